From an optimization exercise on the open Yosys and OpenROAD flow, aimed at small area, a short achievable clock period and few clock cycles per item; shortcuts taken in it are not production practice.
RTL that was checked went through simulation tests only; none was proved equivalent to the original.
Order is by start time. A run may have started before the one above it ended, and the first run may already hold edits.
The series may have gaps, and a smaller design here may also do less where the tests do not look.
The RTL of runs 4 to 6, 11, 12, 14, 19, 23, 29, 31 to 33 and 35 was laid out without a check of its function.
Power is estimated from default activity; no workload was simulated.

===== design/flow/config.mk =====
export PLATFORM = sky130hd
export DESIGN_NAME = bellmanFordTop
export DESIGN_NICKNAME = bellmanFordTop
export VERILOG_FILES = /design/flow/design.v
export SDC_FILE = /design/flow/constraint.sdc
export NUM_CORES = 4
export LEC_CHECK = 0
export CAP_MARGIN = 20
export CORE_MARGIN = 2
export CORE_UTILIZATION = 40
export SLEW_MARGIN = 20

===== design/flow/constraint.sdc =====
create_clock -name core_clock -period 8.0 [get_ports {clock}]
set_input_delay 1.6000 -clock core_clock [delete_from_list [all_inputs] [get_ports {clock}]]
set_output_delay 1.6000 -clock core_clock [all_outputs]
set_load 0.01 [all_outputs]

===== design/flow/design.v =====
package bellmanFordPkg;
    typedef logic [8-1:0] nodeId_t;
    typedef logic signed [8-1:0] weight_t;
    typedef logic signed [16-1:0] distance_t;
    typedef logic [13-1:0] graphAddress_t;
    typedef logic [128-1:0] graphLine_t;
endpackage
module distanceTable (
    input  logic                      clock,
    input  logic                      reset,
    input  logic                      initialize,
    input  bellmanFordPkg::nodeId_t   initNode,
    input  logic                      writeEnable,
    input  bellmanFordPkg::nodeId_t   writeNode,
    input  bellmanFordPkg::nodeId_t   writePredecessor,
    input  bellmanFordPkg::distance_t writeDistance,
    input  bellmanFordPkg::nodeId_t   scanNode,
    output logic                      scanReached,
    output bellmanFordPkg::distance_t scanDistance,
    input  bellmanFordPkg::nodeId_t   relaxNode,
    output logic                      relaxReached,
    output bellmanFordPkg::distance_t relaxDistance,
    input  bellmanFordPkg::nodeId_t   pathNode,
    output logic                      pathReached,
    output bellmanFordPkg::distance_t pathDistance,
    output bellmanFordPkg::nodeId_t   pathPredecessor
);
    localparam int indexWidth = $clog2(32);
    logic                      reached [32];
    bellmanFordPkg::distance_t distance [32];
    bellmanFordPkg::nodeId_t   predecessor [32];
    always_ff @(posedge clock)
    begin
        if (reset || initialize)
        begin
            for (int i = 0; i < 32; i++)
                reached[i] <= 1'b0;
        end
        if (!reset && initialize)
        begin
            reached[initNode[indexWidth-1:0]] <= 1'b1;
            distance[initNode[indexWidth-1:0]] <= '0;
            predecessor[initNode[indexWidth-1:0]] <= initNode;
        end
        else if (!reset && writeEnable)
        begin
            reached[writeNode[indexWidth-1:0]] <= 1'b1;
            distance[writeNode[indexWidth-1:0]] <= writeDistance;
            predecessor[writeNode[indexWidth-1:0]] <= writePredecessor;
        end
    end
    assign scanReached = reached[scanNode[indexWidth-1:0]];
    assign scanDistance = distance[scanNode[indexWidth-1:0]];
    assign relaxReached = reached[relaxNode[indexWidth-1:0]];
    assign relaxDistance = distance[relaxNode[indexWidth-1:0]];
    assign pathReached = reached[pathNode[indexWidth-1:0]];
    assign pathDistance = distance[pathNode[indexWidth-1:0]];
    assign pathPredecessor = predecessor[pathNode[indexWidth-1:0]];
endmodule
module adjacencyFetch (
    input  logic                          clock,
    input  logic                          reset,
    input  logic                          fetchStart,
    input  bellmanFordPkg::nodeId_t       fetchNode,
    input  bellmanFordPkg::nodeId_t       nodeCount,
    output logic                          graphReadEnable,
    output bellmanFordPkg::graphAddress_t graphAddress,
    input  bellmanFordPkg::graphLine_t    graphData,
    output logic                          edgeValid,
    output bellmanFordPkg::nodeId_t       edgeNode,
    output bellmanFordPkg::weight_t       edgeWeight,
    output logic                          fetchDone
);
    localparam int pairWidth = 8 + 8;
    typedef enum logic [2:0] {
        stateIdle,
        stateIndexWait,
        stateIndex,
        stateLineWait,
        stateLine,
        stateEmit,
        stateDone
    } fetchState_t;
    fetchState_t                state;
    bellmanFordPkg::graphLine_t pairBuffer;
    bellmanFordPkg::nodeId_t    linksLeft;
    bellmanFordPkg::nodeId_t    pairsLeft;
    bellmanFordPkg::nodeId_t    linkTotal;
    bellmanFordPkg::nodeId_t    linePairs;
    bellmanFordPkg::nodeId_t    lineCapacity;
    logic                       firstLine;
    always_comb
    begin
        lineCapacity = firstLine ? bellmanFordPkg::nodeId_t'(7)
                                 : bellmanFordPkg::nodeId_t'(8);
        linkTotal = firstLine ? graphData[119:112] : linksLeft;
        linePairs = (linkTotal < lineCapacity) ? linkTotal : lineCapacity;
    end
    always_ff @(posedge clock)
    begin
        if (reset)
        begin
            state <= stateIdle;
            graphReadEnable <= 1'b0;
            edgeValid <= 1'b0;
            fetchDone <= 1'b0;
        end
        else
        begin
            graphReadEnable <= 1'b0;
            edgeValid <= 1'b0;
            fetchDone <= 1'b0;
            case (state)
                stateIdle:
                begin
                    if (fetchStart)
                    begin
                        graphReadEnable <= 1'b1;
                        graphAddress <= bellmanFordPkg::graphAddress_t'(fetchNode);
                        state <= stateIndexWait;
                    end
                end
                stateIndexWait:
                    state <= stateIndex;
                stateIndex:
                begin
                    graphReadEnable <= 1'b1;
                    graphAddress <= graphData[13-1:0];
                    firstLine <= 1'b1;
                    state <= stateLineWait;
                end
                stateLineWait:
                    state <= stateLine;
                stateLine:
                begin
                    linksLeft <= linkTotal;
                    pairsLeft <= linePairs;
                    pairBuffer <= firstLine ? graphData << pairWidth : graphData;
                    firstLine <= 1'b0;
                    if (linkTotal == '0)
                    begin
                        fetchDone <= 1'b1;
                        state <= stateIdle;
                    end
                    else
                        state <= stateEmit;
                end
                stateEmit:
                begin
                    edgeValid <= 1'b1;
                    edgeNode <= pairBuffer[128-1 -: 8];
                    edgeWeight <= pairBuffer[128-8-1 -: 8];
                    pairBuffer <= pairBuffer << pairWidth;
                    pairsLeft <= pairsLeft - 1'b1;
                    linksLeft <= linksLeft - 1'b1;
                    if (linksLeft == 8'd1)
                        state <= stateDone;
                    else if (pairsLeft == 8'd1)
                    begin
                        graphReadEnable <= 1'b1;
                        graphAddress <= graphAddress + 1'b1;
                        state <= stateLineWait;
                    end
                end
                stateDone:
                begin
                    fetchDone <= 1'b1;
                    state <= stateIdle;
                end
                default:
                    state <= stateIdle;
            endcase
        end
    end
endmodule
module edgeRelaxer (
    input  logic                      clock,
    input  logic                      reset,
    input  logic                      edgeValid,
    input  bellmanFordPkg::nodeId_t   edgeNode,
    input  bellmanFordPkg::weight_t   edgeWeight,
    input  bellmanFordPkg::nodeId_t   sourceNode,
    input  bellmanFordPkg::distance_t sourceDistance,
    output bellmanFordPkg::nodeId_t   relaxNode,
    input  logic                      relaxReached,
    input  bellmanFordPkg::distance_t relaxDistance,
    output logic                      writeEnable,
    output bellmanFordPkg::nodeId_t   writeNode,
    output bellmanFordPkg::nodeId_t   writePredecessor,
    output bellmanFordPkg::distance_t writeDistance,
    output logic                      relaxerIdle
);
    logic                      stageValid;
    bellmanFordPkg::nodeId_t   stageNode;
    bellmanFordPkg::distance_t stageCandidate;
    logic                      targetReached;
    bellmanFordPkg::distance_t targetDistance;
    logic                      improves;
    assign relaxNode = stageNode;
    assign relaxerIdle = !stageValid && !writeEnable;
    always_comb
    begin
        if (writeEnable && writeNode == stageNode)
        begin
            targetReached = 1'b1;
            targetDistance = writeDistance;
        end
        else
        begin
            targetReached = relaxReached;
            targetDistance = relaxDistance;
        end
        improves = stageValid && (!targetReached || stageCandidate < targetDistance);
    end
    always_ff @(posedge clock)
    begin
        if (reset)
        begin
            stageValid <= 1'b0;
            writeEnable <= 1'b0;
        end
        else
        begin
            stageValid <= edgeValid;
            writeEnable <= improves;
        end
    end
    always_ff @(posedge clock)
    begin
        if (edgeValid)
        begin
            stageNode <= edgeNode;
            stageCandidate <= sourceDistance + bellmanFordPkg::distance_t'(edgeWeight);
        end
        if (improves)
        begin
            writeNode <= stageNode;
            writeDistance <= stageCandidate;
            writePredecessor <= sourceNode;
        end
    end
endmodule
module passController (
    input  logic                      clock,
    input  logic                      reset,
    input  logic                      start,
    input  bellmanFordPkg::nodeId_t   source,
    input  bellmanFordPkg::nodeId_t   destination,
    input  bellmanFordPkg::nodeId_t   nodeCount,
    output logic                      busy,
    output logic                      finish,
    output logic                      negCycle,
    output logic                      initialize,
    output bellmanFordPkg::nodeId_t   initNode,
    output bellmanFordPkg::nodeId_t   scanNode,
    input  logic                      scanReached,
    input  bellmanFordPkg::distance_t scanDistance,
    output logic                      fetchStart,
    output bellmanFordPkg::nodeId_t   fetchNode,
    output bellmanFordPkg::nodeId_t   sourceNode,
    output bellmanFordPkg::distance_t sourceDistance,
    input  logic                      fetchDone,
    input  logic                      relaxerIdle,
    input  logic                      updated,
    output logic                      walkStart,
    output bellmanFordPkg::nodeId_t   walkSource,
    output bellmanFordPkg::nodeId_t   walkDestination,
    input  logic                      pathDone
);
    typedef enum logic [2:0] {
        stateIdle,
        stateInit,
        stateScan,
        stateWaitFetch,
        stateWaitRelax,
        stateEndPass,
        stateWalk,
        stateFinish
    } passState_t;
    passState_t              state;
    bellmanFordPkg::nodeId_t sourceReg;
    bellmanFordPkg::nodeId_t destinationReg;
    bellmanFordPkg::nodeId_t nodeCountReg;
    bellmanFordPkg::nodeId_t currentNode;
    bellmanFordPkg::nodeId_t passCount;
    logic                    passUpdated;
    logic                    advance;
    assign busy = state != stateIdle;
    assign finish = state == stateFinish;
    assign initialize = state == stateInit;
    assign initNode = sourceReg;
    assign scanNode = currentNode;
    assign fetchStart = state == stateScan && scanReached;
    assign fetchNode = currentNode;
    assign sourceNode = currentNode;
    assign walkStart = state == stateEndPass && !passUpdated;
    assign walkSource = sourceReg;
    assign walkDestination = destinationReg;
    assign advance = (state == stateScan && !scanReached)
                  || (state == stateWaitRelax && relaxerIdle);
    always_ff @(posedge clock)
    begin
        if (reset)
        begin
            state <= stateIdle;
            negCycle <= 1'b0;
            passUpdated <= 1'b0;
        end
        else
        begin
            if (updated)
                passUpdated <= 1'b1;
            case (state)
                stateIdle:
                begin
                    if (start)
                    begin
                        sourceReg <= source;
                        destinationReg <= destination;
                        nodeCountReg <= nodeCount;
                        negCycle <= 1'b0;
                        state <= stateInit;
                    end
                end
                stateInit:
                begin
                    currentNode <= 8'd1;
                    passCount <= 8'd1;
                    passUpdated <= 1'b0;
                    state <= stateScan;
                end
                stateScan:
                begin
                    sourceDistance <= scanDistance;
                    if (scanReached)
                        state <= stateWaitFetch;
                end
                stateWaitFetch:
                begin
                    if (fetchDone)
                        state <= stateWaitRelax;
                end
                stateEndPass:
                begin
                    if (!passUpdated)
                        state <= stateWalk;
                    else if (passCount == nodeCountReg)
                    begin
                        negCycle <= 1'b1;
                        state <= stateFinish;
                    end
                    else
                    begin
                        passCount <= passCount + 1'b1;
                        currentNode <= 8'd1;
                        passUpdated <= 1'b0;
                        state <= stateScan;
                    end
                end
                stateWalk:
                begin
                    if (pathDone)
                        state <= stateFinish;
                end
                stateFinish:
                    state <= stateIdle;
                default:
                    ;
            endcase
            if (advance)
            begin
                if (currentNode == nodeCountReg)
                    state <= stateEndPass;
                else
                begin
                    currentNode <= currentNode + 1'b1;
                    state <= stateScan;
                end
            end
        end
    end
endmodule
module pathWriter (
    input  logic                          clock,
    input  logic                          reset,
    input  logic                          walkStart,
    input  bellmanFordPkg::nodeId_t       walkSource,
    input  bellmanFordPkg::nodeId_t       walkDestination,
    output bellmanFordPkg::nodeId_t       pathNode,
    input  logic                          pathReached,
    input  bellmanFordPkg::distance_t     pathDistance,
    input  bellmanFordPkg::nodeId_t       pathPredecessor,
    output logic                          outWriteEnable,
    output bellmanFordPkg::graphAddress_t outAddress,
    output bellmanFordPkg::distance_t     outData,
    output logic                          pathDone
);
    typedef enum logic [1:0] {stateIdle, stateHead, stateNodes, stateEnd} walkState_t;
    walkState_t                    state;
    bellmanFordPkg::nodeId_t       currentNode;
    bellmanFordPkg::nodeId_t       sourceReg;
    bellmanFordPkg::nodeId_t       steps;
    bellmanFordPkg::graphAddress_t nextAddress;
    assign pathNode = currentNode;
    always_ff @(posedge clock)
    begin
        if (reset)
        begin
            state <= stateIdle;
            outWriteEnable <= 1'b0;
            pathDone <= 1'b0;
        end
        else
        begin
            outWriteEnable <= state != stateIdle;
            pathDone <= 1'b0;
            case (state)
                stateIdle:
                begin
                    if (walkStart)
                        state <= stateHead;
                end
                stateHead:
                begin
                    pathDone <= !pathReached;
                    state <= pathReached ? stateNodes : stateIdle;
                end
                stateNodes:
                begin
                    if (currentNode == sourceReg)
                        state <= stateEnd;
                end
                default:
                begin
                    pathDone <= 1'b1;
                    state <= stateIdle;
                end
            endcase
        end
    end
    always_ff @(posedge clock)
    begin
        case (state)
            stateIdle:
            begin
                currentNode <= walkDestination;
                sourceReg <= walkSource;
                steps <= '0;
                nextAddress <= '0;
            end
            stateHead:
                outData <= pathReached ? pathDistance : 16'hFFFF;
            stateNodes:
            begin
                outData <= bellmanFordPkg::distance_t'(currentNode);
                currentNode <= pathPredecessor;
                steps <= steps + 1'b1;
            end
            default:
                outData <= 16'hFFFF;
        endcase
        if (state != stateIdle)
        begin
            outAddress <= nextAddress;
            nextAddress <= nextAddress + 1'b1;
        end
    end
endmodule
module bellmanFordTop (
    input  logic                          clock,
    input  logic                          reset,
    input  logic                          start,
    input  bellmanFordPkg::nodeId_t       source,
    input  bellmanFordPkg::nodeId_t       destination,
    input  bellmanFordPkg::nodeId_t       nodeCount,
    output logic                          graphReadEnable,
    output bellmanFordPkg::graphAddress_t graphAddress,
    input  bellmanFordPkg::graphLine_t    graphData,
    output logic                          outWriteEnable,
    output bellmanFordPkg::graphAddress_t outAddress,
    output bellmanFordPkg::distance_t     outData,
    output logic                          busy,
    output logic                          finish,
    output logic                          negCycle
);
    logic                      initialize;
    bellmanFordPkg::nodeId_t   initNode;
    logic                      writeEnable;
    bellmanFordPkg::nodeId_t   writeNode;
    bellmanFordPkg::nodeId_t   writePredecessor;
    bellmanFordPkg::distance_t writeDistance;
    bellmanFordPkg::nodeId_t   scanNode;
    logic                      scanReached;
    bellmanFordPkg::distance_t scanDistance;
    bellmanFordPkg::nodeId_t   relaxNode;
    logic                      relaxReached;
    bellmanFordPkg::distance_t relaxDistance;
    bellmanFordPkg::nodeId_t   pathNode;
    logic                      pathReached;
    bellmanFordPkg::distance_t pathDistance;
    bellmanFordPkg::nodeId_t   pathPredecessor;
    logic                      fetchStart;
    bellmanFordPkg::nodeId_t   fetchNode;
    logic                      fetchDone;
    logic                      edgeValid;
    bellmanFordPkg::nodeId_t   edgeNode;
    bellmanFordPkg::weight_t   edgeWeight;
    bellmanFordPkg::nodeId_t   sourceNode;
    bellmanFordPkg::distance_t sourceDistance;
    logic                      relaxerIdle;
    logic                      walkStart;
    bellmanFordPkg::nodeId_t   walkSource;
    bellmanFordPkg::nodeId_t   walkDestination;
    logic                      pathDone;
    distanceTable distances (.*);
    adjacencyFetch fetch (.*);
    edgeRelaxer relaxer (.*);
    passController controller (.*, .updated(writeEnable));
    pathWriter writer (.*);
endmodule

===== design/flow/run.sh =====
#!/bin/bash
# synth_recipe.tcl (not shown) runs the flow's synth.tcl, then flattens the netlist and writes it again
# the make line also repeats each setting of config.mk as NAME=value (left out here)
make -C /OpenROAD-flow-scripts/flow DESIGN_CONFIG=/design/flow/config.mk WORK_HOME=/design/flow/orfs CLKGATE_MAP_FILE= SYNTH_SCRIPT=/design/flow/synth_recipe.tcl finish

==> out/results.ini, run 1 <==
[clock_network]
cts_buffer_depth=3
cts_tree=done
numCtsBuffers=121
clkTransAtPathRegs_ps=60
postCtsResizedCells=0
cts_hold_buf=0
post_cts_buffers=0
cts_root_buffer=clkbuf_16
cts.sinks=1176
insertion_delay_ps=780
htree_levels=3

[die]
core_mm2=0.141
ioPinCount=202
start_util=0.401
row_count=138
die_x_um=380
die_area_mm2=0.145
die_h_um=380

[route]
route.detailed.drc=0
first_pass_iters=5
wirelength_mm=164
antenna_left=0
wire_per_inst_um=30.2
vias_per_cell=6.02
dr.first_iter.drc_count=3536
vias=32600

[setup_path]
crit_fanout=54
required_ps=8470
cpMaxStageDelayCell=dfxtp_4
worstPathArrival_ps=6210
start_kind=register
path_class=register to register
critical_path.cell_chain=buf_4, mux4_2, mux4_2, mux2i_1, nand2_1, o21ai_0, ha_1, a21o_1, a2111oi_0, or2_2, o2111ai_1, a31oi_4, buf_4
rr_worst_depth=13
crit_cells=13
endpoint_kind=register
path_buf_inv=2
critPathTopFamily=compound AO/OA/AOI/OAI gates
slowest_delay_ps=930

[grt]
grt_start_max_net_pins=122
gr-total-overflow=0
grt_pass1_vias=32200
grt.total_usage=0.225
grt_pass1_wl_mm=235
antenna_found_initial=1

[yosys]
synthAdderAreaFrac=0.0107
yosysTopAreaCellShare=0.583
synth_area_mm2=0.0566
synthTopCellsByCount=edfxtp_1 (1,099), mux4_2 (584), nand2_1 (210)
synth-simple-area-share=0.0410
synthArstFlopShare=0
synth_seq_cells=1176
netlist_top_cells_area=edfxtp_1 (58%), mux4_2 (23%), mux2i_1 (3.0%)
synth.largest_area_cell=edfxtp_1
synth_cell_types=67
avgSynthCellArea_um2=17.5
synth.most_common_cell=edfxtp_1
synthMuxAreaShare=0.271
synth_xor_xnor_area_share=0.0111
ys_seq_area_frac=0.610
ys.flop_type=edfxtp_1
synth_warnings=5
syn_inst=3227
synth_compound_area_frac=0.0369
synth_comb_area_leader=multiplexers
synth_edf_count=1099

[placed_design]
numPortBuffers=201
dpl.hpwl_mm=103
place_congestion=0.836

[timing]
rsz0062_at_grt=no
slew-limit-headroom=0.192
finalHoldViolations=0
fmax_mhz=174
min_period_over_period=0.718
skew_ps=66.5
period_minus_slack_ps=5740
finalMaxSlewViolations=0
timing.hold.ws_ps=404
fin_setup_tns_ps=0
tightestPinTransition_ps=1210
setup_violations=0

[layout]
drive_above_1_share=0.277
area_delta_synth_final_pct=15.3
nNetsFinal=3624
fillerInstances=11900
final_util=0.463

[worst_hold_path]
hold_path.class=register to register
holdPathStages=0

[flow_run]
cap_violations=0

[pwr]
irDropWorstVdd_mv=0.228
power.leakage_nw=22.1
p_per_area_mw_per_mm2=243

[status]
status=no timing/DRC/antenna violations

-- final timing paths --
check / startpoint / to / slack [ps]
max reg2reg: register / relaxer.writeDistance[14]$_DFFE_PP_ / 2260
min: fetch.pairBuffer[127]$_DFFE_PP_ / fetch.edgeNode[7]$_DFFE_PP_ / 400
min reg2reg: fetch.pairBuffer[127]$_DFFE_PP_ / fetch.edgeNode[7]$_DFFE_PP_ / 400
max: register / relaxer.writeDistance[14]$_DFFE_PP_ / 2260
-- kinds of logic after synthesis --
logic type,after synthesis
xor+xnor,72
fa+ha+maj,48
simple gates,510
flops,1176
mux,797
compound gates,358
buf+inv,266
-- per-layer routing --
| metal | global-route usage | part of all wire | routed length [um] | up-vias |
|---|---|---|---|---|
| met5 | 0 | 0 | 0 | - |
| met4 | 0.0816 | 0.035 | 5770 | 0 |
| met3 | 0.0379 | 0.072 | 11800 | 254 |
| met2 | 0.361 | 0.48 | 79200 | 1386 |
| met1 | 0.311 | 0.41 | 66900 | 17300 |
| li1 | - | - | - | 13700 |
-- power by group --
part           total, mW  internal, mW  switching [mW]
Clock               5.81          3.27            2.54
Sequential          7.08          6.89           0.191
Combinational       2.96          1.34            1.62
-- cell usage in the layout (no fill, tap or decap), types with 10 or more instances in the layout --
| master | count |
|---|---|
| mux4_2 | 584 |
| nand2b_1 | 11 |
| mux2_2 | 41 |
| nand4_1 | 12 |
| nand2_1 | 209 |
| nor2_1 | 86 |
| buf_4 | 86 |
| nor2b_1 | 10 |
| clkbuf_1 | 31 |
| clkinv_2 | 18 |
| nor3_1 | 22 |
| clkbuf_16 | 123 |
| xnor2_1 | 47 |
| a21o_1 | 35 |
| or3_1 | 11 |
| nand3_1 | 47 |
| edfxtp_1 | 1099 |
| a21oi_1 | 63 |
| dfxtp_1 | 67 |
| clkdlybuf4s50_1 | 200 |
| o21ai_0 | 179 |
| ha_1 | 47 |
| mux2i_1 | 171 |
| bufinv_16 | 11 |
| xor2_1 | 25 |
| buf_12 | 11 |
| clkinv_1 | 17 |
| and2_1 | 32 |
| nor3_2 | 24 |
| inv_1 | 36 |
-- metrics by stage --
| step | instance area, um^2 | std cells | total power, mW | worst slack (ps) |
|---|---|---|---|---|
| after global placement | 61100 | 5183 | 10.2 | 2090 |
| after global routing | 65300 | 5419 | 16.3 | 2000 |
| after detailed placement | 61200 | 5186 | 10.2 | 2020 |
| after CTS | 65200 | 5416 | 16.0 | 2020 |
| final | 65300 | 5419 | 15.8 | 2260 |
| after floorplan | 56600 | 3227 | 9.20 | 1810 |
-- area by class of cell --
| class | count | area, um^2 | area share |
|---|---|---|---|
| flip-flops and latches | 1176 | 34600 | 0.529 |
| well taps | 1890 | 2360 | 0.0362 |
| clock buffers | 160 | 3280 | 0.0502 |
| multi-input cells | 1785 | 21200 | 0.325 |
| clock inverters | 70 | 803 | 0.0123 |
| repair buffers | 299 | 2900 | 0.0444 |
| inverters | 38 | 143 | 0.00218 |
| diodes | 1 | 2.50 | 0.0000383 |
-- worst reg2reg max path: stages (launching register included) --
cell and delay [ps]:
dfxtp_4 930, buf_4 530, mux4_2 350, mux4_2 470, mux2i_1 330, nand2_1 90
o21ai_0 100, ha_1 270, a21o_1 160, a2111oi_0 640, or2_2 240, o2111ai_1 180
a31oi_4 860, buf_4 360
-- sequential cells by signal, summed over array words and instances (netlist names), 13 cells and up, named ones only --
name                       count
relaxer.stageCandidate        16
writer.nextAddress            13
distances.reached             32
fetch.pairBuffer             128
relaxer.writeDistance         16
writer.outAddress             13
fetch.graphAddress            13
distances.distance           512
writer.outData                16
controller.sourceDistance     16
distances.predecessor        256
Testbench counts, summed over its fixed seeds: cycles 99,437, queries 96.
==> run 2: changes to the inputs <==
==> design/flow/design.v (replaced) <==
package bellmanFordPkg;
    typedef logic [8-1:0] nodeId_t;
    typedef logic signed [8-1:0] weight_t;
    typedef logic signed [16-1:0] distance_t;
    typedef logic [13-1:0] graphAddress_t;
    typedef logic [128-1:0] graphLine_t;
endpackage
module bellmanFordTop (
    input  logic                          clock,
    input  logic                          reset,
    input  logic                          start,
    input  bellmanFordPkg::nodeId_t       source,
    input  bellmanFordPkg::nodeId_t       destination,
    input  bellmanFordPkg::nodeId_t       nodeCount,
    output logic                          graphReadEnable,
    output bellmanFordPkg::graphAddress_t graphAddress,
    input  bellmanFordPkg::graphLine_t    graphData,
    output logic                          outWriteEnable,
    output bellmanFordPkg::graphAddress_t outAddress,
    output bellmanFordPkg::distance_t     outData,
    output logic                          busy,
    output logic                          finish,
    output logic                          negCycle
);
    localparam int NN = 31;
    localparam int DW = 13;
    typedef enum logic [2:0] {S_IDLE, S_RUN, S_PD, S_PN, S_PE, S_FIN} state_t;
    typedef enum logic [2:0] {F_WAIT, F_IDXW, F_IDX, F_ADJW, F_LINE, F_GAP} fetch_t;
    state_t st;
    fetch_t fst;
    logic [4:0] srcR, dstR;
    logic [4:0] nR;
    logic [5:0] passCnt;
    logic [DW-1:0] distT [1:NN];
    logic [4:0]    predT [1:NN];
    logic [NN:1]   reached;
    logic [NN:1]   dirty;
    logic                 aValid;
    logic [4:0]           aNode;
    logic signed [7:0]    aW;
    logic                 bValid, bInit, bDuRead;
    logic [4:0]           bNode;
    logic signed [DW-1:0] bCand;
    logic signed [DW-1:0] du;
    logic [4:0]           procNode, selNode;
    logic                 selPend;
    logic [5:0]           pos;
    logic [2:0] slot;
    logic [7:0] rem;
    logic       firstLine;
    logic       reqPend, pendIdx;
    logic [5:0] outCnt;
    logic signed [DW-1:0] pDist;
    logic [4:0]           pPred;
    logic                 pReached;
    assign pDist    = distT[bNode];
    assign pPred    = predT[bNode];
    assign pReached = reached[bNode];
    logic wrEn;
    logic negDetect;
    assign wrEn = bValid && (bInit || !pReached || (bCand < pDist));
    assign negDetect = bValid && !bInit && (bCand < -13'sd960);
    logic [NN:1] hiM;
    logic        anyHi, anyD, wrap;
    logic [4:0]  selHi, selLo, sel;
    always_comb
    begin
        for (int i = 1; i <= NN; i++)
            hiM[i] = dirty[i] && (6'(i) >= pos);
        anyHi = |hiM;
        anyD  = |dirty;
        selHi = '0;
        selLo = '0;
        for (int i = NN; i >= 1; i--)
        begin
            if (hiM[i])  selHi = 5'(i);
            if (dirty[i]) selLo = 5'(i);
        end
        sel  = anyHi ? selHi : selLo;
        wrap = !anyHi;
    end
    logic [7:0] lCur, remAfter;
    logic       emit, lastInLine, nextLast;
    logic [7:0] slotW;
    always_comb
    begin
        lCur       = firstLine ? graphData[119:112] : rem;
        emit       = lCur != 8'd0;
        remAfter   = lCur - 8'(emit);
        lastInLine = (lCur <= 8'd1) || (slot == 3'd7);
        nextLast   = !lastInLine && ((lCur == 8'd2) || (slot == 3'd6));
        slotW      = graphData[119 - 16*slot -: 8];
    end
    logic [4:0] slotNodeLo;
    always_comb
        slotNodeLo = graphData[120 - 16*slot +: 5];
    logic issueIdx, issueCont, negPass, doneNow;
    logic lineNodeDone;
    always_comb
    begin
        issueIdx  = 1'b0;
        issueCont = 1'b0;
        doneNow   = 1'b0;
        lineNodeDone = 1'b0;
        if (st == S_RUN)
        begin
            case (fst)
                F_LINE:
                    if (!reqPend)
                    begin
                        if (nextLast)
                        begin
                            if (lCur != 8'd2) issueCont = 1'b1;
                            else if (anyD)    issueIdx = 1'b1;
                        end
                        else if (lastInLine)
                        begin
                            if (lCur > 8'd1) issueCont = 1'b1;
                            else if (anyD)   issueIdx = 1'b1;
                        end
                    end
                F_WAIT:
                    if (anyD) issueIdx = 1'b1;
                    else if (!aValid && !bValid) doneNow = 1'b1;
                default: ;
            endcase
        end
        negPass = issueIdx && wrap && (passCnt == {nR, 1'b0});
    end
    logic [NN:1] clr;
    always_comb
        for (int i = 1; i <= NN; i++)
            clr[i] = issueIdx && !negPass && (sel == 5'(i));
    always_ff @(posedge clock)
    begin
        for (int i = 1; i <= NN; i++)
        begin
            if (wrEn && bNode == 5'(i))
            begin
                distT[i] <= bCand;
                predT[i] <= procNode;
            end
        end
    end
    always_ff @(posedge clock)
    begin
        for (int i = 1; i <= NN; i++)
        begin
            if (st == S_IDLE)
            begin
                reached[i] <= 1'b0;
                dirty[i] <= 1'b0;
            end
            else
            begin
                if (wrEn && bNode == 5'(i))
                    reached[i] <= 1'b1;
                if (clr[i])
                    dirty[i] <= 1'b0;
                else if (wrEn && !bInit && bNode == 5'(i) && !(selPend && selNode == 5'(i)))
                    dirty[i] <= 1'b1;
            end
        end
    end
    always_ff @(posedge clock)
    begin
        if (reset)
        begin
            st <= S_IDLE;
            fst <= F_WAIT;
            graphReadEnable <= 1'b0;
            outWriteEnable <= 1'b0;
            finish <= 1'b0;
            negCycle <= 1'b0;
            aValid <= 1'b0;
            bValid <= 1'b0;
            bInit <= 1'b0;
            bDuRead <= 1'b0;
            reqPend <= 1'b0;
            selPend <= 1'b0;
        end
        else
        begin
            graphReadEnable <= 1'b0;
            outWriteEnable <= 1'b0;
            finish <= 1'b0;
            aValid <= (st == S_RUN) && (fst == F_LINE) && emit;
            bValid <= aValid;
            bInit <= 1'b0;
            bDuRead <= 1'b0;
            if (bDuRead)
                du <= pDist;
            case (st)
                S_IDLE:
                begin
                    fst <= F_WAIT;
                    if (start)
                    begin
                        srcR <= source[4:0];
                        dstR <= destination[4:0];
                        nR <= nodeCount[4:0];
                        negCycle <= 1'b0;
                        passCnt <= 6'd1;
                        bValid <= 1'b1;
                        bInit <= 1'b1;
                        bNode <= source[4:0];
                        bCand <= '0;
                        procNode <= source[4:0];
                        selNode <= source[4:0];
                        selPend <= 1'b0;
                        pos <= {1'b0, source[4:0]} + 6'd1;
                        graphReadEnable <= 1'b1;
                        graphAddress <= bellmanFordPkg::graphAddress_t'(source[4:0]);
                        reqPend <= 1'b0;
                        fst <= F_IDXW;
                        st <= S_RUN;
                    end
                end
                S_RUN:
                begin
                    if (aValid)
                    begin
                        bNode <= aNode;
                        bCand <= du + {{(DW-8){aW[7]}}, aW};
                    end
                    if (issueIdx && !negPass)
                    begin
                        graphReadEnable <= 1'b1;
                        graphAddress <= bellmanFordPkg::graphAddress_t'(sel);
                        selNode <= sel;
                        selPend <= 1'b1;
                        pos <= {1'b0, sel} + 6'd1;
                        if (wrap)
                            passCnt <= passCnt + 6'd1;
                    end
                    if (issueCont)
                    begin
                        graphReadEnable <= 1'b1;
                        graphAddress <= graphAddress + 13'd1;
                    end
                    case (fst)
                        F_WAIT:
                            if (issueIdx) fst <= F_IDXW;
                        F_IDXW:
                            fst <= F_IDX;
                        F_IDX:
                        begin
                            graphReadEnable <= 1'b1;
                            graphAddress <= graphData[13-1:0];
                            fst <= F_ADJW;
                        end
                        F_ADJW:
                        begin
                            bNode <= selNode;
                            bDuRead <= 1'b1;
                            procNode <= selNode;
                            selPend <= 1'b0;
                            firstLine <= 1'b1;
                            slot <= 3'd1;
                            fst <= F_LINE;
                        end
                        F_GAP:
                            fst <= F_LINE;
                        F_LINE:
                        begin
                            firstLine <= 1'b0;
                            rem <= remAfter;
                            slot <= slot + 3'd1;
                            if (nextLast && (issueCont || issueIdx))
                            begin
                                reqPend <= 1'b1;
                                pendIdx <= issueIdx;
                            end
                            if (lastInLine)
                            begin
                                reqPend <= 1'b0;
                                slot <= 3'd0;
                                if (reqPend)
                                    fst <= pendIdx ? F_IDX : F_LINE;
                                else if (issueCont)
                                    fst <= F_GAP;
                                else if (issueIdx)
                                    fst <= F_IDXW;
                                else
                                    fst <= F_WAIT;
                            end
                        end
                        default:
                            fst <= F_WAIT;
                    endcase
                    if (doneNow)
                    begin
                        bNode <= dstR;
                        st <= S_PD;
                    end
                    if (negDetect || negPass)
                    begin
                        negCycle <= 1'b1;
                        finish <= 1'b1;
                        graphReadEnable <= 1'b0;
                        aValid <= 1'b0;
                        bValid <= 1'b0;
                        fst <= F_WAIT;
                        st <= S_FIN;
                    end
                end
                S_PD:
                begin
                    outWriteEnable <= 1'b1;
                    outCnt <= 6'd0;
                    outAddress <= '0;
                    outData <= pReached ? {{(16-DW){pDist[DW-1]}}, pDist} : 16'hFFFF;
                    if (pReached)
                        st <= S_PN;
                    else
                    begin
                        finish <= 1'b1;
                        st <= S_FIN;
                    end
                end
                S_PN:
                begin
                    outWriteEnable <= 1'b1;
                    outCnt <= outCnt + 6'd1;
                    outAddress <= bellmanFordPkg::graphAddress_t'(outCnt + 6'd1);
                    outData <= 16'(bNode);
                    if (bNode == srcR)
                        st <= S_PE;
                    else
                        bNode <= pPred;
                end
                S_PE:
                begin
                    outWriteEnable <= 1'b1;
                    outCnt <= outCnt + 6'd1;
                    outAddress <= bellmanFordPkg::graphAddress_t'(outCnt + 6'd1);
                    outData <= 16'hFFFF;
                    finish <= 1'b1;
                    st <= S_FIN;
                end
                default:
                    st <= S_IDLE;
            endcase
        end
    end
    always_ff @(posedge clock)
    begin
        aNode <= slotNodeLo;
        aW <= slotW;
    end
    assign busy = st != S_IDLE;
endmodule
==> out/results.ini, run 2 <==
[layout]
largest_reg_flops=403  ; was 512
area_delta_synth_final_pct=19.0  ; was 15.3%
nNetsFinal=2764  ; was 3,624
drive_above_1_share=0.139  ; was 0.277
seq_area_mm2=0.0220  ; was 0.0346 mm^2
multi_input_area_mm2=0.0100  ; was 0.0212 mm^2
layout.cells.most_common=edfxtp_1  ; unchanged
final_cell_mix=edfxtp_1 (672), clkdlybuf4s50_1 (162), a22oi_1 (160), nand2_1 (142), nor2_1 (116)  ; was edfxtp_1 (1,099), mux4_2 (584), nand2_1 (209), clkdlybuf4s50_1 (200), o21ai_0 (179)
fillerInstances=6861  ; was 11,900

[yosys]
synth.most_common_cell=edfxtp_1  ; unchanged
synthTopCellsByCount=edfxtp_1 (672), a22oi_1 (160), nand2_1 (142)  ; was edfxtp_1 (1,099), mux4_2 (584), nand2_1 (210)
synth_seq_cells=763  ; was 1,176
synth_warnings=21  ; was 5
netlist_top_cells_area=edfxtp_1 (62%), dfxtp_1 (5.6%), a22oi_1 (3.7%)  ; was edfxtp_1 (58%), mux4_2 (23%), mux2i_1 (3.0%)
yosysTopAreaCellShare=0.618  ; was 0.583
synth_edf_count=672  ; was 1,099
avgSynthCellArea_um2=14.0  ; was 17.5 um^2
synthArstFlopShare=0  ; unchanged
ys.flop_type=edfxtp_1  ; unchanged
synth.largest_area_cell=edfxtp_1  ; unchanged
synth_cell_types=90  ; was 67
synth_area_mm2=0.0327  ; was 0.0566 mm^2
ys_seq_area_frac=0.674  ; was 0.610
syn_inst=2339  ; was 3,227

[grt]
antenna_found_initial=3  ; was 1
grt_pass1_vias=22100  ; was 32,200
grt_pass1_wl_mm=153  ; was 235 mm
gr-total-overflow=0  ; unchanged
grt_start_max_net_pins=42  ; was 122
grt.total_usage=0.253  ; was 0.225

[die]
die_x_um=290  ; was 380 um
die_area_mm2=0.0839  ; was 0.145 mm^2
core_mm2=0.0807  ; was 0.141 mm^2
die_h_um=290  ; was 380 um
start_util=0.405  ; was 0.401
ioPinCount=202  ; unchanged
row_count=104  ; was 138

[worst_hold_path]
hold_path.class=register to register  ; unchanged
hold-path-endpoint=reached[2]$_SDFFE_PP0P_  ; was fetch.edgeNode[7]$_DFFE_PP_
holdPathStages=1  ; was 0
holdCritStartpoint=reached[2]$_SDFFE_PP0P_  ; was fetch.pairBuffer[127]$_DFFE_PP_

[route]
antenna_left=0  ; unchanged
dr.first_iter.drc_count=3095  ; was 3,536
vias_per_cell=6.25  ; was 6.02
wire_per_inst_um=29.4  ; was 30.2 um
wirelength_mm=109  ; was 164 mm
first_pass_iters=6  ; was 5
vias=23100  ; was 32,600
route.detailed.drc=0  ; unchanged

[status]
status=no timing/DRC/antenna violations  ; unchanged

[pwr]
p_seq_frac=0.464  ; was 0.447
p_switching_mw=3.03  ; was 4.35 mW
power.leakage_nw=12.9  ; was 22.1 nW
switching_share=0.290  ; was 0.274
clkPwrFrac=0.356  ; was 0.366
p_per_area_mw_per_mm2=268  ; was 243 mW/mm^2
irDropWorstVdd_mv=0.167  ; was 0.228 mV
p_int_mw=7.40  ; was 11.5 mW
p_comb_frac=0.180  ; was 0.187

[clock_network]
cts.sinks=763  ; was 1,176
htree_levels=3  ; unchanged
insertion_delay_ps=640  ; was 780 ps
cts_tree=done  ; unchanged
post_cts_buffers=0  ; unchanged
numCtsBuffers=79  ; was 121
cts_hold_buf=0  ; unchanged
cts_root_buffer=clkbuf_16  ; unchanged
postCtsResizedCells=0  ; unchanged
cts_buffer_depth=3  ; unchanged
clkTransAtPathRegs_ps=60  ; about the same

[timing]
fin_setup_tns_ps=0  ; unchanged
finalMaxSlewViolations=0  ; unchanged
setup_violations=0  ; unchanged
finalWorstSetupSlack_ps=1200  ; was 2260 ps
fmax_mhz=147  ; was 174 MHz
min_period_over_period=0.850  ; was 0.718
finalHoldViolations=0  ; unchanged
slew-limit-headroom=0.196  ; was 0.192
skew_ps=38.4  ; was 66.5 ps
period_minus_slack_ps=6800  ; was 5740 ps
rsz0062_at_grt=no  ; unchanged
tightestPinTransition_ps=1190  ; was 1210 ps

[placed_design]
place_congestion=0.900  ; was 0.836
post-place-ws_ps=1350  ; was 2020 ps
dpl.hpwl_mm=70.8  ; was 103 mm
numPortBuffers=162  ; was 201

[setup_path]
r2r_slack_ps=1200  ; was 2260 ps
required_ps=8270  ; was 8470 ps
critical_path.cell_chain=nand2b_1, nor2_2, buf_4, a22o_1, a221oi_1, nand4_1, nor4_1, a21oi_1, inv_1, ha_1, nand4_1, nor2_1, o311ai_1, a32oi_1, a31oi_1, buf_4, buf_4, and2_1, buf_4  ; was buf_4, mux4_2, mux4_2, mux2i_1, nand2_1, o21ai_0, ha_1, a21o_1, a2111oi_0, or2_2, o2111ai_1, a31oi_4, buf_4
worstReg2RegEnd=predT[5][3]$_DFFE_PP_  ; was relaxer.writeDistance[14]$_DFFE_PP_
crit_top_cell=buf_4
r2r-start=bNode[2]$_DFFE_PP_
cpMaxStageDelayCell=nor4_1  ; was dfxtp_4
worstPathArrival_ps=7080  ; was 6210 ps
start_kind=register  ; unchanged
rr_worst_depth=19  ; was 13
endpoint_kind=register  ; unchanged
path_class=register to register  ; unchanged
crit_fanout=24  ; was 54
slowest_delay_ps=1060  ; was 930 ps

[flow_run]
cap_violations=0  ; unchanged

-- run 2: how the worst max path moves through the flow --
| stage | depth (start not counted) | endpoint | startpoint |
|---|---|---|---|
| 2_1_floorplan | 20 | distT[1][0]$_DFFE_PP_ | bNode[0]$_DFFE_PP_ |
| 3_3_place_gp | 21 | distT[28][0]$_DFFE_PP_ | bNode[0]$_DFFE_PP_ |
| 3_5_place_dp | 21 | distT[30][7]$_DFFE_PP_ | bNode[4]$_DFFE_PP_ |
| 4_1_cts | 21 | predT[5][3]$_DFFE_PP_ | bNode[4]$_DFFE_PP_ |
| 5_1_grt | 20 | predT[5][3]$_DFFE_PP_ | bNode[4]$_DFFE_PP_ |
| 6_report | 19 | predT[5][3]$_DFFE_PP_ | bNode[2]$_DFFE_PP_ |
-- run 2: kinds of logic after synthesis --
logic type / after synthesis / synth area share
AOI/OAI and AO/OA: 614 / 0.140
adders and majority gates: 39 / 0.0152
buffers and inverters: 196 / 0.0255
other: 1 / 0.000115
and+or+nand+nor: 610 / 0.0970
DFF: 763 / 0.674
muxes: 66 / 0.0347
xor gates and xnor gates: 50 / 0.0136
-- run 2: routing by layer --
metal  GRT usage  up-vias  share of wire
met1       0.341    11700           0.39
met2       0.413     1438           0.46
met5           0        -        0.00012
li1            -     9785              -
met3      0.0534      216           0.11
met4      0.0783        2          0.029
-- run 2: layout make-up --
cell class / instances / area share
tap: 1060 / 0.0341
sequential: 763 / 0.566
clock buffer: 91 / 0.0525
timing repair buffer: 289 / 0.0699
inverter: 52 / 0.00502
antenna: 1 / 0.0000644
clock inverter: 53 / 0.0147
multi-input combinational: 1385 / 0.258
-- run 2: worst max-delay path, delay by kind of cell, from the launching register on --
kind                       cells  cell delay [ps]
AOI/OAI and AO/OA              6             1210
adders and majority gates      1              230
buffers and inverters          5             1400
DFF                            1              920
and+or+nand+nor                7             2640
-- run 2: power by group through the flow --
| stage | sequential (mW) | combinational, mW | clock [mW] |
|---|---|---|---|
| 5_1_grt | 4.87 | 2.01 | 3.89 |
| 4_1_cts | 4.88 | 1.80 | 3.74 |
| 2_1_floorplan | 4.85 | 1.05 | 0 |
| 3_3_place_gp | 4.95 | 1.77 | 0 |
| 6_report | 4.84 | 1.88 | 3.71 |
| 3_5_place_dp | 4.96 | 1.79 | 0 |
-- run 2: per-stage QoR --
step	cells	util	power [mW]	hold slack (ps)	instance area, um^2
after detailed placement	3541	0.448	6.75	450	36100
final	3694	0.482	10.4	463	38900
after floorplan	2344	-	5.90	435	32700
after global routing	3693	0.482	10.8	480	38900
after CTS	3685	0.480	10.4	463	38700
after global placement	3540	0.448	6.72	443	36100
Testbench counts for the RTL of run 2, summed over its fixed seeds: cycles 21,796, queries 96.
==> run 3: changes to the inputs <==
--- a/design/flow/config.mk
+++ b/design/flow/config.mk
@@ -9,3 +9,5 @@
 export CORE_MARGIN = 2
 export CORE_UTILIZATION = 40
+export SETUP_SLACK_MARGIN = 4.5
 export SLEW_MARGIN = 20
+export TNS_END_PERCENT = 100
==> out/results.ini, run 3 <==
[status]
status=no timing/DRC/antenna violations  ; unchanged

[grt]
grt.total_usage=0.296  ; was 0.253
grt_pass1_wl_mm=176  ; was 153 mm
grt_start_max_net_pins=43  ; was 42
grt_pass1_vias=24500  ; was 22,100
antenna_found_initial=5  ; was 3
gr-total-overflow=0  ; unchanged

[yosys]
synth_warnings=21  ; unchanged
ys_seq_area_frac=0.674  ; unchanged
syn_inst=2339  ; unchanged
synth.most_common_cell=edfxtp_1  ; unchanged
synth_seq_cells=763  ; unchanged
ys.flop_type=edfxtp_1  ; unchanged
synth_edf_count=672  ; unchanged
yosysTopAreaCellShare=0.618  ; unchanged
avgSynthCellArea_um2=14.0  ; unchanged
synth_cell_types=90  ; unchanged
synth_area_mm2=0.0327  ; unchanged
netlist_top_cells_area=edfxtp_1 (62%), dfxtp_1 (5.6%), a22oi_1 (3.7%)  ; unchanged
synth.largest_area_cell=edfxtp_1  ; unchanged
synthTopCellsByCount=edfxtp_1 (672), a22oi_1 (160), nand2_1 (142)  ; unchanged
synthArstFlopShare=0  ; unchanged

[die]
die_x_um=290  ; unchanged
start_util=0.405  ; unchanged
die_h_um=290  ; unchanged
core_mm2=0.0807  ; unchanged
die_area_mm2=0.0839  ; unchanged
row_count=104  ; unchanged
ioPinCount=202  ; unchanged

[clock_network]
cts_tree=done  ; unchanged
insertion_delay_ps=660  ; was 640 ps
cts.sinks=763  ; unchanged
cts_root_buffer=clkbuf_16  ; unchanged
cts_buffer_depth=3  ; unchanged
numCtsBuffers=77  ; was 79
htree_levels=3  ; unchanged
clkTransAtPathRegs_ps=60  ; about the same
cts_hold_buf=0  ; unchanged

[setup_path]
crit_fanout=8  ; was 24
endpoint_kind=register  ; unchanged
required_ps=8410  ; was 8270 ps
worstPathArrival_ps=5510  ; was 7080 ps
start_kind=register  ; unchanged
path_class=register to register  ; unchanged

[layout]
layout.cells.most_common=edfxtp_1  ; unchanged
final_cell_mix=edfxtp_1 (672), buf_4 (187), clkdlybuf4s50_1 (153), a22oi_1 (143), nand2_1 (132)  ; was edfxtp_1 (672), clkdlybuf4s50_1 (162), a22oi_1 (160), nand2_1 (142), nor2_1 (116)
multi_input_area_mm2=0.0119  ; was 0.0100 mm^2
fillerInstances=6257  ; was 6,861
nNetsFinal=3042  ; was 2,764
seq_area_mm2=0.0220  ; about the same
final_util=0.549  ; was 0.482
drive_above_1_share=0.296  ; was 0.139
largest_reg_flops=403  ; unchanged
area_delta_synth_final_pct=35.5  ; was 19.0%

[route]
wirelength_mm=128  ; was 109 mm
vias_per_cell=6.41  ; was 6.25
vias=25500  ; was 23,100
antenna_left=0  ; unchanged
route.detailed.drc=0  ; unchanged
dr.first_iter.drc_count=3869  ; was 3,095
first_pass_iters=6  ; unchanged
wire_per_inst_um=32.2  ; was 29.4 um

[pwr]
irDropWorstVdd_mv=0.164  ; was 0.167 mV
p_per_area_mw_per_mm2=257  ; was 268 mW/mm^2
power.leakage_nw=15.1  ; was 12.9 nW

[placed_design]
numPortBuffers=162  ; unchanged
dpl.hpwl_mm=69.1  ; was 70.8 mm
place_congestion=0.900  ; about the same

[timing]
skew_ps=49.6  ; was 38.4 ps
period_minus_slack_ps=5110  ; was 6800 ps
slew-limit-headroom=0.203  ; was 0.196
tightestPinTransition_ps=1200  ; was 1190 ps
finalMaxSlewViolations=0  ; unchanged
finalHoldViolations=0  ; unchanged
setup_violations=0  ; unchanged
fin_setup_tns_ps=0  ; unchanged
min_period_over_period=0.639  ; was 0.850
fmax_mhz=196  ; was 147 MHz
rsz0062_at_grt=yes  ; was no

[flow_run]
cap_violations=0  ; unchanged

[worst_hold_path]
hold_path.class=register to register  ; unchanged

[run 3: cell counts after synthesis]
No cell type changed its count.
[run 3: final cells by class]
class,instances,area share
flip-flops and latches,763,0.497
repair buffers,537,0.142
clock inverters,41,0.00956
well taps,1060,0.0300
clock buffers,102,0.0475
multi-input cells,1417,0.269
inverters,52,0.00467
diodes,2,0.000113
[run 3: what timing repair did]
item                       CTS  global route
setup buffers              228            54
gates resized for setup    243           161
hold endpoints to repair     0             0
pin swaps                   87            93
setup endpoints to repair  725           681
gates cloned                40             6
[run 3: worst max-delay path: stages (launching register included)]
cell and delay [ps]:
edfxtp_1 460, buf_6 160, buf_6 120, inv_6 70, ha_4 260, buf_6 130, mux2i_1 60, a21oi_1 190
o221ai_2 150, and2_4 220, buf_12 150, buf_6 130, nor4_4 670, a21oi_2 100, inv_1 90, ha_1 140
a21o_1 110, a21o_1 120, a21oi_2 50, o2111a_1 230, a32oi_2 270, a31oi_4 180, buf_12 180, buf_16 140
and2_4 200, buf_12 150, buf_12 140
[run 3: through the flow]
stage | cells | total power [mW] | hold slack (ps) | cell area [um^2] | setup WS (ps)
final | 3974 | 11.4 | 461 | 44300 | 2890
after global routing | 3972 | 11.7 | 473 | 44200 | 2760
after CTS | 3901 | 11.0 | 459 | 42700 | 3070
after detailed placement | 3490 | 6.83 | 446 | 36100 | 1310
after global placement | 3486 | 6.80 | 441 | 36000 | 1320
after floorplan | 2344 | 6.03 | 423 | 33300 | 3580
[run 3: layer usage]
metal	GRT usage	part of all wire
met1	0.373	0.35
met2	0.457	0.45
met3	0.0929	0.13
met4	0.156	0.063
met5	0	0.0014
[run 3: logic make-up (layout without fill, tap and decap cells)]
| family | count (synthesis) | in the layout | synth area share |
|---|---|---|---|
| AO/OA/AOI/OAI | 614 | 614 | 0.140 |
| XOR/XNOR | 50 | 50 | 0.0136 |
| adder cells (fa/ha/maj) | 39 | 39 | 0.0152 |
| buffers and inverters | 196 | 732 | 0.0255 |
| flip-flops | 763 | 763 | 0.674 |
| multiplexers | 66 | 66 | 0.0347 |
| other | 1 | 8 | 0.000115 |
| AND/OR/NAND/NOR | 610 | 642 | 0.0970 |
[run 3: path summary, 6_finish.rpt]
path,depth (start not counted),start,slack [ps],end
worst max-delay path,26,bNode[0]$_DFFE_PP_,2890,distT[28][10]$_DFFE_PP_
worst min-delay path,1,reached[1]$_SDFFE_PP0P_,460,reached[1]$_SDFFE_PP0P_
worst max register to register,26,bNode[0]$_DFFE_PP_,2890,distT[28][10]$_DFFE_PP_
worst min register to register,1,reached[1]$_SDFFE_PP0P_,460,reached[1]$_SDFFE_PP0P_
[run 3: where the power goes]
| part | leakage [nW] | switching, mW | internal [mW] | total [mW] |
|---|---|---|---|---|
| sequential | 6.82 | 0.195 | 4.63 | 4.82 |
| clock | 1.23 | 1.60 | 2.06 | 3.66 |
| combinational | 7.01 | 1.68 | 1.23 | 2.90 |
==> run 4: changes to the inputs <==
--- a/design/flow/design.v
+++ b/design/flow/design.v
@@ -26,5 +26,5 @@
     localparam int DW = 13;
     typedef enum logic [2:0] {S_IDLE, S_RUN, S_PD, S_PN, S_PE, S_FIN} state_t;
-    typedef enum logic [2:0] {F_WAIT, F_IDXW, F_IDX, F_ADJW, F_LINE, F_GAP} fetch_t;
+    typedef enum logic [2:0] {F_WAIT, F_IDXW, F_IDX, F_ADJW, F_FIRST, F_LINE, F_GAP} fetch_t;
     state_t st;
     fetch_t fst;
@@ -36,10 +36,11 @@
     logic [NN:1]   reached;
     logic [NN:1]   dirty;
-    logic                 aValid;
-    logic [4:0]           aNode;
+    logic                 aValid, duRd;
+    logic [4:0]           pAddr;
     logic signed [7:0]    aW;
-    logic                 bValid, bInit, bDuRead;
+    logic                 bValid, bInit;
     logic [4:0]           bNode;
-    logic signed [DW-1:0] bCand;
+    logic signed [DW-1:0] bCand, bTD;
+    logic                 bTR;
     logic signed [DW-1:0] du;
     logic [4:0]           procNode, selNode;
@@ -48,5 +49,4 @@
     logic [2:0] slot;
     logic [7:0] rem;
-    logic       firstLine;
     logic       reqPend, pendIdx;
     logic [5:0] outCnt;
@@ -54,14 +54,25 @@
     logic [4:0]           pPred;
     logic                 pReached;
-    assign pDist    = distT[bNode];
-    assign pPred    = predT[bNode];
-    assign pReached = reached[bNode];
-    logic wrEn;
-    logic negDetect;
-    assign wrEn = bValid && (bInit || !pReached || (bCand < pDist));
+    assign pDist    = distT[pAddr];
+    assign pPred    = predT[pAddr];
+    assign pReached = reached[pAddr];
+    logic wrEn, negDetect, fwd;
+    logic [NN:1] bSel;
+    always_comb
+        for (int i = 1; i <= NN; i++)
+            bSel[i] = bNode == 5'(i);
+    assign wrEn = bValid && (bInit || !bTR || (bCand < bTD));
     assign negDetect = bValid && !bInit && (bCand < -13'sd960);
-    logic [NN:1] hiM;
-    logic        anyHi, anyD, wrap;
-    logic [4:0]  selHi, selLo, sel;
+    assign fwd = wrEn && (bNode == pAddr);
+    logic signed [DW-1:0] fDist;
+    logic                 fReached;
+    assign fDist    = fwd ? bCand : pDist;
+    assign fReached = fwd || pReached;
+    logic [NN:1] hiM, loOH, hiOH;
+    logic        anyHi, anyD;
+    logic [4:0]  selHi, selLo;
+    logic [4:0]  selR;
+    logic [NN:1] selOH;
+    logic        selAny, selWrap;
     always_comb
     begin
@@ -70,31 +81,38 @@
         anyHi = |hiM;
         anyD  = |dirty;
+        for (int i = 1; i <= NN; i++)
+        begin
+            hiOH[i] = hiM[i];
+            loOH[i] = dirty[i];
+            for (int j = 1; j < i; j++)
+            begin
+                if (hiM[j]) hiOH[i] = 1'b0;
+                if (dirty[j]) loOH[i] = 1'b0;
+            end
+        end
         selHi = '0;
         selLo = '0;
-        for (int i = NN; i >= 1; i--)
+        for (int i = 1; i <= NN; i++)
         begin
-            if (hiM[i])  selHi = 5'(i);
-            if (dirty[i]) selLo = 5'(i);
+            if (hiOH[i]) selHi = selHi | 5'(i);
+            if (loOH[i]) selLo = selLo | 5'(i);
         end
-        sel  = anyHi ? selHi : selLo;
-        wrap = !anyHi;
     end
-    logic [7:0] lCur, remAfter;
-    logic       emit, lastInLine, nextLast;
-    logic [7:0] slotW;
+    logic       lastInLine, nextLast;
     always_comb
     begin
-        lCur       = firstLine ? graphData[119:112] : rem;
-        emit       = lCur != 8'd0;
-        remAfter   = lCur - 8'(emit);
-        lastInLine = (lCur <= 8'd1) || (slot == 3'd7);
-        nextLast   = !lastInLine && ((lCur == 8'd2) || (slot == 3'd6));
-        slotW      = graphData[119 - 16*slot -: 8];
+        lastInLine = (rem <= 8'd1) || (slot == 3'd7);
+        nextLast   = !lastInLine && ((rem == 8'd2) || (slot == 3'd6));
     end
-    logic [4:0] slotNodeLo;
+    logic [4:0] slotNode;
+    logic [7:0] slotW;
     always_comb
-        slotNodeLo = graphData[120 - 16*slot +: 5];
+    begin
+        slotNode = graphData[120 - 16*slot +: 5];
+        slotW    = graphData[112 - 16*slot +: 8];
+    end
+    logic [7:0] lFirst;
+    assign lFirst = graphData[119:112];
     logic issueIdx, issueCont, negPass, doneNow;
-    logic lineNodeDone;
     always_comb
     begin
@@ -102,5 +120,4 @@
         issueCont = 1'b0;
         doneNow   = 1'b0;
-        lineNodeDone = 1'b0;
         if (st == S_RUN)
         begin
@@ -111,30 +128,28 @@
                         if (nextLast)
                         begin
-                            if (lCur != 8'd2) issueCont = 1'b1;
-                            else if (anyD)    issueIdx = 1'b1;
+                            if (rem != 8'd2) issueCont = 1'b1;
+                            else if (selAny) issueIdx = 1'b1;
                         end
                         else if (lastInLine)
                         begin
-                            if (lCur > 8'd1) issueCont = 1'b1;
-                            else if (anyD)   issueIdx = 1'b1;
+                            if (rem > 8'd1)  issueCont = 1'b1;
+                            else if (selAny) issueIdx = 1'b1;
                         end
                     end
                 F_WAIT:
-                    if (anyD) issueIdx = 1'b1;
-                    else if (!aValid && !bValid) doneNow = 1'b1;
+                    if (selAny) issueIdx = 1'b1;
+                    else if (!anyD && !aValid && !bValid) doneNow = 1'b1;
                 default: ;
             endcase
         end
-        negPass = issueIdx && wrap && (passCnt == {nR, 1'b0});
+        negPass = issueIdx && selWrap && (passCnt == {nR, 1'b0});
     end
-    logic [NN:1] clr;
-    always_comb
-        for (int i = 1; i <= NN; i++)
-            clr[i] = issueIdx && !negPass && (sel == 5'(i));
+    logic issueNode;
+    assign issueNode = issueIdx && !negPass;
     always_ff @(posedge clock)
     begin
         for (int i = 1; i <= NN; i++)
         begin
-            if (wrEn && bNode == 5'(i))
+            if (wrEn && bSel[i])
             begin
                 distT[i] <= bCand;
@@ -154,9 +169,9 @@
             else
             begin
-                if (wrEn && bNode == 5'(i))
+                if (wrEn && bSel[i])
                     reached[i] <= 1'b1;
-                if (clr[i])
+                if (issueNode && selOH[i])
                     dirty[i] <= 1'b0;
-                else if (wrEn && !bInit && bNode == 5'(i) && !(selPend && selNode == 5'(i)))
+                else if (wrEn && !bInit && bSel[i] && !(selPend && selNode == 5'(i)))
                     dirty[i] <= 1'b1;
             end
@@ -165,7 +180,15 @@
     always_ff @(posedge clock)
     begin
+        selR <= anyHi ? selHi : selLo;
+        selOH <= anyHi ? hiOH : loOH;
+        selAny <= anyD;
+        selWrap <= !anyHi;
+    end
+    always_ff @(posedge clock)
+    begin
         if (reset)
         begin
             st <= S_IDLE;
+            busy <= 1'b0;
             fst <= F_WAIT;
             graphReadEnable <= 1'b0;
@@ -174,7 +197,7 @@
             negCycle <= 1'b0;
             aValid <= 1'b0;
+            duRd <= 1'b0;
             bValid <= 1'b0;
             bInit <= 1'b0;
-            bDuRead <= 1'b0;
             reqPend <= 1'b0;
             selPend <= 1'b0;
@@ -185,10 +208,19 @@
             outWriteEnable <= 1'b0;
             finish <= 1'b0;
-            aValid <= (st == S_RUN) && (fst == F_LINE) && emit;
+            aValid <= 1'b0;
+            duRd <= 1'b0;
+            pAddr <= slotNode;
+            aW <= slotW;
             bValid <= aValid;
             bInit <= 1'b0;
-            bDuRead <= 1'b0;
-            if (bDuRead)
-                du <= pDist;
+            bNode <= pAddr;
+            bCand <= du + {{(DW-8){aW[7]}}, aW};
+            bTD <= fDist;
+            bTR <= fReached;
+            if (duRd)
+            begin
+                du <= fDist;
+                selPend <= 1'b0;
+            end
             case (st)
                 S_IDLE:
@@ -215,21 +247,17 @@
                         fst <= F_IDXW;
                         st <= S_RUN;
+                        busy <= 1'b1;
                     end
                 end
                 S_RUN:
                 begin
-                    if (aValid)
-                    begin
-                        bNode <= aNode;
-                        bCand <= du + {{(DW-8){aW[7]}}, aW};
-                    end
-                    if (issueIdx && !negPass)
+                    if (issueNode)
                     begin
                         graphReadEnable <= 1'b1;
-                        graphAddress <= bellmanFordPkg::graphAddress_t'(sel);
-                        selNode <= sel;
+                        graphAddress <= bellmanFordPkg::graphAddress_t'(selR);
+                        selNode <= selR;
                         selPend <= 1'b1;
-                        pos <= {1'b0, sel} + 6'd1;
-                        if (wrap)
+                        pos <= {1'b0, selR} + 6'd1;
+                        if (selWrap)
                             passCnt <= passCnt + 6'd1;
                     end
@@ -252,10 +280,15 @@
                         F_ADJW:
                         begin
-                            bNode <= selNode;
-                            bDuRead <= 1'b1;
+                            pAddr <= selNode;
+                            duRd <= 1'b1;
                             procNode <= selNode;
-                            selPend <= 1'b0;
-                            firstLine <= 1'b1;
                             slot <= 3'd1;
+                            fst <= F_FIRST;
+                        end
+                        F_FIRST:
+                        begin
+                            aValid <= lFirst != 8'd0;
+                            rem <= (lFirst == 8'd0) ? 8'd0 : lFirst - 8'd1;
+                            slot <= 3'd2;
                             fst <= F_LINE;
                         end
@@ -264,6 +297,7 @@
                         F_LINE:
                         begin
-                            firstLine <= 1'b0;
-                            rem <= remAfter;
+                            aValid <= rem != 8'd0;
+                            if (rem != 8'd0)
+                                rem <= rem - 8'd1;
                             slot <= slot + 3'd1;
                             if (nextLast && (issueCont || issueIdx))
@@ -291,5 +325,5 @@
                     if (doneNow)
                     begin
-                        bNode <= dstR;
+                        pAddr <= dstR;
                         st <= S_PD;
                     end
@@ -307,4 +341,5 @@
                 S_PD:
                 begin
+                    pAddr <= pAddr;
                     outWriteEnable <= 1'b1;
                     outCnt <= 6'd0;
@@ -324,9 +359,9 @@
                     outCnt <= outCnt + 6'd1;
                     outAddress <= bellmanFordPkg::graphAddress_t'(outCnt + 6'd1);
-                    outData <= 16'(bNode);
-                    if (bNode == srcR)
+                    outData <= 16'(pAddr);
+                    if (pAddr == srcR)
                         st <= S_PE;
                     else
-                        bNode <= pPred;
+                        pAddr <= pPred;
                 end
                 S_PE:
@@ -340,13 +375,10 @@
                 end
                 default:
+                begin
                     st <= S_IDLE;
+                    busy <= 1'b0;
+                end
             endcase
         end
     end
-    always_ff @(posedge clock)
-    begin
-        aNode <= slotNodeLo;
-        aW <= slotW;
-    end
-    assign busy = st != S_IDLE;
 endmodule
--- a/design/flow/config.mk
+++ b/design/flow/config.mk
@@ -9,5 +9,3 @@
 export CORE_MARGIN = 2
 export CORE_UTILIZATION = 40
-export SETUP_SLACK_MARGIN = 4.5
 export SLEW_MARGIN = 20
-export TNS_END_PERCENT = 100
==> out/results.ini, run 4 <==
[die]
die_x_um=299  ; was 290 um
ioPinCount=202  ; unchanged
start_util=0.402  ; was 0.405
die_area_mm2=0.0895  ; was 0.0839 mm^2
die_h_um=299  ; was 290 um
core_mm2=0.0866  ; was 0.0807 mm^2
row_count=108  ; was 104

[placed_design]
numPortBuffers=162  ; unchanged
placed_area_mm2=0.0381  ; was 0.0361 mm^2
place_congestion=0.924  ; was 0.900
dpl.hpwl_mm=72.1  ; was 69.1 mm

[grt]
grt_pass1_wl_mm=164  ; was 176 mm
grt_pass1_vias=23300  ; was 24,500
grt_start_max_net_pins=64  ; was 43
gr-total-overflow=0  ; unchanged
antenna_found_initial=1  ; was 5
grt.total_usage=0.251  ; was 0.296

[clock_network]
htree_levels=3  ; unchanged
cts_tree=done  ; unchanged
clkTransAtPathRegs_ps=60  ; about the same
insertion_delay_ps=660  ; about the same
cts_root_buffer=clkbuf_16  ; unchanged
postCtsResizedCells=0  ; was 243
cts.sinks=815  ; was 763
post_cts_buffers=0  ; was 228
numCtsBuffers=87  ; was 77
cts_buffer_depth=3  ; unchanged
cts_hold_buf=0  ; unchanged

[timing]
min_period_over_period=0.576  ; was 0.639
fin_setup_tns_ps=0  ; unchanged
fmax_mhz=217  ; was 196 MHz
period_minus_slack_ps=4600  ; was 5110 ps
setup_violations=0  ; unchanged
skew_ps=35.6  ; was 49.6 ps
finalMaxSlewViolations=0  ; unchanged
rsz0062_at_grt=no  ; was yes
slew-limit-headroom=0.205  ; was 0.203
tightestPinTransition_ps=1180  ; was 1200 ps
finalHoldViolations=0  ; unchanged

[layout]
antenna_cells=0  ; was 2
drive_above_1_share=0.120  ; was 0.296
final_area_mm2=0.0409  ; was 0.0443 mm^2
nNetsFinal=2885  ; was 3,042
largest_reg_flops=403  ; unchanged
layout.cells.most_common=edfxtp_1  ; unchanged
area_delta_synth_final_pct=17.5  ; was 35.5%
final_cell_mix=edfxtp_1 (698), clkdlybuf4s50_1 (162), a22oi_1 (142), nand2_1 (134), nor2_1 (124)  ; was edfxtp_1 (672), buf_4 (187), clkdlybuf4s50_1 (153), a22oi_1 (143), nand2_1 (132)

[flow_run]
cap_violations=0  ; unchanged

[route]
wire_per_inst_um=29.4  ; was 32.2 um
vias=24400  ; was 25,500
first_pass_iters=5  ; was 6
antenna_left=0  ; unchanged
dr.first_iter.drc_count=3136  ; was 3,869
route.detailed.drc=0  ; unchanged
wirelength_mm=115  ; was 128 mm
vias_per_cell=6.22  ; was 6.41

[worst_hold_path]
holdPathStages=1  ; unchanged
hold_path.class=register to register  ; unchanged

[setup_path]
critical_path.cell_chain=inv_1, ha_1, and4b_1, buf_4, a22oi_1, nand4_1, nor3_1, a21oi_1, a221oi_2, o22ai_1
cpMaxStageDelayCell=nor3_1  ; was nor4_4
endpoint_kind=register  ; unchanged
path_class=register to register  ; unchanged
crit_cells=10  ; was 26
worstPathArrival_ps=4970  ; was 5510 ps
slowest_delay_ps=920  ; was 670 ps
path_buf_inv=2  ; was 11
critPathTopFamily=simple AND/OR/NAND/NOR gates  ; was buffers and inverters
start_kind=register  ; unchanged
required_ps=8360  ; was 8410 ps
crit_fanout=12  ; was 8
rr_worst_depth=10  ; was 26

[pwr]
p_per_area_mw_per_mm2=254  ; was 257 mW/mm^2
irDropWorstVdd_mv=0.257  ; was 0.164 mV
power_mw=10.4  ; was 11.4 mW
power.leakage_nw=13.5  ; was 15.1 nW

[yosys]
synth.largest_area_cell=edfxtp_1  ; unchanged
synth_seq_cells=815  ; was 763
synth_area_mm2=0.0348  ; was 0.0327 mm^2
syn_inst=2529  ; was 2,339
netlist_top_cells_area=edfxtp_1 (60%), dfxtp_1 (6.7%), a22oi_1 (3.1%)  ; was edfxtp_1 (62%), dfxtp_1 (5.6%), a22oi_1 (3.7%)
synth_edf_count=698  ; was 672
synth_cell_types=102  ; was 90
avgSynthCellArea_um2=13.8  ; was 14.0 um^2
synth.most_common_cell=edfxtp_1  ; unchanged
synth_warnings=21  ; unchanged
ys.flop_type=edfxtp_1  ; unchanged
synthArstFlopShare=0  ; unchanged
ys_seq_area_frac=0.669  ; was 0.674
yosysTopAreaCellShare=0.601  ; was 0.618
synthTopCellsByCount=edfxtp_1 (698), nor2_1 (153), a22oi_1 (142)  ; was edfxtp_1 (672), a22oi_1 (160), nand2_1 (142)

[status]
status=no timing/DRC/antenna violations  ; unchanged

run 4: power by group:
group	switching [mW]	internal (mW)
registers	0.155	4.83
logic	0.923	0.489
clock network	1.68	2.32
total	2.76	7.64
run 4: metal layers:
metal  track usage  routed length [um]
met5             0                   0
met4        0.0813                3950
met3        0.0370               10700
met2         0.402               53800
met1         0.352               46500
run 4: layout make-up:
class | instances | area, um^2
fill | 7462 | 45700
sequential | 815 | 23300
clock buffer | 108 | 2310
timing repair buffer | 230 | 2160
tap | 1155 | 1450
multi-input combinational | 1497 | 11000
inverter | 58 | 218
clock inverter | 53 | 524
run 4: worst reg2reg max path, stage by stage, from the launching register on:
cell      delay [ps]
edfxtp_1         820
inv_1            370
ha_1             420
and4b_1          540
buf_4            350
a22oi_1          190
nand4_1          100
nor3_1           920
a21oi_1          270
a221oi_2         250
o22ai_1          110
run 4: logic make-up (layout without fill, tap and decap cells):
family                   after synthesis  in the layout  share of synthesized area
AND/OR/NAND/NOR                      617            617                     0.0949
flip-flops                           815            815                      0.669
other                                  1              6                   0.000108
buffers and inverters                222            449                     0.0276
multiplexers                          67             67                     0.0318
adder cells (fa/ha/maj)               41             41                     0.0149
XOR/XNOR                              59             59                     0.0148
AO/OA/AOI/OAI                        707            707                      0.147
run 4: final timing paths:
| check | start | endpoint | slack (ps) |
|---|---|---|---|
| worst max-delay path | pAddr[0]$_DFFE_PP_ | pAddr[4]$_DFFE_PP_ | 3400 |
| worst min-delay path | selOH[1]$_DFF_P_ | dirty[1]$_SDFFE_PP0P_ | 420 |
| worst min register to register | selOH[1]$_DFF_P_ | dirty[1]$_SDFFE_PP0P_ | 420 |
| worst max register to register | pAddr[0]$_DFFE_PP_ | pAddr[4]$_DFFE_PP_ | 3400 |
run 4: metrics by stage:
stage / utilization / hold WS (ps) / cells / setup slack, ps
after global placement: 0.439 / 412 / 3753 / 3360
after CTS: 0.472 / 424 / 3914 / 3420
final: 0.473 / 422 / 3916 / 3400
after detailed placement: 0.439 / 415 / 3753 / 3420
after global routing: 0.473 / 430 / 3916 / 3190
after floorplan: - / 401 / 2534 / 3470
==> run 5: changes to the inputs <==
--- a/design/flow/config.mk
+++ b/design/flow/config.mk
@@ -6,6 +6,9 @@
 export NUM_CORES = 4
 export LEC_CHECK = 0
+export ABC_CLOCK_PERIOD_IN_PS = 3000
 export CAP_MARGIN = 20
 export CORE_MARGIN = 2
 export CORE_UTILIZATION = 40
+export SETUP_SLACK_MARGIN = 5.0
 export SLEW_MARGIN = 20
+export TNS_END_PERCENT = 100
==> out/results.ini, run 5 <==
[status]
status=no timing/DRC/antenna violations  ; unchanged

[clock_network]
clkTransAtPathRegs_ps=60  ; about the same
cts_root_buffer=clkbuf_16  ; unchanged
cts_hold_buf=0  ; unchanged
cts_tree=done  ; unchanged
htree_levels=3  ; unchanged
numCtsBuffers=86  ; was 87
cts.sinks=815  ; unchanged
insertion_delay_ps=690  ; was 660 ps
cts_buffer_depth=3  ; unchanged

[yosys]
synth_cell_types=102  ; unchanged
synth_area_mm2=0.0348  ; unchanged
yosysTopAreaCellShare=0.601  ; unchanged
avgSynthCellArea_um2=13.8  ; unchanged
synthTopCellsByCount=edfxtp_1 (698), nor2_1 (153), a22oi_1 (142)  ; unchanged
synth.largest_area_cell=edfxtp_1  ; unchanged
ys.flop_type=edfxtp_1  ; unchanged
syn_inst=2529  ; unchanged
synth_seq_cells=815  ; unchanged
synthArstFlopShare=0  ; unchanged
ys_seq_area_frac=0.669  ; unchanged
synth_edf_count=698  ; unchanged
synth.most_common_cell=edfxtp_1  ; unchanged
netlist_top_cells_area=edfxtp_1 (60%), dfxtp_1 (6.7%), a22oi_1 (3.1%)  ; unchanged
synth_warnings=21  ; unchanged

[die]
die_x_um=299  ; unchanged
ioPinCount=202  ; unchanged
die_area_mm2=0.0895  ; unchanged
row_count=108  ; unchanged
die_h_um=299  ; unchanged
core_mm2=0.0866  ; unchanged
start_util=0.402  ; unchanged

[layout]
final_cell_mix=edfxtp_1 (698), buf_4 (195), a22oi_1 (141), nand2_1 (129), nor2_1 (120)  ; was edfxtp_1 (698), clkdlybuf4s50_1 (162), a22oi_1 (142), nand2_1 (134), nor2_1 (124)
nNetsFinal=3262  ; was 2,885
area_delta_synth_final_pct=36.7  ; was 17.5%
antenna_cells=0  ; unchanged
layout.cells.most_common=edfxtp_1  ; unchanged
drive_above_1_share=0.277  ; was 0.120
fillerInstances=6730  ; was 7,462
largest_reg_flops=403  ; unchanged
final_util=0.550  ; was 0.473

[pwr]
power.leakage_nw=16.5  ; was 13.5 nW
irDropWorstVdd_mv=0.215  ; was 0.257 mV
p_per_area_mw_per_mm2=230  ; was 254 mW/mm^2
power_mw=11.0  ; was 10.4 mW

[setup_path]
start_kind=register  ; unchanged
crit_fanout=17  ; was 12
cpMaxStageDelayCell=edfxtp_1  ; was nor3_1
endpoint_kind=register  ; unchanged
path_buf_inv=8  ; was 2
path_class=register to register  ; unchanged
critPathTopFamily=buffers and inverters  ; was simple AND/OR/NAND/NOR gates
worstPathArrival_ps=3790  ; was 4970 ps
critical_path.cell_chain=buf_12, ha_1, a21o_1, a21oi_2, o21ai_2, a21oi_2, o21ai_2, buf_12, buf_6, buf_6, buf_6, or3_4, buf_6, nor2_4, buf_12, buf_12  ; was inv_1, ha_1, and4b_1, buf_4, a22oi_1, nand4_1, nor3_1, a21oi_1, a221oi_2, o22ai_1
required_ps=8370  ; was 8360 ps
slowest_delay_ps=430  ; was 920 ps

[timing]
min_period_over_period=0.428  ; was 0.576
fmax_mhz=292  ; was 217 MHz
setup_violations=0  ; unchanged
tightestPinTransition_ps=1140  ; was 1180 ps
slew-limit-headroom=0.239  ; was 0.205
finalMaxSlewViolations=0  ; unchanged
period_minus_slack_ps=3420  ; was 4600 ps
skew_ps=66.5  ; was 35.6 ps
rsz0062_at_grt=yes  ; was no
finalHoldViolations=0  ; unchanged
fin_setup_tns_ps=0  ; unchanged

[route]
vias_per_cell=6.39  ; was 6.22
wl_met2_mm=62.0  ; was 53.8 mm
vias=27400  ; was 24,400
wire_per_inst_um=32.3  ; was 29.4 um
antenna_left=0  ; unchanged
wirelength_mm=139  ; was 115 mm
met3_length_mm=18.0  ; was 10.7 mm
m1WireLength_mm=50.6  ; was 46.5 mm
dr.first_iter.drc_count=4188  ; was 3,136
route.detailed.drc=0  ; unchanged
top_layer_used=met5  ; was met4
first_pass_iters=8  ; was 5

[placed_design]
dpl.hpwl_mm=71.8  ; was 72.1 mm
place_congestion=0.879  ; was 0.924
numPortBuffers=162  ; unchanged

[grt]
grt_pass1_vias=25200  ; was 23,300
grt.total_usage=0.280  ; was 0.251
grt_pass1_wl_mm=181  ; was 164 mm
gr-total-overflow=0  ; unchanged
grt_start_max_net_pins=64  ; unchanged
antenna_found_initial=3  ; was 1

[worst_hold_path]
hold_path.class=register to register  ; unchanged

[flow_run]
cap_violations=0  ; unchanged

run 5: cell counts after synthesis:
Identical to the previous run, type by type.
run 5: power breakdown:
part           total (mW)  internal [mW]  switching, mW
sequential           4.94           4.83          0.109
combinational        2.07          0.828           1.24
clock                3.95           2.15           1.80
total                11.0           7.80           3.15
run 5: cell families after synthesis:
| logic type | after synthesis | synth area share |
|---|---|---|
| xor+xnor | 59 | 0.0148 |
| compound gates | 707 | 0.147 |
| buf+inv | 222 | 0.0276 |
| flops | 815 | 0.669 |
| simple gates | 617 | 0.0949 |
| mux | 67 | 0.0318 |
| fa+ha+maj | 41 | 0.0149 |
| other cells | 1 | 0.000108 |
run 5: path summary, 6_finish.rpt:
kind	from	to	slack, ps	cells after the start
worst max-delay path	bCand[7]$_DFFE_PN_	predT[21][1]$_DFFE_PP_	4580	16
worst min register to register	selOH[11]$_DFF_P_	dirty[11]$_SDFFE_PP0P_	430	1
worst max register to register	bCand[7]$_DFFE_PN_	predT[21][1]$_DFFE_PP_	4580	16
worst min-delay path	selOH[11]$_DFF_P_	dirty[11]$_SDFFE_PP0P_	430	1
run 5: repair_timing:
action,in CTS,in global routing
gates resized for setup,293,213
setup buffers,192,141
endpoints found under the setup margin,802,709
cloned,25,33
endpoints found under the hold margin,0,0
pin swaps,61,92
run 5: per-stage QoR:
step | instance area, um^2 | std cells | setup WS, ps | hold WS, ps
after floorplan | 35200 | 2534 | 4910 | 401
after global placement | 38100 | 3741 | 3470 | 414
after detailed placement | 38100 | 3741 | 3420 | 416
after CTS | 44600 | 4120 | 4660 | 430
after global routing | 47600 | 4295 | 4550 | 436
final | 47600 | 4295 | 4580 | 428
run 5: layer usage:
metal / track usage / vias to the layer above
met5: 0 / -
met4: 0.115 / 6
met1: 0.381 / 13700
met3: 0.0594 / 423
li1: - / 11200
met2: 0.437 / 2168
run 5: area by class of cell:
| type | count | area, um^2 | share of cell area |
|---|---|---|---|
| sequential | 815 | 23300 | 0.489 |
| multi-input combinational | 1501 | 12200 | 0.257 |
| timing repair buffer | 604 | 7640 | 0.160 |
| clock buffer | 102 | 2210 | 0.0464 |
| tap | 1155 | 1450 | 0.0303 |
| clock inverter | 60 | 554 | 0.0116 |
| inverter | 58 | 233 | 0.00489 |
==> run 6: changes to the inputs <==
--- a/design/flow/config.mk
+++ b/design/flow/config.mk
@@ -6,5 +6,4 @@
 export NUM_CORES = 4
 export LEC_CHECK = 0
-export ABC_CLOCK_PERIOD_IN_PS = 3000
 export CAP_MARGIN = 20
 export CORE_MARGIN = 2
==> out/results.ini, run 6 <==
[status]
status=no timing/DRC/antenna violations  ; unchanged

[setup_path]
endpoint_kind=register  ; unchanged
start_kind=register  ; unchanged
crit_fanout=17  ; unchanged
r2r-start=bCand[7]$_DFFE_PN_  ; unchanged
r2r_slack_ps=4580  ; about the same
worstPathArrival_ps=3790  ; about the same
required_ps=8370  ; about the same
cp-startpoint=bCand[7]$_DFFE_PN_  ; unchanged
path_class=register to register  ; unchanged

[timing]
setup_violations=0  ; unchanged
timing.hold.ws_ps=428  ; unchanged
slew-limit-headroom=0.239  ; unchanged
fin_setup_tns_ps=0  ; unchanged
finalHoldViolations=0  ; unchanged
finalMaxSlewViolations=0  ; unchanged
skew_ps=66.5  ; unchanged
fmax_mhz=292  ; unchanged
min_period_over_period=0.428  ; unchanged
rsz0062_at_grt=yes  ; unchanged
tightestPinTransition_ps=1140  ; unchanged
period_minus_slack_ps=3420  ; unchanged

[layout]
area_delta_synth_final_pct=36.7  ; unchanged
fin_cells=4295  ; unchanged
drive_above_1_share=0.277  ; unchanged
largest_reg_flops=403  ; unchanged
layout.cells.most_common=edfxtp_1  ; unchanged
final_cell_mix=edfxtp_1 (698), buf_4 (195), a22oi_1 (141), nand2_1 (129), nor2_1 (120)  ; unchanged
nNetsFinal=3262  ; unchanged
antenna_cells=0  ; unchanged

[route]
wirelength_mm=139  ; unchanged
wire_per_inst_um=32.3  ; unchanged
first_pass_iters=8  ; unchanged
antenna_left=0  ; unchanged
route.detailed.drc=0  ; unchanged
dr.first_iter.drc_count=4188  ; unchanged
vias_per_cell=6.39  ; unchanged
vias=27400  ; unchanged

[worst_hold_path]
holdCritStartpoint=selOH[11]$_DFF_P_  ; unchanged
hold_path.class=register to register  ; unchanged

[clock_network]
clkTransAtPathRegs_ps=60  ; about the same
cts_buffer_depth=3  ; unchanged
cts_tree=done  ; unchanged
cts_root_buffer=clkbuf_16  ; unchanged
htree_levels=3  ; unchanged
numCtsBuffers=86  ; unchanged
insertion_delay_ps=690  ; about the same
cts_hold_buf=0  ; unchanged
cts.sinks=815  ; unchanged

[die]
die_area_mm2=0.0895  ; unchanged
ioPinCount=202  ; unchanged
die_h_um=299  ; unchanged
start_util=0.402  ; unchanged
core_mm2=0.0866  ; unchanged
die_x_um=299  ; unchanged
row_count=108  ; unchanged

[flow_run]
cap_violations=0  ; unchanged

[placed_design]
numPortBuffers=162  ; unchanged
place_inst=3741  ; unchanged
dpl.hpwl_mm=71.8  ; unchanged
place_congestion=0.879  ; unchanged

[yosys]
ys.flop_type=edfxtp_1  ; unchanged
synth.most_common_cell=edfxtp_1  ; unchanged
synthArstFlopShare=0  ; unchanged
synth_area_mm2=0.0348  ; unchanged
synth_cell_types=102  ; unchanged
synth.largest_area_cell=edfxtp_1  ; unchanged
synth_edf_count=698  ; unchanged
ys_seq_area_frac=0.669  ; unchanged
avgSynthCellArea_um2=13.8  ; unchanged
syn_inst=2529  ; unchanged
synth_seq_cells=815  ; unchanged
netlist_top_cells_area=edfxtp_1 (60%), dfxtp_1 (6.7%), a22oi_1 (3.1%)  ; unchanged
synth_warnings=21  ; unchanged
synthTopCellsByCount=edfxtp_1 (698), nor2_1 (153), a22oi_1 (142)  ; unchanged
yosysTopAreaCellShare=0.601  ; unchanged

[pwr]
irDropWorstVdd_mv=0.215  ; unchanged
power.leakage_nw=16.5  ; unchanged
p_per_area_mw_per_mm2=230  ; unchanged

[grt]
grt.total_usage=0.280  ; unchanged
gr-total-overflow=0  ; unchanged
grt_pass1_wl_mm=181  ; unchanged
antenna_found_initial=3  ; unchanged
grt_start_max_net_pins=64  ; unchanged
grt_pass1_vias=25200  ; unchanged

[run 6: cell counts after synthesis]
Identical to the previous run, type by type.
[run 6: timing repair]
item | 4_1_cts | 5_1_grt
setup buffers | 192 | 141
pin swaps | 61 | 92
gates cloned | 25 | 33
gates resized for setup | 293 | 213
endpoints found under the setup margin | 802 | 709
hold endpoints to repair | 0 | 0
[run 6: metrics by stage]
stage	instance area (um^2)	util	power, mW	setup slack (ps)
2_1_floorplan	35200	-	5.85	4910
3_3_place_gp	38100	0.439	6.44	3470
3_5_place_dp	38100	0.440	6.45	3420
4_1_cts	44600	0.515	10.6	4660
5_1_grt	47600	0.550	11.2	4550
6_report	47600	0.550	11.0	4580
[run 6: layer usage]
layer | routed length [um] | GRT usage
met1 | 50600 | 0.381
met2 | 62000 | 0.437
met3 | 18000 | 0.0594
met4 | 7900 | 0.115
met5 | 45 | 0
[run 6: final cells by class]
type	count	area (um^2)
multi-input combinational	1501	12200
fill	6730	39000
timing repair buffer	604	7640
inverter	58	233
sequential	815	23300
clock inverter	60	554
clock buffer	102	2210
tap	1155	1450
[run 6: critical path, cell delays in order (launching register included)]
cell and delay [ps]:
edfxtp_1 430, buf_12 180, ha_1 310, a21o_1 200
a21oi_2 170, o21ai_2 80, a21oi_2 130, o21ai_2 80
buf_12 150, buf_6 120, buf_6 120, buf_6 110
or3_4 410, buf_6 150, nor2_4 110, buf_12 170
buf_12 150
[run 6: cell families after synthesis]
family | synth area share
flip-flops | 0.669
AO/OA/AOI/OAI | 0.147
XOR/XNOR | 0.0148
multiplexers | 0.0318
other | 0.000108
buffers and inverters | 0.0276
adder cells (fa/ha/maj) | 0.0149
AND/OR/NAND/NOR | 0.0949
[run 6: path summary, 6_finish.rpt]
| check | to | cells after the start |
|---|---|---|
| worst max-delay path | predT[21][1]$_DFFE_PP_ | 16 |
| worst min-delay path | dirty[11]$_SDFFE_PP0P_ | 1 |
| worst max register to register | predT[21][1]$_DFFE_PP_ | 16 |
| worst min register to register | dirty[11]$_SDFFE_PP0P_ | 1 |
[run 6: power by group]
group | leakage, nW | total, mW | switching (mW) | internal, mW
sequential | 7.29 | 4.94 | 0.109 | 4.83
combinational | 7.90 | 2.07 | 1.24 | 0.828
clock | 1.35 | 3.95 | 1.80 | 2.15
==> run 7: changes to the inputs <==
--- a/design/flow/design.v
+++ b/design/flow/design.v
@@ -25,29 +25,35 @@
     localparam int NN = 31;
     localparam int DW = 13;
+    localparam logic [5:0] FREE_ROUNDS = 6'd8;
     typedef enum logic [2:0] {S_IDLE, S_RUN, S_PD, S_PN, S_PE, S_FIN} state_t;
     typedef enum logic [2:0] {F_WAIT, F_IDXW, F_IDX, F_ADJW, F_FIRST, F_LINE, F_GAP} fetch_t;
+    typedef enum logic [1:0] {R_CONT, R_ADJY, R_IDX} req_t;
     state_t st;
     fetch_t fst;
     logic [4:0] srcR, dstR;
-    logic [4:0] nR;
-    logic [5:0] passCnt;
+    logic [5:0] passCnt, passLimit;
     logic [DW-1:0] distT [1:NN];
     logic [4:0]    predT [1:NN];
     logic [NN:1]   reached;
     logic [NN:1]   dirty;
-    logic                 aValid, duRd;
-    logic [4:0]           pAddr;
+    logic                 aValid;
+    logic [4:0]           pAddr, aProc;
     logic signed [7:0]    aW;
     logic                 bValid, bInit;
-    logic [4:0]           bNode;
+    logic [4:0]           bNode, bProc;
     logic signed [DW-1:0] bCand, bTD;
     logic                 bTR;
-    logic signed [DW-1:0] du;
-    logic [4:0]           procNode, selNode;
-    logic                 selPend;
-    logic [5:0]           pos;
+    logic signed [DW-1:0] du, du2;
+    logic                 duRd, du2Rd;
+    logic [4:0]  xNode, yNode, curNode;
+    logic        xPend, yPend, yPair, curIsX;
+    logic [12:0] addrY;
+    logic        issueY;
+    logic [5:0]  pos;
+    logic [1:0]  quiet;
     logic [2:0] slot;
     logic [7:0] rem;
-    logic       reqPend, pendIdx;
+    logic       reqPend;
+    req_t       reqKind;
     logic [5:0] outCnt;
     logic signed [DW-1:0] pDist;
@@ -69,35 +75,52 @@
     assign fDist    = fwd ? bCand : pDist;
     assign fReached = fwd || pReached;
-    logic [NN:1] hiM, loOH, hiOH;
-    logic        anyHi, anyD;
-    logic [4:0]  selHi, selLo;
-    logic [4:0]  selR;
-    logic [NN:1] selOH;
-    logic        selAny, selWrap;
+    logic [NN:1] geM, ltM, mM, oh1, m2M, oh2;
+    logic        anyGe, anyD;
+    logic [4:0]  n1, n2;
+    logic [4:0]  sel1R, sel2R;
+    logic [NN:1] sel1OH, sel2OH;
+    logic        selAny, selPair, selWrap;
     always_comb
     begin
         for (int i = 1; i <= NN; i++)
-            hiM[i] = dirty[i] && (6'(i) >= pos);
-        anyHi = |hiM;
+        begin
+            geM[i] = dirty[i] && (6'(i) >= pos);
+            ltM[i] = dirty[i] && (6'(i) < pos);
+        end
+        anyGe = |geM;
         anyD  = |dirty;
+        mM = anyGe ? geM : ltM;
         for (int i = 1; i <= NN; i++)
         begin
-            hiOH[i] = hiM[i];
-            loOH[i] = dirty[i];
+            oh1[i] = mM[i];
             for (int j = 1; j < i; j++)
-            begin
-                if (hiM[j]) hiOH[i] = 1'b0;
-                if (dirty[j]) loOH[i] = 1'b0;
-            end
+                if (mM[j]) oh1[i] = 1'b0;
         end
-        selHi = '0;
-        selLo = '0;
+        m2M = mM & ~oh1;
         for (int i = 1; i <= NN; i++)
         begin
-            if (hiOH[i]) selHi = selHi | 5'(i);
-            if (loOH[i]) selLo = selLo | 5'(i);
+            oh2[i] = m2M[i];
+            for (int j = 1; j < i; j++)
+                if (m2M[j]) oh2[i] = 1'b0;
         end
+        n1 = '0;
+        n2 = '0;
+        for (int i = 1; i <= NN; i++)
+        begin
+            if (oh1[i]) n1 = n1 | 5'(i);
+            if (oh2[i]) n2 = n2 | 5'(i);
+        end
+    end
+    always_ff @(posedge clock)
+    begin
+        sel1R <= n1;
+        sel2R <= n2;
+        sel1OH <= oh1;
+        sel2OH <= oh2;
+        selAny <= anyD;
+        selPair <= |m2M;
+        selWrap <= !anyGe;
     end
-    logic       lastInLine, nextLast;
+    logic lastInLine, nextLast;
     always_comb
     begin
@@ -114,9 +137,13 @@
     logic [7:0] lFirst;
     assign lFirst = graphData[119:112];
-    logic issueIdx, issueCont, negPass, doneNow;
+    logic drained, canIdx;
+    logic issueCont, issueAdjY, issueIdx, negPass, doneNow;
     always_comb
     begin
-        issueIdx  = 1'b0;
+        drained = passCnt >= FREE_ROUNDS;
+        canIdx = selAny && (!selWrap || !drained || (fst == F_WAIT && quiet == 2'd2));
         issueCont = 1'b0;
+        issueAdjY = 1'b0;
+        issueIdx  = 1'b0;
         doneNow   = 1'b0;
         if (st == S_RUN)
@@ -124,24 +151,20 @@
             case (fst)
                 F_LINE:
-                    if (!reqPend)
+                    if (!reqPend && (nextLast || lastInLine))
                     begin
-                        if (nextLast)
-                        begin
-                            if (rem != 8'd2) issueCont = 1'b1;
-                            else if (selAny) issueIdx = 1'b1;
-                        end
-                        else if (lastInLine)
-                        begin
-                            if (rem > 8'd1)  issueCont = 1'b1;
-                            else if (selAny) issueIdx = 1'b1;
-                        end
+                        if (nextLast ? (rem != 8'd2) : (rem > 8'd1))
+                            issueCont = 1'b1;
+                        else if (curIsX && yPair)
+                            issueAdjY = 1'b1;
+                        else if (canIdx)
+                            issueIdx = 1'b1;
                     end
                 F_WAIT:
-                    if (selAny) issueIdx = 1'b1;
+                    if (canIdx) issueIdx = 1'b1;
                     else if (!anyD && !aValid && !bValid) doneNow = 1'b1;
                 default: ;
             endcase
         end
-        negPass = issueIdx && selWrap && (passCnt == {nR, 1'b0});
+        negPass = issueIdx && selWrap && (passCnt == passLimit);
     end
     logic issueNode;
@@ -154,5 +177,5 @@
             begin
                 distT[i] <= bCand;
-                predT[i] <= procNode;
+                predT[i] <= bProc;
             end
         end
@@ -171,7 +194,9 @@
                 if (wrEn && bSel[i])
                     reached[i] <= 1'b1;
-                if (issueNode && selOH[i])
+                if (issueNode && (sel1OH[i] || (selPair && sel2OH[i])))
                     dirty[i] <= 1'b0;
-                else if (wrEn && !bInit && bSel[i] && !(selPend && selNode == 5'(i)))
+                else if (wrEn && !bInit && bSel[i]
+                         && !(xPend && xNode == 5'(i))
+                         && !(yPend && yNode == 5'(i)))
                     dirty[i] <= 1'b1;
             end
@@ -180,11 +205,4 @@
     always_ff @(posedge clock)
     begin
-        selR <= anyHi ? selHi : selLo;
-        selOH <= anyHi ? hiOH : loOH;
-        selAny <= anyD;
-        selWrap <= !anyHi;
-    end
-    always_ff @(posedge clock)
-    begin
         if (reset)
         begin
@@ -198,8 +216,12 @@
             aValid <= 1'b0;
             duRd <= 1'b0;
+            du2Rd <= 1'b0;
             bValid <= 1'b0;
             bInit <= 1'b0;
             reqPend <= 1'b0;
-            selPend <= 1'b0;
+            xPend <= 1'b0;
+            yPend <= 1'b0;
+            yPair <= 1'b0;
+            issueY <= 1'b0;
         end
         else
@@ -208,11 +230,15 @@
             outWriteEnable <= 1'b0;
             finish <= 1'b0;
+            issueY <= 1'b0;
             aValid <= 1'b0;
             duRd <= 1'b0;
+            du2Rd <= 1'b0;
             pAddr <= slotNode;
             aW <= slotW;
+            aProc <= curNode;
             bValid <= aValid;
             bInit <= 1'b0;
             bNode <= pAddr;
+            bProc <= aProc;
             bCand <= du + {{(DW-8){aW[7]}}, aW};
             bTD <= fDist;
@@ -221,6 +247,14 @@
             begin
                 du <= fDist;
-                selPend <= 1'b0;
+                xPend <= 1'b0;
             end
+            if (du2Rd)
+                du2 <= fDist;
+            else if (yPend && wrEn && bNode == yNode)
+                du2 <= bCand;
+            if (quiet != 2'd2)
+                quiet <= quiet + 2'd1;
+            if (fst != F_WAIT || aValid || bValid)
+                quiet <= 2'd0;
             case (st)
                 S_IDLE:
@@ -231,5 +265,5 @@
                         srcR <= source[4:0];
                         dstR <= destination[4:0];
-                        nR <= nodeCount[4:0];
+                        passLimit <= {1'b0, nodeCount[4:0]} + FREE_ROUNDS;
                         negCycle <= 1'b0;
                         passCnt <= 6'd1;
@@ -237,8 +271,10 @@
                         bInit <= 1'b1;
                         bNode <= source[4:0];
+                        bProc <= source[4:0];
                         bCand <= '0;
-                        procNode <= source[4:0];
-                        selNode <= source[4:0];
-                        selPend <= 1'b0;
+                        xNode <= source[4:0];
+                        xPend <= 1'b0;
+                        yPend <= 1'b0;
+                        yPair <= 1'b0;
                         pos <= {1'b0, source[4:0]} + 6'd1;
                         graphReadEnable <= 1'b1;
@@ -255,11 +291,20 @@
                     begin
                         graphReadEnable <= 1'b1;
-                        graphAddress <= bellmanFordPkg::graphAddress_t'(selR);
-                        selNode <= selR;
-                        selPend <= 1'b1;
-                        pos <= {1'b0, selR} + 6'd1;
+                        graphAddress <= bellmanFordPkg::graphAddress_t'(sel1R);
+                        xNode <= sel1R;
+                        xPend <= 1'b1;
+                        yNode <= sel2R;
+                        yPend <= selPair;
+                        yPair <= selPair;
+                        issueY <= selPair;
+                        pos <= (selPair ? {1'b0, sel2R} : {1'b0, sel1R}) + 6'd1;
                         if (selWrap)
                             passCnt <= passCnt + 6'd1;
                     end
+                    if (issueY)
+                    begin
+                        graphReadEnable <= 1'b1;
+                        graphAddress <= bellmanFordPkg::graphAddress_t'(yNode);
+                    end
                     if (issueCont)
                     begin
@@ -267,4 +312,9 @@
                         graphAddress <= graphAddress + 13'd1;
                     end
+                    if (issueAdjY)
+                    begin
+                        graphReadEnable <= 1'b1;
+                        graphAddress <= addrY;
+                    end
                     case (fst)
                         F_WAIT:
@@ -276,11 +326,15 @@
                             graphReadEnable <= 1'b1;
                             graphAddress <= graphData[13-1:0];
+                            pAddr <= yNode;
+                            du2Rd <= 1'b1;
                             fst <= F_ADJW;
                         end
                         F_ADJW:
                         begin
-                            pAddr <= selNode;
+                            addrY <= graphData[13-1:0];
+                            pAddr <= xNode;
                             duRd <= 1'b1;
-                            procNode <= selNode;
+                            curNode <= xNode;
+                            curIsX <= 1'b1;
                             slot <= 3'd1;
                             fst <= F_FIRST;
@@ -291,8 +345,24 @@
                             rem <= (lFirst == 8'd0) ? 8'd0 : lFirst - 8'd1;
                             slot <= 3'd2;
+                            if (!curIsX)
+                            begin
+                                du <= (wrEn && bNode == yNode) ? bCand : du2;
+                                yPend <= 1'b0;
+                            end
                             fst <= F_LINE;
                         end
                         F_GAP:
-                            fst <= F_LINE;
+                        begin
+                            if (reqKind == R_ADJY)
+                            begin
+                                curNode <= yNode;
+                                curIsX <= 1'b0;
+                                yPair <= 1'b0;
+                                slot <= 3'd1;
+                                fst <= F_FIRST;
+                            end
+                            else
+                                fst <= F_LINE;
+                        end
                         F_LINE:
                         begin
@@ -301,8 +371,8 @@
                                 rem <= rem - 8'd1;
                             slot <= slot + 3'd1;
-                            if (nextLast && (issueCont || issueIdx))
+                            if (nextLast && (issueCont || issueAdjY || issueIdx))
                             begin
                                 reqPend <= 1'b1;
-                                pendIdx <= issueIdx;
+                                reqKind <= issueCont ? R_CONT : issueAdjY ? R_ADJY : R_IDX;
                             end
                             if (lastInLine)
@@ -311,7 +381,23 @@
                                 slot <= 3'd0;
                                 if (reqPend)
-                                    fst <= pendIdx ? F_IDX : F_LINE;
-                                else if (issueCont)
+                                begin
+                                    case (reqKind)
+                                        R_CONT: fst <= F_LINE;
+                                        R_ADJY:
+                                        begin
+                                            curNode <= yNode;
+                                            curIsX <= 1'b0;
+                                            yPair <= 1'b0;
+                                            slot <= 3'd1;
+                                            fst <= F_FIRST;
+                                        end
+                                        default: fst <= F_IDX;
+                                    endcase
+                                end
+                                else if (issueCont || issueAdjY)
+                                begin
+                                    reqKind <= issueCont ? R_CONT : R_ADJY;
                                     fst <= F_GAP;
+                                end
                                 else if (issueIdx)
                                     fst <= F_IDXW;
==> out/results.ini, run 7 <==
[timing]
fmax_mhz=248  ; was 292 MHz
fin_setup_tns_ps=0  ; unchanged
setup_violations=0  ; unchanged
tightestPinTransition_ps=1230  ; was 1140 ps
skew_ps=71.1  ; was 66.5 ps
period_minus_slack_ps=4030  ; was 3420 ps
finalWorstSetupSlack_ps=3970  ; was 4580 ps
finalHoldViolations=0  ; unchanged
rsz0062_at_grt=yes  ; unchanged
finalMaxSlewViolations=0  ; unchanged
min_period_over_period=0.503  ; was 0.428
slew-limit-headroom=0.174  ; was 0.239

[pwr]
irDropWorstVdd_mv=0.216  ; was 0.215 mV
power.leakage_nw=19.4  ; was 16.5 nW
p_per_area_mw_per_mm2=238  ; was 230 mW/mm^2

[die]
start_util=0.402  ; about the same
ioPinCount=202  ; unchanged
die_h_um=318  ; was 299 um
core_mm2=0.0981  ; was 0.0866 mm^2
die_x_um=318  ; was 299 um
die_area_mm2=0.101  ; was 0.0895 mm^2
row_count=115  ; was 108

[setup_path]
path_buf_inv=5  ; was 8
critical_path.cell_chain=buf_12, inv_1, or4_4, a32oi_2, nand4_1, buf_6, o31a_1, o211a_4, buf_4, a31oi_2, a211oi_4, buf_4, and3_4, a211o_1, or4b_1  ; was buf_12, ha_1, a21o_1, a21oi_2, o21ai_2, a21oi_2, o21ai_2, buf_12, buf_6, buf_6, buf_6, or3_4, buf_6, nor2_4, buf_12, buf_12
critPathTopFamily=compound AO/OA/AOI/OAI gates  ; was buffers and inverters
endpoint_kind=register  ; unchanged
required_ps=8560  ; was 8370 ps
crit_fanout=13  ; was 17
worstPathArrival_ps=4580  ; was 3790 ps
crit_top_cell=buf_4
start_kind=register  ; unchanged
cpMaxStageDelayCell=or4_4  ; was edfxtp_1
path_class=register to register  ; unchanged
slowest_delay_ps=490  ; was 430 ps

[yosys]
ys.flop_type=edfxtp_1  ; unchanged
synth_warnings=21  ; unchanged
netlist_top_cells_area=edfxtp_1 (57%), dfxtp_1 (8.0%), a22oi_1 (3.3%)  ; was edfxtp_1 (60%), dfxtp_1 (6.7%), a22oi_1 (3.1%)
ys_seq_area_frac=0.646  ; was 0.669
synth.largest_area_cell=edfxtp_1  ; unchanged
synth_cell_types=101  ; was 102
synth_area_mm2=0.0394  ; was 0.0348 mm^2
yosysTopAreaCellShare=0.566  ; was 0.601
synth.most_common_cell=edfxtp_1  ; unchanged
synth_edf_count=744  ; was 698
synthArstFlopShare=0  ; unchanged
syn_inst=3031  ; was 2,529
avgSynthCellArea_um2=13.0  ; was 13.8 um^2
synthTopCellsByCount=edfxtp_1 (744), nor2_1 (261), a22oi_1 (172)  ; was edfxtp_1 (698), nor2_1 (153), a22oi_1 (142)
synth_seq_cells=901  ; was 815

[clock_network]
cts_buffer_depth=3  ; unchanged
numCtsBuffers=94  ; was 86
clkTransAtPathRegs_ps=60  ; about the same
cts_tree=done  ; unchanged
cts_hold_buf=0  ; unchanged
cts_root_buffer=clkbuf_16  ; unchanged
insertion_delay_ps=710  ; was 690 ps
cts.sinks=901  ; was 815
htree_levels=3  ; unchanged

[flow_run]
cap_violations=0  ; unchanged

[grt]
grt_pass1_vias=29900  ; was 25,200
grt.total_usage=0.283  ; was 0.280
antenna_found_initial=5  ; was 3
gr-total-overflow=0  ; unchanged
use_met1=0.377  ; was 0.381
grtUsageMet3=0.0594  ; about the same
grt_start_max_net_pins=62  ; was 64
gr-max-usage-layer=met2  ; unchanged
grt_pass1_wl_mm=210  ; was 181 mm
met2_usage=0.450  ; was 0.437

[route]
vias_per_cell=6.33  ; was 6.39
vias=32000  ; was 27,400
antenna_left=0  ; unchanged
wire_per_inst_um=31.0  ; was 32.3 um
first_pass_iters=7  ; was 8
route.detailed.drc=0  ; unchanged
wirelength_mm=156  ; was 139 mm
dr.first_iter.drc_count=4193  ; was 4,188

[layout]
final_cell_mix=edfxtp_1 (744), buf_4 (273), a22oi_1 (165), nor2_1 (158), dfxtp_1 (152)  ; was edfxtp_1 (698), buf_4 (195), a22oi_1 (141), nand2_1 (129), nor2_1 (120)
fin_cells=5049  ; was 4,295
nNetsFinal=3886  ; was 3,262
area_delta_synth_final_pct=40.5  ; was 36.7%
fillerInstances=7642  ; was 6,730
layout.cells.most_common=edfxtp_1  ; unchanged
largest_reg_flops=403  ; unchanged
drive_above_1_share=0.335  ; was 0.277

[status]
status=no timing/DRC/antenna violations  ; unchanged

[placed_design]
post-place-ws_ps=2470  ; was 3420 ps
dpl.hpwl_mm=82.4  ; was 71.8 mm
numPortBuffers=162  ; unchanged
place_inst=4386  ; was 3,741
place_congestion=0.917  ; was 0.879

[worst_hold_path]
hold_path.class=register to register  ; unchanged

-- run 7: changes by cell type after synthesis, moves of 25 or more --
cell and delta:
a21oi_1 +38, mux2i_1 +25, nor3_1 +33, nand3_1 +40
dfxtp_1 +40, a22oi_1 +30, nor2_1 +108, edfxtp_1 +46
a22o_1 -25
-- run 7: repair_timing --
| action | in CTS | in global routing |
|---|---|---|
| gates cloned | 31 | 22 |
| setup buffers | 323 | 115 |
| setup endpoints to repair | 915 | 841 |
| pin swaps | 194 | 133 |
| gates resized for setup | 672 | 228 |
-- run 7: through the flow --
| step | cell area, um^2 | hold slack (ps) | util | total power [mW] |
|---|---|---|---|---|
| 3_5_place_dp | 43100 | 405 | 0.440 | 7.76 |
| 6_report | 55400 | 419 | 0.565 | 13.2 |
| 5_1_grt | 55400 | 426 | 0.565 | 13.6 |
| 3_3_place_gp | 43100 | 402 | 0.439 | 7.73 |
| 4_1_cts | 52800 | 423 | 0.538 | 12.8 |
| 2_1_floorplan | 40100 | 391 | - | 6.91 |
-- run 7: final timing paths --
path | start | end | slack (ps) | depth (start not counted)
worst min register to register | curNode[4]$_DFFE_PP_ | aProc[4]$_DFFE_PN_ | 420 | 0
worst max register to register | pos[4]$_DFFE_PP_ | sel2R[2]$_SDFF_PP1_ | 3970 | 15
worst max-delay path | pos[4]$_DFFE_PP_ | sel2R[2]$_SDFF_PP1_ | 3970 | 15
worst min-delay path | curNode[4]$_DFFE_PP_ | aProc[4]$_DFFE_PN_ | 420 | 0
-- run 7: worst reg2reg max path, delay by kind of cell, from the launching register on --
family | cells | cell delay, ps
compound gates | 6 | 1500
flops | 1 | 380
buf+inv | 5 | 750
simple gates | 4 | 1280
-- run 7: routing by layer --
metal,vias to the layer above,routed length [um]
li1,13300,-
met1,16100,58200
met2,2082,70700
met3,501,17900
met4,6,9530
met5,-,36
-- run 7: layout make-up --
type,instances,area [um^2],area share
sequential,901,25500,0.460
multi-input combinational,1906,16400,0.297
timing repair buffer,714,8550,0.154
timing repair inverter,2,13.8,0.000248
tap,1287,1610,0.0291
clock inverter,56,572,0.0103
antenna,1,2.50,0.0000452
clock buffer,114,2460,0.0444
inverter,68,282,0.00508
-- run 7: cell families after synthesis --
logic type,synth area share
flip-flops,0.646
multiplexers,0.0408
AND/OR/NAND/NOR,0.106
AO/OA/AOI/OAI,0.152
XOR/XNOR,0.0164
buffers and inverters,0.0246
adder cells (fa/ha/maj),0.0144
other,0.0000951
-- run 7: where the power goes --
group	switching, mW	leakage [nW]	total, mW	internal [mW]
clock network	1.94	1.46	4.40	2.46
registers	0.180	8.06	5.58	5.40
logic	1.91	9.90	3.24	1.32
Testbench counts for the RTL of run 7, summed over its fixed seeds: cycles 19,660, queries 96.
==> run 8: changes to the inputs <==
--- a/design/flow/config.mk
+++ b/design/flow/config.mk
@@ -8,5 +8,5 @@
 export CAP_MARGIN = 20
 export CORE_MARGIN = 2
-export CORE_UTILIZATION = 40
+export CORE_UTILIZATION = 55
 export SETUP_SLACK_MARGIN = 5.0
 export SLEW_MARGIN = 20
==> out/results.ini, run 8 <==
[status]
status=no timing/DRC/antenna violations  ; unchanged

[pwr]
p_per_area_mw_per_mm2=245  ; was 238 mW/mm^2
irDropWorstVdd_mv=0.207  ; was 0.216 mV
power.leakage_nw=20.4  ; was 19.4 nW

[yosys]
ys_seq_area_frac=0.646  ; unchanged
netlist_top_cells_area=edfxtp_1 (57%), dfxtp_1 (8.0%), a22oi_1 (3.3%)  ; unchanged
syn_inst=3031  ; unchanged
yosysTopAreaCellShare=0.566  ; unchanged
synth_edf_count=744  ; unchanged
synth_area_mm2=0.0394  ; unchanged
synth.largest_area_cell=edfxtp_1  ; unchanged
synth_seq_cells=901  ; unchanged
synth_cell_types=101  ; unchanged
synth.most_common_cell=edfxtp_1  ; unchanged
synth_warnings=21  ; unchanged
synthTopCellsByCount=edfxtp_1 (744), nor2_1 (261), a22oi_1 (172)  ; unchanged
ys.flop_type=edfxtp_1  ; unchanged
synthArstFlopShare=0  ; unchanged
avgSynthCellArea_um2=13.0  ; unchanged

[route]
first_pass_iters=10  ; was 7
dr.first_iter.drc_count=5743  ; was 4,193
antenna_left=0  ; unchanged
vias_per_cell=7.16  ; was 6.33
wirelength_mm=182  ; was 156 mm
route.detailed.drc=0  ; unchanged
vias=34700  ; was 32,000
wire_per_inst_um=37.7  ; was 31.0 um

[worst_hold_path]
hold-path-endpoint=aProc[0]$_DFFE_PN_  ; was aProc[4]$_DFFE_PN_
holdCritStartpoint=curNode[0]$_DFFE_PP_  ; was curNode[4]$_DFFE_PP_
holdPathStages=0  ; unchanged
hold_path.class=register to register  ; unchanged

[timing]
period_minus_slack_ps=4240  ; was 4030 ps
tightestPinTransition_ps=1350  ; was 1230 ps
slew-limit-headroom=0.0923  ; was 0.174
min_period_over_period=0.530  ; was 0.503
fmax_mhz=236  ; was 248 MHz
rsz0062_at_grt=yes  ; unchanged
finalMaxSlewViolations=0  ; unchanged
finalHoldViolations=0  ; unchanged
fin_setup_tns_ps=0  ; unchanged
skew_ps=61.8  ; was 71.1 ps
setup_violations=0  ; unchanged

[die]
ioPinCount=202  ; unchanged
core_mm2=0.0712  ; was 0.0981 mm^2
die_h_um=272  ; was 318 um
row_count=98  ; was 115
die_x_um=272  ; was 318 um
die_area_mm2=0.0739  ; was 0.101 mm^2
start_util=0.554  ; was 0.402

[grt]
antenna_found_initial=15  ; was 5
grt_pass1_wl_mm=221  ; was 210 mm
grt.total_usage=0.420  ; was 0.283
gr-total-overflow=0  ; unchanged
grt_pass1_vias=31400  ; was 29,900
grt_start_max_net_pins=62  ; unchanged

[placed_design]
numPortBuffers=162  ; unchanged
dpl.hpwl_mm=82.1  ; was 82.4 mm
place_congestion=0.965  ; was 0.917

[layout]
drive_above_1_share=0.375  ; was 0.335
area_delta_synth_final_pct=44.5  ; was 40.5%
largest_reg_flops=403  ; unchanged
layout.cells.most_common=edfxtp_1  ; unchanged
final_util=0.800  ; was 0.565
nNetsFinal=4013  ; was 3,886
final_cell_mix=edfxtp_1 (744), buf_4 (313), nor2_1 (164), buf_6 (164), dfxtp_1 (153)  ; was edfxtp_1 (744), buf_4 (273), a22oi_1 (165), nor2_1 (158), dfxtp_1 (152)

[setup_path]
required_ps=8510  ; was 8560 ps
worstReg2RegEnd=sel2R[4]$_SDFF_PP1_  ; was sel2R[2]$_SDFF_PP1_
path_class=register to register  ; unchanged
endpoint_kind=register  ; unchanged
start_kind=register  ; unchanged
r2r_slack_ps=3760  ; was 3970 ps
worstPathArrival_ps=4750  ; was 4580 ps
rr_worst_depth=18  ; was 15
crit_fanout=5  ; was 13
r2r-start=pos[2]$_DFFE_PP_  ; was pos[4]$_DFFE_PP_

[clock_network]
cts.sinks=901  ; unchanged
cts_hold_buf=0  ; unchanged
cts_buffer_depth=3  ; unchanged
cts_root_buffer=clkbuf_16  ; unchanged
insertion_delay_ps=710  ; about the same
htree_levels=3  ; unchanged
numCtsBuffers=92  ; was 94
cts_tree=done  ; unchanged
clkTransAtPathRegs_ps=60  ; about the same

[flow_run]
cap_violations=0  ; unchanged

## run 8: changes by cell type in the layout (fill, tap and decap cells not counted), moves of 8 or more
cell / previous run / this run
a221oi_2: 19 / 36
a21oi_1: 110 / 96
a22oi_1: 165 / 146
nor2_4: 74 / 65
nand3_2: 11 / 19
buf_6: 105 / 164
buf_4: 273 / 313
a22oi_2: 7 / 26
a221oi_1: 32 / 10
a21oi_2: 38 / 46
buf_8: 12 / 29
## run 8: power by group
| part | switching [mW] | total, mW | internal [mW] |
|---|---|---|---|
| Sequential | 0.204 | 5.60 | 5.40 |
| Clock | 2.06 | 4.52 | 2.46 |
| Combinational | 2.27 | 3.83 | 1.57 |
## run 8: cell type report
| cell class | count | area (um^2) |
|---|---|---|
| clock buffers | 117 | 2470 |
| inverters | 68 | 292 |
| repair buffers | 842 | 10000 |
| well taps | 950 | 1190 |
| fillers | 3671 | 14200 |
| flip-flops and latches | 901 | 25500 |
| repair inverters | 2 | 16.3 |
| diodes | 4 | 10.0 |
| multi-input cells | 1907 | 16900 |
| clock inverters | 54 | 576 |
## run 8: cell families (layout without fill, tap and decap cells)
group | count (synthesis) | count (layout) | synth area share
and+or+nand+nor | 837 | 839 | 0.106
other | 1 | 10 | 0.0000951
AOI/OAI and AO/OA | 828 | 830 | 0.152
muxes | 113 | 113 | 0.0408
adders and majority gates | 45 | 45 | 0.0144
buffers and inverters | 232 | 1083 | 0.0246
DFF | 901 | 901 | 0.646
xor gates and xnor gates | 74 | 74 | 0.0164
## run 8: worst max path at each step
stage	start	end	slack (ps)	cells after the start
after floorplan	bCand[1]$_DFFE_PN_	distT[12][0]$_DFFE_PP_	4170	12
after global placement	pos[3]$_DFFE_PP_	sel2R[2]$_SDFF_PP1_	2400	12
after detailed placement	pos[3]$_DFFE_PP_	sel2R[4]$_SDFF_PP1_	2330	13
after CTS	pos[2]$_DFFE_PP_	sel2R[4]$_SDFF_PP1_	3910	15
after global routing	pos[3]$_DFFE_PP_	sel2R[2]$_SDFF_PP1_	3720	17
final	pos[2]$_DFFE_PP_	sel2R[4]$_SDFF_PP1_	3760	18
## run 8: stage by stage
stage          setup WS (ps)  hold WS, ps  area (um^2)  total power [mW]  cells
6_report                3760          401        57000              14.0   4845
5_1_grt                 3720          409        57000              14.2   4842
4_1_cts                 3910          395        53300              13.0   4625
3_5_place_dp            2330          405        42700              7.74   4044
3_3_place_gp            2400          404        42600              7.69   4042
2_1_floorplan           4170          391        40100              6.91   3036
## run 8: what timing repair did
action                                  4_1_cts  5_1_grt
cloned                                       43       24
setup buffers                               367      191
gates resized for setup                     745      370
pin swaps                                   208      216
hold endpoints to repair                      0        0
endpoints found under the setup margin      989      853
## run 8: per-layer routing
layer / track usage / routed length, um / vias to the layer above
met5: 0 / 255 / -
met4: 0.265 / 19600 / 18
met3: 0.126 / 29300 / 1099
met2: 0.642 / 76500 / 3382
met1: 0.527 / 56900 / 16700
li1: - / - / 13500
## run 8: critical path, cell delays in order (launching register included)
cell	delay, ps
edfxtp_1	480
buf_6	140
nand2_2	90
or4_1	540
a32oi_2	330
nand4_1	180
buf_6	180
buf_6	130
nor3_4	220
buf_6	150
o31ai_4	90
buf_4	160
and4_4	210
buf_4	130
buf_4	160
xnor2_1	300
nor3_4	80
a311oi_4	350
nand4_1	180
==> run 9: changes to the inputs <==
--- a/design/flow/design.v
+++ b/design/flow/design.v
@@ -25,5 +25,5 @@
     localparam int NN = 31;
     localparam int DW = 13;
-    localparam logic [5:0] FREE_ROUNDS = 6'd8;
+    localparam logic [5:0] PHASE1_NODES = 6'd60;
     typedef enum logic [2:0] {S_IDLE, S_RUN, S_PD, S_PN, S_PE, S_FIN} state_t;
     typedef enum logic [2:0] {F_WAIT, F_IDXW, F_IDX, F_ADJW, F_FIRST, F_LINE, F_GAP} fetch_t;
@@ -33,4 +33,6 @@
     logic [4:0] srcR, dstR;
     logic [5:0] passCnt, passLimit;
+    logic [5:0] bT, procCnt;
+    logic       phase2;
     logic [DW-1:0] distT [1:NN];
     logic [4:0]    predT [1:NN];
@@ -44,4 +46,7 @@
     logic signed [DW-1:0] bCand, bTD;
     logic                 bTR;
+    logic                 cValid, cInit, cSupp;
+    logic [4:0]           cNode, cProc;
+    logic signed [DW-1:0] cCand;
     logic signed [DW-1:0] du, du2;
     logic                 duRd, du2Rd;
@@ -51,5 +56,5 @@
     logic        issueY;
     logic [5:0]  pos;
-    logic [1:0]  quiet;
+    logic [1:0]  quiet, raiseWait;
     logic [2:0] slot;
     logic [7:0] rem;
@@ -63,16 +68,17 @@
     assign pPred    = predT[pAddr];
     assign pReached = reached[pAddr];
-    logic wrEn, negDetect, fwd;
-    logic [NN:1] bSel;
+    logic improve, negDetect, fwdB, fwdC;
+    logic [NN:1] cSel;
     always_comb
         for (int i = 1; i <= NN; i++)
-            bSel[i] = bNode == 5'(i);
-    assign wrEn = bValid && (bInit || !bTR || (bCand < bTD));
+            cSel[i] = cNode == 5'(i);
+    assign improve = bValid && (bInit || !bTR || (bCand < bTD));
     assign negDetect = bValid && !bInit && (bCand < -13'sd960);
-    assign fwd = wrEn && (bNode == pAddr);
+    assign fwdB = improve && (bNode == pAddr);
+    assign fwdC = cValid && (cNode == pAddr);
     logic signed [DW-1:0] fDist;
     logic                 fReached;
-    assign fDist    = fwd ? bCand : pDist;
-    assign fReached = fwd || pReached;
+    assign fDist    = fwdB ? bCand : fwdC ? cCand : pDist;
+    assign fReached = fwdB || fwdC || pReached;
     logic [NN:1] geM, ltM, mM, oh1, m2M, oh2;
     logic        anyGe, anyD;
@@ -80,27 +86,44 @@
     logic [4:0]  sel1R, sel2R;
     logic [NN:1] sel1OH, sel2OH;
-    logic        selAny, selPair, selWrap;
+    logic        selAny, selPair, selWrap, selDirty;
+    logic [NN:1] elig;
+    logic [5:0]  bucket [1:NN];
+    logic [NN:1] mR;
+    logic        below2;
+    logic        mWrap, mDirty;
     always_comb
     begin
         for (int i = 1; i <= NN; i++)
         begin
-            geM[i] = dirty[i] && (6'(i) >= pos);
-            ltM[i] = dirty[i] && (6'(i) < pos);
+            bucket[i] = distT[i][DW-1] ? 6'd0
+                      : (distT[i][11] || distT[i][10]) ? 6'd63 : distT[i][9:4];
+            elig[i] = dirty[i] && (phase2 || bucket[i] <= bT);
+            geM[i] = elig[i] && (6'(i) >= pos);
+            ltM[i] = elig[i] && (6'(i) < pos);
         end
         anyGe = |geM;
         anyD  = |dirty;
         mM = anyGe ? geM : ltM;
+    end
+    always_ff @(posedge clock)
+    begin
+        mR <= mM;
+        mWrap <= !anyGe;
+        mDirty <= anyD;
+    end
+    always_comb
+    begin
         for (int i = 1; i <= NN; i++)
         begin
-            oh1[i] = mM[i];
-            for (int j = 1; j < i; j++)
-                if (mM[j]) oh1[i] = 1'b0;
-        end
-        m2M = mM & ~oh1;
-        for (int i = 1; i <= NN; i++)
-        begin
-            oh2[i] = m2M[i];
+            m2M[i] = 1'b0;
+            below2 = 1'b0;
             for (int j = 1; j < i; j++)
-                if (m2M[j]) oh2[i] = 1'b0;
+                if (mR[j])
+                begin
+                    below2 = below2 || m2M[i];
+                    m2M[i] = 1'b1;
+                end
+            oh1[i] = mR[i] && !m2M[i];
+            oh2[i] = mR[i] && m2M[i] && !below2;
         end
         n1 = '0;
@@ -118,7 +141,8 @@
         sel1OH <= oh1;
         sel2OH <= oh2;
-        selAny <= anyD;
-        selPair <= |m2M;
-        selWrap <= !anyGe;
+        selAny <= |mR;
+        selDirty <= mDirty;
+        selPair <= |oh2;
+        selWrap <= mWrap;
     end
     logic lastInLine, nextLast;
@@ -138,13 +162,14 @@
     assign lFirst = graphData[119:112];
     logic drained, canIdx;
-    logic issueCont, issueAdjY, issueIdx, negPass, doneNow;
+    logic issueCont, issueAdjY, issueIdx, negPass, doneNow, raiseT;
     always_comb
     begin
-        drained = passCnt >= FREE_ROUNDS;
-        canIdx = selAny && (!selWrap || !drained || (fst == F_WAIT && quiet == 2'd2));
+        drained = phase2;
+        canIdx = selAny && (!selWrap || !drained || (fst == F_WAIT && quiet == 2'd3));
         issueCont = 1'b0;
         issueAdjY = 1'b0;
         issueIdx  = 1'b0;
         doneNow   = 1'b0;
+        raiseT    = 1'b0;
         if (st == S_RUN)
         begin
@@ -162,9 +187,10 @@
                 F_WAIT:
                     if (canIdx) issueIdx = 1'b1;
-                    else if (!anyD && !aValid && !bValid) doneNow = 1'b1;
+                    else if (!anyD && !aValid && !bValid && !cValid) doneNow = 1'b1;
+                    else if (!phase2 && !selAny && selDirty && raiseWait == 2'd0) raiseT = 1'b1;
                 default: ;
             endcase
         end
-        negPass = issueIdx && selWrap && (passCnt == passLimit);
+        negPass = issueIdx && selWrap && phase2 && (passCnt == passLimit);
     end
     logic issueNode;
@@ -174,8 +200,8 @@
         for (int i = 1; i <= NN; i++)
         begin
-            if (wrEn && bSel[i])
+            if (cValid && cSel[i])
             begin
-                distT[i] <= bCand;
-                predT[i] <= bProc;
+                distT[i] <= cCand;
+                predT[i] <= cProc;
             end
         end
@@ -192,11 +218,9 @@
             else
             begin
-                if (wrEn && bSel[i])
+                if (cValid && cSel[i])
                     reached[i] <= 1'b1;
                 if (issueNode && (sel1OH[i] || (selPair && sel2OH[i])))
                     dirty[i] <= 1'b0;
-                else if (wrEn && !bInit && bSel[i]
-                         && !(xPend && xNode == 5'(i))
-                         && !(yPend && yNode == 5'(i)))
+                else if (cValid && !cInit && !cSupp && cSel[i])
                     dirty[i] <= 1'b1;
             end
@@ -219,4 +243,7 @@
             bValid <= 1'b0;
             bInit <= 1'b0;
+            cValid <= 1'b0;
+            cInit <= 1'b0;
+            raiseWait <= 2'd0;
             reqPend <= 1'b0;
             xPend <= 1'b0;
@@ -244,4 +271,10 @@
             bTD <= fDist;
             bTR <= fReached;
+            cValid <= improve;
+            cInit <= bInit;
+            cNode <= bNode;
+            cProc <= bProc;
+            cCand <= bCand;
+            cSupp <= (xPend && bNode == xNode) || (yPend && bNode == yNode);
             if (duRd)
             begin
@@ -251,9 +284,9 @@
             if (du2Rd)
                 du2 <= fDist;
-            else if (yPend && wrEn && bNode == yNode)
-                du2 <= bCand;
-            if (quiet != 2'd2)
+            else if (yPend && cValid && cNode == yNode)
+                du2 <= cCand;
+            if (quiet != 2'd3)
                 quiet <= quiet + 2'd1;
-            if (fst != F_WAIT || aValid || bValid)
+            if (fst != F_WAIT || aValid || bValid || cValid)
                 quiet <= 2'd0;
             case (st)
@@ -265,5 +298,8 @@
                         srcR <= source[4:0];
                         dstR <= destination[4:0];
-                        passLimit <= {1'b0, nodeCount[4:0]} + FREE_ROUNDS;
+                        passLimit <= {1'b0, nodeCount[4:0]} + 6'd1;
+                        bT <= 6'd1;
+                        procCnt <= '0;
+                        phase2 <= 1'b0;
                         negCycle <= 1'b0;
                         passCnt <= 6'd1;
@@ -299,6 +335,21 @@
                         issueY <= selPair;
                         pos <= (selPair ? {1'b0, sel2R} : {1'b0, sel1R}) + 6'd1;
-                        if (selWrap)
+                        if (selWrap && phase2)
                             passCnt <= passCnt + 6'd1;
+                        if (!phase2)
+                            procCnt <= procCnt + 6'd1;
+                        if (!phase2 && procCnt == PHASE1_NODES)
+                        begin
+                            phase2 <= 1'b1;
+                            passCnt <= 6'd1;
+                        end
+                    end
+                    if (raiseWait != 2'd0)
+                        raiseWait <= raiseWait - 2'd1;
+                    if (raiseT)
+                    begin
+                        raiseWait <= 2'd3;
+                        if (bT != 6'd63)
+                            bT <= bT + 6'd1;
                     end
                     if (issueY)
@@ -347,5 +398,6 @@
                             if (!curIsX)
                             begin
-                                du <= (wrEn && bNode == yNode) ? bCand : du2;
+                                du <= (improve && bNode == yNode) ? bCand
+                                    : (cValid && cNode == yNode) ? cCand : du2;
                                 yPend <= 1'b0;
                             end
@@ -421,4 +473,5 @@
                         aValid <= 1'b0;
                         bValid <= 1'b0;
+                        cValid <= 1'b0;
                         fst <= F_WAIT;
                         st <= S_FIN;
--- a/design/flow/config.mk
+++ b/design/flow/config.mk
@@ -8,5 +8,5 @@
 export CAP_MARGIN = 20
 export CORE_MARGIN = 2
-export CORE_UTILIZATION = 55
+export CORE_UTILIZATION = 40
 export SETUP_SLACK_MARGIN = 5.0
 export SLEW_MARGIN = 20
==> out/results.ini, run 9 <==
[die]
row_count=126  ; was 98
ioPinCount=202  ; unchanged
die_area_mm2=0.122  ; was 0.0739 mm^2
die_h_um=349  ; was 272 um
start_util=0.403  ; was 0.554
die_x_um=349  ; was 272 um
core_mm2=0.118  ; was 0.0712 mm^2

[layout]
area_delta_synth_final_pct=29.3  ; was 44.5%
multi_input_area_mm2=0.0221  ; was 0.0169 mm^2
final_cell_mix=edfxtp_1 (781), nor2_1 (598), buf_4 (305), ha_1 (215), a21oi_1 (179)  ; was edfxtp_1 (744), buf_4 (313), nor2_1 (164), buf_6 (164), dfxtp_1 (153)
largest_reg_flops=403  ; unchanged
final_util=0.521  ; was 0.800
antenna_cells=0  ; was 4
fillerInstances=10100  ; was 3,671
nNetsFinal=4977  ; was 4,013
layout.cells.most_common=edfxtp_1  ; unchanged
seq_area_mm2=0.0274  ; was 0.0255 mm^2
drive_above_1_share=0.265  ; was 0.375

[route]
antenna_left=0  ; unchanged
vias_per_cell=6.27  ; was 7.16
vias=38900  ; was 34,700
wirelength_mm=189  ; was 182 mm
first_pass_iters=5  ; was 10
route.detailed.drc=0  ; unchanged
dr.first_iter.drc_count=5399  ; was 5,743
wire_per_inst_um=30.4  ; was 37.7 um

[timing]
finalMaxSlewViolations=0  ; unchanged
fmax_mhz=272  ; was 236 MHz
slew-limit-headroom=0.269  ; was 0.0923
finalHoldViolations=0  ; unchanged
skew_ps=67.7  ; was 61.8 ps
period_minus_slack_ps=3670  ; was 4240 ps
rsz0062_at_grt=yes  ; unchanged
tightestPinTransition_ps=1090  ; was 1350 ps
min_period_over_period=0.459  ; was 0.530
fin_setup_tns_ps=0  ; unchanged
setup_violations=0  ; unchanged

[yosys]
synthTopCellsByCount=edfxtp_1 (781), nor2_1 (650), ha_1 (232)  ; was edfxtp_1 (744), nor2_1 (261), a22oi_1 (172)
synth.most_common_cell=edfxtp_1  ; unchanged
syn_inst=4094  ; was 3,031
synth.largest_area_cell=edfxtp_1  ; unchanged
yosysTopAreaCellShare=0.492  ; was 0.566
netlist_top_cells_area=edfxtp_1 (49%), dfxtp_1 (8.2%), ha_1 (6.1%)  ; was edfxtp_1 (57%), dfxtp_1 (8.0%), a22oi_1 (3.3%)
synth_warnings=22  ; was 21
ys_seq_area_frac=0.574  ; was 0.646
synth_edf_count=781  ; was 744
ys.flop_type=edfxtp_1  ; unchanged
synth_seq_cells=976  ; was 901
avgSynthCellArea_um2=11.6  ; was 13.0 um^2
synth_cell_types=104  ; was 101
synth_area_mm2=0.0477  ; was 0.0394 mm^2
synthArstFlopShare=0  ; unchanged

[clock_network]
cts_hold_buf=0  ; unchanged
clkTransAtPathRegs_ps=70  ; was 60 ps
cts_root_buffer=clkbuf_16  ; unchanged
cts_tree=done  ; unchanged
insertion_delay_ps=740  ; was 710 ps
numCtsBuffers=101  ; was 92
htree_levels=3  ; unchanged
cts.sinks=976  ; was 901
cts_buffer_depth=3  ; unchanged

[pwr]
power.leakage_nw=22.6  ; was 20.4 nW
irDropWorstVdd_mv=0.168  ; was 0.207 mV
p_per_area_mw_per_mm2=241  ; was 245 mW/mm^2

[placed_design]
place_congestion=0.980  ; was 0.965
dpl.hpwl_mm=119  ; was 82.1 mm
numPortBuffers=162  ; unchanged

[grt]
gr-total-overflow=0  ; unchanged
grt_pass1_wl_mm=261  ; was 221 mm
grt_pass1_vias=36500  ; was 31,400
grt_start_max_net_pins=81  ; was 62
grt.total_usage=0.298  ; was 0.420
antenna_found_initial=4  ; was 15

[worst_hold_path]
hold_path.class=register to register  ; unchanged

[status]
status=no timing/DRC/antenna violations  ; unchanged

[setup_path]
r2r_slack_ps=4330  ; was 3760 ps
crit_fanout=8  ; was 5
worstPathArrival_ps=4260  ; was 4750 ps
endpoint_kind=register  ; unchanged
start_kind=register  ; unchanged
path_class=register to register  ; unchanged
required_ps=8590  ; was 8510 ps

[flow_run]
cap_violations=0  ; unchanged

==> run 9: kinds of logic after synthesis <==
logic type | count (synthesis) | share of synthesized area
and+or+nand+nor | 1402 | 0.142
DFF | 976 | 0.574
buffers and inverters | 312 | 0.0272
adders and majority gates | 236 | 0.0619
other | 1 | 0.0000786
AOI/OAI and AO/OA | 913 | 0.134
xor gates and xnor gates | 101 | 0.0187
muxes | 153 | 0.0422
==> run 9: routing by layer <==
layer / track usage / vias up / share of wire
li1: - / 16600 / -
met1: 0.388 / 19100 / 0.37
met2: 0.465 / 2631 / 0.44
met3: 0.0717 / 582 / 0.12
met4: 0.148 / 6 / 0.061
met5: 0 / - / 0.00042
==> run 9: power breakdown <==
group	leakage, nW	total (mW)	internal [mW]	switching [mW]
Sequential	8.72	5.96	5.77	0.198
Combinational	12.2	3.91	1.65	2.26
Clock	1.69	4.95	2.81	2.15
==> run 9: through the flow <==
stage	power [mW]	cells	worst slack (ps)	hold WS, ps	cell area, um^2
after detailed placement	8.68	5657	2990	314	51700
after CTS	14.4	6108	4340	328	59700
after global placement	8.64	5656	2920	310	51700
after global routing	15.2	6210	4290	337	61600
after floorplan	7.56	4099	4350	310	48200
final	14.8	6210	4330	328	61600
==> run 9: worst paths after layout <==
| path | start | end | depth (start not counted) |
|---|---|---|---|
| setup / recovery | distT[10][11]$_DFFE_PP_ | mR[17]$_DFF_P_ | 13 |
| hold reg to reg | mDirty$_DFF_P_ | selDirty$_DFF_P_ | 0 |
| hold / removal | mDirty$_DFF_P_ | selDirty$_DFF_P_ | 0 |
| setup reg to reg | distT[10][11]$_DFFE_PP_ | mR[17]$_DFF_P_ | 13 |
==> run 9: layout make-up <==
cell class	instances	area share
Clock buffer	137	0.0468
Clock inverter	51	0.00952
Inverter	70	0.00516
Multi-Input combinational cell	2815	0.359
Sequential cell	976	0.444
Tap cell	1536	0.0312
Timing Repair Buffer	624	0.104
Timing Repair inverter	1	0.000122
==> run 9: repair_timing <==
| action | 4_1_cts | 5_1_grt |
|---|---|---|
| pin swaps | 153 | 142 |
| cloned | 15 | 7 |
| endpoints found under the setup margin | 286 | 250 |
| setup buffers | 248 | 92 |
| resized for setup | 593 | 257 |
==> run 9: critical path, cell delays in order, from the launching register on <==
cell	delay [ps]
edfxtp_1	440
or2_4	360
nor2_2	220
nor2_1	110
ha_1	320
and3b_1	160
o21ai_0	130
a22oi_2	310
nor2_2	90
a211oi_2	230
o2bb2a_4	150
nor2_2	70
or4_4	710
a211oi_2	220
Testbench counts for the RTL of run 9, summed over its fixed seeds: cycles 17,922, queries 96.
==> run 10: changes to the inputs <==
--- a/design/flow/config.mk
+++ b/design/flow/config.mk
@@ -9,5 +9,5 @@
 export CORE_MARGIN = 2
 export CORE_UTILIZATION = 40
-export SETUP_SLACK_MARGIN = 5.0
+export SETUP_SLACK_MARGIN = 4.0
 export SLEW_MARGIN = 20
 export TNS_END_PERCENT = 100
==> out/results.ini, run 10 <==
[status]
status=no timing/DRC/antenna violations  ; unchanged

[setup_path]
crit_fanout=76  ; was 8
worstPathArrival_ps=4510  ; was 4260 ps
cpMaxStageDelayCell=and3_1  ; was or4_4
slowest_delay_ps=430  ; was 710 ps
endpoint_kind=register  ; unchanged
path_class=register to register  ; unchanged
r2r_slack_ps=3950  ; was 4330 ps
critical_path.cell_chain=buf_12, and2_1, and3_1, buf_4, a2111oi_2, nor4b_4, a41oi_2, mux2_2, mux2_2, mux2_2  ; was or2_4, nor2_2, nor2_1, ha_1, and3b_1, o21ai_0, a22oi_2, nor2_2, a211oi_2, o2bb2a_4, nor2_2, or4_4, a211oi_2
worstReg2RegEnd=du2[11]$_DFFE_PP_  ; was mR[17]$_DFF_P_
start_kind=register  ; unchanged
cp-startpoint=pAddr[3]$_DFFE_PP_  ; was distT[10][11]$_DFFE_PP_
critPathTopFamily=simple AND/OR/NAND/NOR gates  ; unchanged
endpoint=du2[11]$_DFFE_PP_  ; was mR[17]$_DFF_P_
path_buf_inv=2  ; was 0
required_ps=8460  ; was 8590 ps
crit_top_cell=mux2_2  ; was nor2_2
crit_cells=10  ; was 13
rr_worst_depth=10  ; was 13
r2r-start=pAddr[3]$_DFFE_PP_  ; was distT[10][11]$_DFFE_PP_

[yosys]
synth-simple-area-share=0.142  ; unchanged
synth_comb_area_leader=simple AND/OR/NAND/NOR gates  ; unchanged
synth_seq_cells=976  ; unchanged
synth_warnings=22  ; unchanged
synth_compound_area_frac=0.134  ; unchanged
avgSynthCellArea_um2=11.6  ; unchanged
synth.largest_area_cell=edfxtp_1  ; unchanged
netlist_top_cells_area=edfxtp_1 (49%), dfxtp_1 (8.2%), ha_1 (6.1%)  ; unchanged
synth_cell_types=104  ; unchanged
ys_seq_area_frac=0.574  ; unchanged
synthTopCellsByCount=edfxtp_1 (781), nor2_1 (650), ha_1 (232)  ; unchanged
syn_inst=4094  ; unchanged
synthAdderAreaFrac=0.0619  ; unchanged
synth.most_common_cell=edfxtp_1  ; unchanged
synthArstFlopShare=0  ; unchanged
synth_xor_xnor_area_share=0.0187  ; unchanged
synthMuxAreaShare=0.0422  ; unchanged
synth_area_mm2=0.0477  ; unchanged
synth_edf_count=781  ; unchanged
ys.flop_type=edfxtp_1  ; unchanged
yosysTopAreaCellShare=0.492  ; unchanged

[route]
route.detailed.drc=0  ; unchanged
dr.first_iter.drc_count=4724  ; was 5,399
vias_per_cell=6.22  ; was 6.27
wire_per_inst_um=29.3  ; was 30.4 um
vias=36800  ; was 38,900
antenna_left=0  ; unchanged
first_pass_iters=8  ; was 5
wirelength_mm=174  ; was 189 mm

[clock_network]
cts_buffer_depth=3  ; unchanged
clkTransAtPathRegs_ps=60  ; was 70 ps
cts_tree=done  ; unchanged
numCtsBuffers=103  ; was 101
cts.sinks=976  ; unchanged
cts_root_buffer=clkbuf_16  ; unchanged
insertion_delay_ps=710  ; was 740 ps
htree_levels=3  ; unchanged

[pwr]
power.leakage_nw=20.1  ; was 22.6 nW
irDropWorstVdd_mv=0.187  ; was 0.168 mV
p_per_area_mw_per_mm2=248  ; was 241 mW/mm^2

[timing]
skew_ps=40.5  ; was 67.7 ps
min_period_over_period=0.506  ; was 0.459
slew-limit-headroom=0.195  ; was 0.269
fmax_mhz=247  ; was 272 MHz
setup_violations=0  ; unchanged
finalMaxSlewViolations=0  ; unchanged
tightestPinTransition_ps=1210  ; was 1090 ps
rsz0062_at_grt=yes  ; unchanged
finalWorstSetupSlack_ps=3950  ; was 4330 ps
period_minus_slack_ps=4050  ; was 3670 ps
fin_setup_tns_ps=0  ; unchanged
finalHoldViolations=0  ; unchanged

[placed_design]
post-place-ws_ps=2820  ; was 2990 ps
numPortBuffers=162  ; unchanged
place_congestion=0.981  ; was 0.980
dpl.hpwl_mm=119  ; about the same

[grt]
grt_start_max_net_pins=77  ; was 81
antenna_found_initial=10  ; was 4
grt.total_usage=0.277  ; was 0.298
grt_pass1_vias=34700  ; was 36,500
gr-total-overflow=0  ; unchanged
grt_pass1_wl_mm=245  ; was 261 mm

[worst_hold_path]
hold_path.class=register to register  ; unchanged

[layout]
fillerInstances=10600  ; was 10,100
largest_reg_flops=403  ; unchanged
seq_area_mm2=0.0274  ; about the same
multi_input_area_mm2=0.0199  ; was 0.0221 mm^2
drive_above_1_share=0.137  ; was 0.265
layout.cells.most_common=edfxtp_1  ; unchanged
area_delta_synth_final_pct=17.6  ; was 29.3%
final_cell_mix=edfxtp_1 (781), nor2_1 (628), ha_1 (231), a21oi_1 (219), dfxtp_1 (195)  ; was edfxtp_1 (781), nor2_1 (598), buf_4 (305), ha_1 (215), a21oi_1 (179)
nNetsFinal=4676  ; was 4,977

[die]
ioPinCount=202  ; unchanged
die_area_mm2=0.122  ; unchanged
die_x_um=349  ; unchanged
core_mm2=0.118  ; unchanged
row_count=126  ; unchanged
start_util=0.403  ; unchanged
die_h_um=349  ; unchanged

[flow_run]
cap_violations=0  ; unchanged

## run 10: cell counts after synthesis
No cell type changed its count.
## run 10: power by group
part	leakage, nW	switching (mW)	total [mW]	internal, mW
logic	9.62	1.81	2.80	0.996
registers	8.71	0.203	5.97	5.77
clock network	1.78	2.14	5.15	3.00
## run 10: layer usage
layer / track usage / share of wire / vias to the layer above
met5: 0 / 0.00032 / -
met4: 0.112 / 0.045 / 8
met3: 0.0552 / 0.11 / 390
met2: 0.439 / 0.45 / 2195
met1: 0.373 / 0.40 / 18300
li1: - / - / 15900
## run 10: cells by family (layout without fill, tap and decap cells)
group           after synthesis  after routing
fa+ha+maj                   236            236
simple gates               1402           1404
mux                         153            153
flops                       976            976
xor+xnor                    101            101
compound gates              913            913
buf+inv                     312            588
other cells                   1              9
## run 10: final cells by class
class,instances,area share
Sequential cell,976,0.488
Clock buffer,125,0.0515
Tap cell,1536,0.0343
Timing Repair Buffer,324,0.0535
Multi-Input combinational cell,2813,0.354
Inverter,70,0.00509
Clock inverter,69,0.0134
Antenna cell,3,0.000134
## run 10: worst min path at each step
stage                         from                to  cells after the start
floorplan           mDirty$_DFF_P_  selDirty$_DFF_P_                      0
global placement    mDirty$_DFF_P_  selDirty$_DFF_P_                      0
detailed placement   mWrap$_DFF_P_   selWrap$_DFF_P_                      0
CTS                 mDirty$_DFF_P_  selDirty$_DFF_P_                      0
global route        mDirty$_DFF_P_  selDirty$_DFF_P_                      0
finish              mDirty$_DFF_P_  selDirty$_DFF_P_                      0
## run 10: metrics by stage
step,utilization,power (mW),instance area (um^2),std cells,hold slack (ps)
6_report,0.474,13.9,56100,5916,332
5_1_grt,0.474,14.3,56100,5913,342
4_1_cts,0.469,13.8,55400,5870,333
3_5_place_dp,0.435,8.62,51400,5663,314
3_3_place_gp,0.435,8.59,51400,5663,310
2_1_floorplan,-,7.49,47700,4099,310
## run 10: repair_timing
| action | CTS | global route |
|---|---|---|
| cloned | 0 | 3 |
| hold buffers | 0 | 0 |
| gates resized for setup | 60 | 60 |
| pin swaps | 6 | 14 |
| setup endpoints to repair | 77 | 68 |
| setup buffers | 13 | 35 |
==> run 11: changes to the inputs <==
==> design/flow/design.v: back to that of run 4 <==
--- a/design/flow/config.mk
+++ b/design/flow/config.mk
@@ -6,8 +6,9 @@
 export NUM_CORES = 4
 export LEC_CHECK = 0
+export ABC_AREA = 1
 export CAP_MARGIN = 20
 export CORE_MARGIN = 2
 export CORE_UTILIZATION = 40
-export SETUP_SLACK_MARGIN = 4.0
+export SETUP_SLACK_MARGIN = 5.0
 export SLEW_MARGIN = 20
 export TNS_END_PERCENT = 100
==> out/results.ini, run 11 <==
[pwr]
switching_share=0.342  ; was 0.298
p_per_area_mw_per_mm2=290  ; was 248 mW/mm^2
p_switching_mw=4.49  ; was 4.15 mW
irDropWorstVdd_mv=0.162  ; was 0.187 mV
power.leakage_nw=17.0  ; was 20.1 nW
p_int_mw=8.63  ; was 9.77 mW
power_mw=13.1  ; was 13.9 mW
p_comb_frac=0.291  ; was 0.201
p_seq_frac=0.403  ; was 0.429
clkPwrFrac=0.306  ; was 0.370

[grt]
grt_pass1_vias=26900  ; was 34,700
grt_start_max_net_pins=59  ; was 77
gr-total-overflow=0  ; unchanged
grt.total_usage=0.244  ; was 0.277
grt_pass1_wl_mm=172  ; was 245 mm
antenna_found_initial=2  ; was 10

[setup_path]
path_class=register to register  ; unchanged
critPathTopFamily=simple AND/OR/NAND/NOR gates  ; unchanged
path_buf_inv=3  ; was 2
slowest_delay_ps=510  ; was 430 ps
crit_fanout=14  ; was 76
cpMaxStageDelayCell=edfxtp_1  ; was and3_1
endpoint_kind=register  ; unchanged
crit_top_cell=buf_6  ; was mux2_2
critical_path.cell_chain=buf_4, buf_6, ha_4, nand2_4, nor2_2, buf_6, a22o_4, nor3_4, nand4_1, o21ai_2, nand3_1  ; was buf_12, and2_1, and3_1, buf_4, a2111oi_2, nor4b_4, a41oi_2, mux2_2, mux2_2, mux2_2
start_kind=register  ; unchanged
worstPathArrival_ps=3430  ; was 4510 ps
required_ps=8410  ; was 8460 ps

[layout]
multi_input_area_mm2=0.0119  ; was 0.0199 mm^2
final_cell_mix=nand2_1 (887), edfxtp_1 (698), nor2_1 (348), inv_1 (344), o21ai_0 (175)  ; was edfxtp_1 (781), nor2_1 (628), ha_1 (231), a21oi_1 (219), dfxtp_1 (195)
area_delta_synth_final_pct=22.9  ; was 17.6%
seq_area_mm2=0.0233  ; was 0.0274 mm^2
antenna_cells=0  ; was 3
nNetsFinal=4204  ; was 4,676
largest_reg_flops=403  ; unchanged
drive_above_1_share=0.135  ; was 0.137
layout.cells.most_common=nand2_1  ; was edfxtp_1
fillerInstances=8291  ; was 10,600

[route]
wire_per_inst_um=22.6  ; was 29.3 um
route.detailed.drc=0  ; unchanged
antenna_left=0  ; unchanged
vias_per_cell=5.47  ; was 6.22
first_pass_iters=6  ; was 8
vias=28800  ; was 36,800
dr.first_iter.drc_count=3062  ; was 4,724
wirelength_mm=119  ; was 174 mm

[timing]
tightestPinTransition_ps=1060  ; was 1210 ps
min_period_over_period=0.378  ; was 0.506
fin_setup_tns_ps=0  ; unchanged
period_minus_slack_ps=3020  ; was 4050 ps
slew-limit-headroom=0.293  ; was 0.195
setup_violations=0  ; unchanged
finalMaxSlewViolations=0  ; unchanged
finalWorstSetupSlack_ps=4980  ; was 3950 ps
finalHoldViolations=0  ; unchanged
rsz0062_at_grt=yes  ; unchanged
skew_ps=53.2  ; was 40.5 ps
fmax_mhz=331  ; was 247 MHz

[yosys]
synth_cell_types=63  ; was 104
synth_edf_count=698  ; was 781
yosysTopAreaCellShare=0.570  ; was 0.492
synthTopCellsByCount=nand2_1 (897), edfxtp_1 (698), inv_1 (376)  ; was edfxtp_1 (781), nor2_1 (650), ha_1 (232)
synth_warnings=21  ; was 22
synthArstFlopShare=0  ; unchanged
synth.most_common_cell=nand2_1  ; was edfxtp_1
ys_seq_area_frac=0.634  ; was 0.574
syn_inst=3663  ; was 4,094
synth_area_mm2=0.0368  ; was 0.0477 mm^2
ys.flop_type=edfxtp_1  ; unchanged
synth_seq_cells=815  ; was 976
synth.largest_area_cell=edfxtp_1  ; unchanged
netlist_top_cells_area=edfxtp_1 (57%), nand2_1 (9.2%), dfxtp_1 (6.4%)  ; was edfxtp_1 (49%), dfxtp_1 (8.2%), ha_1 (6.1%)
avgSynthCellArea_um2=10.0  ; was 11.6 um^2

[placed_design]
post-place-ws_ps=3360  ; was 2820 ps
dpl.hpwl_mm=76.6  ; was 119 mm
numPortBuffers=162  ; unchanged
place_congestion=0.931  ; was 0.981

[clock_network]
numCtsBuffers=86  ; was 103
clkTransAtPathRegs_ps=60  ; about the same
cts_hold_buf=0  ; unchanged
htree_levels=3  ; unchanged
cts_buffer_depth=3  ; unchanged
cts_root_buffer=clkbuf_16  ; unchanged
cts_tree=done  ; unchanged
cts.sinks=815  ; was 976
insertion_delay_ps=670  ; was 710 ps

[flow_run]
cap_violations=0  ; unchanged

[die]
die_x_um=307  ; was 349 um
die_h_um=307  ; was 349 um
start_util=0.402  ; was 0.403
core_mm2=0.0914  ; was 0.118 mm^2
ioPinCount=202  ; unchanged
row_count=111  ; was 126
die_area_mm2=0.0944  ; was 0.122 mm^2

[status]
status=no timing/DRC/antenna violations  ; unchanged

[worst_hold_path]
hold_path.class=register to register  ; unchanged

[run 11: changes by cell type in the layout (fill, tap and decap cells not counted), sizes merged, moves of 53 or more]
| cell | before | now |
|---|---|---|
| dfxtp | 195 | 117 |
| nor2 | 650 | 398 |
| o21ai | 98 | 199 |
| nand3 | 105 | 176 |
| a221oi | 70 | 9 |
| inv | 67 | 371 |
| ha | 232 | 40 |
| nand4 | 39 | 165 |
| edfxtp | 781 | 698 |
| a21oi | 228 | 159 |
| mux2i | 67 | 0 |
| mux2 | 53 | 0 |
| nand2 | 166 | 917 |
| a22oi | 115 | 8 |
[run 11: path summary, 6_finish.rpt]
path / to / slack [ps] / depth (start not counted) / from
setup reg to reg: pAddr[0]$_DFFE_PP_ / 4980 / 11 / pAddr[0]$_DFFE_PP_
setup / recovery: pAddr[0]$_DFFE_PP_ / 4980 / 11 / pAddr[0]$_DFFE_PP_
hold / removal: reached[15]$_SDFFE_PP0P_ / 450 / 2 / reached[15]$_SDFFE_PP0P_
hold reg to reg: reached[15]$_SDFFE_PP0P_ / 450 / 2 / reached[15]$_SDFFE_PP0P_
[run 11: cells by family after synthesis]
logic type | count (synthesis) | synth area share
buffers and inverters | 522 | 0.0569
AND/OR/NAND/NOR | 1766 | 0.212
flip-flops | 815 | 0.634
adder cells (fa/ha/maj) | 41 | 0.0142
other | 1 | 0.000102
AO/OA/AOI/OAI | 489 | 0.0766
XOR/XNOR | 29 | 0.00691
[run 11: routing by layer]
metal / share of wire / track usage / wire length, um / up-vias
met4: 0.042 / 0.0911 / 5030 / 0
met2: 0.46 / 0.396 / 54900 / 1377
met3: 0.092 / 0.0434 / 11000 / 215
li1: - / - / - / 13300
met5: 0 / 0 / 0 / -
met1: 0.40 / 0.328 / 48100 / 13900
[run 11: stage by stage]
stage / hold WS [ps] / std cells / utilization / cell area (um^2)
after floorplan: 427 / 3668 / - / 36800
after global placement: 434 / 4960 / 0.436 / 39800
after detailed placement: 440 / 4963 / 0.436 / 39900
after CTS: 450 / 5209 / 0.485 / 44300
after global routing: 476 / 5264 / 0.495 / 45200
final: 449 / 5264 / 0.495 / 45200
[run 11: repair_timing]
action                                  CTS  global route
gates resized for setup                 186            99
cloned                                    2             8
endpoints found under the setup margin  776           661
setup buffers                            86            47
pin swaps                                13            19
[run 11: worst min-delay path: stages (launching register included)]
cell	delay [ps]
dfxtp_1	300
inv_1	50
a21oi_1	50
[run 11: area by class of cell]
class,instances,share of cell area
Clock buffer,108,0.0507
Timing Repair Buffer,366,0.0880
Tap cell,1186,0.0328
Sequential cell,815,0.516
Clock inverter,50,0.0127
Inverter,406,0.0373
Timing Repair inverter,2,0.000249
Multi-Input combinational cell,2331,0.263
[run 11: power by group through the flow]
stage	sequential, mW	combinational [mW]	clock (mW)
3_5_place_dp	5.43	3.15	0
3_3_place_gp	5.43	3.15	0
5_1_grt	5.31	4.12	4.24
4_1_cts	5.29	3.47	4.06
2_1_floorplan	5.42	1.83	0
6_report	5.29	3.82	4.01
==> run 12: changes to the inputs <==
--- a/design/flow/config.mk
+++ b/design/flow/config.mk
@@ -6,8 +6,7 @@
 export NUM_CORES = 4
 export LEC_CHECK = 0
-export ABC_AREA = 1
 export CAP_MARGIN = 20
 export CORE_MARGIN = 2
-export CORE_UTILIZATION = 40
+export CORE_UTILIZATION = 30
 export SETUP_SLACK_MARGIN = 5.0
 export SLEW_MARGIN = 20
==> out/results.ini, run 12 <==
[grt]
grt_pass1_wl_mm=180  ; was 172 mm
grt_start_max_net_pins=64  ; was 59
antenna_found_initial=1  ; was 2
grt.total_usage=0.210  ; was 0.244
grt_pass1_vias=24800  ; was 26,900
gr-total-overflow=0  ; unchanged

[setup_path]
worstPathArrival_ps=3670  ; was 3430 ps
critical_path.cell_chain=ha_4, a21o_1, a21o_1, a21oi_2, o21ai_2, a21oi_4, buf_6, buf_12, o21ai_4, buf_6, or3_4, buf_6, nor2_4, buf_12, clkbuf_16  ; was buf_4, buf_6, ha_4, nand2_4, nor2_2, buf_6, a22o_4, nor3_4, nand4_1, o21ai_2, nand3_1
crit_top_cell=buf_6  ; unchanged
path_class=register to register  ; unchanged
endpoint=distT[22][6]$_DFFE_PP_  ; was pAddr[0]$_DFFE_PP_
required_ps=8390  ; was 8410 ps
crit_cells=15  ; was 11
endpoint_kind=register  ; unchanged
cpMaxStageDelayCell=edfxtp_1  ; unchanged
cp-startpoint=bCand[10]$_DFFE_PN_  ; was pAddr[0]$_DFFE_PP_
critPathTopFamily=buffers and inverters  ; was simple AND/OR/NAND/NOR gates
start_kind=register  ; unchanged
rr_worst_depth=15  ; was 11
worstReg2RegEnd=distT[22][6]$_DFFE_PP_  ; was pAddr[0]$_DFFE_PP_
r2r-start=bCand[10]$_DFFE_PN_  ; was pAddr[0]$_DFFE_PP_
crit_fanout=5  ; was 14
slowest_delay_ps=470  ; was 510 ps
path_buf_inv=6  ; was 3
r2r_slack_ps=4720  ; was 4980 ps

[route]
wire_per_inst_um=29.6  ; was 22.6 um
dr.first_iter.drc_count=3988  ; was 3,062
route.detailed.drc=0  ; unchanged
vias_per_cell=5.86  ; was 5.47
wirelength_mm=136  ; was 119 mm
antenna_left=0  ; unchanged
first_pass_iters=6  ; unchanged
m1WireLength_mm=50.5  ; was 48.1 mm
wl_met2_mm=59.7  ; was 54.9 mm
vias=27000  ; was 28,800
top_layer_used=met4  ; unchanged
met3_length_mm=17.7  ; was 11.0 mm

[layout]
final_cell_mix=edfxtp_1 (698), buf_4 (164), a22oi_1 (137), nand2_1 (132), nor2_1 (122)  ; was nand2_1 (887), edfxtp_1 (698), nor2_1 (348), inv_1 (344), o21ai_0 (175)
drive_above_1_share=0.265  ; was 0.135
multi_input_area_mm2=0.0122  ; was 0.0119 mm^2
layout.cells.most_common=edfxtp_1  ; was nand2_1
largest_reg_flops=403  ; unchanged
fillerInstances=10400  ; was 8,291
seq_area_mm2=0.0233  ; about the same
area_delta_synth_final_pct=35.5  ; was 22.9%
nNetsFinal=3202  ; was 4,204

[clock_network]
cts_buffer_depth=3  ; unchanged
cts_tree=done  ; unchanged
clkTransAtPathRegs_ps=60  ; about the same
cts_root_buffer=clkbuf_16  ; unchanged
numCtsBuffers=88  ; was 86
insertion_delay_ps=690  ; was 670 ps
htree_levels=3  ; unchanged
cts.sinks=815  ; unchanged

[yosys]
synth_cell_types=102  ; was 63
avgSynthCellArea_um2=13.8  ; was 10.0 um^2
synth_edf_count=698  ; unchanged
ys.flop_type=edfxtp_1  ; unchanged
yosysTopAreaCellShare=0.601  ; was 0.570
synth_area_mm2=0.0348  ; was 0.0368 mm^2
netlist_top_cells_area=edfxtp_1 (60%), dfxtp_1 (6.7%), a22oi_1 (3.1%)  ; was edfxtp_1 (57%), nand2_1 (9.2%), dfxtp_1 (6.4%)
synth_seq_cells=815  ; unchanged
synth_warnings=21  ; unchanged
syn_inst=2529  ; was 3,663
synth.most_common_cell=edfxtp_1  ; was nand2_1
ys_seq_area_frac=0.669  ; was 0.634
synthTopCellsByCount=edfxtp_1 (698), nor2_1 (153), a22oi_1 (142)  ; was nand2_1 (897), edfxtp_1 (698), inv_1 (376)
synthArstFlopShare=0  ; unchanged
synth.largest_area_cell=edfxtp_1  ; unchanged

[flow_run]
cap_violations=0  ; unchanged

[pwr]
irDropWorstVdd_mv=0.202  ; was 0.162 mV
p_per_area_mw_per_mm2=237  ; was 290 mW/mm^2
power_mw=11.2  ; was 13.1 mW
power.leakage_nw=16.0  ; was 17.0 nW

[die]
die_area_mm2=0.119  ; was 0.0944 mm^2
start_util=0.301  ; was 0.402
row_count=125  ; was 111
core_mm2=0.116  ; was 0.0914 mm^2
die_x_um=345  ; was 307 um
ioPinCount=202  ; unchanged
die_h_um=345  ; was 307 um

[timing]
min_period_over_period=0.410  ; was 0.378
skew_ps=34.7  ; was 53.2 ps
tightestPinTransition_ps=1140  ; was 1060 ps
timing.hold.ws_ps=407  ; was 449 ps
rsz0062_at_grt=yes  ; unchanged
finalMaxSlewViolations=0  ; unchanged
fmax_mhz=305  ; was 331 MHz
finalHoldViolations=0  ; unchanged
setup_violations=0  ; unchanged
fin_setup_tns_ps=0  ; unchanged
period_minus_slack_ps=3280  ; was 3020 ps
slew-limit-headroom=0.238  ; was 0.293

[placed_design]
dpl.hpwl_mm=69.1  ; was 76.6 mm
numPortBuffers=162  ; unchanged
place_congestion=0.923  ; was 0.931

[worst_hold_path]
hold_path.class=register to register  ; unchanged

[status]
status=no timing/DRC/antenna violations  ; unchanged

-- run 12: cell count changes after synthesis, sizes merged, moves of 106 or more --
cell,delta
inv,-337
nand2,-782
a22oi,+134
nor2,-244
nand3,-121
nand4,-106
-- run 12: cells by family (layout without fill, tap and decap cells) --
logic type / Yosys count / count (layout) / synth area share
simple gates: 617 / 620 / 0.0949
flops: 815 / 815 / 0.669
fa+ha+maj: 41 / 41 / 0.0149
xor+xnor: 59 / 59 / 0.0148
mux: 67 / 67 / 0.0318
other cells: 1 / 8 / 0.000108
buf+inv: 222 / 760 / 0.0276
compound gates: 707 / 708 / 0.147
-- run 12: layout make-up --
class / instances / share of cell area
diodes: 2 / 0.000106
clock buffers: 105 / 0.0484
clock inverters: 55 / 0.0147
inverters: 58 / 0.00480
multi-input cells: 1501 / 0.258
flip-flops and latches: 815 / 0.494
well taps: 1524 / 0.0404
repair buffers: 542 / 0.140
-- run 12: worst min path at each step --
| stage | to | startpoint | cells after the start | slack (ps) |
|---|---|---|---|---|
| floorplan | dirty[11]$_SDFFE_PP0P_ | selOH[11]$_DFF_P_ | 1 | 400 |
| global placement | dirty[22]$_SDFFE_PP0P_ | selOH[22]$_DFF_P_ | 1 | 410 |
| detailed placement | dirty[22]$_SDFFE_PP0P_ | selOH[22]$_DFF_P_ | 1 | 420 |
| CTS | dirty[16]$_SDFFE_PP0P_ | selOH[16]$_DFF_P_ | 1 | 400 |
| global route | dirty[16]$_SDFFE_PP0P_ | selOH[16]$_DFF_P_ | 1 | 420 |
| finish | dirty[16]$_SDFFE_PP0P_ | selOH[16]$_DFF_P_ | 1 | 410 |
-- run 12: per-stage QoR --
stage / cell area, um^2 / std cells / utilization / worst slack (ps)
finish: 47200 / 4602 / 0.408 / 4720
global route: 47200 / 4601 / 0.408 / 4650
CTS: 45500 / 4518 / 0.394 / 4810
detailed placement: 38600 / 4115 / 0.334 / 3430
global placement: 38600 / 4114 / 0.333 / 3490
floorplan: 35200 / 2534 / - / 4910
-- run 12: timing repair --
item,CTS,global route
setup buffers,221,60
hold endpoints to repair,0,0
gates cloned,22,22
setup endpoints to repair,803,690
resized for setup,332,145
pin swaps,78,76
hold buffers,0,0
-- run 12: report_power, final --
group / total [mW] / internal (mW) / switching (mW)
registers: 4.94 / 4.83 / 0.114
logic: 2.01 / 0.797 / 1.21
clock network: 4.25 / 2.42 / 1.83
total: 11.2 / 8.05 / 3.15
-- run 12: layer usage --
layer / GRT usage / up-vias
li1: - / 11000
met1: 0.280 / 13400
met2: 0.322 / 2052
met3: 0.0515 / 466
met4: 0.0944 / 0
met5: 0 / -
==> run 13: changes to the inputs <==
==> design/flow/design.v: back to that of run 9 <==
--- a/design/flow/config.mk
+++ b/design/flow/config.mk
@@ -6,7 +6,8 @@
 export NUM_CORES = 4
 export LEC_CHECK = 0
+export ABC_AREA = 1
 export CAP_MARGIN = 20
 export CORE_MARGIN = 2
-export CORE_UTILIZATION = 30
+export CORE_UTILIZATION = 40
 export SETUP_SLACK_MARGIN = 5.0
 export SLEW_MARGIN = 20
==> out/results.ini, run 13 <==
[status]
status=no timing/DRC/antenna violations  ; unchanged

[route]
vias_per_cell=5.77  ; was 5.86
wirelength_mm=177  ; was 136 mm
first_pass_iters=6  ; unchanged
wire_per_inst_um=25.6  ; was 29.6 um
route.detailed.drc=0  ; unchanged
antenna_left=0  ; unchanged
dr.first_iter.drc_count=4617  ; was 3,988
vias=39900  ; was 27,000

[pwr]
p_int_mw=11.0  ; was 8.05 mW
clkPwrFrac=0.286  ; was 0.380
p_per_area_mw_per_mm2=281  ; was 237 mW/mm^2
irDropWorstVdd_mv=0.195  ; was 0.202 mV
p_switching_mw=5.99  ; was 3.15 mW
p_seq_frac=0.362  ; was 0.441
switching_share=0.352  ; was 0.281
power.leakage_nw=24.1  ; was 16.0 nW
p_comb_frac=0.352  ; was 0.179
power_mw=17.0  ; was 11.2 mW

[placed_design]
place_congestion=0.989  ; was 0.923
place_inst=6378  ; was 4,115
post-place-ws_ps=2970  ; was 3430 ps
dpl.hpwl_mm=117  ; was 69.1 mm
placed_area_mm2=0.0511  ; was 0.0386 mm^2
numPortBuffers=162  ; unchanged

[yosys]
synth_edf_count=781  ; was 698
synth.largest_area_cell=edfxtp_1  ; unchanged
synth_area_mm2=0.0472  ; was 0.0348 mm^2
synth.most_common_cell=edfxtp_1  ; unchanged
ys_seq_area_frac=0.579  ; was 0.669
synthArstFlopShare=0  ; unchanged
synth_cell_types=64  ; was 102
netlist_top_cells_area=edfxtp_1 (50%), dfxtp_1 (8.3%), ha_1 (6.1%)  ; was edfxtp_1 (60%), dfxtp_1 (6.7%), a22oi_1 (3.1%)
synth_seq_cells=976  ; was 815
synth_warnings=22  ; was 21
ys.flop_type=edfxtp_1  ; unchanged
syn_inst=4720  ; was 2,529
yosysTopAreaCellShare=0.496  ; was 0.601
synthTopCellsByCount=edfxtp_1 (781), inv_1 (657), nand2_1 (606)  ; was edfxtp_1 (698), nor2_1 (153), a22oi_1 (142)
avgSynthCellArea_um2=10.0  ; was 13.8 um^2

[clock_network]
cts_tree=done  ; unchanged
insertion_delay_ps=730  ; was 690 ps
htree_levels=3  ; unchanged
cts_hold_buf=0  ; unchanged
cts.sinks=976  ; was 815
cts_buffer_depth=3  ; unchanged
numCtsBuffers=105  ; was 88
clkTransAtPathRegs_ps=60  ; about the same
cts_root_buffer=clkbuf_16  ; unchanged

[timing]
skew_ps=34.4  ; was 34.7 ps
fmax_mhz=270  ; was 305 MHz
rsz0062_at_grt=yes  ; unchanged
finalMaxSlewViolations=0  ; unchanged
tightestPinTransition_ps=1170  ; was 1140 ps
timing.hold.ws_ps=326  ; was 407 ps
finalHoldViolations=0  ; unchanged
finalWorstSetupSlack_ps=4290  ; was 4720 ps
setup_violations=0  ; unchanged
fin_setup_tns_ps=0  ; unchanged
period_minus_slack_ps=3710  ; was 3280 ps
slew-limit-headroom=0.217  ; was 0.238
min_period_over_period=0.464  ; was 0.410

[die]
die_h_um=348  ; was 345 um
start_util=0.402  ; was 0.301
row_count=126  ; was 125
core_mm2=0.118  ; was 0.116 mm^2
ioPinCount=202  ; unchanged
die_x_um=348  ; was 345 um
die_area_mm2=0.121  ; was 0.119 mm^2

[setup_path]
endpoint_kind=register  ; unchanged
critPathTopFamily=simple AND/OR/NAND/NOR gates  ; was buffers and inverters
start_kind=register  ; unchanged
crit_fanout=11  ; was 5
required_ps=8630  ; was 8390 ps
crit_top_cell=buf_12  ; was buf_6
cpMaxStageDelayCell=or4_4  ; was edfxtp_1
path_buf_inv=4  ; was 6
rr_worst_depth=15  ; unchanged
worstPathArrival_ps=4340  ; was 3670 ps
r2r_slack_ps=4290  ; was 4720 ps
slowest_delay_ps=580  ; was 470 ps
path_class=register to register  ; unchanged
worstReg2RegEnd=mR[28]$_DFF_P_  ; was distT[22][6]$_DFFE_PP_
critical_path.cell_chain=clkinvlp_4, buf_12, buf_12, ha_4, a21oi_1, o211ai_1, a21oi_2, nand2_1, o21ai_2, or4_4, nor4_4, nand2_4, inv_4, nand3b_1, nand2_2  ; was ha_4, a21o_1, a21o_1, a21oi_2, o21ai_2, a21oi_4, buf_6, buf_12, o21ai_4, buf_6, or3_4, buf_6, nor2_4, buf_12, clkbuf_16
r2r-start=bT[3]$_SDFFCE_PN0P_  ; was bCand[10]$_DFFE_PN_

[layout]
fillerInstances=10400  ; about the same
nNetsFinal=5669  ; was 3,202
largest_reg_flops=403  ; unchanged
final_util=0.515  ; was 0.408
area_delta_synth_final_pct=28.3  ; was 35.5%
fin_cells=6906  ; was 4,602
drive_above_1_share=0.194  ; was 0.265
layout.cells.most_common=edfxtp_1  ; unchanged
final_cell_mix=edfxtp_1 (781), inv_1 (613), nand2_1 (566), nor2_1 (446), a21oi_1 (377)  ; was edfxtp_1 (698), buf_4 (164), a22oi_1 (137), nand2_1 (132), nor2_1 (122)
final_area_mm2=0.0606  ; was 0.0472 mm^2

[worst_hold_path]
hold_path.class=register to register  ; unchanged
holdCritStartpoint=mDirty$_DFF_P_  ; was selOH[16]$_DFF_P_
hold-path-endpoint=selDirty$_DFF_P_  ; was dirty[16]$_SDFFE_PP0P_
holdPathStages=0  ; was 1

[grt]
antenna_found_initial=5  ; was 1
grt_pass1_vias=37200  ; was 24,800
gr-total-overflow=0  ; unchanged
grt_start_max_net_pins=52  ; was 64
grt.total_usage=0.280  ; was 0.210
grt_pass1_wl_mm=249  ; was 180 mm

[flow_run]
cap_violations=0  ; unchanged

## run 13: changes by cell type in the layout (fill, tap and decap cells not counted), sizes merged, moves of 83 or more
cell / delta
o21ai: +208
inv: +588
edfxtp: +83
nand2: +478
ha: +192
nor2: +379
nand3: +89
a22oi: -125
a21oi: +305
## run 13: power by group through the flow
stage	Clock [mW]	Combinational [mW]	Sequential, mW
floorplan	0	2.13	6.23
global placement	0	3.77	6.27
detailed placement	0	3.80	6.28
CTS	4.89	5.15	6.16
global route	5.10	6.31	6.18
finish	4.87	5.99	6.16
## run 13: layout make-up
type | instances | area, um^2 | area share
clock buffers | 130 | 2810 | 0.0464
repair inverters | 3 | 31.3 | 0.000516
diodes | 2 | 5.00 | 0.0000826
multi-input cells | 2939 | 19400 | 0.320
clock inverters | 64 | 597 | 0.00985
flip-flops and latches | 976 | 27400 | 0.451
inverters | 679 | 2750 | 0.0454
repair buffers | 577 | 5760 | 0.0950
well taps | 1536 | 1920 | 0.0317
## run 13: cell families after synthesis
family | share of synthesized area
flops | 0.579
buf+inv | 0.0655
fa+ha+maj | 0.0619
compound gates | 0.151
simple gates | 0.137
xor+xnor | 0.00593
other cells | 0.0000794
## run 13: metal layers
metal / up-vias / global-route usage / part of all wire
li1: 17900 / - / -
met1: 19300 / 0.383 / 0.40
met2: 2179 / 0.429 / 0.44
met3: 435 / 0.0540 / 0.10
met4: 2 / 0.132 / 0.054
met5: - / 0 / 0.000074
## run 13: worst register-to-register path, stage by stage (launching register included)
cell and delay (ps):
edfxtp_1 400, clkinvlp_4 190, buf_12 190, buf_12 160, ha_4 270, a21oi_1 60
o211ai_1 510, a21oi_2 230, nand2_1 180, o21ai_2 80, or4_4 580, nor4_4 240
nand2_4 170, inv_4 140, nand3b_1 100, nand2_2 120
## run 13: how the worst max path moves through the flow
stage,startpoint,endpoint,slack (ps),depth (start not counted)
global route,bT[2]$_SDFFCE_PN0P_,mR[28]$_DFF_P_,4270,17
CTS,bT[3]$_SDFFCE_PN0P_,mR[28]$_DFF_P_,4390,15
finish,bT[3]$_SDFFCE_PN0P_,mR[28]$_DFF_P_,4290,15
floorplan,cNode[3]$_DFFE_PN_,distT[1][0]$_DFFE_PP_,4760,3
global placement,pAddr[4]$_DFFE_PP_,du2[2]$_DFFE_PP_,3020,16
detailed placement,pAddr[4]$_DFFE_PP_,du2[2]$_DFFE_PP_,2970,16
## run 13: timing repair
action | CTS | global route
setup endpoints to repair | 314 | 204
gates resized for setup | 629 | 237
pin swaps | 145 | 139
setup buffers | 213 | 96
gates cloned | 12 | 6
Testbench counts for the RTL of run 13, summed over its fixed seeds: cycles 17,922, queries 96.
==> run 14: changes to the inputs <==
--- a/design/flow/design.v
+++ b/design/flow/design.v
@@ -25,8 +25,6 @@
     localparam int NN = 31;
     localparam int DW = 13;
-    localparam logic [5:0] PHASE1_NODES = 6'd60;
     typedef enum logic [2:0] {S_IDLE, S_RUN, S_PD, S_PN, S_PE, S_FIN} state_t;
     typedef enum logic [2:0] {F_WAIT, F_IDXW, F_IDX, F_ADJW, F_FIRST, F_LINE, F_GAP} fetch_t;
-    typedef enum logic [1:0] {R_CONT, R_ADJY, R_IDX} req_t;
     state_t st;
     fetch_t fst;
@@ -35,13 +33,15 @@
     logic [5:0] bT, procCnt;
     logic       phase2;
+    logic [1:0] quiet, raiseWait;
+    localparam logic [5:0] PHASE1_NODES = 6'd60;
     logic [DW-1:0] distT [1:NN];
     logic [4:0]    predT [1:NN];
     logic [NN:1]   reached;
     logic [NN:1]   dirty;
-    logic                 aValid;
-    logic [4:0]           pAddr, aProc;
+    logic                 aValid, duRd;
+    logic [4:0]           pAddr;
     logic signed [7:0]    aW;
     logic                 bValid, bInit;
-    logic [4:0]           bNode, bProc;
+    logic [4:0]           bNode;
     logic signed [DW-1:0] bCand, bTD;
     logic                 bTR;
@@ -49,16 +49,11 @@
     logic [4:0]           cNode, cProc;
     logic signed [DW-1:0] cCand;
-    logic signed [DW-1:0] du, du2;
-    logic                 duRd, du2Rd;
-    logic [4:0]  xNode, yNode, curNode;
-    logic        xPend, yPend, yPair, curIsX;
-    logic [12:0] addrY;
-    logic        issueY;
-    logic [5:0]  pos;
-    logic [1:0]  quiet, raiseWait;
+    logic signed [DW-1:0] du;
+    logic [4:0]           procNode, selNode;
+    logic                 selPend;
+    logic [5:0]           pos;
     logic [2:0] slot;
     logic [7:0] rem;
-    logic       reqPend;
-    req_t       reqKind;
+    logic       reqPend, pendIdx;
     logic [5:0] outCnt;
     logic signed [DW-1:0] pDist;
@@ -81,15 +76,9 @@
     assign fDist    = fwdB ? bCand : fwdC ? cCand : pDist;
     assign fReached = fwdB || fwdC || pReached;
-    logic [NN:1] geM, ltM, mM, oh1, m2M, oh2;
-    logic        anyGe, anyD;
-    logic [4:0]  n1, n2;
-    logic [4:0]  sel1R, sel2R;
-    logic [NN:1] sel1OH, sel2OH;
-    logic        selAny, selPair, selWrap, selDirty;
-    logic [NN:1] elig;
+    logic [NN:1] elig, geM, ltM, mR, oh1;
     logic [5:0]  bucket [1:NN];
-    logic [NN:1] mR;
-    logic        below2;
-    logic        mWrap, mDirty;
+    logic        anyGe, anyD, mWrap, mDirty;
+    logic [4:0]  n1, selR;
+    logic        selAny, selWrap, selDirty;
     always_comb
     begin
@@ -104,9 +93,8 @@
         anyGe = |geM;
         anyD  = |dirty;
-        mM = anyGe ? geM : ltM;
     end
     always_ff @(posedge clock)
     begin
-        mR <= mM;
+        mR <= anyGe ? geM : ltM;
         mWrap <= !anyGe;
         mDirty <= anyD;
@@ -116,35 +104,20 @@
         for (int i = 1; i <= NN; i++)
         begin
-            m2M[i] = 1'b0;
-            below2 = 1'b0;
+            oh1[i] = mR[i];
             for (int j = 1; j < i; j++)
-                if (mR[j])
-                begin
-                    below2 = below2 || m2M[i];
-                    m2M[i] = 1'b1;
-                end
-            oh1[i] = mR[i] && !m2M[i];
-            oh2[i] = mR[i] && m2M[i] && !below2;
+                if (mR[j]) oh1[i] = 1'b0;
         end
         n1 = '0;
-        n2 = '0;
         for (int i = 1; i <= NN; i++)
-        begin
             if (oh1[i]) n1 = n1 | 5'(i);
-            if (oh2[i]) n2 = n2 | 5'(i);
-        end
     end
     always_ff @(posedge clock)
     begin
-        sel1R <= n1;
-        sel2R <= n2;
-        sel1OH <= oh1;
-        sel2OH <= oh2;
+        selR <= n1;
         selAny <= |mR;
-        selDirty <= mDirty;
-        selPair <= |oh2;
         selWrap <= mWrap;
+        selDirty <= mDirty;
     end
-    logic lastInLine, nextLast;
+    logic       lastInLine, nextLast;
     always_comb
     begin
@@ -161,13 +134,10 @@
     logic [7:0] lFirst;
     assign lFirst = graphData[119:112];
-    logic drained, canIdx;
-    logic issueCont, issueAdjY, issueIdx, negPass, doneNow, raiseT;
+    logic issueIdx, issueCont, negPass, doneNow, raiseT, canIdx;
     always_comb
     begin
-        drained = phase2;
-        canIdx = selAny && (!selWrap || !drained || (fst == F_WAIT && quiet == 2'd3));
-        issueCont = 1'b0;
-        issueAdjY = 1'b0;
+        canIdx = selAny && (!selWrap || !phase2 || (fst == F_WAIT && quiet == 2'd3));
         issueIdx  = 1'b0;
+        issueCont = 1'b0;
         doneNow   = 1'b0;
         raiseT    = 1'b0;
@@ -176,12 +146,16 @@
             case (fst)
                 F_LINE:
-                    if (!reqPend && (nextLast || lastInLine))
+                    if (!reqPend)
                     begin
-                        if (nextLast ? (rem != 8'd2) : (rem > 8'd1))
-                            issueCont = 1'b1;
-                        else if (curIsX && yPair)
-                            issueAdjY = 1'b1;
-                        else if (canIdx)
-                            issueIdx = 1'b1;
+                        if (nextLast)
+                        begin
+                            if (rem != 8'd2) issueCont = 1'b1;
+                            else if (canIdx) issueIdx = 1'b1;
+                        end
+                        else if (lastInLine)
+                        begin
+                            if (rem > 8'd1)  issueCont = 1'b1;
+                            else if (canIdx) issueIdx = 1'b1;
+                        end
                     end
                 F_WAIT:
@@ -220,5 +194,5 @@
                 if (cValid && cSel[i])
                     reached[i] <= 1'b1;
-                if (issueNode && (sel1OH[i] || (selPair && sel2OH[i])))
+                if (issueNode && selR == 5'(i))
                     dirty[i] <= 1'b0;
                 else if (cValid && !cInit && !cSupp && cSel[i])
@@ -240,15 +214,11 @@
             aValid <= 1'b0;
             duRd <= 1'b0;
-            du2Rd <= 1'b0;
             bValid <= 1'b0;
             bInit <= 1'b0;
             cValid <= 1'b0;
             cInit <= 1'b0;
-            raiseWait <= 2'd0;
             reqPend <= 1'b0;
-            xPend <= 1'b0;
-            yPend <= 1'b0;
-            yPair <= 1'b0;
-            issueY <= 1'b0;
+            selPend <= 1'b0;
+            raiseWait <= 2'd0;
         end
         else
@@ -257,15 +227,11 @@
             outWriteEnable <= 1'b0;
             finish <= 1'b0;
-            issueY <= 1'b0;
             aValid <= 1'b0;
             duRd <= 1'b0;
-            du2Rd <= 1'b0;
             pAddr <= slotNode;
             aW <= slotW;
-            aProc <= curNode;
             bValid <= aValid;
             bInit <= 1'b0;
             bNode <= pAddr;
-            bProc <= aProc;
             bCand <= du + {{(DW-8){aW[7]}}, aW};
             bTD <= fDist;
@@ -274,20 +240,24 @@
             cInit <= bInit;
             cNode <= bNode;
-            cProc <= bProc;
+            cProc <= procNode;
             cCand <= bCand;
-            cSupp <= (xPend && bNode == xNode) || (yPend && bNode == yNode);
-            if (duRd)
-            begin
-                du <= fDist;
-                xPend <= 1'b0;
-            end
-            if (du2Rd)
-                du2 <= fDist;
-            else if (yPend && cValid && cNode == yNode)
-                du2 <= cCand;
+            cSupp <= selPend && bNode == selNode;
             if (quiet != 2'd3)
                 quiet <= quiet + 2'd1;
             if (fst != F_WAIT || aValid || bValid || cValid)
                 quiet <= 2'd0;
+            if (raiseWait != 2'd0)
+                raiseWait <= raiseWait - 2'd1;
+            if (raiseT)
+            begin
+                raiseWait <= 2'd2;
+                if (bT != 6'd63)
+                    bT <= bT + 6'd1;
+            end
+            if (duRd)
+            begin
+                du <= fDist;
+                selPend <= 1'b0;
+            end
             case (st)
                 S_IDLE:
@@ -298,19 +268,17 @@
                         srcR <= source[4:0];
                         dstR <= destination[4:0];
+                        negCycle <= 1'b0;
+                        passCnt <= 6'd1;
                         passLimit <= {1'b0, nodeCount[4:0]} + 6'd1;
                         bT <= 6'd1;
                         procCnt <= '0;
                         phase2 <= 1'b0;
-                        negCycle <= 1'b0;
-                        passCnt <= 6'd1;
                         bValid <= 1'b1;
                         bInit <= 1'b1;
                         bNode <= source[4:0];
-                        bProc <= source[4:0];
                         bCand <= '0;
-                        xNode <= source[4:0];
-                        xPend <= 1'b0;
-                        yPend <= 1'b0;
-                        yPair <= 1'b0;
+                        procNode <= source[4:0];
+                        selNode <= source[4:0];
+                        selPend <= 1'b0;
                         pos <= {1'b0, source[4:0]} + 6'd1;
                         graphReadEnable <= 1'b1;
@@ -327,12 +295,8 @@
                     begin
                         graphReadEnable <= 1'b1;
-                        graphAddress <= bellmanFordPkg::graphAddress_t'(sel1R);
-                        xNode <= sel1R;
-                        xPend <= 1'b1;
-                        yNode <= sel2R;
-                        yPend <= selPair;
-                        yPair <= selPair;
-                        issueY <= selPair;
-                        pos <= (selPair ? {1'b0, sel2R} : {1'b0, sel1R}) + 6'd1;
+                        graphAddress <= bellmanFordPkg::graphAddress_t'(selR);
+                        selNode <= selR;
+                        selPend <= 1'b1;
+                        pos <= {1'b0, selR} + 6'd1;
                         if (selWrap && phase2)
                             passCnt <= passCnt + 6'd1;
@@ -345,17 +309,4 @@
                         end
                     end
-                    if (raiseWait != 2'd0)
-                        raiseWait <= raiseWait - 2'd1;
-                    if (raiseT)
-                    begin
-                        raiseWait <= 2'd3;
-                        if (bT != 6'd63)
-                            bT <= bT + 6'd1;
-                    end
-                    if (issueY)
-                    begin
-                        graphReadEnable <= 1'b1;
-                        graphAddress <= bellmanFordPkg::graphAddress_t'(yNode);
-                    end
                     if (issueCont)
                     begin
@@ -363,9 +314,4 @@
                         graphAddress <= graphAddress + 13'd1;
                     end
-                    if (issueAdjY)
-                    begin
-                        graphReadEnable <= 1'b1;
-                        graphAddress <= addrY;
-                    end
                     case (fst)
                         F_WAIT:
@@ -377,15 +323,11 @@
                             graphReadEnable <= 1'b1;
                             graphAddress <= graphData[13-1:0];
-                            pAddr <= yNode;
-                            du2Rd <= 1'b1;
                             fst <= F_ADJW;
                         end
                         F_ADJW:
                         begin
-                            addrY <= graphData[13-1:0];
-                            pAddr <= xNode;
+                            pAddr <= selNode;
                             duRd <= 1'b1;
-                            curNode <= xNode;
-                            curIsX <= 1'b1;
+                            procNode <= selNode;
                             slot <= 3'd1;
                             fst <= F_FIRST;
@@ -396,25 +338,8 @@
                             rem <= (lFirst == 8'd0) ? 8'd0 : lFirst - 8'd1;
                             slot <= 3'd2;
-                            if (!curIsX)
-                            begin
-                                du <= (improve && bNode == yNode) ? bCand
-                                    : (cValid && cNode == yNode) ? cCand : du2;
-                                yPend <= 1'b0;
-                            end
                             fst <= F_LINE;
                         end
                         F_GAP:
-                        begin
-                            if (reqKind == R_ADJY)
-                            begin
-                                curNode <= yNode;
-                                curIsX <= 1'b0;
-                                yPair <= 1'b0;
-                                slot <= 3'd1;
-                                fst <= F_FIRST;
-                            end
-                            else
-                                fst <= F_LINE;
-                        end
+                            fst <= F_LINE;
                         F_LINE:
                         begin
@@ -423,8 +348,8 @@
                                 rem <= rem - 8'd1;
                             slot <= slot + 3'd1;
-                            if (nextLast && (issueCont || issueAdjY || issueIdx))
+                            if (nextLast && (issueCont || issueIdx))
                             begin
                                 reqPend <= 1'b1;
-                                reqKind <= issueCont ? R_CONT : issueAdjY ? R_ADJY : R_IDX;
+                                pendIdx <= issueIdx;
                             end
                             if (lastInLine)
@@ -433,23 +358,7 @@
                                 slot <= 3'd0;
                                 if (reqPend)
-                                begin
-                                    case (reqKind)
-                                        R_CONT: fst <= F_LINE;
-                                        R_ADJY:
-                                        begin
-                                            curNode <= yNode;
-                                            curIsX <= 1'b0;
-                                            yPair <= 1'b0;
-                                            slot <= 3'd1;
-                                            fst <= F_FIRST;
-                                        end
-                                        default: fst <= F_IDX;
-                                    endcase
-                                end
-                                else if (issueCont || issueAdjY)
-                                begin
-                                    reqKind <= issueCont ? R_CONT : R_ADJY;
+                                    fst <= pendIdx ? F_IDX : F_LINE;
+                                else if (issueCont)
                                     fst <= F_GAP;
-                                end
                                 else if (issueIdx)
                                     fst <= F_IDXW;
==> out/results.ini, run 14 <==
[status]
status=no timing/DRC/antenna violations  ; unchanged

[placed_design]
post-place-ws_ps=3570  ; was 2970 ps
place_congestion=0.943  ; was 0.989
dpl.hpwl_mm=105  ; was 117 mm
numPortBuffers=162  ; unchanged

[route]
top_layer_used=met4  ; was met5
vias_per_cell=5.61  ; was 5.77
wirelength_mm=154  ; was 177 mm
antenna_left=0  ; unchanged
wl_met2_mm=67.8  ; was 78.1 mm
met3_length_mm=15.1  ; was 18.1 mm
vias=36200  ; was 39,900
wire_per_inst_um=23.9  ; was 25.6 um
route.detailed.drc=0  ; unchanged
first_pass_iters=6  ; unchanged
m1WireLength_mm=64.0  ; was 71.0 mm
dr.first_iter.drc_count=4208  ; was 4,617

[yosys]
synthArstFlopShare=0  ; unchanged
netlist_top_cells_area=edfxtp_1 (50%), nand2_1 (7.2%), ha_1 (6.6%)  ; was edfxtp_1 (50%), dfxtp_1 (8.3%), ha_1 (6.1%)
synth_comb_area_leader=simple AND/OR/NAND/NOR gates  ; was compound AO/OA/AOI/OAI gates
synthAdderAreaFrac=0.0661  ; was 0.0619
synth_edf_count=738  ; was 781
synth.most_common_cell=nand2_1  ; was edfxtp_1
syn_inst=4632  ; was 4,720
synth-simple-area-share=0.208  ; was 0.137
ys.flop_type=edfxtp_1  ; unchanged
synth_xor_xnor_area_share=0.00916  ; was 0.00593
synth.largest_area_cell=edfxtp_1  ; unchanged
yosysTopAreaCellShare=0.504  ; was 0.496
ys_seq_area_frac=0.560  ; was 0.579
synthTopCellsByCount=nand2_1 (839), edfxtp_1 (738), nor2_1 (645)  ; was edfxtp_1 (781), inv_1 (657), nand2_1 (606)
avgSynthCellArea_um2=9.50  ; was 10.0 um^2
synthMuxAreaShare=0  ; unchanged
synth_warnings=22  ; unchanged
synth_compound_area_frac=0.0958  ; was 0.151
synth_cell_types=65  ; was 64
synth_seq_cells=862  ; was 976
synth_area_mm2=0.0440  ; was 0.0472 mm^2

[worst_hold_path]
hold_path.class=register to register  ; unchanged
holdCritStartpoint=mDirty$_DFF_P_  ; unchanged

[layout]
multi_input_area_mm2=0.0179  ; was 0.0194 mm^2
drive_above_1_share=0.127  ; was 0.194
largest_reg_flops=403  ; unchanged
layout.cells.most_common=nand2_1  ; was edfxtp_1
final_util=0.486  ; was 0.515
fillerInstances=10000  ; was 10,400
nNetsFinal=5347  ; was 5,669
area_delta_synth_final_pct=20.3  ; was 28.3%
final_cell_mix=nand2_1 (812), edfxtp_1 (738), nor2_1 (577), inv_1 (498), nand3_1 (298)  ; was edfxtp_1 (781), inv_1 (613), nand2_1 (566), nor2_1 (446), a21oi_1 (377)
seq_area_mm2=0.0246  ; was 0.0274 mm^2

[timing]
finalWorstSetupSlack_ps=4940  ; was 4290 ps
finalMaxSlewViolations=0  ; unchanged
rsz0062_at_grt=yes  ; unchanged
fin_setup_tns_ps=0  ; unchanged
setup_violations=0  ; unchanged
finalHoldViolations=0  ; unchanged
min_period_over_period=0.382  ; was 0.464
skew_ps=40.1  ; was 34.4 ps
period_minus_slack_ps=3060  ; was 3710 ps
fmax_mhz=327  ; was 270 MHz
slew-limit-headroom=0.206  ; was 0.217
tightestPinTransition_ps=1190  ; was 1170 ps

[die]
die_area_mm2=0.113  ; was 0.121 mm^2
start_util=0.404  ; was 0.402
die_h_um=336  ; was 348 um
core_mm2=0.109  ; was 0.118 mm^2
die_x_um=336  ; was 348 um
ioPinCount=202  ; unchanged
row_count=121  ; was 126

[pwr]
power.leakage_nw=21.1  ; was 24.1 nW
p_per_area_mw_per_mm2=280  ; was 281 mW/mm^2
power_mw=14.8  ; was 17.0 mW
irDropWorstVdd_mv=0.211  ; was 0.195 mV

[setup_path]
required_ps=8400  ; was 8630 ps
endpoint_kind=register  ; unchanged
crit_fanout=9  ; was 11
r2r-start=pAddr[2]$_DFFE_PP_  ; was bT[3]$_SDFFCE_PN0P_
worstPathArrival_ps=3460  ; was 4340 ps
start_kind=register  ; unchanged
cp-startpoint=pAddr[2]$_DFFE_PP_  ; was bT[3]$_SDFFCE_PN0P_
r2r_slack_ps=4940  ; was 4290 ps
path_class=register to register  ; unchanged

[clock_network]
cts_buffer_depth=3  ; unchanged
htree_levels=3  ; unchanged
insertion_delay_ps=680  ; was 730 ps
cts.sinks=862  ; was 976
numCtsBuffers=91  ; was 105
cts_hold_buf=0  ; unchanged
cts_root_buffer=clkbuf_16  ; unchanged
cts_tree=done  ; unchanged
clkTransAtPathRegs_ps=60  ; about the same

[grt]
gr-total-overflow=0  ; unchanged
grt_pass1_vias=33600  ; was 37,200
antenna_found_initial=0  ; was 5
grt_start_max_net_pins=80  ; was 52
grt.total_usage=0.266  ; was 0.280
grt_pass1_wl_mm=220  ; was 249 mm

[flow_run]
cap_violations=0  ; unchanged

-- run 14: cell types whose count changed after synthesis, sizes merged, moves of 86 or more --
cell,delta
a21oi,-158
inv,-123
nand2,+239
nand3,+226
nor2,+133
o21ai,-86
-- run 14: final timing paths --
check,to,depth (start not counted)
setup / recovery,du[0]$_DFFE_PP_,18
hold / removal,selDirty$_DFF_P_,0
setup reg to reg,du[0]$_DFFE_PP_,18
hold reg to reg,selDirty$_DFF_P_,0
-- run 14: layout make-up --
type | count | area share
diodes | 2 | 0.0000945
clock buffers | 112 | 0.0466
clock inverters | 57 | 0.0115
inverters | 543 | 0.0407
multi-input cells | 3116 | 0.338
flip-flops and latches | 862 | 0.465
well taps | 1414 | 0.0334
repair buffers | 345 | 0.0640
repair inverters | 1 | 0.000142
-- run 14: power by group --
| part | switching (mW) | internal, mW | leakage [nW] |
|---|---|---|---|
| logic | 3.38 | 1.46 | 11.9 |
| registers | 0.207 | 5.38 | 7.73 |
| clock network | 1.84 | 2.55 | 1.50 |
| total | 5.43 | 9.39 | 21.1 |
-- run 14: kinds of logic (layout without fill, tap and decap cells) --
logic type	after synthesis	after routing
simple gates	2103	2105
compound gates	727	727
xor+xnor	46	46
fa+ha+maj	232	232
flops	862	862
buf+inv	661	1058
other cells	1	8
-- run 14: stage by stage --
stage / std cells / hold slack (ps) / area, um^2
final: 6452 / 333 / 52900
after global routing: 6450 / 342 / 52900
after CTS: 6409 / 332 / 51800
after detailed placement: 6165 / 315 / 47500
after global placement: 6161 / 312 / 47400
after floorplan: 4637 / 310 / 44000
-- run 14: layer usage --
| layer | global-route usage | up-vias |
|---|---|---|
| met2 | 0.408 | 1768 |
| met1 | 0.369 | 17400 |
| li1 | - | 16700 |
| met4 | 0.118 | 0 |
| met3 | 0.0459 | 330 |
| met5 | 0 | - |
-- run 14: worst max-delay path, stage by stage, from the launching register on --
cell	delay [ps]
edfxtp_1	380
buf_12	150
buf_4	210
clkinv_8	100
nor2_8	270
nand3_4	180
buf_4	180
buf_4	180
nand2_1	90
nor3_2	40
nand4_1	80
buf_4	210
nor2_4	50
buf_12	140
buf_4	130
nand3_2	60
nand3_1	90
nand3_1	110
nand2_1	110
-- run 14: timing repair --
action	4_1_cts	5_1_grt
cloned	3	5
pin swaps	27	75
resized for setup	195	199
endpoints found under the setup margin	234	163
setup buffers	72	34
==> run 15: changes to the inputs <==
--- a/design/flow/design.v
+++ b/design/flow/design.v
@@ -30,9 +30,6 @@
     fetch_t fst;
     logic [4:0] srcR, dstR;
-    logic [5:0] passCnt, passLimit;
-    logic [5:0] bT, procCnt;
-    logic       phase2;
-    logic [1:0] quiet, raiseWait;
-    localparam logic [5:0] PHASE1_NODES = 6'd60;
+    logic [4:0] nR;
+    logic [5:0] passCnt;
     logic [DW-1:0] distT [1:NN];
     logic [4:0]    predT [1:NN];
@@ -76,46 +73,32 @@
     assign fDist    = fwdB ? bCand : fwdC ? cCand : pDist;
     assign fReached = fwdB || fwdC || pReached;
-    logic [NN:1] elig, geM, ltM, mR, oh1;
-    logic [5:0]  bucket [1:NN];
-    logic        anyGe, anyD, mWrap, mDirty;
-    logic [4:0]  n1, selR;
-    logic        selAny, selWrap, selDirty;
+    logic [NN:1] hiM, loOH, hiOH;
+    logic        anyHi, anyD;
+    logic [4:0]  selHi, selLo;
+    logic [4:0]  selR;
+    logic        selAny, selWrap;
     always_comb
     begin
         for (int i = 1; i <= NN; i++)
-        begin
-            bucket[i] = distT[i][DW-1] ? 6'd0
-                      : (distT[i][11] || distT[i][10]) ? 6'd63 : distT[i][9:4];
-            elig[i] = dirty[i] && (phase2 || bucket[i] <= bT);
-            geM[i] = elig[i] && (6'(i) >= pos);
-            ltM[i] = elig[i] && (6'(i) < pos);
-        end
-        anyGe = |geM;
+            hiM[i] = dirty[i] && (6'(i) >= pos);
+        anyHi = |hiM;
         anyD  = |dirty;
-    end
-    always_ff @(posedge clock)
-    begin
-        mR <= anyGe ? geM : ltM;
-        mWrap <= !anyGe;
-        mDirty <= anyD;
-    end
-    always_comb
-    begin
         for (int i = 1; i <= NN; i++)
         begin
-            oh1[i] = mR[i];
+            hiOH[i] = hiM[i];
+            loOH[i] = dirty[i];
             for (int j = 1; j < i; j++)
-                if (mR[j]) oh1[i] = 1'b0;
+            begin
+                if (hiM[j]) hiOH[i] = 1'b0;
+                if (dirty[j]) loOH[i] = 1'b0;
+            end
         end
-        n1 = '0;
+        selHi = '0;
+        selLo = '0;
         for (int i = 1; i <= NN; i++)
-            if (oh1[i]) n1 = n1 | 5'(i);
-    end
-    always_ff @(posedge clock)
-    begin
-        selR <= n1;
-        selAny <= |mR;
-        selWrap <= mWrap;
-        selDirty <= mDirty;
+        begin
+            if (hiOH[i]) selHi = selHi | 5'(i);
+            if (loOH[i]) selLo = selLo | 5'(i);
+        end
     end
     logic       lastInLine, nextLast;
@@ -134,12 +117,10 @@
     logic [7:0] lFirst;
     assign lFirst = graphData[119:112];
-    logic issueIdx, issueCont, negPass, doneNow, raiseT, canIdx;
+    logic issueIdx, issueCont, negPass, doneNow;
     always_comb
     begin
-        canIdx = selAny && (!selWrap || !phase2 || (fst == F_WAIT && quiet == 2'd3));
         issueIdx  = 1'b0;
         issueCont = 1'b0;
         doneNow   = 1'b0;
-        raiseT    = 1'b0;
         if (st == S_RUN)
         begin
@@ -151,20 +132,19 @@
                         begin
                             if (rem != 8'd2) issueCont = 1'b1;
-                            else if (canIdx) issueIdx = 1'b1;
+                            else if (selAny) issueIdx = 1'b1;
                         end
                         else if (lastInLine)
                         begin
                             if (rem > 8'd1)  issueCont = 1'b1;
-                            else if (canIdx) issueIdx = 1'b1;
+                            else if (selAny) issueIdx = 1'b1;
                         end
                     end
                 F_WAIT:
-                    if (canIdx) issueIdx = 1'b1;
+                    if (selAny) issueIdx = 1'b1;
                     else if (!anyD && !aValid && !bValid && !cValid) doneNow = 1'b1;
-                    else if (!phase2 && !selAny && selDirty && raiseWait == 2'd0) raiseT = 1'b1;
                 default: ;
             endcase
         end
-        negPass = issueIdx && selWrap && phase2 && (passCnt == passLimit);
+        negPass = issueIdx && selWrap && (passCnt == {nR, 1'b0});
     end
     logic issueNode;
@@ -203,4 +183,10 @@
     always_ff @(posedge clock)
     begin
+        selR <= anyHi ? selHi : selLo;
+        selAny <= anyD;
+        selWrap <= !anyHi;
+    end
+    always_ff @(posedge clock)
+    begin
         if (reset)
         begin
@@ -220,5 +206,4 @@
             reqPend <= 1'b0;
             selPend <= 1'b0;
-            raiseWait <= 2'd0;
         end
         else
@@ -243,16 +228,4 @@
             cCand <= bCand;
             cSupp <= selPend && bNode == selNode;
-            if (quiet != 2'd3)
-                quiet <= quiet + 2'd1;
-            if (fst != F_WAIT || aValid || bValid || cValid)
-                quiet <= 2'd0;
-            if (raiseWait != 2'd0)
-                raiseWait <= raiseWait - 2'd1;
-            if (raiseT)
-            begin
-                raiseWait <= 2'd2;
-                if (bT != 6'd63)
-                    bT <= bT + 6'd1;
-            end
             if (duRd)
             begin
@@ -268,10 +241,7 @@
                         srcR <= source[4:0];
                         dstR <= destination[4:0];
+                        nR <= nodeCount[4:0];
                         negCycle <= 1'b0;
                         passCnt <= 6'd1;
-                        passLimit <= {1'b0, nodeCount[4:0]} + 6'd1;
-                        bT <= 6'd1;
-                        procCnt <= '0;
-                        phase2 <= 1'b0;
                         bValid <= 1'b1;
                         bInit <= 1'b1;
@@ -299,13 +269,6 @@
                         selPend <= 1'b1;
                         pos <= {1'b0, selR} + 6'd1;
-                        if (selWrap && phase2)
+                        if (selWrap)
                             passCnt <= passCnt + 6'd1;
-                        if (!phase2)
-                            procCnt <= procCnt + 6'd1;
-                        if (!phase2 && procCnt == PHASE1_NODES)
-                        begin
-                            phase2 <= 1'b1;
-                            passCnt <= 6'd1;
-                        end
                     end
                     if (issueCont)
==> out/results.ini, run 15 <==
[status]
status=no timing/DRC/antenna violations  ; unchanged

[placed_design]
numPortBuffers=162  ; unchanged
dpl.hpwl_mm=72.4  ; was 105 mm
post-place-ws_ps=3490  ; was 3570 ps
place_congestion=0.918  ; was 0.943

[timing]
finalMaxSlewViolations=0  ; unchanged
fin_setup_tns_ps=0  ; unchanged
finalHoldViolations=0  ; unchanged
timing.hold.ws_ps=443  ; was 333 ps
skew_ps=43.8  ; was 40.1 ps
period_minus_slack_ps=3030  ; was 3060 ps
min_period_over_period=0.379  ; was 0.382
tightestPinTransition_ps=1120  ; was 1190 ps
slew-limit-headroom=0.250  ; was 0.206
finalWorstSetupSlack_ps=4970  ; was 4940 ps
rsz0062_at_grt=yes  ; unchanged
fmax_mhz=330  ; was 327 MHz
setup_violations=0  ; unchanged

[route]
wire_per_inst_um=22.3  ; was 23.9 um
route.detailed.drc=0  ; unchanged
antenna_left=0  ; unchanged
wirelength_mm=111  ; was 154 mm
first_pass_iters=6  ; unchanged
vias_per_cell=5.46  ; was 5.61
vias=27000  ; was 36,200
dr.first_iter.drc_count=2826  ; was 4,208

[yosys]
synth_edf_count=722  ; was 738
synthTopCellsByCount=edfxtp_1 (722), nand2_1 (714), nor2_1 (378)  ; was nand2_1 (839), edfxtp_1 (738), nor2_1 (645)
ys_seq_area_frac=0.644  ; was 0.560
netlist_top_cells_area=edfxtp_1 (60%), nand2_1 (7.4%), dfxtp_1 (4.8%)  ; was edfxtp_1 (50%), nand2_1 (7.2%), ha_1 (6.6%)
synthArstFlopShare=0  ; unchanged
synth.most_common_cell=edfxtp_1  ; was nand2_1
yosysTopAreaCellShare=0.595  ; was 0.504
ys.flop_type=edfxtp_1  ; unchanged
synth.largest_area_cell=edfxtp_1  ; unchanged
synth_cell_types=66  ; was 65
syn_inst=3442  ; was 4,632
avgSynthCellArea_um2=10.6  ; was 9.50 um^2
synth_area_mm2=0.0364  ; was 0.0440 mm^2
synth_seq_cells=810  ; was 862
synth_warnings=21  ; was 22

[setup_path]
required_ps=8380  ; was 8400 ps
path_buf_inv=4  ; was 8
worstPathArrival_ps=3420  ; was 3460 ps
crit_top_cell=buf_12  ; was buf_4
critPathTopFamily=simple AND/OR/NAND/NOR gates  ; was buffers and inverters
start_kind=register  ; unchanged
endpoint_kind=register  ; unchanged
crit_fanout=17  ; was 9
cpMaxStageDelayCell=nand4_1  ; was edfxtp_1
critical_path.cell_chain=buf_12, clkinvlp_4, buf_12, ha_4, nand3_2, inv_4, a22o_1, nor3_4, nand4_1, o21ai_2, nand3_1  ; was buf_12, buf_4, clkinv_8, nor2_8, nand3_4, buf_4, buf_4, nand2_1, nor3_2, nand4_1, buf_4, nor2_4, buf_12, buf_4, nand3_2, nand3_1, nand3_1, nand2_1
path_class=register to register  ; unchanged
r2r-start=pAddr[0]$_DFFE_PP_  ; was pAddr[2]$_DFFE_PP_
slowest_delay_ps=460  ; was 380 ps
cp-startpoint=pAddr[0]$_DFFE_PP_  ; was pAddr[2]$_DFFE_PP_

[layout]
final_util=0.483  ; was 0.486
antenna_cells=0  ; was 2
area_delta_synth_final_pct=19.5  ; was 20.3%
largest_reg_flops=403  ; unchanged
fillerInstances=8116  ; was 10,000
layout.cells.most_common=edfxtp_1  ; was nand2_1
final_cell_mix=edfxtp_1 (722), nand2_1 (703), nor2_1 (351), inv_1 (291), nand3_1 (231)  ; was nand2_1 (812), edfxtp_1 (738), nor2_1 (577), inv_1 (498), nand3_1 (298)
drive_above_1_share=0.122  ; was 0.127
nNetsFinal=3901  ; was 5,347

[clock_network]
htree_levels=3  ; unchanged
numCtsBuffers=84  ; was 91
cts_root_buffer=clkbuf_16  ; unchanged
cts_tree=done  ; unchanged
cts_hold_buf=0  ; unchanged
cts_buffer_depth=3  ; unchanged
cts.sinks=810  ; was 862
clkTransAtPathRegs_ps=60  ; about the same
insertion_delay_ps=650  ; was 680 ps

[die]
ioPinCount=202  ; unchanged
start_util=0.404  ; about the same
row_count=110  ; was 121
core_mm2=0.0901  ; was 0.109 mm^2
die_area_mm2=0.0935  ; was 0.113 mm^2
die_h_um=306  ; was 336 um
die_x_um=306  ; was 336 um

[grt]
grt_pass1_wl_mm=162  ; was 220 mm
grt.total_usage=0.231  ; was 0.266
gr-total-overflow=0  ; unchanged
grt_pass1_vias=25800  ; was 33,600
antenna_found_initial=4  ; was 0
grt_start_max_net_pins=74  ; was 80

[pwr]
p_per_area_mw_per_mm2=317  ; was 280 mW/mm^2
irDropWorstVdd_mv=0.180  ; was 0.211 mV
power.leakage_nw=16.5  ; was 21.1 nW

[worst_hold_path]
holdCritStartpoint=procNode[3]$_DFFE_PP_  ; was mDirty$_DFF_P_
hold_path.class=register to register  ; unchanged

[flow_run]
cap_violations=0  ; unchanged

==> run 15: per-stage QoR <==
step | cell area (um^2) | instances | power, mW
global route | 43500 | 4953 | 14.4
global placement | 39400 | 4726 | 9.22
finish | 43500 | 4953 | 13.8
detailed placement | 39400 | 4727 | 9.26
floorplan | 36500 | 3447 | 7.72
CTS | 43000 | 4932 | 13.6
==> run 15: cell families after synthesis <==
logic type,share of synthesized area
adders and majority gates,0.0143
DFF,0.644
buffers and inverters,0.0507
other,0.000103
AOI/OAI and AO/OA,0.0844
and+or+nand+nor,0.199
xor gates and xnor gates,0.00794
==> run 15: layout make-up <==
class	count	area [um^2]	area share
repair buffers	279	2730	0.0627
multi-input cells	2182	11600	0.267
clock inverters	50	534	0.0123
flip-flops and latches	810	23400	0.539
repair inverters	2	20.0	0.000460
well taps	1176	1470	0.0338
inverters	346	1440	0.0330
clock buffers	108	2280	0.0523
==> run 15: layer usage <==
layer / wire [um] / part of all wire / GRT usage / vias up
li1: - / - / - / 12600
met4: 3410 / 0.031 / 0.0701 / 4
met2: 51300 / 0.46 / 0.371 / 1065
met5: 23 / 0.00021 / 0 / -
met3: 8420 / 0.076 / 0.0360 / 204
met1: 47400 / 0.43 / 0.322 / 13100
==> run 15: timing repair <==
action | 4_1_cts | 5_1_grt
pin swaps | 20 | 22
endpoints found under the setup margin | 150 | 129
gates cloned | 2 | 1
gates resized for setup | 149 | 71
setup buffers | 45 | 14
==> run 15: final timing paths <==
kind,endpoint,slack [ps],depth (start not counted)
worst min-delay path,cProc[3]$_DFFE_PN_,440,0
worst max-delay path,pAddr[4]$_DFFE_PP_,4970,11
worst min register to register,cProc[3]$_DFFE_PN_,440,0
worst max register to register,pAddr[4]$_DFFE_PP_,4970,11
==> run 15: where the power goes <==
group          switching, mW  internal, mW
logic                   2.98          1.41
clock network           1.69          2.32
registers              0.246          5.17
total                   4.91          8.90
Testbench counts for the RTL of run 15, summed over its fixed seeds: cycles 22,568, queries 96.
==> run 16: changes to the inputs <==
--- a/design/flow/config.mk
+++ b/design/flow/config.mk
@@ -9,5 +9,5 @@
 export CAP_MARGIN = 20
 export CORE_MARGIN = 2
-export CORE_UTILIZATION = 40
+export CORE_UTILIZATION = 55
 export SETUP_SLACK_MARGIN = 5.0
 export SLEW_MARGIN = 20
==> out/results.ini, run 16 <==
[status]
status=no timing/DRC/antenna violations  ; unchanged

[grt]
grt.total_usage=0.321  ; was 0.231
grt_pass1_wl_mm=162  ; about the same
grt_pass1_vias=26600  ; was 25,800
gr-total-overflow=0  ; unchanged
antenna_found_initial=1  ; was 4
grt_start_max_net_pins=57  ; was 74

[timing]
slew-limit-headroom=0.257  ; was 0.250
fin_setup_tns_ps=0  ; unchanged
timing.hold.ws_ps=429  ; was 443 ps
min_period_over_period=0.388  ; was 0.379
rsz0062_at_grt=yes  ; unchanged
finalHoldViolations=0  ; unchanged
setup_violations=0  ; unchanged
skew_ps=23.7  ; was 43.8 ps
tightestPinTransition_ps=1110  ; was 1120 ps
finalMaxSlewViolations=0  ; unchanged
period_minus_slack_ps=3100  ; was 3030 ps
fmax_mhz=322  ; was 330 MHz

[setup_path]
worstPathArrival_ps=3480  ; was 3420 ps
path_buf_inv=3  ; was 4
path_class=register to register  ; unchanged
cpMaxStageDelayCell=edfxtp_1  ; was nand4_1
slowest_delay_ps=530  ; was 460 ps
r2r_slack_ps=4900  ; was 4970 ps
required_ps=8370  ; was 8380 ps
crit_cells=15  ; was 11
rr_worst_depth=15  ; was 11
endpoint=bTD[4]$_DFFE_PN_  ; was pAddr[4]$_DFFE_PP_
r2r-start=pAddr[1]$_DFFE_PP_  ; was pAddr[0]$_DFFE_PP_
worstReg2RegEnd=bTD[4]$_DFFE_PN_  ; was pAddr[4]$_DFFE_PP_
start_kind=register  ; unchanged
critical_path.cell_chain=clkinvlp_4, buf_4, ha_4, nand2_2, nor2_2, buf_6, a22o_1, nor2_1, nand4_1, nor2_2, nand2_1, nor2_2, nand2_1, nand3_1, nand2_1  ; was buf_12, clkinvlp_4, buf_12, ha_4, nand3_2, inv_4, a22o_1, nor3_4, nand4_1, o21ai_2, nand3_1
critPathTopFamily=simple AND/OR/NAND/NOR gates  ; unchanged
cp-startpoint=pAddr[1]$_DFFE_PP_  ; was pAddr[0]$_DFFE_PP_
crit_fanout=19  ; was 17
endpoint_kind=register  ; unchanged

[die]
row_count=94  ; was 110
die_x_um=261  ; was 306 um
core_mm2=0.0656  ; was 0.0901 mm^2
die_area_mm2=0.0683  ; was 0.0935 mm^2
die_h_um=261  ; was 306 um
start_util=0.555  ; was 0.404
ioPinCount=202  ; unchanged

[route]
first_pass_iters=6  ; unchanged
wirelength_mm=111  ; about the same
antenna_left=0  ; unchanged
dr.first_iter.drc_count=3247  ; was 2,826
vias=27800  ; was 27,000
route.detailed.drc=0  ; unchanged
vias_per_cell=5.99  ; was 5.46
wire_per_inst_um=23.9  ; was 22.3 um

[yosys]
syn_inst=3442  ; unchanged
synth_edf_count=722  ; unchanged
synth.most_common_cell=edfxtp_1  ; unchanged
ys_seq_area_frac=0.644  ; unchanged
netlist_top_cells_area=edfxtp_1 (60%), nand2_1 (7.4%), dfxtp_1 (4.8%)  ; unchanged
avgSynthCellArea_um2=10.6  ; unchanged
synth_cell_types=66  ; unchanged
synth_seq_cells=810  ; unchanged
synth_warnings=21  ; unchanged
synthArstFlopShare=0  ; unchanged
ys.flop_type=edfxtp_1  ; unchanged
synth.largest_area_cell=edfxtp_1  ; unchanged
synth_area_mm2=0.0364  ; unchanged
synthTopCellsByCount=edfxtp_1 (722), nand2_1 (714), nor2_1 (378)  ; unchanged
yosysTopAreaCellShare=0.595  ; unchanged

[pwr]
irDropWorstVdd_mv=0.221  ; was 0.180 mV
p_per_area_mw_per_mm2=321  ; was 317 mW/mm^2
power.leakage_nw=16.5  ; about the same

[placed_design]
place_congestion=0.925  ; was 0.918
dpl.hpwl_mm=72.4  ; about the same
numPortBuffers=162  ; unchanged

[clock_network]
cts_tree=done  ; unchanged
numCtsBuffers=83  ; was 84
clkTransAtPathRegs_ps=60  ; about the same
cts_root_buffer=clkbuf_16  ; unchanged
cts_hold_buf=0  ; unchanged
cts_buffer_depth=3  ; unchanged
htree_levels=3  ; unchanged
cts.sinks=810  ; unchanged
insertion_delay_ps=640  ; was 650 ps

[layout]
nNetsFinal=3898  ; was 3,901
final_util=0.656  ; was 0.483
antenna_cells=0  ; unchanged
fillerInstances=5032  ; was 8,116
area_delta_synth_final_pct=18.2  ; was 19.5%
largest_reg_flops=403  ; unchanged
drive_above_1_share=0.125  ; was 0.122
layout.cells.most_common=edfxtp_1  ; unchanged
final_cell_mix=edfxtp_1 (722), nand2_1 (704), nor2_1 (349), inv_1 (292), nand3_1 (225)  ; was edfxtp_1 (722), nand2_1 (703), nor2_1 (351), inv_1 (291), nand3_1 (231)

[worst_hold_path]
hold_path.class=register to register  ; unchanged

[flow_run]
cap_violations=0  ; unchanged

run 16: cell counts after synthesis:
No cell type changed its count.
run 16: routing by layer:
metal / track usage / wire (um) / vias up
li1: - / - / 12600
met1: 0.419 / 43100 / 13500
met2: 0.524 / 52700 / 1371
met3: 0.0558 / 9820 / 248
met4: 0.151 / 5070 / 2
met5: 0 / 9 / -
run 16: worst min-delay path by stage:
stage	depth (start not counted)	endpoint	slack, ps	from
floorplan	0	cProc[0]$_DFFE_PN_	400	procNode[0]$_DFFE_PP_
global placement	0	cProc[0]$_DFFE_PN_	400	procNode[0]$_DFFE_PP_
detailed placement	0	cProc[3]$_DFFE_PN_	410	procNode[3]$_DFFE_PP_
CTS	0	cProc[3]$_DFFE_PN_	430	procNode[3]$_DFFE_PP_
global route	0	cProc[3]$_DFFE_PN_	430	procNode[3]$_DFFE_PP_
finish	0	cProc[1]$_DFFE_PN_	430	procNode[1]$_DFFE_PP_
run 16: kinds of logic after synthesis:
kind of cell             synth area share
buffers and inverters              0.0507
AO/OA/AOI/OAI                      0.0844
XOR/XNOR                          0.00794
AND/OR/NAND/NOR                     0.199
flip-flops                          0.644
other                            0.000103
adder cells (fa/ha/maj)            0.0143
run 16: layout make-up:
type                            instances  area (um^2)  share of cell area
Sequential cell                       810        23400               0.545
Multi-Input combinational cell       2182        11600               0.269
Timing Repair Buffer                  277         2670              0.0621
Clock buffer                          103         2200              0.0512
Inverter                              346         1370              0.0319
Tap cell                              864         1080              0.0251
Clock inverter                         51          643              0.0149
Timing Repair inverter                  2         17.5            0.000407
run 16: power by group:
part / total (mW) / switching [mW] / internal [mW]
clock network: 4.03 / 1.69 / 2.34
logic: 4.37 / 3.00 / 1.37
registers: 5.40 / 0.234 / 5.16
run 16: metrics by stage:
stage	total power [mW]	setup WS, ps	area [um^2]	std cells
floorplan	7.72	4830	36500	3447
global placement	9.13	3600	39000	4409
detailed placement	9.21	3540	39000	4411
CTS	13.5	4990	42500	4607
global route	14.3	4840	43000	4635
finish	13.8	4900	43000	4635
run 16: what timing repair did:
action	4_1_cts	5_1_grt
resized for setup	116	67
endpoints found under the setup margin	224	104
pin swaps	19	32
setup buffers	40	16
gates cloned	2	1
==> run 17: changes to the inputs <==
--- a/design/flow/design.v
+++ b/design/flow/design.v
@@ -25,4 +25,5 @@
     localparam int NN = 31;
     localparam int DW = 13;
+    localparam logic signed [DW-1:0] UNREACHED = 13'sd4095;
     typedef enum logic [2:0] {S_IDLE, S_RUN, S_PD, S_PN, S_PE, S_FIN} state_t;
     typedef enum logic [2:0] {F_WAIT, F_IDXW, F_IDX, F_ADJW, F_FIRST, F_LINE, F_GAP} fetch_t;
@@ -34,5 +35,4 @@
     logic [DW-1:0] distT [1:NN];
     logic [4:0]    predT [1:NN];
-    logic [NN:1]   reached;
     logic [NN:1]   dirty;
     logic                 aValid, duRd;
@@ -42,5 +42,4 @@
     logic [4:0]           bNode;
     logic signed [DW-1:0] bCand, bTD;
-    logic                 bTR;
     logic                 cValid, cInit, cSupp;
     logic [4:0]           cNode, cProc;
@@ -54,10 +53,10 @@
     logic       reqPend, pendIdx;
     logic [5:0] outCnt;
+    logic [DW-1:0] outWord;
+    assign outData = {{(16-DW){outWord[DW-1]}}, outWord};
     logic signed [DW-1:0] pDist;
     logic [4:0]           pPred;
-    logic                 pReached;
     assign pDist    = distT[pAddr];
     assign pPred    = predT[pAddr];
-    assign pReached = reached[pAddr];
     logic improve, negDetect, fwdB, fwdC;
     logic [NN:1] cSel;
@@ -65,12 +64,10 @@
         for (int i = 1; i <= NN; i++)
             cSel[i] = cNode == 5'(i);
-    assign improve = bValid && (bInit || !bTR || (bCand < bTD));
+    assign improve = bValid && (bInit || (bCand < bTD));
     assign negDetect = bValid && !bInit && (bCand < -13'sd960);
     assign fwdB = improve && (bNode == pAddr);
     assign fwdC = cValid && (cNode == pAddr);
     logic signed [DW-1:0] fDist;
-    logic                 fReached;
     assign fDist    = fwdB ? bCand : fwdC ? cCand : pDist;
-    assign fReached = fwdB || fwdC || pReached;
     logic [NN:1] hiM, loOH, hiOH;
     logic        anyHi, anyD;
@@ -140,4 +137,6 @@
                         end
                     end
+                F_FIRST:
+                    if (lFirst <= 8'd2 && selAny) issueIdx = 1'b1;
                 F_WAIT:
                     if (selAny) issueIdx = 1'b1;
@@ -150,13 +149,16 @@
     logic issueNode;
     assign issueNode = issueIdx && !negPass;
+    logic                 idle;
+    logic signed [DW-1:0] wDist;
+    assign idle = st == S_IDLE;
+    assign wDist = {cCand[DW-1] & !idle, cCand[DW-2:0] | {(DW-1){idle}}};
     always_ff @(posedge clock)
     begin
         for (int i = 1; i <= NN; i++)
         begin
+            if (idle || (cValid && cSel[i]))
+                distT[i] <= wDist;
             if (cValid && cSel[i])
-            begin
-                distT[i] <= cCand;
                 predT[i] <= cProc;
-            end
         end
     end
@@ -166,12 +168,7 @@
         begin
             if (st == S_IDLE)
-            begin
-                reached[i] <= 1'b0;
                 dirty[i] <= 1'b0;
-            end
             else
             begin
-                if (cValid && cSel[i])
-                    reached[i] <= 1'b1;
                 if (issueNode && selR == 5'(i))
                     dirty[i] <= 1'b0;
@@ -221,5 +218,4 @@
             bCand <= du + {{(DW-8){aW[7]}}, aW};
             bTD <= fDist;
-            bTR <= fReached;
             cValid <= improve;
             cInit <= bInit;
@@ -302,4 +298,11 @@
                             slot <= 3'd2;
                             fst <= F_LINE;
+                            if (lFirst <= 8'd1)
+                                fst <= issueIdx ? F_IDXW : F_WAIT;
+                            else if (issueIdx)
+                            begin
+                                reqPend <= 1'b1;
+                                pendIdx <= 1'b1;
+                            end
                         end
                         F_GAP:
@@ -356,6 +359,6 @@
                     outCnt <= 6'd0;
                     outAddress <= '0;
-                    outData <= pReached ? {{(16-DW){pDist[DW-1]}}, pDist} : 16'hFFFF;
-                    if (pReached)
+                    outWord <= (pDist == UNREACHED) ? '1 : pDist;
+                    if (pDist != UNREACHED)
                         st <= S_PN;
                     else
@@ -370,5 +373,5 @@
                     outCnt <= outCnt + 6'd1;
                     outAddress <= bellmanFordPkg::graphAddress_t'(outCnt + 6'd1);
-                    outData <= 16'(pAddr);
+                    outWord <= DW'(pAddr);
                     if (pAddr == srcR)
                         st <= S_PE;
@@ -381,5 +384,5 @@
                     outCnt <= outCnt + 6'd1;
                     outAddress <= bellmanFordPkg::graphAddress_t'(outCnt + 6'd1);
-                    outData <= 16'hFFFF;
+                    outWord <= '1;
                     finish <= 1'b1;
                     st <= S_FIN;
--- a/design/flow/config.mk
+++ b/design/flow/config.mk
@@ -9,5 +9,5 @@
 export CAP_MARGIN = 20
 export CORE_MARGIN = 2
-export CORE_UTILIZATION = 55
+export CORE_UTILIZATION = 40
 export SETUP_SLACK_MARGIN = 5.0
 export SLEW_MARGIN = 20
==> out/results.ini, run 17 <==
[grt]
antenna_found_initial=0  ; was 1
grt_pass1_vias=26200  ; was 26,600
grt_pass1_wl_mm=162  ; about the same
gr-total-overflow=0  ; unchanged
grt.total_usage=0.237  ; was 0.321
grt_start_max_net_pins=74  ; was 57

[status]
status=no timing/DRC/antenna violations  ; unchanged

[clock_network]
clkTransAtPathRegs_ps=60  ; about the same
numCtsBuffers=83  ; unchanged
insertion_delay_ps=640  ; about the same
cts.sinks=778  ; was 810
cts_tree=done  ; unchanged
cts_hold_buf=0  ; unchanged
htree_levels=3  ; unchanged
cts_buffer_depth=3  ; unchanged
cts_root_buffer=clkbuf_16  ; unchanged

[layout]
fin_cells=5080  ; was 4,635
area_delta_synth_final_pct=21.6  ; was 18.2%
fillerInstances=8029  ; was 5,032
multi_input_area_mm2=0.0118  ; was 0.0116 mm^2
seq_area_mm2=0.0228  ; was 0.0234 mm^2
drive_above_1_share=0.134  ; was 0.125
final_cell_mix=nand2_1 (770), edfxtp_1 (721), nor2_1 (429), inv_1 (275), nand3_1 (260)  ; was edfxtp_1 (722), nand2_1 (704), nor2_1 (349), inv_1 (292), nand3_1 (225)
nNetsFinal=4045  ; was 3,898
antenna_cells=0  ; unchanged
largest_reg_flops=403  ; unchanged
layout.cells.most_common=nand2_1  ; was edfxtp_1

[route]
first_pass_iters=7  ; was 6
vias=27500  ; was 27,800
wire_per_inst_um=21.8  ; was 23.9 um
antenna_left=0  ; unchanged
dr.first_iter.drc_count=3063  ; was 3,247
route.detailed.drc=0  ; unchanged
wirelength_mm=111  ; about the same
vias_per_cell=5.42  ; was 5.99

[timing]
tightestPinTransition_ps=1040  ; was 1110 ps
setup_violations=0  ; unchanged
finalWorstSetupSlack_ps=4990  ; was 4900 ps
rsz0062_at_grt=yes  ; unchanged
slew-limit-headroom=0.307  ; was 0.257
period_minus_slack_ps=3010  ; was 3100 ps
finalHoldViolations=0  ; unchanged
fmax_mhz=332  ; was 322 MHz
finalMaxSlewViolations=0  ; unchanged
fin_setup_tns_ps=0  ; unchanged
min_period_over_period=0.377  ; was 0.388
skew_ps=29.6  ; was 23.7 ps

[yosys]
synth_edf_count=721  ; was 722
syn_inst=3540  ; was 3,442
avgSynthCellArea_um2=10.1  ; was 10.6 um^2
synth.largest_area_cell=edfxtp_1  ; unchanged
synth_area_mm2=0.0358  ; was 0.0364 mm^2
synth_warnings=21  ; unchanged
synthTopCellsByCount=nand2_1 (795), edfxtp_1 (721), nor2_1 (463)  ; was edfxtp_1 (722), nand2_1 (714), nor2_1 (378)
synthArstFlopShare=0  ; unchanged
ys_seq_area_frac=0.637  ; was 0.644
synth_seq_cells=778  ; was 810
ys.flop_type=edfxtp_1  ; unchanged
synth.most_common_cell=nand2_1  ; was edfxtp_1
synth_cell_types=59  ; was 66
yosysTopAreaCellShare=0.606  ; was 0.595
netlist_top_cells_area=edfxtp_1 (61%), nand2_1 (8.3%), nor2_1 (4.9%)  ; was edfxtp_1 (60%), nand2_1 (7.4%), dfxtp_1 (4.8%)

[die]
die_h_um=303  ; was 261 um
row_count=109  ; was 94
start_util=0.404  ; was 0.555
core_mm2=0.0885  ; was 0.0656 mm^2
ioPinCount=202  ; unchanged
die_area_mm2=0.0918  ; was 0.0683 mm^2
die_x_um=303  ; was 261 um

[setup_path]
required_ps=6400  ; was 8370 ps
slowest_delay_ps=500  ; was 530 ps
start_kind=register  ; unchanged
cpMaxStageDelayCell=edfxtp_1  ; unchanged
crit_top_cell=buf_6
worstPathArrival_ps=1410  ; was 3480 ps
crit_fanout=3  ; was 19
critical_path.cell_chain=buf_6, buf_6  ; was clkinvlp_4, buf_4, ha_4, nand2_2, nor2_2, buf_6, a22o_1, nor2_1, nand4_1, nor2_2, nand2_1, nor2_2, nand2_1, nand3_1, nand2_1
endpoint_kind=primary output  ; was register
r2r_slack_ps=5070  ; was 4900 ps
path_class=register to primary output  ; was register to register

[pwr]
p_per_area_mw_per_mm2=335  ; was 321 mW/mm^2
irDropWorstVdd_mv=0.175  ; was 0.221 mV
power.leakage_nw=16.8  ; was 16.5 nW

[flow_run]
cap_violations=0  ; unchanged

[placed_design]
place_inst=4802  ; was 4,411
numPortBuffers=162  ; unchanged
post-place-ws_ps=3530  ; was 3540 ps
place_congestion=0.912  ; was 0.925
dpl.hpwl_mm=73.8  ; was 72.4 mm

[worst_hold_path]
hold_path.class=register to register  ; unchanged

-- run 17: cell count changes in the layout (fill, tap and decap cells not counted), moves of 15 or more --
cell / previous run / this run
nand3_1: 225 / 260
nand4_1: 110 / 95
a22o_1: 52 / 16
nor2_1: 349 / 429
inv_1: 292 / 275
nor2_2: 38 / 21
dfxtp_1: 87 / 57
o21ai_0: 139 / 156
nand2_1: 704 / 770
buf_4: 89 / 154
o21ai_1: 12 / 38
nor2_4: 22 / 38
-- run 17: per-layer routing --
layer / wire, um / track usage
met4: 3280 / 0.0683
met1: 45700 / 0.316
met5: 0 / 0
met2: 52600 / 0.395
met3: 8930 / 0.0436
-- run 17: path summary, 6_finish.rpt --
check                                            from            endpoint  cells after the start
worst max-delay path            outWord[12]$_DFFE_PP_         outData[15]                      2
worst min-delay path            procNode[0]$_DFFE_PP_  cProc[0]$_DFFE_PN_                      0
worst min register to register  procNode[0]$_DFFE_PP_  cProc[0]$_DFFE_PN_                      0
worst max register to register     pAddr[2]$_DFFE_PP_  pAddr[2]$_DFFE_PP_                     15
-- run 17: cell families (layout without fill, tap and decap cells) --
family | Yosys count | in the layout | synth area share
other | 1 | 6 | 0.000105
xor gates and xnor gates | 32 | 32 | 0.00784
DFF | 778 | 778 | 0.637
AOI/OAI and AO/OA | 482 | 482 | 0.0799
adders and majority gates | 38 | 38 | 0.0135
and+or+nand+nor | 1764 | 1764 | 0.211
buffers and inverters | 445 | 815 | 0.0507
-- run 17: layout make-up --
| class | instances | area share |
|---|---|---|
| Clock inverter | 42 | 0.00921 |
| Tap cell | 1165 | 0.0335 |
| Multi-Input combinational cell | 2322 | 0.273 |
| Inverter | 305 | 0.0276 |
| Sequential cell | 778 | 0.524 |
| Timing Repair Buffer | 359 | 0.0801 |
| Timing Repair inverter | 3 | 0.000432 |
| Clock buffer | 106 | 0.0524 |
-- run 17: per-stage QoR --
| step | area, um^2 | total power [mW] | utilization | hold WS, ps |
|---|---|---|---|---|
| 6_report | 43500 | 14.6 | 0.491 | 401 |
| 5_1_grt | 43500 | 15.2 | 0.491 | 430 |
| 4_1_cts | 42700 | 14.3 | 0.482 | 410 |
| 3_5_place_dp | 38800 | 10.3 | 0.439 | 405 |
| 3_3_place_gp | 38800 | 10.3 | 0.439 | 402 |
| 2_1_floorplan | 35900 | 8.50 | - | 400 |
-- run 17: power by group --
group / total (mW) / internal [mW] / switching [mW]
Combinational: 4.33 / 1.17 / 3.16
Clock: 3.79 / 2.21 / 1.59
Sequential: 6.45 / 6.11 / 0.334
Total: 14.6 / 9.49 / 5.08
-- run 17: worst max-delay path: cells and delay by family (launching register included) --
family | cells | cell delay (ps)
buffers and inverters | 2 | 290
DFF | 1 | 500
-- run 17: what timing repair did --
| item | in CTS | in global routing |
|---|---|---|
| endpoints found under the hold margin | 0 | 0 |
| setup buffers | 87 | 32 |
| gates cloned | 4 | 3 |
| endpoints found under the setup margin | 254 | 106 |
| gates resized for setup | 184 | 123 |
| pin swaps | 26 | 28 |
Testbench counts for the RTL of run 17, summed over its fixed seeds: cycles 21,834, queries 96.
==> run 18: changes to the inputs <==
--- a/design/flow/config.mk
+++ b/design/flow/config.mk
@@ -9,5 +9,5 @@
 export CAP_MARGIN = 20
 export CORE_MARGIN = 2
-export CORE_UTILIZATION = 40
+export CORE_UTILIZATION = 30
 export SETUP_SLACK_MARGIN = 5.0
 export SLEW_MARGIN = 20
==> out/results.ini, run 18 <==
[timing]
tightestPinTransition_ps=1080  ; was 1040 ps
period_minus_slack_ps=2970  ; was 3010 ps
finalWorstSetupSlack_ps=5030  ; was 4990 ps
setup_violations=0  ; unchanged
finalMaxSlewViolations=0  ; unchanged
fmax_mhz=337  ; was 332 MHz
slew-limit-headroom=0.272  ; was 0.307
rsz0062_at_grt=yes  ; unchanged
finalHoldViolations=0  ; unchanged
skew_ps=27.8  ; was 29.6 ps
min_period_over_period=0.371  ; was 0.377
fin_setup_tns_ps=0  ; unchanged

[clock_network]
cts.sinks=778  ; unchanged
cts_root_buffer=clkbuf_16  ; unchanged
htree_levels=3  ; unchanged
clkTransAtPathRegs_ps=60  ; about the same
cts_buffer_depth=3  ; unchanged
numCtsBuffers=81  ; was 83
insertion_delay_ps=650  ; was 640 ps
cts_tree=done  ; unchanged

[setup_path]
path_class=register to primary output  ; unchanged
cpMaxStageDelayCell=edfxtp_1  ; unchanged
endpoint_kind=primary output  ; unchanged
start_kind=register  ; unchanged
slowest_delay_ps=450  ; was 500 ps
critPathTopFamily=flip-flops  ; unchanged
worstPathArrival_ps=1370  ; was 1410 ps
r2r_slack_ps=5100  ; was 5070 ps
path_buf_inv=1  ; was 2
required_ps=6400  ; about the same
rr_worst_depth=13  ; was 15
crit_fanout=2  ; was 3
r2r-start=pAddr[4]$_DFFE_PP_  ; was pAddr[2]$_DFFE_PP_
critical_path.cell_chain=clkdlybuf4s15_1  ; was buf_6, buf_6
worstReg2RegEnd=pAddr[1]$_DFFE_PP_  ; was pAddr[2]$_DFFE_PP_

[yosys]
yosysTopAreaCellShare=0.606  ; unchanged
syn_inst=3540  ; unchanged
ys_seq_area_frac=0.637  ; unchanged
avgSynthCellArea_um2=10.1  ; unchanged
synth_area_mm2=0.0358  ; unchanged
synth_warnings=21  ; unchanged
netlist_top_cells_area=edfxtp_1 (61%), nand2_1 (8.3%), nor2_1 (4.9%)  ; unchanged
synth.largest_area_cell=edfxtp_1  ; unchanged
synthArstFlopShare=0  ; unchanged
synthTopCellsByCount=nand2_1 (795), edfxtp_1 (721), nor2_1 (463)  ; unchanged
synth_seq_cells=778  ; unchanged
ys.flop_type=edfxtp_1  ; unchanged
synth_cell_types=59  ; unchanged
synth.most_common_cell=nand2_1  ; unchanged
synth_edf_count=721  ; unchanged

[die]
die_x_um=349  ; was 303 um
die_area_mm2=0.122  ; was 0.0918 mm^2
die_h_um=349  ; was 303 um
row_count=126  ; was 109
ioPinCount=202  ; unchanged
core_mm2=0.118  ; was 0.0885 mm^2
start_util=0.303  ; was 0.404

[grt]
antenna_found_initial=1  ; was 0
grt_start_max_net_pins=72  ; was 74
gr-max-usage-layer=met2  ; unchanged
grt_pass1_vias=26400  ; was 26,200
grtUsageMet3=0.0310  ; was 0.0436
use_met1=0.234  ; was 0.316
gr-total-overflow=0  ; unchanged
grt_pass1_wl_mm=165  ; was 162 mm
grt.total_usage=0.179  ; was 0.237
met2_usage=0.299  ; was 0.395

[layout]
nNetsFinal=4034  ; was 4,045
layout.cells.most_common=nand2_1  ; unchanged
largest_reg_flops=403  ; unchanged
final_cell_mix=nand2_1 (774), edfxtp_1 (721), nor2_1 (422), inv_1 (277), nand3_1 (262)  ; was nand2_1 (770), edfxtp_1 (721), nor2_1 (429), inv_1 (275), nand3_1 (260)
drive_above_1_share=0.127  ; was 0.134
area_delta_synth_final_pct=22.4  ; was 21.6%

[worst_hold_path]
holdCritStartpoint=procNode[3]$_DFFE_PP_  ; was procNode[0]$_DFFE_PP_
hold-path-endpoint=cProc[3]$_DFFE_PN_  ; was cProc[0]$_DFFE_PN_
holdPathStages=0  ; unchanged
hold_path.class=register to register  ; unchanged

[placed_design]
place_congestion=0.902  ; was 0.912
dpl.hpwl_mm=75.1  ; was 73.8 mm
post-place-ws_ps=3430  ; was 3530 ps
numPortBuffers=162  ; unchanged

[pwr]
power.leakage_nw=16.7  ; was 16.8 nW
power_mw=14.5  ; was 14.6 mW
p_per_area_mw_per_mm2=330  ; was 335 mW/mm^2
irDropWorstVdd_mv=0.238  ; was 0.175 mV

[route]
dr.first_iter.drc_count=3129  ; was 3,063
first_pass_iters=6  ; was 7
wire_per_inst_um=20.7  ; was 21.8 um
vias=27800  ; was 27,500
vias_per_cell=5.11  ; was 5.42
antenna_left=0  ; unchanged
wirelength_mm=113  ; was 111 mm
route.detailed.drc=0  ; unchanged

[status]
status=no timing/DRC/antenna violations  ; unchanged

[flow_run]
cap_violations=0  ; unchanged

## run 18: cell types whose count changed in the layout (fill, tap and decap cells not counted), moves of 7 or more
cell / change
buf_4: -10
a221oi_1: +7
a221oi_2: -7
clkinv_1: +7
dlygate4sd2_1: -7
nor2_1: -7
## run 18: power by group
part / switching (mW) / internal [mW]
registers: 0.333 / 6.11
clock network: 1.62 / 2.05
logic: 3.18 / 1.16
total: 5.13 / 9.32
## run 18: worst max path at each step
stage	from	endpoint	slack (ps)	depth (start not counted)
after CTS	graphData[112]	graphAddress[12]$_SDFFCE_PN0P_	4970	14
final	graphAddress[4]$_DFFE_PP_	graphAddress[4]	5030	1
after global routing	graphData[119]	dirty[15]$_SDFFE_PP0P_	4990	15
after floorplan	graphData[117]	pos[0]$_DFFE_PP_	4590	12
after detailed placement	graphData[114]	graphAddress[10]$_SDFFCE_PN0P_	3430	14
after global placement	graphData[114]	graphAddress[10]$_SDFFCE_PN0P_	3460	14
## run 18: kinds of logic after synthesis
| logic type | count (synthesis) | share of synthesized area |
|---|---|---|
| flops | 778 | 0.637 |
| simple gates | 1764 | 0.211 |
| buf+inv | 445 | 0.0507 |
| xor+xnor | 32 | 0.00784 |
| fa+ha+maj | 38 | 0.0135 |
| other cells | 1 | 0.000105 |
| compound gates | 482 | 0.0799 |
## run 18: repair_timing
action,4_1_cts,5_1_grt
gates cloned,9,5
setup buffers,84,19
endpoints found under the setup margin,214,185
resized for setup,196,106
hold buffers,0,0
pin swaps,28,33
## run 18: metrics by stage
| stage | instance area [um^2] | instances | util | hold WS, ps |
|---|---|---|---|---|
| 5_1_grt | 43800 | 5442 | 0.371 | 433 |
| 4_1_cts | 43100 | 5414 | 0.365 | 419 |
| 2_1_floorplan | 35900 | 3545 | - | 400 |
| 6_report | 43800 | 5444 | 0.371 | 421 |
| 3_5_place_dp | 39300 | 5173 | 0.333 | 405 |
| 3_3_place_gp | 39300 | 5173 | 0.333 | 407 |
## run 18: layout make-up
class                      instances  area (um^2)
clock buffer                     104         2180
fill                           11400        74300
sequential                       778        22800
inverter                         305         1200
antenna                            2         5.00
tap                             1536         1920
timing repair inverter             4         27.5
timing repair buffer             347         3430
multi-input combinational       2324        11800
clock inverter                    44          387
## run 18: metal layers
metal  vias up  share of wire
li1      12900              -
met1     13400           0.41
met2      1275           0.48
met3       221          0.084
met4         2          0.035
met5         -        0.00012
==> run 19: changes to the inputs <==
--- a/design/flow/design.v
+++ b/design/flow/design.v
@@ -28,4 +28,5 @@
     typedef enum logic [2:0] {S_IDLE, S_RUN, S_PD, S_PN, S_PE, S_FIN} state_t;
     typedef enum logic [2:0] {F_WAIT, F_IDXW, F_IDX, F_ADJW, F_FIRST, F_LINE, F_GAP} fetch_t;
+    typedef enum logic [1:0] {R_CONT, R_ADJY, R_IDX} req_t;
     state_t st;
     fetch_t fst;
@@ -49,7 +50,13 @@
     logic                 selPend;
     logic [5:0]           pos;
+    logic [4:0]           yNode, procNext;
+    logic                 yPend, yPair, curIsX, issueY, switchY;
+    logic [12:0]          addrY;
+    logic signed [DW-1:0] du2;
+    logic                 du2Rd;
     logic [2:0] slot;
     logic [7:0] rem;
-    logic       reqPend, pendIdx;
+    logic       reqPend;
+    req_t       reqKind;
     logic [5:0] outCnt;
     logic [DW-1:0] outWord;
@@ -70,9 +77,8 @@
     logic signed [DW-1:0] fDist;
     assign fDist    = fwdB ? bCand : fwdC ? cCand : pDist;
-    logic [NN:1] hiM, loOH, hiOH;
-    logic        anyHi, anyD;
-    logic [4:0]  selHi, selLo;
-    logic [4:0]  selR;
-    logic        selAny, selWrap;
+    logic [NN:1] hiM, mR, oh1, oh2;
+    logic        anyHi, anyD, mWrap, below1, below2;
+    logic [4:0]  n1, n2, selR, sel2R;
+    logic        selAny, selPair, selWrap;
     always_comb
     begin
@@ -81,20 +87,31 @@
         anyHi = |hiM;
         anyD  = |dirty;
+    end
+    always_ff @(posedge clock)
+    begin
+        mR <= anyHi ? hiM : dirty;
+        mWrap <= !anyHi;
+    end
+    always_comb
+    begin
         for (int i = 1; i <= NN; i++)
         begin
-            hiOH[i] = hiM[i];
-            loOH[i] = dirty[i];
+            below1 = 1'b0;
+            below2 = 1'b0;
             for (int j = 1; j < i; j++)
-            begin
-                if (hiM[j]) hiOH[i] = 1'b0;
-                if (dirty[j]) loOH[i] = 1'b0;
-            end
+                if (mR[j])
+                begin
+                    below2 = below2 || below1;
+                    below1 = 1'b1;
+                end
+            oh1[i] = mR[i] && !below1;
+            oh2[i] = mR[i] && below1 && !below2;
         end
-        selHi = '0;
-        selLo = '0;
+        n1 = '0;
+        n2 = '0;
         for (int i = 1; i <= NN; i++)
         begin
-            if (hiOH[i]) selHi = selHi | 5'(i);
-            if (loOH[i]) selLo = selLo | 5'(i);
+            if (oh1[i]) n1 = n1 | 5'(i);
+            if (oh2[i]) n2 = n2 | 5'(i);
         end
     end
@@ -114,9 +131,10 @@
     logic [7:0] lFirst;
     assign lFirst = graphData[119:112];
-    logic issueIdx, issueCont, negPass, doneNow;
+    logic issueIdx, issueCont, issueAdjY, negPass, doneNow;
     always_comb
     begin
         issueIdx  = 1'b0;
         issueCont = 1'b0;
+        issueAdjY = 1'b0;
         doneNow   = 1'b0;
         if (st == S_RUN)
@@ -124,19 +142,21 @@
             case (fst)
                 F_LINE:
-                    if (!reqPend)
+                    if (!reqPend && (nextLast || lastInLine))
                     begin
-                        if (nextLast)
-                        begin
-                            if (rem != 8'd2) issueCont = 1'b1;
-                            else if (selAny) issueIdx = 1'b1;
-                        end
-                        else if (lastInLine)
-                        begin
-                            if (rem > 8'd1)  issueCont = 1'b1;
-                            else if (selAny) issueIdx = 1'b1;
-                        end
+                        if (nextLast ? (rem != 8'd2) : (rem > 8'd1))
+                            issueCont = 1'b1;
+                        else if (curIsX && yPair)
+                            issueAdjY = 1'b1;
+                        else if (selAny)
+                            issueIdx = 1'b1;
                     end
                 F_FIRST:
-                    if (lFirst <= 8'd2 && selAny) issueIdx = 1'b1;
+                    if (lFirst <= 8'd2)
+                    begin
+                        if (curIsX && yPair)
+                            issueAdjY = 1'b1;
+                        else if (selAny)
+                            issueIdx = 1'b1;
+                    end
                 F_WAIT:
                     if (selAny) issueIdx = 1'b1;
@@ -171,5 +191,5 @@
             else
             begin
-                if (issueNode && selR == 5'(i))
+                if (issueNode && (selR == 5'(i) || (selPair && sel2R == 5'(i))))
                     dirty[i] <= 1'b0;
                 else if (cValid && !cInit && !cSupp && cSel[i])
@@ -180,7 +200,9 @@
     always_ff @(posedge clock)
     begin
-        selR <= anyHi ? selHi : selLo;
-        selAny <= anyD;
-        selWrap <= !anyHi;
+        selR <= n1;
+        sel2R <= n2;
+        selAny <= |mR;
+        selPair <= |oh2;
+        selWrap <= mWrap;
     end
     always_ff @(posedge clock)
@@ -203,4 +225,9 @@
             reqPend <= 1'b0;
             selPend <= 1'b0;
+            yPend <= 1'b0;
+            yPair <= 1'b0;
+            issueY <= 1'b0;
+            switchY <= 1'b0;
+            du2Rd <= 1'b0;
         end
         else
@@ -209,6 +236,9 @@
             outWriteEnable <= 1'b0;
             finish <= 1'b0;
+            issueY <= 1'b0;
+            switchY <= 1'b0;
             aValid <= 1'b0;
             duRd <= 1'b0;
+            du2Rd <= 1'b0;
             pAddr <= slotNode;
             aW <= slotW;
@@ -223,5 +253,5 @@
             cProc <= procNode;
             cCand <= bCand;
-            cSupp <= selPend && bNode == selNode;
+            cSupp <= (selPend && bNode == selNode) || (yPend && bNode == yNode);
             if (duRd)
             begin
@@ -229,4 +259,10 @@
                 selPend <= 1'b0;
             end
+            if (du2Rd)
+                du2 <= fDist;
+            else if (yPend && cValid && cNode == yNode)
+                du2 <= cCand;
+            if (switchY)
+                procNode <= procNext;
             case (st)
                 S_IDLE:
@@ -247,4 +283,6 @@
                         selNode <= source[4:0];
                         selPend <= 1'b0;
+                        yPend <= 1'b0;
+                        yPair <= 1'b0;
                         pos <= {1'b0, source[4:0]} + 6'd1;
                         graphReadEnable <= 1'b1;
@@ -264,8 +302,17 @@
                         selNode <= selR;
                         selPend <= 1'b1;
-                        pos <= {1'b0, selR} + 6'd1;
+                        yNode <= sel2R;
+                        yPend <= selPair;
+                        yPair <= selPair;
+                        issueY <= selPair;
+                        pos <= {1'b0, selPair ? sel2R : selR} + 6'd1;
                         if (selWrap)
                             passCnt <= passCnt + 6'd1;
                     end
+                    if (issueY)
+                    begin
+                        graphReadEnable <= 1'b1;
+                        graphAddress <= bellmanFordPkg::graphAddress_t'(yNode);
+                    end
                     if (issueCont)
                     begin
@@ -273,4 +320,9 @@
                         graphAddress <= graphAddress + 13'd1;
                     end
+                    if (issueAdjY)
+                    begin
+                        graphReadEnable <= 1'b1;
+                        graphAddress <= addrY;
+                    end
                     case (fst)
                         F_WAIT:
@@ -282,11 +334,15 @@
                             graphReadEnable <= 1'b1;
                             graphAddress <= graphData[13-1:0];
+                            pAddr <= yNode;
+                            du2Rd <= 1'b1;
                             fst <= F_ADJW;
                         end
                         F_ADJW:
                         begin
+                            addrY <= graphData[13-1:0];
                             pAddr <= selNode;
                             duRd <= 1'b1;
                             procNode <= selNode;
+                            curIsX <= 1'b1;
                             slot <= 3'd1;
                             fst <= F_FIRST;
@@ -298,14 +354,40 @@
                             slot <= 3'd2;
                             fst <= F_LINE;
+                            if (!curIsX)
+                            begin
+                                du <= (improve && bNode == yNode) ? bCand
+                                    : (cValid && cNode == yNode) ? cCand : du2;
+                                if (!issueNode)
+                                    yPend <= 1'b0;
+                                procNext <= yNode;
+                                switchY <= 1'b1;
+                            end
                             if (lFirst <= 8'd1)
-                                fst <= issueIdx ? F_IDXW : F_WAIT;
-                            else if (issueIdx)
+                            begin
+                                slot <= 3'd1;
+                                if (issueAdjY)
+                                begin
+                                    reqKind <= R_ADJY;
+                                    fst <= F_GAP;
+                                end
+                                else
+                                    fst <= issueIdx ? F_IDXW : F_WAIT;
+                            end
+                            else if (issueIdx || issueAdjY)
                             begin
                                 reqPend <= 1'b1;
-                                pendIdx <= 1'b1;
+                                reqKind <= issueAdjY ? R_ADJY : R_IDX;
                             end
                         end
                         F_GAP:
-                            fst <= F_LINE;
+                            if (reqKind == R_ADJY)
+                            begin
+                                curIsX <= 1'b0;
+                                yPair <= 1'b0;
+                                slot <= 3'd1;
+                                fst <= F_FIRST;
+                            end
+                            else
+                                fst <= F_LINE;
                         F_LINE:
                         begin
@@ -314,8 +396,8 @@
                                 rem <= rem - 8'd1;
                             slot <= slot + 3'd1;
-                            if (nextLast && (issueCont || issueIdx))
+                            if (nextLast && (issueCont || issueAdjY || issueIdx))
                             begin
                                 reqPend <= 1'b1;
-                                pendIdx <= issueIdx;
+                                reqKind <= issueCont ? R_CONT : issueAdjY ? R_ADJY : R_IDX;
                             end
                             if (lastInLine)
@@ -324,7 +406,22 @@
                                 slot <= 3'd0;
                                 if (reqPend)
-                                    fst <= pendIdx ? F_IDX : F_LINE;
-                                else if (issueCont)
+                                begin
+                                    case (reqKind)
+                                        R_CONT: fst <= F_LINE;
+                                        R_ADJY:
+                                        begin
+                                            curIsX <= 1'b0;
+                                            yPair <= 1'b0;
+                                            slot <= 3'd1;
+                                            fst <= F_FIRST;
+                                        end
+                                        default: fst <= F_IDX;
+                                    endcase
+                                end
+                                else if (issueCont || issueAdjY)
+                                begin
+                                    reqKind <= issueCont ? R_CONT : R_ADJY;
                                     fst <= F_GAP;
+                                end
                                 else if (issueIdx)
                                     fst <= F_IDXW;
--- a/design/flow/config.mk
+++ b/design/flow/config.mk
@@ -9,5 +9,5 @@
 export CAP_MARGIN = 20
 export CORE_MARGIN = 2
-export CORE_UTILIZATION = 30
+export CORE_UTILIZATION = 40
 export SETUP_SLACK_MARGIN = 5.0
 export SLEW_MARGIN = 20
==> out/results.ini, run 19 <==
[clock_network]
cts_tree=done  ; unchanged
insertion_delay_ps=660  ; was 650 ps
cts.sinks=859  ; was 778
numCtsBuffers=90  ; was 81
clkTransAtPathRegs_ps=60  ; about the same
cts_buffer_depth=3  ; unchanged
htree_levels=3  ; unchanged
cts_hold_buf=0  ; unchanged
cts_root_buffer=clkbuf_16  ; unchanged

[grt]
grt_start_max_net_pins=90  ; was 72
grt.total_usage=0.231  ; was 0.179
gr-total-overflow=0  ; unchanged
grt_pass1_vias=28900  ; was 26,400
antenna_found_initial=1  ; unchanged
grt_pass1_wl_mm=180  ; was 165 mm

[route]
vias_per_cell=5.46  ; was 5.11
wirelength_mm=122  ; was 113 mm
vias=31000  ; was 27,800
first_pass_iters=6  ; unchanged
dr.first_iter.drc_count=3776  ; was 3,129
wire_per_inst_um=21.5  ; was 20.7 um
antenna_left=0  ; unchanged
route.detailed.drc=0  ; unchanged

[setup_path]
critical_path.cell_chain=buf_12, inv_16, ha_4, inv_2, a211oi_4, nand4_1, nand2_1, inv_1, nand2_2, nand2_4, a21oi_4, buf_12, inv_8, a211oi_4, buf_4, buf_16  ; was clkdlybuf4s15_1
path_class=input pin to register  ; was register to primary output
endpoint_kind=register  ; was primary output
cpMaxStageDelayCell=a211oi_4  ; was edfxtp_1
start_kind=input pin  ; was register
path_buf_inv=8  ; was 1
worstPathArrival_ps=3440  ; was 1370 ps
required_ps=8370  ; was 6400 ps
crit_fanout=7  ; was 2
critPathTopFamily=buffers and inverters  ; was flip-flops
slowest_delay_ps=270  ; was 450 ps

[timing]
finalHoldViolations=0  ; unchanged
skew_ps=26.4  ; was 27.8 ps
tightestPinTransition_ps=1110  ; was 1080 ps
slew-limit-headroom=0.258  ; was 0.272
setup_violations=0  ; unchanged
fmax_mhz=326  ; was 337 MHz
fin_setup_tns_ps=0  ; unchanged
min_period_over_period=0.384  ; was 0.371
finalMaxSlewViolations=0  ; unchanged
period_minus_slack_ps=3070  ; was 2970 ps
rsz0062_at_grt=yes  ; unchanged

[yosys]
synth.most_common_cell=nand2_1  ; unchanged
avgSynthCellArea_um2=9.81  ; was 10.1 um^2
synth_area_mm2=0.0397  ; was 0.0358 mm^2
netlist_top_cells_area=edfxtp_1 (57%), nand2_1 (9.9%), dfxtp_1 (5.0%)  ; was edfxtp_1 (61%), nand2_1 (8.3%), nor2_1 (4.9%)
synthMuxAreaShare=0.000504  ; was 0
synthArstFlopShare=0  ; unchanged
synth_edf_count=759  ; was 721
ys.flop_type=edfxtp_1  ; unchanged
synthTopCellsByCount=nand2_1 (1,044), edfxtp_1 (759), nor2_1 (485)  ; was nand2_1 (795), edfxtp_1 (721), nor2_1 (463)
synth-simple-area-share=0.200  ; was 0.211
ys_seq_area_frac=0.624  ; was 0.637
synth_warnings=21  ; unchanged
synth_xor_xnor_area_share=0.00749  ; was 0.00784
yosysTopAreaCellShare=0.573  ; was 0.606
syn_inst=4053  ; was 3,540
synth_seq_cells=859  ; was 778
synth.largest_area_cell=edfxtp_1  ; unchanged
synth_cell_types=66  ; was 59
synth_comb_area_leader=simple AND/OR/NAND/NOR gates  ; unchanged
synthAdderAreaFrac=0.0122  ; was 0.0135
synth_compound_area_frac=0.101  ; was 0.0799

[die]
die_x_um=319  ; was 349 um
ioPinCount=202  ; unchanged
die_h_um=319  ; was 349 um
row_count=115  ; was 126
die_area_mm2=0.102  ; was 0.122 mm^2
core_mm2=0.0984  ; was 0.118 mm^2
start_util=0.404  ; was 0.303

[layout]
layout.cells.most_common=nand2_1  ; unchanged
final_util=0.484  ; was 0.371
antenna_cells=0  ; was 2
fillerInstances=8980  ; was 11,400
final_area_mm2=0.0476  ; was 0.0438 mm^2
final_cell_mix=nand2_1 (1,016), edfxtp_1 (759), nor2_1 (458), inv_1 (353), o21ai_0 (195)  ; was nand2_1 (774), edfxtp_1 (721), nor2_1 (422), inv_1 (277), nand3_1 (262)
largest_reg_flops=403  ; unchanged
area_delta_synth_final_pct=19.9  ; was 22.4%
drive_above_1_share=0.114  ; was 0.127
nNetsFinal=4523  ; was 4,034

[placed_design]
place_congestion=0.900  ; was 0.902
dpl.hpwl_mm=80.8  ; was 75.1 mm
placed_area_mm2=0.0429  ; was 0.0393 mm^2
numPortBuffers=162  ; unchanged

[pwr]
power_mw=16.1  ; was 14.5 mW
p_per_area_mw_per_mm2=339  ; was 330 mW/mm^2
power.leakage_nw=18.7  ; was 16.7 nW
irDropWorstVdd_mv=0.205  ; was 0.238 mV

[flow_run]
cap_violations=0  ; unchanged

[worst_hold_path]
hold_path.class=register to register  ; unchanged

[status]
status=no timing/DRC/antenna violations  ; unchanged

run 19: per-stage QoR:
| stage | std cells | setup WS [ps] | hold slack, ps |
|---|---|---|---|
| global route | 5687 | 4810 | 362 |
| finish | 5687 | 4930 | 347 |
| detailed placement | 5416 | 3050 | 315 |
| CTS | 5652 | 4890 | 344 |
| floorplan | 4058 | 4500 | 310 |
| global placement | 5415 | 3060 | 315 |
run 19: path summary, 6_finish.rpt:
check,startpoint,end,slack [ps],depth (start not counted)
worst max-delay path,graphData[112],selNode[1]$_DFFE_PP_,4930,16
worst min-delay path,mWrap$_DFF_P_,selWrap$_DFF_P_,350,0
worst max register to register,cNode[4]$_DFFE_PN_,distT[12][5]$_DFFE_PP_,5010,6
worst min register to register,mWrap$_DFF_P_,selWrap$_DFF_P_,350,0
run 19: logic make-up after synthesis:
group,Yosys count
xor gates and xnor gates,34
muxes,2
other,1
and+or+nand+nor,1912
adders and majority gates,38
DFF,859
AOI/OAI and AO/OA,668
buffers and inverters,539
run 19: power breakdown:
| part | leakage [nW] | switching, mW | internal, mW | total [mW] |
|---|---|---|---|---|
| Combinational | 9.62 | 3.65 | 1.33 | 4.98 |
| Sequential | 7.62 | 0.392 | 6.60 | 6.99 |
| Clock | 1.42 | 1.79 | 2.37 | 4.16 |
| Total | 18.7 | 5.83 | 10.3 | 16.1 |
run 19: worst reg2reg max path, stage by stage (launching register included):
cell      delay [ps]
edfxtp_1         350
buf_4            240
inv_1            660
nand2_1          190
nor2_1           230
inv_1            170
o21ai_2          740
run 19: repair_timing:
item	CTS	global route
setup buffers	66	24
cloned	8	8
setup endpoints to repair	250	157
gates resized for setup	214	80
pin swaps	26	26
run 19: final cells by class:
cell class | count | area (um^2) | area share
Clock inverter | 44 | 440 | 0.00924
Timing Repair inverter | 3 | 28.8 | 0.000604
Clock buffer | 118 | 2460 | 0.0516
Sequential cell | 859 | 24800 | 0.520
Inverter | 391 | 1590 | 0.0334
Tap cell | 1287 | 1610 | 0.0338
Timing Repair Buffer | 318 | 3130 | 0.0657
Multi-Input combinational cell | 2667 | 13600 | 0.285
run 19: routing by layer:
metal	up-vias	track usage	part of all wire
met4	2	0.0712	0.032
met5	-	0	0.00011
met2	1339	0.369	0.46
li1	14600	-	-
met1	14900	0.329	0.43
met3	215	0.0305	0.079
==> run 20: changes to the inputs <==
--- a/design/flow/design.v
+++ b/design/flow/design.v
@@ -206,4 +206,31 @@
         selWrap <= mWrap;
     end
+    logic [4:0] pAddrNext;
+    logic       startNow;
+    assign startNow = st == S_IDLE && start;
+    always_comb
+    begin
+        pAddrNext = slotNode;
+        if (st == S_RUN && fst == F_IDX)
+            pAddrNext = yNode;
+        if (st == S_RUN && fst == F_ADJW)
+            pAddrNext = selNode;
+        if (doneNow || st == S_PD)
+            pAddrNext = dstR;
+        if (st == S_PN)
+            pAddrNext = pPred;
+    end
+    always_ff @(posedge clock)
+    begin
+        pAddr <= pAddrNext;
+        aW <= slotW;
+        bNode <= startNow ? source[4:0] : pAddr;
+        bCand <= startNow ? '0 : du + {{(DW-8){aW[7]}}, aW};
+        bTD <= fDist;
+        cNode <= bNode;
+        cProc <= procNode;
+        cCand <= bCand;
+        cSupp <= (selPend && bNode == selNode) || (yPend && bNode == yNode);
+    end
     always_ff @(posedge clock)
     begin
@@ -241,17 +268,8 @@
             duRd <= 1'b0;
             du2Rd <= 1'b0;
-            pAddr <= slotNode;
-            aW <= slotW;
             bValid <= aValid;
             bInit <= 1'b0;
-            bNode <= pAddr;
-            bCand <= du + {{(DW-8){aW[7]}}, aW};
-            bTD <= fDist;
             cValid <= improve;
             cInit <= bInit;
-            cNode <= bNode;
-            cProc <= procNode;
-            cCand <= bCand;
-            cSupp <= (selPend && bNode == selNode) || (yPend && bNode == yNode);
             if (duRd)
             begin
@@ -278,6 +296,4 @@
                         bValid <= 1'b1;
                         bInit <= 1'b1;
-                        bNode <= source[4:0];
-                        bCand <= '0;
                         procNode <= source[4:0];
                         selNode <= source[4:0];
@@ -334,5 +350,4 @@
                             graphReadEnable <= 1'b1;
                             graphAddress <= graphData[13-1:0];
-                            pAddr <= yNode;
                             du2Rd <= 1'b1;
                             fst <= F_ADJW;
@@ -341,5 +356,4 @@
                         begin
                             addrY <= graphData[13-1:0];
-                            pAddr <= selNode;
                             duRd <= 1'b1;
                             procNode <= selNode;
@@ -435,5 +449,4 @@
                     if (doneNow)
                     begin
-                        pAddr <= dstR;
                         st <= S_PD;
                     end
@@ -452,5 +465,4 @@
                 S_PD:
                 begin
-                    pAddr <= pAddr;
                     outWriteEnable <= 1'b1;
                     outCnt <= 6'd0;
@@ -473,6 +485,4 @@
                     if (pAddr == srcR)
                         st <= S_PE;
-                    else
-                        pAddr <= pPred;
                 end
                 S_PE:
==> out/results.ini, run 20 <==
[setup_path]
crit_fanout=3  ; was 7
required_ps=6400  ; was 8370 ps
start_kind=register  ; was input pin
slowest_delay_ps=450  ; was 270 ps
endpoint_kind=primary output  ; was register
worstPathArrival_ps=1360  ; was 3440 ps
cpMaxStageDelayCell=edfxtp_1  ; was a211oi_4
critPathTopFamily=flip-flops  ; was buffers and inverters
path_buf_inv=1  ; was 8
path_class=register to primary output  ; was input pin to register
critical_path.cell_chain=clkdlybuf4s15_1  ; was buf_12, inv_16, ha_4, inv_2, a211oi_4, nand4_1, nand2_1, inv_1, nand2_2, nand2_4, a21oi_4, buf_12, inv_8, a211oi_4, buf_4, buf_16

[placed_design]
place_congestion=0.876  ; was 0.900
placed_area_mm2=0.0423  ; was 0.0429 mm^2
dpl.hpwl_mm=79.4  ; was 80.8 mm
numPortBuffers=162  ; unchanged

[timing]
setup_violations=0  ; unchanged
finalMaxSlewViolations=0  ; unchanged
fmax_mhz=338  ; was 326 MHz
finalHoldViolations=0  ; unchanged
tightestPinTransition_ps=1140  ; was 1110 ps
slew-limit-headroom=0.239  ; was 0.258
min_period_over_period=0.370  ; was 0.384
period_minus_slack_ps=2960  ; was 3070 ps
fin_setup_tns_ps=0  ; unchanged
skew_ps=37.5  ; was 26.4 ps
rsz0062_at_grt=yes  ; unchanged

[route]
wirelength_mm=120  ; was 122 mm
dr.first_iter.drc_count=3168  ; was 3,776
vias=30400  ; was 31,000
route.detailed.drc=0  ; unchanged
vias_per_cell=5.39  ; was 5.46
antenna_left=0  ; unchanged
first_pass_iters=5  ; was 6
wire_per_inst_um=21.3  ; was 21.5 um

[yosys]
netlist_top_cells_area=edfxtp_1 (53%), nand2_1 (10%), dfxtp_1 (8.6%)  ; was edfxtp_1 (57%), nand2_1 (9.9%), dfxtp_1 (5.0%)
avgSynthCellArea_um2=9.82  ; was 9.81 um^2
synthTopCellsByCount=nand2_1 (1,046), edfxtp_1 (691), nor2_1 (448)  ; was nand2_1 (1,044), edfxtp_1 (759), nor2_1 (485)
ys.flop_type=edfxtp_1  ; unchanged
synth_area_mm2=0.0393  ; was 0.0397 mm^2
synthArstFlopShare=0  ; unchanged
synth.most_common_cell=nand2_1  ; unchanged
synth_seq_cells=859  ; unchanged
synth_cell_types=77  ; was 66
synth.largest_area_cell=edfxtp_1  ; unchanged
syn_inst=4004  ; was 4,053
ys_seq_area_frac=0.613  ; was 0.624
synth_edf_count=691  ; was 759
synth_warnings=21  ; unchanged
yosysTopAreaCellShare=0.528  ; was 0.573

[grt]
gr-total-overflow=0  ; unchanged
grt_pass1_wl_mm=177  ; was 180 mm
grt_pass1_vias=28500  ; was 28,900
grt.total_usage=0.231  ; about the same
grt_start_max_net_pins=71  ; was 90
antenna_found_initial=0  ; was 1

[die]
core_mm2=0.0970  ; was 0.0984 mm^2
start_util=0.405  ; was 0.404
die_x_um=318  ; was 319 um
row_count=114  ; was 115
die_h_um=318  ; was 319 um
die_area_mm2=0.101  ; was 0.102 mm^2
ioPinCount=202  ; unchanged

[clock_network]
numCtsBuffers=89  ; was 90
cts_hold_buf=0  ; unchanged
cts.sinks=859  ; unchanged
htree_levels=3  ; unchanged
cts_root_buffer=clkbuf_16  ; unchanged
cts_tree=done  ; unchanged
clkTransAtPathRegs_ps=60  ; about the same
insertion_delay_ps=660  ; about the same
cts_buffer_depth=3  ; unchanged

[layout]
area_delta_synth_final_pct=19.5  ; was 19.9%
final_cell_mix=nand2_1 (1,027), edfxtp_1 (691), nor2_1 (425), inv_1 (307), nand3_1 (193)  ; was nand2_1 (1,016), edfxtp_1 (759), nor2_1 (458), inv_1 (353), o21ai_0 (195)
antenna_cells=0  ; unchanged
final_area_mm2=0.0470  ; was 0.0476 mm^2
nNetsFinal=4492  ; was 4,523
largest_reg_flops=403  ; unchanged
drive_above_1_share=0.126  ; was 0.114
fillerInstances=8942  ; was 8,980
layout.cells.most_common=nand2_1  ; unchanged

[pwr]
p_per_area_mw_per_mm2=379  ; was 339 mW/mm^2
power_mw=17.8  ; was 16.1 mW
power.leakage_nw=18.5  ; was 18.7 nW
irDropWorstVdd_mv=0.197  ; was 0.205 mV

[status]
status=no timing/DRC/antenna violations  ; unchanged

[flow_run]
cap_violations=0  ; unchanged

[worst_hold_path]
hold_path.class=register to register  ; unchanged

==> run 20: metal layers <==
metal,wire length (um),GRT usage
met1,51100,0.316
met2,55100,0.365
met5,0,0
met4,4570,0.0908
met3,9610,0.0395
==> run 20: kinds of logic (layout without fill, tap and decap cells) <==
family,after synthesis,in the layout,synth area share
compound gates,635,635,0.0985
xor+xnor,28,28,0.00624
fa+ha+maj,38,38,0.0123
buf+inv,498,860,0.0539
flops,859,859,0.613
mux,5,5,0.00127
other cells,1,6,0.0000954
simple gates,1940,1942,0.214
==> run 20: per-stage QoR <==
step / setup WS (ps) / utilization / instances / hold WS [ps]
floorplan: 4610 / - / 4009 / 310
global placement: 3170 / 0.436 / 5342 / 322
detailed placement: 3170 / 0.436 / 5343 / 324
CTS: 4910 / 0.477 / 5592 / 335
global route: 4960 / 0.484 / 5649 / 355
finish: 5040 / 0.484 / 5649 / 331
==> run 20: worst paths after layout <==
check,startpoint,endpoint,slack (ps),depth (start not counted)
setup reg to reg,dirty[31]$_SDFFE_PP0P_,pAddr[1]$_DFF_P_,5080,8
hold / removal,mWrap$_DFF_P_,selWrap$_DFF_P_,330,0
setup / recovery,graphAddress[12]$_SDFFCE_PN0P_,graphAddress[12],5040,1
hold reg to reg,mWrap$_DFF_P_,selWrap$_DFF_P_,330,0
==> run 20: power by group <==
| part | leakage [nW] | internal, mW | switching, mW |
|---|---|---|---|
| sequential | 7.64 | 6.85 | 0.581 |
| clock | 1.40 | 2.29 | 1.78 |
| combinational | 9.46 | 1.64 | 4.64 |
| total | 18.5 | 10.8 | 7.00 |
==> run 20: final cells by class <==
cell class | count | area, um^2 | area share
Clock buffer | 108 | 2300 | 0.0489
Clock inverter | 57 | 536 | 0.0114
Inverter | 342 | 1380 | 0.0294
Multi-Input combinational cell | 2654 | 13600 | 0.290
Sequential cell | 859 | 24100 | 0.514
Tap cell | 1276 | 1600 | 0.0340
Timing Repair Buffer | 349 | 3360 | 0.0715
Timing Repair inverter | 4 | 37.5 | 0.000799
==> run 20: what timing repair did <==
| action | 4_1_cts | 5_1_grt |
|---|---|---|
| setup buffers | 79 | 52 |
| resized for setup | 173 | 67 |
| hold endpoints to repair | 0 | 0 |
| setup endpoints to repair | 509 | 217 |
| pin swaps | 27 | 27 |
| gates cloned | 5 | 5 |
Testbench counts for the RTL of run 20, summed over its fixed seeds: cycles 19,110, queries 96.
==> run 21: changes to the inputs <==
--- a/design/flow/config.mk
+++ b/design/flow/config.mk
@@ -10,4 +10,6 @@
 export CORE_MARGIN = 2
 export CORE_UTILIZATION = 40
+export CTS_CLUSTER_DIAMETER = 100
+export CTS_CLUSTER_SIZE = 24
 export SETUP_SLACK_MARGIN = 5.0
 export SLEW_MARGIN = 20
==> out/results.ini, run 21 <==
[status]
status=no timing/DRC/antenna violations  ; unchanged

[setup_path]
start_kind=input pin  ; was register
worstPathArrival_ps=3320  ; was 1360 ps
rr_worst_depth=18  ; was 8
worstReg2RegEnd=outWord[12]$_DFFE_PP_  ; was pAddr[1]$_DFF_P_
crit_fanout=7  ; was 3
required_ps=8330  ; was 6400 ps
endpoint_kind=register  ; was primary output
path_class=input pin to register  ; was register to primary output
r2r_slack_ps=5080  ; about the same
r2r-start=pAddr[1]$_DFF_P_  ; was dirty[31]$_SDFFE_PP0P_

[yosys]
yosysTopAreaCellShare=0.528  ; unchanged
synthTopCellsByCount=nand2_1 (1,046), edfxtp_1 (691), nor2_1 (448)  ; unchanged
avgSynthCellArea_um2=9.82  ; unchanged
ys_seq_area_frac=0.613  ; unchanged
synthArstFlopShare=0  ; unchanged
ys.flop_type=edfxtp_1  ; unchanged
synth_edf_count=691  ; unchanged
synth_warnings=21  ; unchanged
synth.most_common_cell=nand2_1  ; unchanged
synth_seq_cells=859  ; unchanged
syn_inst=4004  ; unchanged
synth_cell_types=77  ; unchanged
synth_area_mm2=0.0393  ; unchanged
netlist_top_cells_area=edfxtp_1 (53%), nand2_1 (10%), dfxtp_1 (8.6%)  ; unchanged
synth.largest_area_cell=edfxtp_1  ; unchanged

[worst_hold_path]
holdPathStages=0  ; unchanged
hold-path-endpoint=selWrap$_DFF_P_  ; unchanged
holdCritStartpoint=mWrap$_DFF_P_  ; unchanged
hold_path.class=register to register  ; unchanged

[route]
wirelength_mm=118  ; was 120 mm
antenna_left=0  ; unchanged
wl_met2_mm=55.4  ; was 55.1 mm
m1WireLength_mm=51.9  ; was 51.1 mm
wire_per_inst_um=21.4  ; was 21.3 um
vias_per_cell=5.40  ; was 5.39
met3_length_mm=8.26  ; was 9.61 mm
vias=29900  ; was 30,400
top_layer_used=met4  ; unchanged
route.detailed.drc=0  ; unchanged
first_pass_iters=6  ; was 5
dr.first_iter.drc_count=3095  ; was 3,168

[layout]
largest_reg_flops=403  ; unchanged
nNetsFinal=4425  ; was 4,492
layout.cells.most_common=nand2_1  ; unchanged
final_util=0.465  ; was 0.484
multi_input_area_mm2=0.0136  ; about the same
antenna_cells=0  ; unchanged
area_delta_synth_final_pct=14.8  ; was 19.5%
seq_area_mm2=0.0241  ; about the same
drive_above_1_share=0.105  ; was 0.126
final_cell_mix=nand2_1 (1,025), edfxtp_1 (691), nor2_1 (426), inv_1 (307), nand3_1 (191)  ; was nand2_1 (1,027), edfxtp_1 (691), nor2_1 (425), inv_1 (307), nand3_1 (193)
fillerInstances=9147  ; was 8,942

[placed_design]
dpl.hpwl_mm=79.4  ; unchanged
post-place-ws_ps=3170  ; unchanged
numPortBuffers=162  ; unchanged
place_congestion=0.876  ; unchanged

[grt]
antenna_found_initial=0  ; unchanged
gr-total-overflow=0  ; unchanged
grt.total_usage=0.227  ; was 0.231
grt_pass1_vias=27800  ; was 28,500
grt_start_max_net_pins=71  ; unchanged
grt_pass1_wl_mm=175  ; was 177 mm

[timing]
finalWorstSetupSlack_ps=5000  ; was 5040 ps
fmax_mhz=334  ; was 338 MHz
fin_setup_tns_ps=0  ; unchanged
period_minus_slack_ps=3000  ; was 2960 ps
skew_ps=49.9  ; was 37.5 ps
finalHoldViolations=0  ; unchanged
timing.hold.ws_ps=345  ; was 331 ps
tightestPinTransition_ps=1130  ; was 1140 ps
min_period_over_period=0.375  ; was 0.370
setup_violations=0  ; unchanged
rsz0062_at_grt=yes  ; unchanged
slew-limit-headroom=0.243  ; was 0.239
finalMaxSlewViolations=0  ; unchanged

[die]
core_mm2=0.0970  ; unchanged
die_area_mm2=0.101  ; unchanged
row_count=114  ; unchanged
ioPinCount=202  ; unchanged
start_util=0.405  ; unchanged
die_x_um=318  ; unchanged
die_h_um=318  ; unchanged

[clock_network]
htree_levels=2  ; was 3
insertion_delay_ps=630  ; was 660 ps
cts_hold_buf=0  ; unchanged
cts_buffer_depth=3  ; unchanged
cts_tree=done  ; unchanged
cts_root_buffer=clkbuf_16  ; unchanged
clkTransAtPathRegs_ps=90  ; was 60 ps
cts.sinks=859  ; unchanged
numCtsBuffers=42  ; was 89

[pwr]
p_per_area_mw_per_mm2=353  ; was 379 mW/mm^2
power_mw=15.9  ; was 17.8 mW
power.leakage_nw=17.6  ; was 18.5 nW
irDropWorstVdd_mv=0.177  ; was 0.197 mV

[flow_run]
cap_violations=0  ; unchanged

-- run 21: cell counts after synthesis --
No cell type changed its count.
-- run 21: metrics by stage --
step           cell area (um^2)  cells
2_1_floorplan             39400   4009
3_3_place_gp              42300   5342
3_5_place_dp              42300   5343
4_1_cts                   44600   5494
5_1_grt                   45100   5530
6_report                  45100   5530
-- run 21: routing by layer --
layer	track usage	up-vias
met2	0.374	1135
met4	0.0570	0
met5	0	-
li1	-	14300
met1	0.322	14400
met3	0.0231	133
-- run 21: critical path, stage by stage --
cell      delay [ps]
buf_12           120
inv_16            40
ha_4             120
inv_4             40
a211oi_4         260
nand3_1          100
o21ai_1          150
inv_1             60
nand2_2          110
nand2_4           80
inv_4             90
nand2_8           70
a21oi_4          250
o21a_4           210
-- run 21: worst max path at each step --
stage,start,end,slack [ps]
after floorplan,graphData[112],passCnt[0]$_SDFFCE_PN1P_,4610
after global placement,graphData[112],yPair$_SDFFE_PP0P_,3170
after detailed placement,graphData[112],yPair$_SDFFE_PP0P_,3170
after CTS,graphAddress[9]$_SDFFCE_PN0P_,graphAddress[9],5000
after global routing,graphData[112],passCnt[3]$_SDFFCE_PN0P_,4910
final,graphData[112],passCnt[1]$_SDFFCE_PN0P_,5000
-- run 21: report_power, final --
| part | switching (mW) | internal, mW |
|---|---|---|
| sequential | 0.569 | 6.84 |
| clock | 1.42 | 1.00 |
| combinational | 4.56 | 1.55 |
| total | 6.56 | 9.39 |
-- run 21: cell type report --
| cell class | instances | share of cell area |
|---|---|---|
| Inverter | 342 | 0.0304 |
| Clock buffer | 61 | 0.0249 |
| Timing Repair Buffer | 332 | 0.0713 |
| Tap cell | 1276 | 0.0354 |
| Multi-Input combinational cell | 2654 | 0.302 |
| Timing Repair inverter | 1 | 0.000166 |
| Sequential cell | 859 | 0.535 |
| Clock inverter | 5 | 0.00155 |
-- run 21: repair_timing --
action,CTS,global route
setup endpoints to repair,477,232
gates cloned,4,2
setup buffers,81,34
pin swaps,29,24
gates resized for setup,166,63
-- run 21: cells by family after synthesis --
family / share of synthesized area
AND/OR/NAND/NOR: 0.214
flip-flops: 0.613
AO/OA/AOI/OAI: 0.0985
buffers and inverters: 0.0539
adder cells (fa/ha/maj): 0.0123
XOR/XNOR: 0.00624
multiplexers: 0.00127
other: 0.0000954
==> run 22: changes to the inputs <==
--- a/design/flow/config.mk
+++ b/design/flow/config.mk
@@ -10,6 +10,6 @@
 export CORE_MARGIN = 2
 export CORE_UTILIZATION = 40
-export CTS_CLUSTER_DIAMETER = 100
-export CTS_CLUSTER_SIZE = 24
+export CTS_CLUSTER_DIAMETER = 90
+export CTS_CLUSTER_SIZE = 20
 export SETUP_SLACK_MARGIN = 5.0
 export SLEW_MARGIN = 20
==> out/results.ini, run 22 <==
[status]
status=no timing/DRC/antenna violations  ; unchanged

[yosys]
ys_seq_area_frac=0.613  ; unchanged
synth_compound_area_frac=0.0985  ; unchanged
synthMuxAreaShare=0.00127  ; unchanged
synthArstFlopShare=0  ; unchanged
yosysTopAreaCellShare=0.528  ; unchanged
netlist_top_cells_area=edfxtp_1 (53%), nand2_1 (10%), dfxtp_1 (8.6%)  ; unchanged
synth_xor_xnor_area_share=0.00624  ; unchanged
synth_area_mm2=0.0393  ; unchanged
syn_inst=4004  ; unchanged
synth_warnings=21  ; unchanged
synthAdderAreaFrac=0.0123  ; unchanged
synth.most_common_cell=nand2_1  ; unchanged
synth_edf_count=691  ; unchanged
synth_seq_cells=859  ; unchanged
synth-simple-area-share=0.214  ; unchanged
ys.flop_type=edfxtp_1  ; unchanged
synth.largest_area_cell=edfxtp_1  ; unchanged
synth_cell_types=77  ; unchanged
synthTopCellsByCount=nand2_1 (1,046), edfxtp_1 (691), nor2_1 (448)  ; unchanged
synth_comb_area_leader=simple AND/OR/NAND/NOR gates  ; unchanged
avgSynthCellArea_um2=9.82  ; unchanged

[layout]
seq_area_mm2=0.0241  ; unchanged
antenna_cells=0  ; unchanged
fillerInstances=9117  ; was 9,147
nNetsFinal=4430  ; was 4,425
largest_reg_flops=403  ; unchanged
drive_above_1_share=0.107  ; was 0.105
final_util=0.467  ; was 0.465
area_delta_synth_final_pct=15.3  ; was 14.8%
layout.cells.most_common=nand2_1  ; unchanged
multi_input_area_mm2=0.0136  ; about the same
final_cell_mix=nand2_1 (1,028), edfxtp_1 (691), nor2_1 (424), inv_1 (307), nand3_1 (193)  ; was nand2_1 (1,025), edfxtp_1 (691), nor2_1 (426), inv_1 (307), nand3_1 (191)

[pwr]
power.leakage_nw=17.6  ; about the same
p_per_area_mw_per_mm2=358  ; was 353 mW/mm^2
irDropWorstVdd_mv=0.236  ; was 0.177 mV

[timing]
fin_setup_tns_ps=0  ; unchanged
tightestPinTransition_ps=1160  ; was 1130 ps
slew-limit-headroom=0.224  ; was 0.243
finalHoldViolations=0  ; unchanged
finalWorstSetupSlack_ps=5030  ; was 5000 ps
min_period_over_period=0.371  ; was 0.375
period_minus_slack_ps=2970  ; was 3000 ps
skew_ps=36.5  ; was 49.9 ps
rsz0062_at_grt=no  ; was yes
setup_violations=0  ; unchanged
finalMaxSlewViolations=0  ; unchanged
fmax_mhz=337  ; was 334 MHz

[clock_network]
insertion_delay_ps=660  ; was 630 ps
cts_hold_buf=0  ; unchanged
cts_tree=done  ; unchanged
htree_levels=2  ; unchanged
cts.sinks=859  ; unchanged
cts_root_buffer=clkbuf_16  ; unchanged
numCtsBuffers=49  ; was 42
cts_buffer_depth=3  ; unchanged
clkTransAtPathRegs_ps=90  ; about the same

[worst_hold_path]
hold_path.class=register to register  ; unchanged
holdCritStartpoint=mWrap$_DFF_P_  ; unchanged

[route]
route.detailed.drc=0  ; unchanged
wirelength_mm=118  ; about the same
antenna_left=0  ; unchanged
wire_per_inst_um=21.4  ; about the same
vias_per_cell=5.39  ; was 5.40
dr.first_iter.drc_count=3291  ; was 3,095
vias=29800  ; was 29,900
first_pass_iters=6  ; unchanged

[setup_path]
cp-startpoint=graphAddress[4]$_DFFE_PP_  ; was graphData[112]
critPathTopFamily=flip-flops  ; was compound AO/OA/AOI/OAI gates
endpoint_kind=primary output  ; was register
r2r-start=pAddr[1]$_DFF_P_  ; unchanged
endpoint=graphAddress[4]  ; was passCnt[1]$_SDFFCE_PN0P_
worstReg2RegEnd=outWord[12]$_DFFE_PP_  ; unchanged
path_buf_inv=1  ; was 5
crit_fanout=4  ; was 7
crit_cells=1  ; was 14
critical_path.cell_chain=buf_2  ; was buf_12, inv_16, ha_4, inv_4, a211oi_4, nand3_1, o21ai_1, inv_1, nand2_2, nand2_4, inv_4, nand2_8, a21oi_4, o21a_4
required_ps=6400  ; was 8330 ps
path_class=register to primary output  ; was input pin to register
r2r_slack_ps=5060  ; was 5080 ps
start_kind=register  ; was input pin
slowest_delay_ps=500  ; was 260 ps
worstPathArrival_ps=1370  ; was 3320 ps
cpMaxStageDelayCell=edfxtp_1  ; was a211oi_4
rr_worst_depth=18  ; unchanged

[die]
die_area_mm2=0.101  ; unchanged
die_x_um=318  ; unchanged
start_util=0.405  ; unchanged
row_count=114  ; unchanged
ioPinCount=202  ; unchanged
die_h_um=318  ; unchanged
core_mm2=0.0970  ; unchanged

[grt]
grt_start_max_net_pins=71  ; unchanged
gr-total-overflow=0  ; unchanged
grt.total_usage=0.228  ; was 0.227
grt_pass1_vias=27900  ; was 27,800
grt_pass1_wl_mm=175  ; about the same
antenna_found_initial=0  ; unchanged

[placed_design]
dpl.hpwl_mm=79.4  ; unchanged
numPortBuffers=162  ; unchanged
post-place-ws_ps=3170  ; unchanged
place_congestion=0.876  ; unchanged

[flow_run]
cap_violations=0  ; unchanged

==> run 22: cell counts after synthesis <==
No cell type changed its count.
==> run 22: final cells by class <==
type / instances / share of cell area
sequential: 859 / 0.533
multi-input combinational: 2654 / 0.300
timing repair buffer: 329 / 0.0697
tap: 1276 / 0.0352
inverter: 342 / 0.0303
clock buffer: 73 / 0.0295
clock inverter: 4 / 0.00196
timing repair inverter: 2 / 0.000331
==> run 22: power by group <==
group / switching, mW / internal (mW)
combinational: 4.56 / 1.57
sequential: 0.571 / 6.84
clock: 1.49 / 1.18
==> run 22: kinds of logic (layout without fill, tap and decap cells) <==
logic type | after synthesis | after routing
AOI/OAI and AO/OA | 635 | 635
adders and majority gates | 38 | 38
buffers and inverters | 498 | 750
other | 1 | 6
xor gates and xnor gates | 28 | 28
and+or+nand+nor | 1940 | 1942
DFF | 859 | 859
muxes | 5 | 5
==> run 22: repair_timing <==
| action | CTS | global route |
|---|---|---|
| setup buffers | 76 | 36 |
| setup endpoints to repair | 478 | 216 |
| cloned | 4 | 3 |
| pin swaps | 26 | 18 |
| gates resized for setup | 178 | 64 |
==> run 22: worst min-delay path by stage <==
| stage | to | slack [ps] | cells past startpoint |
|---|---|---|---|
| 2_1_floorplan | selWrap$_DFF_P_ | 310 | 0 |
| 5_1_grt | selWrap$_DFF_P_ | 360 | 0 |
| 3_3_place_gp | selWrap$_DFF_P_ | 320 | 0 |
| 4_1_cts | selWrap$_DFF_P_ | 340 | 0 |
| 6_report | selWrap$_DFF_P_ | 340 | 0 |
| 3_5_place_dp | selWrap$_DFF_P_ | 320 | 0 |
==> run 22: per-layer routing <==
metal,GRT usage,share of wire,vias to the layer above,wire [um]
li1,-,-,14300,-
met1,0.321,0.43,14300,51100
met2,0.373,0.47,1143,55300
met3,0.0253,0.076,131,8990
met4,0.0605,0.025,0,2950
met5,0,0,-,0
==> run 22: stage by stage <==
| step | std cells | cell area (um^2) | hold WS (ps) | power (mW) |
|---|---|---|---|---|
| CTS | 5500 | 44800 | 342 | 16.0 |
| global route | 5539 | 45300 | 359 | 17.0 |
| global placement | 5342 | 42300 | 322 | 13.0 |
| finish | 5539 | 45300 | 345 | 16.2 |
| detailed placement | 5343 | 42300 | 324 | 13.1 |
| floorplan | 4009 | 39400 | 310 | 10.6 |
==> run 23: changes to the inputs <==
--- a/design/flow/design.v
+++ b/design/flow/design.v
@@ -32,6 +32,10 @@
     fetch_t fst;
     logic [4:0] srcR, dstR;
-    logic [4:0] nR;
-    logic [5:0] passCnt;
+    logic [5:0] passCnt, passLimit;
+    logic [2:0] bT;
+    logic [5:0] procCnt;
+    logic       phase2;
+    logic [1:0] quiet, raiseWait;
+    localparam logic [5:0] PHASE1_NODES = 6'd60;
     logic [DW-1:0] distT [1:NN];
     logic [4:0]    predT [1:NN];
@@ -77,6 +81,7 @@
     logic signed [DW-1:0] fDist;
     assign fDist    = fwdB ? bCand : fwdC ? cCand : pDist;
-    logic [NN:1] hiM, mR, oh1, oh2;
-    logic        anyHi, anyD, mWrap, below1, below2;
+    logic [NN:1] elig, hiM, mR, oh1, oh2;
+    logic [2:0]  bucket [1:NN];
+    logic        anyHi, anyD, mWrap, mDirty, selDirty, below1, below2;
     logic [4:0]  n1, n2, selR, sel2R;
     logic        selAny, selPair, selWrap;
@@ -84,5 +89,10 @@
     begin
         for (int i = 1; i <= NN; i++)
-            hiM[i] = dirty[i] && (6'(i) >= pos);
+        begin
+            bucket[i] = distT[i][DW-1] ? 3'd0
+                      : (|distT[i][DW-2:7]) ? 3'd7 : distT[i][6:4];
+            elig[i] = dirty[i] && (phase2 || bucket[i] <= bT);
+            hiM[i] = elig[i] && (6'(i) >= pos);
+        end
         anyHi = |hiM;
         anyD  = |dirty;
@@ -90,6 +100,7 @@
     always_ff @(posedge clock)
     begin
-        mR <= anyHi ? hiM : dirty;
+        mR <= anyHi ? hiM : elig;
         mWrap <= !anyHi;
+        mDirty <= anyD;
     end
     always_comb
@@ -131,7 +142,9 @@
     logic [7:0] lFirst;
     assign lFirst = graphData[119:112];
-    logic issueIdx, issueCont, issueAdjY, negPass, doneNow;
+    logic issueIdx, issueCont, issueAdjY, negPass, doneNow, raiseT, canIdx;
     always_comb
     begin
+        canIdx = selAny && (!selWrap || !phase2 || (fst == F_WAIT && quiet == 2'd3));
+        raiseT = 1'b0;
         issueIdx  = 1'b0;
         issueCont = 1'b0;
@@ -148,5 +161,5 @@
                         else if (curIsX && yPair)
                             issueAdjY = 1'b1;
-                        else if (selAny)
+                        else if (canIdx)
                             issueIdx = 1'b1;
                     end
@@ -156,14 +169,15 @@
                         if (curIsX && yPair)
                             issueAdjY = 1'b1;
-                        else if (selAny)
+                        else if (canIdx)
                             issueIdx = 1'b1;
                     end
                 F_WAIT:
-                    if (selAny) issueIdx = 1'b1;
+                    if (canIdx) issueIdx = 1'b1;
                     else if (!anyD && !aValid && !bValid && !cValid) doneNow = 1'b1;
+                    else if (!phase2 && !selAny && selDirty && raiseWait == 2'd0) raiseT = 1'b1;
                 default: ;
             endcase
         end
-        negPass = issueIdx && selWrap && (passCnt == {nR, 1'b0});
+        negPass = issueIdx && selWrap && phase2 && (passCnt == passLimit);
     end
     logic issueNode;
@@ -203,4 +217,5 @@
         sel2R <= n2;
         selAny <= |mR;
+        selDirty <= mDirty;
         selPair <= |oh2;
         selWrap <= mWrap;
@@ -257,4 +272,5 @@
             switchY <= 1'b0;
             du2Rd <= 1'b0;
+            raiseWait <= 2'd0;
         end
         else
@@ -265,4 +281,16 @@
             issueY <= 1'b0;
             switchY <= 1'b0;
+            if (quiet != 2'd3)
+                quiet <= quiet + 2'd1;
+            if (fst != F_WAIT || aValid || bValid || cValid)
+                quiet <= 2'd0;
+            if (raiseWait != 2'd0)
+                raiseWait <= raiseWait - 2'd1;
+            if (raiseT)
+            begin
+                raiseWait <= 2'd2;
+                if (bT != 3'd7)
+                    bT <= bT + 3'd1;
+            end
             aValid <= 1'b0;
             duRd <= 1'b0;
@@ -291,5 +319,8 @@
                         srcR <= source[4:0];
                         dstR <= destination[4:0];
-                        nR <= nodeCount[4:0];
+                        passLimit <= {1'b0, nodeCount[4:0]} + 6'd1;
+                        bT <= 3'd1;
+                        procCnt <= '0;
+                        phase2 <= 1'b0;
                         negCycle <= 1'b0;
                         passCnt <= 6'd1;
@@ -323,6 +354,13 @@
                         issueY <= selPair;
                         pos <= {1'b0, selPair ? sel2R : selR} + 6'd1;
-                        if (selWrap)
+                        if (selWrap && phase2)
                             passCnt <= passCnt + 6'd1;
+                        if (!phase2)
+                            procCnt <= procCnt + 6'd1;
+                        if (!phase2 && procCnt == PHASE1_NODES)
+                        begin
+                            phase2 <= 1'b1;
+                            passCnt <= 6'd1;
+                        end
                     end
                     if (issueY)
==> out/results.ini, run 23 <==
[yosys]
synth_comb_area_leader=simple AND/OR/NAND/NOR gates  ; unchanged
synthMuxAreaShare=0.000919  ; was 0.00127
synth_seq_cells=876  ; was 859
synthArstFlopShare=0  ; unchanged
synth_warnings=22  ; was 21
netlist_top_cells_area=edfxtp_1 (49%), nand2_1 (8.7%), dfxtp_1 (7.9%)  ; was edfxtp_1 (53%), nand2_1 (10%), dfxtp_1 (8.6%)
synth_xor_xnor_area_share=0.00703  ; was 0.00624
synth_cell_types=68  ; was 77
synth_edf_count=704  ; was 691
synthAdderAreaFrac=0.0392  ; was 0.0123
synthTopCellsByCount=nand2_1 (1,005), edfxtp_1 (704), nor2_1 (581)  ; was nand2_1 (1,046), edfxtp_1 (691), nor2_1 (448)
ys.flop_type=edfxtp_1  ; unchanged
syn_inst=4710  ; was 4,004
synth.most_common_cell=nand2_1  ; unchanged
ys_seq_area_frac=0.564  ; was 0.613
avgSynthCellArea_um2=9.25  ; was 9.82 um^2
synth_area_mm2=0.0436  ; was 0.0393 mm^2
yosysTopAreaCellShare=0.485  ; was 0.528
synth-simple-area-share=0.227  ; was 0.214
synth_compound_area_frac=0.101  ; was 0.0985
synth.largest_area_cell=edfxtp_1  ; unchanged

[pwr]
irDropWorstVdd_mv=0.257  ; was 0.236 mV
power.leakage_nw=19.9  ; was 17.6 nW
p_per_area_mw_per_mm2=364  ; was 358 mW/mm^2

[grt]
grt_start_max_net_pins=79  ; was 71
antenna_found_initial=4  ; was 0
grt.total_usage=0.268  ; was 0.228
gr-total-overflow=0  ; unchanged
grt_pass1_vias=33600  ; was 27,900
grt_pass1_wl_mm=222  ; was 175 mm

[timing]
setup_violations=0  ; unchanged
finalHoldViolations=0  ; unchanged
period_minus_slack_ps=3120  ; was 2970 ps
fmax_mhz=321  ; was 337 MHz
fin_setup_tns_ps=0  ; unchanged
min_period_over_period=0.390  ; was 0.371
tightestPinTransition_ps=1180  ; was 1160 ps
slew-limit-headroom=0.213  ; was 0.224
rsz0062_at_grt=yes  ; was no
skew_ps=48.4  ; was 36.5 ps
finalMaxSlewViolations=0  ; unchanged

[placed_design]
numPortBuffers=162  ; unchanged
dpl.hpwl_mm=108  ; was 79.4 mm
place_congestion=1.00  ; was 0.876
placed_area_mm2=0.0469  ; was 0.0423 mm^2

[setup_path]
path_class=register to register  ; was register to primary output
critical_path.cell_chain=nor3_2, nor3b_2, inv_1, nor2_1, nor2_1, ha_1, nand2_1, o21ai_2, a31oi_4, nand2_2, nand2_1, inv_1, nand3_2, nor4_4, buf_4, buf_6, nand3_1, nand2_2  ; was buf_2
start_kind=register  ; unchanged
worstPathArrival_ps=3740  ; was 1370 ps
path_buf_inv=4  ; was 1
critPathTopFamily=simple AND/OR/NAND/NOR gates  ; was flip-flops
r2r_slack_ps=4880  ; was 5060 ps
slowest_delay_ps=410  ; was 500 ps
crit_fanout=5  ; was 4
endpoint_kind=register  ; was primary output
required_ps=8620  ; was 6400 ps
cpMaxStageDelayCell=edfxtp_1  ; unchanged

[worst_hold_path]
hold_path.class=register to register  ; unchanged

[clock_network]
cts.sinks=876  ; was 859
htree_levels=2  ; unchanged
cts_tree=done  ; unchanged
cts_hold_buf=0  ; unchanged
insertion_delay_ps=720  ; was 660 ps
numCtsBuffers=51  ; was 49
clkTransAtPathRegs_ps=90  ; about the same
cts_root_buffer=clkbuf_16  ; unchanged
cts_buffer_depth=3  ; unchanged

[layout]
final_area_mm2=0.0510  ; was 0.0453 mm^2
layout.cells.most_common=nand2_1  ; unchanged
final_cell_mix=nand2_1 (970), edfxtp_1 (704), nor2_1 (557), inv_1 (424), nand3_1 (352)  ; was nand2_1 (1,028), edfxtp_1 (691), nor2_1 (424), inv_1 (307), nand3_1 (193)
nNetsFinal=5292  ; was 4,430
largest_reg_flops=403  ; unchanged
area_delta_synth_final_pct=17.1  ; was 15.3%
antenna_cells=0  ; unchanged
drive_above_1_share=0.125  ; was 0.107

[route]
wirelength_mm=155  ; was 118 mm
vias=36200  ; was 29,800
route.detailed.drc=0  ; unchanged
first_pass_iters=6  ; unchanged
vias_per_cell=5.62  ; was 5.39
antenna_left=0  ; unchanged
dr.first_iter.drc_count=4347  ; was 3,291
wire_per_inst_um=24.1  ; was 21.4 um

[flow_run]
cap_violations=0  ; unchanged

[die]
core_mm2=0.108  ; was 0.0970 mm^2
start_util=0.402  ; was 0.405
die_area_mm2=0.112  ; was 0.101 mm^2
die_h_um=334  ; was 318 um
ioPinCount=202  ; unchanged
row_count=121  ; was 114
die_x_um=334  ; was 318 um

[status]
status=no timing/DRC/antenna violations  ; unchanged

## run 23: cell count changes after synthesis, sizes merged, moves of 22 or more
cell    before   now
a211o       25     0
ha          37   135
inv        336   464
nand2     1065  1017
nor3        44    66
nor2       482   619
o21bai       5    31
nand3      207   394
o21ai      217   312
## run 23: final cells by class
cell class                 count  area (um^2)
fill                       10300        57400
timing repair inverter         1         6.26
clock buffer                  74         1360
clock inverter                10          159
tap                         1414         1770
multi-input combinational   3202        17600
sequential                   876        24600
timing repair buffer         395         3680
inverter                     474         1870
## run 23: through the flow
| stage | std cells | hold WS (ps) | utilization | total power [mW] | setup slack [ps] |
|---|---|---|---|---|---|
| 2_1_floorplan | 4715 | 310 | - | 11.7 | 4880 |
| 3_3_place_gp | 6208 | 313 | 0.433 | 14.6 | 3650 |
| 3_5_place_dp | 6208 | 315 | 0.433 | 14.7 | 3640 |
| 4_1_cts | 6387 | 335 | 0.461 | 18.0 | 4850 |
| 5_1_grt | 6446 | 343 | 0.471 | 19.4 | 4740 |
| 6_report | 6446 | 327 | 0.471 | 18.6 | 4880 |
## run 23: what timing repair did
action | CTS | global route
gates resized for setup | 313 | 137
pin swaps | 45 | 47
endpoints found under the setup margin | 245 | 152
gates cloned | 9 | 6
setup buffers | 86 | 53
## run 23: kinds of logic (layout without fill, tap and decap cells)
| family | after synthesis | in the layout |
|---|---|---|
| AND/OR/NAND/NOR | 2272 | 2275 |
| flip-flops | 876 | 876 |
| other | 1 | 6 |
| AO/OA/AOI/OAI | 746 | 746 |
| XOR/XNOR | 35 | 35 |
| buffers and inverters | 640 | 954 |
| multiplexers | 4 | 4 |
| adder cells (fa/ha/maj) | 136 | 136 |
## run 23: final timing paths
| kind | startpoint | to | depth (start not counted) |
|---|---|---|---|
| worst max register to register | distT[21][8]$_DFFE_PP_ | mR[14]$_DFF_P_ | 18 |
| worst max-delay path | distT[21][8]$_DFFE_PP_ | mR[14]$_DFF_P_ | 18 |
| worst min-delay path | mWrap$_DFF_P_ | selWrap$_DFF_P_ | 0 |
| worst min register to register | mWrap$_DFF_P_ | selWrap$_DFF_P_ | 0 |
## run 23: power by group
part / switching, mW / internal [mW] / leakage [nW]
Combinational: 5.74 / 2.20 / 11.4
Clock: 1.60 / 1.27 / 0.731
Sequential: 0.756 / 7.02 / 7.78
## run 23: metal layers
| layer | GRT usage | part of all wire | vias up | wire length (um) |
|---|---|---|---|---|
| met4 | 0.103 | 0.045 | 6 | 6950 |
| li1 | - | - | 16800 | - |
| met3 | 0.0460 | 0.089 | 277 | 13900 |
| met5 | 0 | 0.00023 | - | 35 |
| met1 | 0.359 | 0.41 | 17500 | 62900 |
| met2 | 0.434 | 0.46 | 1648 | 71300 |
==> run 24: changes to the inputs <==
==> design/flow/design.v: back to that of run 20 <==
==> design/flow/flow/run.sh (new file) <==
#!/bin/bash
# Standard layout, with plain buffers (sky130_fd_sc_hd__buf_1) on the ports
# instead of the resizer's default choice.
set -euo pipefail
cd "$(dirname "$0")/.."
export BUFFER_PORTS_ARGS="-buffer_cell sky130_fd_sc_hd__buf_1"
bash standard.sh > make_finish.log 2>&1
==> design/flow/standard.sh (new file) <==
#!/bin/bash
# synth_recipe.tcl (not shown) runs the flow's synth.tcl, then flattens the netlist and writes it again
# the make line also repeats each setting of config.mk as NAME=value (left out here)
make -C /OpenROAD-flow-scripts/flow DESIGN_CONFIG=/design/flow/config.mk WORK_HOME=/design/flow/orfs CLKGATE_MAP_FILE= SYNTH_SCRIPT=/design/flow/synth_recipe.tcl "${@:-finish}"
removed: design/flow/run.sh
==> out/results.ini, run 24 <==
[status]
status=no timing/DRC/antenna violations  ; unchanged

[setup_path]
endpoint_kind=register  ; unchanged
start_kind=register  ; unchanged
critPathTopFamily=simple AND/OR/NAND/NOR gates  ; unchanged
required_ps=8520  ; was 8620 ps
crit_fanout=49  ; was 5
critical_path.cell_chain=inv_16, nand2_1, nor2_4, buf_4, buf_4, nand2_1, nand2_1, a21oi_1, nand4_1, nor4_1, nand4_1, a21oi_1, o21ai_0  ; was nor3_2, nor3b_2, inv_1, nor2_1, nor2_1, ha_1, nand2_1, o21ai_2, a31oi_4, nand2_2, nand2_1, inv_1, nand3_2, nor4_4, buf_4, buf_6, nand3_1, nand2_2
slowest_delay_ps=540  ; was 410 ps
cpMaxStageDelayCell=dfxtp_4  ; was edfxtp_1
path_buf_inv=3  ; was 4
crit_top_cell=nand2_1
path_class=register to register  ; unchanged
worstPathArrival_ps=3480  ; was 3740 ps

[layout]
drive_above_1_share=0.101  ; was 0.125
nNetsFinal=4425  ; was 5,292
antenna_cells=0  ; unchanged
largest_reg_flops=403  ; unchanged
layout.cells.most_common=nand2_1  ; unchanged
area_delta_synth_final_pct=12.8  ; was 17.1%
final_cell_mix=nand2_1 (1,030), edfxtp_1 (691), nor2_1 (426), inv_1 (311), nand3_1 (192)  ; was nand2_1 (970), edfxtp_1 (704), nor2_1 (557), inv_1 (424), nand3_1 (352)
fillerInstances=9166  ; was 10,300

[pwr]
clkPwrFrac=0.167  ; was 0.154
p_comb_frac=0.374  ; was 0.427
p_switching_mw=6.59  ; was 8.09 mW
irDropWorstVdd_mv=0.198  ; was 0.257 mV
power_mw=16.2  ; was 18.6 mW
power.leakage_nw=17.2  ; was 19.9 nW
p_int_mw=9.57  ; was 10.5 mW
p_per_area_mw_per_mm2=364  ; about the same
p_seq_frac=0.459  ; was 0.418
switching_share=0.408  ; was 0.435

[timing]
slew-limit-headroom=0.271  ; was 0.213
skew_ps=27.5  ; was 48.4 ps
min_period_over_period=0.371  ; was 0.390
fin_setup_tns_ps=0  ; unchanged
finalWorstSetupSlack_ps=5040  ; was 4880 ps
setup_violations=0  ; unchanged
tightestPinTransition_ps=1090  ; was 1180 ps
finalHoldViolations=0  ; unchanged
finalMaxSlewViolations=0  ; unchanged
rsz0062_at_grt=yes  ; unchanged
period_minus_slack_ps=2960  ; was 3120 ps
fmax_mhz=337  ; was 321 MHz

[flow_run]
cap_violations=0  ; unchanged

[yosys]
synthArstFlopShare=0  ; unchanged
yosysTopAreaCellShare=0.528  ; was 0.485
synth_comb_area_leader=simple AND/OR/NAND/NOR gates  ; unchanged
ys_seq_area_frac=0.613  ; was 0.564
synthTopCellsByCount=nand2_1 (1,046), edfxtp_1 (691), nor2_1 (448)  ; was nand2_1 (1,005), edfxtp_1 (704), nor2_1 (581)
synthAdderAreaFrac=0.0123  ; was 0.0392
synth_seq_cells=859  ; was 876
synth_area_mm2=0.0393  ; was 0.0436 mm^2
synth_edf_count=691  ; was 704
synth.largest_area_cell=edfxtp_1  ; unchanged
ys.flop_type=edfxtp_1  ; unchanged
synthMuxAreaShare=0.00127  ; was 0.000919
synth_compound_area_frac=0.0985  ; was 0.101
synth_cell_types=77  ; was 68
syn_inst=4004  ; was 4,710
avgSynthCellArea_um2=9.82  ; was 9.25 um^2
synth_warnings=21  ; was 22
netlist_top_cells_area=edfxtp_1 (53%), nand2_1 (10%), dfxtp_1 (8.6%)  ; was edfxtp_1 (49%), nand2_1 (8.7%), dfxtp_1 (7.9%)
synth-simple-area-share=0.214  ; was 0.227
synth.most_common_cell=nand2_1  ; unchanged
synth_xor_xnor_area_share=0.00624  ; was 0.00703

[clock_network]
cts_hold_buf=0  ; unchanged
insertion_delay_ps=650  ; was 720 ps
cts_buffer_depth=3  ; unchanged
cts_root_buffer=clkbuf_16  ; unchanged
numCtsBuffers=50  ; was 51
clkTransAtPathRegs_ps=90  ; about the same
cts_tree=done  ; unchanged
cts.sinks=859  ; was 876
htree_levels=2  ; unchanged

[grt]
grt_start_max_net_pins=71  ; was 79
grt_pass1_vias=27600  ; was 33,600
grt_pass1_wl_mm=172  ; was 222 mm
grt.total_usage=0.223  ; was 0.268
antenna_found_initial=0  ; was 4
gr-total-overflow=0  ; unchanged

[route]
antenna_left=0  ; unchanged
wire_per_inst_um=21.1  ; was 24.1 um
vias=29700  ; was 36,200
first_pass_iters=6  ; unchanged
dr.first_iter.drc_count=2947  ; was 4,347
route.detailed.drc=0  ; unchanged
vias_per_cell=5.36  ; was 5.62
wirelength_mm=117  ; was 155 mm

[die]
ioPinCount=202  ; unchanged
start_util=0.405  ; was 0.402
die_h_um=318  ; was 334 um
die_area_mm2=0.101  ; was 0.112 mm^2
die_x_um=318  ; was 334 um
core_mm2=0.0970  ; was 0.108 mm^2
row_count=114  ; was 121

[placed_design]
place_congestion=0.901  ; was 1.00
dpl.hpwl_mm=78.1  ; was 108 mm
numPortBuffers=162  ; unchanged
post-place-ws_ps=3410  ; was 3640 ps

[worst_hold_path]
hold_path.class=register to register  ; unchanged

-- run 24: changes by cell type after synthesis, moves of 11 or more --
cell	delta
o21ai_0	-102
nand4_1	-17
a211o_1	+25
nor2_1	-133
o21bai_1	-26
a31oi_1	-16
edfxtp_1	-13
ha_1	-98
nand2_1	+41
nand3_1	-191
nor3_1	-30
inv_1	-120
nor3b_1	-11
-- run 24: routing by layer --
metal | GRT usage | vias up | part of all wire
li1 | - | 14300 | -
met2 | 0.361 | 1115 | 0.46
met5 | 0 | - | 0
met4 | 0.0613 | 0 | 0.028
met3 | 0.0280 | 150 | 0.071
met1 | 0.317 | 14200 | 0.44
-- run 24: what timing repair did --
action | 4_1_cts | 5_1_grt
setup buffers | 63 | 41
pin swaps | 21 | 25
gates cloned | 3 | 2
setup endpoints to repair | 383 | 215
resized for setup | 70 | 65
-- run 24: through the flow --
stage                      util  hold slack (ps)  area [um^2]  std cells
after global placement    0.426              317        41300       5346
final                     0.457              336        44300       5536
after global routing      0.457              358        44300       5536
after detailed placement  0.426              323        41300       5347
after CTS                 0.450              343        43600       5493
after floorplan               -              310        39400       4009
-- run 24: final cells by class --
class,instances,area [um^2],area share
clock buffer,74,1360,0.0307
clock inverter,6,100,0.00226
inverter,342,1360,0.0307
multi-input combinational,2653,13600,0.306
sequential,859,24100,0.544
tap,1276,1600,0.0360
timing repair buffer,323,2180,0.0491
timing repair inverter,3,23.8,0.000536
-- run 24: worst paths after layout --
path / start / to / slack, ps / depth (start not counted)
worst max-delay path: pAddr[4]$_DFF_P_ / pAddr[2]$_DFF_P_ / 5040 / 13
worst min-delay path: mWrap$_DFF_P_ / selWrap$_DFF_P_ / 340 / 0
worst max register to register: pAddr[4]$_DFF_P_ / pAddr[2]$_DFF_P_ / 5040 / 13
worst min register to register: mWrap$_DFF_P_ / selWrap$_DFF_P_ / 340 / 0
-- run 24: power groups by stage --
| stage | Sequential (mW) | Clock [mW] | Combinational (mW) |
|---|---|---|---|
| 2_1_floorplan | 7.30 | 0 | 3.31 |
| 3_3_place_gp | 7.50 | 0 | 5.45 |
| 3_5_place_dp | 7.52 | 0 | 5.51 |
| 4_1_cts | 7.43 | 2.74 | 5.76 |
| 5_1_grt | 7.54 | 2.88 | 6.52 |
| 6_report | 7.41 | 2.70 | 6.05 |
-- run 24: logic make-up (layout without fill, tap and decap cells) --
family,count (synthesis),count (layout)
AOI/OAI and AO/OA,635,635
and+or+nand+nor,1940,1941
buffers and inverters,498,748
muxes,5,5
xor gates and xnor gates,28,28
other,1,6
DFF,859,859
adders and majority gates,38,38
Testbench counts for the RTL of run 24, summed over its fixed seeds: cycles 19,110, queries 96.
==> run 25: changes to the inputs <==
==> design/flow/run.sh (new file) <==
#!/bin/bash
# synth_recipe.tcl (not shown) runs the flow's synth.tcl, then flattens the netlist and writes it again
# the make line also repeats each setting of config.mk as NAME=value (left out here)
make -C /OpenROAD-flow-scripts/flow DESIGN_CONFIG=/design/flow/config.mk WORK_HOME=/design/flow/orfs CLKGATE_MAP_FILE= SYNTH_SCRIPT=/design/flow/synth_recipe.tcl finish
--- a/design/flow/config.mk
+++ b/design/flow/config.mk
@@ -9,5 +9,5 @@
 export CAP_MARGIN = 20
 export CORE_MARGIN = 2
-export CORE_UTILIZATION = 40
+export CORE_UTILIZATION = 50
 export CTS_CLUSTER_DIAMETER = 90
 export CTS_CLUSTER_SIZE = 20
removed: design/flow/flow/run.sh
removed: design/flow/standard.sh
==> out/results.ini, run 25 <==
[status]
status=no timing/DRC/antenna violations  ; unchanged

[pwr]
power.leakage_nw=17.6  ; was 17.2 nW
p_per_area_mw_per_mm2=356  ; was 364 mW/mm^2
irDropWorstVdd_mv=0.180  ; was 0.198 mV

[yosys]
synth.largest_area_cell=edfxtp_1  ; unchanged
synth_edf_count=691  ; unchanged
synth_seq_cells=859  ; unchanged
avgSynthCellArea_um2=9.82  ; unchanged
synth_cell_types=77  ; unchanged
netlist_top_cells_area=edfxtp_1 (53%), nand2_1 (10%), dfxtp_1 (8.6%)  ; unchanged
synthTopCellsByCount=nand2_1 (1,046), edfxtp_1 (691), nor2_1 (448)  ; unchanged
ys.flop_type=edfxtp_1  ; unchanged
synthArstFlopShare=0  ; unchanged
synth_area_mm2=0.0393  ; unchanged
synth.most_common_cell=nand2_1  ; unchanged
syn_inst=4004  ; unchanged
yosysTopAreaCellShare=0.528  ; unchanged
ys_seq_area_frac=0.613  ; unchanged
synth_warnings=21  ; unchanged

[setup_path]
start_kind=input pin  ; was register
endpoint_kind=register  ; unchanged
cpMaxStageDelayCell=a21oi_4  ; was dfxtp_4
crit_fanout=7  ; was 49
worstPathArrival_ps=3340  ; was 3480 ps
critPathTopFamily=compound AO/OA/AOI/OAI gates  ; was simple AND/OR/NAND/NOR gates
slowest_delay_ps=270  ; was 540 ps
path_buf_inv=5  ; was 3
crit_top_cell=nand2_2  ; was nand2_1
r2r_slack_ps=5120  ; was 5040 ps
critical_path.cell_chain=buf_12, inv_16, ha_4, inv_4, a211oi_4, nand3_1, o21ai_1, inv_1, nand2_2, nand2_2, inv_2, nand2_4, a21oi_4, o21a_4  ; was inv_16, nand2_1, nor2_4, buf_4, buf_4, nand2_1, nand2_1, a21oi_1, nand4_1, nor4_1, nand4_1, a21oi_1, o21ai_0
path_class=input pin to register  ; was register to register
required_ps=8340  ; was 8520 ps
rr_worst_depth=16  ; was 13
crit_cells=14  ; was 13

[timing]
slew-limit-headroom=0.259  ; was 0.271
period_minus_slack_ps=3000  ; was 2960 ps
fin_setup_tns_ps=0  ; unchanged
min_period_over_period=0.375  ; was 0.371
tightestPinTransition_ps=1110  ; was 1090 ps
fmax_mhz=334  ; was 337 MHz
skew_ps=20.7  ; was 27.5 ps
finalMaxSlewViolations=0  ; unchanged
setup_violations=0  ; unchanged
rsz0062_at_grt=yes  ; unchanged
finalHoldViolations=0  ; unchanged

[route]
first_pass_iters=5  ; was 6
wire_per_inst_um=21.8  ; was 21.1 um
vias_per_cell=5.60  ; was 5.36
vias=29700  ; about the same
route.detailed.drc=0  ; unchanged
dr.first_iter.drc_count=2915  ; was 2,947
antenna_left=0  ; unchanged
wirelength_mm=116  ; was 117 mm

[layout]
fillerInstances=6751  ; was 9,166
seq_area_mm2=0.0241  ; about the same
antenna_cells=0  ; unchanged
layout.cells.most_common=nand2_1  ; unchanged
nNetsFinal=4434  ; was 4,425
area_delta_synth_final_pct=14.6  ; was 12.8%
fin_cells=5310  ; was 5,536
multi_input_area_mm2=0.0136  ; about the same
final_cell_mix=nand2_1 (1,029), edfxtp_1 (691), nor2_1 (427), inv_1 (307), nand3_1 (191)  ; was nand2_1 (1,030), edfxtp_1 (691), nor2_1 (426), inv_1 (311), nand3_1 (192)
largest_reg_flops=403  ; unchanged
drive_above_1_share=0.105  ; was 0.101

[placed_design]
place_congestion=0.904  ; was 0.901
dpl.hpwl_mm=79.1  ; was 78.1 mm
place_inst=5109  ; was 5,347
numPortBuffers=162  ; unchanged

[clock_network]
cts.sinks=859  ; unchanged
cts_root_buffer=clkbuf_16  ; unchanged
numCtsBuffers=49  ; was 50
cts_tree=done  ; unchanged
cts_buffer_depth=3  ; unchanged
htree_levels=2  ; unchanged
clkTransAtPathRegs_ps=80  ; was 90 ps
insertion_delay_ps=630  ; was 650 ps

[flow_run]
cap_violations=0  ; unchanged

[worst_hold_path]
hold_path.class=register to register  ; unchanged
holdPathStages=0  ; unchanged

[die]
die_area_mm2=0.0809  ; was 0.101 mm^2
ioPinCount=202  ; unchanged
core_mm2=0.0776  ; was 0.0970 mm^2
die_x_um=284  ; was 318 um
row_count=102  ; was 114
start_util=0.507  ; was 0.405
die_h_um=284  ; was 318 um

[grt]
antenna_found_initial=1  ; was 0
grt_start_max_net_pins=71  ; unchanged
gr-total-overflow=0  ; unchanged
grt.total_usage=0.278  ; was 0.223
grt_pass1_wl_mm=171  ; was 172 mm
grt_pass1_vias=27300  ; was 27,600

run 25: changes by cell type in the layout (fill, tap and decap cells not counted), sizes merged:
cell           delta
clkdlybuf4s50   +113
nor2              +3
nand2             -1
clkinvlp          +1
clkbuf            +2
clkinv            +2
dlygate4sd2      +22
buf             -145
inv               -5
clkdlybuf4s15    +18
run 25: routing by layer:
metal  part of all wire  up-vias  track usage  wire length, um
li1                   -    14300            -                -
met5            0.00014        -            0               16
met4              0.030        2       0.0758             3470
met3              0.066      163       0.0315             7590
met1               0.43    14200        0.393            50200
met2               0.47     1055        0.458            54300
run 25: path summary, 6_finish.rpt:
path                                        from                        to
worst max-delay path              graphData[112]  passCnt[0]$_SDFFCE_PN1P_
worst min-delay path               mWrap$_DFF_P_           selWrap$_DFF_P_
worst max register to register  pAddr[1]$_DFF_P_           du[8]$_DFFE_PN_
worst min register to register     mWrap$_DFF_P_           selWrap$_DFF_P_
run 25: stage by stage:
step	util	hold slack (ps)	setup slack [ps]	power, mW	instance area [um^2]
3_5_place_dp	0.541	323	3420	13.1	42000
5_1_grt	0.581	352	4920	16.9	45100
2_1_floorplan	-	310	4610	10.6	39400
6_report	0.581	338	5000	16.1	45100
3_3_place_gp	0.541	316	3080	13.0	42000
4_1_cts	0.571	342	4870	15.9	44300
run 25: timing repair:
action,CTS,global route
pin swaps,23,22
endpoints found under the setup margin,226,164
setup buffers,67,45
cloned,4,5
gates resized for setup,159,90
hold buffers,0,0
run 25: logic make-up (layout without fill, tap and decap cells):
group | after synthesis | in the layout | synth area share
AND/OR/NAND/NOR | 1940 | 1943 | 0.214
flip-flops | 859 | 859 | 0.613
AO/OA/AOI/OAI | 635 | 635 | 0.0985
buffers and inverters | 498 | 756 | 0.0539
adder cells (fa/ha/maj) | 38 | 38 | 0.0123
XOR/XNOR | 28 | 28 | 0.00624
multiplexers | 5 | 5 | 0.00127
other | 1 | 6 | 0.0000954
run 25: power by group:
| group | switching, mW | internal, mW | total [mW] |
|---|---|---|---|
| logic | 4.49 | 1.55 | 6.04 |
| clock network | 1.44 | 1.19 | 2.63 |
| registers | 0.549 | 6.84 | 7.39 |
run 25: worst reg2reg max path, delay by kind of cell, from the launching register on:
family                 cells  cell delay, ps
and+or+nand+nor           10            1250
DFF                        1             510
AOI/OAI and AO/OA          3             420
buffers and inverters      3             460
run 25: cell type report:
class / count / share of cell area
Clock buffer: 75 / 0.0303
Clock inverter: 5 / 0.00128
Inverter: 342 / 0.0306
Multi-Input combinational cell: 2655 / 0.302
Sequential cell: 859 / 0.536
Tap cell: 1040 / 0.0289
Timing Repair Buffer: 332 / 0.0704
Timing Repair inverter: 2 / 0.000361
==> run 26: changes to the inputs <==
--- a/design/flow/config.mk
+++ b/design/flow/config.mk
@@ -9,8 +9,8 @@
 export CAP_MARGIN = 20
 export CORE_MARGIN = 2
-export CORE_UTILIZATION = 50
+export CORE_UTILIZATION = 40
 export CTS_CLUSTER_DIAMETER = 90
 export CTS_CLUSTER_SIZE = 20
 export SETUP_SLACK_MARGIN = 5.0
 export SLEW_MARGIN = 20
-export TNS_END_PERCENT = 100
+export TNS_END_PERCENT = 40
==> out/results.ini, run 26 <==
[status]
status=no timing/DRC/antenna violations  ; unchanged

[die]
ioPinCount=202  ; unchanged
die_x_um=318  ; was 284 um
die_h_um=318  ; was 284 um
row_count=114  ; was 102
start_util=0.405  ; was 0.507
core_mm2=0.0970  ; was 0.0776 mm^2
die_area_mm2=0.101  ; was 0.0809 mm^2

[yosys]
synthArstFlopShare=0  ; unchanged
synth_warnings=21  ; unchanged
avgSynthCellArea_um2=9.82  ; unchanged
synth_seq_cells=859  ; unchanged
synth_comb_area_leader=simple AND/OR/NAND/NOR gates  ; unchanged
ys.flop_type=edfxtp_1  ; unchanged
synthAdderAreaFrac=0.0123  ; unchanged
synth_compound_area_frac=0.0985  ; unchanged
synthMuxAreaShare=0.00127  ; unchanged
netlist_top_cells_area=edfxtp_1 (53%), nand2_1 (10%), dfxtp_1 (8.6%)  ; unchanged
ys_seq_area_frac=0.613  ; unchanged
synth_cell_types=77  ; unchanged
synth-simple-area-share=0.214  ; unchanged
synth_xor_xnor_area_share=0.00624  ; unchanged
syn_inst=4004  ; unchanged
synth.most_common_cell=nand2_1  ; unchanged
synth.largest_area_cell=edfxtp_1  ; unchanged
synth_area_mm2=0.0393  ; unchanged
synth_edf_count=691  ; unchanged
yosysTopAreaCellShare=0.528  ; unchanged
synthTopCellsByCount=nand2_1 (1,046), edfxtp_1 (691), nor2_1 (448)  ; unchanged

[setup_path]
crit_top_cell=nand2_1  ; was nand2_2
slowest_delay_ps=720  ; was 270 ps
crit_fanout=8  ; was 7
critPathTopFamily=simple AND/OR/NAND/NOR gates  ; was compound AO/OA/AOI/OAI gates
path_buf_inv=1  ; was 5
start_kind=register  ; was input pin
critical_path.cell_chain=nor4_2, nand3_1, nor3_1, nand2_1, nand2_1, inv_1, o211ai_1, o21ai_1  ; was buf_12, inv_16, ha_4, inv_4, a211oi_4, nand3_1, o21ai_1, inv_1, nand2_2, nand2_2, inv_2, nand2_4, a21oi_4, o21a_4
required_ps=8500  ; was 8340 ps
cpMaxStageDelayCell=nor4_2  ; was a21oi_4
endpoint_kind=register  ; unchanged
path_class=register to register  ; was input pin to register
worstPathArrival_ps=3560  ; was 3340 ps

[clock_network]
numCtsBuffers=49  ; unchanged
htree_levels=2  ; unchanged
cts_buffer_depth=3  ; unchanged
clkTransAtPathRegs_ps=90  ; was 80 ps
insertion_delay_ps=660  ; was 630 ps
cts_tree=done  ; unchanged
cts_root_buffer=clkbuf_16  ; unchanged
cts.sinks=859  ; unchanged

[pwr]
power.leakage_nw=17.9  ; was 17.6 nW
irDropWorstVdd_mv=0.200  ; was 0.180 mV
power_mw=16.2  ; was 16.1 mW
p_per_area_mw_per_mm2=356  ; about the same

[grt]
gr-total-overflow=0  ; unchanged
antenna_found_initial=2  ; was 1
grt_start_max_net_pins=71  ; unchanged
grt_pass1_wl_mm=172  ; was 171 mm
grt.total_usage=0.224  ; was 0.278
grt_pass1_vias=27500  ; was 27,300

[timing]
finalMaxSlewViolations=0  ; unchanged
slew-limit-headroom=0.236  ; was 0.259
setup_violations=0  ; unchanged
timing.hold.ws_ps=344  ; was 338 ps
finalHoldViolations=0  ; unchanged
min_period_over_period=0.383  ; was 0.375
skew_ps=48.1  ; was 20.7 ps
fmax_mhz=327  ; was 334 MHz
period_minus_slack_ps=3060  ; was 3000 ps
tightestPinTransition_ps=1150  ; was 1110 ps
rsz0062_at_grt=yes  ; unchanged
fin_setup_tns_ps=0  ; unchanged

[route]
dr.first_iter.drc_count=3537  ; was 2,915
vias=29700  ; about the same
vias_per_cell=5.36  ; was 5.60
antenna_left=0  ; unchanged
wire_per_inst_um=21.4  ; was 21.8 um
wirelength_mm=118  ; was 116 mm
route.detailed.drc=0  ; unchanged
first_pass_iters=6  ; was 5

[layout]
antenna_cells=0  ; unchanged
final_area_mm2=0.0455  ; was 0.0451 mm^2
largest_reg_flops=403  ; unchanged
multi_input_area_mm2=0.0137  ; was 0.0136 mm^2
seq_area_mm2=0.0241  ; about the same
fin_cells=5538  ; was 5,310
drive_above_1_share=0.106  ; was 0.105
fillerInstances=9088  ; was 6,751
final_cell_mix=nand2_1 (1,027), edfxtp_1 (691), nor2_1 (426), inv_1 (307), nand3_1 (189)  ; was nand2_1 (1,029), edfxtp_1 (691), nor2_1 (427), inv_1 (307), nand3_1 (191)
nNetsFinal=4427  ; was 4,434
area_delta_synth_final_pct=15.7  ; was 14.6%
layout.cells.most_common=nand2_1  ; unchanged

[placed_design]
place_congestion=0.863  ; was 0.904
numPortBuffers=162  ; unchanged
dpl.hpwl_mm=79.1  ; about the same
placed_area_mm2=0.0423  ; was 0.0420 mm^2
place_inst=5344  ; was 5,109

[worst_hold_path]
hold_path.class=register to register  ; unchanged

[flow_run]
cap_violations=0  ; unchanged

==> run 26: cell count changes in the layout (fill, tap and decap cells not counted), moves of 4 or more <==
| cell | previous run | this run |
|---|---|---|
| buf_12 | 14 | 21 |
| clkdlybuf4s15_1 | 18 | 2 |
| buf_2 | 0 | 4 |
| o21ai_1 | 40 | 36 |
| buf_6 | 12 | 4 |
| buf_4 | 144 | 131 |
| dlymetal6s2s_1 | 0 | 32 |
| dlygate4sd2_1 | 22 | 6 |
| inv_4 | 6 | 11 |
==> run 26: cells by family (layout without fill, tap and decap cells) <==
group,after synthesis,in the layout
multiplexers,5,5
buffers and inverters,498,746
other,1,6
adder cells (fa/ha/maj),38,38
AO/OA/AOI/OAI,635,635
XOR/XNOR,28,28
flip-flops,859,859
AND/OR/NAND/NOR,1940,1945
==> run 26: what timing repair did <==
item,4_1_cts,5_1_grt
setup buffers,54,48
gates cloned,4,8
pin swaps,21,28
setup endpoints to repair,456,259
resized for setup,112,117
hold buffers,0,0
==> run 26: worst reg2reg max path, cell delays in order, from the launching register on <==
cell and delay (ps):
dfxtp_1 460, nor4_2 720, nand3_1 260, nor3_1 600, nand2_1 100, nand2_1 130, inv_1 160, o211ai_1 370
o21ai_1 140
==> run 26: worst paths after layout <==
check / slack [ps] / to / cells after the start / from
setup reg to reg: 4940 / pAddr[0]$_DFF_P_ / 8 / dirty[31]$_SDFFE_PP0P_
setup / recovery: 4940 / pAddr[0]$_DFF_P_ / 8 / dirty[31]$_SDFFE_PP0P_
hold reg to reg: 340 / selWrap$_DFF_P_ / 0 / mWrap$_DFF_P_
hold / removal: 340 / selWrap$_DFF_P_ / 0 / mWrap$_DFF_P_
==> run 26: cell type report <==
| cell class | count | share of cell area |
|---|---|---|
| clock buffer | 73 | 0.0298 |
| timing repair inverter | 4 | 0.000798 |
| multi-input combinational | 2657 | 0.301 |
| timing repair buffer | 321 | 0.0706 |
| inverter | 342 | 0.0303 |
| sequential | 859 | 0.531 |
| tap | 1276 | 0.0351 |
| clock inverter | 6 | 0.00168 |
==> run 26: metrics by stage <==
| stage | setup slack, ps | utilization |
|---|---|---|
| after detailed placement | 3220 | 0.436 |
| after global routing | 4890 | 0.469 |
| after CTS | 4760 | 0.459 |
| after global placement | 3190 | 0.436 |
| after floorplan | 4610 | - |
| final | 4940 | 0.469 |
==> run 26: metal layers <==
metal	vias to the layer above	global-route usage	wire length (um)
met5	-	0	13
li1	14300	-	-
met2	1102	0.356	54300
met3	161	0.0350	8900
met1	14100	0.314	51500
met4	2	0.0735	3660
==> run 26: power by group <==
group	leakage [nW]	internal, mW	total [mW]	switching (mW)
sequential	7.64	6.84	7.42	0.580
combinational	9.62	1.59	6.14	4.55
clock	0.694	1.19	2.66	1.47
==> run 27: changes to the inputs <==
--- a/design/flow/config.mk
+++ b/design/flow/config.mk
@@ -14,3 +14,3 @@
 export SETUP_SLACK_MARGIN = 5.0
 export SLEW_MARGIN = 20
-export TNS_END_PERCENT = 40
+export TNS_END_PERCENT = 10
==> out/results.ini, run 27 <==
[clock_network]
cts_tree=done  ; unchanged
cts.sinks=859  ; unchanged
cts_root_buffer=clkbuf_16  ; unchanged
numCtsBuffers=49  ; unchanged
cts_hold_buf=0  ; unchanged
clkTransAtPathRegs_ps=100  ; was 90 ps
htree_levels=2  ; unchanged
insertion_delay_ps=660  ; about the same
cts_buffer_depth=3  ; unchanged

[yosys]
netlist_top_cells_area=edfxtp_1 (53%), nand2_1 (10%), dfxtp_1 (8.6%)  ; unchanged
syn_inst=4004  ; unchanged
synth_edf_count=691  ; unchanged
synth_warnings=21  ; unchanged
synth_area_mm2=0.0393  ; unchanged
synth_cell_types=77  ; unchanged
synthTopCellsByCount=nand2_1 (1,046), edfxtp_1 (691), nor2_1 (448)  ; unchanged
synth_seq_cells=859  ; unchanged
yosysTopAreaCellShare=0.528  ; unchanged
avgSynthCellArea_um2=9.82  ; unchanged
synthArstFlopShare=0  ; unchanged
synth.most_common_cell=nand2_1  ; unchanged
ys_seq_area_frac=0.613  ; unchanged
ys.flop_type=edfxtp_1  ; unchanged
synth.largest_area_cell=edfxtp_1  ; unchanged

[setup_path]
path_buf_inv=1  ; unchanged
critical_path.cell_chain=clkdlybuf4s50_1  ; was nor4_2, nand3_1, nor3_1, nand2_1, nand2_1, inv_1, o211ai_1, o21ai_1
start_kind=register  ; unchanged
worstPathArrival_ps=1670  ; was 3560 ps
path_class=register to primary output  ; was register to register
endpoint_kind=primary output  ; was register
cp-startpoint=graphAddress[7]$_SDFFCE_PN0P_  ; was dirty[31]$_SDFFE_PP0P_
critPathTopFamily=buffers and inverters  ; was simple AND/OR/NAND/NOR gates
slowest_delay_ps=580  ; was 720 ps
required_ps=6400  ; was 8500 ps
cpMaxStageDelayCell=clkdlybuf4s50_1  ; was nor4_2
r2r-start=bCand[12]$_SDFF_PP0_  ; was dirty[31]$_SDFFE_PP0P_
crit_fanout=4  ; was 8

[grt]
grt_pass1_wl_mm=175  ; was 172 mm
grt_start_max_net_pins=70  ; was 71
gr-total-overflow=0  ; unchanged
antenna_found_initial=0  ; was 2
grt.total_usage=0.226  ; was 0.224
grt_pass1_vias=27800  ; was 27,500

[die]
core_mm2=0.0970  ; unchanged
die_x_um=318  ; unchanged
ioPinCount=202  ; unchanged
die_area_mm2=0.101  ; unchanged
row_count=114  ; unchanged
die_h_um=318  ; unchanged
start_util=0.405  ; unchanged

[layout]
largest_reg_flops=403  ; unchanged
area_delta_synth_final_pct=14.5  ; was 15.7%
drive_above_1_share=0.0976  ; was 0.106
antenna_cells=0  ; unchanged
final_cell_mix=nand2_1 (1,035), edfxtp_1 (691), nor2_1 (428), inv_1 (307), nand3_1 (194)  ; was nand2_1 (1,027), edfxtp_1 (691), nor2_1 (426), inv_1 (307), nand3_1 (189)
final_util=0.464  ; was 0.469
layout.cells.most_common=nand2_1  ; unchanged
nNetsFinal=4416  ; was 4,427
fillerInstances=9083  ; was 9,088

[timing]
fmax_mhz=306  ; was 327 MHz
period_minus_slack_ps=3270  ; was 3060 ps
tightestPinTransition_ps=1160  ; was 1150 ps
finalWorstSetupSlack_ps=4730  ; was 4940 ps
fin_setup_tns_ps=0  ; unchanged
skew_ps=33.8  ; was 48.1 ps
finalHoldViolations=0  ; unchanged
timing.hold.ws_ps=342  ; was 344 ps
slew-limit-headroom=0.229  ; was 0.236
finalMaxSlewViolations=0  ; unchanged
rsz0062_at_grt=yes  ; unchanged
setup_violations=0  ; unchanged
min_period_over_period=0.408  ; was 0.383

[placed_design]
numPortBuffers=162  ; unchanged
dpl.hpwl_mm=79.6  ; was 79.1 mm
post-place-ws_ps=3130  ; was 3220 ps
place_congestion=0.864  ; was 0.863

[route]
antenna_left=0  ; unchanged
dr.first_iter.drc_count=3268  ; was 3,537
first_pass_iters=5  ; was 6
wirelength_mm=118  ; about the same
vias_per_cell=5.38  ; was 5.36
wire_per_inst_um=21.3  ; was 21.4 um
route.detailed.drc=0  ; unchanged
vias=29700  ; about the same

[worst_hold_path]
holdCritStartpoint=mWrap$_DFF_P_  ; unchanged
hold_path.class=register to register  ; unchanged

[pwr]
irDropWorstVdd_mv=0.212  ; was 0.200 mV
power.leakage_nw=17.5  ; was 17.9 nW
p_per_area_mw_per_mm2=355  ; was 356 mW/mm^2
power_mw=16.0  ; was 16.2 mW

[flow_run]
cap_violations=0  ; unchanged

[status]
status=no timing/DRC/antenna violations  ; unchanged

## run 27: logic make-up (layout without fill, tap and decap cells)
logic type | after synthesis | count (layout) | synth area share
compound gates | 635 | 635 | 0.0985
xor+xnor | 28 | 28 | 0.00624
fa+ha+maj | 38 | 38 | 0.0123
buf+inv | 498 | 737 | 0.0539
flops | 859 | 859 | 0.613
mux | 5 | 5 | 0.00127
other cells | 1 | 6 | 0.0000954
simple gates | 1940 | 1942 | 0.214
## run 27: layout make-up
| cell class | instances | area (um^2) | share of cell area |
|---|---|---|---|
| repair inverters | 2 | 16.3 | 0.000361 |
| multi-input cells | 2654 | 13500 | 0.300 |
| inverters | 342 | 1370 | 0.0304 |
| clock buffers | 73 | 1320 | 0.0293 |
| repair buffers | 315 | 3000 | 0.0666 |
| flip-flops and latches | 859 | 24100 | 0.536 |
| well taps | 1276 | 1600 | 0.0355 |
| clock inverters | 5 | 96.3 | 0.00214 |
## run 27: final timing paths
path                                        end  slack, ps  cells after the start
worst max-delay path            graphAddress[7]       4730                      1
worst min-delay path            selWrap$_DFF_P_        340                      0
worst max register to register  du[6]$_DFFE_PN_       4910                     13
worst min register to register  selWrap$_DFF_P_        340                      0
## run 27: repair_timing
| action | 4_1_cts | 5_1_grt |
|---|---|---|
| endpoints found under the setup margin | 434 | 236 |
| endpoints found under the hold margin | 0 | 0 |
| gates cloned | 3 | 2 |
| resized for setup | 74 | 49 |
| pin swaps | 25 | 13 |
| setup buffers | 56 | 41 |
## run 27: per-layer routing
| layer | track usage | vias up | part of all wire | wire length (um) |
|---|---|---|---|---|
| li1 | - | 14200 | - | - |
| met1 | 0.320 | 14200 | 0.44 | 51500 |
| met2 | 0.371 | 1136 | 0.47 | 55100 |
| met3 | 0.0233 | 143 | 0.070 | 8200 |
| met4 | 0.0634 | 0 | 0.026 | 3100 |
| met5 | 0 | - | 0 | 0 |
## run 27: stage by stage
step | instance area [um^2] | std cells
floorplan | 39400 | 4009
global placement | 42300 | 5345
detailed placement | 42300 | 5346
CTS | 44500 | 5483
global route | 45000 | 5526
finish | 45000 | 5526
## run 27: report_power, final
| part | internal (mW) | switching, mW | total, mW |
|---|---|---|---|
| Clock | 1.16 | 1.48 | 2.64 |
| Combinational | 1.49 | 4.44 | 5.93 |
| Sequential | 6.84 | 0.596 | 7.43 |
| Total | 9.49 | 6.52 | 16.0 |
==> run 28: changes to the inputs <==
--- a/design/flow/config.mk
+++ b/design/flow/config.mk
@@ -10,7 +10,8 @@
 export CORE_MARGIN = 2
 export CORE_UTILIZATION = 40
-export CTS_CLUSTER_DIAMETER = 90
-export CTS_CLUSTER_SIZE = 20
+export CTS_BUF_LIST = sky130_fd_sc_hd__clkbuf_8
+export CTS_CLUSTER_DIAMETER = 80
+export CTS_CLUSTER_SIZE = 16
 export SETUP_SLACK_MARGIN = 5.0
 export SLEW_MARGIN = 20
-export TNS_END_PERCENT = 10
+export TNS_END_PERCENT = 100
==> out/results.ini, run 28 <==
[placed_design]
numPortBuffers=162  ; unchanged
dpl.hpwl_mm=79.4  ; was 79.6 mm
post-place-ws_ps=3170  ; was 3130 ps
placed_area_mm2=0.0423  ; about the same
place_congestion=0.876  ; was 0.864

[clock_network]
cts_buffer_depth=3  ; unchanged
htree_levels=2  ; unchanged
cts.sinks=859  ; unchanged
clkTransAtPathRegs_ps=120  ; was 100 ps
insertion_delay_ps=780  ; was 660 ps
numCtsBuffers=61  ; was 49
cts_tree=done  ; unchanged
cts_root_buffer=clkbuf_8  ; was clkbuf_16

[yosys]
synthArstFlopShare=0  ; unchanged
synth_cell_types=77  ; unchanged
syn_inst=4004  ; unchanged
yosysTopAreaCellShare=0.528  ; unchanged
synth_xor_xnor_area_share=0.00624  ; unchanged
synthAdderAreaFrac=0.0123  ; unchanged
synth_warnings=21  ; unchanged
netlist_top_cells_area=edfxtp_1 (53%), nand2_1 (10%), dfxtp_1 (8.6%)  ; unchanged
synth.largest_area_cell=edfxtp_1  ; unchanged
ys.flop_type=edfxtp_1  ; unchanged
synth.most_common_cell=nand2_1  ; unchanged
synth-simple-area-share=0.214  ; unchanged
synth_seq_cells=859  ; unchanged
synth_area_mm2=0.0393  ; unchanged
avgSynthCellArea_um2=9.82  ; unchanged
ys_seq_area_frac=0.613  ; unchanged
synthTopCellsByCount=nand2_1 (1,046), edfxtp_1 (691), nor2_1 (448)  ; unchanged
synth_edf_count=691  ; unchanged
synth_comb_area_leader=simple AND/OR/NAND/NOR gates  ; unchanged
synthMuxAreaShare=0.00127  ; unchanged
synth_compound_area_frac=0.0985  ; unchanged

[layout]
fillerInstances=9200  ; was 9,083
drive_above_1_share=0.114  ; was 0.0976
area_delta_synth_final_pct=13.6  ; was 14.5%
nNetsFinal=4428  ; was 4,416
multi_input_area_mm2=0.0136  ; was 0.0135 mm^2
largest_reg_flops=403  ; unchanged
final_area_mm2=0.0447  ; was 0.0450 mm^2
layout.cells.most_common=nand2_1  ; unchanged
seq_area_mm2=0.0241  ; about the same
final_cell_mix=nand2_1 (1,027), edfxtp_1 (691), nor2_1 (424), inv_1 (335), nand3_1 (192)  ; was nand2_1 (1,035), edfxtp_1 (691), nor2_1 (428), inv_1 (307), nand3_1 (194)

[die]
die_area_mm2=0.101  ; unchanged
start_util=0.405  ; unchanged
die_h_um=318  ; unchanged
ioPinCount=202  ; unchanged
row_count=114  ; unchanged
die_x_um=318  ; unchanged
core_mm2=0.0970  ; unchanged

[setup_path]
path_class=register to primary output  ; unchanged
crit_cells=1  ; unchanged
rr_worst_depth=13  ; unchanged
worstPathArrival_ps=1480  ; was 1670 ps
critical_path.cell_chain=buf_6  ; was clkdlybuf4s50_1
critPathTopFamily=flip-flops  ; was buffers and inverters
crit_fanout=4  ; unchanged
required_ps=6400  ; about the same
start_kind=register  ; unchanged
cpMaxStageDelayCell=edfxtp_1  ; was clkdlybuf4s50_1
slowest_delay_ps=530  ; was 580 ps
path_buf_inv=1  ; unchanged
endpoint_kind=primary output  ; unchanged

[grt]
grt_start_max_net_pins=71  ; was 70
gr-total-overflow=0  ; unchanged
grt.total_usage=0.228  ; was 0.226
antenna_found_initial=1  ; was 0
grt_pass1_vias=27800  ; about the same
grt_pass1_wl_mm=175  ; about the same

[route]
antenna_left=0  ; unchanged
route.detailed.drc=0  ; unchanged
first_pass_iters=8  ; was 5
dr.first_iter.drc_count=3205  ; was 3,268
vias=29800  ; was 29,700
wire_per_inst_um=21.3  ; about the same
vias_per_cell=5.38  ; about the same
wirelength_mm=118  ; about the same

[pwr]
irDropWorstVdd_mv=0.178  ; was 0.212 mV
power.leakage_nw=17.5  ; about the same
p_per_area_mw_per_mm2=352  ; was 355 mW/mm^2

[timing]
timing.hold.ws_ps=340  ; was 342 ps
finalWorstSetupSlack_ps=4920  ; was 4730 ps
fin_setup_tns_ps=0  ; unchanged
min_period_over_period=0.385  ; was 0.408
fmax_mhz=325  ; was 306 MHz
slew-limit-headroom=0.243  ; was 0.229
rsz0062_at_grt=yes  ; unchanged
finalHoldViolations=0  ; unchanged
tightestPinTransition_ps=1130  ; was 1160 ps
finalMaxSlewViolations=0  ; unchanged
period_minus_slack_ps=3080  ; was 3270 ps
setup_violations=0  ; unchanged
skew_ps=43.4  ; was 33.8 ps

[worst_hold_path]
hold_path.class=register to register  ; unchanged
holdPathStages=0  ; unchanged

[status]
status=no timing/DRC/antenna violations  ; unchanged

[flow_run]
cap_violations=0  ; unchanged

## run 28: cell count changes in the layout (fill, tap and decap cells not counted), sizes merged
cell	before	now
nor2	483	484
clkinv	7	10
bufinv	0	1
clkdlybuf4s50	150	113
clkinvlp	9	7
diode	0	1
dlymetal6s2s	4	0
inv	333	362
dlygate4sd2	2	4
clkdlybuf4s15	1	3
clkbuf	78	68
buf	153	188
## run 28: area by class of cell
type	instances	area share
diodes	1	0.0000560
clock buffers	63	0.0194
clock inverters	35	0.00462
inverters	342	0.0309
multi-input cells	2655	0.304
flip-flops and latches	859	0.540
well taps	1276	0.0357
repair buffers	313	0.0644
repair inverters	3	0.000588
## run 28: logic make-up (layout without fill, tap and decap cells)
| kind of cell | Yosys count | after routing |
|---|---|---|
| fa+ha+maj | 38 | 38 |
| simple gates | 1940 | 1943 |
| buf+inv | 498 | 756 |
| xor+xnor | 28 | 28 |
| compound gates | 635 | 635 |
| mux | 5 | 5 |
| other cells | 1 | 7 |
| flops | 859 | 859 |
## run 28: power by group
part           leakage [nW]  total [mW]  internal, mW  switching (mW)
registers              7.64        7.41          6.84           0.575
clock network         0.646        2.21         0.770            1.44
logic                  9.21        6.12          1.54            4.58
total                  17.5        15.7          9.15            6.59
## run 28: per-layer routing
layer	GRT usage	vias to the layer above	part of all wire
li1	-	14200	-
met3	0.0272	150	0.074
met4	0.0658	0	0.026
met5	0	-	0
met1	0.322	14300	0.44
met2	0.370	1141	0.46
## run 28: final timing paths
kind | to | slack [ps] | start
worst max-delay path | graphAddress[4] | 4920 | graphAddress[4]$_DFFE_PP_
worst min-delay path | selWrap$_DFF_P_ | 340 | mWrap$_DFF_P_
worst max register to register | pAddr[0]$_DFF_P_ | 5080 | pAddr[1]$_DFF_P_
worst min register to register | selWrap$_DFF_P_ | 340 | mWrap$_DFF_P_
## run 28: timing repair
action	in CTS	in global routing
setup endpoints to repair	441	198
pin swaps	24	19
setup buffers	65	33
hold buffers	0	0
gates cloned	4	3
resized for setup	258	48
## run 28: stage by stage
stage	power [mW]	std cells	utilization
after global routing	16.5	5547	0.461
after CTS	15.6	5510	0.456
after floorplan	10.6	4009	-
after detailed placement	13.1	5343	0.436
after global placement	13.0	5342	0.436
final	15.7	5547	0.461
==> run 29: changes to the inputs <==
--- a/design/flow/design.v
+++ b/design/flow/design.v
@@ -32,6 +32,11 @@
     fetch_t fst;
     logic [4:0] srcR, dstR;
-    logic [4:0] nR;
-    logic [5:0] passCnt;
+    logic [5:0] passCnt, passLimit;
+    logic [1:0] bT;
+    logic [5:0] procCnt;
+    logic       phase2;
+    logic [2:0] quiet;
+    logic [1:0] raiseWait;
+    localparam logic [5:0] PHASE1_NODES = 6'd60;
     logic [DW-1:0] distT [1:NN];
     logic [4:0]    predT [1:NN];
@@ -77,6 +82,8 @@
     logic signed [DW-1:0] fDist;
     assign fDist    = fwdB ? bCand : fwdC ? cCand : pDist;
-    logic [NN:1] hiM, mR, oh1, oh2;
-    logic        anyHi, anyD, mWrap, below1, below2;
+    logic [NN:1] elig, eligR, hiM, mR, oh1, oh2;
+    logic [3:0]  bTh;
+    assign bTh = {bT == 2'd3, bT >= 2'd2, bT >= 2'd1, 1'b1};
+    logic        anyHi, anyD, mWrap, mDirty, selDirty, below1, below2;
     logic [4:0]  n1, n2, selR, sel2R;
     logic        selAny, selPair, selWrap;
@@ -84,5 +91,9 @@
     begin
         for (int i = 1; i <= NN; i++)
-            hiM[i] = dirty[i] && (6'(i) >= pos);
+        begin
+            elig[i] = dirty[i] && (distT[i][DW-1]
+                      || ((|distT[i][DW-2:6]) ? bTh[3] : bTh[distT[i][5:4]]));
+            hiM[i] = eligR[i] && (6'(i) >= pos);
+        end
         anyHi = |hiM;
         anyD  = |dirty;
@@ -90,6 +101,8 @@
     always_ff @(posedge clock)
     begin
-        mR <= anyHi ? hiM : dirty;
+        eligR <= elig;
+        mR <= anyHi ? hiM : eligR;
         mWrap <= !anyHi;
+        mDirty <= anyD;
     end
     always_comb
@@ -131,7 +144,9 @@
     logic [7:0] lFirst;
     assign lFirst = graphData[119:112];
-    logic issueIdx, issueCont, issueAdjY, negPass, doneNow;
+    logic issueIdx, issueCont, issueAdjY, negPass, doneNow, raiseT, canIdx;
     always_comb
     begin
+        canIdx = selAny && (!selWrap || !phase2 || (fst == F_WAIT && quiet == 3'd5));
+        raiseT = 1'b0;
         issueIdx  = 1'b0;
         issueCont = 1'b0;
@@ -148,5 +163,5 @@
                         else if (curIsX && yPair)
                             issueAdjY = 1'b1;
-                        else if (selAny)
+                        else if (canIdx)
                             issueIdx = 1'b1;
                     end
@@ -156,14 +171,15 @@
                         if (curIsX && yPair)
                             issueAdjY = 1'b1;
-                        else if (selAny)
+                        else if (canIdx)
                             issueIdx = 1'b1;
                     end
                 F_WAIT:
-                    if (selAny) issueIdx = 1'b1;
+                    if (canIdx) issueIdx = 1'b1;
                     else if (!anyD && !aValid && !bValid && !cValid) doneNow = 1'b1;
+                    else if (!phase2 && !selAny && selDirty && raiseWait == 2'd0) raiseT = 1'b1;
                 default: ;
             endcase
         end
-        negPass = issueIdx && selWrap && (passCnt == {nR, 1'b0});
+        negPass = issueIdx && selWrap && phase2 && (passCnt == passLimit);
     end
     logic issueNode;
@@ -203,4 +219,5 @@
         sel2R <= n2;
         selAny <= |mR;
+        selDirty <= mDirty;
         selPair <= |oh2;
         selWrap <= mWrap;
@@ -257,4 +274,5 @@
             switchY <= 1'b0;
             du2Rd <= 1'b0;
+            raiseWait <= 2'd0;
         end
         else
@@ -265,4 +283,16 @@
             issueY <= 1'b0;
             switchY <= 1'b0;
+            if (quiet != 3'd5)
+                quiet <= quiet + 3'd1;
+            if (fst != F_WAIT || aValid || bValid || cValid)
+                quiet <= 3'd0;
+            if (raiseWait != 2'd0)
+                raiseWait <= raiseWait - 2'd1;
+            if (raiseT)
+            begin
+                raiseWait <= 2'd3;
+                if (bT != 2'd3)
+                    bT <= bT + 2'd1;
+            end
             aValid <= 1'b0;
             duRd <= 1'b0;
@@ -291,5 +321,8 @@
                         srcR <= source[4:0];
                         dstR <= destination[4:0];
-                        nR <= nodeCount[4:0];
+                        passLimit <= {1'b0, nodeCount[4:0]} + 6'd1;
+                        bT <= 2'd1;
+                        procCnt <= '0;
+                        phase2 <= 1'b0;
                         negCycle <= 1'b0;
                         passCnt <= 6'd1;
@@ -323,6 +356,14 @@
                         issueY <= selPair;
                         pos <= {1'b0, selPair ? sel2R : selR} + 6'd1;
-                        if (selWrap)
+                        if (selWrap && phase2)
                             passCnt <= passCnt + 6'd1;
+                        if (!phase2)
+                            procCnt <= procCnt + 6'd1;
+                        if (!phase2 && procCnt == PHASE1_NODES)
+                        begin
+                            phase2 <= 1'b1;
+                            bT <= 2'd3;
+                            passCnt <= 6'd1;
+                        end
                     end
                     if (issueY)
--- a/design/flow/config.mk
+++ b/design/flow/config.mk
@@ -10,7 +10,6 @@
 export CORE_MARGIN = 2
 export CORE_UTILIZATION = 40
-export CTS_BUF_LIST = sky130_fd_sc_hd__clkbuf_8
-export CTS_CLUSTER_DIAMETER = 80
-export CTS_CLUSTER_SIZE = 16
+export CTS_CLUSTER_DIAMETER = 90
+export CTS_CLUSTER_SIZE = 20
 export SETUP_SLACK_MARGIN = 5.0
 export SLEW_MARGIN = 20
==> out/results.ini, run 29 <==
[die]
row_count=118  ; was 114
die_h_um=326  ; was 318 um
die_area_mm2=0.106  ; was 0.101 mm^2
die_x_um=326  ; was 318 um
start_util=0.403  ; was 0.405
core_mm2=0.103  ; was 0.0970 mm^2
ioPinCount=202  ; unchanged

[timing]
timing.hold.ws_ps=333  ; was 340 ps
setup_violations=0  ; unchanged
fin_setup_tns_ps=0  ; unchanged
skew_ps=36.7  ; was 43.4 ps
period_minus_slack_ps=2970  ; was 3080 ps
finalMaxSlewViolations=0  ; unchanged
finalHoldViolations=0  ; unchanged
min_period_over_period=0.371  ; was 0.385
slew-limit-headroom=0.265  ; was 0.243
fmax_mhz=337  ; was 325 MHz
tightestPinTransition_ps=1100  ; was 1130 ps
rsz0062_at_grt=yes  ; unchanged

[yosys]
ys.flop_type=edfxtp_1  ; unchanged
yosysTopAreaCellShare=0.509  ; was 0.528
synthArstFlopShare=0  ; unchanged
syn_inst=4304  ; was 4,004
synth_area_mm2=0.0415  ; was 0.0393 mm^2
synth_seq_cells=907  ; was 859
avgSynthCellArea_um2=9.65  ; was 9.82 um^2
synth_cell_types=69  ; was 77
synth.largest_area_cell=edfxtp_1  ; unchanged
synthTopCellsByCount=nand2_1 (834), edfxtp_1 (704), inv_1 (572)  ; was nand2_1 (1,046), edfxtp_1 (691), nor2_1 (448)
ys_seq_area_frac=0.607  ; was 0.613
synth_edf_count=704  ; was 691
synth_warnings=21  ; unchanged
netlist_top_cells_area=edfxtp_1 (51%), dfxtp_1 (9.8%), nand2_1 (7.5%)  ; was edfxtp_1 (53%), nand2_1 (10%), dfxtp_1 (8.6%)
synth.most_common_cell=nand2_1  ; unchanged

[setup_path]
start_kind=register  ; unchanged
worstPathArrival_ps=1370  ; was 1480 ps
required_ps=6400  ; about the same
critical_path.cell_chain=dlygate4sd2_1  ; was buf_6
critPathTopFamily=flip-flops  ; unchanged
cpMaxStageDelayCell=edfxtp_1  ; unchanged
endpoint_kind=primary output  ; unchanged
slowest_delay_ps=400  ; was 530 ps
path_buf_inv=1  ; unchanged
crit_fanout=1  ; was 4
path_class=register to primary output  ; unchanged

[flow_run]
cap_violations=0  ; unchanged

[pwr]
irDropWorstVdd_mv=0.207  ; was 0.178 mV
power_mw=17.3  ; was 15.7 mW
p_per_area_mw_per_mm2=360  ; was 352 mW/mm^2
power.leakage_nw=18.8  ; was 17.5 nW

[clock_network]
htree_levels=2  ; unchanged
cts_root_buffer=clkbuf_16  ; was clkbuf_8
cts_tree=done  ; unchanged
numCtsBuffers=53  ; was 61
clkTransAtPathRegs_ps=90  ; was 120 ps
cts_buffer_depth=3  ; unchanged
cts_hold_buf=0  ; unchanged
cts.sinks=907  ; was 859
insertion_delay_ps=700  ; was 780 ps

[route]
wirelength_mm=136  ; was 118 mm
antenna_left=0  ; unchanged
vias=32700  ; was 29,800
dr.first_iter.drc_count=3820  ; was 3,205
wire_per_inst_um=22.8  ; was 21.3 um
route.detailed.drc=0  ; unchanged
first_pass_iters=6  ; was 8
vias_per_cell=5.48  ; was 5.38

[layout]
layout.cells.most_common=nand2_1  ; unchanged
antenna_cells=0  ; was 1
final_cell_mix=nand2_1 (807), edfxtp_1 (704), inv_1 (550), nor2_1 (420), o21ai_0 (261)  ; was nand2_1 (1,027), edfxtp_1 (691), nor2_1 (424), inv_1 (335), nand3_1 (192)
area_delta_synth_final_pct=15.8  ; was 13.6%
fin_cells=5973  ; was 5,547
nNetsFinal=4761  ; was 4,428
drive_above_1_share=0.106  ; was 0.114
largest_reg_flops=403  ; unchanged

[placed_design]
dpl.hpwl_mm=98.3  ; was 79.4 mm
place_congestion=0.981  ; was 0.876
numPortBuffers=162  ; unchanged
place_inst=5769  ; was 5,343

[grt]
grt_pass1_wl_mm=196  ; was 175 mm
grt_pass1_vias=30500  ; was 27,800
grt.total_usage=0.246  ; was 0.228
gr-total-overflow=0  ; unchanged
grt_start_max_net_pins=71  ; unchanged
antenna_found_initial=2  ; was 1

[status]
status=no timing/DRC/antenna violations  ; unchanged

[worst_hold_path]
hold_path.class=register to register  ; unchanged

==> run 29: cell types whose count changed after synthesis, moves of 16 or more <==
| cell | delta |
|---|---|
| inv_1 | +252 |
| nand2_1 | -212 |
| o21ai_0 | +105 |
| o22ai_1 | +80 |
| a21oi_1 | +48 |
| nand3_1 | -43 |
| nand4_1 | -40 |
| dfxtp_1 | +35 |
| a221oi_1 | +21 |
| buf_2 | -16 |
| nor3_1 | +16 |
==> run 29: worst paths after layout <==
path                            cells after the start                  from  slack, ps                to
worst min register to register                      0        mDirty$_DFF_P_        330  selDirty$_DFF_P_
worst max-delay path                                1  outWord[5]$_DFFE_PP_       5030        outData[5]
worst max register to register                     10      pAddr[4]$_DFF_P_       5070  pAddr[4]$_DFF_P_
worst min-delay path                                0        mDirty$_DFF_P_        330  selDirty$_DFF_P_
==> run 29: power by group <==
group / internal (mW) / switching, mW
clock: 1.25 / 1.59
sequential: 7.16 / 0.622
combinational: 1.72 / 4.97
==> run 29: final cells by class <==
cell class              instances  area [um^2]
clock inverters                 9          128
inverters                     598         2370
well taps                    1380         1730
fillers                      9597        55100
flip-flops and latches        907        25200
clock buffers                  77         1420
multi-input cells            2660        14300
repair buffers                337         2980
repair inverters                5         25.0
==> run 29: routing by layer <==
layer	GRT usage	wire, um
met2	0.389	61300
met3	0.0409	12200
met5	0	16
met1	0.337	56800
met4	0.101	6110
==> run 29: logic make-up (layout without fill, tap and decap cells) <==
kind of cell	Yosys count	after routing	share of synthesized area
simple gates	1661	1663	0.169
fa+ha+maj	44	44	0.0134
compound gates	904	904	0.130
flops	907	907	0.607
mux	4	4	0.000964
buf+inv	744	1026	0.0711
other cells	1	6	0.0000903
xor+xnor	39	39	0.00822
==> run 29: metrics by stage <==
step | setup WS, ps | util | area [um^2]
detailed placement | 3340 | 0.435 | 44900
global route | 4960 | 0.466 | 48100
global placement | 3370 | 0.435 | 44900
CTS | 4960 | 0.459 | 47400
finish | 5030 | 0.466 | 48100
floorplan | 4920 | - | 41700
==> run 29: what timing repair did <==
| item | 4_1_cts | 5_1_grt |
|---|---|---|
| endpoints found under the setup margin | 283 | 143 |
| pin swaps | 25 | 28 |
| resized for setup | 199 | 114 |
| setup buffers | 67 | 41 |
| hold endpoints to repair | 0 | 0 |
| gates cloned | 2 | 7 |
==> run 30: changes to the inputs <==
--- a/design/flow/design.v
+++ b/design/flow/design.v
@@ -82,5 +82,5 @@
     logic signed [DW-1:0] fDist;
     assign fDist    = fwdB ? bCand : fwdC ? cCand : pDist;
-    logic [NN:1] elig, eligR, hiM, mR, oh1, oh2;
+    logic [NN:1] elig, hiM, mR, oh1, oh2;
     logic [3:0]  bTh;
     assign bTh = {bT == 2'd3, bT >= 2'd2, bT >= 2'd1, 1'b1};
@@ -94,5 +94,5 @@
             elig[i] = dirty[i] && (distT[i][DW-1]
                       || ((|distT[i][DW-2:6]) ? bTh[3] : bTh[distT[i][5:4]]));
-            hiM[i] = eligR[i] && (6'(i) >= pos);
+            hiM[i] = elig[i] && (6'(i) >= pos);
         end
         anyHi = |hiM;
@@ -101,6 +101,5 @@
     always_ff @(posedge clock)
     begin
-        eligR <= elig;
-        mR <= anyHi ? hiM : eligR;
+        mR <= anyHi ? hiM : elig;
         mWrap <= !anyHi;
         mDirty <= anyD;
@@ -147,5 +146,5 @@
     always_comb
     begin
-        canIdx = selAny && (!selWrap || !phase2 || (fst == F_WAIT && quiet == 3'd5));
+        canIdx = selAny && (!selWrap || !phase2 || (fst == F_WAIT && quiet == 3'd3));
         raiseT = 1'b0;
         issueIdx  = 1'b0;
@@ -283,5 +282,5 @@
             issueY <= 1'b0;
             switchY <= 1'b0;
-            if (quiet != 3'd5)
+            if (quiet != 3'd3)
                 quiet <= quiet + 3'd1;
             if (fst != F_WAIT || aValid || bValid || cValid)
@@ -291,5 +290,5 @@
             if (raiseT)
             begin
-                raiseWait <= 2'd3;
+                raiseWait <= 2'd2;
                 if (bT != 2'd3)
                     bT <= bT + 2'd1;
==> out/results.ini, run 30 <==
[route]
first_pass_iters=6  ; unchanged
wire_per_inst_um=24.5  ; was 22.8 um
dr.first_iter.drc_count=4466  ; was 3,820
vias_per_cell=5.69  ; was 5.48
wirelength_mm=150  ; was 136 mm
vias=34900  ; was 32,700
route.detailed.drc=0  ; unchanged
antenna_left=0  ; unchanged

[yosys]
synth_area_mm2=0.0420  ; was 0.0415 mm^2
ys.flop_type=edfxtp_1  ; unchanged
synth_cell_types=70  ; was 69
synthArstFlopShare=0  ; unchanged
netlist_top_cells_area=edfxtp_1 (50%), nand2_1 (8.8%), dfxtp_1 (8.2%)  ; was edfxtp_1 (51%), dfxtp_1 (9.8%), nand2_1 (7.5%)
ys_seq_area_frac=0.586  ; was 0.607
synth_warnings=21  ; unchanged
synth_edf_count=704  ; unchanged
avgSynthCellArea_um2=9.44  ; was 9.65 um^2
synthTopCellsByCount=nand2_1 (983), edfxtp_1 (704), nor2_1 (514)  ; was nand2_1 (834), edfxtp_1 (704), inv_1 (572)
synth.most_common_cell=nand2_1  ; unchanged
synth_seq_cells=876  ; was 907
yosysTopAreaCellShare=0.504  ; was 0.509
syn_inst=4446  ; was 4,304
synth.largest_area_cell=edfxtp_1  ; unchanged

[timing]
finalWorstSetupSlack_ps=5020  ; was 5030 ps
slew-limit-headroom=0.233  ; was 0.265
finalMaxSlewViolations=0  ; unchanged
finalHoldViolations=0  ; unchanged
tightestPinTransition_ps=1150  ; was 1100 ps
skew_ps=36.2  ; was 36.7 ps
fin_setup_tns_ps=0  ; unchanged
setup_violations=0  ; unchanged
min_period_over_period=0.373  ; was 0.371
period_minus_slack_ps=2980  ; was 2970 ps
fmax_mhz=335  ; was 337 MHz
rsz0062_at_grt=yes  ; unchanged

[grt]
grt_pass1_wl_mm=212  ; was 196 mm
grt_pass1_vias=31900  ; was 30,500
antenna_found_initial=4  ; was 2
gr-total-overflow=0  ; unchanged
grt_start_max_net_pins=74  ; was 71
grt.total_usage=0.267  ; was 0.246

[die]
die_h_um=328  ; was 326 um
ioPinCount=202  ; unchanged
start_util=0.404  ; was 0.403
row_count=118  ; unchanged
die_area_mm2=0.108  ; was 0.106 mm^2
core_mm2=0.104  ; was 0.103 mm^2
die_x_um=328  ; was 326 um

[clock_network]
htree_levels=2  ; unchanged
cts_tree=done  ; unchanged
clkTransAtPathRegs_ps=90  ; about the same
cts_root_buffer=clkbuf_16  ; unchanged
cts.sinks=876  ; was 907
insertion_delay_ps=670  ; was 700 ps
cts_buffer_depth=3  ; unchanged
numCtsBuffers=52  ; was 53

[placed_design]
placed_area_mm2=0.0451  ; was 0.0449 mm^2
dpl.hpwl_mm=105  ; was 98.3 mm
numPortBuffers=162  ; unchanged
place_congestion=0.954  ; was 0.981
post-place-ws_ps=2890  ; was 3340 ps

[layout]
layout.cells.most_common=nand2_1  ; unchanged
drive_above_1_share=0.113  ; was 0.106
final_cell_mix=nand2_1 (961), edfxtp_1 (704), nor2_1 (495), inv_1 (387), nand3_1 (298)  ; was nand2_1 (807), edfxtp_1 (704), inv_1 (550), nor2_1 (420), o21ai_0 (261)
area_delta_synth_final_pct=16.3  ; was 15.8%
final_util=0.470  ; was 0.466
final_area_mm2=0.0488  ; was 0.0481 mm^2
largest_reg_flops=403  ; unchanged
nNetsFinal=4908  ; was 4,761
fillerInstances=9912  ; was 9,597

[pwr]
power.leakage_nw=19.1  ; was 18.8 nW
switching_share=0.426  ; was 0.415
clkPwrFrac=0.163  ; was 0.164
p_per_area_mw_per_mm2=360  ; about the same
irDropWorstVdd_mv=0.221  ; was 0.207 mV
p_int_mw=10.1  ; about the same
power_mw=17.6  ; was 17.3 mW
p_switching_mw=7.49  ; was 7.18 mW
p_seq_frac=0.435  ; was 0.450
p_comb_frac=0.402  ; was 0.386

[setup_path]
critical_path.cell_chain=bufinv_16, a31oi_1, o22ai_1, a21oi_1, nand2_1, nand4_1, or2_2, nor2_4, buf_4, nand3_1, nand2_1  ; was dlygate4sd2_1
start_kind=register  ; unchanged
crit_top_cell=nand2_1
endpoint_kind=register  ; was primary output
cpMaxStageDelayCell=edfxtp_1  ; unchanged
slowest_delay_ps=570  ; was 400 ps
worstPathArrival_ps=3560  ; was 1370 ps
critPathTopFamily=simple AND/OR/NAND/NOR gates  ; was flip-flops
path_buf_inv=2  ; was 1
path_class=register to register  ; was register to primary output
required_ps=8580  ; was 6400 ps
crit_fanout=60  ; was 1

[flow_run]
cap_violations=0  ; unchanged

[status]
status=no timing/DRC/antenna violations  ; unchanged

[worst_hold_path]
hold_path.class=register to register  ; unchanged

[run 30: path summary, 6_finish.rpt]
| kind | startpoint | end | slack (ps) | cells after the start |
|---|---|---|---|---|
| worst min register to register | mDirty$_DFF_P_ | selDirty$_DFF_P_ | 340 | 0 |
| worst max register to register | bT[0]$_DFFE_PN_ | mR[18]$_DFF_P_ | 5020 | 11 |
| worst min-delay path | mDirty$_DFF_P_ | selDirty$_DFF_P_ | 340 | 0 |
| worst max-delay path | bT[0]$_DFFE_PN_ | mR[18]$_DFF_P_ | 5020 | 11 |
[run 30: per-stage QoR]
step,std cells,hold slack [ps]
after floorplan,4451,310
after global placement,5884,311
after detailed placement,5884,323
after CTS,6065,342
after global routing,6123,350
final,6124,340
[run 30: area by class of cell]
type / instances / area (um^2) / share of cell area
diodes: 1 / 2.50 / 0.0000513
clock buffers: 80 / 1470 / 0.0301
clock inverters: 7 / 80.1 / 0.00164
inverters: 426 / 1750 / 0.0358
multi-input cells: 2975 / 15600 / 0.319
flip-flops and latches: 876 / 24600 / 0.504
well taps: 1380 / 1730 / 0.0354
repair buffers: 378 / 3620 / 0.0742
repair inverters: 1 / 3.75 / 0.0000769
[run 30: what timing repair did]
item	CTS	global route
endpoints found under the setup margin	407	196
gates resized for setup	206	100
pin swaps	27	25
cloned	8	10
setup buffers	86	48
hold buffers	0	0
[run 30: kinds of logic after synthesis]
| group | Yosys count | synth area share |
|---|---|---|
| adder cells (fa/ha/maj) | 43 | 0.0130 |
| AND/OR/NAND/NOR | 2093 | 0.220 |
| other | 1 | 0.0000894 |
| XOR/XNOR | 38 | 0.00793 |
| AO/OA/AOI/OAI | 782 | 0.112 |
| flip-flops | 876 | 0.586 |
| multiplexers | 4 | 0.000954 |
| buffers and inverters | 609 | 0.0606 |
[run 30: worst register-to-register path, cell delays in order (launching register included)]
cell and delay [ps]:
edfxtp_1 570, bufinv_16 420, a31oi_1 140, o22ai_1 310, a21oi_1 280, nand2_1 160, nand4_1 110, or2_2 370
nor2_4 120, buf_4 200, nand3_1 80, nand2_1 120
[run 30: per-layer routing]
metal	track usage	vias to the layer above	wire length, um
met2	0.421	1849	66900
li1	-	16000	-
met3	0.0398	309	14300
met5	0	-	49
met1	0.366	16700	60900
met4	0.121	8	7920
[run 30: power by group through the flow]
stage          clock, mW  sequential, mW  combinational [mW]
6_report            2.86            7.65                7.05
2_1_floorplan          0            7.55                3.48
3_3_place_gp           0            7.73                6.07
4_1_cts             2.87            7.63                6.52
3_5_place_dp           0            7.76                6.11
5_1_grt             3.02            7.77                7.40
Testbench counts for the RTL of run 30, summed over its fixed seeds: cycles 17,161, queries 96.
==> run 31: changes to the inputs <==
--- a/design/flow/design.v
+++ b/design/flow/design.v
@@ -176,7 +176,8 @@
                     if (canIdx) issueIdx = 1'b1;
                     else if (!anyD && !aValid && !bValid && !cValid) doneNow = 1'b1;
-                    else if (!phase2 && !selAny && selDirty && raiseWait == 2'd0) raiseT = 1'b1;
                 default: ;
             endcase
+            if (!phase2 && !selAny && selDirty && raiseWait == 2'd0)
+                raiseT = 1'b1;
         end
         negPass = issueIdx && selWrap && phase2 && (passCnt == passLimit);
==> out/results.ini, run 31 <==
[status]
status=no timing/DRC/antenna violations  ; unchanged

[route]
vias=34800  ; was 34,900
dr.first_iter.drc_count=4218  ; was 4,466
first_pass_iters=8  ; was 6
route.detailed.drc=0  ; unchanged
wire_per_inst_um=23.7  ; was 24.5 um
wirelength_mm=147  ; was 150 mm
antenna_left=0  ; unchanged
vias_per_cell=5.59  ; was 5.69

[setup_path]
rr_worst_depth=11  ; unchanged
required_ps=8560  ; was 8580 ps
r2r_slack_ps=4970  ; was 5020 ps
worstPathArrival_ps=3600  ; was 3560 ps
r2r-start=bT[1]$_DFFE_PN_  ; was bT[0]$_DFFE_PN_
cpMaxStageDelayCell=edfxtp_1  ; unchanged
critical_path.cell_chain=inv_4, buf_12, a31oi_1, o22ai_1, a21boi_1, nand3_1, nand4_1, nor2_4, buf_12, nand3_1, nand2_1  ; was bufinv_16, a31oi_1, o22ai_1, a21oi_1, nand2_1, nand4_1, or2_2, nor2_4, buf_4, nand3_1, nand2_1
crit_fanout=31  ; was 60
critPathTopFamily=compound AO/OA/AOI/OAI gates  ; was simple AND/OR/NAND/NOR gates
worstReg2RegEnd=mR[4]$_DFF_P_  ; was mR[18]$_DFF_P_
path_buf_inv=3  ; was 2
endpoint_kind=register  ; unchanged
path_class=register to register  ; unchanged
start_kind=register  ; unchanged
slowest_delay_ps=520  ; was 570 ps

[yosys]
synthArstFlopShare=0  ; unchanged
yosysTopAreaCellShare=0.505  ; was 0.504
ys.flop_type=edfxtp_1  ; unchanged
synth_warnings=21  ; unchanged
avgSynthCellArea_um2=9.22  ; was 9.44 um^2
synth_area_mm2=0.0418  ; was 0.0420 mm^2
synth_edf_count=704  ; unchanged
synth.largest_area_cell=edfxtp_1  ; unchanged
syn_inst=4537  ; was 4,446
synth_cell_types=66  ; was 70
synth.most_common_cell=nand2_1  ; unchanged
netlist_top_cells_area=edfxtp_1 (51%), nand2_1 (9.9%), dfxtp_1 (8.2%)  ; was edfxtp_1 (50%), nand2_1 (8.8%), dfxtp_1 (8.2%)
ys_seq_area_frac=0.588  ; was 0.586
synth_seq_cells=876  ; unchanged
synthTopCellsByCount=nand2_1 (1,109), edfxtp_1 (704), nor2_1 (595)  ; was nand2_1 (983), edfxtp_1 (704), nor2_1 (514)

[grt]
gr-total-overflow=0  ; unchanged
grt_pass1_vias=31800  ; was 31,900
grt.total_usage=0.264  ; was 0.267
grt_pass1_wl_mm=211  ; was 212 mm
antenna_found_initial=1  ; was 4
grt_start_max_net_pins=66  ; was 74

[pwr]
p_per_area_mw_per_mm2=373  ; was 360 mW/mm^2
irDropWorstVdd_mv=0.256  ; was 0.221 mV
power.leakage_nw=19.6  ; was 19.1 nW
power_mw=18.2  ; was 17.6 mW

[layout]
nNetsFinal=5011  ; was 4,908
layout.cells.most_common=nand2_1  ; unchanged
multi_input_area_mm2=0.0157  ; was 0.0156 mm^2
fillerInstances=9877  ; was 9,912
antenna_cells=0  ; was 1
largest_reg_flops=403  ; unchanged
area_delta_synth_final_pct=16.7  ; was 16.3%
final_cell_mix=nand2_1 (1,078), edfxtp_1 (704), nor2_1 (565), inv_1 (383), nand3_1 (251)  ; was nand2_1 (961), edfxtp_1 (704), nor2_1 (495), inv_1 (387), nand3_1 (298)
drive_above_1_share=0.113  ; about the same
seq_area_mm2=0.0246  ; about the same
final_util=0.471  ; was 0.470

[worst_hold_path]
holdCritStartpoint=mDirty$_DFF_P_  ; unchanged
hold_path.class=register to register  ; unchanged
hold-path-endpoint=selDirty$_DFF_P_  ; unchanged
holdPathStages=0  ; unchanged

[timing]
finalMaxSlewViolations=0  ; unchanged
fmax_mhz=330  ; was 335 MHz
slew-limit-headroom=0.298  ; was 0.233
finalWorstSetupSlack_ps=4970  ; was 5020 ps
rsz0062_at_grt=yes  ; unchanged
timing.hold.ws_ps=327  ; was 340 ps
fin_setup_tns_ps=0  ; unchanged
setup_violations=0  ; unchanged
period_minus_slack_ps=3030  ; was 2980 ps
skew_ps=51.8  ; was 36.2 ps
finalHoldViolations=0  ; unchanged
min_period_over_period=0.379  ; was 0.373
tightestPinTransition_ps=1050  ; was 1150 ps

[die]
core_mm2=0.104  ; about the same
die_x_um=327  ; was 328 um
die_h_um=327  ; was 328 um
ioPinCount=202  ; unchanged
die_area_mm2=0.107  ; was 0.108 mm^2
row_count=118  ; unchanged
start_util=0.404  ; about the same

[placed_design]
dpl.hpwl_mm=103  ; was 105 mm
place_congestion=0.980  ; was 0.954
numPortBuffers=162  ; unchanged
post-place-ws_ps=2970  ; was 2890 ps

[clock_network]
htree_levels=2  ; unchanged
insertion_delay_ps=680  ; was 670 ps
cts_root_buffer=clkbuf_16  ; unchanged
cts.sinks=876  ; unchanged
cts_tree=done  ; unchanged
clkTransAtPathRegs_ps=90  ; about the same
cts_buffer_depth=3  ; unchanged
numCtsBuffers=52  ; unchanged
cts_hold_buf=0  ; unchanged

[flow_run]
cap_violations=0  ; unchanged

## run 31: cell types whose count changed after synthesis, sizes merged, moves of 9 or more
| cell | before | now |
|---|---|---|
| nand2 | 995 | 1117 |
| nor2 | 554 | 623 |
| nand3 | 314 | 270 |
| a21oi | 206 | 185 |
| a21boi | 2 | 22 |
| buf | 100 | 80 |
| clkbuf | 83 | 102 |
| inv | 424 | 410 |
| o21a | 14 | 3 |
| and3 | 28 | 18 |
| o21ai | 250 | 259 |
## run 31: logic make-up (layout without fill, tap and decap cells)
group / count (synthesis) / after routing / synth area share
and+or+nand+nor: 2224 / 2229 / 0.225
DFF: 876 / 876 / 0.588
AOI/OAI and AO/OA: 761 / 761 / 0.109
buffers and inverters: 597 / 894 / 0.0582
adders and majority gates: 43 / 43 / 0.0130
xor gates and xnor gates: 32 / 32 / 0.00670
muxes: 3 / 3 / 0.000718
other: 1 / 6 / 0.0000896
## run 31: power breakdown
part	switching [mW]	internal (mW)
sequential	0.817	7.04
combinational	5.53	1.98
clock	1.57	1.29
## run 31: metrics by stage
stage	instances	cell area (um^2)
finish	6224	48800
global route	6224	48800
CTS	6169	48000
detailed placement	5972	45000
global placement	5972	45000
floorplan	4542	42000
## run 31: layout make-up
cell class | count | area share
inverter | 415 | 0.0342
sequential | 876 | 0.504
tap | 1380 | 0.0353
timing repair inverter | 2 | 0.000333
multi-input combinational | 3074 | 0.321
clock inverter | 9 | 0.00266
timing repair buffer | 392 | 0.0733
clock buffer | 76 | 0.0293
## run 31: timing repair
item / in CTS / in global routing
setup buffers: 107 / 48
gates resized for setup: 236 / 115
pin swaps: 36 / 30
cloned: 5 / 7
setup endpoints to repair: 265 / 174
## run 31: worst max-delay path by stage
| stage | startpoint | to | slack (ps) | cells after the start |
|---|---|---|---|---|
| 6_report | bT[1]$_DFFE_PN_ | mR[4]$_DFF_P_ | 4970 | 11 |
| 3_5_place_dp | graphData[112] | graphAddress[9]$_SDFFCE_PN0P_ | 2970 | 14 |
| 5_1_grt | reset | aValid$_SDFF_PP0_ | 4960 | 6 |
| 3_3_place_gp | graphData[112] | yNode[1]$_DFFE_PP_ | 2990 | 12 |
| 4_1_cts | slot[0]$_DFFE_PP_ | reqKind[1]$_DFFE_PP_ | 4980 | 12 |
| 2_1_floorplan | graphData[112] | procCnt[0]$_SDFFCE_PN0P_ | 4790 | 13 |
## run 31: layer usage
metal,GRT usage,vias up,wire length (um)
li1,-,16200,-
met1,0.359,16600,59400
met2,0.415,1792,65800
met3,0.0543,296,14900
met4,0.106,2,7040
met5,0,-,13
==> run 32: changes to the inputs <==
--- a/design/flow/design.v
+++ b/design/flow/design.v
@@ -65,4 +65,5 @@
     req_t       reqKind;
     logic [5:0] outCnt;
+    logic       waitPrev;
     logic [DW-1:0] outWord;
     assign outData = {{(16-DW){outWord[DW-1]}}, outWord};
@@ -175,5 +176,5 @@
                 F_WAIT:
                     if (canIdx) issueIdx = 1'b1;
-                    else if (!anyD && !aValid && !bValid && !cValid) doneNow = 1'b1;
+                    else if (!anyD && !aValid && !bValid && !cValid && waitPrev) doneNow = 1'b1;
                 default: ;
             endcase
@@ -233,5 +234,5 @@
         if (st == S_RUN && fst == F_ADJW)
             pAddrNext = selNode;
-        if (doneNow || st == S_PD)
+        if ((st == S_RUN && fst == F_WAIT) || st == S_PD)
             pAddrNext = dstR;
         if (st == S_PN)
@@ -341,4 +342,5 @@
                         st <= S_RUN;
                         busy <= 1'b1;
+                        waitPrev <= 1'b0;
                     end
                 end
@@ -488,7 +490,18 @@
                             fst <= F_WAIT;
                     endcase
+                    waitPrev <= fst == F_WAIT;
                     if (doneNow)
                     begin
-                        st <= S_PD;
+                        outWriteEnable <= 1'b1;
+                        outCnt <= 6'd0;
+                        outAddress <= '0;
+                        outWord <= (pDist == UNREACHED) ? '1 : pDist;
+                        if (pDist != UNREACHED)
+                            st <= S_PN;
+                        else
+                        begin
+                            finish <= 1'b1;
+                            st <= S_FIN;
+                        end
                     end
                     if (negDetect || negPass)
==> out/results.ini, run 32 <==
[status]
status=no timing/DRC/antenna violations  ; unchanged

[setup_path]
crit_cells=7  ; was 11
slowest_delay_ps=760  ; was 520 ps
endpoint_kind=register  ; unchanged
rr_worst_depth=7  ; was 11
endpoint=distT[13][8]$_DFFE_PP_  ; was mR[4]$_DFF_P_
critical_path.cell_chain=nor2_1, inv_1, nor2_2, buf_4, inv_1, buf_4, nand2_2  ; was inv_4, buf_12, a31oi_1, o22ai_1, a21boi_1, nand3_1, nand4_1, nor2_4, buf_12, nand3_1, nand2_1
r2r-start=st[0]$_SDFFE_PP0P_  ; was bT[1]$_DFFE_PN_
path_class=register to register  ; unchanged
cpMaxStageDelayCell=nand2_2  ; was edfxtp_1
required_ps=8310  ; was 8560 ps
critPathTopFamily=simple AND/OR/NAND/NOR gates  ; was compound AO/OA/AOI/OAI gates
path_buf_inv=4  ; was 3
cp-startpoint=st[0]$_SDFFE_PP0P_  ; was bT[1]$_DFFE_PN_
worstPathArrival_ps=3400  ; was 3600 ps
start_kind=register  ; unchanged
r2r_slack_ps=4910  ; was 4970 ps
crit_fanout=48  ; was 31
worstReg2RegEnd=distT[13][8]$_DFFE_PP_  ; was mR[4]$_DFF_P_

[yosys]
synthArstFlopShare=0  ; unchanged
ys.flop_type=edfxtp_1  ; unchanged
yosysTopAreaCellShare=0.512  ; was 0.505
synth_cell_types=66  ; unchanged
syn_inst=4426  ; was 4,537
synthTopCellsByCount=nand2_1 (1,087), edfxtp_1 (705), nor2_1 (524)  ; was nand2_1 (1,109), edfxtp_1 (704), nor2_1 (595)
synth_edf_count=705  ; was 704
synth_area_mm2=0.0414  ; was 0.0418 mm^2
avgSynthCellArea_um2=9.35  ; was 9.22 um^2
netlist_top_cells_area=edfxtp_1 (51%), nand2_1 (9.9%), dfxtp_1 (8.3%)  ; was edfxtp_1 (51%), nand2_1 (9.9%), dfxtp_1 (8.2%)
synth.largest_area_cell=edfxtp_1  ; unchanged
ys_seq_area_frac=0.595  ; was 0.588
synth_warnings=21  ; unchanged
synth_seq_cells=877  ; was 876
synth.most_common_cell=nand2_1  ; unchanged

[placed_design]
place_inst=5857  ; was 5,972
placed_area_mm2=0.0446  ; was 0.0450 mm^2
dpl.hpwl_mm=98.0  ; was 103 mm
place_congestion=0.963  ; was 0.980
post-place-ws_ps=2700  ; was 2970 ps
numPortBuffers=162  ; unchanged

[layout]
antenna_cells=0  ; unchanged
drive_above_1_share=0.115  ; was 0.113
nNetsFinal=4901  ; was 5,011
final_area_mm2=0.0483  ; was 0.0488 mm^2
fin_cells=6104  ; was 6,224
area_delta_synth_final_pct=16.6  ; was 16.7%
largest_reg_flops=403  ; unchanged
final_cell_mix=nand2_1 (1,066), edfxtp_1 (705), nor2_1 (495), inv_1 (418), nand3_1 (211)  ; was nand2_1 (1,078), edfxtp_1 (704), nor2_1 (565), inv_1 (383), nand3_1 (251)
final_util=0.472  ; was 0.471
layout.cells.most_common=nand2_1  ; unchanged

[route]
dr.first_iter.drc_count=3765  ; was 4,218
wire_per_inst_um=22.5  ; was 23.7 um
wirelength_mm=137  ; was 147 mm
first_pass_iters=8  ; unchanged
route.detailed.drc=0  ; unchanged
antenna_left=0  ; unchanged
vias_per_cell=5.48  ; was 5.59
vias=33400  ; was 34,800

[grt]
grt_start_max_net_pins=71  ; was 66
grt.total_usage=0.250  ; was 0.264
grt_pass1_vias=31100  ; was 31,800
gr-total-overflow=0  ; unchanged
grt_pass1_wl_mm=200  ; was 211 mm
antenna_found_initial=2  ; was 1

[clock_network]
cts_root_buffer=clkbuf_16  ; unchanged
clkTransAtPathRegs_ps=90  ; about the same
cts_hold_buf=0  ; unchanged
cts_tree=done  ; unchanged
cts_buffer_depth=3  ; unchanged
cts.sinks=877  ; was 876
htree_levels=2  ; unchanged
numCtsBuffers=51  ; was 52
insertion_delay_ps=670  ; was 680 ps

[timing]
setup_violations=0  ; unchanged
finalHoldViolations=0  ; unchanged
timing.hold.ws_ps=342  ; was 327 ps
skew_ps=44.4  ; was 51.8 ps
finalWorstSetupSlack_ps=4910  ; was 4970 ps
finalMaxSlewViolations=0  ; unchanged
fmax_mhz=323  ; was 330 MHz
min_period_over_period=0.387  ; was 0.379
slew-limit-headroom=0.169  ; was 0.298
rsz0062_at_grt=yes  ; unchanged
fin_setup_tns_ps=0  ; unchanged
tightestPinTransition_ps=1240  ; was 1050 ps
period_minus_slack_ps=3090  ; was 3030 ps

[pwr]
p_per_area_mw_per_mm2=360  ; was 373 mW/mm^2
power.leakage_nw=19.1  ; was 19.6 nW
power_mw=17.4  ; was 18.2 mW
irDropWorstVdd_mv=0.331  ; was 0.256 mV

[die]
start_util=0.405  ; was 0.404
ioPinCount=202  ; unchanged
row_count=117  ; was 118
die_h_um=326  ; was 327 um
die_area_mm2=0.106  ; was 0.107 mm^2
die_x_um=326  ; was 327 um
core_mm2=0.102  ; was 0.104 mm^2

[worst_hold_path]
hold_path.class=register to register  ; unchanged

[flow_run]
cap_violations=0  ; unchanged

run 32: cell types whose count changed in the layout (fill, tap and decap cells not counted), moves of 19 or more:
| cell | before | now |
|---|---|---|
| nand3_1 | 251 | 211 |
| nand4_1 | 93 | 74 |
| inv_1 | 383 | 418 |
| a31oi_1 | 64 | 38 |
| nor2_1 | 565 | 495 |
run 32: layer usage:
metal | vias up | share of wire | GRT usage
met5 | - | 0.000095 | 0
met4 | 2 | 0.043 | 0.0892
met3 | 269 | 0.088 | 0.0436
met2 | 1560 | 0.46 | 0.409
met1 | 15900 | 0.41 | 0.334
li1 | 15700 | - | -
run 32: timing repair:
item | in CTS | in global routing
cloned | 6 | 4
resized for setup | 227 | 108
pin swaps | 36 | 32
setup buffers | 101 | 49
setup endpoints to repair | 328 | 377
run 32: cell families after synthesis:
group,Yosys count,share of synthesized area
AND/OR/NAND/NOR,2084,0.214
flip-flops,877,0.595
AO/OA/AOI/OAI,761,0.110
buffers and inverters,623,0.0607
adder cells (fa/ha/maj),43,0.0132
XOR/XNOR,33,0.00698
multiplexers,4,0.000967
other,1,0.0000906
run 32: worst min path at each step:
stage | start | to | cells after the start | slack, ps
after floorplan | mDirty$_DFF_P_ | selDirty$_DFF_P_ | 0 | 310
after global placement | mDirty$_DFF_P_ | selDirty$_DFF_P_ | 0 | 310
after detailed placement | mWrap$_DFF_P_ | selWrap$_DFF_P_ | 0 | 310
after CTS | mWrap$_DFF_P_ | selWrap$_DFF_P_ | 0 | 330
after global routing | mWrap$_DFF_P_ | selWrap$_DFF_P_ | 0 | 350
final | mWrap$_DFF_P_ | selWrap$_DFF_P_ | 0 | 340
run 32: final cells by class:
class,count,area [um^2]
Timing Repair inverter,3,18.8
Inverter,461,1850
Tap cell,1368,1710
Multi-Input combinational cell,2937,15100
Sequential cell,877,24600
Fill cell,9710,53900
Clock inverter,9,113
Clock buffer,77,1400
Timing Repair Buffer,372,3430
run 32: power breakdown:
group | internal [mW] | switching, mW | total, mW
clock | 1.26 | 1.55 | 2.81
sequential | 7.09 | 0.781 | 7.87
combinational | 1.78 | 4.90 | 6.69
==> run 33: changes to the inputs <==
--- a/design/flow/design.v
+++ b/design/flow/design.v
@@ -177,8 +177,7 @@
                     if (canIdx) issueIdx = 1'b1;
                     else if (!anyD && !aValid && !bValid && !cValid && waitPrev) doneNow = 1'b1;
+                    else if (!phase2 && !selAny && selDirty && raiseWait == 2'd0) raiseT = 1'b1;
                 default: ;
             endcase
-            if (!phase2 && !selAny && selDirty && raiseWait == 2'd0)
-                raiseT = 1'b1;
         end
         negPass = issueIdx && selWrap && phase2 && (passCnt == passLimit);
==> out/results.ini, run 33 <==
[layout]
antenna_cells=0  ; unchanged
fillerInstances=9669  ; was 9,710
area_delta_synth_final_pct=16.8  ; was 16.6%
multi_input_area_mm2=0.0154  ; was 0.0151 mm^2
seq_area_mm2=0.0246  ; about the same
layout.cells.most_common=nand2_1  ; unchanged
final_util=0.469  ; was 0.472
nNetsFinal=4890  ; was 4,901
largest_reg_flops=403  ; unchanged
final_cell_mix=nand2_1 (1,007), edfxtp_1 (705), nor2_1 (522), inv_1 (413), nand3_1 (246)  ; was nand2_1 (1,066), edfxtp_1 (705), nor2_1 (495), inv_1 (418), nand3_1 (211)
drive_above_1_share=0.110  ; was 0.115

[yosys]
ys_seq_area_frac=0.593  ; was 0.595
synthTopCellsByCount=nand2_1 (1,029), edfxtp_1 (705), nor2_1 (555)  ; was nand2_1 (1,087), edfxtp_1 (705), nor2_1 (524)
avgSynthCellArea_um2=9.34  ; was 9.35 um^2
synth_xor_xnor_area_share=0.00718  ; was 0.00698
ys.flop_type=edfxtp_1  ; unchanged
synthAdderAreaFrac=0.0131  ; was 0.0132
synth_comb_area_leader=simple AND/OR/NAND/NOR gates  ; unchanged
synth_cell_types=62  ; was 66
synth.most_common_cell=nand2_1  ; unchanged
synth_warnings=21  ; unchanged
synth_seq_cells=877  ; unchanged
synth-simple-area-share=0.217  ; was 0.214
synth_compound_area_frac=0.109  ; was 0.110
yosysTopAreaCellShare=0.510  ; was 0.512
synth_area_mm2=0.0415  ; was 0.0414 mm^2
synthMuxAreaShare=0.000483  ; was 0.000967
netlist_top_cells_area=edfxtp_1 (51%), nand2_1 (9.3%), dfxtp_1 (8.3%)  ; was edfxtp_1 (51%), nand2_1 (9.9%), dfxtp_1 (8.3%)
synthArstFlopShare=0  ; unchanged
syn_inst=4441  ; was 4,426
synth.largest_area_cell=edfxtp_1  ; unchanged
synth_edf_count=705  ; unchanged

[timing]
timing.hold.ws_ps=336  ; was 342 ps
fmax_mhz=323  ; about the same
min_period_over_period=0.387  ; about the same
skew_ps=50.3  ; was 44.4 ps
finalHoldViolations=0  ; unchanged
fin_setup_tns_ps=0  ; unchanged
tightestPinTransition_ps=996  ; was 1240 ps
period_minus_slack_ps=3100  ; was 3090 ps
rsz0062_at_grt=yes  ; unchanged
finalMaxSlewViolations=0  ; unchanged
slew-limit-headroom=0.336  ; was 0.169
setup_violations=0  ; unchanged

[clock_network]
clkTransAtPathRegs_ps=90  ; about the same
cts_buffer_depth=3  ; unchanged
cts_root_buffer=clkbuf_16  ; unchanged
htree_levels=2  ; unchanged
numCtsBuffers=52  ; was 51
cts_tree=done  ; unchanged
cts.sinks=877  ; unchanged
insertion_delay_ps=710  ; was 670 ps
cts_hold_buf=0  ; unchanged

[placed_design]
place_congestion=0.985  ; was 0.963
numPortBuffers=162  ; unchanged
dpl.hpwl_mm=102  ; was 98.0 mm

[route]
antenna_left=0  ; unchanged
wire_per_inst_um=23.6  ; was 22.5 um
route.detailed.drc=0  ; unchanged
vias_per_cell=5.61  ; was 5.48
vias=34300  ; was 33,400
first_pass_iters=5  ; was 8
dr.first_iter.drc_count=4626  ; was 3,765
wirelength_mm=144  ; was 137 mm

[setup_path]
slowest_delay_ps=600  ; was 760 ps
crit_fanout=59  ; was 48
path_buf_inv=3  ; was 4
r2r_slack_ps=4900  ; was 4910 ps
worstPathArrival_ps=3640  ; was 3400 ps
rr_worst_depth=13  ; was 7
required_ps=8540  ; was 8310 ps
path_class=register to register  ; unchanged
r2r-start=bT[1]$_DFFE_PN_  ; was st[0]$_SDFFE_PP0P_
endpoint_kind=register  ; unchanged
endpoint=mR[2]$_DFF_P_  ; was distT[13][8]$_DFFE_PP_
critical_path.cell_chain=clkinv_1, buf_12, a31oi_1, o22ai_1, a21oi_1, o21ai_0, nand2_1, nor2_1, nand2_1, nor2_4, buf_12, nand3_1, nand2_1  ; was nor2_1, inv_1, nor2_2, buf_4, inv_1, buf_4, nand2_2
start_kind=register  ; unchanged
cp-startpoint=bT[1]$_DFFE_PN_  ; was st[0]$_SDFFE_PP0P_
crit_top_cell=nand2_1
cpMaxStageDelayCell=edfxtp_1  ; was nand2_2
worstReg2RegEnd=mR[2]$_DFF_P_  ; was distT[13][8]$_DFFE_PP_
crit_cells=13  ; was 7
critPathTopFamily=compound AO/OA/AOI/OAI gates  ; was simple AND/OR/NAND/NOR gates

[die]
die_x_um=326  ; about the same
core_mm2=0.103  ; was 0.102 mm^2
die_area_mm2=0.106  ; about the same
ioPinCount=202  ; unchanged
start_util=0.402  ; was 0.405
die_h_um=326  ; about the same
row_count=118  ; was 117

[grt]
grt_start_max_net_pins=71  ; unchanged
grt_pass1_wl_mm=207  ; was 200 mm
gr-total-overflow=0  ; unchanged
antenna_found_initial=2  ; unchanged
grt_pass1_vias=31700  ; was 31,100
grt.total_usage=0.262  ; was 0.250

[pwr]
power.leakage_nw=19.2  ; was 19.1 nW
power_mw=17.8  ; was 17.4 mW
p_per_area_mw_per_mm2=367  ; was 360 mW/mm^2
irDropWorstVdd_mv=0.214  ; was 0.331 mV

[worst_hold_path]
hold_path.class=register to register  ; unchanged

[status]
status=no timing/DRC/antenna violations  ; unchanged

[flow_run]
cap_violations=0  ; unchanged

run 33: cell count changes in the layout (fill, tap and decap cells not counted), sizes merged, moves of 12 or more:
| cell | before | now |
|---|---|---|
| clkbuf | 83 | 96 |
| o21ai | 276 | 264 |
| nor2 | 570 | 586 |
| a21oi | 194 | 206 |
| nand2 | 1099 | 1039 |
| nand4 | 74 | 96 |
| nand3 | 238 | 268 |
| buf | 224 | 200 |
| nor3 | 50 | 67 |
| inv | 451 | 436 |
run 33: power breakdown:
part / internal (mW) / total, mW / switching, mW
Combinational: 1.84 / 7.07 / 5.23
Sequential: 7.11 / 7.83 / 0.714
Clock: 1.27 / 2.87 / 1.60
run 33: layer usage:
metal,vias to the layer above,track usage,wire (um)
li1,15800,-,-
met1,16600,0.372,61200
met2,1642,0.413,64600
met3,273,0.0372,12800
met4,2,0.0871,5850
met5,-,0,13
run 33: per-stage QoR:
step	setup slack, ps	cell area [um^2]	std cells
floorplan	4620	41700	4446
global placement	2760	44700	5882
detailed placement	2760	44700	5882
CTS	4890	47700	6072
global route	4940	48400	6115
finish	4900	48400	6115
run 33: worst min path at each step:
| stage | start | end | slack [ps] | depth (start not counted) |
|---|---|---|---|---|
| finish | mDirty$_DFF_P_ | selDirty$_DFF_P_ | 340 | 0 |
| global route | mDirty$_DFF_P_ | selDirty$_DFF_P_ | 340 | 0 |
| CTS | mDirty$_DFF_P_ | selDirty$_DFF_P_ | 340 | 0 |
| detailed placement | mDirty$_DFF_P_ | selDirty$_DFF_P_ | 320 | 0 |
| global placement | mDirty$_DFF_P_ | selDirty$_DFF_P_ | 310 | 0 |
| floorplan | mDirty$_DFF_P_ | selDirty$_DFF_P_ | 310 | 0 |
run 33: kinds of logic after synthesis:
| group | Yosys count |
|---|---|
| AOI/OAI and AO/OA | 761 |
| xor gates and xnor gates | 34 |
| adders and majority gates | 43 |
| buffers and inverters | 614 |
| DFF | 877 |
| muxes | 2 |
| other | 1 |
| and+or+nand+nor | 2109 |
run 33: timing repair:
| item | in CTS | in global routing |
|---|---|---|
| setup buffers | 86 | 38 |
| cloned | 7 | 4 |
| gates resized for setup | 248 | 109 |
| setup endpoints to repair | 275 | 211 |
| pin swaps | 30 | 25 |
run 33: final cells by class:
class | count | share of cell area
multi-input combinational | 2961 | 0.317
clock buffer | 88 | 0.0301
inverter | 448 | 0.0374
sequential | 877 | 0.509
timing repair inverter | 1 | 0.000155
tap | 1380 | 0.0356
timing repair buffer | 351 | 0.0684
clock inverter | 9 | 0.00256
==> run 34: changes to the inputs <==
--- a/design/flow/design.v
+++ b/design/flow/design.v
@@ -33,5 +33,7 @@
     logic [4:0] srcR, dstR;
     logic [5:0] passCnt, passLimit;
-    logic [1:0] bT;
+    logic [3:1] bTh;
+    logic [3:0] thermo;
+    assign thermo = {bTh, 1'b1};
     logic [5:0] procCnt;
     logic       phase2;
@@ -84,6 +86,4 @@
     assign fDist    = fwdB ? bCand : fwdC ? cCand : pDist;
     logic [NN:1] elig, hiM, mR, oh1, oh2;
-    logic [3:0]  bTh;
-    assign bTh = {bT == 2'd3, bT >= 2'd2, bT >= 2'd1, 1'b1};
     logic        anyHi, anyD, mWrap, mDirty, selDirty, below1, below2;
     logic [4:0]  n1, n2, selR, sel2R;
@@ -94,5 +94,5 @@
         begin
             elig[i] = dirty[i] && (distT[i][DW-1]
-                      || ((|distT[i][DW-2:6]) ? bTh[3] : bTh[distT[i][5:4]]));
+                      || ((|distT[i][DW-2:6]) ? bTh[3] : thermo[distT[i][5:4]]));
             hiM[i] = elig[i] && (6'(i) >= pos);
         end
@@ -292,6 +292,5 @@
             begin
                 raiseWait <= 2'd2;
-                if (bT != 2'd3)
-                    bT <= bT + 2'd1;
+                bTh <= {bTh[2:1], 1'b1};
             end
             aValid <= 1'b0;
@@ -322,5 +321,5 @@
                         dstR <= destination[4:0];
                         passLimit <= {1'b0, nodeCount[4:0]} + 6'd1;
-                        bT <= 2'd1;
+                        bTh <= 3'b001;
                         procCnt <= '0;
                         phase2 <= 1'b0;
@@ -364,5 +363,5 @@
                         begin
                             phase2 <= 1'b1;
-                            bT <= 2'd3;
+                            bTh <= 3'b111;
                             passCnt <= 6'd1;
                         end
==> out/results.ini, run 34 <==
[yosys]
synth.most_common_cell=nand2_1  ; unchanged
synth_seq_cells=878  ; was 877
synth.largest_area_cell=edfxtp_1  ; unchanged
ys.flop_type=edfxtp_1  ; unchanged
synthArstFlopShare=0  ; unchanged
synth_edf_count=706  ; was 705
avgSynthCellArea_um2=9.27  ; was 9.34 um^2
netlist_top_cells_area=edfxtp_1 (51%), nand2_1 (10%), dfxtp_1 (8.3%)  ; was edfxtp_1 (51%), nand2_1 (9.3%), dfxtp_1 (8.3%)
yosysTopAreaCellShare=0.510  ; about the same
synth_cell_types=61  ; was 62
synthTopCellsByCount=nand2_1 (1,124), edfxtp_1 (706), nor2_1 (565)  ; was nand2_1 (1,029), edfxtp_1 (705), nor2_1 (555)
synth_area_mm2=0.0415  ; about the same
syn_inst=4481  ; was 4,441
ys_seq_area_frac=0.593  ; about the same
synth_warnings=21  ; unchanged

[grt]
grt_start_max_net_pins=71  ; unchanged
gr-total-overflow=0  ; unchanged
grt_pass1_wl_mm=199  ; was 207 mm
grt_pass1_vias=31500  ; was 31,700
grt.total_usage=0.246  ; was 0.262
antenna_found_initial=2  ; unchanged

[die]
die_x_um=326  ; about the same
core_mm2=0.103  ; unchanged
row_count=118  ; unchanged
start_util=0.403  ; was 0.402
die_area_mm2=0.106  ; about the same
ioPinCount=202  ; unchanged
die_h_um=326  ; about the same

[route]
vias_per_cell=5.55  ; was 5.61
wl_met2_mm=61.2  ; was 64.6 mm
antenna_left=0  ; unchanged
top_layer_used=met5  ; unchanged
dr.first_iter.drc_count=3518  ; was 4,626
met3_length_mm=11.3  ; was 12.8 mm
m1WireLength_mm=57.7  ; was 61.2 mm
wire_per_inst_um=22.1  ; was 23.6 um
wirelength_mm=136  ; was 144 mm
first_pass_iters=7  ; was 5
route.detailed.drc=0  ; unchanged
vias=34100  ; was 34,300

[layout]
final_area_mm2=0.0483  ; was 0.0484 mm^2
drive_above_1_share=0.0994  ; was 0.110
antenna_cells=0  ; unchanged
final_cell_mix=nand2_1 (1,092), edfxtp_1 (706), nor2_1 (520), inv_1 (378), nand3_1 (302)  ; was nand2_1 (1,007), edfxtp_1 (705), nor2_1 (522), inv_1 (413), nand3_1 (246)
area_delta_synth_final_pct=16.1  ; was 16.8%
nNetsFinal=4923  ; was 4,890
largest_reg_flops=403  ; unchanged
fin_cells=6138  ; was 6,115
layout.cells.most_common=nand2_1  ; unchanged

[setup_path]
required_ps=6400  ; was 8540 ps
cpMaxStageDelayCell=edfxtp_1  ; unchanged
path_buf_inv=1  ; was 3
critPathTopFamily=flip-flops  ; was compound AO/OA/AOI/OAI gates
path_class=register to primary output  ; was register to register
critical_path.cell_chain=dlygate4sd2_1  ; was clkinv_1, buf_12, a31oi_1, o22ai_1, a21oi_1, o21ai_0, nand2_1, nor2_1, nand2_1, nor2_4, buf_12, nand3_1, nand2_1
cp-startpoint=graphAddress[9]$_SDFFCE_PN0P_  ; was bT[1]$_DFFE_PN_
rr_worst_depth=14  ; was 13
crit_fanout=2  ; was 59
slowest_delay_ps=420  ; was 600 ps
endpoint_kind=primary output  ; was register
worstPathArrival_ps=1360  ; was 3640 ps
worstReg2RegEnd=pAddr[0]$_DFF_P_  ; was mR[2]$_DFF_P_
r2r_slack_ps=5050  ; was 4900 ps
start_kind=register  ; unchanged
r2r-start=pAddr[3]$_DFF_P_  ; was bT[1]$_DFFE_PN_

[clock_network]
cts_hold_buf=0  ; unchanged
cts_buffer_depth=3  ; unchanged
clkTransAtPathRegs_ps=90  ; about the same
insertion_delay_ps=650  ; was 710 ps
htree_levels=2  ; unchanged
cts_root_buffer=clkbuf_16  ; unchanged
cts_tree=done  ; unchanged
cts.sinks=878  ; was 877
numCtsBuffers=51  ; was 52

[timing]
min_period_over_period=0.370  ; was 0.387
finalMaxSlewViolations=0  ; unchanged
period_minus_slack_ps=2960  ; was 3100 ps
rsz0062_at_grt=yes  ; unchanged
fmax_mhz=338  ; was 323 MHz
setup_violations=0  ; unchanged
slew-limit-headroom=0.333  ; was 0.336
tightestPinTransition_ps=1000  ; was 996 ps
finalHoldViolations=0  ; unchanged
timing.hold.ws_ps=339  ; was 336 ps
fin_setup_tns_ps=0  ; unchanged
skew_ps=25.0  ; was 50.3 ps

[pwr]
irDropWorstVdd_mv=0.225  ; was 0.214 mV
power_mw=17.5  ; was 17.8 mW
power.leakage_nw=19.0  ; was 19.2 nW
p_per_area_mw_per_mm2=363  ; was 367 mW/mm^2

[placed_design]
place_congestion=0.936  ; was 0.985
placed_area_mm2=0.0450  ; was 0.0447 mm^2
place_inst=5947  ; was 5,882
numPortBuffers=162  ; unchanged
dpl.hpwl_mm=96.9  ; was 102 mm

[worst_hold_path]
holdPathStages=0  ; unchanged
hold_path.class=register to register  ; unchanged
hold-path-endpoint=selDirty$_DFF_P_  ; unchanged
holdCritStartpoint=mDirty$_DFF_P_  ; unchanged

[flow_run]
cap_violations=0  ; unchanged

[status]
status=no timing/DRC/antenna violations  ; unchanged

[run 34: cell types whose count changed after synthesis, sizes merged, moves of 16 or more]
cell and delta:
a31oi -23, clkbuf +22, buf -16, nand2 +85, a31o +28, o21bai +31
o21ai -38, nand3 +53, inv -41, a21oi -26, o22ai -36
[run 34: cell type report]
cell class / instances / area (um^2)
Inverter: 406 / 1620
Clock buffer: 77 / 1370
Timing Repair Buffer: 351 / 3220
Tap cell: 1380 / 1730
Multi-Input combinational cell: 3034 / 15500
Clock inverter: 9 / 110
Timing Repair inverter: 3 / 23.8
Fill cell: 9720 / 54900
Sequential cell: 878 / 24700
[run 34: kinds of logic after synthesis]
logic type / count (synthesis) / synth area share
flip-flops: 878 / 0.593
AO/OA/AOI/OAI: 717 / 0.107
AND/OR/NAND/NOR: 2226 / 0.224
XOR/XNOR: 36 / 0.00759
buffers and inverters: 578 / 0.0544
multiplexers: 2 / 0.000482
other: 1 / 0.0000903
adder cells (fa/ha/maj): 43 / 0.0131
[run 34: worst max path at each step]
stage / endpoint / slack (ps) / cells after the start
floorplan: procCnt[0]$_SDFFCE_PN0P_ / 4780 / 14
global placement: passCnt[3]$_SDFFCE_PN0P_ / 3070 / 15
CTS: outData[13] / 4910 / 2
global route: du[3]$_DFFE_PN_ / 4920 / 16
detailed placement: yNode[2]$_DFFE_PP_ / 3050 / 13
finish: graphAddress[9] / 5040 / 1
[run 34: routing by layer]
metal  GRT usage  up-vias
met5           0        -
met4      0.0908        2
met3      0.0339      236
met2       0.391     1521
met1       0.344    16400
li1            -    15900
[run 34: stage by stage]
step | worst slack [ps] | util
floorplan | 4780 | -
global placement | 3070 | 0.436
detailed placement | 3050 | 0.436
CTS | 4910 | 0.463
global route | 4920 | 0.468
finish | 5040 | 0.468
[run 34: report_power, final]
part | total [mW] | internal [mW] | switching (mW)
clock | 2.77 | 1.24 | 1.53
combinational | 6.90 | 1.83 | 5.08
sequential | 7.86 | 7.11 | 0.746
[run 34: what timing repair did]
action / CTS / global route
setup buffers: 72 / 22
pin swaps: 20 / 15
gates cloned: 6 / 3
setup endpoints to repair: 255 / 156
gates resized for setup: 230 / 91
Testbench counts for the RTL of run 34, summed over its fixed seeds: cycles 17,065, queries 96.
==> run 35: changes to the inputs <==
--- a/design/flow/design.v
+++ b/design/flow/design.v
@@ -177,7 +177,8 @@
                     if (canIdx) issueIdx = 1'b1;
                     else if (!anyD && !aValid && !bValid && !cValid && waitPrev) doneNow = 1'b1;
-                    else if (!phase2 && !selAny && selDirty && raiseWait == 2'd0) raiseT = 1'b1;
                 default: ;
             endcase
+            if (!phase2 && !selAny && selDirty && raiseWait == 2'd0)
+                raiseT = 1'b1;
         end
         negPass = issueIdx && selWrap && phase2 && (passCnt == passLimit);
==> out/results.ini, run 35 <==
[status]
status=no timing/DRC/antenna violations  ; unchanged

[layout]
multi_input_area_mm2=0.0154  ; was 0.0155 mm^2
fillerInstances=9775  ; was 9,720
fin_cells=6164  ; was 6,138
largest_reg_flops=403  ; unchanged
final_area_mm2=0.0488  ; was 0.0483 mm^2
nNetsFinal=4949  ; was 4,923
area_delta_synth_final_pct=16.5  ; was 16.1%
seq_area_mm2=0.0247  ; about the same
drive_above_1_share=0.112  ; was 0.0994
layout.cells.most_common=nand2_1  ; unchanged
final_cell_mix=nand2_1 (975), edfxtp_1 (706), nor2_1 (512), inv_1 (401), nand3_1 (322)  ; was nand2_1 (1,092), edfxtp_1 (706), nor2_1 (520), inv_1 (378), nand3_1 (302)
final_util=0.471  ; was 0.468

[die]
row_count=118  ; unchanged
die_h_um=328  ; was 326 um
die_area_mm2=0.107  ; was 0.106 mm^2
ioPinCount=202  ; unchanged
die_x_um=328  ; was 326 um
start_util=0.404  ; was 0.403
core_mm2=0.104  ; was 0.103 mm^2

[yosys]
synth.most_common_cell=nand2_1  ; unchanged
synthAdderAreaFrac=0.0130  ; was 0.0131
synth_xor_xnor_area_share=0.00794  ; was 0.00759
synthArstFlopShare=0  ; unchanged
netlist_top_cells_area=edfxtp_1 (51%), nand2_1 (9.0%), dfxtp_1 (8.2%)  ; was edfxtp_1 (51%), nand2_1 (10%), dfxtp_1 (8.3%)
avgSynthCellArea_um2=9.38  ; was 9.27 um^2
synth_warnings=21  ; unchanged
synth_comb_area_leader=simple AND/OR/NAND/NOR gates  ; unchanged
syn_inst=4466  ; was 4,481
synth_cell_types=63  ; was 61
synth.largest_area_cell=edfxtp_1  ; unchanged
synth_area_mm2=0.0419  ; was 0.0415 mm^2
ys.flop_type=edfxtp_1  ; unchanged
synth_edf_count=706  ; unchanged
synthMuxAreaShare=0.000478  ; was 0.000482
yosysTopAreaCellShare=0.506  ; was 0.510
synth_compound_area_frac=0.114  ; was 0.107
synth-simple-area-share=0.217  ; was 0.224
synthTopCellsByCount=nand2_1 (1,007), edfxtp_1 (706), nor2_1 (536)  ; was nand2_1 (1,124), edfxtp_1 (706), nor2_1 (565)
ys_seq_area_frac=0.588  ; was 0.593
synth_seq_cells=878  ; unchanged

[placed_design]
place_inst=5918  ; was 5,947
place_congestion=0.948  ; was 0.936
dpl.hpwl_mm=106  ; was 96.9 mm
placed_area_mm2=0.0452  ; was 0.0450 mm^2
numPortBuffers=162  ; unchanged

[worst_hold_path]
hold_path.class=register to register  ; unchanged

[route]
vias=34800  ; was 34,100
dr.first_iter.drc_count=4353  ; was 3,518
first_pass_iters=9  ; was 7
wirelength_mm=148  ; was 136 mm
route.detailed.drc=0  ; unchanged
antenna_left=0  ; unchanged
vias_per_cell=5.64  ; was 5.55
wire_per_inst_um=24.0  ; was 22.1 um

[clock_network]
cts_tree=done  ; unchanged
numCtsBuffers=51  ; unchanged
clkTransAtPathRegs_ps=80  ; was 90 ps
cts.sinks=878  ; unchanged
cts_buffer_depth=3  ; unchanged
insertion_delay_ps=670  ; was 650 ps
cts_root_buffer=clkbuf_16  ; unchanged
cts_hold_buf=0  ; unchanged
htree_levels=2  ; unchanged

[setup_path]
crit_fanout=30  ; was 2
start_kind=input pin  ; was register
required_ps=8380  ; was 6400 ps
endpoint_kind=register  ; was primary output
path_class=input pin to register  ; was register to primary output
worstPathArrival_ps=3520  ; was 1360 ps

[timing]
fmax_mhz=318  ; was 338 MHz
finalHoldViolations=0  ; unchanged
skew_ps=25.5  ; was 25.0 ps
setup_violations=0  ; unchanged
timing.hold.ws_ps=332  ; was 339 ps
rsz0062_at_grt=yes  ; unchanged
finalMaxSlewViolations=0  ; unchanged
slew-limit-headroom=0.311  ; was 0.333
tightestPinTransition_ps=1030  ; was 1000 ps
period_minus_slack_ps=3150  ; was 2960 ps
fin_setup_tns_ps=0  ; unchanged
min_period_over_period=0.394  ; was 0.370

[grt]
antenna_found_initial=2  ; unchanged
grt_pass1_wl_mm=212  ; was 199 mm
gr-total-overflow=0  ; unchanged
grt_start_max_net_pins=71  ; unchanged
grt_pass1_vias=32600  ; was 31,500
grt.total_usage=0.266  ; was 0.246

[pwr]
irDropWorstVdd_mv=0.215  ; was 0.225 mV
p_per_area_mw_per_mm2=374  ; was 363 mW/mm^2
power.leakage_nw=19.3  ; was 19.0 nW

[flow_run]
cap_violations=0  ; unchanged

## run 35: cell count changes after synthesis, moves of 10 or more
cell,delta
nand2_1,-117
nor2_4,+10
clkbuf_1,-10
nand3_1,+14
buf_4,+20
o21ai_0,+20
inv_1,+25
nor2_1,-29
o22ai_1,+12
## run 35: final timing paths
path / slack (ps) / depth (start not counted) / end / from
worst max-delay path: 4850 / 7 / graphAddress[12]$_SDFFCE_PN0P_ / reset
worst min-delay path: 330 / 0 / selDirty$_DFF_P_ / mDirty$_DFF_P_
worst max register to register: 5030 / 21 / st[2]$_SDFFE_PP0P_ / pAddr[4]$_DFF_P_
worst min register to register: 330 / 0 / selDirty$_DFF_P_ / mDirty$_DFF_P_
## run 35: cell type report
cell class	count	area share
Timing Repair inverter	3	0.000307
Tap cell	1380	0.0354
Clock inverter	9	0.00164
Clock buffer	76	0.0285
Timing Repair Buffer	399	0.0775
Multi-Input combinational cell	2983	0.316
Inverter	435	0.0360
Sequential cell	878	0.505
Antenna cell	1	0.0000512
## run 35: kinds of logic (layout without fill, tap and decap cells)
| group | after synthesis | in the layout |
|---|---|---|
| buffers and inverters | 612 | 922 |
| muxes | 2 | 2 |
| and+or+nand+nor | 2124 | 2126 |
| DFF | 878 | 878 |
| xor gates and xnor gates | 38 | 38 |
| other | 1 | 7 |
| adders and majority gates | 43 | 43 |
| AOI/OAI and AO/OA | 768 | 768 |
## run 35: report_power, final
part	switching (mW)	total (mW)	internal, mW	leakage, nW
combinational	5.43	7.47	2.05	10.8
sequential	0.836	8.03	7.20	7.86
clock	1.56	2.77	1.22	0.709
## run 35: repair_timing
action | in CTS | in global routing
cloned | 3 | 5
resized for setup | 221 | 96
pin swaps | 36 | 34
setup buffers | 110 | 41
endpoints found under the setup margin | 256 | 154
## run 35: worst max-delay path, stage by stage
cell and delay [ps]:
clkdlybuf4s50_1 450, buf_4 350, clkinv_4 380, nand2_1 250, inv_1 110, nand2_2 160, clkinv_2 190
## run 35: metal layers
| metal | track usage | wire length (um) |
|---|---|---|
| met1 | 0.378 | 62300 |
| met2 | 0.415 | 65400 |
| met3 | 0.0383 | 14100 |
| met4 | 0.0998 | 6250 |
| met5 | 0 | 0 |
## run 35: metrics by stage
step | setup WS [ps] | total power, mW
2_1_floorplan | 4460 | 11.5
3_3_place_gp | 2710 | 14.6
3_5_place_dp | 2640 | 14.7
4_1_cts | 4910 | 17.8
5_1_grt | 4820 | 19.1
6_report | 4850 | 18.3
==> run 36: changes to the inputs <==
--- a/design/flow/design.v
+++ b/design/flow/design.v
@@ -177,8 +177,7 @@
                     if (canIdx) issueIdx = 1'b1;
                     else if (!anyD && !aValid && !bValid && !cValid && waitPrev) doneNow = 1'b1;
+                    else if (!phase2 && !selAny && selDirty && raiseWait == 2'd0) raiseT = 1'b1;
                 default: ;
             endcase
-            if (!phase2 && !selAny && selDirty && raiseWait == 2'd0)
-                raiseT = 1'b1;
         end
         negPass = issueIdx && selWrap && phase2 && (passCnt == passLimit);
==> design/flow/flow/run.sh (new file) <==
#!/bin/bash
# Standard layout, with plain buffers (sky130_fd_sc_hd__buf_1) on the ports
# instead of the resizer's default choice.
set -euo pipefail
cd "$(dirname "$0")/.."
export BUFFER_PORTS_ARGS="-buffer_cell sky130_fd_sc_hd__buf_1"
bash standard.sh > make_finish.log 2>&1
==> design/flow/standard.sh (new file) <==
#!/bin/bash
# synth_recipe.tcl (not shown) runs the flow's synth.tcl, then flattens the netlist and writes it again
# the make line also repeats each setting of config.mk as NAME=value (left out here)
make -C /OpenROAD-flow-scripts/flow DESIGN_CONFIG=/design/flow/config.mk WORK_HOME=/design/flow/orfs CLKGATE_MAP_FILE= SYNTH_SCRIPT=/design/flow/synth_recipe.tcl "${@:-finish}"
removed: design/flow/run.sh
==> out/results.ini, run 36 <==
[status]
status=no timing/DRC/antenna violations  ; unchanged

[clock_network]
cts_buffer_depth=3  ; unchanged
numCtsBuffers=51  ; unchanged
cts_tree=done  ; unchanged
insertion_delay_ps=660  ; was 670 ps
htree_levels=2  ; unchanged
cts.sinks=878  ; unchanged
cts_root_buffer=clkbuf_16  ; unchanged
clkTransAtPathRegs_ps=90  ; was 80 ps

[layout]
layout.cells.most_common=nand2_1  ; unchanged
largest_reg_flops=403  ; unchanged
drive_above_1_share=0.0932  ; was 0.112
final_cell_mix=nand2_1 (1,096), edfxtp_1 (706), nor2_1 (514), inv_1 (383), nand3_1 (301)  ; was nand2_1 (975), edfxtp_1 (706), nor2_1 (512), inv_1 (401), nand3_1 (322)
antenna_cells=0  ; was 1
area_delta_synth_final_pct=13.7  ; was 16.5%
fin_cells=6122  ; was 6,164
nNetsFinal=4908  ; was 4,949
fillerInstances=9749  ; was 9,775

[timing]
min_period_over_period=0.375  ; was 0.394
fin_setup_tns_ps=0  ; unchanged
setup_violations=0  ; unchanged
period_minus_slack_ps=3000  ; was 3150 ps
slew-limit-headroom=0.277  ; was 0.311
tightestPinTransition_ps=1080  ; was 1030 ps
finalMaxSlewViolations=0  ; unchanged
rsz0062_at_grt=yes  ; unchanged
skew_ps=30.3  ; was 25.5 ps
finalHoldViolations=0  ; unchanged
fmax_mhz=333  ; was 318 MHz

[pwr]
p_per_area_mw_per_mm2=370  ; was 374 mW/mm^2
irDropWorstVdd_mv=0.224  ; was 0.215 mV
power.leakage_nw=18.5  ; was 19.3 nW

[route]
first_pass_iters=6  ; was 9
vias_per_cell=5.54  ; was 5.64
antenna_left=0  ; unchanged
wirelength_mm=135  ; was 148 mm
dr.first_iter.drc_count=3778  ; was 4,353
wire_per_inst_um=22.1  ; was 24.0 um
vias=33900  ; was 34,800
route.detailed.drc=0  ; unchanged

[placed_design]
dpl.hpwl_mm=96.0  ; was 106 mm
place_inst=5946  ; was 5,918
numPortBuffers=162  ; unchanged
place_congestion=0.991  ; was 0.948

[grt]
antenna_found_initial=1  ; was 2
grt_start_max_net_pins=71  ; unchanged
grt_pass1_wl_mm=197  ; was 212 mm
grt_pass1_vias=31400  ; was 32,600
grt.total_usage=0.245  ; was 0.266
gr-total-overflow=0  ; unchanged

[setup_path]
critical_path.cell_chain=buf_4, nand2_8, nor2_4, buf_4, nand3_1, nand2_1, nor2_1, nand2_1, nor2_1, nand3_2, o21ai_0, nand2_1, o21a_1, nand2_1, o21ai_0  ; was clkdlybuf4s50_1, buf_4, clkinv_4, nand2_1, inv_1, nand2_2, clkinv_2
worstPathArrival_ps=3390  ; was 3520 ps
cpMaxStageDelayCell=dfxtp_4  ; was clkdlybuf4s50_1
slowest_delay_ps=410  ; was 450 ps
endpoint_kind=register  ; unchanged
crit_top_cell=nand2_1
required_ps=8390  ; was 8380 ps
crit_fanout=12  ; was 30
start_kind=register  ; was input pin
critPathTopFamily=simple AND/OR/NAND/NOR gates  ; was buffers and inverters
path_buf_inv=2  ; was 5
path_class=register to register  ; was input pin to register

[worst_hold_path]
hold_path.class=register to register  ; unchanged

[yosys]
synthArstFlopShare=0  ; unchanged
synthTopCellsByCount=nand2_1 (1,124), edfxtp_1 (706), nor2_1 (565)  ; was nand2_1 (1,007), edfxtp_1 (706), nor2_1 (536)
synth_seq_cells=878  ; unchanged
synth.most_common_cell=nand2_1  ; unchanged
synth_cell_types=61  ; was 63
synth_area_mm2=0.0415  ; was 0.0419 mm^2
ys_seq_area_frac=0.593  ; was 0.588
synth.largest_area_cell=edfxtp_1  ; unchanged
synth_warnings=21  ; unchanged
yosysTopAreaCellShare=0.510  ; was 0.506
netlist_top_cells_area=edfxtp_1 (51%), nand2_1 (10%), dfxtp_1 (8.3%)  ; was edfxtp_1 (51%), nand2_1 (9.0%), dfxtp_1 (8.2%)
synth_edf_count=706  ; unchanged
avgSynthCellArea_um2=9.27  ; was 9.38 um^2
syn_inst=4481  ; was 4,466
ys.flop_type=edfxtp_1  ; unchanged

[die]
die_h_um=326  ; was 328 um
die_x_um=326  ; was 328 um
start_util=0.403  ; was 0.404
die_area_mm2=0.106  ; was 0.107 mm^2
row_count=118  ; unchanged
ioPinCount=202  ; unchanged
core_mm2=0.103  ; was 0.104 mm^2

[flow_run]
cap_violations=0  ; unchanged

-- run 36: cell count changes in the layout (fill, tap and decap cells not counted), moves of 9 or more --
cell and change:
buf_4 -49, clkdlybuf4s50_1 -113, buf_1 +160, o21ai_0 -20, nand3_1 -21, nor2_4 +9
buf_6 -14, nand2_2 -10, inv_1 -18, o22ai_1 -12, nand2_1 +121, dlygate4sd2_1 -25
clkdlybuf4s15_1 -11
-- run 36: logic make-up (layout without fill, tap and decap cells) --
logic type | count (synthesis) | after routing | share of synthesized area
flip-flops | 878 | 878 | 0.593
other | 1 | 6 | 0.0000903
multiplexers | 2 | 2 | 0.000482
AO/OA/AOI/OAI | 717 | 717 | 0.107
AND/OR/NAND/NOR | 2226 | 2228 | 0.224
XOR/XNOR | 36 | 36 | 0.00759
buffers and inverters | 578 | 832 | 0.0544
adder cells (fa/ha/maj) | 43 | 43 | 0.0131
-- run 36: where the power goes --
| part | switching, mW | internal (mW) |
|---|---|---|
| clock | 1.55 | 1.23 |
| sequential | 0.707 | 7.11 |
| combinational | 5.11 | 1.78 |
-- run 36: through the flow --
step	power, mW	worst slack (ps)	util	cell area, um^2	hold WS [ps]
global placement	13.8	3440	0.426	44000	316
CTS	17.1	4980	0.452	46600	338
detailed placement	13.9	3390	0.426	44000	320
finish	17.5	5000	0.458	47200	340
floorplan	11.1	4780	-	41700	310
global route	18.3	4950	0.458	47200	351
-- run 36: layout make-up --
class / instances / area [um^2] / share of cell area
repair inverters: 4 / 26.3 / 0.000556
flip-flops and latches: 878 / 24700 / 0.522
repair buffers: 337 / 2220 / 0.0471
clock buffers: 79 / 1410 / 0.0299
multi-input cells: 3032 / 15500 / 0.328
well taps: 1380 / 1730 / 0.0366
inverters: 406 / 1610 / 0.0340
clock inverters: 6 / 68.8 / 0.00146
-- run 36: path summary, 6_finish.rpt --
check / depth (start not counted) / slack, ps / endpoint / startpoint
worst max-delay path: 15 / 5000 / du2[0]$_DFFE_PP_ / pAddr[0]$_DFF_P_
worst min-delay path: 0 / 340 / selDirty$_DFF_P_ / mDirty$_DFF_P_
worst max register to register: 15 / 5000 / du2[0]$_DFFE_PP_ / pAddr[0]$_DFF_P_
worst min register to register: 0 / 340 / selDirty$_DFF_P_ / mDirty$_DFF_P_
-- run 36: repair_timing --
item | CTS | global route
hold buffers | 0 | 0
pin swaps | 15 | 24
setup buffers | 53 | 28
gates resized for setup | 145 | 84
gates cloned | 7 | 3
endpoints found under the setup margin | 206 | 134
-- run 36: per-layer routing --
metal	vias to the layer above	part of all wire	GRT usage
met3	246	0.082	0.0285
met4	0	0.039	0.0857
met5	-	0	0
met1	16200	0.43	0.345
met2	1579	0.45	0.393
li1	15900	-	-
Testbench counts for the RTL of run 36, summed over its fixed seeds: cycles 17,065, queries 96.

-- afterwards: timing with drivers on the ports --
In the flow no input, the clock included, has a driving cell. The finished layouts below were timed again as built, in two steps.
Step 1 (the two cells are an assumption about what drives the block):
set clk [get_ports {clock}]
set_driving_cell -lib_cell sky130_fd_sc_hd__clkbuf_16 $clk
set_driving_cell -lib_cell sky130_fd_sc_hd__buf_2 [delete_from_list [all_inputs] $clk]
Step 2 adds t to the input delays and takes it off the output delays; t is the mean of the earliest and latest rising clock arrival at the registers after step 1. Input paths then give back, and output paths get back, about the clock's delay inside the block.
a / b / c = ideal / step 1 / step 2; a / b = the first two.
run	shift t [ns]	setup slack, ns	hold WS [ns]	slew at the worst register clock pin (ns)
run 1	0.823	2.257 / 2.257 / 2.257	0.404 / 0.404 / 0.404	0.07 / 0.07
run 2	0.694	1.198 / 1.198 / 1.198	0.463 / 0.463 / 0.463	0.07 / 0.07
run 3	0.707	2.891 / 2.891 / 2.891	0.461 / 0.461 / 0.461	0.07 / 0.07
run 4	0.704	3.395 / 3.395 / 3.395	0.422 / 0.422 / 0.422	0.06 / 0.06
run 5	0.732	4.579 / 4.579 / 4.279	0.428 / 0.428 / 0.428	0.08 / 0.08
run 6	0.732	4.579 / 4.579 / 4.279	0.428 / 0.428 / 0.428	0.08 / 0.08
run 7	0.744	3.974 / 3.974 / 3.974	0.419 / 0.419 / 0.419	0.08 / 0.08
run 8	0.753	3.759 / 3.759 / 3.759	0.401 / 0.401 / 0.401	0.08 / 0.08
run 9	0.777	4.329 / 4.329 / 4.061	0.328 / 0.328 / 0.328	0.07 / 0.07
run 10	0.766	3.953 / 3.953 / 3.612	0.332 / 0.332 / 0.332	0.07 / 0.07
run 11	0.707	4.977 / 4.962 / 4.420	0.449 / 0.449 / 0.449	0.07 / 0.07
run 12	0.742	4.723 / 4.723 / 4.277	0.407 / 0.407 / 0.407	0.07 / 0.07
run 13	0.791	4.290 / 4.290 / 4.290	0.326 / 0.326 / 0.326	0.07 / 0.07
run 14	0.732	4.943 / 4.943 / 4.401	0.333 / 0.333 / 0.333	0.07 / 0.07
run 15	0.703	4.967 / 4.943 / 4.461	0.443 / 0.443 / 0.443	0.07 / 0.07
run 16	0.699	4.896 / 4.896 / 4.455	0.429 / 0.429 / 0.429	0.07 / 0.07
run 17	0.689	4.988 / 4.922 / 4.336	0.401 / 0.401 / 0.401	0.07 / 0.07
run 18	0.696	5.029 / 4.965 / 4.378	0.421 / 0.421 / 0.421	0.07 / 0.07
run 19	0.730	4.931 / 4.946 / 4.216	0.347 / 0.347 / 0.347	0.06 / 0.06
run 20	0.717	5.037 / 4.965 / 4.370	0.331 / 0.331 / 0.331	0.07 / 0.07
run 21	0.685	5.004 / 4.969 / 4.332	0.345 / 0.345 / 0.345	0.11 / 0.11
run 22	0.714	5.031 / 4.962 / 4.389	0.345 / 0.345 / 0.345	0.09 / 0.09
run 23	0.764	4.881 / 4.820 / 4.365	0.327 / 0.327 / 0.327	0.10 / 0.10
run 24	0.706	5.035 / 4.986 / 4.394	0.336 / 0.336 / 0.336	0.09 / 0.09
run 25	0.693	5.003 / 4.983 / 4.320	0.338 / 0.338 / 0.338	0.09 / 0.09
run 26	0.698	4.938 / 4.910 / 4.398	0.344 / 0.344 / 0.344	0.09 / 0.09
run 27	0.715	4.733 / 4.658 / 4.279	0.342 / 0.342 / 0.342	0.10 / 0.10
run 28	0.825	4.924 / 4.857 / 4.326	0.340 / 0.340 / 0.340	0.12 / 0.12
run 29	0.748	5.033 / 4.958 / 4.367	0.333 / 0.333 / 0.333	0.10 / 0.10
run 30	0.720	5.018 / 4.951 / 4.397	0.340 / 0.340 / 0.340	0.10 / 0.10
run 31	0.731	4.965 / 4.965 / 4.396	0.327 / 0.327 / 0.327	0.10 / 0.10
run 32	0.720	4.905 / 4.905 / 4.311	0.342 / 0.342 / 0.342	0.10 / 0.10
run 33	0.754	4.903 / 4.903 / 4.308	0.336 / 0.336 / 0.336	0.09 / 0.09
run 34	0.714	5.037 / 4.962 / 4.398	0.339 / 0.339 / 0.339	0.09 / 0.09
run 35	0.720	4.852 / 4.866 / 4.146	0.332 / 0.332 / 0.332	0.09 / 0.09
run 36	0.727	4.999 / 4.987 / 4.384	0.340 / 0.340 / 0.340	0.09 / 0.09
After both steps every run listed still meets setup and hold. The setup slack of run 19, which loses most, moves by +0.015 ns with the drivers and by -0.715 ns with both steps.
